This design comes from an exercise in tuning for small area, a short achievable clock period and few clock cycles per item on the open sky130 flow, not from production work.
At most, simulation tests tie the RTL to the original design; equivalence was not proved.
The runs stand in the order in which they began. Some may have run side by side, so a run need not build on the results above it, and the first need not be the original design.
Some runs may be left out. An edit can pass the tests and still lose a function that they never use.
Function not checked in runs 2, 3, 8, 10, 11, 19 and 23: the RTL went through the layout flow alone.

==> flow/design.v <==
module conv2d_stream #(
    parameter int DATA_W = 8,
    parameter int COEF_W = 8,
    parameter int IMG_W  = 8,
    parameter int IMG_H  = 8,
    parameter int ACC_W  = 20,
    parameter int SHIFT  = 4,
    parameter int OUT_W  = 16
) (
    input  logic              clk,
    input  logic              in_st,
    input  logic              coef_we,
    input  logic [3:0]        coef_addr,
    input  logic [COEF_W-1:0] coef_din,
    input  logic              pix_valid,
    output logic              pix_ready,
    input  logic [DATA_W-1:0] pix_din,
    output logic [OUT_W-1:0]  dout,
    output logic              out_st,
    input  logic              out_ready,
    output logic              frame_done
);
    localparam int PROD_W = DATA_W + COEF_W;
    localparam int COL_W  = (IMG_W > 1) ? $clog2(IMG_W) : 1;
    localparam int ROW_W  = (IMG_H > 1) ? $clog2(IMG_H) : 1;
    localparam logic [71:0] K_DEF = 72'h01_02_01_02_04_02_01_02_01;
    typedef enum logic {
        RUN,
        FLUSH
    } state_e;
    state_e              state_q, state_d;
    logic [COL_W-1:0]    col_q, col_d;
    logic [ROW_W-1:0]    row_q, row_d;
    logic [8:0][COEF_W-1:0] coef_q;
    logic [8:0][COEF_W-1:0] coef_d;
    logic [2:0][2:0][DATA_W-1:0] win_q;
    logic [2:0][2:0][DATA_W-1:0] win_d;
    logic [8:0][PROD_W-1:0] prod_q;
    logic [8:0][PROD_W-1:0] prod_d;
    logic [DATA_W-1:0]   lb_top_mem [0:IMG_W-1];
    logic [DATA_W-1:0]   lb_mid_mem [0:IMG_W-1];
    logic                s1_valid_q, s1_valid_d;
    logic [OUT_W-1:0]    dout_q, dout_d;
    logic                out_st_q, out_st_d;
    logic                frame_done_q, frame_done_d;
    logic                ready_en_q;
    logic                stall;
    logic                accept;
    logic                last_col;
    logic                last_row;
    logic                win_done;
    logic                final_consume;
    logic [ACC_W-1:0]    sum;
    logic [ACC_W-1:0]    shifted;
    logic [OUT_W-1:0]    sat_val;
    always_comb begin
        stall         = out_st_q && !out_ready;
        pix_ready     = ready_en_q && (state_q == RUN) && !stall;
        accept        = pix_valid && pix_ready;
        last_col      = (col_q == COL_W'(IMG_W - 1));
        last_row      = (row_q == ROW_W'(IMG_H - 1));
        win_done      = accept && (row_q >= ROW_W'(2)) && (col_q >= COL_W'(2));
        final_consume = (state_q == FLUSH) && out_st_q && out_ready && !s1_valid_q;
    end
    always_comb begin
        state_d = state_q;
        col_d   = col_q;
        row_d   = row_q;
        if (accept) begin
            col_d = last_col ? '0 : col_q + COL_W'(1);
            if (last_col) begin
                row_d = last_row ? '0 : row_q + ROW_W'(1);
            end
            if (last_col && last_row) begin
                state_d = FLUSH;
            end
        end
        if (final_consume) begin
            state_d = RUN;
            col_d   = '0;
            row_d   = '0;
        end
    end
    always_comb begin
        coef_d = coef_q;
        for (int i = 0; i < 9; i++) begin
            if (coef_we && (coef_addr == 4'(i))) begin
                coef_d[i] = coef_din;
            end
        end
    end
    always_comb begin
        win_d = win_q;
        if (accept) begin
            for (int r = 0; r < 3; r++) begin
                win_d[r][0] = win_q[r][1];
                win_d[r][1] = win_q[r][2];
            end
            win_d[0][2] = lb_top_mem[col_q];
            win_d[1][2] = lb_mid_mem[col_q];
            win_d[2][2] = pix_din;
        end
    end
    always_comb begin
        prod_d     = prod_q;
        s1_valid_d = s1_valid_q;
        if (!stall) begin
            s1_valid_d = win_done;
            for (int r = 0; r < 3; r++) begin
                for (int c = 0; c < 3; c++) begin
                    prod_d[r*3 + c] = PROD_W'(win_d[r][c]) * PROD_W'(coef_q[r*3 + c]);
                end
            end
        end
    end
    always_comb begin
        sum = '0;
        for (int i = 0; i < 9; i++) begin
            sum = sum + ACC_W'(prod_q[i]);
        end
        shifted = sum >> SHIFT;
        sat_val = ((shifted >> OUT_W) != '0) ? '1 : OUT_W'(shifted);
        out_st_d     = out_st_q;
        dout_d       = dout_q;
        frame_done_d = final_consume;
        if (!stall) begin
            out_st_d = s1_valid_q;
            if (s1_valid_q) begin
                dout_d = sat_val;
            end
        end
    end
    always_ff @(posedge clk) begin
        if (in_st) begin
            state_q      <= RUN;
            col_q        <= '0;
            row_q        <= '0;
            s1_valid_q   <= 1'b0;
            out_st_q     <= 1'b0;
            dout_q       <= '0;
            frame_done_q <= 1'b0;
            ready_en_q   <= 1'b0;
            for (int i = 0; i < 9; i++) begin
                coef_q[i] <= COEF_W'(K_DEF[8*i +: 8]);
            end
        end else begin
            state_q      <= state_d;
            col_q        <= col_d;
            row_q        <= row_d;
            s1_valid_q   <= s1_valid_d;
            out_st_q     <= out_st_d;
            dout_q       <= dout_d;
            frame_done_q <= frame_done_d;
            ready_en_q   <= 1'b1;
            coef_q       <= coef_d;
        end
    end
    always_ff @(posedge clk) begin
        win_q  <= win_d;
        prod_q <= prod_d;
        if (accept) begin
            lb_top_mem[col_q] <= lb_mid_mem[col_q];
            lb_mid_mem[col_q] <= pix_din;
        end
    end
    assign dout       = dout_q;
    assign out_st     = out_st_q;
    assign frame_done = frame_done_q;
endmodule
==> flow/run.sh <==
#!/bin/bash
# synth_recipe.tcl (not shown) runs the flow's synth.tcl, then flattens the netlist and writes it again
# the make line also repeats each setting of config.mk as NAME=value (left out here)
make -C /OpenROAD-flow-scripts/flow DESIGN_CONFIG=/design/flow/config.mk WORK_HOME=/design/flow/orfs CLKGATE_MAP_FILE= SYNTH_SCRIPT=/design/flow/synth_recipe.tcl finish
==> flow/config.mk <==
export PLATFORM = sky130hd
export DESIGN_NAME = conv2d_stream
export DESIGN_NICKNAME = conv2d_stream
export VERILOG_FILES = /design/flow/design.v
export SDC_FILE = /design/flow/constraint.sdc
export NUM_CORES = 4
export LEC_CHECK = 0
export CAP_MARGIN = 20
export CORE_MARGIN = 2
export CORE_UTILIZATION = 40
export SLEW_MARGIN = 20
==> flow/constraint.sdc <==
create_clock -name core_clock -period 6.5 [get_ports {clk}]
set_input_delay 1.3000 -clock core_clock [delete_from_list [all_inputs] [get_ports {clk}]]
set_output_delay 1.3000 -clock core_clock [all_outputs]
set_load 0.01 [all_outputs]
==> results.sh, run 1 <==
export IMPL_clockBufferDepth=3
export IMPL_synthArstFlopShare=0
export IMPL_grt_pass1_vias=28000
export IMPL_slew_headroom=0.275
export IMPL_start_util=0.404
export IMPL_num_rows=112
export IMPL_hold_end="dout_q[5]"
export IMPL_htreeDepth=2
export IMPL_end_kind="register"
export IMPL_post_route_util=0.485
export IMPL_wl_mm=100
export IMPL_worstPathArrival_ns=6.64
export IMPL_drv_cap=0
export IMPL_final_cells=5346
export IMPL_synthXorXnorAreaFrac=0.0160
export IMPL_fin_area_um2=45400
export IMPL_worstSetupPathType="in2reg"
export IMPL_cts_hold_buf=0
export IMPL_drv_slew=0
export IMPL_clk_pin_slew_ns=0.06
export IMPL_io_buffers=43
export IMPL_startpoint_type="input port"
export IMPL_vias=26600
export IMPL_ys_ff_latch=446
export IMPL_synth_compound_area_frac=0.0613
export IMPL_synth_mux_area_frac=0.0569
export IMPL_cp_max_fo=7
export IMPL_area_growth_pct=20.0
export IMPL_worst_pin_slew_ns=1.08
export IMPL_fp_dieH_um=312
export IMPL_synth_edf_count=272
export IMPL_avgSynthCellArea_um2=10.7
export IMPL_synth_comb_area_leader="adder cells"
export IMPL_grt_overflow=0
export IMPL_dr_pass1_iters=5
export IMPL_cts_made_buffers=52
export IMPL_skew_ns=0.0635
export IMPL_wl_per_cell_um=18.7
export IMPL_drtIter0Drc=1710
export IMPL_r2r_cells=20
export IMPL_place_area_um2=43100
export IMPL_cts_tree="done"
export IMPL_ys_seq_area_frac=0.308
export IMPL_synth_warning_count=1
export IMPL_r2r_end="prod_q[46]"
export IMPL_antenna_left=0
export IMPL_gp_congestion=0.880
export IMPL_min_delay_start="dout_q[5]"
export IMPL_max_freq_mhz=159
export IMPL_clockRootBuffer="clkbuf_16"
export IMPL_layout_drive_gt1_share=0.163
export IMPL_dieArea_um2=97100
export IMPL_setup_viol=0
export IMPL_min_path_cells=2
export IMPL_synth_top_flop_cell="edfxtp_1"
export IMPL_yosys_cell_types_count=66
export IMPL_vias_per_cell=4.98
export IMPL_post_route_period_util=0.965
export IMPL_hold_path_class="reg2reg"
export IMPL_design_core_area_um2=93600
export IMPL_outcome="finished clean"
export IMPL_clk_latency_ns=0.65
export IMPL_grt_max_degree=86
export IMPL_drc=0
export IMPL_crit_required_ns=6.87
export IMPL_synthCells=3532
export IMPL_yosys_area_share_adder=0.344
export IMPL_synth_cell_area_um2=37900
export IMPL_grt_usage=0.212
export IMPL_io_pins=44
export IMPL_yosys_area_share_simple=0.145
export IMPL_antenna_found_initial=3
export IMPL_syn_num_nets=4337
export IMPL_dp_hpwl_mm=78.3
export IMPL_grt_pass1_wl_mm=160
export IMPL_die_w_um=312
export IMPL_hold_viol=0
export IMPL_dpl_cell_count=5228
export IMPL_nets=4852
export IMPL_rrSetupSlack_ns=0.59
export IMPL_cts_sinks=446
export IMPL_fin_crit_ns=6.27
how the worst max path moves through the flow:
stage | startpoint | endpoint | cells after the start
final | out_ready | prod_q[15] | 25
after global routing | out_ready | prod_q[93] | 25
after CTS | out_ready | prod_q[94] | 23
after detailed placement | out_ready | prod_q[13] | 22
after global placement | out_ready | prod_q[13] | 22
after floorplan | out_ready | prod_q[141] | 22
worst max-delay path, stage by stage:
cell	delay [ns]
dlygate4sd2_1	0.22
and2b_2	0.25
nor3b_4	0.16
buf_4	0.17
and2_4	0.18
buf_6	0.14
buf_12	0.14
mux2i_1	0.22
buf_4	0.17
buf_6	0.11
nor2b_1	0.05
fa_1	0.44
ha_1	0.29
inv_1	0.05
fa_1	0.49
fa_1	0.51
inv_1	0.04
ha_1	0.27
buf_4	0.14
o21a_1	0.16
o31a_1	0.12
o31a_1	0.31
o21bai_1	0.24
nand2_1	0.13
a211o_1	0.32
Yosys cell counts (all sizes together) (29+ instances only):
cell	number	area [um2]
mux4	32	758
inv	635	2380
ha	347	4340
nor2b	311	1950
nand2	262	983
edfxtp	272	8170
o21a	46	345
nor2	184	691
dfxtp	174	3480
and2	159	997
fa	433	8670
a21oi	69	375
buf	29	163
xnor2	68	596
mux2i	119	1280
o21ai	55	275
what timing repair did:
item                                    in CTS  in global routing
endpoints found under the setup margin      29                 22
cloned                                       3                  0
setup buffers                               15                  1
pin swaps                                   24                  6
resized for setup                           47                 12
per-layer routing:
layer,vias to the layer above,global-route usage,routed length (um)
li1,12600,-,-
met1,13400,0.307,46900
met2,551,0.343,45800
met3,91,0.0256,5240
met4,2,0.0453,2130
met5,-,0,13
through the flow:
stage               setup WS, ns  hold slack [ns]  TNS [ns]
finish                     0.228            0.452         0
global route             -0.0155            0.484   -0.0219
CTS                        0.180            0.455         0
detailed placement        -0.841            0.446    -36.92
global placement          -0.796            0.442    -33.60
floorplan                 0.0101            0.453         0
flip-flops by register name, indices dropped and copies added (netlist names), named ones only:
name / cells
lb_top_mem: 64
out_st_q: 1
coef_q: 72
win_q: 72
s1_valid_q: 1
dout_q: 16
frame_done_q: 1
ready_en_q: 1
col_q: 3
prod_q: 144
row_q: 3
lb_mid_mem: 64
state_q: 1
layout make-up:
cell class	instances	area [um2]
Inverter	635	2390
Sequential cell	446	11700
Clock buffer	70	1460
Multi-Input combinational cell	2395	23800
Fill cell	8745	48200
Tap cell	1254	1570
Timing Repair Buffer	517	4170
Clock inverter	28	359
Antenna cell	1	2.50
cell usage in the layout (no fill, tap or decap), types with 9 or more instances in the layout:
cell,n
a211o_1,11
a211oi_1,20
a21o_1,24
a21oi_1,61
a31oi_1,9
and2_1,157
and3_1,10
buf_4,460
clkbuf_1,11
clkbuf_16,54
clkdlybuf4s50_1,41
clkinv_2,13
dfxtp_1,173
edfxtp_1,272
fa_1,431
ha_1,345
inv_1,634
mux2_2,9
mux2i_1,109
mux4_1,10
mux4_2,22
nand2_1,259
nand2b_1,12
nand3_1,27
nor2_1,183
nor2b_1,310
nor3_1,14
o211ai_1,18
o21a_1,46
o21ai_0,49
o31a_1,27
or2_2,9
or4_1,14
xnor2_1,68
cell families after synthesis:
| group | after synthesis |
|---|---|
| simple gates | 1051 |
| fa+ha+maj | 780 |
| buf+inv | 691 |
| flops | 446 |
| compound gates | 334 |
| mux | 161 |
| xor+xnor | 69 |
Testbench counts, summed over its fixed seeds: cycles 16,904, items 9,216.
Power of run 1 is not shown: the default activity estimate is doubtful for this run.
==> inputs of run 2 (changes only) <==
==> flow/design.v (replaced) <==
module conv2d_stream #(
    parameter int DATA_W = 8,
    parameter int COEF_W = 8,
    parameter int IMG_W  = 8,
    parameter int IMG_H  = 8,
    parameter int ACC_W  = 20,
    parameter int SHIFT  = 4,
    parameter int OUT_W  = 16
) (
    input  logic              clk,
    input  logic              in_st,
    input  logic              coef_we,
    input  logic [3:0]        coef_addr,
    input  logic [COEF_W-1:0] coef_din,
    input  logic              pix_valid,
    output logic              pix_ready,
    input  logic [DATA_W-1:0] pix_din,
    output logic [OUT_W-1:0]  dout,
    output logic              out_st,
    input  logic              out_ready,
    output logic              frame_done
);
    localparam logic [71:0] K_DEF = 72'h01_02_01_02_04_02_01_02_01;
    localparam int NQ  = 5;           
    localparam int CAP = NQ + 1;         
    localparam int NS  = 4;           
    localparam int CW  = $clog2(CAP + 1);
    localparam int QW  = (NQ > 1) ? $clog2(NQ) : 1;
    logic [2:0]   col_q, row_q;
    logic         ready_q;
    logic [CW-1:0] cnt_q, cnt_d;
    logic         accept, win, lastpix, pop;
    logic [18:0][7:0] sr_q;
    logic [8:0][7:0]  coef_q;
    logic [NS-1:0] v_q, l_q;   
    assign pix_ready = ready_q;
    assign accept    = pix_valid && ready_q;
    assign win       = (row_q >= 3'd2) && (col_q >= 3'd2);
    assign lastpix   = (row_q == 3'd7) && (col_q == 3'd7);
    always_comb begin
        cnt_d = cnt_q;
        if (accept && win) cnt_d = cnt_d + CW'(1);
        if (pop) cnt_d = cnt_d - CW'(1);
    end
    always_ff @(posedge clk) begin
        if (in_st) begin
            col_q   <= '0;
            row_q   <= '0;
            ready_q <= 1'b1;
            cnt_q   <= '0;
            v_q[0]  <= 1'b0;
            l_q[0]  <= 1'b0;
        end else begin
            cnt_q   <= cnt_d;
            ready_q <= (cnt_d < CW'(CAP));
            v_q[0]  <= accept && win;
            l_q[0]  <= accept && lastpix;
            if (accept) begin
                col_q <= col_q + 3'd1;
                if (col_q == 3'd7) row_q <= row_q + 3'd1;
            end
        end
    end
    always_ff @(posedge clk) begin
        if (accept) sr_q <= {sr_q[17:0], pix_din};
    end
    always_ff @(posedge clk) begin
        for (int i = 0; i < 9; i++) begin
            if (in_st) coef_q[i] <= K_DEF[8*i +: 8];
            else if (coef_we && coef_addr == 4'(i)) coef_q[i] <= coef_din;
        end
    end
    logic [8:0][7:0] wn;    
    always_comb begin
        for (int i = 0; i < 3; i++)
            for (int j = 0; j < 3; j++)
                wn[3*i + j] = sr_q[8*(2 - i) + (2 - j)];
    end
    logic [7:0][7:0] nw0;
    logic [7:0][7:0] nw1;
    logic [7:0][7:0] nw2;
    logic [7:0][7:0] nw3;
    logic [7:0][7:0] nw4;
    logic [7:0][7:0] nw5;
    logic [7:0][7:0] nw6;
    logic [7:0][7:0] nw7;
    logic [7:0][7:0] nw8;
    always_comb begin
        for (int i = 0; i < 8; i++) for (int j = 0; j < 8; j++) nw0[i][j] = ~(wn[0][i] & coef_q[0][j]);
        for (int i = 0; i < 8; i++) for (int j = 0; j < 8; j++) nw1[i][j] = ~(wn[1][i] & coef_q[1][j]);
        for (int i = 0; i < 8; i++) for (int j = 0; j < 8; j++) nw2[i][j] = ~(wn[2][i] & coef_q[2][j]);
        for (int i = 0; i < 8; i++) for (int j = 0; j < 8; j++) nw3[i][j] = ~(wn[3][i] & coef_q[3][j]);
        for (int i = 0; i < 8; i++) for (int j = 0; j < 8; j++) nw4[i][j] = ~(wn[4][i] & coef_q[4][j]);
        for (int i = 0; i < 8; i++) for (int j = 0; j < 8; j++) nw5[i][j] = ~(wn[5][i] & coef_q[5][j]);
        for (int i = 0; i < 8; i++) for (int j = 0; j < 8; j++) nw6[i][j] = ~(wn[6][i] & coef_q[6][j]);
        for (int i = 0; i < 8; i++) for (int j = 0; j < 8; j++) nw7[i][j] = ~(wn[7][i] & coef_q[7][j]);
        for (int i = 0; i < 8; i++) for (int j = 0; j < 8; j++) nw8[i][j] = ~(wn[8][i] & coef_q[8][j]);
    end
    logic s1, c2, s3, c4, s5, c6, s7, c8, s9, c10, s11, c12, s13, c14, s15, c16;
    logic s17, c18, s19, c20, s21, c22, s23, c24, s25, c26, s27, c28, s29, c30, s31, c32;
    logic s33, c34, s35, c36, s37, c38, s39, c40, s41, c42, s43, c44, s45, c46, s47, c48;
    logic s49, c50, s51, c52, s53, c54, s55, c56, s57, c58, s59, c60, s61, c62, s63, c64;
    logic s65, c66, s67, c68, s69, c70, s71, c72, s73, c74, s75, c76, s77, c78, s79, c80;
    logic s81, c82, s83, c84, s85, c86, s87, c88, s89, c90, s91, c92, s93, c94, s95, c96;
    logic s97, c98, s99, c100, s101, c102, s103, c104, s105, c106, s107, c108, s109, c110, s111, c112;
    logic s113, c114, s115, c116, s117, c118, s119, c120, s121, c122, s123, c124, s125, c126, s127, c128;
    logic s129, c130, s131, c132, s133, c134, s135, c136, s137, c138, s139, c140, s141, c142, s143, c144;
    logic s145, c146, s147, c148, s149, c150, s151, c152, s153, c154, s155, c156, s157, c158, s159, c160;
    logic s161, c162, s163, c164, s165, c166, s167, c168, s169, c170, s171, c172, s173, c174, s175, c176;
    logic s177, c178, s179, c180, s181, c182, s183, c184, s185, c186, s187, c188, s189, c190, s191, c192;
    logic s193, c194, s195, c196, s197, c198, s199, c200, s201, c202, s203, c204, s205, c206, s207, c208;
    logic s209, c210, s211, c212, s213, c214, s215, c216, s217, c218, s219, c220, s221, c222, s223, c224;
    logic s225, c226, s227, c228, s229, c230, s231, c232, s233, c234, s235, c236, s237, c238, s239, c240;
    logic s241, c242, s243, c244, s245, c246, s247, c248, s249, c250, s251, c252, s253, c254, s255, c256;
    logic s257, c258, s259, c260, s261, c262, s263, c264, s265, c266, s267, c268, s269, c270, s271, c272;
    logic s273, c274, s275, c276, s277, c278, s279, c280, s281, c282, s283, c284, s285, c286, s287, c288;
    logic s289, c290, s291, c292, s293, c294, s295, c296, s297, c298, s299, c300, s301, c302, s303, c304;
    logic s305, c306, s307, c308, s309, c310, s311, c312, s313, c314, s315, c316, s317, c318, s319, c320;
    logic s321, c322, s323, c324, s325, c326, s327, c328, s329, c330, s331, c332, s333, c334, s335, c336;
    logic s337, c338, s339, c340, s341, c342, s343, c344, s345, c346, s347, c348, s349, c350, s351, c352;
    logic s353, c354, s355, c356, s357, c358, s359, c360, s361, c362, s363, c364, s365, c366, s367, c368;
    logic s369, c370, s371, c372, s373, c374, s375, c376, s377, c378, s379, c380, s381, c382, s383, c384;
    logic s385, c386, s387, c388, s389, c390, s391, c392, s393, c394, s395, c396, s397, c398, s399, c400;
    logic s401, c402, s403, c404, s405, c406, s407, c408, s409, c410, s411, c412, s413, c414, s415, c416;
    logic s417, c418, s419, c420, s421, c422, s423, c424, s425, c426, s427, c428, s429, c430, s431, c432;
    logic s433, c434, s435, c436, s437, c438, s439, c440, s441, c442, s443, c444, s445, c446, s447, c448;
    logic s449, c450, s451, c452, s453, c454, s455, c456, s457, c458, s459, c460, s461, c462, s463, c464;
    logic s465, c466, s467, c468, s469, c470, s471, c472, s473, c474, s475, c476, s477, c478, s479, c480;
    logic s481, c482, s483, c484, s485, c486, s487, c488, s489, c490, s491, c492, s493, c494, s495, c496;
    logic s497, c498, s499, c500, s501, c502, s503, c504, s505, c506, s507, c508, s509, c510, s511, c512;
    logic s513, c514, s515, c516, s517, c518, s519, c520, s521, c522, s523, c524, s525, c526, s527, c528;
    logic s529, c530, s531, c532, s533, c534, s535, c536, s537, c538, s539, c540, s541, c542, s543, c544;
    logic s545, c546, s547, c548, s549, c550, s551, c552, s553, c554, s555, c556, s557, c558, s559, c560;
    logic s561, c562, s563, c564, s565, c566, s567, c568, s569, c570, s571, c572, s573, c574, s575, c576;
    logic s577, c578, s579, c580, s581, c582, s583, c584, s585, c586, s587, c588, s589, c590, s591, c592;
    logic s593, c594, s595, c596, s597, c598, s599, c600, s601, c602, s603, c604, s605, c606, s607, c608;
    logic s609, c610, s611, c612, s613, c614, s615, c616, s617, c618, s619, c620, s621, c622, s623, c624;
    logic s625, c626, s627, c628, s629, c630, s631, c632, s633, c634, s635, c636, s637, c638, s639, c640;
    logic s641, c642, s643, c644, s645, c646, s647, c648, s649, c650, s651, c652, s653, c654, s655, c656;
    logic s657, c658, s659, c660, s661, c662, s663, c664, s665, c666, s667, c668, s669, c670, s671, c672;
    logic s673, c674, s675, c676, s677, c678, s679, c680, s681, c682, s683, c684, s685, c686, s687, c688;
    logic s689, c690, s691, c692, s693, c694, s695, c696, s697, c698, s699, c700, s701, c702, s703, c704;
    logic s705, c706, s707, c708, s709, c710, s711, c712, s713, c714, s715, c716, s717, c718, s719, c720;
    logic s721, c722, s723, c724, s725, c726, s727, c728, s729, c730, s731, c732, s733, c734, s735, c736;
    logic s737, c738, s739, c740, s741, c742, s743, c744, s745, c746, s747, c748, s749, c750, s751, c752;
    logic s753, c754, s755, c756, s757, c758, s759, c760, s761, c762, s763, c764, s765, c766, s767, c768;
    logic s769, c770, s771, c772, s773, c774, s775, c776, s777, c778, s779, c780, s781, c782, s783, c784;
    logic s785, c786, s787, c788, s789, c790, s791, c792, s793, c794, s795, c796, s797, c798, s799, c800;
    logic r1_801, r1_802, r1_803, r1_804, r1_805, r1_806, r1_807, r1_808, r1_809, r1_810, r1_811, r1_812, r1_813, r1_814, r1_815, r1_816;
    logic r1_817, r1_818, r1_819, r1_820, r1_821, r1_822, r1_823, r1_824, r1_825, r1_826, r1_827, r1_828, r1_829, r1_830, r1_831, r1_832;
    logic r1_833, r1_834, r1_835, r1_836, r1_837, r1_838, r1_839, r1_840, r1_841, r1_842, r1_843, r1_844, r1_845, r1_846, r1_847, r1_848;
    logic r1_849, r1_850, r1_851, r1_852, r1_853, r1_854, r1_855, r1_856, r1_857, r1_858, r1_859, r1_860, r1_861, r1_862, r1_863, r1_864;
    logic r1_865, r1_866, r1_867, r1_868, r1_869, r1_870, r1_871, r1_872, r1_873, r1_874, r1_875, r1_876, r1_877, r1_878, r1_879, r1_880;
    logic r1_881, r1_882, r1_883, r1_884, r1_885, r1_886, r1_887, r1_888, r1_889, r1_890, r1_891, r1_892, r1_893, r1_894, r1_895, r1_896;
    logic r1_897, r1_898, r1_899, r1_900, r1_901, r1_902, r1_903, r1_904, r1_905, r1_906, r1_907, r1_908, r1_909, r1_910, r1_911, r1_912;
    logic r1_913, r1_914, r1_915, r1_916, r1_917, r1_918, r1_919, r1_920, r1_921, r1_922, r1_923, r1_924, r1_925, r1_926, r1_927, r1_928;
    logic r1_929, r1_930, r1_931, r1_932, r1_933, r1_934, r1_935, r1_936, r1_937, r1_938, r1_939, r1_940, r1_941, r1_942, r1_943, r1_944;
    logic r1_945, r1_946, r1_947, r1_948, r1_949, r1_950, r1_951, r1_952, r1_953, r1_954, r1_955, r1_956, r1_957, r1_958, r1_959, r1_960;
    logic r1_961, r1_962, r1_963, r1_964, r1_965, r1_966, r1_967, r1_968, r1_969, r1_970, r1_971, r1_972, r1_973, r1_974, r1_975, r1_976;
    logic s977, c978, s979, c980, s981, c982, s983, c984, s985, c986, s987, c988, s989, c990, s991, c992;
    logic s993, c994, s995, c996, s997, c998, s999, c1000, s1001, c1002, s1003, c1004, s1005, c1006, s1007, c1008;
    logic s1009, c1010, s1011, c1012, s1013, c1014, s1015, c1016, s1017, c1018, s1019, c1020, s1021, c1022, s1023, c1024;
    logic s1025, c1026, s1027, c1028, s1029, c1030, s1031, c1032, s1033, c1034, s1035, c1036, s1037, c1038, s1039, c1040;
    logic s1041, c1042, s1043, c1044, s1045, c1046, s1047, c1048, s1049, c1050, s1051, c1052, s1053, c1054, s1055, c1056;
    logic s1057, c1058, s1059, c1060, s1061, c1062, s1063, c1064, s1065, c1066, s1067, c1068, s1069, c1070, s1071, c1072;
    logic s1073, c1074, s1075, c1076, s1077, c1078, s1079, c1080, s1081, c1082, s1083, c1084, s1085, c1086, s1087, c1088;
    logic s1089, c1090, s1091, c1092, s1093, c1094, s1095, c1096, s1097, c1098, s1099, c1100, s1101, c1102, s1103, c1104;
    logic s1105, c1106, s1107, c1108, s1109, c1110, s1111, c1112, s1113, c1114, s1115, c1116, s1117, c1118, s1119, c1120;
    logic s1121, c1122, s1123, c1124, s1125, c1126, s1127, c1128, s1129, c1130, s1131, c1132, s1133, c1134, s1135, c1136;
    logic s1137, c1138, s1139, c1140, s1141, c1142, s1143, c1144, s1145, c1146, s1147, c1148, s1149, c1150, s1151, c1152;
    logic s1153, c1154, s1155, c1156, s1157, c1158, s1159, c1160, s1161, c1162, s1163, c1164, s1165, c1166, s1167, c1168;
    logic s1169, c1170, s1171, c1172, s1173, c1174, s1175, c1176, s1177, c1178, s1179, c1180, s1181, c1182, s1183, c1184;
    logic s1185, c1186, s1187, c1188, s1189, c1190, s1191, c1192, s1193, c1194, s1195, c1196, s1197, c1198, s1199, c1200;
    logic r2_1201, r2_1202, r2_1203, r2_1204, r2_1205, r2_1206, r2_1207, r2_1208, r2_1209, r2_1210, r2_1211, r2_1212, r2_1213, r2_1214, r2_1215, r2_1216;
    logic r2_1217, r2_1218, r2_1219, r2_1220, r2_1221, r2_1222, r2_1223, r2_1224, r2_1225, r2_1226, r2_1227, r2_1228, r2_1229, r2_1230, r2_1231, r2_1232;
    logic r2_1233, r2_1234, r2_1235, r2_1236, r2_1237, r2_1238, r2_1239, r2_1240, r2_1241, r2_1242, r2_1243, r2_1244, r2_1245, r2_1246, r2_1247, r2_1248;
    logic r2_1249, r2_1250, r2_1251, r2_1252, r2_1253, r2_1254, r2_1255, r2_1256, r2_1257, r2_1258, r2_1259, r2_1260, r2_1261, r2_1262, r2_1263, r2_1264;
    logic s1265, c1266, s1267, c1268, s1269, c1270, s1271, c1272, s1273, c1274, s1275, c1276, s1277, c1278, s1279, c1280;
    logic s1281, c1282, s1283, c1284, s1285, c1286, s1287, c1288, s1289, c1290, s1291, c1292, s1293, c1294, s1295, c1296;
    logic s1297, c1298, s1299, c1300, s1301, c1302, s1303, c1304, s1305, c1306, s1307, c1308, s1309, c1310, s1311, c1312;
    logic s1313, c1314, s1315, c1316, r3_1317, r3_1318, r3_1319, r3_1320, r3_1321, r3_1322, r3_1323, r3_1324, r3_1325, r3_1326, r3_1327, r3_1328;
    logic r3_1329, r3_1330, r3_1331, r3_1332, r3_1333, r3_1334, r3_1335, r3_1336, r3_1337, r3_1338, r3_1339, r3_1340, r3_1341, r3_1342, r3_1343, r3_1344;
    logic r3_1345, r3_1346, r3_1347, r3_1348, r3_1349, r3_1350, r3_1351, r3_1352, r3_1353, r3_1354, r3_1355, s1356, c1357, s1358, c1359, s1360;
    logic c1361, s1362, c1363, s1364, c1365, s1366, c1367, s1368, c1369, s1370, c1371, s1372, c1373, s1374, c1375, s1376;
    logic c1377;
    assign {c2, s1} = nw0[0][0] + nw1[0][0] + nw2[0][0];
    assign {c4, s3} = nw3[0][0] + nw4[0][0] + nw5[0][0];
    assign {c6, s5} = nw6[0][0] + nw7[0][0] + nw8[0][0];
    assign {c8, s7} = nw0[0][1] + nw0[1][0] + nw1[0][1];
    assign {c10, s9} = nw1[1][0] + nw2[0][1] + nw2[1][0];
    assign {c12, s11} = nw3[0][1] + nw3[1][0] + nw4[0][1];
    assign {c14, s13} = nw4[1][0] + nw5[0][1] + nw5[1][0];
    assign {c16, s15} = nw6[0][1] + nw6[1][0] + nw7[0][1];
    assign {c18, s17} = nw7[1][0] + nw8[0][1] + nw8[1][0];
    assign {c20, s19} = nw0[0][2] + nw0[1][1] + nw0[2][0];
    assign {c22, s21} = nw1[0][2] + nw1[1][1] + nw1[2][0];
    assign {c24, s23} = nw2[0][2] + nw2[1][1] + nw2[2][0];
    assign {c26, s25} = nw3[0][2] + nw3[1][1] + nw3[2][0];
    assign {c28, s27} = nw4[0][2] + nw4[1][1] + nw4[2][0];
    assign {c30, s29} = nw5[0][2] + nw5[1][1] + nw5[2][0];
    assign {c32, s31} = nw6[0][2] + nw6[1][1] + nw6[2][0];
    assign {c34, s33} = nw7[0][2] + nw7[1][1] + nw7[2][0];
    assign {c36, s35} = nw8[0][2] + nw8[1][1] + nw8[2][0];
    assign {c38, s37} = nw0[0][3] + nw0[1][2] + nw0[2][1];
    assign {c40, s39} = nw0[3][0] + nw1[0][3] + nw1[1][2];
    assign {c42, s41} = nw1[2][1] + nw1[3][0] + nw2[0][3];
    assign {c44, s43} = nw2[1][2] + nw2[2][1] + nw2[3][0];
    assign {c46, s45} = nw3[0][3] + nw3[1][2] + nw3[2][1];
    assign {c48, s47} = nw3[3][0] + nw4[0][3] + nw4[1][2];
    assign {c50, s49} = nw4[2][1] + nw4[3][0] + nw5[0][3];
    assign {c52, s51} = nw5[1][2] + nw5[2][1] + nw5[3][0];
    assign {c54, s53} = nw6[0][3] + nw6[1][2] + nw6[2][1];
    assign {c56, s55} = nw6[3][0] + nw7[0][3] + nw7[1][2];
    assign {c58, s57} = nw7[2][1] + nw7[3][0] + nw8[0][3];
    assign {c60, s59} = nw8[1][2] + nw8[2][1] + nw8[3][0];
    assign {c62, s61} = nw0[0][4] + nw0[1][3] + nw0[2][2];
    assign {c64, s63} = nw0[3][1] + nw0[4][0] + nw1[0][4];
    assign {c66, s65} = nw1[1][3] + nw1[2][2] + nw1[3][1];
    assign {c68, s67} = nw1[4][0] + nw2[0][4] + nw2[1][3];
    assign {c70, s69} = nw2[2][2] + nw2[3][1] + nw2[4][0];
    assign {c72, s71} = nw3[0][4] + nw3[1][3] + nw3[2][2];
    assign {c74, s73} = nw3[3][1] + nw3[4][0] + nw4[0][4];
    assign {c76, s75} = nw4[1][3] + nw4[2][2] + nw4[3][1];
    assign {c78, s77} = nw4[4][0] + nw5[0][4] + nw5[1][3];
    assign {c80, s79} = nw5[2][2] + nw5[3][1] + nw5[4][0];
    assign {c82, s81} = nw6[0][4] + nw6[1][3] + nw6[2][2];
    assign {c84, s83} = nw6[3][1] + nw6[4][0] + nw7[0][4];
    assign {c86, s85} = nw7[1][3] + nw7[2][2] + nw7[3][1];
    assign {c88, s87} = nw7[4][0] + nw8[0][4] + nw8[1][3];
    assign {c90, s89} = nw8[2][2] + nw8[3][1] + nw8[4][0];
    assign {c92, s91} = nw0[0][5] + nw0[1][4] + nw0[2][3];
    assign {c94, s93} = nw0[3][2] + nw0[4][1] + nw0[5][0];
    assign {c96, s95} = nw1[0][5] + nw1[1][4] + nw1[2][3];
    assign {c98, s97} = nw1[3][2] + nw1[4][1] + nw1[5][0];
    assign {c100, s99} = nw2[0][5] + nw2[1][4] + nw2[2][3];
    assign {c102, s101} = nw2[3][2] + nw2[4][1] + nw2[5][0];
    assign {c104, s103} = nw3[0][5] + nw3[1][4] + nw3[2][3];
    assign {c106, s105} = nw3[3][2] + nw3[4][1] + nw3[5][0];
    assign {c108, s107} = nw4[0][5] + nw4[1][4] + nw4[2][3];
    assign {c110, s109} = nw4[3][2] + nw4[4][1] + nw4[5][0];
    assign {c112, s111} = nw5[0][5] + nw5[1][4] + nw5[2][3];
    assign {c114, s113} = nw5[3][2] + nw5[4][1] + nw5[5][0];
    assign {c116, s115} = nw6[0][5] + nw6[1][4] + nw6[2][3];
    assign {c118, s117} = nw6[3][2] + nw6[4][1] + nw6[5][0];
    assign {c120, s119} = nw7[0][5] + nw7[1][4] + nw7[2][3];
    assign {c122, s121} = nw7[3][2] + nw7[4][1] + nw7[5][0];
    assign {c124, s123} = nw8[0][5] + nw8[1][4] + nw8[2][3];
    assign {c126, s125} = nw8[3][2] + nw8[4][1] + nw8[5][0];
    assign {c128, s127} = nw0[0][6] + nw0[1][5] + nw0[2][4];
    assign {c130, s129} = nw0[3][3] + nw0[4][2] + nw0[5][1];
    assign {c132, s131} = nw0[6][0] + nw1[0][6] + nw1[1][5];
    assign {c134, s133} = nw1[2][4] + nw1[3][3] + nw1[4][2];
    assign {c136, s135} = nw1[5][1] + nw1[6][0] + nw2[0][6];
    assign {c138, s137} = nw2[1][5] + nw2[2][4] + nw2[3][3];
    assign {c140, s139} = nw2[4][2] + nw2[5][1] + nw2[6][0];
    assign {c142, s141} = nw3[0][6] + nw3[1][5] + nw3[2][4];
    assign {c144, s143} = nw3[3][3] + nw3[4][2] + nw3[5][1];
    assign {c146, s145} = nw3[6][0] + nw4[0][6] + nw4[1][5];
    assign {c148, s147} = nw4[2][4] + nw4[3][3] + nw4[4][2];
    assign {c150, s149} = nw4[5][1] + nw4[6][0] + nw5[0][6];
    assign {c152, s151} = nw5[1][5] + nw5[2][4] + nw5[3][3];
    assign {c154, s153} = nw5[4][2] + nw5[5][1] + nw5[6][0];
    assign {c156, s155} = nw6[0][6] + nw6[1][5] + nw6[2][4];
    assign {c158, s157} = nw6[3][3] + nw6[4][2] + nw6[5][1];
    assign {c160, s159} = nw6[6][0] + nw7[0][6] + nw7[1][5];
    assign {c162, s161} = nw7[2][4] + nw7[3][3] + nw7[4][2];
    assign {c164, s163} = nw7[5][1] + nw7[6][0] + nw8[0][6];
    assign {c166, s165} = nw8[1][5] + nw8[2][4] + nw8[3][3];
    assign {c168, s167} = nw8[4][2] + nw8[5][1] + nw8[6][0];
    assign {c170, s169} = nw0[0][7] + nw0[1][6] + nw0[2][5];
    assign {c172, s171} = nw0[3][4] + nw0[4][3] + nw0[5][2];
    assign {c174, s173} = nw0[6][1] + nw0[7][0] + nw1[0][7];
    assign {c176, s175} = nw1[1][6] + nw1[2][5] + nw1[3][4];
    assign {c178, s177} = nw1[4][3] + nw1[5][2] + nw1[6][1];
    assign {c180, s179} = nw1[7][0] + nw2[0][7] + nw2[1][6];
    assign {c182, s181} = nw2[2][5] + nw2[3][4] + nw2[4][3];
    assign {c184, s183} = nw2[5][2] + nw2[6][1] + nw2[7][0];
    assign {c186, s185} = nw3[0][7] + nw3[1][6] + nw3[2][5];
    assign {c188, s187} = nw3[3][4] + nw3[4][3] + nw3[5][2];
    assign {c190, s189} = nw3[6][1] + nw3[7][0] + nw4[0][7];
    assign {c192, s191} = nw4[1][6] + nw4[2][5] + nw4[3][4];
    assign {c194, s193} = nw4[4][3] + nw4[5][2] + nw4[6][1];
    assign {c196, s195} = nw4[7][0] + nw5[0][7] + nw5[1][6];
    assign {c198, s197} = nw5[2][5] + nw5[3][4] + nw5[4][3];
    assign {c200, s199} = nw5[5][2] + nw5[6][1] + nw5[7][0];
    assign {c202, s201} = nw6[0][7] + nw6[1][6] + nw6[2][5];
    assign {c204, s203} = nw6[3][4] + nw6[4][3] + nw6[5][2];
    assign {c206, s205} = nw6[6][1] + nw6[7][0] + nw7[0][7];
    assign {c208, s207} = nw7[1][6] + nw7[2][5] + nw7[3][4];
    assign {c210, s209} = nw7[4][3] + nw7[5][2] + nw7[6][1];
    assign {c212, s211} = nw7[7][0] + nw8[0][7] + nw8[1][6];
    assign {c214, s213} = nw8[2][5] + nw8[3][4] + nw8[4][3];
    assign {c216, s215} = nw8[5][2] + nw8[6][1] + nw8[7][0];
    assign {c218, s217} = nw0[1][7] + nw0[2][6] + nw0[3][5];
    assign {c220, s219} = nw0[4][4] + nw0[5][3] + nw0[6][2];
    assign {c222, s221} = nw0[7][1] + nw1[1][7] + nw1[2][6];
    assign {c224, s223} = nw1[3][5] + nw1[4][4] + nw1[5][3];
    assign {c226, s225} = nw1[6][2] + nw1[7][1] + nw2[1][7];
    assign {c228, s227} = nw2[2][6] + nw2[3][5] + nw2[4][4];
    assign {c230, s229} = nw2[5][3] + nw2[6][2] + nw2[7][1];
    assign {c232, s231} = nw3[1][7] + nw3[2][6] + nw3[3][5];
    assign {c234, s233} = nw3[4][4] + nw3[5][3] + nw3[6][2];
    assign {c236, s235} = nw3[7][1] + nw4[1][7] + nw4[2][6];
    assign {c238, s237} = nw4[3][5] + nw4[4][4] + nw4[5][3];
    assign {c240, s239} = nw4[6][2] + nw4[7][1] + nw5[1][7];
    assign {c242, s241} = nw5[2][6] + nw5[3][5] + nw5[4][4];
    assign {c244, s243} = nw5[5][3] + nw5[6][2] + nw5[7][1];
    assign {c246, s245} = nw6[1][7] + nw6[2][6] + nw6[3][5];
    assign {c248, s247} = nw6[4][4] + nw6[5][3] + nw6[6][2];
    assign {c250, s249} = nw6[7][1] + nw7[1][7] + nw7[2][6];
    assign {c252, s251} = nw7[3][5] + nw7[4][4] + nw7[5][3];
    assign {c254, s253} = nw7[6][2] + nw7[7][1] + nw8[1][7];
    assign {c256, s255} = nw8[2][6] + nw8[3][5] + nw8[4][4];
    assign {c258, s257} = nw8[5][3] + nw8[6][2] + nw8[7][1];
    assign {c260, s259} = nw0[2][7] + nw0[3][6] + nw0[4][5];
    assign {c262, s261} = nw0[5][4] + nw0[6][3] + nw0[7][2];
    assign {c264, s263} = nw1[2][7] + nw1[3][6] + nw1[4][5];
    assign {c266, s265} = nw1[5][4] + nw1[6][3] + nw1[7][2];
    assign {c268, s267} = nw2[2][7] + nw2[3][6] + nw2[4][5];
    assign {c270, s269} = nw2[5][4] + nw2[6][3] + nw2[7][2];
    assign {c272, s271} = nw3[2][7] + nw3[3][6] + nw3[4][5];
    assign {c274, s273} = nw3[5][4] + nw3[6][3] + nw3[7][2];
    assign {c276, s275} = nw4[2][7] + nw4[3][6] + nw4[4][5];
    assign {c278, s277} = nw4[5][4] + nw4[6][3] + nw4[7][2];
    assign {c280, s279} = nw5[2][7] + nw5[3][6] + nw5[4][5];
    assign {c282, s281} = nw5[5][4] + nw5[6][3] + nw5[7][2];
    assign {c284, s283} = nw6[2][7] + nw6[3][6] + nw6[4][5];
    assign {c286, s285} = nw6[5][4] + nw6[6][3] + nw6[7][2];
    assign {c288, s287} = nw7[2][7] + nw7[3][6] + nw7[4][5];
    assign {c290, s289} = nw7[5][4] + nw7[6][3] + nw7[7][2];
    assign {c292, s291} = nw8[2][7] + nw8[3][6] + nw8[4][5];
    assign {c294, s293} = nw8[5][4] + nw8[6][3] + nw8[7][2];
    assign {c296, s295} = nw0[3][7] + nw0[4][6] + nw0[5][5];
    assign {c298, s297} = nw0[6][4] + nw0[7][3] + nw1[3][7];
    assign {c300, s299} = nw1[4][6] + nw1[5][5] + nw1[6][4];
    assign {c302, s301} = nw1[7][3] + nw2[3][7] + nw2[4][6];
    assign {c304, s303} = nw2[5][5] + nw2[6][4] + nw2[7][3];
    assign {c306, s305} = nw3[3][7] + nw3[4][6] + nw3[5][5];
    assign {c308, s307} = nw3[6][4] + nw3[7][3] + nw4[3][7];
    assign {c310, s309} = nw4[4][6] + nw4[5][5] + nw4[6][4];
    assign {c312, s311} = nw4[7][3] + nw5[3][7] + nw5[4][6];
    assign {c314, s313} = nw5[5][5] + nw5[6][4] + nw5[7][3];
    assign {c316, s315} = nw6[3][7] + nw6[4][6] + nw6[5][5];
    assign {c318, s317} = nw6[6][4] + nw6[7][3] + nw7[3][7];
    assign {c320, s319} = nw7[4][6] + nw7[5][5] + nw7[6][4];
    assign {c322, s321} = nw7[7][3] + nw8[3][7] + nw8[4][6];
    assign {c324, s323} = nw8[5][5] + nw8[6][4] + nw8[7][3];
    assign {c326, s325} = nw0[4][7] + nw0[5][6] + nw0[6][5];
    assign {c328, s327} = nw0[7][4] + nw1[4][7] + nw1[5][6];
    assign {c330, s329} = nw1[6][5] + nw1[7][4] + nw2[4][7];
    assign {c332, s331} = nw2[5][6] + nw2[6][5] + nw2[7][4];
    assign {c334, s333} = nw3[4][7] + nw3[5][6] + nw3[6][5];
    assign {c336, s335} = nw3[7][4] + nw4[4][7] + nw4[5][6];
    assign {c338, s337} = nw4[6][5] + nw4[7][4] + nw5[4][7];
    assign {c340, s339} = nw5[5][6] + nw5[6][5] + nw5[7][4];
    assign {c342, s341} = nw6[4][7] + nw6[5][6] + nw6[6][5];
    assign {c344, s343} = nw6[7][4] + nw7[4][7] + nw7[5][6];
    assign {c346, s345} = nw7[6][5] + nw7[7][4] + nw8[4][7];
    assign {c348, s347} = nw8[5][6] + nw8[6][5] + nw8[7][4];
    assign {c350, s349} = nw0[5][7] + nw0[6][6] + nw0[7][5];
    assign {c352, s351} = nw1[5][7] + nw1[6][6] + nw1[7][5];
    assign {c354, s353} = nw2[5][7] + nw2[6][6] + nw2[7][5];
    assign {c356, s355} = nw3[5][7] + nw3[6][6] + nw3[7][5];
    assign {c358, s357} = nw4[5][7] + nw4[6][6] + nw4[7][5];
    assign {c360, s359} = nw5[5][7] + nw5[6][6] + nw5[7][5];
    assign {c362, s361} = nw6[5][7] + nw6[6][6] + nw6[7][5];
    assign {c364, s363} = nw7[5][7] + nw7[6][6] + nw7[7][5];
    assign {c366, s365} = nw8[5][7] + nw8[6][6] + nw8[7][5];
    assign {c368, s367} = nw0[6][7] + nw0[7][6] + nw1[6][7];
    assign {c370, s369} = nw1[7][6] + nw2[6][7] + nw2[7][6];
    assign {c372, s371} = nw3[6][7] + nw3[7][6] + nw4[6][7];
    assign {c374, s373} = nw4[7][6] + nw5[6][7] + nw5[7][6];
    assign {c376, s375} = nw6[6][7] + nw6[7][6] + nw7[6][7];
    assign {c378, s377} = nw7[7][6] + nw8[6][7] + nw8[7][6];
    assign {c380, s379} = nw0[7][7] + nw1[7][7] + nw2[7][7];
    assign {c382, s381} = nw3[7][7] + nw4[7][7] + nw5[7][7];
    assign {c384, s383} = nw6[7][7] + nw7[7][7] + nw8[7][7];
    assign {c386, s385} = s1 + s3 + s5;
    assign {c388, s387} = c2 + c4 + c6;
    assign {c390, s389} = s7 + s9 + s11;
    assign {c392, s391} = s13 + s15 + s17;
    assign {c394, s393} = c8 + c10 + c12;
    assign {c396, s395} = c14 + c16 + c18;
    assign {c398, s397} = s19 + s21 + s23;
    assign {c400, s399} = s25 + s27 + s29;
    assign {c402, s401} = s31 + s33 + s35;
    assign {c404, s403} = c20 + c22 + c24;
    assign {c406, s405} = c26 + c28 + c30;
    assign {c408, s407} = c32 + c34 + c36;
    assign {c410, s409} = s37 + s39 + s41;
    assign {c412, s411} = s43 + s45 + s47;
    assign {c414, s413} = s49 + s51 + s53;
    assign {c416, s415} = s55 + s57 + s59;
    assign {c418, s417} = c38 + c40 + c42;
    assign {c420, s419} = c44 + c46 + c48;
    assign {c422, s421} = c50 + c52 + c54;
    assign {c424, s423} = c56 + c58 + c60;
    assign {c426, s425} = s61 + s63 + s65;
    assign {c428, s427} = s67 + s69 + s71;
    assign {c430, s429} = s73 + s75 + s77;
    assign {c432, s431} = s79 + s81 + s83;
    assign {c434, s433} = s85 + s87 + s89;
    assign {c436, s435} = c62 + c64 + c66;
    assign {c438, s437} = c68 + c70 + c72;
    assign {c440, s439} = c74 + c76 + c78;
    assign {c442, s441} = c80 + c82 + c84;
    assign {c444, s443} = c86 + c88 + c90;
    assign {c446, s445} = s91 + s93 + s95;
    assign {c448, s447} = s97 + s99 + s101;
    assign {c450, s449} = s103 + s105 + s107;
    assign {c452, s451} = s109 + s111 + s113;
    assign {c454, s453} = s115 + s117 + s119;
    assign {c456, s455} = s121 + s123 + s125;
    assign {c458, s457} = c92 + c94 + c96;
    assign {c460, s459} = c98 + c100 + c102;
    assign {c462, s461} = c104 + c106 + c108;
    assign {c464, s463} = c110 + c112 + c114;
    assign {c466, s465} = c116 + c118 + c120;
    assign {c468, s467} = c122 + c124 + c126;
    assign {c470, s469} = s127 + s129 + s131;
    assign {c472, s471} = s133 + s135 + s137;
    assign {c474, s473} = s139 + s141 + s143;
    assign {c476, s475} = s145 + s147 + s149;
    assign {c478, s477} = s151 + s153 + s155;
    assign {c480, s479} = s157 + s159 + s161;
    assign {c482, s481} = s163 + s165 + s167;
    assign {c484, s483} = c128 + c130 + c132;
    assign {c486, s485} = c134 + c136 + c138;
    assign {c488, s487} = c140 + c142 + c144;
    assign {c490, s489} = c146 + c148 + c150;
    assign {c492, s491} = c152 + c154 + c156;
    assign {c494, s493} = c158 + c160 + c162;
    assign {c496, s495} = c164 + c166 + c168;
    assign {c498, s497} = s169 + s171 + s173;
    assign {c500, s499} = s175 + s177 + s179;
    assign {c502, s501} = s181 + s183 + s185;
    assign {c504, s503} = s187 + s189 + s191;
    assign {c506, s505} = s193 + s195 + s197;
    assign {c508, s507} = s199 + s201 + s203;
    assign {c510, s509} = s205 + s207 + s209;
    assign {c512, s511} = s211 + s213 + s215;
    assign {c514, s513} = c170 + c172 + c174;
    assign {c516, s515} = c176 + c178 + c180;
    assign {c518, s517} = c182 + c184 + c186;
    assign {c520, s519} = c188 + c190 + c192;
    assign {c522, s521} = c194 + c196 + c198;
    assign {c524, s523} = c200 + c202 + c204;
    assign {c526, s525} = c206 + c208 + c210;
    assign {c528, s527} = c212 + c214 + c216;
    assign {c530, s529} = s217 + s219 + s221;
    assign {c532, s531} = s223 + s225 + s227;
    assign {c534, s533} = s229 + s231 + s233;
    assign {c536, s535} = s235 + s237 + s239;
    assign {c538, s537} = s241 + s243 + s245;
    assign {c540, s539} = s247 + s249 + s251;
    assign {c542, s541} = s253 + s255 + s257;
    assign {c544, s543} = c218 + c220 + c222;
    assign {c546, s545} = c224 + c226 + c228;
    assign {c548, s547} = c230 + c232 + c234;
    assign {c550, s549} = c236 + c238 + c240;
    assign {c552, s551} = c242 + c244 + c246;
    assign {c554, s553} = c248 + c250 + c252;
    assign {c556, s555} = c254 + c256 + c258;
    assign {c558, s557} = s259 + s261 + s263;
    assign {c560, s559} = s265 + s267 + s269;
    assign {c562, s561} = s271 + s273 + s275;
    assign {c564, s563} = s277 + s279 + s281;
    assign {c566, s565} = s283 + s285 + s287;
    assign {c568, s567} = s289 + s291 + s293;
    assign {c570, s569} = c260 + c262 + c264;
    assign {c572, s571} = c266 + c268 + c270;
    assign {c574, s573} = c272 + c274 + c276;
    assign {c576, s575} = c278 + c280 + c282;
    assign {c578, s577} = c284 + c286 + c288;
    assign {c580, s579} = c290 + c292 + c294;
    assign {c582, s581} = s295 + s297 + s299;
    assign {c584, s583} = s301 + s303 + s305;
    assign {c586, s585} = s307 + s309 + s311;
    assign {c588, s587} = s313 + s315 + s317;
    assign {c590, s589} = s319 + s321 + s323;
    assign {c592, s591} = c296 + c298 + c300;
    assign {c594, s593} = c302 + c304 + c306;
    assign {c596, s595} = c308 + c310 + c312;
    assign {c598, s597} = c314 + c316 + c318;
    assign {c600, s599} = c320 + c322 + c324;
    assign {c602, s601} = s325 + s327 + s329;
    assign {c604, s603} = s331 + s333 + s335;
    assign {c606, s605} = s337 + s339 + s341;
    assign {c608, s607} = s343 + s345 + s347;
    assign {c610, s609} = c326 + c328 + c330;
    assign {c612, s611} = c332 + c334 + c336;
    assign {c614, s613} = c338 + c340 + c342;
    assign {c616, s615} = c344 + c346 + c348;
    assign {c618, s617} = s349 + s351 + s353;
    assign {c620, s619} = s355 + s357 + s359;
    assign {c622, s621} = s361 + s363 + s365;
    assign {c624, s623} = c350 + c352 + c354;
    assign {c626, s625} = c356 + c358 + c360;
    assign {c628, s627} = c362 + c364 + c366;
    assign {c630, s629} = s367 + s369 + s371;
    assign {c632, s631} = s373 + s375 + s377;
    assign {c634, s633} = c368 + c370 + c372;
    assign {c636, s635} = c374 + c376 + c378;
    assign {c638, s637} = s379 + s381 + s383;
    assign {c640, s639} = c380 + c382 + c384;
    assign {c642, s641} = c386 + s387 + s389;
    assign {c644, s643} = c388 + c390 + c392;
    assign {c646, s645} = s393 + s395 + s397;
    assign {c648, s647} = c394 + c396 + c398;
    assign {c650, s649} = c400 + c402 + s403;
    assign {c652, s651} = s405 + s407 + s409;
    assign {c654, s653} = s411 + s413 + s415;
    assign {c656, s655} = c404 + c406 + c408;
    assign {c658, s657} = c410 + c412 + c414;
    assign {c660, s659} = c416 + s417 + s419;
    assign {c662, s661} = s421 + s423 + s425;
    assign {c664, s663} = s427 + s429 + s431;
    assign {c666, s665} = c418 + c420 + c422;
    assign {c668, s667} = c424 + c426 + c428;
    assign {c670, s669} = c430 + c432 + c434;
    assign {c672, s671} = s435 + s437 + s439;
    assign {c674, s673} = s441 + s443 + s445;
    assign {c676, s675} = s447 + s449 + s451;
    assign {c678, s677} = c436 + c438 + c440;
    assign {c680, s679} = c442 + c444 + c446;
    assign {c682, s681} = c448 + c450 + c452;
    assign {c684, s683} = c454 + c456 + s457;
    assign {c686, s685} = s459 + s461 + s463;
    assign {c688, s687} = s465 + s467 + s469;
    assign {c690, s689} = s471 + s473 + s475;
    assign {c692, s691} = s477 + s479 + s481;
    assign {c694, s693} = c458 + c460 + c462;
    assign {c696, s695} = c464 + c466 + c468;
    assign {c698, s697} = c470 + c472 + c474;
    assign {c700, s699} = c476 + c478 + c480;
    assign {c702, s701} = c482 + s483 + s485;
    assign {c704, s703} = s487 + s489 + s491;
    assign {c706, s705} = s493 + s495 + s497;
    assign {c708, s707} = s499 + s501 + s503;
    assign {c710, s709} = s505 + s507 + s509;
    assign {c712, s711} = c484 + c486 + c488;
    assign {c714, s713} = c490 + c492 + c494;
    assign {c716, s715} = c496 + c498 + c500;
    assign {c718, s717} = c502 + c504 + c506;
    assign {c720, s719} = c508 + c510 + c512;
    assign {c722, s721} = s513 + s515 + s517;
    assign {c724, s723} = s519 + s521 + s523;
    assign {c726, s725} = s525 + s527 + s529;
    assign {c728, s727} = s531 + s533 + s535;
    assign {c730, s729} = s537 + s539 + s541;
    assign {c732, s731} = c514 + c516 + c518;
    assign {c734, s733} = c520 + c522 + c524;
    assign {c736, s735} = c526 + c528 + c530;
    assign {c738, s737} = c532 + c534 + c536;
    assign {c740, s739} = c538 + c540 + c542;
    assign {c742, s741} = s543 + s545 + s547;
    assign {c744, s743} = s549 + s551 + s553;
    assign {c746, s745} = s555 + s557 + s559;
    assign {c748, s747} = s561 + s563 + s565;
    assign {c750, s749} = c544 + c546 + c548;
    assign {c752, s751} = c550 + c552 + c554;
    assign {c754, s753} = c556 + c558 + c560;
    assign {c756, s755} = c562 + c564 + c566;
    assign {c758, s757} = c568 + s569 + s571;
    assign {c760, s759} = s573 + s575 + s577;
    assign {c762, s761} = s579 + s581 + s583;
    assign {c764, s763} = s585 + s587 + s589;
    assign {c766, s765} = c570 + c572 + c574;
    assign {c768, s767} = c576 + c578 + c580;
    assign {c770, s769} = c582 + c584 + c586;
    assign {c772, s771} = c588 + c590 + s591;
    assign {c774, s773} = s593 + s595 + s597;
    assign {c776, s775} = s599 + s601 + s603;
    assign {c778, s777} = c592 + c594 + c596;
    assign {c780, s779} = c598 + c600 + c602;
    assign {c782, s781} = c604 + c606 + c608;
    assign {c784, s783} = s609 + s611 + s613;
    assign {c786, s785} = s615 + s617 + s619;
    assign {c788, s787} = c610 + c612 + c614;
    assign {c790, s789} = c616 + c618 + c620;
    assign {c792, s791} = c622 + s623 + s625;
    assign {c794, s793} = s627 + s629 + s631;
    assign {c796, s795} = c624 + c626 + c628;
    assign {c798, s797} = c630 + c632 + s633;
    assign {c800, s799} = c634 + c636 + c638;
    assign {c978, s977} = r1_804 + r1_805 + r1_806;
    assign {c980, s979} = r1_809 + r1_810 + r1_811;
    assign {c982, s981} = r1_812 + r1_813 + r1_814;
    assign {c984, s983} = r1_815 + r1_816 + r1_817;
    assign {c986, s985} = r1_818 + r1_819 + r1_820;
    assign {c988, s987} = r1_821 + r1_822 + r1_823;
    assign {c990, s989} = r1_825 + r1_826 + r1_827;
    assign {c992, s991} = r1_828 + r1_829 + r1_830;
    assign {c994, s993} = r1_831 + r1_832 + r1_833;
    assign {c996, s995} = r1_834 + r1_835 + r1_836;
    assign {c998, s997} = r1_838 + r1_839 + r1_840;
    assign {c1000, s999} = r1_841 + r1_842 + r1_843;
    assign {c1002, s1001} = r1_844 + r1_845 + r1_846;
    assign {c1004, s1003} = r1_847 + r1_848 + r1_849;
    assign {c1006, s1005} = r1_852 + r1_853 + r1_854;
    assign {c1008, s1007} = r1_855 + r1_856 + r1_857;
    assign {c1010, s1009} = r1_858 + r1_859 + r1_860;
    assign {c1012, s1011} = r1_861 + r1_862 + r1_863;
    assign {c1014, s1013} = r1_864 + r1_865 + r1_866;
    assign {c1016, s1015} = r1_867 + r1_868 + r1_869;
    assign {c1018, s1017} = r1_870 + r1_871 + r1_872;
    assign {c1020, s1019} = r1_873 + r1_874 + r1_875;
    assign {c1022, s1021} = r1_876 + r1_877 + r1_878;
    assign {c1024, s1023} = r1_879 + r1_880 + r1_881;
    assign {c1026, s1025} = r1_882 + r1_883 + r1_884;
    assign {c1028, s1027} = r1_885 + r1_886 + r1_887;
    assign {c1030, s1029} = r1_889 + r1_890 + r1_891;
    assign {c1032, s1031} = r1_892 + r1_893 + r1_894;
    assign {c1034, s1033} = r1_895 + r1_896 + r1_897;
    assign {c1036, s1035} = r1_898 + r1_899 + r1_900;
    assign {c1038, s1037} = r1_901 + r1_902 + r1_903;
    assign {c1040, s1039} = r1_904 + r1_905 + r1_906;
    assign {c1042, s1041} = r1_909 + r1_910 + r1_911;
    assign {c1044, s1043} = r1_912 + r1_913 + r1_914;
    assign {c1046, s1045} = r1_915 + r1_916 + r1_917;
    assign {c1048, s1047} = r1_918 + r1_919 + r1_920;
    assign {c1050, s1049} = r1_921 + r1_922 + r1_923;
    assign {c1052, s1051} = r1_926 + r1_927 + r1_928;
    assign {c1054, s1053} = r1_929 + r1_930 + r1_931;
    assign {c1056, s1055} = r1_932 + r1_933 + r1_934;
    assign {c1058, s1057} = r1_935 + r1_936 + r1_937;
    assign {c1060, s1059} = r1_938 + r1_939 + r1_940;
    assign {c1062, s1061} = r1_942 + r1_943 + r1_944;
    assign {c1064, s1063} = r1_945 + r1_946 + r1_947;
    assign {c1066, s1065} = r1_948 + r1_949 + r1_950;
    assign {c1068, s1067} = r1_951 + r1_952 + r1_953;
    assign {c1070, s1069} = r1_954 + r1_955 + r1_956;
    assign {c1072, s1071} = r1_957 + r1_958 + r1_959;
    assign {c1074, s1073} = r1_960 + r1_961 + r1_962;
    assign {c1076, s1075} = r1_963 + r1_964 + r1_965;
    assign {c1078, s1077} = r1_966 + r1_967 + r1_968;
    assign {c1080, s1079} = r1_971 + r1_972 + r1_973;
    assign {c1082, s1081} = s977 + r1_807 + r1_808;
    assign {c1084, s1083} = c978 + s979 + s981;
    assign {c1086, s1085} = c980 + c982 + s983;
    assign {c1088, s1087} = s985 + s987 + r1_824;
    assign {c1090, s1089} = c984 + c986 + c988;
    assign {c1092, s1091} = s989 + s991 + s993;
    assign {c1094, s1093} = c990 + c992 + c994;
    assign {c1096, s1095} = c996 + s997 + s999;
    assign {c1098, s1097} = s1001 + s1003 + r1_850;
    assign {c1100, s1099} = c998 + c1000 + c1002;
    assign {c1102, s1101} = c1004 + s1005 + s1007;
    assign {c1104, s1103} = s1009 + s1011 + s1013;
    assign {c1106, s1105} = c1006 + c1008 + c1010;
    assign {c1108, s1107} = c1012 + c1014 + c1016;
    assign {c1110, s1109} = s1017 + s1019 + s1021;
    assign {c1112, s1111} = s1023 + s1025 + s1027;
    assign {c1114, s1113} = c1018 + c1020 + c1022;
    assign {c1116, s1115} = c1024 + c1026 + c1028;
    assign {c1118, s1117} = s1029 + s1031 + s1033;
    assign {c1120, s1119} = s1035 + s1037 + s1039;
    assign {c1122, s1121} = c1030 + c1032 + c1034;
    assign {c1124, s1123} = c1036 + c1038 + c1040;
    assign {c1126, s1125} = s1041 + s1043 + s1045;
    assign {c1128, s1127} = s1047 + s1049 + r1_924;
    assign {c1130, s1129} = c1042 + c1044 + c1046;
    assign {c1132, s1131} = c1048 + c1050 + s1051;
    assign {c1134, s1133} = s1053 + s1055 + s1057;
    assign {c1136, s1135} = c1052 + c1054 + c1056;
    assign {c1138, s1137} = c1058 + c1060 + s1061;
    assign {c1140, s1139} = s1063 + s1065 + s1067;
    assign {c1142, s1141} = c1062 + c1064 + c1066;
    assign {c1144, s1143} = c1068 + s1069 + s1071;
    assign {c1146, s1145} = c1070 + c1072 + c1074;
    assign {c1148, s1147} = s1075 + s1077 + r1_969;
    assign {c1150, s1149} = c1076 + c1078 + s1079;
    assign {c1152, s1151} = c1080 + r1_975 + r1_976;
    assign {c1154, s1153} = c1084 + s1085 + s1087;
    assign {c1156, s1155} = c1086 + c1088 + s1089;
    assign {c1158, s1157} = s1091 + s995 + r1_837;
    assign {c1160, s1159} = c1090 + c1092 + s1093;
    assign {c1162, s1161} = s1095 + s1097 + r1_851;
    assign {c1164, s1163} = c1094 + c1096 + c1098;
    assign {c1166, s1165} = s1099 + s1101 + s1103;
    assign {c1168, s1167} = c1100 + c1102 + c1104;
    assign {c1170, s1169} = s1105 + s1107 + s1109;
    assign {c1172, s1171} = c1106 + c1108 + c1110;
    assign {c1174, s1173} = c1112 + s1113 + s1115;
    assign {c1176, s1175} = s1117 + s1119 + r1_907;
    assign {c1178, s1177} = c1114 + c1116 + c1118;
    assign {c1180, s1179} = c1120 + s1121 + s1123;
    assign {c1182, s1181} = s1125 + s1127 + r1_925;
    assign {c1184, s1183} = c1122 + c1124 + c1126;
    assign {c1186, s1185} = c1128 + s1129 + s1131;
    assign {c1188, s1187} = s1133 + s1059 + r1_941;
    assign {c1190, s1189} = c1130 + c1132 + c1134;
    assign {c1192, s1191} = s1135 + s1137 + s1139;
    assign {c1194, s1193} = c1136 + c1138 + c1140;
    assign {c1196, s1195} = s1141 + s1143 + s1073;
    assign {c1198, s1197} = c1142 + c1144 + s1145;
    assign {c1200, s1199} = c1146 + c1148 + s1149;
    assign {c1266, s1265} = r2_1208 + r2_1209 + r2_1210;
    assign {c1268, s1267} = r2_1211 + r2_1212 + r2_1213;
    assign {c1270, s1269} = r2_1215 + r2_1216 + r2_1217;
    assign {c1272, s1271} = r2_1220 + r2_1221 + r2_1222;
    assign {c1274, s1273} = r2_1223 + r2_1224 + r2_1225;
    assign {c1276, s1275} = r2_1226 + r2_1227 + r2_1228;
    assign {c1278, s1277} = r2_1229 + r2_1230 + r2_1231;
    assign {c1280, s1279} = r2_1232 + r2_1233 + r2_1234;
    assign {c1282, s1281} = r2_1235 + r2_1236 + r2_1237;
    assign {c1284, s1283} = r2_1238 + r2_1239 + r2_1240;
    assign {c1286, s1285} = r2_1241 + r2_1242 + r2_1243;
    assign {c1288, s1287} = r2_1244 + r2_1245 + r2_1246;
    assign {c1290, s1289} = r2_1249 + r2_1250 + r2_1251;
    assign {c1292, s1291} = r2_1253 + r2_1254 + r2_1255;
    assign {c1294, s1293} = r2_1258 + r2_1259 + r2_1260;
    assign {c1296, s1295} = r2_1261 + r2_1262 + r2_1263;
    assign {c1298, s1297} = c1266 + s1267 + r2_1214;
    assign {c1300, s1299} = c1268 + s1269 + r2_1218;
    assign {c1302, s1301} = c1270 + s1271 + s1273;
    assign {c1304, s1303} = c1272 + c1274 + s1275;
    assign {c1306, s1305} = c1276 + c1278 + s1279;
    assign {c1308, s1307} = c1280 + c1282 + s1283;
    assign {c1310, s1309} = c1284 + c1286 + s1287;
    assign {c1312, s1311} = c1288 + s1289 + r2_1252;
    assign {c1314, s1313} = c1290 + s1291 + r2_1256;
    assign s1315 = ~(c1308 ^ s1309);
    assign c1316 = c1308 | s1309;
    assign s1356 = ~(r3_1326 ^ r3_1327);
    assign c1357 = r3_1326 | r3_1327;
    assign s1358 = ~(r3_1329 ^ r3_1330);
    assign c1359 = r3_1329 | r3_1330;
    assign {c1361, s1360} = r3_1331 + r3_1332 + r3_1333;
    assign {c1363, s1362} = r3_1334 + r3_1335 + r3_1336;
    assign {c1365, s1364} = r3_1337 + r3_1338 + r3_1339;
    assign {c1367, s1366} = r3_1340 + r3_1341 + r3_1342;
    assign {c1369, s1368} = r3_1343 + r3_1344 + r3_1345;
    assign {c1371, s1370} = r3_1346 + r3_1347 + r3_1348;
    assign {c1373, s1372} = r3_1349 + r3_1350 + r3_1351;
    assign s1374 = ~(r3_1352 ^ r3_1353);
    assign c1375 = r3_1352 | r3_1353;
    assign s1376 = ~(r3_1354 ^ r3_1355);
    assign c1377 = r3_1354 | r3_1355;
    always_ff @(posedge clk) begin
        r1_801 <= s385;
        r1_802 <= s641;
        r1_803 <= s391;
        r1_804 <= c642;
        r1_805 <= s643;
        r1_806 <= s645;
        r1_807 <= s399;
        r1_808 <= s401;
        r1_809 <= c644;
        r1_810 <= c646;
        r1_811 <= s647;
        r1_812 <= s649;
        r1_813 <= s651;
        r1_814 <= s653;
        r1_815 <= c648;
        r1_816 <= c650;
        r1_817 <= c652;
        r1_818 <= c654;
        r1_819 <= s655;
        r1_820 <= s657;
        r1_821 <= s659;
        r1_822 <= s661;
        r1_823 <= s663;
        r1_824 <= s433;
        r1_825 <= c656;
        r1_826 <= c658;
        r1_827 <= c660;
        r1_828 <= c662;
        r1_829 <= c664;
        r1_830 <= s665;
        r1_831 <= s667;
        r1_832 <= s669;
        r1_833 <= s671;
        r1_834 <= s673;
        r1_835 <= s675;
        r1_836 <= s453;
        r1_837 <= s455;
        r1_838 <= c666;
        r1_839 <= c668;
        r1_840 <= c670;
        r1_841 <= c672;
        r1_842 <= c674;
        r1_843 <= c676;
        r1_844 <= s677;
        r1_845 <= s679;
        r1_846 <= s681;
        r1_847 <= s683;
        r1_848 <= s685;
        r1_849 <= s687;
        r1_850 <= s689;
        r1_851 <= s691;
        r1_852 <= c678;
        r1_853 <= c680;
        r1_854 <= c682;
        r1_855 <= c684;
        r1_856 <= c686;
        r1_857 <= c688;
        r1_858 <= c690;
        r1_859 <= c692;
        r1_860 <= s693;
        r1_861 <= s695;
        r1_862 <= s697;
        r1_863 <= s699;
        r1_864 <= s701;
        r1_865 <= s703;
        r1_866 <= s705;
        r1_867 <= s707;
        r1_868 <= s709;
        r1_869 <= s511;
        r1_870 <= c694;
        r1_871 <= c696;
        r1_872 <= c698;
        r1_873 <= c700;
        r1_874 <= c702;
        r1_875 <= c704;
        r1_876 <= c706;
        r1_877 <= c708;
        r1_878 <= c710;
        r1_879 <= s711;
        r1_880 <= s713;
        r1_881 <= s715;
        r1_882 <= s717;
        r1_883 <= s719;
        r1_884 <= s721;
        r1_885 <= s723;
        r1_886 <= s725;
        r1_887 <= s727;
        r1_888 <= s729;
        r1_889 <= c712;
        r1_890 <= c714;
        r1_891 <= c716;
        r1_892 <= c718;
        r1_893 <= c720;
        r1_894 <= c722;
        r1_895 <= c724;
        r1_896 <= c726;
        r1_897 <= c728;
        r1_898 <= c730;
        r1_899 <= s731;
        r1_900 <= s733;
        r1_901 <= s735;
        r1_902 <= s737;
        r1_903 <= s739;
        r1_904 <= s741;
        r1_905 <= s743;
        r1_906 <= s745;
        r1_907 <= s747;
        r1_908 <= s567;
        r1_909 <= c732;
        r1_910 <= c734;
        r1_911 <= c736;
        r1_912 <= c738;
        r1_913 <= c740;
        r1_914 <= c742;
        r1_915 <= c744;
        r1_916 <= c746;
        r1_917 <= c748;
        r1_918 <= s749;
        r1_919 <= s751;
        r1_920 <= s753;
        r1_921 <= s755;
        r1_922 <= s757;
        r1_923 <= s759;
        r1_924 <= s761;
        r1_925 <= s763;
        r1_926 <= c750;
        r1_927 <= c752;
        r1_928 <= c754;
        r1_929 <= c756;
        r1_930 <= c758;
        r1_931 <= c760;
        r1_932 <= c762;
        r1_933 <= c764;
        r1_934 <= s765;
        r1_935 <= s767;
        r1_936 <= s769;
        r1_937 <= s771;
        r1_938 <= s773;
        r1_939 <= s775;
        r1_940 <= s605;
        r1_941 <= s607;
        r1_942 <= c766;
        r1_943 <= c768;
        r1_944 <= c770;
        r1_945 <= c772;
        r1_946 <= c774;
        r1_947 <= c776;
        r1_948 <= s777;
        r1_949 <= s779;
        r1_950 <= s781;
        r1_951 <= s783;
        r1_952 <= s785;
        r1_953 <= s621;
        r1_954 <= c778;
        r1_955 <= c780;
        r1_956 <= c782;
        r1_957 <= c784;
        r1_958 <= c786;
        r1_959 <= s787;
        r1_960 <= s789;
        r1_961 <= s791;
        r1_962 <= s793;
        r1_963 <= c788;
        r1_964 <= c790;
        r1_965 <= c792;
        r1_966 <= c794;
        r1_967 <= s795;
        r1_968 <= s797;
        r1_969 <= s635;
        r1_970 <= s637;
        r1_971 <= c796;
        r1_972 <= c798;
        r1_973 <= s799;
        r1_974 <= s639;
        r1_975 <= c800;
        r1_976 <= c640;
        r2_1201 <= r1_801;
        r2_1202 <= r1_802;
        r2_1203 <= r1_803;
        r2_1204 <= s1081;
        r2_1205 <= c1082;
        r2_1206 <= s1083;
        r2_1207 <= s1153;
        r2_1208 <= c1154;
        r2_1209 <= s1155;
        r2_1210 <= s1157;
        r2_1211 <= c1156;
        r2_1212 <= c1158;
        r2_1213 <= s1159;
        r2_1214 <= s1161;
        r2_1215 <= c1160;
        r2_1216 <= c1162;
        r2_1217 <= s1163;
        r2_1218 <= s1165;
        r2_1219 <= s1015;
        r2_1220 <= c1164;
        r2_1221 <= c1166;
        r2_1222 <= s1167;
        r2_1223 <= s1169;
        r2_1224 <= s1111;
        r2_1225 <= r1_888;
        r2_1226 <= c1168;
        r2_1227 <= c1170;
        r2_1228 <= s1171;
        r2_1229 <= s1173;
        r2_1230 <= s1175;
        r2_1231 <= r1_908;
        r2_1232 <= c1172;
        r2_1233 <= c1174;
        r2_1234 <= c1176;
        r2_1235 <= s1177;
        r2_1236 <= s1179;
        r2_1237 <= s1181;
        r2_1238 <= c1178;
        r2_1239 <= c1180;
        r2_1240 <= c1182;
        r2_1241 <= s1183;
        r2_1242 <= s1185;
        r2_1243 <= s1187;
        r2_1244 <= c1184;
        r2_1245 <= c1186;
        r2_1246 <= c1188;
        r2_1247 <= s1189;
        r2_1248 <= s1191;
        r2_1249 <= c1190;
        r2_1250 <= c1192;
        r2_1251 <= s1193;
        r2_1252 <= s1195;
        r2_1253 <= c1194;
        r2_1254 <= c1196;
        r2_1255 <= s1197;
        r2_1256 <= s1147;
        r2_1257 <= r1_970;
        r2_1258 <= c1198;
        r2_1259 <= s1199;
        r2_1260 <= r1_974;
        r2_1261 <= c1200;
        r2_1262 <= c1150;
        r2_1263 <= s1151;
        r2_1264 <= c1152;
        r3_1317 <= r2_1201;
        r3_1318 <= r2_1202;
        r3_1319 <= r2_1203;
        r3_1320 <= r2_1204;
        r3_1321 <= r2_1205;
        r3_1322 <= r2_1206;
        r3_1323 <= r2_1207;
        r3_1324 <= s1265;
        r3_1325 <= s1297;
        r3_1326 <= c1298;
        r3_1327 <= s1299;
        r3_1328 <= r2_1219;
        r3_1329 <= c1300;
        r3_1330 <= s1301;
        r3_1331 <= c1302;
        r3_1332 <= s1303;
        r3_1333 <= s1277;
        r3_1334 <= c1304;
        r3_1335 <= s1305;
        r3_1336 <= s1281;
        r3_1337 <= c1306;
        r3_1338 <= s1307;
        r3_1339 <= s1285;
        r3_1340 <= s1315;
        r3_1341 <= r2_1247;
        r3_1342 <= r2_1248;
        r3_1343 <= c1316;
        r3_1344 <= c1310;
        r3_1345 <= s1311;
        r3_1346 <= c1312;
        r3_1347 <= s1313;
        r3_1348 <= r2_1257;
        r3_1349 <= c1314;
        r3_1350 <= c1292;
        r3_1351 <= s1293;
        r3_1352 <= c1294;
        r3_1353 <= s1295;
        r3_1354 <= c1296;
        r3_1355 <= r2_1264;
    end
    always_ff @(posedge clk) begin
        if (in_st) begin
            v_q[NS-1:1] <= '0;
            l_q[NS-1:1] <= '0;
        end else begin
            v_q[NS-1:1] <= v_q[NS-2:0];
            l_q[NS-1:1] <= l_q[NS-2:0];
        end
    end
    logic [ACC_W-1:0] na, nb, sum;
    assign na = {1'b1, c1377, c1375, c1373, c1371, c1369, c1367, c1365, c1363, c1361, c1359, c1357, s1356, r3_1325, r3_1324, r3_1323, r3_1321, r3_1320, r3_1318, r3_1317};
    assign nb = {1'b1, 1'b1, s1376, s1374, s1372, s1370, s1368, s1366, s1364, s1362, s1360, s1358, r3_1328, 1'b1, 1'b1, 1'b1, r3_1322, 1'b1, r3_1319, 1'b1};
    assign sum = (~na) + (~nb);
    logic [OUT_W-1:0] res;
    logic             res_v, res_l;
    assign res   = sum[SHIFT +: OUT_W];    
    assign res_v = v_q[NS-1];
    assign res_l = l_q[NS-1];
    logic [OUT_W-1:0] hd_q;
    logic             hv_q, hl_q, fd_q;
    logic [NQ-1:0][OUT_W-1:0] qd_q;
    logic [NQ-1:0]    ql_q;
    logic [QW-1:0]    rp_q, wp_q;
    logic [CW-1:0]    qn_q;
    logic             head_free;
    assign pop       = hv_q && out_ready;
    assign head_free = !hv_q || out_ready;
    function automatic logic [QW-1:0] inc(input logic [QW-1:0] p);
        inc = (p == QW'(NQ - 1)) ? '0 : p + QW'(1);
    endfunction
    always_ff @(posedge clk) begin
        if (in_st) begin
            hv_q <= 1'b0;
            hl_q <= 1'b0;
            fd_q <= 1'b0;
            rp_q <= '0;
            wp_q <= '0;
            qn_q <= '0;
        end else begin
            fd_q <= pop && hl_q;
            if (head_free) begin
                if (qn_q != '0) begin
                    hv_q <= 1'b1;
                    hd_q <= qd_q[rp_q];
                    hl_q <= ql_q[rp_q];
                    rp_q <= inc(rp_q);
                    if (res_v) begin
                        qd_q[wp_q] <= res;
                        ql_q[wp_q] <= res_l;
                        wp_q <= inc(wp_q);
                    end else begin
                        qn_q <= qn_q - CW'(1);
                    end
                end else begin
                    hv_q <= res_v;
                    hl_q <= res_l;
                    if (res_v) hd_q <= res;
                end
            end else if (res_v) begin
                qd_q[wp_q] <= res;
                ql_q[wp_q] <= res_l;
                wp_q <= inc(wp_q);
                qn_q <= qn_q + CW'(1);
            end
        end
    end
    assign dout       = hd_q;
    assign out_st     = hv_q;
    assign frame_done = fd_q;
endmodule
==> results.sh, run 2 <==
export IMPL_dr_pass1_iters=6
export IMPL_dp_hpwl_mm=71.0
export IMPL_crit_buf_inv=2
export IMPL_yosys_cell_count_top_type="and2_1"
export IMPL_top_regs="sr_q: 152 flops, qd_q: 80 flops, coef_q: 72 flops"
export IMPL_max_freq_mhz=303
export IMPL_layout_drive_gt1_share=0.0532
export IMPL_outcome="finished clean"
export IMPL_num_rows=110
export IMPL_clockBufferDepth=3
export IMPL_yosys_area_share_simple=0.130
export IMPL_clockRootBuffer="clkbuf_16"
export IMPL_post_route_period_util=0.507
export IMPL_wl_per_cell_um=22.0
export IMPL_crit_required_ns=6.76
export IMPL_start_util=0.402
export IMPL_area_growth_pct=11.9
export IMPL_cts_made_buffers=72
export IMPL_grt_usage=0.207
export IMPL_drtIter0Drc=1668
export IMPL_hold_path_class="reg2reg"
export IMPL_top_register="sr_q"
export IMPL_antenna_left=0
export IMPL_grt_max_degree=86
export IMPL_startpoint_type="input port"
export IMPL_die_w_um=304
export IMPL_gp_congestion=0.919
export IMPL_rsz0062_at_grt="false"
export IMPL_worstPathArrival_ns=3.55
export IMPL_finalSetupTns_ns=0
export IMPL_drv_slew=0
export IMPL_yosys_area_share_adder=0.316
export IMPL_dieArea_um2=92500
export IMPL_fin_crit_ns=3.30
export IMPL_synth_mux_area_frac=0.0289
export IMPL_io_pins=44
export IMPL_drc=0
export IMPL_slew_headroom=0.360
export IMPL_syn_num_nets=3498
export IMPL_cts_sinks=631
export IMPL_hold_viol=0
export IMPL_vias_per_cell=4.95
export IMPL_slowest_delay_ns=0.59
export IMPL_grt_pass1_wl_mm=142
export IMPL_synth_compound_area_frac=0.0372
export IMPL_layout_commonest_cell="and2_1"
export IMPL_grt_overflow=0
export IMPL_antenna_found_initial=7
export IMPL_synth_top_flop_cell="dfxtp_1"
export IMPL_worst_pin_slew_ns=0.960
export IMPL_avgSynthCellArea_um2=12.5
export IMPL_synthCells=2891
export IMPL_clk_latency_ns=0.66
export IMPL_wl_mm=92.4
export IMPL_worstSetupPathType="in2reg"
export IMPL_synth_cell_area_um2=36000
export IMPL_vias=20800
export IMPL_synthArstFlopShare=0
export IMPL_io_buffers=43
export IMPL_ys_seq_area_frac=0.421
export IMPL_synth_edf_count=253
export IMPL_synth_warning_count=1
export IMPL_skew_ns=0.0489
export IMPL_grt_pass1_vias=22200
export IMPL_synthXorXnorAreaFrac=0.00552
export IMPL_layout_common_cells="and2_1, fa_1, inv_1"
export IMPL_cts_hold_buf=0
export IMPL_crit_family="buffers and inverters"
export IMPL_setup_viol=0
export IMPL_cpMaxStageDelayCell="buf_6"
export IMPL_synth_top_cell_by_area="fa_1"
export IMPL_post_cts_setup_buffer_count=0
export IMPL_largest_reg_flops=152
export IMPL_synth_area_top_cells="fa_1, edfxtp_1, dfxtp_1, and2_1, inv_1"
export IMPL_cts_resized=0
export IMPL_synth_common_cells="and2_1, fa_1, inv_1, dfxtp_1, edfxtp_1"
export IMPL_synth_top_area_share=0.302
export IMPL_clk_pin_slew_ns=0.06
export IMPL_fp_dieH_um=304
export IMPL_end_kind="register"
export IMPL_cp_max_fo=85
export IMPL_synth_comb_area_leader="adder cells"
export IMPL_path_cells="clkdlybuf4s50_1, nor2b_1, o21ai_1, nor2_4, buf_6"
export IMPL_design_core_area_um2=89600
export IMPL_drv_cap=0
export IMPL_ys_ff_latch=631
export IMPL_yosys_cell_types_count=58
export IMPL_htreeDepth=3
export IMPL_nets=3573
export IMPL_cts_tree="done"
==> run 2: logic make-up (layout without fill, tap and decap cells) <==
logic type	after synthesis	count (layout)
adder cells (fa/ha/maj)	582	582
XOR/XNOR	21	21
AO/OA/AOI/OAI	178	178
other	0	1
flip-flops	631	631
buffers and inverters	591	724
multiplexers	85	85
AND/OR/NAND/NOR	803	803
==> run 2: final cells by class <==
cell class	instances	area, um2
diodes	1	2.50
clock buffers	94	1980
clock inverters	38	469
fillers	8203	49300
inverters	539	2030
multi-input cells	1669	18700
flip-flops and latches	631	15200
well taps	1176	1470
repair buffers	53	519
==> run 2: path summary, 6_finish.rpt <==
| path | startpoint | endpoint | slack [ns] | cells after the start |
|---|---|---|---|---|
| worst min-delay path | r2_1248 | r3_1342 | 0.33 | 0 |
| worst min register to register | r2_1248 | r3_1342 | 0.33 | 0 |
| worst max-delay path | out_ready | qd_q[42] | 3.20 | 5 |
| worst max register to register | wp_q[0] | qd_q[70] | 3.40 | 7 |
==> run 2: stage by stage <==
stage	hold slack [ns]	std cells	setup slack, ns	instance area (um2)	utilization
2_1_floorplan	0.310	2891	0.704	36000	-
3_3_place_gp	0.312	4068	2.41	37900	0.422
3_5_place_dp	0.312	4068	2.35	37900	0.422
4_1_cts	0.324	4200	3.01	40300	0.450
5_1_grt	0.335	4200	3.02	40300	0.450
6_report	0.325	4201	3.20	40300	0.450
==> run 2: metal layers <==
metal | share of wire | GRT usage | up-vias | wire length (um)
met1 | 0.44 | 0.284 | 10800 | 40300
met4 | 0.025 | 0.0543 | 2 | 2330
met5 | 0.00014 | 0 | - | 13
met2 | 0.47 | 0.337 | 660 | 43600
li1 | - | - | 9144 | -
met3 | 0.068 | 0.0426 | 152 | 6240
Power of run 2 is not shown: the default activity estimate is doubtful for this run.
==> inputs of run 3 (changes only) <==
--- a/flow/design.v
+++ b/flow/design.v
@@ -22,7 +22,7 @@
 );
     localparam logic [71:0] K_DEF = 72'h01_02_01_02_04_02_01_02_01;
-    localparam int NQ  = 5;           
+    localparam int NQ  = 4;           
     localparam int CAP = NQ + 1;         
-    localparam int NS  = 4;           
+    localparam int NS  = 3;           
     localparam int CW  = $clog2(CAP + 1);
     localparam int QW  = (NQ > 1) ? $clog2(NQ) : 1;
@@ -147,19 +147,19 @@
     logic s769, c770, s771, c772, s773, c774, s775, c776, s777, c778, s779, c780, s781, c782, s783, c784;
     logic s785, c786, s787, c788, s789, c790, s791, c792, s793, c794, s795, c796, s797, c798, s799, c800;
-    logic r1_801, r1_802, r1_803, r1_804, r1_805, r1_806, r1_807, r1_808, r1_809, r1_810, r1_811, r1_812, r1_813, r1_814, r1_815, r1_816;
-    logic r1_817, r1_818, r1_819, r1_820, r1_821, r1_822, r1_823, r1_824, r1_825, r1_826, r1_827, r1_828, r1_829, r1_830, r1_831, r1_832;
-    logic r1_833, r1_834, r1_835, r1_836, r1_837, r1_838, r1_839, r1_840, r1_841, r1_842, r1_843, r1_844, r1_845, r1_846, r1_847, r1_848;
-    logic r1_849, r1_850, r1_851, r1_852, r1_853, r1_854, r1_855, r1_856, r1_857, r1_858, r1_859, r1_860, r1_861, r1_862, r1_863, r1_864;
-    logic r1_865, r1_866, r1_867, r1_868, r1_869, r1_870, r1_871, r1_872, r1_873, r1_874, r1_875, r1_876, r1_877, r1_878, r1_879, r1_880;
-    logic r1_881, r1_882, r1_883, r1_884, r1_885, r1_886, r1_887, r1_888, r1_889, r1_890, r1_891, r1_892, r1_893, r1_894, r1_895, r1_896;
-    logic r1_897, r1_898, r1_899, r1_900, r1_901, r1_902, r1_903, r1_904, r1_905, r1_906, r1_907, r1_908, r1_909, r1_910, r1_911, r1_912;
+    logic s801, c802, s803, c804, s805, c806, s807, c808, s809, c810, s811, c812, s813, c814, s815, c816;
+    logic s817, c818, s819, c820, s821, c822, s823, c824, s825, c826, s827, c828, s829, c830, s831, c832;
+    logic s833, c834, s835, c836, s837, c838, s839, c840, s841, c842, s843, c844, s845, c846, s847, c848;
+    logic s849, c850, s851, c852, s853, c854, s855, c856, s857, c858, s859, c860, s861, c862, s863, c864;
+    logic s865, c866, s867, c868, s869, c870, s871, c872, s873, c874, s875, c876, s877, c878, s879, c880;
+    logic s881, c882, s883, c884, s885, c886, s887, c888, s889, c890, s891, c892, s893, c894, s895, c896;
+    logic s897, c898, s899, c900, s901, c902, s903, c904, r1_905, r1_906, r1_907, r1_908, r1_909, r1_910, r1_911, r1_912;
     logic r1_913, r1_914, r1_915, r1_916, r1_917, r1_918, r1_919, r1_920, r1_921, r1_922, r1_923, r1_924, r1_925, r1_926, r1_927, r1_928;
     logic r1_929, r1_930, r1_931, r1_932, r1_933, r1_934, r1_935, r1_936, r1_937, r1_938, r1_939, r1_940, r1_941, r1_942, r1_943, r1_944;
     logic r1_945, r1_946, r1_947, r1_948, r1_949, r1_950, r1_951, r1_952, r1_953, r1_954, r1_955, r1_956, r1_957, r1_958, r1_959, r1_960;
     logic r1_961, r1_962, r1_963, r1_964, r1_965, r1_966, r1_967, r1_968, r1_969, r1_970, r1_971, r1_972, r1_973, r1_974, r1_975, r1_976;
-    logic s977, c978, s979, c980, s981, c982, s983, c984, s985, c986, s987, c988, s989, c990, s991, c992;
-    logic s993, c994, s995, c996, s997, c998, s999, c1000, s1001, c1002, s1003, c1004, s1005, c1006, s1007, c1008;
-    logic s1009, c1010, s1011, c1012, s1013, c1014, s1015, c1016, s1017, c1018, s1019, c1020, s1021, c1022, s1023, c1024;
-    logic s1025, c1026, s1027, c1028, s1029, c1030, s1031, c1032, s1033, c1034, s1035, c1036, s1037, c1038, s1039, c1040;
+    logic r1_977, r1_978, r1_979, r1_980, r1_981, r1_982, r1_983, r1_984, r1_985, r1_986, r1_987, r1_988, r1_989, r1_990, r1_991, r1_992;
+    logic r1_993, r1_994, r1_995, r1_996, r1_997, r1_998, r1_999, r1_1000, r1_1001, r1_1002, r1_1003, r1_1004, r1_1005, r1_1006, r1_1007, r1_1008;
+    logic r1_1009, r1_1010, r1_1011, r1_1012, r1_1013, r1_1014, r1_1015, r1_1016, r1_1017, r1_1018, r1_1019, r1_1020, r1_1021, r1_1022, r1_1023, r1_1024;
+    logic r1_1025, r1_1026, r1_1027, r1_1028, s1029, c1030, s1031, c1032, s1033, c1034, s1035, c1036, s1037, c1038, s1039, c1040;
     logic s1041, c1042, s1043, c1044, s1045, c1046, s1047, c1048, s1049, c1050, s1051, c1052, s1053, c1054, s1055, c1056;
     logic s1057, c1058, s1059, c1060, s1061, c1062, s1063, c1064, s1065, c1066, s1067, c1068, s1069, c1070, s1071, c1072;
@@ -171,17 +171,9 @@
     logic s1153, c1154, s1155, c1156, s1157, c1158, s1159, c1160, s1161, c1162, s1163, c1164, s1165, c1166, s1167, c1168;
     logic s1169, c1170, s1171, c1172, s1173, c1174, s1175, c1176, s1177, c1178, s1179, c1180, s1181, c1182, s1183, c1184;
-    logic s1185, c1186, s1187, c1188, s1189, c1190, s1191, c1192, s1193, c1194, s1195, c1196, s1197, c1198, s1199, c1200;
+    logic s1185, c1186, s1187, c1188, s1189, c1190, s1191, c1192, s1193, c1194, s1195, c1196, s1197, c1198, r2_1199, r2_1200;
     logic r2_1201, r2_1202, r2_1203, r2_1204, r2_1205, r2_1206, r2_1207, r2_1208, r2_1209, r2_1210, r2_1211, r2_1212, r2_1213, r2_1214, r2_1215, r2_1216;
     logic r2_1217, r2_1218, r2_1219, r2_1220, r2_1221, r2_1222, r2_1223, r2_1224, r2_1225, r2_1226, r2_1227, r2_1228, r2_1229, r2_1230, r2_1231, r2_1232;
-    logic r2_1233, r2_1234, r2_1235, r2_1236, r2_1237, r2_1238, r2_1239, r2_1240, r2_1241, r2_1242, r2_1243, r2_1244, r2_1245, r2_1246, r2_1247, r2_1248;
-    logic r2_1249, r2_1250, r2_1251, r2_1252, r2_1253, r2_1254, r2_1255, r2_1256, r2_1257, r2_1258, r2_1259, r2_1260, r2_1261, r2_1262, r2_1263, r2_1264;
-    logic s1265, c1266, s1267, c1268, s1269, c1270, s1271, c1272, s1273, c1274, s1275, c1276, s1277, c1278, s1279, c1280;
-    logic s1281, c1282, s1283, c1284, s1285, c1286, s1287, c1288, s1289, c1290, s1291, c1292, s1293, c1294, s1295, c1296;
-    logic s1297, c1298, s1299, c1300, s1301, c1302, s1303, c1304, s1305, c1306, s1307, c1308, s1309, c1310, s1311, c1312;
-    logic s1313, c1314, s1315, c1316, r3_1317, r3_1318, r3_1319, r3_1320, r3_1321, r3_1322, r3_1323, r3_1324, r3_1325, r3_1326, r3_1327, r3_1328;
-    logic r3_1329, r3_1330, r3_1331, r3_1332, r3_1333, r3_1334, r3_1335, r3_1336, r3_1337, r3_1338, r3_1339, r3_1340, r3_1341, r3_1342, r3_1343, r3_1344;
-    logic r3_1345, r3_1346, r3_1347, r3_1348, r3_1349, r3_1350, r3_1351, r3_1352, r3_1353, r3_1354, r3_1355, s1356, c1357, s1358, c1359, s1360;
-    logic c1361, s1362, c1363, s1364, c1365, s1366, c1367, s1368, c1369, s1370, c1371, s1372, c1373, s1374, c1375, s1376;
-    logic c1377;
+    logic r2_1233, r2_1234, r2_1235, r2_1236, r2_1237, s1238, c1239, s1240, c1241, s1242, c1243, s1244, c1245, s1246, c1247, s1248;
+    logic c1249, s1250, c1251, s1252, c1253, s1254, c1255, s1256, c1257, s1258, c1259, s1260, c1261;
     assign {c2, s1} = nw0[0][0] + nw1[0][0] + nw2[0][0];
     assign {c4, s3} = nw3[0][0] + nw4[0][0] + nw5[0][0];
@@ -584,438 +576,322 @@
     assign {c798, s797} = c630 + c632 + s633;
     assign {c800, s799} = c634 + c636 + c638;
-    assign {c978, s977} = r1_804 + r1_805 + r1_806;
-    assign {c980, s979} = r1_809 + r1_810 + r1_811;
-    assign {c982, s981} = r1_812 + r1_813 + r1_814;
-    assign {c984, s983} = r1_815 + r1_816 + r1_817;
-    assign {c986, s985} = r1_818 + r1_819 + r1_820;
-    assign {c988, s987} = r1_821 + r1_822 + r1_823;
-    assign {c990, s989} = r1_825 + r1_826 + r1_827;
-    assign {c992, s991} = r1_828 + r1_829 + r1_830;
-    assign {c994, s993} = r1_831 + r1_832 + r1_833;
-    assign {c996, s995} = r1_834 + r1_835 + r1_836;
-    assign {c998, s997} = r1_838 + r1_839 + r1_840;
-    assign {c1000, s999} = r1_841 + r1_842 + r1_843;
-    assign {c1002, s1001} = r1_844 + r1_845 + r1_846;
-    assign {c1004, s1003} = r1_847 + r1_848 + r1_849;
-    assign {c1006, s1005} = r1_852 + r1_853 + r1_854;
-    assign {c1008, s1007} = r1_855 + r1_856 + r1_857;
-    assign {c1010, s1009} = r1_858 + r1_859 + r1_860;
-    assign {c1012, s1011} = r1_861 + r1_862 + r1_863;
-    assign {c1014, s1013} = r1_864 + r1_865 + r1_866;
-    assign {c1016, s1015} = r1_867 + r1_868 + r1_869;
-    assign {c1018, s1017} = r1_870 + r1_871 + r1_872;
-    assign {c1020, s1019} = r1_873 + r1_874 + r1_875;
-    assign {c1022, s1021} = r1_876 + r1_877 + r1_878;
-    assign {c1024, s1023} = r1_879 + r1_880 + r1_881;
-    assign {c1026, s1025} = r1_882 + r1_883 + r1_884;
-    assign {c1028, s1027} = r1_885 + r1_886 + r1_887;
-    assign {c1030, s1029} = r1_889 + r1_890 + r1_891;
-    assign {c1032, s1031} = r1_892 + r1_893 + r1_894;
-    assign {c1034, s1033} = r1_895 + r1_896 + r1_897;
-    assign {c1036, s1035} = r1_898 + r1_899 + r1_900;
-    assign {c1038, s1037} = r1_901 + r1_902 + r1_903;
-    assign {c1040, s1039} = r1_904 + r1_905 + r1_906;
-    assign {c1042, s1041} = r1_909 + r1_910 + r1_911;
-    assign {c1044, s1043} = r1_912 + r1_913 + r1_914;
-    assign {c1046, s1045} = r1_915 + r1_916 + r1_917;
-    assign {c1048, s1047} = r1_918 + r1_919 + r1_920;
-    assign {c1050, s1049} = r1_921 + r1_922 + r1_923;
-    assign {c1052, s1051} = r1_926 + r1_927 + r1_928;
-    assign {c1054, s1053} = r1_929 + r1_930 + r1_931;
-    assign {c1056, s1055} = r1_932 + r1_933 + r1_934;
-    assign {c1058, s1057} = r1_935 + r1_936 + r1_937;
-    assign {c1060, s1059} = r1_938 + r1_939 + r1_940;
-    assign {c1062, s1061} = r1_942 + r1_943 + r1_944;
-    assign {c1064, s1063} = r1_945 + r1_946 + r1_947;
-    assign {c1066, s1065} = r1_948 + r1_949 + r1_950;
-    assign {c1068, s1067} = r1_951 + r1_952 + r1_953;
-    assign {c1070, s1069} = r1_954 + r1_955 + r1_956;
-    assign {c1072, s1071} = r1_957 + r1_958 + r1_959;
-    assign {c1074, s1073} = r1_960 + r1_961 + r1_962;
-    assign {c1076, s1075} = r1_963 + r1_964 + r1_965;
-    assign {c1078, s1077} = r1_966 + r1_967 + r1_968;
-    assign {c1080, s1079} = r1_971 + r1_972 + r1_973;
-    assign {c1082, s1081} = s977 + r1_807 + r1_808;
-    assign {c1084, s1083} = c978 + s979 + s981;
-    assign {c1086, s1085} = c980 + c982 + s983;
-    assign {c1088, s1087} = s985 + s987 + r1_824;
-    assign {c1090, s1089} = c984 + c986 + c988;
-    assign {c1092, s1091} = s989 + s991 + s993;
-    assign {c1094, s1093} = c990 + c992 + c994;
-    assign {c1096, s1095} = c996 + s997 + s999;
-    assign {c1098, s1097} = s1001 + s1003 + r1_850;
-    assign {c1100, s1099} = c998 + c1000 + c1002;
-    assign {c1102, s1101} = c1004 + s1005 + s1007;
-    assign {c1104, s1103} = s1009 + s1011 + s1013;
-    assign {c1106, s1105} = c1006 + c1008 + c1010;
-    assign {c1108, s1107} = c1012 + c1014 + c1016;
-    assign {c1110, s1109} = s1017 + s1019 + s1021;
-    assign {c1112, s1111} = s1023 + s1025 + s1027;
-    assign {c1114, s1113} = c1018 + c1020 + c1022;
-    assign {c1116, s1115} = c1024 + c1026 + c1028;
-    assign {c1118, s1117} = s1029 + s1031 + s1033;
-    assign {c1120, s1119} = s1035 + s1037 + s1039;
-    assign {c1122, s1121} = c1030 + c1032 + c1034;
-    assign {c1124, s1123} = c1036 + c1038 + c1040;
-    assign {c1126, s1125} = s1041 + s1043 + s1045;
-    assign {c1128, s1127} = s1047 + s1049 + r1_924;
-    assign {c1130, s1129} = c1042 + c1044 + c1046;
-    assign {c1132, s1131} = c1048 + c1050 + s1051;
-    assign {c1134, s1133} = s1053 + s1055 + s1057;
-    assign {c1136, s1135} = c1052 + c1054 + c1056;
-    assign {c1138, s1137} = c1058 + c1060 + s1061;
-    assign {c1140, s1139} = s1063 + s1065 + s1067;
-    assign {c1142, s1141} = c1062 + c1064 + c1066;
-    assign {c1144, s1143} = c1068 + s1069 + s1071;
-    assign {c1146, s1145} = c1070 + c1072 + c1074;
-    assign {c1148, s1147} = s1075 + s1077 + r1_969;
-    assign {c1150, s1149} = c1076 + c1078 + s1079;
-    assign {c1152, s1151} = c1080 + r1_975 + r1_976;
-    assign {c1154, s1153} = c1084 + s1085 + s1087;
-    assign {c1156, s1155} = c1086 + c1088 + s1089;
-    assign {c1158, s1157} = s1091 + s995 + r1_837;
-    assign {c1160, s1159} = c1090 + c1092 + s1093;
-    assign {c1162, s1161} = s1095 + s1097 + r1_851;
-    assign {c1164, s1163} = c1094 + c1096 + c1098;
-    assign {c1166, s1165} = s1099 + s1101 + s1103;
-    assign {c1168, s1167} = c1100 + c1102 + c1104;
-    assign {c1170, s1169} = s1105 + s1107 + s1109;
-    assign {c1172, s1171} = c1106 + c1108 + c1110;
-    assign {c1174, s1173} = c1112 + s1113 + s1115;
-    assign {c1176, s1175} = s1117 + s1119 + r1_907;
-    assign {c1178, s1177} = c1114 + c1116 + c1118;
-    assign {c1180, s1179} = c1120 + s1121 + s1123;
-    assign {c1182, s1181} = s1125 + s1127 + r1_925;
-    assign {c1184, s1183} = c1122 + c1124 + c1126;
-    assign {c1186, s1185} = c1128 + s1129 + s1131;
-    assign {c1188, s1187} = s1133 + s1059 + r1_941;
-    assign {c1190, s1189} = c1130 + c1132 + c1134;
-    assign {c1192, s1191} = s1135 + s1137 + s1139;
-    assign {c1194, s1193} = c1136 + c1138 + c1140;
-    assign {c1196, s1195} = s1141 + s1143 + s1073;
-    assign {c1198, s1197} = c1142 + c1144 + s1145;
-    assign {c1200, s1199} = c1146 + c1148 + s1149;
-    assign {c1266, s1265} = r2_1208 + r2_1209 + r2_1210;
-    assign {c1268, s1267} = r2_1211 + r2_1212 + r2_1213;
-    assign {c1270, s1269} = r2_1215 + r2_1216 + r2_1217;
-    assign {c1272, s1271} = r2_1220 + r2_1221 + r2_1222;
-    assign {c1274, s1273} = r2_1223 + r2_1224 + r2_1225;
-    assign {c1276, s1275} = r2_1226 + r2_1227 + r2_1228;
-    assign {c1278, s1277} = r2_1229 + r2_1230 + r2_1231;
-    assign {c1280, s1279} = r2_1232 + r2_1233 + r2_1234;
-    assign {c1282, s1281} = r2_1235 + r2_1236 + r2_1237;
-    assign {c1284, s1283} = r2_1238 + r2_1239 + r2_1240;
-    assign {c1286, s1285} = r2_1241 + r2_1242 + r2_1243;
-    assign {c1288, s1287} = r2_1244 + r2_1245 + r2_1246;
-    assign {c1290, s1289} = r2_1249 + r2_1250 + r2_1251;
-    assign {c1292, s1291} = r2_1253 + r2_1254 + r2_1255;
-    assign {c1294, s1293} = r2_1258 + r2_1259 + r2_1260;
-    assign {c1296, s1295} = r2_1261 + r2_1262 + r2_1263;
-    assign {c1298, s1297} = c1266 + s1267 + r2_1214;
-    assign {c1300, s1299} = c1268 + s1269 + r2_1218;
-    assign {c1302, s1301} = c1270 + s1271 + s1273;
-    assign {c1304, s1303} = c1272 + c1274 + s1275;
-    assign {c1306, s1305} = c1276 + c1278 + s1279;
-    assign {c1308, s1307} = c1280 + c1282 + s1283;
-    assign {c1310, s1309} = c1284 + c1286 + s1287;
-    assign {c1312, s1311} = c1288 + s1289 + r2_1252;
-    assign {c1314, s1313} = c1290 + s1291 + r2_1256;
-    assign s1315 = ~(c1308 ^ s1309);
-    assign c1316 = c1308 | s1309;
-    assign s1356 = ~(r3_1326 ^ r3_1327);
-    assign c1357 = r3_1326 | r3_1327;
-    assign s1358 = ~(r3_1329 ^ r3_1330);
-    assign c1359 = r3_1329 | r3_1330;
-    assign {c1361, s1360} = r3_1331 + r3_1332 + r3_1333;
-    assign {c1363, s1362} = r3_1334 + r3_1335 + r3_1336;
-    assign {c1365, s1364} = r3_1337 + r3_1338 + r3_1339;
-    assign {c1367, s1366} = r3_1340 + r3_1341 + r3_1342;
-    assign {c1369, s1368} = r3_1343 + r3_1344 + r3_1345;
-    assign {c1371, s1370} = r3_1346 + r3_1347 + r3_1348;
-    assign {c1373, s1372} = r3_1349 + r3_1350 + r3_1351;
-    assign s1374 = ~(r3_1352 ^ r3_1353);
-    assign c1375 = r3_1352 | r3_1353;
-    assign s1376 = ~(r3_1354 ^ r3_1355);
-    assign c1377 = r3_1354 | r3_1355;
+    assign {c802, s801} = c642 + s643 + s645;
+    assign {c804, s803} = c644 + c646 + s647;
+    assign {c806, s805} = s649 + s651 + s653;
+    assign {c808, s807} = c648 + c650 + c652;
+    assign {c810, s809} = c654 + s655 + s657;
+    assign {c812, s811} = s659 + s661 + s663;
+    assign {c814, s813} = c656 + c658 + c660;
+    assign {c816, s815} = c662 + c664 + s665;
+    assign {c818, s817} = s667 + s669 + s671;
+    assign {c820, s819} = s673 + s675 + s453;
+    assign {c822, s821} = c666 + c668 + c670;
+    assign {c824, s823} = c672 + c674 + c676;
+    assign {c826, s825} = s677 + s679 + s681;
+    assign {c828, s827} = s683 + s685 + s687;
+    assign {c830, s829} = c678 + c680 + c682;
+    assign {c832, s831} = c684 + c686 + c688;
+    assign {c834, s833} = c690 + c692 + s693;
+    assign {c836, s835} = s695 + s697 + s699;
+    assign {c838, s837} = s701 + s703 + s705;
+    assign {c840, s839} = s707 + s709 + s511;
+    assign {c842, s841} = c694 + c696 + c698;
+    assign {c844, s843} = c700 + c702 + c704;
+    assign {c846, s845} = c706 + c708 + c710;
+    assign {c848, s847} = s711 + s713 + s715;
+    assign {c850, s849} = s717 + s719 + s721;
+    assign {c852, s851} = s723 + s725 + s727;
+    assign {c854, s853} = c712 + c714 + c716;
+    assign {c856, s855} = c718 + c720 + c722;
+    assign {c858, s857} = c724 + c726 + c728;
+    assign {c860, s859} = c730 + s731 + s733;
+    assign {c862, s861} = s735 + s737 + s739;
+    assign {c864, s863} = s741 + s743 + s745;
+    assign {c866, s865} = c732 + c734 + c736;
+    assign {c868, s867} = c738 + c740 + c742;
+    assign {c870, s869} = c744 + c746 + c748;
+    assign {c872, s871} = s749 + s751 + s753;
+    assign {c874, s873} = s755 + s757 + s759;
+    assign {c876, s875} = c750 + c752 + c754;
+    assign {c878, s877} = c756 + c758 + c760;
+    assign {c880, s879} = c762 + c764 + s765;
+    assign {c882, s881} = s767 + s769 + s771;
+    assign {c884, s883} = s773 + s775 + s605;
+    assign {c886, s885} = c766 + c768 + c770;
+    assign {c888, s887} = c772 + c774 + c776;
+    assign {c890, s889} = s777 + s779 + s781;
+    assign {c892, s891} = s783 + s785 + s621;
+    assign {c894, s893} = c778 + c780 + c782;
+    assign {c896, s895} = c784 + c786 + s787;
+    assign {c898, s897} = s789 + s791 + s793;
+    assign {c900, s899} = c788 + c790 + c792;
+    assign {c902, s901} = c794 + s795 + s797;
+    assign {c904, s903} = c796 + c798 + s799;
+    assign {c1030, s1029} = r1_908 + r1_909 + r1_910;
+    assign {c1032, s1031} = r1_911 + r1_912 + r1_913;
+    assign {c1034, s1033} = r1_914 + r1_915 + r1_916;
+    assign {c1036, s1035} = r1_917 + r1_918 + r1_919;
+    assign {c1038, s1037} = r1_920 + r1_921 + r1_922;
+    assign {c1040, s1039} = r1_923 + r1_924 + r1_925;
+    assign {c1042, s1041} = r1_928 + r1_929 + r1_930;
+    assign {c1044, s1043} = r1_931 + r1_932 + r1_933;
+    assign {c1046, s1045} = r1_934 + r1_935 + r1_936;
+    assign {c1048, s1047} = r1_938 + r1_939 + r1_940;
+    assign {c1050, s1049} = r1_941 + r1_942 + r1_943;
+    assign {c1052, s1051} = r1_944 + r1_945 + r1_946;
+    assign {c1054, s1053} = r1_948 + r1_949 + r1_950;
+    assign {c1056, s1055} = r1_951 + r1_952 + r1_953;
+    assign {c1058, s1057} = r1_954 + r1_955 + r1_956;
+    assign {c1060, s1059} = r1_957 + r1_958 + r1_959;
+    assign {c1062, s1061} = r1_961 + r1_962 + r1_963;
+    assign {c1064, s1063} = r1_964 + r1_965 + r1_966;
+    assign {c1066, s1065} = r1_967 + r1_968 + r1_969;
+    assign {c1068, s1067} = r1_970 + r1_971 + r1_972;
+    assign {c1070, s1069} = r1_975 + r1_976 + r1_977;
+    assign {c1072, s1071} = r1_978 + r1_979 + r1_980;
+    assign {c1074, s1073} = r1_981 + r1_982 + r1_983;
+    assign {c1076, s1075} = r1_984 + r1_985 + r1_986;
+    assign {c1078, s1077} = r1_988 + r1_989 + r1_990;
+    assign {c1080, s1079} = r1_991 + r1_992 + r1_993;
+    assign {c1082, s1081} = r1_994 + r1_995 + r1_996;
+    assign {c1084, s1083} = r1_999 + r1_1000 + r1_1001;
+    assign {c1086, s1085} = r1_1002 + r1_1003 + r1_1004;
+    assign {c1088, s1087} = r1_1005 + r1_1006 + r1_1007;
+    assign {c1090, s1089} = r1_1008 + r1_1009 + r1_1010;
+    assign {c1092, s1091} = r1_1011 + r1_1012 + r1_1013;
+    assign {c1094, s1093} = r1_1015 + r1_1016 + r1_1017;
+    assign {c1096, s1095} = r1_1018 + r1_1019 + r1_1020;
+    assign {c1098, s1097} = r1_1022 + r1_1023 + r1_1024;
+    assign {c1100, s1099} = r1_1026 + r1_1027 + r1_1028;
+    assign {c1102, s1101} = c1032 + s1033 + s1035;
+    assign {c1104, s1103} = c1034 + c1036 + s1037;
+    assign {c1106, s1105} = s1039 + r1_926 + r1_927;
+    assign {c1108, s1107} = c1038 + c1040 + s1041;
+    assign {c1110, s1109} = s1043 + s1045 + r1_937;
+    assign {c1112, s1111} = c1042 + c1044 + c1046;
+    assign {c1114, s1113} = s1047 + s1049 + s1051;
+    assign {c1116, s1115} = c1048 + c1050 + c1052;
+    assign {c1118, s1117} = s1053 + s1055 + s1057;
+    assign {c1120, s1119} = c1054 + c1056 + c1058;
+    assign {c1122, s1121} = c1060 + s1061 + s1063;
+    assign {c1124, s1123} = s1065 + s1067 + r1_973;
+    assign {c1126, s1125} = c1062 + c1064 + c1066;
+    assign {c1128, s1127} = c1068 + s1069 + s1071;
+    assign {c1130, s1129} = s1073 + s1075 + r1_987;
+    assign {c1132, s1131} = c1070 + c1072 + c1074;
+    assign {c1134, s1133} = c1076 + s1077 + s1079;
+    assign {c1136, s1135} = s1081 + r1_997 + r1_998;
+    assign {c1138, s1137} = c1078 + c1080 + c1082;
+    assign {c1140, s1139} = s1083 + s1085 + s1087;
+    assign {c1142, s1141} = c1084 + c1086 + c1088;
+    assign {c1144, s1143} = s1089 + s1091 + r1_1014;
+    assign {c1146, s1145} = c1090 + c1092 + s1093;
+    assign {c1148, s1147} = c1094 + c1096 + s1097;
+    assign {c1150, s1149} = c1102 + s1103 + s1105;
+    assign {c1152, s1151} = c1104 + c1106 + s1107;
+    assign {c1154, s1153} = c1108 + c1110 + s1111;
+    assign {c1156, s1155} = c1112 + c1114 + s1115;
+    assign {c1158, s1157} = s1117 + s1059 + r1_960;
+    assign {c1160, s1159} = c1116 + c1118 + s1119;
+    assign {c1162, s1161} = s1121 + s1123 + r1_974;
+    assign {c1164, s1163} = c1120 + c1122 + c1124;
+    assign {c1166, s1165} = s1125 + s1127 + s1129;
+    assign {c1168, s1167} = c1126 + c1128 + c1130;
+    assign {c1170, s1169} = s1131 + s1133 + s1135;
+    assign {c1172, s1171} = c1132 + c1134 + c1136;
+    assign {c1174, s1173} = c1138 + c1140 + s1141;
+    assign {c1176, s1175} = c1142 + c1144 + s1145;
+    assign {c1178, s1177} = c1146 + s1147 + r1_1025;
+    assign {c1180, s1179} = c1148 + c1098 + s1099;
+    assign {c1182, s1181} = c1150 + s1151 + s1109;
+    assign {c1184, s1183} = c1152 + s1153 + s1113;
+    assign {c1186, s1185} = c1154 + s1155 + s1157;
+    assign {c1188, s1187} = c1156 + c1158 + s1159;
+    assign {c1190, s1189} = c1160 + c1162 + s1163;
+    assign {c1192, s1191} = c1164 + c1166 + s1167;
+    assign {c1194, s1193} = c1168 + c1170 + s1171;
+    assign {c1196, s1195} = c1172 + s1173 + s1143;
+    assign {c1198, s1197} = c1174 + s1175 + s1095;
+    assign s1238 = ~(r2_1222 ^ r2_1223);
+    assign c1239 = r2_1222 | r2_1223;
+    assign s1240 = ~(r2_1208 ^ r2_1209);
+    assign c1241 = r2_1208 | r2_1209;
+    assign s1242 = ~(r2_1211 ^ r2_1212);
+    assign c1243 = r2_1211 | r2_1212;
+    assign {c1245, s1244} = r2_1213 + r2_1214 + r2_1215;
+    assign {c1247, s1246} = r2_1216 + r2_1217 + r2_1218;
+    assign {c1249, s1248} = r2_1219 + r2_1220 + r2_1221;
+    assign {c1251, s1250} = s1238 + r2_1224 + r2_1225;
+    assign {c1253, s1252} = c1239 + r2_1226 + r2_1227;
+    assign {c1255, s1254} = r2_1228 + r2_1229 + r2_1230;
+    assign {c1257, s1256} = r2_1231 + r2_1232 + r2_1233;
+    assign s1258 = ~(r2_1234 ^ r2_1235);
+    assign c1259 = r2_1234 | r2_1235;
+    assign s1260 = ~(r2_1236 ^ r2_1237);
+    assign c1261 = r2_1236 | r2_1237;
     always_ff @(posedge clk) begin
-        r1_801 <= s385;
-        r1_802 <= s641;
-        r1_803 <= s391;
-        r1_804 <= c642;
-        r1_805 <= s643;
-        r1_806 <= s645;
-        r1_807 <= s399;
-        r1_808 <= s401;
-        r1_809 <= c644;
-        r1_810 <= c646;
-        r1_811 <= s647;
-        r1_812 <= s649;
-        r1_813 <= s651;
-        r1_814 <= s653;
-        r1_815 <= c648;
-        r1_816 <= c650;
-        r1_817 <= c652;
-        r1_818 <= c654;
-        r1_819 <= s655;
-        r1_820 <= s657;
-        r1_821 <= s659;
-        r1_822 <= s661;
-        r1_823 <= s663;
-        r1_824 <= s433;
-        r1_825 <= c656;
-        r1_826 <= c658;
-        r1_827 <= c660;
-        r1_828 <= c662;
-        r1_829 <= c664;
-        r1_830 <= s665;
-        r1_831 <= s667;
-        r1_832 <= s669;
-        r1_833 <= s671;
-        r1_834 <= s673;
-        r1_835 <= s675;
-        r1_836 <= s453;
-        r1_837 <= s455;
-        r1_838 <= c666;
-        r1_839 <= c668;
-        r1_840 <= c670;
-        r1_841 <= c672;
-        r1_842 <= c674;
-        r1_843 <= c676;
-        r1_844 <= s677;
-        r1_845 <= s679;
-        r1_846 <= s681;
-        r1_847 <= s683;
-        r1_848 <= s685;
-        r1_849 <= s687;
-        r1_850 <= s689;
-        r1_851 <= s691;
-        r1_852 <= c678;
-        r1_853 <= c680;
-        r1_854 <= c682;
-        r1_855 <= c684;
-        r1_856 <= c686;
-        r1_857 <= c688;
-        r1_858 <= c690;
-        r1_859 <= c692;
-        r1_860 <= s693;
-        r1_861 <= s695;
-        r1_862 <= s697;
-        r1_863 <= s699;
-        r1_864 <= s701;
-        r1_865 <= s703;
-        r1_866 <= s705;
-        r1_867 <= s707;
-        r1_868 <= s709;
-        r1_869 <= s511;
-        r1_870 <= c694;
-        r1_871 <= c696;
-        r1_872 <= c698;
-        r1_873 <= c700;
-        r1_874 <= c702;
-        r1_875 <= c704;
-        r1_876 <= c706;
-        r1_877 <= c708;
-        r1_878 <= c710;
-        r1_879 <= s711;
-        r1_880 <= s713;
-        r1_881 <= s715;
-        r1_882 <= s717;
-        r1_883 <= s719;
-        r1_884 <= s721;
-        r1_885 <= s723;
-        r1_886 <= s725;
-        r1_887 <= s727;
-        r1_888 <= s729;
-        r1_889 <= c712;
-        r1_890 <= c714;
-        r1_891 <= c716;
-        r1_892 <= c718;
-        r1_893 <= c720;
-        r1_894 <= c722;
-        r1_895 <= c724;
-        r1_896 <= c726;
-        r1_897 <= c728;
-        r1_898 <= c730;
-        r1_899 <= s731;
-        r1_900 <= s733;
-        r1_901 <= s735;
-        r1_902 <= s737;
-        r1_903 <= s739;
-        r1_904 <= s741;
-        r1_905 <= s743;
-        r1_906 <= s745;
-        r1_907 <= s747;
-        r1_908 <= s567;
-        r1_909 <= c732;
-        r1_910 <= c734;
-        r1_911 <= c736;
-        r1_912 <= c738;
-        r1_913 <= c740;
-        r1_914 <= c742;
-        r1_915 <= c744;
-        r1_916 <= c746;
-        r1_917 <= c748;
-        r1_918 <= s749;
-        r1_919 <= s751;
-        r1_920 <= s753;
-        r1_921 <= s755;
-        r1_922 <= s757;
-        r1_923 <= s759;
-        r1_924 <= s761;
-        r1_925 <= s763;
-        r1_926 <= c750;
-        r1_927 <= c752;
-        r1_928 <= c754;
-        r1_929 <= c756;
-        r1_930 <= c758;
-        r1_931 <= c760;
-        r1_932 <= c762;
-        r1_933 <= c764;
-        r1_934 <= s765;
-        r1_935 <= s767;
-        r1_936 <= s769;
-        r1_937 <= s771;
-        r1_938 <= s773;
-        r1_939 <= s775;
-        r1_940 <= s605;
-        r1_941 <= s607;
-        r1_942 <= c766;
-        r1_943 <= c768;
-        r1_944 <= c770;
-        r1_945 <= c772;
-        r1_946 <= c774;
-        r1_947 <= c776;
-        r1_948 <= s777;
-        r1_949 <= s779;
-        r1_950 <= s781;
-        r1_951 <= s783;
-        r1_952 <= s785;
-        r1_953 <= s621;
-        r1_954 <= c778;
-        r1_955 <= c780;
-        r1_956 <= c782;
-        r1_957 <= c784;
-        r1_958 <= c786;
-        r1_959 <= s787;
-        r1_960 <= s789;
-        r1_961 <= s791;
-        r1_962 <= s793;
-        r1_963 <= c788;
-        r1_964 <= c790;
-        r1_965 <= c792;
-        r1_966 <= c794;
-        r1_967 <= s795;
-        r1_968 <= s797;
-        r1_969 <= s635;
-        r1_970 <= s637;
-        r1_971 <= c796;
-        r1_972 <= c798;
-        r1_973 <= s799;
-        r1_974 <= s639;
-        r1_975 <= c800;
-        r1_976 <= c640;
-        r2_1201 <= r1_801;
-        r2_1202 <= r1_802;
-        r2_1203 <= r1_803;
-        r2_1204 <= s1081;
-        r2_1205 <= c1082;
-        r2_1206 <= s1083;
-        r2_1207 <= s1153;
-        r2_1208 <= c1154;
-        r2_1209 <= s1155;
-        r2_1210 <= s1157;
-        r2_1211 <= c1156;
-        r2_1212 <= c1158;
-        r2_1213 <= s1159;
-        r2_1214 <= s1161;
-        r2_1215 <= c1160;
-        r2_1216 <= c1162;
-        r2_1217 <= s1163;
+        r1_905 <= s385;
+        r1_906 <= s641;
+        r1_907 <= s391;
+        r1_908 <= s801;
+        r1_909 <= s399;
+        r1_910 <= s401;
+        r1_911 <= c802;
+        r1_912 <= s803;
+        r1_913 <= s805;
+        r1_914 <= c804;
+        r1_915 <= c806;
+        r1_916 <= s807;
+        r1_917 <= s809;
+        r1_918 <= s811;
+        r1_919 <= s433;
+        r1_920 <= c808;
+        r1_921 <= c810;
+        r1_922 <= c812;
+        r1_923 <= s813;
+        r1_924 <= s815;
+        r1_925 <= s817;
+        r1_926 <= s819;
+        r1_927 <= s455;
+        r1_928 <= c814;
+        r1_929 <= c816;
+        r1_930 <= c818;
+        r1_931 <= c820;
+        r1_932 <= s821;
+        r1_933 <= s823;
+        r1_934 <= s825;
+        r1_935 <= s827;
+        r1_936 <= s689;
+        r1_937 <= s691;
+        r1_938 <= c822;
+        r1_939 <= c824;
+        r1_940 <= c826;
+        r1_941 <= c828;
+        r1_942 <= s829;
+        r1_943 <= s831;
+        r1_944 <= s833;
+        r1_945 <= s835;
+        r1_946 <= s837;
+        r1_947 <= s839;
+        r1_948 <= c830;
+        r1_949 <= c832;
+        r1_950 <= c834;
+        r1_951 <= c836;
+        r1_952 <= c838;
+        r1_953 <= c840;
+        r1_954 <= s841;
+        r1_955 <= s843;
+        r1_956 <= s845;
+        r1_957 <= s847;
+        r1_958 <= s849;
+        r1_959 <= s851;
+        r1_960 <= s729;
+        r1_961 <= c842;
+        r1_962 <= c844;
+        r1_963 <= c846;
+        r1_964 <= c848;
+        r1_965 <= c850;
+        r1_966 <= c852;
+        r1_967 <= s853;
+        r1_968 <= s855;
+        r1_969 <= s857;
+        r1_970 <= s859;
+        r1_971 <= s861;
+        r1_972 <= s863;
+        r1_973 <= s747;
+        r1_974 <= s567;
+        r1_975 <= c854;
+        r1_976 <= c856;
+        r1_977 <= c858;
+        r1_978 <= c860;
+        r1_979 <= c862;
+        r1_980 <= c864;
+        r1_981 <= s865;
+        r1_982 <= s867;
+        r1_983 <= s869;
+        r1_984 <= s871;
+        r1_985 <= s873;
+        r1_986 <= s761;
+        r1_987 <= s763;
+        r1_988 <= c866;
+        r1_989 <= c868;
+        r1_990 <= c870;
+        r1_991 <= c872;
+        r1_992 <= c874;
+        r1_993 <= s875;
+        r1_994 <= s877;
+        r1_995 <= s879;
+        r1_996 <= s881;
+        r1_997 <= s883;
+        r1_998 <= s607;
+        r1_999 <= c876;
+        r1_1000 <= c878;
+        r1_1001 <= c880;
+        r1_1002 <= c882;
+        r1_1003 <= c884;
+        r1_1004 <= s885;
+        r1_1005 <= s887;
+        r1_1006 <= s889;
+        r1_1007 <= s891;
+        r1_1008 <= c886;
+        r1_1009 <= c888;
+        r1_1010 <= c890;
+        r1_1011 <= c892;
+        r1_1012 <= s893;
+        r1_1013 <= s895;
+        r1_1014 <= s897;
+        r1_1015 <= c894;
+        r1_1016 <= c896;
+        r1_1017 <= c898;
+        r1_1018 <= s899;
+        r1_1019 <= s901;
+        r1_1020 <= s635;
+        r1_1021 <= s637;
+        r1_1022 <= c900;
+        r1_1023 <= c902;
+        r1_1024 <= s903;
+        r1_1025 <= s639;
+        r1_1026 <= c904;
+        r1_1027 <= c800;
+        r1_1028 <= c640;
+        r2_1199 <= r1_905;
+        r2_1200 <= r1_906;
+        r2_1201 <= r1_907;
+        r2_1202 <= s1029;
+        r2_1203 <= c1030;
+        r2_1204 <= s1031;
+        r2_1205 <= s1101;
+        r2_1206 <= s1149;
+        r2_1207 <= s1181;
+        r2_1208 <= c1182;
+        r2_1209 <= s1183;
+        r2_1210 <= r1_947;
+        r2_1211 <= c1184;
+        r2_1212 <= s1185;
+        r2_1213 <= c1186;
+        r2_1214 <= s1187;
+        r2_1215 <= s1161;
+        r2_1216 <= c1188;
+        r2_1217 <= s1189;
         r2_1218 <= s1165;
-        r2_1219 <= s1015;
-        r2_1220 <= c1164;
-        r2_1221 <= c1166;
-        r2_1222 <= s1167;
-        r2_1223 <= s1169;
-        r2_1224 <= s1111;
-        r2_1225 <= r1_888;
-        r2_1226 <= c1168;
-        r2_1227 <= c1170;
-        r2_1228 <= s1171;
-        r2_1229 <= s1173;
-        r2_1230 <= s1175;
-        r2_1231 <= r1_908;
-        r2_1232 <= c1172;
-        r2_1233 <= c1174;
-        r2_1234 <= c1176;
-        r2_1235 <= s1177;
-        r2_1236 <= s1179;
-        r2_1237 <= s1181;
-        r2_1238 <= c1178;
-        r2_1239 <= c1180;
-        r2_1240 <= c1182;
-        r2_1241 <= s1183;
-        r2_1242 <= s1185;
-        r2_1243 <= s1187;
-        r2_1244 <= c1184;
-        r2_1245 <= c1186;
-        r2_1246 <= c1188;
-        r2_1247 <= s1189;
-        r2_1248 <= s1191;
-        r2_1249 <= c1190;
-        r2_1250 <= c1192;
-        r2_1251 <= s1193;
-        r2_1252 <= s1195;
-        r2_1253 <= c1194;
-        r2_1254 <= c1196;
-        r2_1255 <= s1197;
-        r2_1256 <= s1147;
-        r2_1257 <= r1_970;
-        r2_1258 <= c1198;
-        r2_1259 <= s1199;
-        r2_1260 <= r1_974;
-        r2_1261 <= c1200;
-        r2_1262 <= c1150;
-        r2_1263 <= s1151;
-        r2_1264 <= c1152;
-        r3_1317 <= r2_1201;
-        r3_1318 <= r2_1202;
-        r3_1319 <= r2_1203;
-        r3_1320 <= r2_1204;
-        r3_1321 <= r2_1205;
-        r3_1322 <= r2_1206;
-        r3_1323 <= r2_1207;
-        r3_1324 <= s1265;
-        r3_1325 <= s1297;
-        r3_1326 <= c1298;
-        r3_1327 <= s1299;
-        r3_1328 <= r2_1219;
-        r3_1329 <= c1300;
-        r3_1330 <= s1301;
-        r3_1331 <= c1302;
-        r3_1332 <= s1303;
-        r3_1333 <= s1277;
-        r3_1334 <= c1304;
-        r3_1335 <= s1305;
-        r3_1336 <= s1281;
-        r3_1337 <= c1306;
-        r3_1338 <= s1307;
-        r3_1339 <= s1285;
-        r3_1340 <= s1315;
-        r3_1341 <= r2_1247;
-        r3_1342 <= r2_1248;
-        r3_1343 <= c1316;
-        r3_1344 <= c1310;
-        r3_1345 <= s1311;
-        r3_1346 <= c1312;
-        r3_1347 <= s1313;
-        r3_1348 <= r2_1257;
-        r3_1349 <= c1314;
-        r3_1350 <= c1292;
-        r3_1351 <= s1293;
-        r3_1352 <= c1294;
-        r3_1353 <= s1295;
-        r3_1354 <= c1296;
-        r3_1355 <= r2_1264;
+        r2_1219 <= c1190;
+        r2_1220 <= s1191;
+        r2_1221 <= s1169;
+        r2_1222 <= c1192;
+        r2_1223 <= s1193;
+        r2_1224 <= s1137;
+        r2_1225 <= s1139;
+        r2_1226 <= c1194;
+        r2_1227 <= s1195;
+        r2_1228 <= c1196;
+        r2_1229 <= s1197;
+        r2_1230 <= r1_1021;
+        r2_1231 <= c1198;
+        r2_1232 <= c1176;
+        r2_1233 <= s1177;
+        r2_1234 <= c1178;
+        r2_1235 <= s1179;
+        r2_1236 <= c1180;
+        r2_1237 <= c1100;
     end
     always_ff @(posedge clk) begin
@@ -1029,6 +905,6 @@
     end
     logic [ACC_W-1:0] na, nb, sum;
-    assign na = {1'b1, c1377, c1375, c1373, c1371, c1369, c1367, c1365, c1363, c1361, c1359, c1357, s1356, r3_1325, r3_1324, r3_1323, r3_1321, r3_1320, r3_1318, r3_1317};
-    assign nb = {1'b1, 1'b1, s1376, s1374, s1372, s1370, s1368, s1366, s1364, s1362, s1360, s1358, r3_1328, 1'b1, 1'b1, 1'b1, r3_1322, 1'b1, r3_1319, 1'b1};
+    assign na = {1'b1, c1261, c1259, c1257, c1255, c1253, c1251, c1249, c1247, c1245, c1243, c1241, s1240, r2_1207, r2_1206, r2_1205, r2_1203, r2_1202, r2_1200, r2_1199};
+    assign nb = {1'b1, 1'b1, s1260, s1258, s1256, s1254, s1252, s1250, s1248, s1246, s1244, s1242, r2_1210, 1'b1, 1'b1, 1'b1, r2_1204, 1'b1, r2_1201, 1'b1};
     assign sum = (~na) + (~nb);
     logic [OUT_W-1:0] res;
==> results.sh, run 3 <==
export IMPL_yosys_area_share_simple=0.145
export IMPL_start_util=0.402
export IMPL_die_w_um=288
export IMPL_drc=0
export IMPL_synthXorXnorAreaFrac=0.00511
export IMPL_cts_sinks=495
export IMPL_antenna_found_initial=1
export IMPL_cp_endpoint="r1_1006"
export IMPL_syn_num_nets=3228
export IMPL_post_cts_setup_buffer_count=0
export IMPL_slew_headroom=0.242
export IMPL_clockRootBuffer="clkbuf_16"
export IMPL_hold_path_class="reg2reg"
export IMPL_cts_tree="done"
export IMPL_design_core_area_um2=80300
export IMPL_multiInputGateArea_um2=18200
export IMPL_layout_drive_gt1_share=0.0476
export IMPL_clk_pin_slew_ns=0.06
export IMPL_htreeDepth=2
export IMPL_avgSynthCellArea_um2=12.3
export IMPL_crit_required_ns=7.04
export IMPL_synth_top_area_share=0.337
export IMPL_dpl_cell_count=3691
export IMPL_drv_slew=0
export IMPL_rrSetupSlack_ns=3.20
export IMPL_startpoint_type="register"
export IMPL_antenna_left=0
export IMPL_synth_area_top_cells="fa_1, edfxtp_1, dfxtp_1, and2_1, inv_1"
export IMPL_diodes=0
export IMPL_nets=3287
export IMPL_fp_dieH_um=288
export IMPL_grt_use_met3=0.0392
export IMPL_grt_pass1_vias=21000
export IMPL_synth_top_cell_by_area="fa_1"
export IMPL_synth_cell_area_um2=32300
export IMPL_largest_reg_flops=152
export IMPL_met2_usage=0.351
export IMPL_layout_commonest_cell="and2_1"
export IMPL_fin_crit_ns=3.30
export IMPL_final_cells=3793
export IMPL_top_regs="sr_q: 152 flops, coef_q: 72 flops, qd_q: 64 flops"
export IMPL_post_route_period_util=0.507
export IMPL_synth_top_flop_cell="dfxtp_1"
export IMPL_drv_cap=0
export IMPL_outcome="finished clean"
export IMPL_cts_hold_buf=0
export IMPL_area_growth_pct=10.9
export IMPL_clk_latency_ns=0.65
export IMPL_dieArea_um2=83100
export IMPL_grt_use_met1=0.292
export IMPL_setup_viol=0
export IMPL_synthArstFlopShare=0
export IMPL_max_freq_mhz=303
export IMPL_num_rows=104
export IMPL_synth_compound_area_frac=0.0310
export IMPL_finalSetupTns_ns=0
export IMPL_top_register="sr_q"
export IMPL_skew_ns=0.0438
export IMPL_yosys_area_share_adder=0.349
export IMPL_worstPathArrival_ns=3.84
export IMPL_yosys_cell_count_top_type="and2_1"
export IMPL_synth_common_cells="and2_1, fa_1, inv_1, dfxtp_1, edfxtp_1"
export IMPL_ys_seq_area_frac=0.380
export IMPL_gp_congestion=0.928
export IMPL_yosys_cell_types_count=53
export IMPL_startpoint="sr_q[23]"
export IMPL_cts_made_buffers=54
export IMPL_synth_edf_count=236
export IMPL_rsz0062_at_grt="false"
export IMPL_r2r_end="r1_1006"
export IMPL_fillers=7266
export IMPL_grt_overflow=0
export IMPL_wl_per_cell_um=22.7
export IMPL_cts_resized=0
export IMPL_clockBufferDepth=3
export IMPL_seq_area_um2=12300
export IMPL_vias_per_cell=5.13
export IMPL_dp_hpwl_mm=67.1
export IMPL_hold_viol=0
export IMPL_grt_pass1_wl_mm=132
export IMPL_synthCells=2628
export IMPL_synth_warning_count=1
export IMPL_grt_most_used_layer="met2"
export IMPL_synth_mux_area_frac=0.0323
export IMPL_drtIter0Drc=1547
export IMPL_vias=19400
export IMPL_synth_comb_area_leader="adder cells"
export IMPL_r2r_start="sr_q[23]"
export IMPL_worstSetupPathType="reg2reg"
export IMPL_io_buffers=43
export IMPL_cp_max_fo=9
export IMPL_dr_pass1_iters=5
export IMPL_worst_pin_slew_ns=1.13
export IMPL_ys_ff_latch=495
export IMPL_wl_mm=86.1
export IMPL_io_pins=44
export IMPL_r2r_cells=8
export IMPL_end_kind="register"
export IMPL_grt_usage=0.214
export IMPL_grt_max_degree=80
export IMPL_layout_common_cells="and2_1, fa_1, inv_1"
export IMPL_post_route_util=0.446
run 3: worst min-delay path by stage:
| stage | startpoint | endpoint | slack, ns | cells past startpoint |
|---|---|---|---|---|
| after floorplan | r1_906 | r2_1200 | 0.31 | 0 |
| after global placement | r1_947 | r2_1210 | 0.32 | 0 |
| final | r1_1021 | r2_1230 | 0.34 | 0 |
| after global routing | r1_907 | r2_1201 | 0.35 | 0 |
| after CTS | r1_1021 | r2_1230 | 0.34 | 0 |
| after detailed placement | r1_1021 | r2_1230 | 0.32 | 0 |
run 3: cell families after synthesis:
logic type / count (synthesis)
xor+xnor: 18
flops: 495
compound gates: 165
simple gates: 798
buf+inv: 495
fa+ha+maj: 575
mux: 82
run 3: through the flow:
stage	setup slack [ns]	hold slack [ns]	instance area (um2)
4_1_cts	3.20	0.339	35800
5_1_grt	3.11	0.351	35800
3_3_place_gp	2.77	0.318	34000
2_1_floorplan	0.685	0.310	32300
6_report	3.20	0.337	35800
3_5_place_dp	2.72	0.323	34000
run 3: area by class of cell:
type,instances,area share
multi-input cells,1638,0.508
flip-flops and latches,495,0.343
inverters,447,0.0470
clock buffers,74,0.0436
well taps,1060,0.0370
repair buffers,51,0.0136
clock inverters,28,0.00832
run 3: critical path, stage by stage, from the launching register on:
cell and delay (ns):
edfxtp_1 0.67, and2_1 0.31, fa_1 0.54, inv_1 0.06
fa_1 0.42, inv_1 0.14, fa_1 0.47, fa_1 0.53
inv_1 0.04
run 3: per-layer routing:
metal	up-vias	routed length [um]
met5	-	0
met4	0	2600
met2	733	41100
met1	10200	36700
met3	203	5700
li1	8295	-
Power of run 3 is not shown: the default activity estimate is doubtful for this run.
==> inputs of run 4 (changes only) <==
--- a/flow/design.v
+++ b/flow/design.v
@@ -22,7 +22,7 @@
 );
     localparam logic [71:0] K_DEF = 72'h01_02_01_02_04_02_01_02_01;
-    localparam int NQ  = 4;           
+    localparam int NQ  = 5;           
     localparam int CAP = NQ + 1;         
-    localparam int NS  = 3;           
+    localparam int NS  = 4;           
     localparam int CW  = $clog2(CAP + 1);
     localparam int QW  = (NQ > 1) ? $clog2(NQ) : 1;
@@ -147,19 +147,19 @@
     logic s769, c770, s771, c772, s773, c774, s775, c776, s777, c778, s779, c780, s781, c782, s783, c784;
     logic s785, c786, s787, c788, s789, c790, s791, c792, s793, c794, s795, c796, s797, c798, s799, c800;
-    logic s801, c802, s803, c804, s805, c806, s807, c808, s809, c810, s811, c812, s813, c814, s815, c816;
-    logic s817, c818, s819, c820, s821, c822, s823, c824, s825, c826, s827, c828, s829, c830, s831, c832;
-    logic s833, c834, s835, c836, s837, c838, s839, c840, s841, c842, s843, c844, s845, c846, s847, c848;
-    logic s849, c850, s851, c852, s853, c854, s855, c856, s857, c858, s859, c860, s861, c862, s863, c864;
-    logic s865, c866, s867, c868, s869, c870, s871, c872, s873, c874, s875, c876, s877, c878, s879, c880;
-    logic s881, c882, s883, c884, s885, c886, s887, c888, s889, c890, s891, c892, s893, c894, s895, c896;
-    logic s897, c898, s899, c900, s901, c902, s903, c904, r1_905, r1_906, r1_907, r1_908, r1_909, r1_910, r1_911, r1_912;
+    logic r1_801, r1_802, r1_803, r1_804, r1_805, r1_806, r1_807, r1_808, r1_809, r1_810, r1_811, r1_812, r1_813, r1_814, r1_815, r1_816;
+    logic r1_817, r1_818, r1_819, r1_820, r1_821, r1_822, r1_823, r1_824, r1_825, r1_826, r1_827, r1_828, r1_829, r1_830, r1_831, r1_832;
+    logic r1_833, r1_834, r1_835, r1_836, r1_837, r1_838, r1_839, r1_840, r1_841, r1_842, r1_843, r1_844, r1_845, r1_846, r1_847, r1_848;
+    logic r1_849, r1_850, r1_851, r1_852, r1_853, r1_854, r1_855, r1_856, r1_857, r1_858, r1_859, r1_860, r1_861, r1_862, r1_863, r1_864;
+    logic r1_865, r1_866, r1_867, r1_868, r1_869, r1_870, r1_871, r1_872, r1_873, r1_874, r1_875, r1_876, r1_877, r1_878, r1_879, r1_880;
+    logic r1_881, r1_882, r1_883, r1_884, r1_885, r1_886, r1_887, r1_888, r1_889, r1_890, r1_891, r1_892, r1_893, r1_894, r1_895, r1_896;
+    logic r1_897, r1_898, r1_899, r1_900, r1_901, r1_902, r1_903, r1_904, r1_905, r1_906, r1_907, r1_908, r1_909, r1_910, r1_911, r1_912;
     logic r1_913, r1_914, r1_915, r1_916, r1_917, r1_918, r1_919, r1_920, r1_921, r1_922, r1_923, r1_924, r1_925, r1_926, r1_927, r1_928;
     logic r1_929, r1_930, r1_931, r1_932, r1_933, r1_934, r1_935, r1_936, r1_937, r1_938, r1_939, r1_940, r1_941, r1_942, r1_943, r1_944;
     logic r1_945, r1_946, r1_947, r1_948, r1_949, r1_950, r1_951, r1_952, r1_953, r1_954, r1_955, r1_956, r1_957, r1_958, r1_959, r1_960;
     logic r1_961, r1_962, r1_963, r1_964, r1_965, r1_966, r1_967, r1_968, r1_969, r1_970, r1_971, r1_972, r1_973, r1_974, r1_975, r1_976;
-    logic r1_977, r1_978, r1_979, r1_980, r1_981, r1_982, r1_983, r1_984, r1_985, r1_986, r1_987, r1_988, r1_989, r1_990, r1_991, r1_992;
-    logic r1_993, r1_994, r1_995, r1_996, r1_997, r1_998, r1_999, r1_1000, r1_1001, r1_1002, r1_1003, r1_1004, r1_1005, r1_1006, r1_1007, r1_1008;
-    logic r1_1009, r1_1010, r1_1011, r1_1012, r1_1013, r1_1014, r1_1015, r1_1016, r1_1017, r1_1018, r1_1019, r1_1020, r1_1021, r1_1022, r1_1023, r1_1024;
-    logic r1_1025, r1_1026, r1_1027, r1_1028, s1029, c1030, s1031, c1032, s1033, c1034, s1035, c1036, s1037, c1038, s1039, c1040;
+    logic s977, c978, s979, c980, s981, c982, s983, c984, s985, c986, s987, c988, s989, c990, s991, c992;
+    logic s993, c994, s995, c996, s997, c998, s999, c1000, s1001, c1002, s1003, c1004, s1005, c1006, s1007, c1008;
+    logic s1009, c1010, s1011, c1012, s1013, c1014, s1015, c1016, s1017, c1018, s1019, c1020, s1021, c1022, s1023, c1024;
+    logic s1025, c1026, s1027, c1028, s1029, c1030, s1031, c1032, s1033, c1034, s1035, c1036, s1037, c1038, s1039, c1040;
     logic s1041, c1042, s1043, c1044, s1045, c1046, s1047, c1048, s1049, c1050, s1051, c1052, s1053, c1054, s1055, c1056;
     logic s1057, c1058, s1059, c1060, s1061, c1062, s1063, c1064, s1065, c1066, s1067, c1068, s1069, c1070, s1071, c1072;
@@ -171,9 +171,17 @@
     logic s1153, c1154, s1155, c1156, s1157, c1158, s1159, c1160, s1161, c1162, s1163, c1164, s1165, c1166, s1167, c1168;
     logic s1169, c1170, s1171, c1172, s1173, c1174, s1175, c1176, s1177, c1178, s1179, c1180, s1181, c1182, s1183, c1184;
-    logic s1185, c1186, s1187, c1188, s1189, c1190, s1191, c1192, s1193, c1194, s1195, c1196, s1197, c1198, r2_1199, r2_1200;
+    logic s1185, c1186, s1187, c1188, s1189, c1190, s1191, c1192, s1193, c1194, s1195, c1196, s1197, c1198, s1199, c1200;
     logic r2_1201, r2_1202, r2_1203, r2_1204, r2_1205, r2_1206, r2_1207, r2_1208, r2_1209, r2_1210, r2_1211, r2_1212, r2_1213, r2_1214, r2_1215, r2_1216;
     logic r2_1217, r2_1218, r2_1219, r2_1220, r2_1221, r2_1222, r2_1223, r2_1224, r2_1225, r2_1226, r2_1227, r2_1228, r2_1229, r2_1230, r2_1231, r2_1232;
-    logic r2_1233, r2_1234, r2_1235, r2_1236, r2_1237, s1238, c1239, s1240, c1241, s1242, c1243, s1244, c1245, s1246, c1247, s1248;
-    logic c1249, s1250, c1251, s1252, c1253, s1254, c1255, s1256, c1257, s1258, c1259, s1260, c1261;
+    logic r2_1233, r2_1234, r2_1235, r2_1236, r2_1237, r2_1238, r2_1239, r2_1240, r2_1241, r2_1242, r2_1243, r2_1244, r2_1245, r2_1246, r2_1247, r2_1248;
+    logic r2_1249, r2_1250, r2_1251, r2_1252, r2_1253, r2_1254, r2_1255, r2_1256, r2_1257, r2_1258, r2_1259, r2_1260, r2_1261, r2_1262, r2_1263, r2_1264;
+    logic s1265, c1266, s1267, c1268, s1269, c1270, s1271, c1272, s1273, c1274, s1275, c1276, s1277, c1278, s1279, c1280;
+    logic s1281, c1282, s1283, c1284, s1285, c1286, s1287, c1288, s1289, c1290, s1291, c1292, s1293, c1294, s1295, c1296;
+    logic s1297, c1298, s1299, c1300, s1301, c1302, s1303, c1304, s1305, c1306, s1307, c1308, s1309, c1310, s1311, c1312;
+    logic s1313, c1314, s1315, c1316, r3_1317, r3_1318, r3_1319, r3_1320, r3_1321, r3_1322, r3_1323, r3_1324, r3_1325, r3_1326, r3_1327, r3_1328;
+    logic r3_1329, r3_1330, r3_1331, r3_1332, r3_1333, r3_1334, r3_1335, r3_1336, r3_1337, r3_1338, r3_1339, r3_1340, r3_1341, r3_1342, r3_1343, r3_1344;
+    logic r3_1345, r3_1346, r3_1347, r3_1348, r3_1349, r3_1350, r3_1351, r3_1352, r3_1353, r3_1354, r3_1355, s1356, c1357, s1358, c1359, s1360;
+    logic c1361, s1362, c1363, s1364, c1365, s1366, c1367, s1368, c1369, s1370, c1371, s1372, c1373, s1374, c1375, s1376;
+    logic c1377;
     assign {c2, s1} = nw0[0][0] + nw1[0][0] + nw2[0][0];
     assign {c4, s3} = nw3[0][0] + nw4[0][0] + nw5[0][0];
@@ -576,322 +584,438 @@
     assign {c798, s797} = c630 + c632 + s633;
     assign {c800, s799} = c634 + c636 + c638;
-    assign {c802, s801} = c642 + s643 + s645;
-    assign {c804, s803} = c644 + c646 + s647;
-    assign {c806, s805} = s649 + s651 + s653;
-    assign {c808, s807} = c648 + c650 + c652;
-    assign {c810, s809} = c654 + s655 + s657;
-    assign {c812, s811} = s659 + s661 + s663;
-    assign {c814, s813} = c656 + c658 + c660;
-    assign {c816, s815} = c662 + c664 + s665;
-    assign {c818, s817} = s667 + s669 + s671;
-    assign {c820, s819} = s673 + s675 + s453;
-    assign {c822, s821} = c666 + c668 + c670;
-    assign {c824, s823} = c672 + c674 + c676;
-    assign {c826, s825} = s677 + s679 + s681;
-    assign {c828, s827} = s683 + s685 + s687;
-    assign {c830, s829} = c678 + c680 + c682;
-    assign {c832, s831} = c684 + c686 + c688;
-    assign {c834, s833} = c690 + c692 + s693;
-    assign {c836, s835} = s695 + s697 + s699;
-    assign {c838, s837} = s701 + s703 + s705;
-    assign {c840, s839} = s707 + s709 + s511;
-    assign {c842, s841} = c694 + c696 + c698;
-    assign {c844, s843} = c700 + c702 + c704;
-    assign {c846, s845} = c706 + c708 + c710;
-    assign {c848, s847} = s711 + s713 + s715;
-    assign {c850, s849} = s717 + s719 + s721;
-    assign {c852, s851} = s723 + s725 + s727;
-    assign {c854, s853} = c712 + c714 + c716;
-    assign {c856, s855} = c718 + c720 + c722;
-    assign {c858, s857} = c724 + c726 + c728;
-    assign {c860, s859} = c730 + s731 + s733;
-    assign {c862, s861} = s735 + s737 + s739;
-    assign {c864, s863} = s741 + s743 + s745;
-    assign {c866, s865} = c732 + c734 + c736;
-    assign {c868, s867} = c738 + c740 + c742;
-    assign {c870, s869} = c744 + c746 + c748;
-    assign {c872, s871} = s749 + s751 + s753;
-    assign {c874, s873} = s755 + s757 + s759;
-    assign {c876, s875} = c750 + c752 + c754;
-    assign {c878, s877} = c756 + c758 + c760;
-    assign {c880, s879} = c762 + c764 + s765;
-    assign {c882, s881} = s767 + s769 + s771;
-    assign {c884, s883} = s773 + s775 + s605;
-    assign {c886, s885} = c766 + c768 + c770;
-    assign {c888, s887} = c772 + c774 + c776;
-    assign {c890, s889} = s777 + s779 + s781;
-    assign {c892, s891} = s783 + s785 + s621;
-    assign {c894, s893} = c778 + c780 + c782;
-    assign {c896, s895} = c784 + c786 + s787;
-    assign {c898, s897} = s789 + s791 + s793;
-    assign {c900, s899} = c788 + c790 + c792;
-    assign {c902, s901} = c794 + s795 + s797;
-    assign {c904, s903} = c796 + c798 + s799;
-    assign {c1030, s1029} = r1_908 + r1_909 + r1_910;
-    assign {c1032, s1031} = r1_911 + r1_912 + r1_913;
-    assign {c1034, s1033} = r1_914 + r1_915 + r1_916;
-    assign {c1036, s1035} = r1_917 + r1_918 + r1_919;
-    assign {c1038, s1037} = r1_920 + r1_921 + r1_922;
-    assign {c1040, s1039} = r1_923 + r1_924 + r1_925;
-    assign {c1042, s1041} = r1_928 + r1_929 + r1_930;
-    assign {c1044, s1043} = r1_931 + r1_932 + r1_933;
-    assign {c1046, s1045} = r1_934 + r1_935 + r1_936;
-    assign {c1048, s1047} = r1_938 + r1_939 + r1_940;
-    assign {c1050, s1049} = r1_941 + r1_942 + r1_943;
-    assign {c1052, s1051} = r1_944 + r1_945 + r1_946;
-    assign {c1054, s1053} = r1_948 + r1_949 + r1_950;
-    assign {c1056, s1055} = r1_951 + r1_952 + r1_953;
-    assign {c1058, s1057} = r1_954 + r1_955 + r1_956;
-    assign {c1060, s1059} = r1_957 + r1_958 + r1_959;
-    assign {c1062, s1061} = r1_961 + r1_962 + r1_963;
-    assign {c1064, s1063} = r1_964 + r1_965 + r1_966;
-    assign {c1066, s1065} = r1_967 + r1_968 + r1_969;
-    assign {c1068, s1067} = r1_970 + r1_971 + r1_972;
-    assign {c1070, s1069} = r1_975 + r1_976 + r1_977;
-    assign {c1072, s1071} = r1_978 + r1_979 + r1_980;
-    assign {c1074, s1073} = r1_981 + r1_982 + r1_983;
-    assign {c1076, s1075} = r1_984 + r1_985 + r1_986;
-    assign {c1078, s1077} = r1_988 + r1_989 + r1_990;
-    assign {c1080, s1079} = r1_991 + r1_992 + r1_993;
-    assign {c1082, s1081} = r1_994 + r1_995 + r1_996;
-    assign {c1084, s1083} = r1_999 + r1_1000 + r1_1001;
-    assign {c1086, s1085} = r1_1002 + r1_1003 + r1_1004;
-    assign {c1088, s1087} = r1_1005 + r1_1006 + r1_1007;
-    assign {c1090, s1089} = r1_1008 + r1_1009 + r1_1010;
-    assign {c1092, s1091} = r1_1011 + r1_1012 + r1_1013;
-    assign {c1094, s1093} = r1_1015 + r1_1016 + r1_1017;
-    assign {c1096, s1095} = r1_1018 + r1_1019 + r1_1020;
-    assign {c1098, s1097} = r1_1022 + r1_1023 + r1_1024;
-    assign {c1100, s1099} = r1_1026 + r1_1027 + r1_1028;
-    assign {c1102, s1101} = c1032 + s1033 + s1035;
-    assign {c1104, s1103} = c1034 + c1036 + s1037;
-    assign {c1106, s1105} = s1039 + r1_926 + r1_927;
-    assign {c1108, s1107} = c1038 + c1040 + s1041;
-    assign {c1110, s1109} = s1043 + s1045 + r1_937;
-    assign {c1112, s1111} = c1042 + c1044 + c1046;
-    assign {c1114, s1113} = s1047 + s1049 + s1051;
-    assign {c1116, s1115} = c1048 + c1050 + c1052;
-    assign {c1118, s1117} = s1053 + s1055 + s1057;
-    assign {c1120, s1119} = c1054 + c1056 + c1058;
-    assign {c1122, s1121} = c1060 + s1061 + s1063;
-    assign {c1124, s1123} = s1065 + s1067 + r1_973;
-    assign {c1126, s1125} = c1062 + c1064 + c1066;
-    assign {c1128, s1127} = c1068 + s1069 + s1071;
-    assign {c1130, s1129} = s1073 + s1075 + r1_987;
-    assign {c1132, s1131} = c1070 + c1072 + c1074;
-    assign {c1134, s1133} = c1076 + s1077 + s1079;
-    assign {c1136, s1135} = s1081 + r1_997 + r1_998;
-    assign {c1138, s1137} = c1078 + c1080 + c1082;
-    assign {c1140, s1139} = s1083 + s1085 + s1087;
-    assign {c1142, s1141} = c1084 + c1086 + c1088;
-    assign {c1144, s1143} = s1089 + s1091 + r1_1014;
-    assign {c1146, s1145} = c1090 + c1092 + s1093;
-    assign {c1148, s1147} = c1094 + c1096 + s1097;
-    assign {c1150, s1149} = c1102 + s1103 + s1105;
-    assign {c1152, s1151} = c1104 + c1106 + s1107;
-    assign {c1154, s1153} = c1108 + c1110 + s1111;
-    assign {c1156, s1155} = c1112 + c1114 + s1115;
-    assign {c1158, s1157} = s1117 + s1059 + r1_960;
-    assign {c1160, s1159} = c1116 + c1118 + s1119;
-    assign {c1162, s1161} = s1121 + s1123 + r1_974;
-    assign {c1164, s1163} = c1120 + c1122 + c1124;
-    assign {c1166, s1165} = s1125 + s1127 + s1129;
-    assign {c1168, s1167} = c1126 + c1128 + c1130;
-    assign {c1170, s1169} = s1131 + s1133 + s1135;
-    assign {c1172, s1171} = c1132 + c1134 + c1136;
-    assign {c1174, s1173} = c1138 + c1140 + s1141;
-    assign {c1176, s1175} = c1142 + c1144 + s1145;
-    assign {c1178, s1177} = c1146 + s1147 + r1_1025;
-    assign {c1180, s1179} = c1148 + c1098 + s1099;
-    assign {c1182, s1181} = c1150 + s1151 + s1109;
-    assign {c1184, s1183} = c1152 + s1153 + s1113;
-    assign {c1186, s1185} = c1154 + s1155 + s1157;
-    assign {c1188, s1187} = c1156 + c1158 + s1159;
-    assign {c1190, s1189} = c1160 + c1162 + s1163;
-    assign {c1192, s1191} = c1164 + c1166 + s1167;
-    assign {c1194, s1193} = c1168 + c1170 + s1171;
-    assign {c1196, s1195} = c1172 + s1173 + s1143;
-    assign {c1198, s1197} = c1174 + s1175 + s1095;
-    assign s1238 = ~(r2_1222 ^ r2_1223);
-    assign c1239 = r2_1222 | r2_1223;
-    assign s1240 = ~(r2_1208 ^ r2_1209);
-    assign c1241 = r2_1208 | r2_1209;
-    assign s1242 = ~(r2_1211 ^ r2_1212);
-    assign c1243 = r2_1211 | r2_1212;
-    assign {c1245, s1244} = r2_1213 + r2_1214 + r2_1215;
-    assign {c1247, s1246} = r2_1216 + r2_1217 + r2_1218;
-    assign {c1249, s1248} = r2_1219 + r2_1220 + r2_1221;
-    assign {c1251, s1250} = s1238 + r2_1224 + r2_1225;
-    assign {c1253, s1252} = c1239 + r2_1226 + r2_1227;
-    assign {c1255, s1254} = r2_1228 + r2_1229 + r2_1230;
-    assign {c1257, s1256} = r2_1231 + r2_1232 + r2_1233;
-    assign s1258 = ~(r2_1234 ^ r2_1235);
-    assign c1259 = r2_1234 | r2_1235;
-    assign s1260 = ~(r2_1236 ^ r2_1237);
-    assign c1261 = r2_1236 | r2_1237;
+    assign {c978, s977} = r1_804 + r1_805 + r1_806;
+    assign {c980, s979} = r1_809 + r1_810 + r1_811;
+    assign {c982, s981} = r1_812 + r1_813 + r1_814;
+    assign {c984, s983} = r1_815 + r1_816 + r1_817;
+    assign {c986, s985} = r1_818 + r1_819 + r1_820;
+    assign {c988, s987} = r1_821 + r1_822 + r1_823;
+    assign {c990, s989} = r1_825 + r1_826 + r1_827;
+    assign {c992, s991} = r1_828 + r1_829 + r1_830;
+    assign {c994, s993} = r1_831 + r1_832 + r1_833;
+    assign {c996, s995} = r1_834 + r1_835 + r1_836;
+    assign {c998, s997} = r1_838 + r1_839 + r1_840;
+    assign {c1000, s999} = r1_841 + r1_842 + r1_843;
+    assign {c1002, s1001} = r1_844 + r1_845 + r1_846;
+    assign {c1004, s1003} = r1_847 + r1_848 + r1_849;
+    assign {c1006, s1005} = r1_852 + r1_853 + r1_854;
+    assign {c1008, s1007} = r1_855 + r1_856 + r1_857;
+    assign {c1010, s1009} = r1_858 + r1_859 + r1_860;
+    assign {c1012, s1011} = r1_861 + r1_862 + r1_863;
+    assign {c1014, s1013} = r1_864 + r1_865 + r1_866;
+    assign {c1016, s1015} = r1_867 + r1_868 + r1_869;
+    assign {c1018, s1017} = r1_870 + r1_871 + r1_872;
+    assign {c1020, s1019} = r1_873 + r1_874 + r1_875;
+    assign {c1022, s1021} = r1_876 + r1_877 + r1_878;
+    assign {c1024, s1023} = r1_879 + r1_880 + r1_881;
+    assign {c1026, s1025} = r1_882 + r1_883 + r1_884;
+    assign {c1028, s1027} = r1_885 + r1_886 + r1_887;
+    assign {c1030, s1029} = r1_889 + r1_890 + r1_891;
+    assign {c1032, s1031} = r1_892 + r1_893 + r1_894;
+    assign {c1034, s1033} = r1_895 + r1_896 + r1_897;
+    assign {c1036, s1035} = r1_898 + r1_899 + r1_900;
+    assign {c1038, s1037} = r1_901 + r1_902 + r1_903;
+    assign {c1040, s1039} = r1_904 + r1_905 + r1_906;
+    assign {c1042, s1041} = r1_909 + r1_910 + r1_911;
+    assign {c1044, s1043} = r1_912 + r1_913 + r1_914;
+    assign {c1046, s1045} = r1_915 + r1_916 + r1_917;
+    assign {c1048, s1047} = r1_918 + r1_919 + r1_920;
+    assign {c1050, s1049} = r1_921 + r1_922 + r1_923;
+    assign {c1052, s1051} = r1_926 + r1_927 + r1_928;
+    assign {c1054, s1053} = r1_929 + r1_930 + r1_931;
+    assign {c1056, s1055} = r1_932 + r1_933 + r1_934;
+    assign {c1058, s1057} = r1_935 + r1_936 + r1_937;
+    assign {c1060, s1059} = r1_938 + r1_939 + r1_940;
+    assign {c1062, s1061} = r1_942 + r1_943 + r1_944;
+    assign {c1064, s1063} = r1_945 + r1_946 + r1_947;
+    assign {c1066, s1065} = r1_948 + r1_949 + r1_950;
+    assign {c1068, s1067} = r1_951 + r1_952 + r1_953;
+    assign {c1070, s1069} = r1_954 + r1_955 + r1_956;
+    assign {c1072, s1071} = r1_957 + r1_958 + r1_959;
+    assign {c1074, s1073} = r1_960 + r1_961 + r1_962;
+    assign {c1076, s1075} = r1_963 + r1_964 + r1_965;
+    assign {c1078, s1077} = r1_966 + r1_967 + r1_968;
+    assign {c1080, s1079} = r1_971 + r1_972 + r1_973;
+    assign {c1082, s1081} = s977 + r1_807 + r1_808;
+    assign {c1084, s1083} = c978 + s979 + s981;
+    assign {c1086, s1085} = c980 + c982 + s983;
+    assign {c1088, s1087} = s985 + s987 + r1_824;
+    assign {c1090, s1089} = c984 + c986 + c988;
+    assign {c1092, s1091} = s989 + s991 + s993;
+    assign {c1094, s1093} = c990 + c992 + c994;
+    assign {c1096, s1095} = c996 + s997 + s999;
+    assign {c1098, s1097} = s1001 + s1003 + r1_850;
+    assign {c1100, s1099} = c998 + c1000 + c1002;
+    assign {c1102, s1101} = c1004 + s1005 + s1007;
+    assign {c1104, s1103} = s1009 + s1011 + s1013;
+    assign {c1106, s1105} = c1006 + c1008 + c1010;
+    assign {c1108, s1107} = c1012 + c1014 + c1016;
+    assign {c1110, s1109} = s1017 + s1019 + s1021;
+    assign {c1112, s1111} = s1023 + s1025 + s1027;
+    assign {c1114, s1113} = c1018 + c1020 + c1022;
+    assign {c1116, s1115} = c1024 + c1026 + c1028;
+    assign {c1118, s1117} = s1029 + s1031 + s1033;
+    assign {c1120, s1119} = s1035 + s1037 + s1039;
+    assign {c1122, s1121} = c1030 + c1032 + c1034;
+    assign {c1124, s1123} = c1036 + c1038 + c1040;
+    assign {c1126, s1125} = s1041 + s1043 + s1045;
+    assign {c1128, s1127} = s1047 + s1049 + r1_924;
+    assign {c1130, s1129} = c1042 + c1044 + c1046;
+    assign {c1132, s1131} = c1048 + c1050 + s1051;
+    assign {c1134, s1133} = s1053 + s1055 + s1057;
+    assign {c1136, s1135} = c1052 + c1054 + c1056;
+    assign {c1138, s1137} = c1058 + c1060 + s1061;
+    assign {c1140, s1139} = s1063 + s1065 + s1067;
+    assign {c1142, s1141} = c1062 + c1064 + c1066;
+    assign {c1144, s1143} = c1068 + s1069 + s1071;
+    assign {c1146, s1145} = c1070 + c1072 + c1074;
+    assign {c1148, s1147} = s1075 + s1077 + r1_969;
+    assign {c1150, s1149} = c1076 + c1078 + s1079;
+    assign {c1152, s1151} = c1080 + r1_975 + r1_976;
+    assign {c1154, s1153} = c1084 + s1085 + s1087;
+    assign {c1156, s1155} = c1086 + c1088 + s1089;
+    assign {c1158, s1157} = s1091 + s995 + r1_837;
+    assign {c1160, s1159} = c1090 + c1092 + s1093;
+    assign {c1162, s1161} = s1095 + s1097 + r1_851;
+    assign {c1164, s1163} = c1094 + c1096 + c1098;
+    assign {c1166, s1165} = s1099 + s1101 + s1103;
+    assign {c1168, s1167} = c1100 + c1102 + c1104;
+    assign {c1170, s1169} = s1105 + s1107 + s1109;
+    assign {c1172, s1171} = c1106 + c1108 + c1110;
+    assign {c1174, s1173} = c1112 + s1113 + s1115;
+    assign {c1176, s1175} = s1117 + s1119 + r1_907;
+    assign {c1178, s1177} = c1114 + c1116 + c1118;
+    assign {c1180, s1179} = c1120 + s1121 + s1123;
+    assign {c1182, s1181} = s1125 + s1127 + r1_925;
+    assign {c1184, s1183} = c1122 + c1124 + c1126;
+    assign {c1186, s1185} = c1128 + s1129 + s1131;
+    assign {c1188, s1187} = s1133 + s1059 + r1_941;
+    assign {c1190, s1189} = c1130 + c1132 + c1134;
+    assign {c1192, s1191} = s1135 + s1137 + s1139;
+    assign {c1194, s1193} = c1136 + c1138 + c1140;
+    assign {c1196, s1195} = s1141 + s1143 + s1073;
+    assign {c1198, s1197} = c1142 + c1144 + s1145;
+    assign {c1200, s1199} = c1146 + c1148 + s1149;
+    assign {c1266, s1265} = r2_1208 + r2_1209 + r2_1210;
+    assign {c1268, s1267} = r2_1211 + r2_1212 + r2_1213;
+    assign {c1270, s1269} = r2_1215 + r2_1216 + r2_1217;
+    assign {c1272, s1271} = r2_1220 + r2_1221 + r2_1222;
+    assign {c1274, s1273} = r2_1223 + r2_1224 + r2_1225;
+    assign {c1276, s1275} = r2_1226 + r2_1227 + r2_1228;
+    assign {c1278, s1277} = r2_1229 + r2_1230 + r2_1231;
+    assign {c1280, s1279} = r2_1232 + r2_1233 + r2_1234;
+    assign {c1282, s1281} = r2_1235 + r2_1236 + r2_1237;
+    assign {c1284, s1283} = r2_1238 + r2_1239 + r2_1240;
+    assign {c1286, s1285} = r2_1241 + r2_1242 + r2_1243;
+    assign {c1288, s1287} = r2_1244 + r2_1245 + r2_1246;
+    assign {c1290, s1289} = r2_1249 + r2_1250 + r2_1251;
+    assign {c1292, s1291} = r2_1253 + r2_1254 + r2_1255;
+    assign {c1294, s1293} = r2_1258 + r2_1259 + r2_1260;
+    assign {c1296, s1295} = r2_1261 + r2_1262 + r2_1263;
+    assign {c1298, s1297} = c1266 + s1267 + r2_1214;
+    assign {c1300, s1299} = c1268 + s1269 + r2_1218;
+    assign {c1302, s1301} = c1270 + s1271 + s1273;
+    assign {c1304, s1303} = c1272 + c1274 + s1275;
+    assign {c1306, s1305} = c1276 + c1278 + s1279;
+    assign {c1308, s1307} = c1280 + c1282 + s1283;
+    assign {c1310, s1309} = c1284 + c1286 + s1287;
+    assign {c1312, s1311} = c1288 + s1289 + r2_1252;
+    assign {c1314, s1313} = c1290 + s1291 + r2_1256;
+    assign s1315 = ~(c1308 ^ s1309);
+    assign c1316 = c1308 | s1309;
+    assign s1356 = ~(r3_1326 ^ r3_1327);
+    assign c1357 = r3_1326 | r3_1327;
+    assign s1358 = ~(r3_1329 ^ r3_1330);
+    assign c1359 = r3_1329 | r3_1330;
+    assign {c1361, s1360} = r3_1331 + r3_1332 + r3_1333;
+    assign {c1363, s1362} = r3_1334 + r3_1335 + r3_1336;
+    assign {c1365, s1364} = r3_1337 + r3_1338 + r3_1339;
+    assign {c1367, s1366} = r3_1340 + r3_1341 + r3_1342;
+    assign {c1369, s1368} = r3_1343 + r3_1344 + r3_1345;
+    assign {c1371, s1370} = r3_1346 + r3_1347 + r3_1348;
+    assign {c1373, s1372} = r3_1349 + r3_1350 + r3_1351;
+    assign s1374 = ~(r3_1352 ^ r3_1353);
+    assign c1375 = r3_1352 | r3_1353;
+    assign s1376 = ~(r3_1354 ^ r3_1355);
+    assign c1377 = r3_1354 | r3_1355;
     always_ff @(posedge clk) begin
-        r1_905 <= s385;
-        r1_906 <= s641;
-        r1_907 <= s391;
-        r1_908 <= s801;
-        r1_909 <= s399;
-        r1_910 <= s401;
-        r1_911 <= c802;
-        r1_912 <= s803;
-        r1_913 <= s805;
-        r1_914 <= c804;
-        r1_915 <= c806;
-        r1_916 <= s807;
-        r1_917 <= s809;
-        r1_918 <= s811;
-        r1_919 <= s433;
-        r1_920 <= c808;
-        r1_921 <= c810;
-        r1_922 <= c812;
-        r1_923 <= s813;
-        r1_924 <= s815;
-        r1_925 <= s817;
-        r1_926 <= s819;
-        r1_927 <= s455;
-        r1_928 <= c814;
-        r1_929 <= c816;
-        r1_930 <= c818;
-        r1_931 <= c820;
-        r1_932 <= s821;
-        r1_933 <= s823;
-        r1_934 <= s825;
-        r1_935 <= s827;
-        r1_936 <= s689;
-        r1_937 <= s691;
-        r1_938 <= c822;
-        r1_939 <= c824;
-        r1_940 <= c826;
-        r1_941 <= c828;
-        r1_942 <= s829;
-        r1_943 <= s831;
-        r1_944 <= s833;
-        r1_945 <= s835;
-        r1_946 <= s837;
-        r1_947 <= s839;
-        r1_948 <= c830;
-        r1_949 <= c832;
-        r1_950 <= c834;
-        r1_951 <= c836;
-        r1_952 <= c838;
-        r1_953 <= c840;
-        r1_954 <= s841;
-        r1_955 <= s843;
-        r1_956 <= s845;
-        r1_957 <= s847;
-        r1_958 <= s849;
-        r1_959 <= s851;
-        r1_960 <= s729;
-        r1_961 <= c842;
-        r1_962 <= c844;
-        r1_963 <= c846;
-        r1_964 <= c848;
-        r1_965 <= c850;
-        r1_966 <= c852;
-        r1_967 <= s853;
-        r1_968 <= s855;
-        r1_969 <= s857;
-        r1_970 <= s859;
-        r1_971 <= s861;
-        r1_972 <= s863;
-        r1_973 <= s747;
-        r1_974 <= s567;
-        r1_975 <= c854;
-        r1_976 <= c856;
-        r1_977 <= c858;
-        r1_978 <= c860;
-        r1_979 <= c862;
-        r1_980 <= c864;
-        r1_981 <= s865;
-        r1_982 <= s867;
-        r1_983 <= s869;
-        r1_984 <= s871;
-        r1_985 <= s873;
-        r1_986 <= s761;
-        r1_987 <= s763;
-        r1_988 <= c866;
-        r1_989 <= c868;
-        r1_990 <= c870;
-        r1_991 <= c872;
-        r1_992 <= c874;
-        r1_993 <= s875;
-        r1_994 <= s877;
-        r1_995 <= s879;
-        r1_996 <= s881;
-        r1_997 <= s883;
-        r1_998 <= s607;
-        r1_999 <= c876;
-        r1_1000 <= c878;
-        r1_1001 <= c880;
-        r1_1002 <= c882;
-        r1_1003 <= c884;
-        r1_1004 <= s885;
-        r1_1005 <= s887;
-        r1_1006 <= s889;
-        r1_1007 <= s891;
-        r1_1008 <= c886;
-        r1_1009 <= c888;
-        r1_1010 <= c890;
-        r1_1011 <= c892;
-        r1_1012 <= s893;
-        r1_1013 <= s895;
-        r1_1014 <= s897;
-        r1_1015 <= c894;
-        r1_1016 <= c896;
-        r1_1017 <= c898;
-        r1_1018 <= s899;
-        r1_1019 <= s901;
-        r1_1020 <= s635;
-        r1_1021 <= s637;
-        r1_1022 <= c900;
-        r1_1023 <= c902;
-        r1_1024 <= s903;
-        r1_1025 <= s639;
-        r1_1026 <= c904;
-        r1_1027 <= c800;
-        r1_1028 <= c640;
-        r2_1199 <= r1_905;
-        r2_1200 <= r1_906;
-        r2_1201 <= r1_907;
-        r2_1202 <= s1029;
-        r2_1203 <= c1030;
-        r2_1204 <= s1031;
-        r2_1205 <= s1101;
-        r2_1206 <= s1149;
-        r2_1207 <= s1181;
-        r2_1208 <= c1182;
-        r2_1209 <= s1183;
-        r2_1210 <= r1_947;
-        r2_1211 <= c1184;
-        r2_1212 <= s1185;
-        r2_1213 <= c1186;
-        r2_1214 <= s1187;
-        r2_1215 <= s1161;
-        r2_1216 <= c1188;
-        r2_1217 <= s1189;
+        r1_801 <= s385;
+        r1_802 <= s641;
+        r1_803 <= s391;
+        r1_804 <= c642;
+        r1_805 <= s643;
+        r1_806 <= s645;
+        r1_807 <= s399;
+        r1_808 <= s401;
+        r1_809 <= c644;
+        r1_810 <= c646;
+        r1_811 <= s647;
+        r1_812 <= s649;
+        r1_813 <= s651;
+        r1_814 <= s653;
+        r1_815 <= c648;
+        r1_816 <= c650;
+        r1_817 <= c652;
+        r1_818 <= c654;
+        r1_819 <= s655;
+        r1_820 <= s657;
+        r1_821 <= s659;
+        r1_822 <= s661;
+        r1_823 <= s663;
+        r1_824 <= s433;
+        r1_825 <= c656;
+        r1_826 <= c658;
+        r1_827 <= c660;
+        r1_828 <= c662;
+        r1_829 <= c664;
+        r1_830 <= s665;
+        r1_831 <= s667;
+        r1_832 <= s669;
+        r1_833 <= s671;
+        r1_834 <= s673;
+        r1_835 <= s675;
+        r1_836 <= s453;
+        r1_837 <= s455;
+        r1_838 <= c666;
+        r1_839 <= c668;
+        r1_840 <= c670;
+        r1_841 <= c672;
+        r1_842 <= c674;
+        r1_843 <= c676;
+        r1_844 <= s677;
+        r1_845 <= s679;
+        r1_846 <= s681;
+        r1_847 <= s683;
+        r1_848 <= s685;
+        r1_849 <= s687;
+        r1_850 <= s689;
+        r1_851 <= s691;
+        r1_852 <= c678;
+        r1_853 <= c680;
+        r1_854 <= c682;
+        r1_855 <= c684;
+        r1_856 <= c686;
+        r1_857 <= c688;
+        r1_858 <= c690;
+        r1_859 <= c692;
+        r1_860 <= s693;
+        r1_861 <= s695;
+        r1_862 <= s697;
+        r1_863 <= s699;
+        r1_864 <= s701;
+        r1_865 <= s703;
+        r1_866 <= s705;
+        r1_867 <= s707;
+        r1_868 <= s709;
+        r1_869 <= s511;
+        r1_870 <= c694;
+        r1_871 <= c696;
+        r1_872 <= c698;
+        r1_873 <= c700;
+        r1_874 <= c702;
+        r1_875 <= c704;
+        r1_876 <= c706;
+        r1_877 <= c708;
+        r1_878 <= c710;
+        r1_879 <= s711;
+        r1_880 <= s713;
+        r1_881 <= s715;
+        r1_882 <= s717;
+        r1_883 <= s719;
+        r1_884 <= s721;
+        r1_885 <= s723;
+        r1_886 <= s725;
+        r1_887 <= s727;
+        r1_888 <= s729;
+        r1_889 <= c712;
+        r1_890 <= c714;
+        r1_891 <= c716;
+        r1_892 <= c718;
+        r1_893 <= c720;
+        r1_894 <= c722;
+        r1_895 <= c724;
+        r1_896 <= c726;
+        r1_897 <= c728;
+        r1_898 <= c730;
+        r1_899 <= s731;
+        r1_900 <= s733;
+        r1_901 <= s735;
+        r1_902 <= s737;
+        r1_903 <= s739;
+        r1_904 <= s741;
+        r1_905 <= s743;
+        r1_906 <= s745;
+        r1_907 <= s747;
+        r1_908 <= s567;
+        r1_909 <= c732;
+        r1_910 <= c734;
+        r1_911 <= c736;
+        r1_912 <= c738;
+        r1_913 <= c740;
+        r1_914 <= c742;
+        r1_915 <= c744;
+        r1_916 <= c746;
+        r1_917 <= c748;
+        r1_918 <= s749;
+        r1_919 <= s751;
+        r1_920 <= s753;
+        r1_921 <= s755;
+        r1_922 <= s757;
+        r1_923 <= s759;
+        r1_924 <= s761;
+        r1_925 <= s763;
+        r1_926 <= c750;
+        r1_927 <= c752;
+        r1_928 <= c754;
+        r1_929 <= c756;
+        r1_930 <= c758;
+        r1_931 <= c760;
+        r1_932 <= c762;
+        r1_933 <= c764;
+        r1_934 <= s765;
+        r1_935 <= s767;
+        r1_936 <= s769;
+        r1_937 <= s771;
+        r1_938 <= s773;
+        r1_939 <= s775;
+        r1_940 <= s605;
+        r1_941 <= s607;
+        r1_942 <= c766;
+        r1_943 <= c768;
+        r1_944 <= c770;
+        r1_945 <= c772;
+        r1_946 <= c774;
+        r1_947 <= c776;
+        r1_948 <= s777;
+        r1_949 <= s779;
+        r1_950 <= s781;
+        r1_951 <= s783;
+        r1_952 <= s785;
+        r1_953 <= s621;
+        r1_954 <= c778;
+        r1_955 <= c780;
+        r1_956 <= c782;
+        r1_957 <= c784;
+        r1_958 <= c786;
+        r1_959 <= s787;
+        r1_960 <= s789;
+        r1_961 <= s791;
+        r1_962 <= s793;
+        r1_963 <= c788;
+        r1_964 <= c790;
+        r1_965 <= c792;
+        r1_966 <= c794;
+        r1_967 <= s795;
+        r1_968 <= s797;
+        r1_969 <= s635;
+        r1_970 <= s637;
+        r1_971 <= c796;
+        r1_972 <= c798;
+        r1_973 <= s799;
+        r1_974 <= s639;
+        r1_975 <= c800;
+        r1_976 <= c640;
+        r2_1201 <= r1_801;
+        r2_1202 <= r1_802;
+        r2_1203 <= r1_803;
+        r2_1204 <= s1081;
+        r2_1205 <= c1082;
+        r2_1206 <= s1083;
+        r2_1207 <= s1153;
+        r2_1208 <= c1154;
+        r2_1209 <= s1155;
+        r2_1210 <= s1157;
+        r2_1211 <= c1156;
+        r2_1212 <= c1158;
+        r2_1213 <= s1159;
+        r2_1214 <= s1161;
+        r2_1215 <= c1160;
+        r2_1216 <= c1162;
+        r2_1217 <= s1163;
         r2_1218 <= s1165;
-        r2_1219 <= c1190;
-        r2_1220 <= s1191;
-        r2_1221 <= s1169;
-        r2_1222 <= c1192;
-        r2_1223 <= s1193;
-        r2_1224 <= s1137;
-        r2_1225 <= s1139;
-        r2_1226 <= c1194;
-        r2_1227 <= s1195;
-        r2_1228 <= c1196;
-        r2_1229 <= s1197;
-        r2_1230 <= r1_1021;
-        r2_1231 <= c1198;
-        r2_1232 <= c1176;
-        r2_1233 <= s1177;
-        r2_1234 <= c1178;
-        r2_1235 <= s1179;
-        r2_1236 <= c1180;
-        r2_1237 <= c1100;
+        r2_1219 <= s1015;
+        r2_1220 <= c1164;
+        r2_1221 <= c1166;
+        r2_1222 <= s1167;
+        r2_1223 <= s1169;
+        r2_1224 <= s1111;
+        r2_1225 <= r1_888;
+        r2_1226 <= c1168;
+        r2_1227 <= c1170;
+        r2_1228 <= s1171;
+        r2_1229 <= s1173;
+        r2_1230 <= s1175;
+        r2_1231 <= r1_908;
+        r2_1232 <= c1172;
+        r2_1233 <= c1174;
+        r2_1234 <= c1176;
+        r2_1235 <= s1177;
+        r2_1236 <= s1179;
+        r2_1237 <= s1181;
+        r2_1238 <= c1178;
+        r2_1239 <= c1180;
+        r2_1240 <= c1182;
+        r2_1241 <= s1183;
+        r2_1242 <= s1185;
+        r2_1243 <= s1187;
+        r2_1244 <= c1184;
+        r2_1245 <= c1186;
+        r2_1246 <= c1188;
+        r2_1247 <= s1189;
+        r2_1248 <= s1191;
+        r2_1249 <= c1190;
+        r2_1250 <= c1192;
+        r2_1251 <= s1193;
+        r2_1252 <= s1195;
+        r2_1253 <= c1194;
+        r2_1254 <= c1196;
+        r2_1255 <= s1197;
+        r2_1256 <= s1147;
+        r2_1257 <= r1_970;
+        r2_1258 <= c1198;
+        r2_1259 <= s1199;
+        r2_1260 <= r1_974;
+        r2_1261 <= c1200;
+        r2_1262 <= c1150;
+        r2_1263 <= s1151;
+        r2_1264 <= c1152;
+        r3_1317 <= r2_1201;
+        r3_1318 <= r2_1202;
+        r3_1319 <= r2_1203;
+        r3_1320 <= r2_1204;
+        r3_1321 <= r2_1205;
+        r3_1322 <= r2_1206;
+        r3_1323 <= r2_1207;
+        r3_1324 <= s1265;
+        r3_1325 <= s1297;
+        r3_1326 <= c1298;
+        r3_1327 <= s1299;
+        r3_1328 <= r2_1219;
+        r3_1329 <= c1300;
+        r3_1330 <= s1301;
+        r3_1331 <= c1302;
+        r3_1332 <= s1303;
+        r3_1333 <= s1277;
+        r3_1334 <= c1304;
+        r3_1335 <= s1305;
+        r3_1336 <= s1281;
+        r3_1337 <= c1306;
+        r3_1338 <= s1307;
+        r3_1339 <= s1285;
+        r3_1340 <= s1315;
+        r3_1341 <= r2_1247;
+        r3_1342 <= r2_1248;
+        r3_1343 <= c1316;
+        r3_1344 <= c1310;
+        r3_1345 <= s1311;
+        r3_1346 <= c1312;
+        r3_1347 <= s1313;
+        r3_1348 <= r2_1257;
+        r3_1349 <= c1314;
+        r3_1350 <= c1292;
+        r3_1351 <= s1293;
+        r3_1352 <= c1294;
+        r3_1353 <= s1295;
+        r3_1354 <= c1296;
+        r3_1355 <= r2_1264;
     end
     always_ff @(posedge clk) begin
@@ -905,6 +1029,6 @@
     end
     logic [ACC_W-1:0] na, nb, sum;
-    assign na = {1'b1, c1261, c1259, c1257, c1255, c1253, c1251, c1249, c1247, c1245, c1243, c1241, s1240, r2_1207, r2_1206, r2_1205, r2_1203, r2_1202, r2_1200, r2_1199};
-    assign nb = {1'b1, 1'b1, s1260, s1258, s1256, s1254, s1252, s1250, s1248, s1246, s1244, s1242, r2_1210, 1'b1, 1'b1, 1'b1, r2_1204, 1'b1, r2_1201, 1'b1};
+    assign na = {1'b1, c1377, c1375, c1373, c1371, c1369, c1367, c1365, c1363, c1361, c1359, c1357, s1356, r3_1325, r3_1324, r3_1323, r3_1321, r3_1320, r3_1318, r3_1317};
+    assign nb = {1'b1, 1'b1, s1376, s1374, s1372, s1370, s1368, s1366, s1364, s1362, s1360, s1358, r3_1328, 1'b1, 1'b1, 1'b1, r3_1322, 1'b1, r3_1319, 1'b1};
     assign sum = (~na) + (~nb);
     logic [OUT_W-1:0] res;
@@ -919,11 +1043,20 @@
     logic [QW-1:0]    rp_q, wp_q;
     logic [CW-1:0]    qn_q;
-    logic             head_free;
+    logic             head_free, load, from_q;
     assign pop       = hv_q && out_ready;
     assign head_free = !hv_q || out_ready;
+    assign from_q    = (qn_q != '0);
+    assign load      = head_free && (from_q || res_v);
     function automatic logic [QW-1:0] inc(input logic [QW-1:0] p);
         inc = (p == QW'(NQ - 1)) ? '0 : p + QW'(1);
     endfunction
     always_ff @(posedge clk) begin
+        if (res_v) begin
+            qd_q[wp_q] <= res;
+            ql_q[wp_q] <= res_l;
+        end
+        if (load) hd_q <= from_q ? qd_q[rp_q] : res;
+    end
+    always_ff @(posedge clk) begin
         if (in_st) begin
             hv_q <= 1'b0;
@@ -935,28 +1068,11 @@
         end else begin
             fd_q <= pop && hl_q;
+            if (res_v) wp_q <= inc(wp_q);
+            if (load) rp_q <= inc(rp_q);
             if (head_free) begin
-                if (qn_q != '0) begin
-                    hv_q <= 1'b1;
-                    hd_q <= qd_q[rp_q];
-                    hl_q <= ql_q[rp_q];
-                    rp_q <= inc(rp_q);
-                    if (res_v) begin
-                        qd_q[wp_q] <= res;
-                        ql_q[wp_q] <= res_l;
-                        wp_q <= inc(wp_q);
-                    end else begin
-                        qn_q <= qn_q - CW'(1);
-                    end
-                end else begin
-                    hv_q <= res_v;
-                    hl_q <= res_l;
-                    if (res_v) hd_q <= res;
-                end
-            end else if (res_v) begin
-                qd_q[wp_q] <= res;
-                ql_q[wp_q] <= res_l;
-                wp_q <= inc(wp_q);
-                qn_q <= qn_q + CW'(1);
+                hv_q <= from_q || res_v;
+                hl_q <= from_q ? ql_q[rp_q] : res_l;
             end
+            qn_q <= qn_q + CW'(res_v) - CW'(load);
         end
     end
--- a/flow/config.mk
+++ b/flow/config.mk
@@ -9,3 +9,4 @@
 export CORE_MARGIN = 2
 export CORE_UTILIZATION = 40
+export SETUP_SLACK_MARGIN = 4.0
 export SLEW_MARGIN = 20
==> results.sh, run 4 <==
export IMPL_post_route_period_util=0.425
export IMPL_min_path_cells=0
export IMPL_synth_top_cell_by_area="fa_1"
export IMPL_end_kind="register"
export IMPL_synth_area_top_cells="fa_1, edfxtp_1, dfxtp_1, and2_1, inv_1"
export IMPL_setup_viol=0
export IMPL_start_util=0.403
export IMPL_drtIter0Drc=1651
export IMPL_nets=3783
export IMPL_finalSetupTns_ns=0
export IMPL_drv_cap=0
export IMPL_yosys_cell_count_top_type="and2_1"
export IMPL_outcome="finished clean"
export IMPL_fp_dieH_um=305
export IMPL_ys_ff_latch=631
export IMPL_met3_wirelength_mm=6.42
export IMPL_die_w_um=305
export IMPL_yosys_area_share_adder=0.315
export IMPL_syn_num_nets=3510
export IMPL_clockBufferDepth=3
export IMPL_multiInputGateArea_um2=20000
export IMPL_io_buffers=43
export IMPL_cp_max_fo=3
export IMPL_layout_common_cells="inv_1, and2_1, fa_1"
export IMPL_synth_warning_count=1
export IMPL_htreeDepth=3
export IMPL_skew_ns=0.0288
export IMPL_grt_overflow=0
export IMPL_seq_area_um2=15200
export IMPL_clk_latency_ns=0.64
export IMPL_path_cells="and2_4, fa_1, inv_2, fa_2, inv_2, fa_2, inv_2"
export IMPL_dr_pass1_iters=8
export IMPL_wl_met1_mm=40.1
export IMPL_r2r_end="r1_850"
export IMPL_fin_crit_ns=2.76
export IMPL_dp_hpwl_mm=72.4
export IMPL_drc=0
export IMPL_layout_drive_gt1_share=0.242
export IMPL_worst_pin_slew_ns=1.09
export IMPL_cts_made_buffers=71
export IMPL_synth_top_flop_cell="dfxtp_1"
export IMPL_startpoint_type="register"
export IMPL_gp_congestion=0.914
export IMPL_io_pins=44
export IMPL_synthXorXnorAreaFrac=0.00585
export IMPL_startpoint="sr_q[77]"
export IMPL_synth_cell_area_um2=36200
export IMPL_synth_edf_count=253
export IMPL_cpMaxStageDelayCell="fa_2"
export IMPL_dieArea_um2=92800
export IMPL_wl_mm=98.0
export IMPL_clockRootBuffer="clkbuf_16"
export IMPL_grt_usage=0.215
export IMPL_synthCells=2900
export IMPL_worstSetupPathType="reg2reg"
export IMPL_grt_max_degree=95
export IMPL_synth_mux_area_frac=0.0292
export IMPL_synth_top_area_share=0.301
export IMPL_synth_comb_area_leader="adder cells"
export IMPL_largest_reg_flops=152
export IMPL_ys_seq_area_frac=0.419
export IMPL_route_met2_wl_mm=46.8
export IMPL_rrSetupSlack_ns=3.74
export IMPL_maxUsedRoutingLayer="met4"
export IMPL_yosys_cell_types_count=72
export IMPL_drv_slew=0
export IMPL_hold_path_class="reg2reg"
export IMPL_grt_pass1_vias=22800
export IMPL_wl_per_cell_um=22.3
export IMPL_hold_viol=0
export IMPL_slew_headroom=0.272
export IMPL_clk_pin_slew_ns=0.07
export IMPL_vias=21500
export IMPL_crit_required_ns=7.01
export IMPL_top_register="sr_q"
export IMPL_fillers=7906
export IMPL_cts_tree="done"
export IMPL_hold_end="r3_1328"
export IMPL_synth_common_cells="and2_1, fa_1, inv_1, dfxtp_1, edfxtp_1"
export IMPL_antenna_left=0
export IMPL_yosys_area_share_simple=0.132
export IMPL_max_freq_mhz=362
export IMPL_synthArstFlopShare=0
export IMPL_crit_top_cell="inv_2"
export IMPL_min_delay_start="r2_1219"
export IMPL_grt_pass1_wl_mm=146
export IMPL_design_core_area_um2=89700
export IMPL_top_regs="sr_q: 152 flops, qd_q: 80 flops, coef_q: 72 flops"
export IMPL_num_rows=110
export IMPL_slowest_delay_ns=0.61
export IMPL_cts_hold_buf=0
export IMPL_antenna_found_initial=2
export IMPL_cts_sinks=631
export IMPL_vias_per_cell=4.87
export IMPL_r2r_start="sr_q[77]"
export IMPL_r2r_cells=7
export IMPL_worstPathArrival_ns=3.28
export IMPL_area_growth_pct=20.0
export IMPL_rsz0062_at_grt="true"
export IMPL_avgSynthCellArea_um2=12.5
export IMPL_synth_compound_area_frac=0.0364
## run 4: cell families (layout without fill, tap and decap cells)
group           Yosys count  in the layout
simple gates            822            823
flops                   631            631
fa+ha+maj               585            585
buf+inv                 584            911
compound gates          175            175
mux                      84             84
xor+xnor                 19             19
other cells               0              1
## run 4: routing by layer
metal / up-vias / track usage
met3: 207 / 0.0369
met5: - / 0
met4: 0 / 0.0923
met1: 11000 / 0.282
li1: 9526 / -
met2: 738 / 0.352
## run 4: worst max-delay path, delay by kind of cell (launching register included)
| family | cells | cell delay (ns) |
|---|---|---|
| adders and majority gates | 3 | 1.74 |
| buffers and inverters | 3 | 0.15 |
| DFF | 1 | 0.52 |
| and+or+nand+nor | 1 | 0.20 |
## run 4: layout make-up
cell class / instances / area share
timing repair buffer: 241 / 0.0491
antenna: 1 / 0.0000577
inverter: 542 / 0.0472
sequential: 631 / 0.351
clock inverter: 28 / 0.00868
clock buffer: 100 / 0.0490
multi-input combinational: 1686 / 0.461
tap: 1176 / 0.0339
## run 4: worst max-delay path by stage
stage / to / slack, ns / depth (start not counted)
detailed placement: qn_q[2] / 2.61 / 11
CTS: r1_850 / 3.77 / 7
floorplan: qn_q[2] / 3.49 / 10
finish: r1_850 / 3.74 / 7
global route: r1_867 / 3.71 / 7
global placement: qn_q[2] / 2.63 / 11
## run 4: timing repair
action,CTS,global route
pin swaps,140,153
endpoints found under the setup margin,310,224
resized for setup,380,196
cloned,1,3
setup buffers,153,34
endpoints found under the hold margin,0,0
## run 4: metrics by stage
stage          hold WS, ns  utilization  setup slack, ns  area (um2)  instances
6_report             0.321        0.483             3.74       43400       4405
5_1_grt              0.328        0.483             3.71       43400       4404
4_1_cts              0.320        0.475             3.77       42600       4367
3_5_place_dp         0.312        0.425             2.61       38100       4085
3_3_place_gp         0.311        0.425             2.63       38100       4085
2_1_floorplan        0.310            -             3.49       36300       2900
Testbench counts for the RTL of run 4, summed over its fixed seeds: cycles 16,544, items 9,216.
Power of run 4 is not shown: the default activity estimate is doubtful for this run.
==> inputs of run 5 (changes only) <==
--- a/flow/config.mk
+++ b/flow/config.mk
@@ -8,5 +8,6 @@
 export CAP_MARGIN = 20
 export CORE_MARGIN = 2
-export CORE_UTILIZATION = 40
+export CORE_UTILIZATION = 60
+export PLACE_DENSITY = 0.7
 export SETUP_SLACK_MARGIN = 4.0
 export SLEW_MARGIN = 20
==> results.sh, run 5 <==
export IMPL_outcome="finished clean"
export IMPL_wl_mm=99.9
export IMPL_yosys_area_share_adder=0.315
export IMPL_layout_drive_gt1_share=0.214
export IMPL_htreeDepth=3
export IMPL_hold_viol=0
export IMPL_layout_common_cells="and2_1, inv_1, fa_1"
export IMPL_design_core_area_um2=59200
export IMPL_syn_num_nets=3510
export IMPL_yosys_area_share_simple=0.132
export IMPL_top_register="sr_q"
export IMPL_r2r_start="sr_q[139]"
export IMPL_gp_congestion=0.953
export IMPL_antenna_found_initial=2
export IMPL_io_buffers=43
export IMPL_r2r_cells=8
export IMPL_cts_tree="done"
export IMPL_cp_max_fo=6
export IMPL_dr_pass1_iters=6
export IMPL_synth_mux_area_frac=0.0292
export IMPL_synth_top_cell_by_area="fa_1"
export IMPL_vias=22400
export IMPL_fin_crit_ns=2.70
export IMPL_io_pins=44
export IMPL_synth_top_flop_cell="dfxtp_1"
export IMPL_fp_dieH_um=249
export IMPL_grt_pass1_vias=24300
export IMPL_synthArstFlopShare=0
export IMPL_grt_pass1_wl_mm=151
export IMPL_drv_slew=0
export IMPL_num_rows=89
export IMPL_clockRootBuffer="clkbuf_16"
export IMPL_synthCells=2900
export IMPL_avgSynthCellArea_um2=12.5
export IMPL_finalSetupTns_ns=0
export IMPL_vias_per_cell=5.60
export IMPL_area_growth_pct=17.6
export IMPL_rrSetupSlack_ns=3.80
export IMPL_cts_sinks=631
export IMPL_startpoint_type="register"
export IMPL_start_util=0.610
export IMPL_slew_headroom=0.268
export IMPL_synth_common_cells="and2_1, fa_1, inv_1, dfxtp_1, edfxtp_1"
export IMPL_rsz0062_at_grt="true"
export IMPL_drtIter0Drc=1685
export IMPL_setup_viol=0
export IMPL_wl_per_cell_um=25.0
export IMPL_synth_cell_area_um2=36200
export IMPL_ys_seq_area_frac=0.419
export IMPL_worst_pin_slew_ns=1.09
export IMPL_synth_warning_count=1
export IMPL_largest_reg_flops=152
export IMPL_layout_commonest_cell="and2_1"
export IMPL_synth_area_top_cells="fa_1, edfxtp_1, dfxtp_1, and2_1, inv_1"
export IMPL_fillers=3977
export IMPL_dp_hpwl_mm=72.8
export IMPL_worstPathArrival_ns=3.20
export IMPL_die_w_um=249
export IMPL_dieArea_um2=62200
export IMPL_diodes=0
export IMPL_startpoint="sr_q[139]"
export IMPL_clk_latency_ns=0.62
export IMPL_dpl_cell_count=3681
export IMPL_crit_required_ns=7.00
export IMPL_final_cells=3999
export IMPL_yosys_cell_count_top_type="and2_1"
export IMPL_synth_comb_area_leader="adder cells"
export IMPL_end_kind="register"
export IMPL_worstSetupPathType="reg2reg"
export IMPL_drc=0
export IMPL_ys_ff_latch=631
export IMPL_cts_made_buffers=69
export IMPL_cp_endpoint="r1_924"
export IMPL_clk_pin_slew_ns=0.06
export IMPL_synth_compound_area_frac=0.0364
export IMPL_post_route_util=0.718
export IMPL_top_regs="sr_q: 152 flops, qd_q: 80 flops, coef_q: 72 flops"
export IMPL_antenna_left=0
export IMPL_r2r_end="r1_924"
export IMPL_grt_overflow=0
export IMPL_clockBufferDepth=3
export IMPL_post_route_period_util=0.416
export IMPL_grt_usage=0.332
export IMPL_synthXorXnorAreaFrac=0.00585
export IMPL_grt_max_degree=159
export IMPL_synth_top_area_share=0.301
export IMPL_synth_edf_count=253
export IMPL_hold_path_class="reg2reg"
export IMPL_skew_ns=0.0278
export IMPL_nets=3782
export IMPL_max_freq_mhz=370
export IMPL_drv_cap=0
export IMPL_yosys_cell_types_count=72
[run 5: cell counts after synthesis]
Identical to the previous run, type by type.
[run 5: worst min path at each step]
stage,to,cells past startpoint,startpoint
floorplan,r2_1202,0,r1_802
global placement,r2_1231,0,r1_908
detailed placement,r2_1231,0,r1_908
CTS,r3_1321,0,r2_1205
global route,r2_1203,0,r1_803
finish,r3_1321,0,r2_1205
[run 5: worst max-delay path, stage by stage, from the launching register on]
cell	delay (ns)
edfxtp_1	0.54
buf_6	0.19
and2_4	0.15
fa_1	0.49
inv_2	0.04
fa_2	0.59
inv_2	0.05
fa_2	0.52
inv_1	0.04
[run 5: cell families (layout without fill, tap and decap cells)]
group	count (synthesis)	in the layout
adders and majority gates	585	585
and+or+nand+nor	822	823
xor gates and xnor gates	19	19
buffers and inverters	584	909
AOI/OAI and AO/OA	175	175
muxes	84	84
DFF	631	631
[run 5: cell type report]
cell class / count / area, um2 / area share
multi-input combinational: 1686 / 19800 / 0.465
timing repair buffer: 242 / 2170 / 0.0511
clock inverter: 27 / 253 / 0.00594
tap: 773 / 967 / 0.0227
clock buffer: 98 / 2080 / 0.0490
sequential: 631 / 15200 / 0.358
inverter: 542 / 2050 / 0.0482
[run 5: what timing repair did]
item | CTS | global route
hold buffers | 0 | 0
resized for setup | 320 | 157
gates cloned | 1 | 1
setup buffers | 152 | 38
setup endpoints to repair | 292 | 203
pin swaps | 124 | 127
[run 5: routing by layer]
metal  vias up  global-route usage  part of all wire
met3       275              0.0587             0.071
met5         -                   0                 0
met1     11700               0.421              0.38
met4         0               0.166             0.060
met2       931               0.554              0.49
li1       9522                   -                 -
[run 5: metrics by stage]
stage	setup slack [ns]	hold slack [ns]	cell area [um2]
after floorplan	3.49	0.310	36300
after global placement	2.53	0.311	37600
after detailed placement	2.52	0.312	37600
after CTS	3.81	0.325	41800
after global routing	3.76	0.333	42500
final	3.80	0.325	42500
Power of run 5 is not shown: the default activity estimate is doubtful for this run.
==> inputs of run 6 (changes only) <==
==> flow/flow/run.sh (new file) <==
#!/bin/bash
# Standard ORFS layout, with one netlist step between synthesis and floorplan:
# flow/polfix.py re-chooses full-adder and AND/NAND polarities to drop inverters.
set -euo pipefail
R=orfs/results/${FLOW_PLATFORM:-sky130hd}/conv2d_stream/base
bash standard.sh synth > synth.log 2>&1
cp $R/1_2_yosys.v $R/1_2_yosys.orig.v
python3 flow/polfix.py $R/1_2_yosys.orig.v $R/1_2_yosys.pf.v > polfix.log 2>&1
cp $R/1_2_yosys.pf.v $R/1_2_yosys.v
touch $R/1_2_yosys.v
bash standard.sh finish > finish.log 2>&1
grep -c polinv_ $R/1_2_yosys.v >> polfix.log || true
==> flow/flow/polfix.py (new file) <==
#!/usr/bin/env python3
"""Re-choose the polarity of full adders and two-input AND/NAND gates in a mapped
sky130hd netlist so that fewer inverters are needed.

A full adder is self-dual: FA(~a, ~b, ~c) = (~sum, ~carry).  So any fa cell may be
fed complemented inputs if its consumers take its outputs complemented.  An and2
cell may become a nand2 (and back) the same way.  The netlist's inverters are taken
out, each signal is given the polarity that needs the fewest inverters, and one
inverter per signal is put back where a consumer still needs the other polarity.
Registers, ports and all other cells are left as they are.

usage: polfix.py IN.v OUT.v
"""
import re
import sys

INV_AREA = 3.7536
FLEX = {  # type -> (complement type, area)
    "sky130_fd_sc_hd__and2_1": ("sky130_fd_sc_hd__nand2_1", 6.256),
    "sky130_fd_sc_hd__and2_0": ("sky130_fd_sc_hd__nand2_1", 6.256),
    "sky130_fd_sc_hd__nand2_1": ("sky130_fd_sc_hd__and2_1", 3.7536),
}
FA_TYPES = {"sky130_fd_sc_hd__fa_1", "sky130_fd_sc_hd__fa_2", "sky130_fd_sc_hd__fa_4"}
INV_TYPES = {"sky130_fd_sc_hd__inv_1", "sky130_fd_sc_hd__inv_2", "sky130_fd_sc_hd__clkinv_1"}
OUT_PINS = {"X", "Y", "Q", "Q_N", "SUM", "COUT", "HI", "LO"}

src = open(sys.argv[1]).read()
mod_m = re.search(r"module\s+(\w+)\s*\((.*?)\);", src, re.S)
body_start = mod_m.end()
end_i = src.rindex("endmodule")

cell_re = re.compile(r"^\s*(sky130_fd_sc_hd__\w+)\s+(\S+)\s*\((.*?)\);", re.S | re.M)
pin_re = re.compile(r"\.(\w+)\(\s*(.*?)\s*\)\s*(?:,|$)", re.S)

cells = []
for m in cell_re.finditer(src, body_start, end_i):
    typ, name, body = m.group(1), m.group(2), m.group(3)
    pins = [(p, n.strip()) for p, n in pin_re.findall(body)]
    cells.append({"type": typ, "name": name, "pins": pins, "span": (m.start(), m.end())})

ports = set()
for m in re.finditer(r"^\s*(input|output|inout)\s+(?:wire\s+)?(\[[^\]]*\]\s*)?(\\\S+|\w+)", src[body_start:end_i], re.M):
    ports.add(m.group(3))


def port_of(net):
    b = net.split("[")[0].strip()
    return b in ports or net in ports


if re.search(r"^\s*assign\b", src[body_start:end_i], re.M):
    sys.exit("assign statements are not handled")

driver = {}
loads = {}
for ci, c in enumerate(cells):
    for p, n in c["pins"]:
        if p in OUT_PINS:
            driver[n] = (ci, p)
        else:
            loads.setdefault(n, []).append((ci, p))

# removable inverters: neither side touches a port
removable = set()
for ci, c in enumerate(cells):
    if c["type"] in INV_TYPES:
        d = dict(c["pins"])
        if not port_of(d["A"]) and not port_of(d["Y"]):
            removable.add(ci)


def root(n):
    p = 0
    seen = 0
    while n in driver and driver[n][0] in removable:
        ci = driver[n][0]
        n = dict(cells[ci]["pins"])["A"]
        p ^= 1
        seen += 1
        if seen > 1000:
            raise Exception("inverter loop")
    return n, p


# variables: fa cells and flexible gates; state 1 = output physically complemented
var = {}
for ci, c in enumerate(cells):
    if c["type"] in FA_TYPES or c["type"] in FLEX:
        var[ci] = 0

# consumers of each root: list of (cell index or None, pin, parity)
cons = {}
for ci, c in enumerate(cells):
    if ci in removable:
        continue
    for p, n in c["pins"]:
        if p in OUT_PINS:
            continue
        r, par = root(n)
        cons.setdefault(r, []).append((ci, p, par))
# output ports as consumers wanting the true value
for n in list(driver):
    if port_of(n):
        r, par = root(n)
        cons.setdefault(r, []).append((None, n, par))

roots = set(cons)
root_driver = {}
for r in roots:
    if r in driver:
        ci, p = driver[r]
        root_driver[r] = ci
# roots driven by a variable cell
roots_of_cell = {}
for r, ci in root_driver.items():
    if ci in var:
        roots_of_cell.setdefault(ci, []).append(r)
# roots consumed by each fa cell
fa_in_roots = {}
for r, lst in cons.items():
    for ci, p, par in lst:
        if ci is not None and ci in var and cells[ci]["type"] in FA_TYPES:
            fa_in_roots.setdefault(ci, set()).add(r)


def root_cost(r):
    ci = root_driver.get(r)
    d = var.get(ci, 0) if ci is not None else 0
    need = False
    for cj, p, par in cons[r]:
        want = par
        if cj is not None and cj in var and cells[cj]["type"] in FA_TYPES:
            want ^= var[cj]
        if want != d:
            need = True
            break
    cost = INV_AREA if need else 0.0
    if ci is not None and ci in var and cells[ci]["type"] in FLEX:
        typ = cells[ci]["type"]
        cost += FLEX[typ][1] if var[ci] == 0 else FLEX[FLEX[typ][0]][1]
    return cost


def touched(ci):
    s = set(roots_of_cell.get(ci, []))
    s |= fa_in_roots.get(ci, set())
    return s


def total():
    return sum(root_cost(r) for r in roots)


before = total()
import random
random.seed(1)
flex_in = {}  # fa cell -> flexible cells driving its input roots
for ci in var:
    if cells[ci]["type"] in FA_TYPES:
        fl = set()
        for r in fa_in_roots.get(ci, ()):
            d = root_driver.get(r)
            if d is not None and d in var and cells[d]["type"] in FLEX:
                fl.add(d)
        flex_in[ci] = fl


def move_cells(ci):
    return [ci] + sorted(flex_in.get(ci, ()))


def local_cost(cs):
    t = set()
    for c in cs:
        t |= touched(c)
    return t


varlist = list(var)
cur = before
T = 4.0
iters = 300000
for it in range(iters):
    T = 4.0 * (1 - it / iters) + 0.01
    ci = random.choice(varlist)
    cs = [ci]
    if ci in flex_in and random.random() < 0.7:
        cs = move_cells(ci)
    t = local_cost(cs)
    c0 = sum(root_cost(r) for r in t)
    for c in cs:
        var[c] ^= 1
    c1 = sum(root_cost(r) for r in t)
    dlt = c1 - c0
    if dlt <= 0 or random.random() < pow(2.718281828, -dlt / T):
        cur += dlt
    else:
        for c in cs:
            var[c] ^= 1
improved = True
passes = 0
while improved and passes < 50:
    improved = False
    passes += 1
    for ci in varlist:
        for cs in ([ci], move_cells(ci)):
            t = local_cost(cs)
            c0 = sum(root_cost(r) for r in t)
            for c in cs:
                var[c] ^= 1
            c1 = sum(root_cost(r) for r in t)
            if c1 < c0 - 1e-9:
                improved = True
            else:
                for c in cs:
                    var[c] ^= 1
after = total()
print(f"polfix: {len(removable)} inverters taken out; cost {before:.1f} -> {after:.1f} um2 "
      f"after {passes} passes; {sum(var.values())} cells flipped", file=sys.stderr)

# rewrite
new_inv = {}   # root -> inverter output net
new_cells_txt = []
k = 0


def pname(r):
    """Name of the net the driver of root r drives: renamed when it carries the complement."""
    ci = root_driver.get(r)
    d = var.get(ci, 0) if ci is not None else 0
    if not d:
        return r
    if r.startswith(chr(92)):
        return r + "_pn"
    return r + "_pn"


def phys(r, want):
    """Net carrying root r with polarity want (1 = complemented)."""
    global k
    ci = root_driver.get(r)
    d = var.get(ci, 0) if ci is not None else 0
    if want == d:
        return pname(r)
    if r not in new_inv:
        k += 1
        y = f"polinv_{k}_y"
        new_inv[r] = y
        new_cells_txt.append(f"  sky130_fd_sc_hd__inv_1 polinv_{k} (\n    .A({pname(r)}{' ' if r.startswith(chr(92)) else ''}),\n    .Y({y})\n  );\n")
    return new_inv[r]


repl = {}
renamed = set()
for ci, c in enumerate(cells):
    if ci in removable:
        repl[ci] = ""
        continue
    typ = c["type"]
    if ci in var and typ in FLEX and var[ci]:
        typ = FLEX[typ][0]
    pins = []
    for p, n in c["pins"]:
        if p in OUT_PINS:
            if typ != c["type"]:
                p = "Y" if typ.startswith("sky130_fd_sc_hd__nand") else "X"
            if n in roots and pname(n) != n:
                renamed.add(pname(n))
                n = pname(n)
            pins.append((p, n))
        else:
            r, par = root(n)
            want = par
            if ci in var and c["type"] in FA_TYPES:
                want ^= var[ci]
            pins.append((p, phys(r, want)))
    txt = f"  {typ} {c['name']} (\n" + ",\n".join(f"    .{p}({n}{' ' if n.startswith(chr(92)) else ''})" for p, n in pins) + "\n  );"
    repl[ci] = txt

# output ports driven through removed inverters are not possible (ports excluded), but a port
# net that is a root consumer with parity must still be satisfied
for r, lst in cons.items():
    for cj, n, par in lst:
        if cj is None:
            ci = root_driver.get(r)
            d = var.get(ci, 0) if ci is not None else 0
            if n != r or par != d:
                sys.exit(f"port net {n} would change polarity")

out = []
pos = 0
for ci, c in enumerate(cells):
    a, b = c["span"]
    out.append(src[pos:a])
    out.append(("\n" if repl[ci] else "") + repl[ci])
    pos = b
tail = src[pos:]
decl = "".join(f"  wire {y};\n" for y in new_inv.values())
decl += "".join(f"  wire {y}{' ' if y.startswith(chr(92)) else ''};\n" for y in sorted(renamed))
out.append("\n" + "".join(new_cells_txt))
res = "".join(out) + tail
# declare the new wires right after the module header
res = res[:body_start] + "\n" + decl + res[body_start:]
open(sys.argv[2], "w").write(res)
==> flow/standard.sh (new file) <==
#!/bin/bash
# synth_recipe.tcl (not shown) runs the flow's synth.tcl, then flattens the netlist and writes it again
# the make line also repeats each setting of config.mk as NAME=value (left out here)
make -C /OpenROAD-flow-scripts/flow DESIGN_CONFIG=/design/flow/config.mk WORK_HOME=/design/flow/orfs CLKGATE_MAP_FILE= SYNTH_SCRIPT=/design/flow/synth_recipe.tcl "${@:-finish}"
removed: flow/run.sh
==> results.sh, run 6 <==
export IMPL_drtIter0Drc=1810
export IMPL_post_route_period_util=0.412
export IMPL_num_rows=85
export IMPL_clk_latency_ns=0.61
export IMPL_die_w_um=238
export IMPL_layout_commonest_cell="nand2_1"
export IMPL_grt_max_degree=127
export IMPL_io_buffers=43
export IMPL_end_kind="register"
export IMPL_top_regs="sr_q: 152 flops, qd_q: 80 flops, coef_q: 72 flops"
export IMPL_cts_made_buffers=69
export IMPL_area_growth_pct=18.0
export IMPL_htreeDepth=3
export IMPL_clockRootBuffer="clkbuf_16"
export IMPL_slew_headroom=0.300
export IMPL_hold_path_class="reg2reg"
export IMPL_fillers=3507
export IMPL_largest_reg_flops=152
export IMPL_wl_mm=91.3
export IMPL_cts_hold_buf=0
export IMPL_rrSetupSlack_ns=3.82
export IMPL_dieArea_um2=56700
export IMPL_crit_required_ns=6.86
export IMPL_grt_overflow=0
export IMPL_drv_slew=0
export IMPL_cp_endpoint="qd_q[46]"
export IMPL_drc=0
export IMPL_synth_cell_area_um2=32900
export IMPL_cts_tree="done"
export IMPL_startpoint_type="register"
export IMPL_r2r_cells=10
export IMPL_rsz0062_at_grt="true"
export IMPL_synth_warning_count=1
export IMPL_r2r_start="r3_1343"
export IMPL_top_register="sr_q"
export IMPL_antenna_left=0
export IMPL_drv_cap=0
export IMPL_clockBufferDepth=3
export IMPL_grt_pass1_vias=22300
export IMPL_worstSetupPathType="reg2reg"
export IMPL_nets=3267
export IMPL_layout_drive_gt1_share=0.194
export IMPL_layout_common_cells="nand2_1, fa_1, dfxtp_1"
export IMPL_avgSynthCellArea_um2=13.7
export IMPL_cp_max_fo=6
export IMPL_r2r_end="qd_q[46]"
export IMPL_startpoint="r3_1343"
export IMPL_vias=20800
export IMPL_setup_viol=0
export IMPL_io_pins=44
export IMPL_vias_per_cell=6.10
export IMPL_grt_usage=0.333
export IMPL_cts_sinks=631
export IMPL_gp_congestion=0.975
export IMPL_dr_pass1_iters=5
export IMPL_fin_crit_ns=2.68
export IMPL_place_area_um2=34200
export IMPL_dp_hpwl_mm=66.2
export IMPL_fin_area_um2=38800
export IMPL_syn_num_nets=3016
export IMPL_synthCells=2406
export IMPL_max_freq_mhz=374
export IMPL_antenna_found_initial=3
export IMPL_finalSetupTns_ns=0
export IMPL_worst_pin_slew_ns=1.04
export IMPL_grt_pass1_wl_mm=137
export IMPL_hold_viol=0
export IMPL_start_util=0.608
export IMPL_skew_ns=0.0172
export IMPL_outcome="finished clean"
export IMPL_worstPathArrival_ns=3.04
export IMPL_design_core_area_um2=54000
export IMPL_fp_dieH_um=238
export IMPL_holdWs_ns=0.323
export IMPL_clk_pin_slew_ns=0.06
export IMPL_wl_per_cell_um=26.8
-- run 6: cell types whose count changed in the layout (fill, tap and decap cells not counted), sizes merged --
cell	change
and2	-573
nand2	+573
inv	-495
buf	-25
clkbuf	-9
clkinv	+6
clkdlybuf4s15	+3
clkinvlp	+3
bufinv	+1
clkdlybuf4s50	+1
diode	+1
dlymetal6s2s	-1
-- run 6: cell type report --
type | instances | area, um2 | share of cell area
timing repair inverter | 1 | 5.00 | 0.000129
clock inverter | 35 | 365 | 0.00942
tap | 696 | 871 | 0.0225
sequential | 631 | 15300 | 0.394
multi-input combinational | 1686 | 18000 | 0.464
timing repair buffer | 220 | 2160 | 0.0557
inverter | 48 | 184 | 0.00474
antenna | 1 | 2.50 | 0.0000646
clock buffer | 89 | 1900 | 0.0489
-- run 6: worst min-delay path by stage --
stage | depth (start not counted) | startpoint | end
after floorplan | 0 | r1_802 | r2_1202
after global placement | 0 | r2_1203 | r3_1319
after detailed placement | 0 | r2_1205 | r3_1321
after CTS | 0 | r2_1205 | r3_1321
after global routing | 0 | r2_1205 | r3_1321
final | 0 | r2_1219 | r3_1328
-- run 6: stage by stage --
step	std cells	utilization	worst slack (ns)
2_1_floorplan	2406	-	2.25
3_3_place_gp	3112	0.632	2.64
3_5_place_dp	3112	0.633	2.63
4_1_cts	3349	0.704	3.86
5_1_grt	3406	0.717	3.74
6_report	3407	0.718	3.82
-- run 6: what timing repair did --
| action | in CTS | in global routing |
|---|---|---|
| setup buffers | 111 | 55 |
| pin swaps | 38 | 60 |
| gates cloned | 2 | 1 |
| gates resized for setup | 208 | 83 |
| endpoints found under the setup margin | 423 | 177 |
-- run 6: layer usage --
metal | global-route usage | vias up | wire length, um
met5 | 0 | - | 0
met4 | 0.146 | 0 | 5180
met3 | 0.0733 | 342 | 7940
met2 | 0.560 | 1184 | 44200
met1 | 0.421 | 10800 | 34000
li1 | - | 8487 | -
-- run 6: worst max-delay path, cell delays in order, from the launching register on --
cell and delay [ns]:
dfxtp_2 0.32, fa_1 0.55, inv_2 0.05, ha_4 0.25, and4_4 0.19, and2_4 0.17, a21boi_4 0.15, nor4b_4 0.28
a311oi_4 0.08, buf_6 0.18, a22o_1 0.22
Power of run 6 is not shown: the default activity estimate is doubtful for this run.
==> inputs of run 7 (changes only) <==
--- a/flow/config.mk
+++ b/flow/config.mk
@@ -9,4 +9,5 @@
 export CORE_MARGIN = 2
 export CORE_UTILIZATION = 60
+export CTS_BUF_LIST = sky130_fd_sc_hd__clkbuf_4 sky130_fd_sc_hd__clkbuf_8
 export PLACE_DENSITY = 0.7
 export SETUP_SLACK_MARGIN = 4.0
==> results.sh, run 7 <==
export IMPL_wl_met1_mm=34.0
export IMPL_layout_drive_gt1_share=0.217
export IMPL_clk_pin_slew_ns=0.07
export IMPL_cts_sinks=631
export IMPL_drtIter0Drc=1871
export IMPL_post_route_period_util=0.411
export IMPL_max_freq_mhz=375
export IMPL_clockRootBuffer="clkbuf_8"
export IMPL_fin_crit_ns=2.67
export IMPL_route_met2_wl_mm=44.3
export IMPL_min_path_cells=0
export IMPL_startpoint="r3_1333"
export IMPL_antenna_found_initial=3
export IMPL_final_cells=3476
export IMPL_hold_viol=0
export IMPL_outcome="finished clean"
export IMPL_end_kind="register"
export IMPL_largest_reg_flops=152
export IMPL_area_growth_pct=17.8
export IMPL_start_util=0.608
export IMPL_fp_dieH_um=238
export IMPL_slew_headroom=0.249
export IMPL_r2r_cells=10
export IMPL_crit_buf_inv=2
export IMPL_synthCells=2406
export IMPL_dieArea_um2=56700
export IMPL_skew_ns=0.0270
export IMPL_crit_required_ns=6.95
export IMPL_drc=0
export IMPL_syn_num_nets=3016
export IMPL_num_rows=85
export IMPL_htreeDepth=3
export IMPL_worst_path_stages=10
export IMPL_worstPathArrival_ns=3.12
export IMPL_avgSynthCellArea_um2=13.7
export IMPL_wl_per_cell_um=26.2
export IMPL_crit_family="adder cells"
export IMPL_io_pins=44
export IMPL_grt_overflow=0
export IMPL_pre_cts_ws_ns=2.63
export IMPL_layout_common_cells="nand2_1, fa_1, dfxtp_1"
export IMPL_nets=3300
export IMPL_top_regs="sr_q: 152 flops, qd_q: 80 flops, coef_q: 72 flops"
export IMPL_grt_usage=0.335
export IMPL_io_buffers=43
export IMPL_cp_max_fo=6
export IMPL_setup_viol=0
export IMPL_clockBufferDepth=3
export IMPL_finalSetupTns_ns=0
export IMPL_top_register="sr_q"
export IMPL_design_core_area_um2=54000
export IMPL_drv_cap=0
export IMPL_cts_hold_buf=0
export IMPL_worstSetupPathType="reg2reg"
export IMPL_layout_commonest_cell="nand2_1"
export IMPL_drv_slew=0
export IMPL_grt_pass1_vias=22600
export IMPL_vias_per_cell=5.99
export IMPL_wl_mm=91.1
export IMPL_path_cells="fa_1, inv_2, ha_4, and3_4, o211ai_1, a21oi_2, nor4b_4, a311oi_4, buf_6, a22o_1"
export IMPL_postLayoutSetupSlackWorst_ns=3.83
export IMPL_cts_made_buffers=104
export IMPL_met3_wirelength_mm=7.82
export IMPL_cts_tree="done"
export IMPL_cpMaxStageDelayCell="fa_1"
export IMPL_grt_max_degree=127
export IMPL_grt_pass1_wl_mm=138
export IMPL_slowest_delay_ns=0.54
export IMPL_min_delay_start="r1_974"
export IMPL_dp_hpwl_mm=66.2
export IMPL_gp_congestion=0.975
export IMPL_synth_cell_area_um2=32900
export IMPL_vias=20800
export IMPL_maxUsedRoutingLayer="met5"
export IMPL_synth_warning_count=1
export IMPL_dr_pass1_iters=6
export IMPL_clk_latency_ns=0.72
export IMPL_antenna_left=0
export IMPL_startpoint_type="register"
export IMPL_hold_path_class="reg2reg"
export IMPL_worst_pin_slew_ns=1.12
export IMPL_dpl_cell_count=3112
export IMPL_die_w_um=238
export IMPL_rsz0062_at_grt="true"
export IMPL_r2r_start="r3_1333"
[run 7: metrics by stage]
step                       util  cell area [um2]  hold WS, ns
after floorplan               -            33000        0.310
after global placement    0.632            34200        0.311
after detailed placement  0.633            34200        0.312
after CTS                 0.705            38100        0.327
after global routing      0.716            38700        0.325
final                     0.717            38700        0.317
[run 7: worst paths after layout]
kind                   end  slack [ns]
hold / removal     r2_1260        0.32
setup reg to reg  qd_q[46]        3.83
hold reg to reg    r2_1260        0.32
setup / recovery  qd_q[46]        3.83
[run 7: per-layer routing]
layer  global-route usage  up-vias
li1                     -     8579
met4                0.155        2
met3               0.0753      326
met5                    0        -
met2                0.557     1168
met1                0.423    10800
[run 7: final cells by class]
class | count | area, um2
multi-input combinational | 1686 | 17900
fill | 3532 | 15300
sequential | 631 | 15300
timing repair buffer | 218 | 2140
clock buffer | 159 | 1930
tap | 696 | 871
clock inverter | 35 | 352
inverter | 48 | 184
timing repair inverter | 1 | 5.00
antenna | 2 | 5.00
[run 7: what timing repair did]
| action | CTS | global route |
|---|---|---|
| cloned | 2 | 0 |
| setup buffers | 117 | 49 |
| endpoints found under the setup margin | 369 | 187 |
| resized for setup | 210 | 75 |
| pin swaps | 43 | 42 |
[run 7: worst register-to-register path, delay by kind of cell (launching register included)]
kind / cells / cell delay, ns
adder cells (fa/ha/maj): 2 / 0.78
AO/OA/AOI/OAI: 4 / 0.57
AND/OR/NAND/NOR: 2 / 0.52
flip-flops: 1 / 0.32
buffers and inverters: 2 / 0.22
Power of run 7 is not shown: the default activity estimate is doubtful for this run.
==> inputs of run 8 (changes only) <==
--- a/flow/design.v
+++ b/flow/design.v
@@ -65,8 +65,16 @@
         if (accept) sr_q <= {sr_q[17:0], pix_din};
     end
+    logic       cw_q;
+    logic [3:0] ca_q;
+    logic [7:0] cd_q;
+    always_ff @(posedge clk) begin
+        cw_q <= coef_we && !in_st;
+        ca_q <= coef_addr;
+        cd_q <= coef_din;
+    end
     always_ff @(posedge clk) begin
         for (int i = 0; i < 9; i++) begin
             if (in_st) coef_q[i] <= K_DEF[8*i +: 8];
-            else if (coef_we && coef_addr == 4'(i)) coef_q[i] <= coef_din;
+            else if (cw_q && ca_q == 4'(i)) coef_q[i] <= cd_q;
         end
     end
@@ -179,9 +187,8 @@
     logic s1281, c1282, s1283, c1284, s1285, c1286, s1287, c1288, s1289, c1290, s1291, c1292, s1293, c1294, s1295, c1296;
     logic s1297, c1298, s1299, c1300, s1301, c1302, s1303, c1304, s1305, c1306, s1307, c1308, s1309, c1310, s1311, c1312;
-    logic s1313, c1314, s1315, c1316, r3_1317, r3_1318, r3_1319, r3_1320, r3_1321, r3_1322, r3_1323, r3_1324, r3_1325, r3_1326, r3_1327, r3_1328;
-    logic r3_1329, r3_1330, r3_1331, r3_1332, r3_1333, r3_1334, r3_1335, r3_1336, r3_1337, r3_1338, r3_1339, r3_1340, r3_1341, r3_1342, r3_1343, r3_1344;
-    logic r3_1345, r3_1346, r3_1347, r3_1348, r3_1349, r3_1350, r3_1351, r3_1352, r3_1353, r3_1354, r3_1355, s1356, c1357, s1358, c1359, s1360;
-    logic c1361, s1362, c1363, s1364, c1365, s1366, c1367, s1368, c1369, s1370, c1371, s1372, c1373, s1374, c1375, s1376;
-    logic c1377;
+    logic s1313, c1314, s1315, c1316, s1317, c1318, s1319, c1320, s1321, c1322, s1323, c1324, s1325, c1326, s1327, c1328;
+    logic s1329, c1330, s1331, c1332, s1333, c1334, s1335, c1336, s1337, c1338, r3_1339, r3_1340, r3_1341, r3_1342, r3_1343, r3_1344;
+    logic r3_1345, r3_1346, r3_1347, r3_1348, r3_1349, r3_1350, r3_1351, r3_1352, r3_1353, r3_1354, r3_1355, r3_1356, r3_1357, r3_1358, r3_1359, r3_1360;
+    logic r3_1361, r3_1362, r3_1363, r3_1364, r3_1365, r3_1366, r3_1367, r3_1368, r3_1369, r3_1370;
     assign {c2, s1} = nw0[0][0] + nw1[0][0] + nw2[0][0];
     assign {c4, s3} = nw3[0][0] + nw4[0][0] + nw5[0][0];
@@ -723,19 +730,19 @@
     assign s1315 = ~(c1308 ^ s1309);
     assign c1316 = c1308 | s1309;
-    assign s1356 = ~(r3_1326 ^ r3_1327);
-    assign c1357 = r3_1326 | r3_1327;
-    assign s1358 = ~(r3_1329 ^ r3_1330);
-    assign c1359 = r3_1329 | r3_1330;
-    assign {c1361, s1360} = r3_1331 + r3_1332 + r3_1333;
-    assign {c1363, s1362} = r3_1334 + r3_1335 + r3_1336;
-    assign {c1365, s1364} = r3_1337 + r3_1338 + r3_1339;
-    assign {c1367, s1366} = r3_1340 + r3_1341 + r3_1342;
-    assign {c1369, s1368} = r3_1343 + r3_1344 + r3_1345;
-    assign {c1371, s1370} = r3_1346 + r3_1347 + r3_1348;
-    assign {c1373, s1372} = r3_1349 + r3_1350 + r3_1351;
-    assign s1374 = ~(r3_1352 ^ r3_1353);
-    assign c1375 = r3_1352 | r3_1353;
-    assign s1376 = ~(r3_1354 ^ r3_1355);
-    assign c1377 = r3_1354 | r3_1355;
+    assign s1317 = ~(c1298 ^ s1299);
+    assign c1318 = c1298 | s1299;
+    assign s1319 = ~(c1300 ^ s1301);
+    assign c1320 = c1300 | s1301;
+    assign {c1322, s1321} = c1302 + s1303 + s1277;
+    assign {c1324, s1323} = c1304 + s1305 + s1281;
+    assign {c1326, s1325} = c1306 + s1307 + s1285;
+    assign {c1328, s1327} = s1315 + r2_1247 + r2_1248;
+    assign {c1330, s1329} = c1316 + c1310 + s1311;
+    assign {c1332, s1331} = c1312 + s1313 + r2_1257;
+    assign {c1334, s1333} = c1314 + c1292 + s1293;
+    assign s1335 = ~(c1294 ^ s1295);
+    assign c1336 = c1294 | s1295;
+    assign s1337 = ~(c1296 ^ r2_1264);
+    assign c1338 = c1296 | r2_1264;
     always_ff @(posedge clk) begin
         r1_801 <= s385;
@@ -979,43 +986,36 @@
         r2_1263 <= s1151;
         r2_1264 <= c1152;
-        r3_1317 <= r2_1201;
-        r3_1318 <= r2_1202;
-        r3_1319 <= r2_1203;
-        r3_1320 <= r2_1204;
-        r3_1321 <= r2_1205;
-        r3_1322 <= r2_1206;
-        r3_1323 <= r2_1207;
-        r3_1324 <= s1265;
-        r3_1325 <= s1297;
-        r3_1326 <= c1298;
-        r3_1327 <= s1299;
-        r3_1328 <= r2_1219;
-        r3_1329 <= c1300;
-        r3_1330 <= s1301;
-        r3_1331 <= c1302;
-        r3_1332 <= s1303;
-        r3_1333 <= s1277;
-        r3_1334 <= c1304;
-        r3_1335 <= s1305;
-        r3_1336 <= s1281;
-        r3_1337 <= c1306;
-        r3_1338 <= s1307;
-        r3_1339 <= s1285;
-        r3_1340 <= s1315;
-        r3_1341 <= r2_1247;
-        r3_1342 <= r2_1248;
-        r3_1343 <= c1316;
-        r3_1344 <= c1310;
-        r3_1345 <= s1311;
-        r3_1346 <= c1312;
-        r3_1347 <= s1313;
-        r3_1348 <= r2_1257;
-        r3_1349 <= c1314;
-        r3_1350 <= c1292;
-        r3_1351 <= s1293;
-        r3_1352 <= c1294;
-        r3_1353 <= s1295;
-        r3_1354 <= c1296;
-        r3_1355 <= r2_1264;
+        r3_1339 <= r2_1201;
+        r3_1340 <= r2_1202;
+        r3_1341 <= r2_1203;
+        r3_1342 <= r2_1204;
+        r3_1343 <= r2_1205;
+        r3_1344 <= r2_1206;
+        r3_1345 <= r2_1207;
+        r3_1346 <= s1265;
+        r3_1347 <= s1297;
+        r3_1348 <= s1317;
+        r3_1349 <= r2_1219;
+        r3_1350 <= c1318;
+        r3_1351 <= s1319;
+        r3_1352 <= c1320;
+        r3_1353 <= s1321;
+        r3_1354 <= c1322;
+        r3_1355 <= s1323;
+        r3_1356 <= c1324;
+        r3_1357 <= s1325;
+        r3_1358 <= c1326;
+        r3_1359 <= s1327;
+        r3_1360 <= c1328;
+        r3_1361 <= s1329;
+        r3_1362 <= c1330;
+        r3_1363 <= s1331;
+        r3_1364 <= c1332;
+        r3_1365 <= s1333;
+        r3_1366 <= c1334;
+        r3_1367 <= s1335;
+        r3_1368 <= c1336;
+        r3_1369 <= s1337;
+        r3_1370 <= c1338;
     end
     always_ff @(posedge clk) begin
@@ -1029,6 +1029,6 @@
     end
     logic [ACC_W-1:0] na, nb, sum;
-    assign na = {1'b1, c1377, c1375, c1373, c1371, c1369, c1367, c1365, c1363, c1361, c1359, c1357, s1356, r3_1325, r3_1324, r3_1323, r3_1321, r3_1320, r3_1318, r3_1317};
-    assign nb = {1'b1, 1'b1, s1376, s1374, s1372, s1370, s1368, s1366, s1364, s1362, s1360, s1358, r3_1328, 1'b1, 1'b1, 1'b1, r3_1322, 1'b1, r3_1319, 1'b1};
+    assign na = {1'b1, r3_1370, r3_1368, r3_1366, r3_1364, r3_1362, r3_1360, r3_1358, r3_1356, r3_1354, r3_1352, r3_1350, r3_1348, r3_1347, r3_1346, r3_1345, r3_1343, r3_1342, r3_1340, r3_1339};
+    assign nb = {1'b1, 1'b1, r3_1369, r3_1367, r3_1365, r3_1363, r3_1361, r3_1359, r3_1357, r3_1355, r3_1353, r3_1351, r3_1349, 1'b1, 1'b1, 1'b1, r3_1344, 1'b1, r3_1341, 1'b1};
     assign sum = (~na) + (~nb);
     logic [OUT_W-1:0] res;
--- a/flow/config.mk
+++ b/flow/config.mk
@@ -9,5 +9,4 @@
 export CORE_MARGIN = 2
 export CORE_UTILIZATION = 60
-export CTS_BUF_LIST = sky130_fd_sc_hd__clkbuf_4 sky130_fd_sc_hd__clkbuf_8
 export PLACE_DENSITY = 0.7
 export SETUP_SLACK_MARGIN = 4.0
==> results.sh, run 8 <==
export IMPL_outcome="finished clean"
export IMPL_htreeDepth=3
export IMPL_seq_area_um2=15400
export IMPL_cpMaxStageDelayCell="or4b_4"
export IMPL_end_kind="register"
export IMPL_multiInputGateArea_um2=17500
export IMPL_grt_pass1_vias=22300
export IMPL_top_register="sr_q"
export IMPL_num_rows=85
export IMPL_largest_reg_flops=152
export IMPL_dr_pass1_iters=5
export IMPL_grt_usage=0.331
export IMPL_layout_common_cells="nand2_1, fa_1, dfxtp_1"
export IMPL_fillers=3613
export IMPL_synthCells=2419
export IMPL_place_area_um2=34200
export IMPL_drc=0
export IMPL_post_route_period_util=0.418
export IMPL_worst_pin_slew_ns=0.966
export IMPL_nets=3244
export IMPL_antenna_left=0
export IMPL_hold_viol=0
export IMPL_avgSynthCellArea_um2=13.6
export IMPL_worstPathArrival_ns=3.07
export IMPL_io_pins=44
export IMPL_r2r_start="r3_1344"
export IMPL_wl_per_cell_um=26.8
export IMPL_gp_congestion=0.997
export IMPL_clk_latency_ns=0.62
export IMPL_cts_sinks=637
export IMPL_vias=20700
export IMPL_start_util=0.608
export IMPL_finalSetupTns_ns=0
export IMPL_die_w_um=238
export IMPL_wl_mm=90.8
export IMPL_layout_commonest_cell="nand2_1"
export IMPL_hold_path_class="reg2reg"
export IMPL_skew_ns=0.0342
export IMPL_setup_viol=0
export IMPL_drv_slew=0
export IMPL_cts_made_buffers=68
export IMPL_fin_crit_ns=2.72
export IMPL_drtIter0Drc=1999
export IMPL_fin_area_um2=38300
export IMPL_clk_pin_slew_ns=0.06
export IMPL_cts_tree="done"
export IMPL_io_buffers=43
export IMPL_grt_pass1_wl_mm=136
export IMPL_synth_warning_count=1
export IMPL_dp_hpwl_mm=65.7
export IMPL_startpoint_type="register"
export IMPL_min_delay_start="r2_1207"
export IMPL_fp_dieH_um=238
export IMPL_antenna_found_initial=3
export IMPL_syn_num_nets=3025
export IMPL_grt_overflow=0
export IMPL_grt_max_degree=133
export IMPL_top_regs="sr_q: 152 flops, qd_q: 80 flops, coef_q: 72 flops"
export IMPL_layout_drive_gt1_share=0.161
export IMPL_rsz0062_at_grt="true"
export IMPL_area_growth_pct=16.6
export IMPL_crit_required_ns=6.85
export IMPL_cp_max_fo=6
export IMPL_slowest_delay_ns=0.52
export IMPL_cts_hold_buf=0
export IMPL_diodes=0
export IMPL_vias_per_cell=6.10
export IMPL_startpoint="r3_1344"
export IMPL_path_cells="inv_1, ha_1, or4b_4, a2111o_1, o21ai_2, a31oi_1, mux2i_2, mux2_4"
export IMPL_dieArea_um2=56700
export IMPL_drv_cap=0
export IMPL_clockBufferDepth=3
export IMPL_synth_cell_area_um2=32900
export IMPL_clockRootBuffer="clkbuf_16"
export IMPL_worstSetupPathType="reg2reg"
export IMPL_design_core_area_um2=54000
export IMPL_slew_headroom=0.353
export IMPL_max_freq_mhz=368
[run 8: area by class of cell]
class / instances / share of cell area
repair inverters: 1 / 0.000131
flip-flops and latches: 637 / 0.402
multi-input cells: 1669 / 0.458
inverters: 67 / 0.00676
clock buffers: 94 / 0.0516
well taps: 696 / 0.0227
clock inverters: 30 / 0.00771
repair buffers: 194 / 0.0512
[run 8: worst max-delay path: cells and delay by family (launching register included)]
| family | cells | cell delay (ns) |
|---|---|---|
| buffers and inverters | 1 | 0.04 |
| multiplexers | 2 | 0.54 |
| AO/OA/AOI/OAI | 3 | 0.80 |
| AND/OR/NAND/NOR | 1 | 0.52 |
| flip-flops | 1 | 0.31 |
| adder cells (fa/ha/maj) | 1 | 0.26 |
[run 8: what timing repair did]
| action | 4_1_cts | 5_1_grt |
|---|---|---|
| cloned | 2 | 1 |
| pin swaps | 25 | 29 |
| gates resized for setup | 172 | 59 |
| endpoints found under the setup margin | 393 | 155 |
| setup buffers | 98 | 38 |
[run 8: per-stage QoR]
stage / std cells / hold WS [ns] / utilization / worst slack [ns]
2_1_floorplan: 2419 / 0.310 / - / 2.22
3_3_place_gp: 3125 / 0.312 / 0.633 / 2.52
3_5_place_dp: 3125 / 0.312 / 0.633 / 2.49
4_1_cts: 3349 / 0.325 / 0.698 / 3.77
5_1_grt: 3388 / 0.330 / 0.709 / 3.69
6_report: 3388 / 0.326 / 0.709 / 3.78
[run 8: path summary, 6_finish.rpt]
check	endpoint	slack (ns)	depth (start not counted)
worst max-delay path	hd_q[12]	3.78	8
worst min-delay path	r3_1345	0.33	0
worst max register to register	hd_q[12]	3.78	8
worst min register to register	r3_1345	0.33	0
[run 8: per-layer routing]
metal | global-route usage | vias up | wire (um)
li1 | - | 8449 | -
met1 | 0.421 | 10700 | 33900
met2 | 0.547 | 1173 | 44200
met3 | 0.0865 | 311 | 8560
met4 | 0.135 | 6 | 4120
met5 | 0 | - | 39
Power of run 8 is not shown: the default activity estimate is doubtful for this run.
--- run 9: outline of the changes from run 8 ---
flow/design.v: 1082 -> 1091 lines; modules unchanged: 0
  conv2d_stream: edited, 1082 -> 1091 lines, shown in part
==> module conv2d_stream, changes in run 9, first 38 of 1755 lines <==
@@ -22,5 +22,5 @@
 );
     localparam logic [71:0] K_DEF = 72'h01_02_01_02_04_02_01_02_01;
-    localparam int NQ  = 5;           
+    localparam int NQ  = 4;           
     localparam int CAP = NQ + 1;         
     localparam int NS  = 4;           
@@ -31,7 +31,7 @@
     logic [CW-1:0] cnt_q, cnt_d;
     logic         accept, win, lastpix, pop;
-    logic [18:0][7:0] sr_q;
+    logic [17:0][7:0] sr_q;
     logic [8:0][7:0]  coef_q;
-    logic [NS-1:0] v_q, l_q;   
+    logic [2:0] v_q, l_q;   
     assign pix_ready = ready_q;
     assign accept    = pix_valid && ready_q;
@@ -63,5 +63,5 @@
     end
     always_ff @(posedge clk) begin
-        if (accept) sr_q <= {sr_q[17:0], pix_din};
+        if (accept) sr_q <= {sr_q[16:0], pix_din};
     end
     logic       cw_q;
@@ -83,5 +83,5 @@
         for (int i = 0; i < 3; i++)
             for (int j = 0; j < 3; j++)
-                wn[3*i + j] = sr_q[8*(2 - i) + (2 - j)];
+                wn[3*i + j] = (i == 2 && j == 2) ? pix_din : sr_q[8*(2 - i) + (2 - j) - 1];
     end
     logic [7:0][7:0] nw0;
@@ -153,6 +153,6 @@
     logic s737, c738, s739, c740, s741, c742, s743, c744, s745, c746, s747, c748, s749, c750, s751, c752;
     logic s753, c754, s755, c756, s757, c758, s759, c760, s761, c762, s763, c764, s765, c766, s767, c768;
-    logic s769, c770, s771, c772, s773, c774, s775, c776, s777, c778, s779, c780, s781, c782, s783, c784;
-    logic s785, c786, s787, c788, s789, c790, s791, c792, s793, c794, s795, c796, s797, c798, s799, c800;
+    logic r1_769, r1_770, r1_771, r1_772, r1_773, r1_774, r1_775, r1_776, r1_777, r1_778, r1_779, r1_780, r1_781, r1_782, r1_783, r1_784;
+    logic r1_785, r1_786, r1_787, r1_788, r1_789, r1_790, r1_791, r1_792, r1_793, r1_794, r1_795, r1_796, r1_797, r1_798, r1_799, r1_800;
--- a/flow/config.mk
+++ b/flow/config.mk
@@ -6,4 +6,5 @@
 export NUM_CORES = 4
 export LEC_CHECK = 0
+export ABC_CLOCK_PERIOD_IN_PS = 2500
 export CAP_MARGIN = 20
 export CORE_MARGIN = 2
==> results.sh, run 9 <==
export IMPL_die_w_um=234
export IMPL_largest_reg_flops=144
export IMPL_path_cells="nand2_1, fa_1, fa_1, fa_1"
export IMPL_wl_per_cell_um=26.1
export IMPL_met3_wirelength_mm=7.43
export IMPL_clk_pin_slew_ns=0.06
export IMPL_worst_path_stages=4
export IMPL_rrSetupSlack_ns=3.95
export IMPL_layout_drive_gt1_share=0.148
export IMPL_drtIter0Drc=1784
export IMPL_clockBufferDepth=3
export IMPL_grt_max_degree=124
export IMPL_synthCells=2309
export IMPL_slew_headroom=0.358
export IMPL_rsz0062_at_grt="true"
export IMPL_post_route_period_util=0.392
export IMPL_drv_cap=0
export IMPL_crit_top_cell="fa_1"
export IMPL_vias=19400
export IMPL_synth_warning_count=1
export IMPL_start_util=0.605
export IMPL_hold_path_class="reg2reg"
export IMPL_slowest_delay_ns=0.61
export IMPL_clockRootBuffer="clkbuf_16"
export IMPL_end_kind="register"
export IMPL_grt_usage=0.320
export IMPL_avgSynthCellArea_um2=13.7
export IMPL_layout_common_cells="nand2_1, fa_1, dfxtp_1"
export IMPL_fp_dieH_um=234
export IMPL_area_growth_pct=14.5
export IMPL_crit_buf_inv=0
export IMPL_worst_pin_slew_ns=0.962
export IMPL_vias_per_cell=6.01
export IMPL_layout_commonest_cell="nand2_1"
export IMPL_finalSetupTns_ns=0
export IMPL_grt_pass1_vias=21000
export IMPL_skew_ns=0.0485
export IMPL_nets=3088
export IMPL_crit_required_ns=6.98
export IMPL_antenna_found_initial=1
export IMPL_top_register="sr_q"
export IMPL_cts_made_buffers=61
export IMPL_num_rows=84
export IMPL_hold_viol=0
export IMPL_setup_viol=0
export IMPL_worstPathArrival_ns=3.03
export IMPL_drc=0
export IMPL_design_core_area_um2=52300
export IMPL_wl_mm=84.1
export IMPL_outcome="finished clean"
export IMPL_route_met2_wl_mm=41.5
export IMPL_grt_pass1_wl_mm=126
export IMPL_worstSetupPathType="reg2reg"
export IMPL_fin_crit_ns=2.55
export IMPL_dp_hpwl_mm=62.2
export IMPL_drv_slew=0
export IMPL_dieArea_um2=54700
export IMPL_cts_tree="done"
export IMPL_io_buffers=43
export IMPL_startpoint_type="register"
export IMPL_gp_congestion=0.996
export IMPL_clk_latency_ns=0.66
export IMPL_grt_overflow=0
export IMPL_dr_pass1_iters=5
export IMPL_synth_cell_area_um2=31700
export IMPL_cts_hold_buf=0
export IMPL_antenna_left=0
export IMPL_htreeDepth=2
export IMPL_wl_met1_mm=31.4
export IMPL_top_regs="sr_q: 144 flops, coef_q: 72 flops, qd_q: 64 flops"
export IMPL_r2r_cells=4
export IMPL_cpMaxStageDelayCell="edfxtp_1"
export IMPL_cp_max_fo=9
export IMPL_io_pins=44
export IMPL_min_path_cells=0
export IMPL_crit_family="adder cells"
export IMPL_max_freq_mhz=392
export IMPL_syn_num_nets=2911
export IMPL_cts_sinks=614
export IMPL_maxUsedRoutingLayer="met4"
[run 9: final cells by class]
class | instances | area [um2]
repair inverters | 1 | 5.00
repair buffers | 158 | 1490
diodes | 1 | 2.50
clock buffers | 77 | 1700
multi-input cells | 1582 | 16900
fillers | 3595 | 16100
clock inverters | 38 | 419
flip-flops and latches | 614 | 14700
well taps | 688 | 861
inverters | 68 | 263
[run 9: what timing repair did]
action	CTS	global route
resized for setup	145	50
pin swaps	8	27
hold endpoints to repair	0	0
gates cloned	1	1
endpoints found under the setup margin	337	115
setup buffers	77	32
[run 9: routing by layer]
metal	track usage	up-vias
met4	0.124	0
met5	0	-
met1	0.413	10100
met2	0.536	1020
li1	-	7946
met3	0.0669	298
[run 9: final timing paths]
kind / start / end
setup reg to reg: sr_q[125] / r1_864
hold reg to reg: r2_1242 / r3_1352
hold / removal: r2_1242 / r3_1352
setup / recovery: sr_q[125] / r1_864
[run 9: metrics by stage]
step | std cells | hold slack, ns | worst slack [ns] | cell area [um2] | util
finish | 3227 | 0.326 | 3.95 | 36300 | 0.693
global route | 3226 | 0.329 | 3.88 | 36300 | 0.693
CTS | 3193 | 0.328 | 3.84 | 35900 | 0.685
detailed placement | 3000 | 0.312 | 2.50 | 32900 | 0.628
global placement | 3000 | 0.312 | 2.60 | 32900 | 0.628
floorplan | 2309 | 0.310 | 2.34 | 31700 | -
Testbench counts for the RTL of run 9, summed over its fixed seeds: cycles 16,512, items 9,216.
Power of run 9 is not shown: the default activity estimate is doubtful for this run.
==> inputs of run 10 (changes only) <==
==> flow/design.v (replaced) <==
module conv2d_stream #(
    parameter int DATA_W = 8,
    parameter int COEF_W = 8,
    parameter int IMG_W  = 8,
    parameter int IMG_H  = 8,
    parameter int ACC_W  = 20,
    parameter int SHIFT  = 4,
    parameter int OUT_W  = 16
) (
    input  logic              clk,
    input  logic              in_st,
    input  logic              coef_we,
    input  logic [3:0]        coef_addr,
    input  logic [COEF_W-1:0] coef_din,
    input  logic              pix_valid,
    output logic              pix_ready,
    input  logic [DATA_W-1:0] pix_din,
    output logic [OUT_W-1:0]  dout,
    output logic              out_st,
    input  logic              out_ready,
    output logic              frame_done
);
    localparam logic [71:0] K_DEF = 72'h01_02_01_02_04_02_01_02_01;
    localparam int NQ  = 4;           
    localparam int CAP = NQ + 1;         
    localparam int NS  = 4;           
    localparam int CW  = $clog2(CAP + 1);
    localparam int QW  = (NQ > 1) ? $clog2(NQ) : 1;
    logic [2:0]   col_q, row_q;
    logic         ready_q;
    logic [CW-1:0] cnt_q, cnt_d;
    logic         accept, win, lastpix, pop;
    logic [17:0][7:0] sr_q;
    logic [8:0][7:0]  coef_q;
    logic [2:0] v_q, l_q;   
    assign pix_ready = ready_q;
    assign accept    = pix_valid && ready_q;
    assign win       = (row_q >= 3'd2) && (col_q >= 3'd2);
    assign lastpix   = (row_q == 3'd7) && (col_q == 3'd7);
    always_comb begin
        cnt_d = cnt_q;
        if (accept && win) cnt_d = cnt_d + CW'(1);
        if (pop) cnt_d = cnt_d - CW'(1);
    end
    always_ff @(posedge clk) begin
        if (in_st) begin
            col_q   <= '0;
            row_q   <= '0;
            ready_q <= 1'b1;
            cnt_q   <= '0;
            v_q[0]  <= 1'b0;
            l_q[0]  <= 1'b0;
        end else begin
            cnt_q   <= cnt_d;
            ready_q <= (cnt_d < CW'(CAP));
            v_q[0]  <= accept && win;
            l_q[0]  <= accept && lastpix;
            if (accept) begin
                col_q <= col_q + 3'd1;
                if (col_q == 3'd7) row_q <= row_q + 3'd1;
            end
        end
    end
    always_ff @(posedge clk) begin
        if (accept) sr_q <= {sr_q[16:0], pix_din};
    end
    logic       cw_q;
    logic [3:0] ca_q;
    logic [7:0] cd_q;
    always_ff @(posedge clk) begin
        cw_q <= coef_we && !in_st;
        ca_q <= coef_addr;
        cd_q <= coef_din;
    end
    always_ff @(posedge clk) begin
        for (int i = 0; i < 9; i++) begin
            if (in_st) coef_q[i] <= K_DEF[8*i +: 8];
            else if (cw_q && ca_q == 4'(i)) coef_q[i] <= cd_q;
        end
    end
    logic [8:0][7:0] wn;    
    always_comb begin
        for (int i = 0; i < 3; i++)
            for (int j = 0; j < 3; j++)
                wn[3*i + j] = (i == 2 && j == 2) ? sr_q[0] : sr_q[8*(2 - i) + (2 - j) - 1];
    end
    logic [7:0][7:0] nw0;
    logic [7:0][7:0] nw1;
    logic [7:0][7:0] nw2;
    logic [7:0][7:0] nw3;
    logic [7:0][7:0] nw4;
    logic [7:0][7:0] nw5;
    logic [7:0][7:0] nw6;
    logic [7:0][7:0] nw7;
    logic [7:0][7:0] nw8;
    always_comb begin
        for (int i = 0; i < 8; i++) for (int j = 0; j < 8; j++) nw0[i][j] = ~(wn[0][i] & coef_q[0][j]);
        for (int i = 0; i < 8; i++) for (int j = 0; j < 8; j++) nw1[i][j] = ~(wn[1][i] & coef_q[1][j]);
        for (int i = 0; i < 8; i++) for (int j = 0; j < 8; j++) nw2[i][j] = ~(wn[2][i] & coef_q[2][j]);
        for (int i = 0; i < 8; i++) for (int j = 0; j < 8; j++) nw3[i][j] = ~(wn[3][i] & coef_q[3][j]);
        for (int i = 0; i < 8; i++) for (int j = 0; j < 8; j++) nw4[i][j] = ~(wn[4][i] & coef_q[4][j]);
        for (int i = 0; i < 8; i++) for (int j = 0; j < 8; j++) nw5[i][j] = ~(wn[5][i] & coef_q[5][j]);
        for (int i = 0; i < 8; i++) for (int j = 0; j < 8; j++) nw6[i][j] = ~(wn[6][i] & coef_q[6][j]);
        for (int i = 0; i < 8; i++) for (int j = 0; j < 8; j++) nw7[i][j] = ~(wn[7][i] & coef_q[7][j]);
        for (int i = 0; i < 8; i++) for (int j = 0; j < 8; j++) nw8[i][j] = ~(wn[8][i] & coef_q[8][j]);
    end
    logic s1, c2, s3, c4, s5, c6, s7, c8, s9, c10, s11, c12, s13, c14, s15, c16;
    logic s17, c18, s19, c20, s21, c22, s23, c24, s25, c26, s27, c28, s29, c30, s31, c32;
    logic s33, c34, s35, c36, s37, c38, s39, c40, s41, c42, s43, c44, s45, c46, s47, c48;
    logic s49, c50, s51, c52, s53, c54, s55, c56, s57, c58, s59, c60, s61, c62, s63, c64;
    logic s65, c66, s67, c68, s69, c70, s71, c72, s73, c74, s75, c76, s77, c78, s79, c80;
    logic s81, c82, s83, c84, s85, c86, s87, c88, s89, c90, s91, c92, s93, c94, s95, c96;
    logic s97, c98, s99, c100, s101, c102, s103, c104, s105, c106, s107, c108, s109, c110, s111, c112;
    logic s113, c114, s115, c116, s117, c118, s119, c120, s121, c122, s123, c124, s125, c126, s127, c128;
    logic s129, c130, s131, c132, s133, c134, s135, c136, s137, c138, s139, c140, s141, c142, s143, c144;
    logic s145, c146, s147, c148, s149, c150, s151, c152, s153, c154, s155, c156, s157, c158, s159, c160;
    logic s161, c162, s163, c164, s165, c166, s167, c168, s169, c170, s171, c172, s173, c174, s175, c176;
    logic s177, c178, s179, c180, s181, c182, s183, c184, s185, c186, s187, c188, s189, c190, s191, c192;
    logic s193, c194, s195, c196, s197, c198, s199, c200, s201, c202, s203, c204, s205, c206, s207, c208;
    logic s209, c210, s211, c212, s213, c214, s215, c216, s217, c218, s219, c220, s221, c222, s223, c224;
    logic s225, c226, s227, c228, s229, c230, s231, c232, s233, c234, s235, c236, s237, c238, s239, c240;
    logic s241, c242, s243, c244, s245, c246, s247, c248, s249, c250, s251, c252, s253, c254, s255, c256;
    logic s257, c258, s259, c260, s261, c262, s263, c264, s265, c266, s267, c268, s269, c270, s271, c272;
    logic s273, c274, s275, c276, s277, c278, s279, c280, s281, c282, s283, c284, s285, c286, s287, c288;
    logic s289, c290, s291, c292, s293, c294, s295, c296, s297, c298, s299, c300, s301, c302, s303, c304;
    logic s305, c306, s307, c308, s309, c310, s311, c312, s313, c314, s315, c316, s317, c318, s319, c320;
    logic s321, c322, s323, c324, s325, c326, s327, c328, s329, c330, s331, c332, s333, c334, s335, c336;
    logic s337, c338, s339, c340, s341, c342, s343, c344, s345, c346, s347, c348, s349, c350, s351, c352;
    logic s353, c354, s355, c356, s357, c358, s359, c360, s361, c362, s363, c364, s365, c366, s367, c368;
    logic s369, c370, s371, c372, s373, c374, s375, c376, s377, c378, s379, c380, s381, c382, s383, c384;
    logic s385, c386, s387, c388, s389, c390, s391, c392, s393, c394, s395, c396, s397, c398, s399, c400;
    logic s401, c402, s403, c404, s405, c406, s407, c408, s409, c410, s411, c412, s413, c414, s415, c416;
    logic s417, c418, s419, c420, s421, c422, s423, c424, s425, c426, s427, c428, s429, c430, s431, c432;
    logic s433, c434, s435, c436, s437, c438, s439, c440, s441, c442, s443, c444, s445, c446, s447, c448;
    logic s449, c450, s451, c452, s453, c454, s455, c456, s457, c458, s459, c460, s461, c462, s463, c464;
    logic s465, c466, s467, c468, s469, c470, s471, c472, s473, c474, s475, c476, s477, c478, s479, c480;
    logic s481, c482, s483, c484, s485, c486, s487, c488, s489, c490, s491, c492, s493, c494, s495, c496;
    logic s497, c498, s499, c500, s501, c502, s503, c504, s505, c506, s507, c508, s509, c510, s511, c512;
    logic s513, c514, s515, c516, s517, c518, s519, c520, s521, c522, s523, c524, s525, c526, s527, c528;
    logic s529, c530, s531, c532, s533, c534, s535, c536, s537, c538, s539, c540, s541, c542, s543, c544;
    logic s545, c546, s547, c548, s549, c550, s551, c552, s553, c554, s555, c556, s557, c558, s559, c560;
    logic s561, c562, s563, c564, s565, c566, s567, c568, s569, c570, s571, c572, s573, c574, s575, c576;
    logic s577, c578, s579, c580, s581, c582, s583, c584, s585, c586, s587, c588, s589, c590, s591, c592;
    logic s593, c594, s595, c596, s597, c598, s599, c600, s601, c602, s603, c604, s605, c606, s607, c608;
    logic s609, c610, s611, c612, s613, c614, s615, c616, s617, c618, s619, c620, s621, c622, s623, c624;
    logic s625, c626, s627, c628, s629, c630, s631, c632, s633, c634, s635, c636, s637, c638, s639, c640;
    logic s641, c642, s643, c644, s645, c646, s647, c648, s649, c650, s651, c652, s653, c654, s655, c656;
    logic s657, c658, s659, c660, s661, c662, s663, c664, s665, c666, s667, c668, s669, c670, s671, c672;
    logic s673, c674, s675, c676, s677, c678, s679, c680, s681, c682, s683, c684, s685, c686, s687, c688;
    logic s689, c690, s691, c692, s693, c694, s695, c696, r1_697, r1_698, r1_699, r1_700, r1_701, r1_702, r1_703, r1_704;
    logic r1_705, r1_706, r1_707, r1_708, r1_709, r1_710, r1_711, r1_712, r1_713, r1_714, r1_715, r1_716, r1_717, r1_718, r1_719, r1_720;
    logic r1_721, r1_722, r1_723, r1_724, r1_725, r1_726, r1_727, r1_728, r1_729, r1_730, r1_731, r1_732, r1_733, r1_734, r1_735, r1_736;
    logic r1_737, r1_738, r1_739, r1_740, r1_741, r1_742, r1_743, r1_744, r1_745, r1_746, r1_747, r1_748, r1_749, r1_750, r1_751, r1_752;
    logic r1_753, r1_754, r1_755, r1_756, r1_757, r1_758, r1_759, r1_760, r1_761, r1_762, r1_763, r1_764, r1_765, r1_766, r1_767, r1_768;
    logic r1_769, r1_770, r1_771, r1_772, r1_773, r1_774, r1_775, r1_776, r1_777, r1_778, r1_779, r1_780, r1_781, r1_782, r1_783, r1_784;
    logic r1_785, r1_786, r1_787, r1_788, r1_789, r1_790, r1_791, r1_792, r1_793, r1_794, r1_795, r1_796, r1_797, r1_798, r1_799, r1_800;
    logic r1_801, r1_802, r1_803, r1_804, r1_805, r1_806, r1_807, r1_808, r1_809, r1_810, r1_811, r1_812, r1_813, r1_814, r1_815, r1_816;
    logic r1_817, r1_818, r1_819, r1_820, r1_821, r1_822, r1_823, r1_824, r1_825, r1_826, r1_827, r1_828, r1_829, r1_830, r1_831, r1_832;
    logic r1_833, r1_834, r1_835, r1_836, r1_837, r1_838, r1_839, r1_840, r1_841, r1_842, r1_843, r1_844, r1_845, r1_846, r1_847, r1_848;
    logic r1_849, r1_850, r1_851, r1_852, r1_853, r1_854, r1_855, r1_856, r1_857, r1_858, r1_859, r1_860, s861, c862, s863, c864;
    logic s865, c866, s867, c868, s869, c870, s871, c872, s873, c874, s875, c876, s877, c878, s879, c880;
    logic s881, c882, s883, c884, s885, c886, s887, c888, s889, c890, s891, c892, s893, c894, s895, c896;
    logic s897, c898, s899, c900, s901, c902, s903, c904, s905, c906, s907, c908, s909, c910, s911, c912;
    logic s913, c914, s915, c916, s917, c918, s919, c920, s921, c922, s923, c924, s925, c926, s927, c928;
    logic s929, c930, s931, c932, s933, c934, s935, c936, s937, c938, s939, c940, s941, c942, s943, c944;
    logic s945, c946, s947, c948, s949, c950, s951, c952, s953, c954, s955, c956, s957, c958, s959, c960;
    logic s961, c962, s963, c964, s965, c966, s967, c968, s969, c970, s971, c972, s973, c974, s975, c976;
    logic s977, c978, s979, c980, s981, c982, s983, c984, s985, c986, s987, c988, s989, c990, s991, c992;
    logic s993, c994, s995, c996, s997, c998, s999, c1000, s1001, c1002, s1003, c1004, s1005, c1006, s1007, c1008;
    logic s1009, c1010, s1011, c1012, s1013, c1014, s1015, c1016, s1017, c1018, s1019, c1020, s1021, c1022, s1023, c1024;
    logic s1025, c1026, s1027, c1028, s1029, c1030, s1031, c1032, s1033, c1034, s1035, c1036, s1037, c1038, s1039, c1040;
    logic s1041, c1042, s1043, c1044, s1045, c1046, s1047, c1048, s1049, c1050, s1051, c1052, s1053, c1054, s1055, c1056;
    logic s1057, c1058, s1059, c1060, s1061, c1062, s1063, c1064, s1065, c1066, s1067, c1068, s1069, c1070, s1071, c1072;
    logic s1073, c1074, s1075, c1076, s1077, c1078, s1079, c1080, s1081, c1082, s1083, c1084, s1085, c1086, s1087, c1088;
    logic s1089, c1090, s1091, c1092, s1093, c1094, s1095, c1096, s1097, c1098, s1099, c1100, s1101, c1102, s1103, c1104;
    logic s1105, c1106, s1107, c1108, s1109, c1110, s1111, c1112, s1113, c1114, s1115, c1116, s1117, c1118, s1119, c1120;
    logic s1121, c1122, s1123, c1124, s1125, c1126, s1127, c1128, s1129, c1130, s1131, c1132, s1133, c1134, s1135, c1136;
    logic s1137, c1138, s1139, c1140, s1141, c1142, s1143, c1144, s1145, c1146, s1147, c1148, s1149, c1150, s1151, c1152;
    logic s1153, c1154, s1155, c1156, s1157, c1158, s1159, c1160, s1161, c1162, s1163, c1164, s1165, c1166, s1167, c1168;
    logic s1169, c1170, s1171, c1172, s1173, c1174, s1175, c1176, s1177, c1178, s1179, c1180, s1181, c1182, s1183, c1184;
    logic s1185, c1186, s1187, c1188, s1189, c1190, s1191, c1192, s1193, c1194, s1195, c1196, s1197, c1198, s1199, c1200;
    logic r2_1201, r2_1202, r2_1203, r2_1204, r2_1205, r2_1206, r2_1207, r2_1208, r2_1209, r2_1210, r2_1211, r2_1212, r2_1213, r2_1214, r2_1215, r2_1216;
    logic r2_1217, r2_1218, r2_1219, r2_1220, r2_1221, r2_1222, r2_1223, r2_1224, r2_1225, r2_1226, r2_1227, r2_1228, r2_1229, r2_1230, r2_1231, r2_1232;
    logic r2_1233, r2_1234, r2_1235, r2_1236, r2_1237, r2_1238, r2_1239, r2_1240, r2_1241, r2_1242, r2_1243, r2_1244, r2_1245, r2_1246, r2_1247, r2_1248;
    logic r2_1249, r2_1250, r2_1251, r2_1252, r2_1253, r2_1254, r2_1255, r2_1256, r2_1257, r2_1258, s1259, c1260, s1261, c1262, s1263, c1264;
    logic s1265, c1266, s1267, c1268, s1269, c1270, s1271, c1272, s1273, c1274, s1275, c1276, s1277, c1278, s1279, c1280;
    logic s1281, c1282, s1283, c1284, s1285, c1286, s1287, c1288, s1289, c1290, s1291, c1292, s1293, c1294, s1295, c1296;
    logic s1297, c1298, s1299, c1300, s1301, c1302, s1303, c1304, s1305, c1306, s1307, c1308, s1309, c1310, s1311, c1312;
    logic s1313, c1314, s1315, c1316, s1317, c1318, s1319, c1320, r3_1321, r3_1322, r3_1323, r3_1324, r3_1325, r3_1326, r3_1327, r3_1328;
    logic r3_1329, r3_1330, r3_1331, r3_1332, r3_1333, r3_1334, r3_1335, r3_1336, r3_1337, r3_1338, r3_1339, r3_1340, r3_1341, r3_1342, r3_1343, r3_1344;
    logic r3_1345, r3_1346, r3_1347, r3_1348, r3_1349, r3_1350, r3_1351, r3_1352, r3_1353;
    assign {c2, s1} = nw0[0][0] + nw1[0][0] + nw2[0][0];
    assign {c4, s3} = nw3[0][0] + nw4[0][0] + nw5[0][0];
    assign {c6, s5} = nw0[0][1] + nw0[1][0] + nw1[0][1];
    assign {c8, s7} = nw1[1][0] + nw2[0][1] + nw2[1][0];
    assign {c10, s9} = nw3[0][1] + nw3[1][0] + nw4[0][1];
    assign {c12, s11} = nw4[1][0] + nw5[0][1] + nw5[1][0];
    assign {c14, s13} = nw6[0][1] + nw6[1][0] + nw7[0][1];
    assign {c16, s15} = nw0[0][2] + nw0[1][1] + nw0[2][0];
    assign {c18, s17} = nw1[0][2] + nw1[1][1] + nw1[2][0];
    assign {c20, s19} = nw2[0][2] + nw2[1][1] + nw2[2][0];
    assign {c22, s21} = nw3[0][2] + nw3[1][1] + nw3[2][0];
    assign {c24, s23} = nw4[0][2] + nw4[1][1] + nw4[2][0];
    assign {c26, s25} = nw5[0][2] + nw5[1][1] + nw5[2][0];
    assign {c28, s27} = nw6[0][2] + nw6[1][1] + nw6[2][0];
    assign {c30, s29} = nw7[0][2] + nw7[1][1] + nw7[2][0];
    assign {c32, s31} = nw0[0][3] + nw0[1][2] + nw0[2][1];
    assign {c34, s33} = nw0[3][0] + nw1[0][3] + nw1[1][2];
    assign {c36, s35} = nw1[2][1] + nw1[3][0] + nw2[0][3];
    assign {c38, s37} = nw2[1][2] + nw2[2][1] + nw2[3][0];
    assign {c40, s39} = nw3[0][3] + nw3[1][2] + nw3[2][1];
    assign {c42, s41} = nw3[3][0] + nw4[0][3] + nw4[1][2];
    assign {c44, s43} = nw4[2][1] + nw4[3][0] + nw5[0][3];
    assign {c46, s45} = nw5[1][2] + nw5[2][1] + nw5[3][0];
    assign {c48, s47} = nw6[0][3] + nw6[1][2] + nw6[2][1];
    assign {c50, s49} = nw6[3][0] + nw7[0][3] + nw7[1][2];
    assign {c52, s51} = nw0[0][4] + nw0[1][3] + nw0[2][2];
    assign {c54, s53} = nw0[3][1] + nw0[4][0] + nw1[0][4];
    assign {c56, s55} = nw1[1][3] + nw1[2][2] + nw1[3][1];
    assign {c58, s57} = nw1[4][0] + nw2[0][4] + nw2[1][3];
    assign {c60, s59} = nw2[2][2] + nw2[3][1] + nw2[4][0];
    assign {c62, s61} = nw3[0][4] + nw3[1][3] + nw3[2][2];
    assign {c64, s63} = nw3[3][1] + nw3[4][0] + nw4[0][4];
    assign {c66, s65} = nw4[1][3] + nw4[2][2] + nw4[3][1];
    assign {c68, s67} = nw4[4][0] + nw5[0][4] + nw5[1][3];
    assign {c70, s69} = nw5[2][2] + nw5[3][1] + nw5[4][0];
    assign {c72, s71} = nw6[0][4] + nw6[1][3] + nw6[2][2];
    assign {c74, s73} = nw6[3][1] + nw6[4][0] + nw7[0][4];
    assign {c76, s75} = nw7[1][3] + nw7[2][2] + nw7[3][1];
    assign {c78, s77} = nw0[0][5] + nw0[1][4] + nw0[2][3];
    assign {c80, s79} = nw0[3][2] + nw0[4][1] + nw0[5][0];
    assign {c82, s81} = nw1[0][5] + nw1[1][4] + nw1[2][3];
    assign {c84, s83} = nw1[3][2] + nw1[4][1] + nw1[5][0];
    assign {c86, s85} = nw2[0][5] + nw2[1][4] + nw2[2][3];
    assign {c88, s87} = nw2[3][2] + nw2[4][1] + nw2[5][0];
    assign {c90, s89} = nw3[0][5] + nw3[1][4] + nw3[2][3];
    assign {c92, s91} = nw3[3][2] + nw3[4][1] + nw3[5][0];
    assign {c94, s93} = nw4[0][5] + nw4[1][4] + nw4[2][3];
    assign {c96, s95} = nw4[3][2] + nw4[4][1] + nw4[5][0];
    assign {c98, s97} = nw5[0][5] + nw5[1][4] + nw5[2][3];
    assign {c100, s99} = nw5[3][2] + nw5[4][1] + nw5[5][0];
    assign {c102, s101} = nw6[0][5] + nw6[1][4] + nw6[2][3];
    assign {c104, s103} = nw6[3][2] + nw6[4][1] + nw6[5][0];
    assign {c106, s105} = nw7[0][5] + nw7[1][4] + nw7[2][3];
    assign {c108, s107} = nw7[3][2] + nw7[4][1] + nw7[5][0];
    assign {c110, s109} = nw0[0][6] + nw0[1][5] + nw0[2][4];
    assign {c112, s111} = nw0[3][3] + nw0[4][2] + nw0[5][1];
    assign {c114, s113} = nw0[6][0] + nw1[0][6] + nw1[1][5];
    assign {c116, s115} = nw1[2][4] + nw1[3][3] + nw1[4][2];
    assign {c118, s117} = nw1[5][1] + nw1[6][0] + nw2[0][6];
    assign {c120, s119} = nw2[1][5] + nw2[2][4] + nw2[3][3];
    assign {c122, s121} = nw2[4][2] + nw2[5][1] + nw2[6][0];
    assign {c124, s123} = nw3[0][6] + nw3[1][5] + nw3[2][4];
    assign {c126, s125} = nw3[3][3] + nw3[4][2] + nw3[5][1];
    assign {c128, s127} = nw3[6][0] + nw4[0][6] + nw4[1][5];
    assign {c130, s129} = nw4[2][4] + nw4[3][3] + nw4[4][2];
    assign {c132, s131} = nw4[5][1] + nw4[6][0] + nw5[0][6];
    assign {c134, s133} = nw5[1][5] + nw5[2][4] + nw5[3][3];
    assign {c136, s135} = nw5[4][2] + nw5[5][1] + nw5[6][0];
    assign {c138, s137} = nw6[0][6] + nw6[1][5] + nw6[2][4];
    assign {c140, s139} = nw6[3][3] + nw6[4][2] + nw6[5][1];
    assign {c142, s141} = nw6[6][0] + nw7[0][6] + nw7[1][5];
    assign {c144, s143} = nw7[2][4] + nw7[3][3] + nw7[4][2];
    assign {c146, s145} = nw0[0][7] + nw0[1][6] + nw0[2][5];
    assign {c148, s147} = nw0[3][4] + nw0[4][3] + nw0[5][2];
    assign {c150, s149} = nw0[6][1] + nw0[7][0] + nw1[0][7];
    assign {c152, s151} = nw1[1][6] + nw1[2][5] + nw1[3][4];
    assign {c154, s153} = nw1[4][3] + nw1[5][2] + nw1[6][1];
    assign {c156, s155} = nw1[7][0] + nw2[0][7] + nw2[1][6];
    assign {c158, s157} = nw2[2][5] + nw2[3][4] + nw2[4][3];
    assign {c160, s159} = nw2[5][2] + nw2[6][1] + nw2[7][0];
    assign {c162, s161} = nw3[0][7] + nw3[1][6] + nw3[2][5];
    assign {c164, s163} = nw3[3][4] + nw3[4][3] + nw3[5][2];
    assign {c166, s165} = nw3[6][1] + nw3[7][0] + nw4[0][7];
    assign {c168, s167} = nw4[1][6] + nw4[2][5] + nw4[3][4];
    assign {c170, s169} = nw4[4][3] + nw4[5][2] + nw4[6][1];
    assign {c172, s171} = nw4[7][0] + nw5[0][7] + nw5[1][6];
    assign {c174, s173} = nw5[2][5] + nw5[3][4] + nw5[4][3];
    assign {c176, s175} = nw5[5][2] + nw5[6][1] + nw5[7][0];
    assign {c178, s177} = nw6[0][7] + nw6[1][6] + nw6[2][5];
    assign {c180, s179} = nw6[3][4] + nw6[4][3] + nw6[5][2];
    assign {c182, s181} = nw6[6][1] + nw6[7][0] + nw7[0][7];
    assign {c184, s183} = nw7[1][6] + nw7[2][5] + nw7[3][4];
    assign {c186, s185} = nw7[4][3] + nw7[5][2] + nw7[6][1];
    assign {c188, s187} = nw0[1][7] + nw0[2][6] + nw0[3][5];
    assign {c190, s189} = nw0[4][4] + nw0[5][3] + nw0[6][2];
    assign {c192, s191} = nw0[7][1] + nw1[1][7] + nw1[2][6];
    assign {c194, s193} = nw1[3][5] + nw1[4][4] + nw1[5][3];
    assign {c196, s195} = nw1[6][2] + nw1[7][1] + nw2[1][7];
    assign {c198, s197} = nw2[2][6] + nw2[3][5] + nw2[4][4];
    assign {c200, s199} = nw2[5][3] + nw2[6][2] + nw2[7][1];
    assign {c202, s201} = nw3[1][7] + nw3[2][6] + nw3[3][5];
    assign {c204, s203} = nw3[4][4] + nw3[5][3] + nw3[6][2];
    assign {c206, s205} = nw3[7][1] + nw4[1][7] + nw4[2][6];
    assign {c208, s207} = nw4[3][5] + nw4[4][4] + nw4[5][3];
    assign {c210, s209} = nw4[6][2] + nw4[7][1] + nw5[1][7];
    assign {c212, s211} = nw5[2][6] + nw5[3][5] + nw5[4][4];
    assign {c214, s213} = nw5[5][3] + nw5[6][2] + nw5[7][1];
    assign {c216, s215} = nw6[1][7] + nw6[2][6] + nw6[3][5];
    assign {c218, s217} = nw6[4][4] + nw6[5][3] + nw6[6][2];
    assign {c220, s219} = nw6[7][1] + nw7[1][7] + nw7[2][6];
    assign {c222, s221} = nw7[3][5] + nw7[4][4] + nw7[5][3];
    assign {c224, s223} = nw0[2][7] + nw0[3][6] + nw0[4][5];
    assign {c226, s225} = nw0[5][4] + nw0[6][3] + nw0[7][2];
    assign {c228, s227} = nw1[2][7] + nw1[3][6] + nw1[4][5];
    assign {c230, s229} = nw1[5][4] + nw1[6][3] + nw1[7][2];
    assign {c232, s231} = nw2[2][7] + nw2[3][6] + nw2[4][5];
    assign {c234, s233} = nw2[5][4] + nw2[6][3] + nw2[7][2];
    assign {c236, s235} = nw3[2][7] + nw3[3][6] + nw3[4][5];
    assign {c238, s237} = nw3[5][4] + nw3[6][3] + nw3[7][2];
    assign {c240, s239} = nw4[2][7] + nw4[3][6] + nw4[4][5];
    assign {c242, s241} = nw4[5][4] + nw4[6][3] + nw4[7][2];
    assign {c244, s243} = nw5[2][7] + nw5[3][6] + nw5[4][5];
    assign {c246, s245} = nw5[5][4] + nw5[6][3] + nw5[7][2];
    assign {c248, s247} = nw6[2][7] + nw6[3][6] + nw6[4][5];
    assign {c250, s249} = nw6[5][4] + nw6[6][3] + nw6[7][2];
    assign {c252, s251} = nw7[2][7] + nw7[3][6] + nw7[4][5];
    assign {c254, s253} = nw7[5][4] + nw7[6][3] + nw7[7][2];
    assign {c256, s255} = nw0[3][7] + nw0[4][6] + nw0[5][5];
    assign {c258, s257} = nw0[6][4] + nw0[7][3] + nw1[3][7];
    assign {c260, s259} = nw1[4][6] + nw1[5][5] + nw1[6][4];
    assign {c262, s261} = nw1[7][3] + nw2[3][7] + nw2[4][6];
    assign {c264, s263} = nw2[5][5] + nw2[6][4] + nw2[7][3];
    assign {c266, s265} = nw3[3][7] + nw3[4][6] + nw3[5][5];
    assign {c268, s267} = nw3[6][4] + nw3[7][3] + nw4[3][7];
    assign {c270, s269} = nw4[4][6] + nw4[5][5] + nw4[6][4];
    assign {c272, s271} = nw4[7][3] + nw5[3][7] + nw5[4][6];
    assign {c274, s273} = nw5[5][5] + nw5[6][4] + nw5[7][3];
    assign {c276, s275} = nw6[3][7] + nw6[4][6] + nw6[5][5];
    assign {c278, s277} = nw6[6][4] + nw6[7][3] + nw7[3][7];
    assign {c280, s279} = nw7[4][6] + nw7[5][5] + nw7[6][4];
    assign {c282, s281} = nw0[4][7] + nw0[5][6] + nw0[6][5];
    assign {c284, s283} = nw0[7][4] + nw1[4][7] + nw1[5][6];
    assign {c286, s285} = nw1[6][5] + nw1[7][4] + nw2[4][7];
    assign {c288, s287} = nw2[5][6] + nw2[6][5] + nw2[7][4];
    assign {c290, s289} = nw3[4][7] + nw3[5][6] + nw3[6][5];
    assign {c292, s291} = nw3[7][4] + nw4[4][7] + nw4[5][6];
    assign {c294, s293} = nw4[6][5] + nw4[7][4] + nw5[4][7];
    assign {c296, s295} = nw5[5][6] + nw5[6][5] + nw5[7][4];
    assign {c298, s297} = nw6[4][7] + nw6[5][6] + nw6[6][5];
    assign {c300, s299} = nw6[7][4] + nw7[4][7] + nw7[5][6];
    assign {c302, s301} = nw0[5][7] + nw0[6][6] + nw0[7][5];
    assign {c304, s303} = nw1[5][7] + nw1[6][6] + nw1[7][5];
    assign {c306, s305} = nw2[5][7] + nw2[6][6] + nw2[7][5];
    assign {c308, s307} = nw3[5][7] + nw3[6][6] + nw3[7][5];
    assign {c310, s309} = nw4[5][7] + nw4[6][6] + nw4[7][5];
    assign {c312, s311} = nw5[5][7] + nw5[6][6] + nw5[7][5];
    assign {c314, s313} = nw6[5][7] + nw6[6][6] + nw6[7][5];
    assign {c316, s315} = nw7[5][7] + nw7[6][6] + nw7[7][5];
    assign {c318, s317} = nw0[6][7] + nw0[7][6] + nw1[6][7];
    assign {c320, s319} = nw1[7][6] + nw2[6][7] + nw2[7][6];
    assign {c322, s321} = nw3[6][7] + nw3[7][6] + nw4[6][7];
    assign {c324, s323} = nw4[7][6] + nw5[6][7] + nw5[7][6];
    assign {c326, s325} = nw6[6][7] + nw6[7][6] + nw7[6][7];
    assign {c328, s327} = nw0[7][7] + nw1[7][7] + nw2[7][7];
    assign {c330, s329} = nw3[7][7] + nw4[7][7] + nw5[7][7];
    assign {c332, s331} = s1 + s3 + nw6[0][0];
    assign {c334, s333} = c2 + c4 + s5;
    assign {c336, s335} = s7 + s9 + s11;
    assign {c338, s337} = c6 + c8 + c10;
    assign {c340, s339} = c12 + c14 + s15;
    assign {c342, s341} = s17 + s19 + s21;
    assign {c344, s343} = s23 + s25 + s27;
    assign {c346, s345} = c16 + c18 + c20;
    assign {c348, s347} = c22 + c24 + c26;
    assign {c350, s349} = c28 + c30 + s31;
    assign {c352, s351} = s33 + s35 + s37;
    assign {c354, s353} = s39 + s41 + s43;
    assign {c356, s355} = s45 + s47 + s49;
    assign {c358, s357} = c32 + c34 + c36;
    assign {c360, s359} = c38 + c40 + c42;
    assign {c362, s361} = c44 + c46 + c48;
    assign {c364, s363} = c50 + s51 + s53;
    assign {c366, s365} = s55 + s57 + s59;
    assign {c368, s367} = s61 + s63 + s65;
    assign {c370, s369} = s67 + s69 + s71;
    assign {c372, s371} = s73 + s75 + nw7[4][0];
    assign {c374, s373} = c52 + c54 + c56;
    assign {c376, s375} = c58 + c60 + c62;
    assign {c378, s377} = c64 + c66 + c68;
    assign {c380, s379} = c70 + c72 + c74;
    assign {c382, s381} = c76 + s77 + s79;
    assign {c384, s383} = s81 + s83 + s85;
    assign {c386, s385} = s87 + s89 + s91;
    assign {c388, s387} = s93 + s95 + s97;
    assign {c390, s389} = s99 + s101 + s103;
    assign {c392, s391} = c78 + c80 + c82;
    assign {c394, s393} = c84 + c86 + c88;
    assign {c396, s395} = c90 + c92 + c94;
    assign {c398, s397} = c96 + c98 + c100;
    assign {c400, s399} = c102 + c104 + c106;
    assign {c402, s401} = c108 + s109 + s111;
    assign {c404, s403} = s113 + s115 + s117;
    assign {c406, s405} = s119 + s121 + s123;
    assign {c408, s407} = s125 + s127 + s129;
    assign {c410, s409} = s131 + s133 + s135;
    assign {c412, s411} = s137 + s139 + s141;
    assign {c414, s413} = s143 + nw7[5][1] + nw7[6][0];
    assign {c416, s415} = c110 + c112 + c114;
    assign {c418, s417} = c116 + c118 + c120;
    assign {c420, s419} = c122 + c124 + c126;
    assign {c422, s421} = c128 + c130 + c132;
    assign {c424, s423} = c134 + c136 + c138;
    assign {c426, s425} = c140 + c142 + c144;
    assign {c428, s427} = s145 + s147 + s149;
    assign {c430, s429} = s151 + s153 + s155;
    assign {c432, s431} = s157 + s159 + s161;
    assign {c434, s433} = s163 + s165 + s167;
    assign {c436, s435} = s169 + s171 + s173;
    assign {c438, s437} = s175 + s177 + s179;
    assign {c440, s439} = s181 + s183 + s185;
    assign {c442, s441} = c146 + c148 + c150;
    assign {c444, s443} = c152 + c154 + c156;
    assign {c446, s445} = c158 + c160 + c162;
    assign {c448, s447} = c164 + c166 + c168;
    assign {c450, s449} = c170 + c172 + c174;
    assign {c452, s451} = c176 + c178 + c180;
    assign {c454, s453} = c182 + c184 + c186;
    assign {c456, s455} = s187 + s189 + s191;
    assign {c458, s457} = s193 + s195 + s197;
    assign {c460, s459} = s199 + s201 + s203;
    assign {c462, s461} = s205 + s207 + s209;
    assign {c464, s463} = s211 + s213 + s215;
    assign {c466, s465} = s217 + s219 + s221;
    assign {c468, s467} = c188 + c190 + c192;
    assign {c470, s469} = c194 + c196 + c198;
    assign {c472, s471} = c200 + c202 + c204;
    assign {c474, s473} = c206 + c208 + c210;
    assign {c476, s475} = c212 + c214 + c216;
    assign {c478, s477} = c218 + c220 + c222;
    assign {c480, s479} = s223 + s225 + s227;
    assign {c482, s481} = s229 + s231 + s233;
    assign {c484, s483} = s235 + s237 + s239;
    assign {c486, s485} = s241 + s243 + s245;
    assign {c488, s487} = s247 + s249 + s251;
    assign {c490, s489} = c224 + c226 + c228;
    assign {c492, s491} = c230 + c232 + c234;
    assign {c494, s493} = c236 + c238 + c240;
    assign {c496, s495} = c242 + c244 + c246;
    assign {c498, s497} = c248 + c250 + c252;
    assign {c500, s499} = c254 + s255 + s257;
    assign {c502, s501} = s259 + s261 + s263;
    assign {c504, s503} = s265 + s267 + s269;
    assign {c506, s505} = s271 + s273 + s275;
    assign {c508, s507} = s277 + s279 + nw7[7][3];
    assign {c510, s509} = c256 + c258 + c260;
    assign {c512, s511} = c262 + c264 + c266;
    assign {c514, s513} = c268 + c270 + c272;
    assign {c516, s515} = c274 + c276 + c278;
    assign {c518, s517} = c280 + s281 + s283;
    assign {c520, s519} = s285 + s287 + s289;
    assign {c522, s521} = s291 + s293 + s295;
    assign {c524, s523} = s297 + s299 + nw7[6][5];
    assign {c526, s525} = c282 + c284 + c286;
    assign {c528, s527} = c288 + c290 + c292;
    assign {c530, s529} = c294 + c296 + c298;
    assign {c532, s531} = c300 + s301 + s303;
    assign {c534, s533} = s305 + s307 + s309;
    assign {c536, s535} = s311 + s313 + s315;
    assign {c538, s537} = c302 + c304 + c306;
    assign {c540, s539} = c308 + c310 + c312;
    assign {c542, s541} = c314 + c316 + s317;
    assign {c544, s543} = s319 + s321 + s323;
    assign {c546, s545} = c318 + c320 + c322;
    assign {c548, s547} = c324 + c326 + s327;
    assign {c550, s549} = s329 + nw6[7][7] + nw7[7][7];
    assign {c552, s551} = c332 + s333 + s335;
    assign {c554, s553} = c334 + c336 + s337;
    assign {c556, s555} = s339 + s341 + s343;
    assign {c558, s557} = c338 + c340 + c342;
    assign {c560, s559} = c344 + s345 + s347;
    assign {c562, s561} = s349 + s351 + s353;
    assign {c564, s563} = s355 + nw7[2][1] + nw7[3][0];
    assign {c566, s565} = c346 + c348 + c350;
    assign {c568, s567} = c352 + c354 + c356;
    assign {c570, s569} = s357 + s359 + s361;
    assign {c572, s571} = s363 + s365 + s367;
    assign {c574, s573} = c358 + c360 + c362;
    assign {c576, s575} = c364 + c366 + c368;
    assign {c578, s577} = c370 + c372 + s373;
    assign {c580, s579} = s375 + s377 + s379;
    assign {c582, s581} = s381 + s383 + s385;
    assign {c584, s583} = s387 + s389 + s105;
    assign {c586, s585} = c374 + c376 + c378;
    assign {c588, s587} = c380 + c382 + c384;
    assign {c590, s589} = c386 + c388 + c390;
    assign {c592, s591} = s391 + s393 + s395;
    assign {c594, s593} = s397 + s399 + s401;
    assign {c596, s595} = s403 + s405 + s407;
    assign {c598, s597} = s409 + s411 + s413;
    assign {c600, s599} = c392 + c394 + c396;
    assign {c602, s601} = c398 + c400 + c402;
    assign {c604, s603} = c404 + c406 + c408;
    assign {c606, s605} = c410 + c412 + c414;
    assign {c608, s607} = s415 + s417 + s419;
    assign {c610, s609} = s421 + s423 + s425;
    assign {c612, s611} = s427 + s429 + s431;
    assign {c614, s613} = s433 + s435 + s437;
    assign {c616, s615} = c416 + c418 + c420;
    assign {c618, s617} = c422 + c424 + c426;
    assign {c620, s619} = c428 + c430 + c432;
    assign {c622, s621} = c434 + c436 + c438;
    assign {c624, s623} = c440 + s441 + s443;
    assign {c626, s625} = s445 + s447 + s449;
    assign {c628, s627} = s451 + s453 + s455;
    assign {c630, s629} = s457 + s459 + s461;
    assign {c632, s631} = s463 + s465 + nw7[6][2];
    assign {c634, s633} = c442 + c444 + c446;
    assign {c636, s635} = c448 + c450 + c452;
    assign {c638, s637} = c454 + c456 + c458;
    assign {c640, s639} = c460 + c462 + c464;
    assign {c642, s641} = c466 + s467 + s469;
    assign {c644, s643} = s471 + s473 + s475;
    assign {c646, s645} = s477 + s479 + s481;
    assign {c648, s647} = s483 + s485 + s487;
    assign {c650, s649} = c468 + c470 + c472;
    assign {c652, s651} = c474 + c476 + c478;
    assign {c654, s653} = c480 + c482 + c484;
    assign {c656, s655} = c486 + c488 + s489;
    assign {c658, s657} = s491 + s493 + s495;
    assign {c660, s659} = s497 + s499 + s501;
    assign {c662, s661} = s503 + s505 + s507;
    assign {c664, s663} = c490 + c492 + c494;
    assign {c666, s665} = c496 + c498 + c500;
    assign {c668, s667} = c502 + c504 + c506;
    assign {c670, s669} = c508 + s509 + s511;
    assign {c672, s671} = s513 + s515 + s517;
    assign {c674, s673} = s519 + s521 + s523;
    assign {c676, s675} = c510 + c512 + c514;
    assign {c678, s677} = c516 + c518 + c520;
    assign {c680, s679} = c522 + c524 + s525;
    assign {c682, s681} = s527 + s529 + s531;
    assign {c684, s683} = c526 + c528 + c530;
    assign {c686, s685} = c532 + c534 + c536;
    assign {c688, s687} = s537 + s539 + s541;
    assign {c690, s689} = s543 + s325 + nw7[7][6];
    assign {c692, s691} = c538 + c540 + c542;
    assign {c694, s693} = c544 + s545 + s547;
    assign {c696, s695} = c546 + c548 + c550;
    assign {c862, s861} = r1_697 + r1_698 + nw8[0][0];
    assign {c864, s863} = r1_699 + r1_700 + r1_701;
    assign {c866, s865} = r1_702 + r1_703 + r1_704;
    assign {c868, s867} = r1_705 + nw8[0][2] + nw8[1][1];
    assign {c870, s869} = r1_706 + r1_707 + r1_708;
    assign {c872, s871} = r1_709 + r1_710 + r1_711;
    assign {c874, s873} = nw8[0][3] + nw8[1][2] + nw8[2][1];
    assign {c876, s875} = r1_712 + r1_713 + r1_714;
    assign {c878, s877} = r1_715 + r1_716 + r1_717;
    assign {c880, s879} = r1_718 + r1_719 + r1_720;
    assign {c882, s881} = r1_721 + nw8[0][4] + nw8[1][3];
    assign {c884, s883} = nw8[2][2] + nw8[3][1] + nw8[4][0];
    assign {c886, s885} = r1_722 + r1_723 + r1_724;
    assign {c888, s887} = r1_725 + r1_726 + r1_727;
    assign {c890, s889} = r1_728 + r1_729 + r1_730;
    assign {c892, s891} = r1_731 + r1_732 + nw8[0][5];
    assign {c894, s893} = nw8[1][4] + nw8[2][3] + nw8[3][2];
    assign {c896, s895} = r1_733 + r1_734 + r1_735;
    assign {c898, s897} = r1_736 + r1_737 + r1_738;
    assign {c900, s899} = r1_739 + r1_740 + r1_741;
    assign {c902, s901} = r1_742 + r1_743 + r1_744;
    assign {c904, s903} = r1_745 + nw8[0][6] + nw8[1][5];
    assign {c906, s905} = nw8[2][4] + nw8[3][3] + nw8[4][2];
    assign {c908, s907} = r1_746 + r1_747 + r1_748;
    assign {c910, s909} = r1_749 + r1_750 + r1_751;
    assign {c912, s911} = r1_752 + r1_753 + r1_754;
    assign {c914, s913} = r1_755 + r1_756 + r1_757;
    assign {c916, s915} = r1_758 + r1_759 + r1_760;
    assign {c918, s917} = r1_761 + r1_762 + nw8[0][7];
    assign {c920, s919} = nw8[1][6] + nw8[2][5] + nw8[3][4];
    assign {c922, s921} = nw8[4][3] + nw8[5][2] + nw8[6][1];
    assign {c924, s923} = r1_763 + r1_764 + r1_765;
    assign {c926, s925} = r1_766 + r1_767 + r1_768;
    assign {c928, s927} = r1_769 + r1_770 + r1_771;
    assign {c930, s929} = r1_772 + r1_773 + r1_774;
    assign {c932, s931} = r1_775 + r1_776 + r1_777;
    assign {c934, s933} = r1_778 + r1_779 + r1_780;
    assign {c936, s935} = nw8[1][7] + nw8[2][6] + nw8[3][5];
    assign {c938, s937} = nw8[4][4] + nw8[5][3] + nw8[6][2];
    assign {c940, s939} = r1_781 + r1_782 + r1_783;
    assign {c942, s941} = r1_784 + r1_785 + r1_786;
    assign {c944, s943} = r1_787 + r1_788 + r1_789;
    assign {c946, s945} = r1_790 + r1_791 + r1_792;
    assign {c948, s947} = r1_793 + r1_794 + r1_795;
    assign {c950, s949} = r1_796 + r1_797 + r1_798;
    assign {c952, s951} = nw8[2][7] + nw8[3][6] + nw8[4][5];
    assign {c954, s953} = nw8[5][4] + nw8[6][3] + nw8[7][2];
    assign {c956, s955} = r1_799 + r1_800 + r1_801;
    assign {c958, s957} = r1_802 + r1_803 + r1_804;
    assign {c960, s959} = r1_805 + r1_806 + r1_807;
    assign {c962, s961} = r1_808 + r1_809 + r1_810;
    assign {c964, s963} = r1_811 + r1_812 + r1_813;
    assign {c966, s965} = nw8[3][7] + nw8[4][6] + nw8[5][5];
    assign {c968, s967} = r1_814 + r1_815 + r1_816;
    assign {c970, s969} = r1_817 + r1_818 + r1_819;
    assign {c972, s971} = r1_820 + r1_821 + r1_822;
    assign {c974, s973} = r1_823 + r1_824 + r1_825;
    assign {c976, s975} = r1_826 + r1_827 + nw8[4][7];
    assign {c978, s977} = nw8[5][6] + nw8[6][5] + nw8[7][4];
    assign {c980, s979} = r1_828 + r1_829 + r1_830;
    assign {c982, s981} = r1_831 + r1_832 + r1_833;
    assign {c984, s983} = r1_834 + r1_835 + r1_836;
    assign {c986, s985} = r1_837 + r1_838 + r1_839;
    assign {c988, s987} = nw8[5][7] + nw8[6][6] + nw8[7][5];
    assign {c990, s989} = r1_840 + r1_841 + r1_842;
    assign {c992, s991} = r1_843 + r1_844 + r1_845;
    assign {c994, s993} = r1_846 + r1_847 + nw8[6][7];
    assign {c996, s995} = r1_848 + r1_849 + r1_850;
    assign {c998, s997} = r1_851 + r1_852 + r1_853;
    assign {c1000, s999} = r1_855 + r1_856 + r1_857;
    assign {c1002, s1001} = c862 + s863 + nw8[0][1];
    assign {c1004, s1003} = c864 + s865 + s867;
    assign {c1006, s1005} = c866 + c868 + s869;
    assign {c1008, s1007} = s871 + s873 + nw8[3][0];
    assign {c1010, s1009} = c870 + c872 + c874;
    assign {c1012, s1011} = s875 + s877 + s879;
    assign {c1014, s1013} = c876 + c878 + c880;
    assign {c1016, s1015} = c882 + c884 + s885;
    assign {c1018, s1017} = s887 + s889 + s891;
    assign {c1020, s1019} = s893 + nw8[4][1] + nw8[5][0];
    assign {c1022, s1021} = c886 + c888 + c890;
    assign {c1024, s1023} = c892 + c894 + s895;
    assign {c1026, s1025} = s897 + s899 + s901;
    assign {c1028, s1027} = s903 + s905 + nw8[5][1];
    assign {c1030, s1029} = c896 + c898 + c900;
    assign {c1032, s1031} = c902 + c904 + c906;
    assign {c1034, s1033} = s907 + s909 + s911;
    assign {c1036, s1035} = s913 + s915 + s917;
    assign {c1038, s1037} = s919 + s921 + nw8[7][0];
    assign {c1040, s1039} = c908 + c910 + c912;
    assign {c1042, s1041} = c914 + c916 + c918;
    assign {c1044, s1043} = c920 + c922 + s923;
    assign {c1046, s1045} = s925 + s927 + s929;
    assign {c1048, s1047} = s931 + s933 + s935;
    assign {c1050, s1049} = c924 + c926 + c928;
    assign {c1052, s1051} = c930 + c932 + c934;
    assign {c1054, s1053} = c936 + c938 + s939;
    assign {c1056, s1055} = s941 + s943 + s945;
    assign {c1058, s1057} = s947 + s949 + s951;
    assign {c1060, s1059} = c940 + c942 + c944;
    assign {c1062, s1061} = c946 + c948 + c950;
    assign {c1064, s1063} = c952 + c954 + s955;
    assign {c1066, s1065} = s957 + s959 + s961;
    assign {c1068, s1067} = s963 + s965 + nw8[6][4];
    assign {c1070, s1069} = c956 + c958 + c960;
    assign {c1072, s1071} = c962 + c964 + c966;
    assign {c1074, s1073} = s967 + s969 + s971;
    assign {c1076, s1075} = s973 + s975 + s977;
    assign {c1078, s1077} = c968 + c970 + c972;
    assign {c1080, s1079} = c974 + c976 + c978;
    assign {c1082, s1081} = s979 + s981 + s983;
    assign {c1084, s1083} = c980 + c982 + c984;
    assign {c1086, s1085} = c986 + c988 + s989;
    assign {c1088, s1087} = s991 + s993 + nw8[7][6];
    assign {c1090, s1089} = c990 + c992 + c994;
    assign {c1092, s1091} = s995 + s997 + r1_854;
    assign {c1094, s1093} = c996 + c998 + s999;
    assign {c1096, s1095} = c1002 + s1003 + nw8[2][0];
    assign {c1098, s1097} = c1004 + s1005 + s1007;
    assign {c1100, s1099} = c1006 + c1008 + s1009;
    assign {c1102, s1101} = s1011 + s881 + s883;
    assign {c1104, s1103} = c1010 + c1012 + s1013;
    assign {c1106, s1105} = s1015 + s1017 + s1019;
    assign {c1108, s1107} = c1014 + c1016 + c1018;
    assign {c1110, s1109} = c1020 + s1021 + s1023;
    assign {c1112, s1111} = s1025 + s1027 + nw8[6][0];
    assign {c1114, s1113} = c1022 + c1024 + c1026;
    assign {c1116, s1115} = c1028 + s1029 + s1031;
    assign {c1118, s1117} = s1033 + s1035 + s1037;
    assign {c1120, s1119} = c1030 + c1032 + c1034;
    assign {c1122, s1121} = c1036 + c1038 + s1039;
    assign {c1124, s1123} = s1041 + s1043 + s1045;
    assign {c1126, s1125} = s1047 + s937 + nw8[7][1];
    assign {c1128, s1127} = c1040 + c1042 + c1044;
    assign {c1130, s1129} = c1046 + c1048 + s1049;
    assign {c1132, s1131} = s1051 + s1053 + s1055;
    assign {c1134, s1133} = c1050 + c1052 + c1054;
    assign {c1136, s1135} = c1056 + c1058 + s1059;
    assign {c1138, s1137} = s1061 + s1063 + s1065;
    assign {c1140, s1139} = c1060 + c1062 + c1064;
    assign {c1142, s1141} = c1066 + c1068 + s1069;
    assign {c1144, s1143} = s1071 + s1073 + s1075;
    assign {c1146, s1145} = c1070 + c1072 + c1074;
    assign {c1148, s1147} = c1076 + s1077 + s1079;
    assign {c1150, s1149} = s1081 + s985 + s987;
    assign {c1152, s1151} = c1078 + c1080 + c1082;
    assign {c1154, s1153} = s1083 + s1085 + s1087;
    assign {c1156, s1155} = c1084 + c1086 + c1088;
    assign {c1158, s1157} = s1089 + s1091 + nw8[7][7];
    assign {c1160, s1159} = c1090 + c1092 + s1093;
    assign {c1162, s1161} = c1094 + c1000 + r1_860;
    assign {c1164, s1163} = c1098 + s1099 + s1101;
    assign {c1166, s1165} = c1100 + c1102 + s1103;
    assign {c1168, s1167} = c1104 + c1106 + s1107;
    assign {c1170, s1169} = c1108 + c1110 + c1112;
    assign {c1172, s1171} = s1113 + s1115 + s1117;
    assign {c1174, s1173} = c1114 + c1116 + c1118;
    assign {c1176, s1175} = s1119 + s1121 + s1123;
    assign {c1178, s1177} = c1120 + c1122 + c1124;
    assign {c1180, s1179} = c1126 + s1127 + s1129;
    assign {c1182, s1181} = s1131 + s1057 + s953;
    assign {c1184, s1183} = c1128 + c1130 + c1132;
    assign {c1186, s1185} = s1133 + s1135 + s1137;
    assign {c1188, s1187} = c1134 + c1136 + c1138;
    assign {c1190, s1189} = s1139 + s1141 + s1143;
    assign {c1192, s1191} = c1140 + c1142 + c1144;
    assign {c1194, s1193} = s1145 + s1147 + s1149;
    assign {c1196, s1195} = c1146 + c1148 + c1150;
    assign {c1198, s1197} = c1152 + c1154 + s1155;
    assign {c1200, s1199} = c1156 + c1158 + s1159;
    assign {c1260, s1259} = r2_1208 + r2_1209 + r2_1210;
    assign {c1262, s1261} = r2_1211 + r2_1212 + r2_1213;
    assign {c1264, s1263} = r2_1215 + r2_1216 + r2_1217;
    assign {c1266, s1265} = r2_1218 + r2_1219 + r2_1220;
    assign {c1268, s1267} = r2_1223 + r2_1224 + r2_1225;
    assign {c1270, s1269} = r2_1228 + r2_1229 + r2_1230;
    assign {c1272, s1271} = r2_1231 + r2_1232 + r2_1233;
    assign {c1274, s1273} = r2_1235 + r2_1236 + r2_1237;
    assign {c1276, s1275} = r2_1239 + r2_1240 + r2_1241;
    assign {c1278, s1277} = r2_1243 + r2_1244 + r2_1245;
    assign {c1280, s1279} = r2_1248 + r2_1249 + r2_1250;
    assign {c1282, s1281} = r2_1251 + r2_1252 + r2_1253;
    assign {c1284, s1283} = r2_1255 + r2_1256 + r2_1257;
    assign s1285 = ~(c1264 ^ s1265);
    assign c1286 = c1264 | s1265;
    assign {c1288, s1287} = c1266 + s1267 + r2_1226;
    assign {c1290, s1289} = c1268 + s1269 + s1271;
    assign {c1292, s1291} = c1270 + c1272 + s1273;
    assign s1293 = ~(c1274 ^ s1275);
    assign c1294 = c1274 | s1275;
    assign {c1296, s1295} = c1276 + s1277 + r2_1246;
    assign s1297 = ~(c1260 ^ s1261);
    assign c1298 = c1260 | s1261;
    assign s1299 = ~(c1262 ^ s1263);
    assign c1300 = c1262 | s1263;
    assign {c1302, s1301} = s1285 + r2_1221 + r2_1222;
    assign {c1304, s1303} = c1286 + s1287 + r2_1227;
    assign {c1306, s1305} = c1288 + s1289 + r2_1234;
    assign {c1308, s1307} = c1290 + s1291 + r2_1238;
    assign {c1310, s1309} = c1292 + s1293 + r2_1242;
    assign {c1312, s1311} = c1294 + s1295 + r2_1247;
    assign {c1314, s1313} = c1296 + c1278 + s1279;
    assign {c1316, s1315} = c1280 + s1281 + r2_1254;
    assign s1317 = ~(c1282 ^ s1283);
    assign c1318 = c1282 | s1283;
    assign s1319 = ~(c1284 ^ r2_1258);
    assign c1320 = c1284 | r2_1258;
    always_ff @(posedge clk) begin
        r1_697 <= s331;
        r1_698 <= nw7[0][0];
        r1_699 <= s551;
        r1_700 <= s13;
        r1_701 <= nw7[1][0];
        r1_702 <= c552;
        r1_703 <= s553;
        r1_704 <= s555;
        r1_705 <= s29;
        r1_706 <= c554;
        r1_707 <= c556;
        r1_708 <= s557;
        r1_709 <= s559;
        r1_710 <= s561;
        r1_711 <= s563;
        r1_712 <= c558;
        r1_713 <= c560;
        r1_714 <= c562;
        r1_715 <= c564;
        r1_716 <= s565;
        r1_717 <= s567;
        r1_718 <= s569;
        r1_719 <= s571;
        r1_720 <= s369;
        r1_721 <= s371;
        r1_722 <= c566;
        r1_723 <= c568;
        r1_724 <= c570;
        r1_725 <= c572;
        r1_726 <= s573;
        r1_727 <= s575;
        r1_728 <= s577;
        r1_729 <= s579;
        r1_730 <= s581;
        r1_731 <= s583;
        r1_732 <= s107;
        r1_733 <= c574;
        r1_734 <= c576;
        r1_735 <= c578;
        r1_736 <= c580;
        r1_737 <= c582;
        r1_738 <= c584;
        r1_739 <= s585;
        r1_740 <= s587;
        r1_741 <= s589;
        r1_742 <= s591;
        r1_743 <= s593;
        r1_744 <= s595;
        r1_745 <= s597;
        r1_746 <= c586;
        r1_747 <= c588;
        r1_748 <= c590;
        r1_749 <= c592;
        r1_750 <= c594;
        r1_751 <= c596;
        r1_752 <= c598;
        r1_753 <= s599;
        r1_754 <= s601;
        r1_755 <= s603;
        r1_756 <= s605;
        r1_757 <= s607;
        r1_758 <= s609;
        r1_759 <= s611;
        r1_760 <= s613;
        r1_761 <= s439;
        r1_762 <= nw7[7][0];
        r1_763 <= c600;
        r1_764 <= c602;
        r1_765 <= c604;
        r1_766 <= c606;
        r1_767 <= c608;
        r1_768 <= c610;
        r1_769 <= c612;
        r1_770 <= c614;
        r1_771 <= s615;
        r1_772 <= s617;
        r1_773 <= s619;
        r1_774 <= s621;
        r1_775 <= s623;
        r1_776 <= s625;
        r1_777 <= s627;
        r1_778 <= s629;
        r1_779 <= s631;
        r1_780 <= nw7[7][1];
        r1_781 <= c616;
        r1_782 <= c618;
        r1_783 <= c620;
        r1_784 <= c622;
        r1_785 <= c624;
        r1_786 <= c626;
        r1_787 <= c628;
        r1_788 <= c630;
        r1_789 <= c632;
        r1_790 <= s633;
        r1_791 <= s635;
        r1_792 <= s637;
        r1_793 <= s639;
        r1_794 <= s641;
        r1_795 <= s643;
        r1_796 <= s645;
        r1_797 <= s647;
        r1_798 <= s253;
        r1_799 <= c634;
        r1_800 <= c636;
        r1_801 <= c638;
        r1_802 <= c640;
        r1_803 <= c642;
        r1_804 <= c644;
        r1_805 <= c646;
        r1_806 <= c648;
        r1_807 <= s649;
        r1_808 <= s651;
        r1_809 <= s653;
        r1_810 <= s655;
        r1_811 <= s657;
        r1_812 <= s659;
        r1_813 <= s661;
        r1_814 <= c650;
        r1_815 <= c652;
        r1_816 <= c654;
        r1_817 <= c656;
        r1_818 <= c658;
        r1_819 <= c660;
        r1_820 <= c662;
        r1_821 <= s663;
        r1_822 <= s665;
        r1_823 <= s667;
        r1_824 <= s669;
        r1_825 <= s671;
        r1_826 <= s673;
        r1_827 <= nw7[7][4];
        r1_828 <= c664;
        r1_829 <= c666;
        r1_830 <= c668;
        r1_831 <= c670;
        r1_832 <= c672;
        r1_833 <= c674;
        r1_834 <= s675;
        r1_835 <= s677;
        r1_836 <= s679;
        r1_837 <= s681;
        r1_838 <= s533;
        r1_839 <= s535;
        r1_840 <= c676;
        r1_841 <= c678;
        r1_842 <= c680;
        r1_843 <= c682;
        r1_844 <= s683;
        r1_845 <= s685;
        r1_846 <= s687;
        r1_847 <= s689;
        r1_848 <= c684;
        r1_849 <= c686;
        r1_850 <= c688;
        r1_851 <= c690;
        r1_852 <= s691;
        r1_853 <= s693;
        r1_854 <= s549;
        r1_855 <= c692;
        r1_856 <= c694;
        r1_857 <= s695;
        r1_858 <= c328;
        r1_859 <= c330;
        r1_860 <= c696;
        r2_1201 <= s861;
        r2_1202 <= s1001;
        r2_1203 <= nw8[1][0];
        r2_1204 <= s1095;
        r2_1205 <= c1096;
        r2_1206 <= s1097;
        r2_1207 <= s1163;
        r2_1208 <= c1164;
        r2_1209 <= s1165;
        r2_1210 <= s1105;
        r2_1211 <= c1166;
        r2_1212 <= s1167;
        r2_1213 <= s1109;
        r2_1214 <= s1111;
        r2_1215 <= c1168;
        r2_1216 <= s1169;
        r2_1217 <= s1171;
        r2_1218 <= c1170;
        r2_1219 <= c1172;
        r2_1220 <= s1173;
        r2_1221 <= s1175;
        r2_1222 <= s1125;
        r2_1223 <= c1174;
        r2_1224 <= c1176;
        r2_1225 <= s1177;
        r2_1226 <= s1179;
        r2_1227 <= s1181;
        r2_1228 <= c1178;
        r2_1229 <= c1180;
        r2_1230 <= c1182;
        r2_1231 <= s1183;
        r2_1232 <= s1185;
        r2_1233 <= s1067;
        r2_1234 <= nw8[7][3];
        r2_1235 <= c1184;
        r2_1236 <= c1186;
        r2_1237 <= s1187;
        r2_1238 <= s1189;
        r2_1239 <= c1188;
        r2_1240 <= c1190;
        r2_1241 <= s1191;
        r2_1242 <= s1193;
        r2_1243 <= c1192;
        r2_1244 <= c1194;
        r2_1245 <= s1195;
        r2_1246 <= s1151;
        r2_1247 <= s1153;
        r2_1248 <= c1196;
        r2_1249 <= s1197;
        r2_1250 <= s1157;
        r2_1251 <= c1198;
        r2_1252 <= s1199;
        r2_1253 <= r1_858;
        r2_1254 <= r1_859;
        r2_1255 <= c1200;
        r2_1256 <= c1160;
        r2_1257 <= s1161;
        r2_1258 <= c1162;
        r3_1321 <= r2_1201;
        r3_1322 <= r2_1202;
        r3_1323 <= r2_1203;
        r3_1324 <= r2_1204;
        r3_1325 <= r2_1205;
        r3_1326 <= r2_1206;
        r3_1327 <= r2_1207;
        r3_1328 <= s1259;
        r3_1329 <= s1297;
        r3_1330 <= r2_1214;
        r3_1331 <= c1298;
        r3_1332 <= s1299;
        r3_1333 <= c1300;
        r3_1334 <= s1301;
        r3_1335 <= c1302;
        r3_1336 <= s1303;
        r3_1337 <= c1304;
        r3_1338 <= s1305;
        r3_1339 <= c1306;
        r3_1340 <= s1307;
        r3_1341 <= c1308;
        r3_1342 <= s1309;
        r3_1343 <= c1310;
        r3_1344 <= s1311;
        r3_1345 <= c1312;
        r3_1346 <= s1313;
        r3_1347 <= c1314;
        r3_1348 <= s1315;
        r3_1349 <= c1316;
        r3_1350 <= s1317;
        r3_1351 <= c1318;
        r3_1352 <= s1319;
        r3_1353 <= c1320;
    end
    always_ff @(posedge clk) begin
        if (in_st) begin
            v_q[2:1] <= '0;
            l_q[2:1] <= '0;
        end else begin
            v_q[2:1] <= v_q[1:0];
            l_q[2:1] <= l_q[1:0];
        end
    end
    logic [ACC_W-1:0] na, nb, sum;
    assign na = {1'b1, r3_1353, r3_1351, r3_1349, r3_1347, r3_1345, r3_1343, r3_1341, r3_1339, r3_1337, r3_1335, r3_1333, r3_1331, r3_1329, r3_1328, r3_1327, r3_1325, r3_1324, r3_1322, r3_1321};
    assign nb = {1'b1, 1'b1, r3_1352, r3_1350, r3_1348, r3_1346, r3_1344, r3_1342, r3_1340, r3_1338, r3_1336, r3_1334, r3_1332, r3_1330, 1'b1, 1'b1, r3_1326, 1'b1, r3_1323, 1'b1};
    assign sum = (~na) + (~nb);
    logic [OUT_W-1:0] res;
    logic             res_v, res_l;
    assign res   = sum[SHIFT +: OUT_W];    
    assign res_v = v_q[2];
    assign res_l = l_q[2];
    logic [OUT_W-1:0] hd_q;
    logic             hv_q, hl_q, fd_q;
    logic [NQ-1:0][OUT_W-1:0] qd_q;
    logic [NQ-1:0]    ql_q;
    logic [QW-1:0]    rp_q, wp_q;
    logic [CW-1:0]    qn_q;
    logic             head_free, load, from_q;
    assign pop       = hv_q && out_ready;
    assign head_free = !hv_q || out_ready;
    assign from_q    = (qn_q != '0);
    assign load      = head_free && (from_q || res_v);
    function automatic logic [QW-1:0] inc(input logic [QW-1:0] p);
        inc = (p == QW'(NQ - 1)) ? '0 : p + QW'(1);
    endfunction
    always_ff @(posedge clk) begin
        if (res_v) begin
            qd_q[wp_q] <= res;
            ql_q[wp_q] <= res_l;
        end
        if (load) hd_q <= from_q ? qd_q[rp_q] : res;
    end
    always_ff @(posedge clk) begin
        if (in_st) begin
            hv_q <= 1'b0;
            hl_q <= 1'b0;
            fd_q <= 1'b0;
            rp_q <= '0;
            wp_q <= '0;
            qn_q <= '0;
        end else begin
            fd_q <= pop && hl_q;
            if (res_v) wp_q <= inc(wp_q);
            if (load) rp_q <= inc(rp_q);
            if (head_free) begin
                hv_q <= from_q || res_v;
                hl_q <= from_q ? ql_q[rp_q] : res_l;
            end
            qn_q <= qn_q + CW'(res_v) - CW'(load);
        end
    end
    assign dout       = hd_q;
    assign out_st     = hv_q;
    assign frame_done = fd_q;
endmodule
--- a/flow/config.mk
+++ b/flow/config.mk
@@ -6,5 +6,4 @@
 export NUM_CORES = 4
 export LEC_CHECK = 0
-export ABC_CLOCK_PERIOD_IN_PS = 2500
 export CAP_MARGIN = 20
 export CORE_MARGIN = 2
==> results.sh, run 10 <==
export IMPL_drtIter0Drc=1890
export IMPL_grt_overflow=0
export IMPL_worst_pin_slew_ns=1.07
export IMPL_synth_cell_area_um2=31800
export IMPL_synth_warning_count=1
export IMPL_diodes=0
export IMPL_nets=3197
export IMPL_cts_made_buffers=61
export IMPL_worstPathArrival_ns=3.30
export IMPL_io_buffers=43
export IMPL_cts_sinks=592
export IMPL_avgSynthCellArea_um2=13.2
export IMPL_io_pins=44
export IMPL_hold_viol=0
export IMPL_grt_use_met3=0.0581
export IMPL_fillers=3501
export IMPL_layout_common_cells="nand2_1, fa_1, dfxtp_1"
export IMPL_antenna_found_initial=0
export IMPL_wl_mm=85.9
export IMPL_cp_max_fo=6
export IMPL_outcome="finished clean"
export IMPL_hold_path_class="reg2reg"
export IMPL_end_kind="register"
export IMPL_gp_congestion=1.02
export IMPL_grt_max_degree=151
export IMPL_startpoint="sr_q[6]"
export IMPL_design_core_area_um2=52600
export IMPL_drv_slew=0
export IMPL_grt_pass1_wl_mm=129
export IMPL_drv_cap=0
export IMPL_cts_hold_buf=0
export IMPL_clk_pin_slew_ns=0.06
export IMPL_slew_headroom=0.280
export IMPL_cts_tree="done"
export IMPL_grt_pass1_vias=21700
export IMPL_vias_per_cell=6.03
export IMPL_drc=0
export IMPL_setup_viol=0
export IMPL_met2_usage=0.542
export IMPL_start_util=0.606
export IMPL_max_freq_mhz=366
export IMPL_path_cells="buf_6, buf_12, nand2_4, fa_2, fa_2, fa_2, fa_2"
export IMPL_top_regs="sr_q: 144 flops, coef_q: 72 flops, qd_q: 64 flops"
export IMPL_finalSetupTns_ns=0
export IMPL_min_delay_start="r2_1203"
export IMPL_layout_drive_gt1_share=0.189
export IMPL_rrSetupSlack_ns=3.77
export IMPL_r2r_start="sr_q[6]"
export IMPL_synthCells=2414
export IMPL_post_route_period_util=0.420
export IMPL_cpMaxStageDelayCell="fa_2"
export IMPL_startpoint_type="register"
export IMPL_dr_pass1_iters=7
export IMPL_crit_top_cell="fa_2"
export IMPL_die_w_um=234
export IMPL_num_rows=84
export IMPL_top_register="sr_q"
export IMPL_fin_crit_ns=2.73
export IMPL_vias=20100
export IMPL_rsz0062_at_grt="true"
export IMPL_clockBufferDepth=3
export IMPL_slowest_delay_ns=0.54
export IMPL_htreeDepth=2
export IMPL_worstSetupPathType="reg2reg"
export IMPL_grt_usage=0.320
export IMPL_syn_num_nets=3017
export IMPL_skew_ns=0.0119
export IMPL_clk_latency_ns=0.63
export IMPL_crit_required_ns=7.07
export IMPL_largest_reg_flops=144
export IMPL_area_growth_pct=16.8
export IMPL_layout_commonest_cell="nand2_1"
export IMPL_dp_hpwl_mm=60.7
export IMPL_dieArea_um2=54900
export IMPL_wl_per_cell_um=25.7
export IMPL_grt_use_met1=0.422
export IMPL_clockRootBuffer="clkbuf_16"
export IMPL_antenna_left=0
export IMPL_grt_most_used_layer="met2"
export IMPL_fp_dieH_um=234
-- run 10: repair_timing --
item | CTS | global route
cloned | 1 | 2
resized for setup | 157 | 118
setup buffers | 80 | 51
pin swaps | 15 | 58
setup endpoints to repair | 256 | 131
-- run 10: metal layers --
metal / wire (um) / part of all wire / vias to the layer above
met1: 32300 / 0.38 / 10500
met5: 0 / 0 / -
li1: - / - / 8315
met2: 43400 / 0.51 / 1018
met3: 6640 / 0.077 / 254
met4: 3510 / 0.041 / 0
-- run 10: area by class of cell --
cell class | instances | area, um2 | share of cell area
Inverter | 81 | 312 | 0.00838
Timing Repair Buffer | 185 | 1860 | 0.0499
Clock buffer | 79 | 1810 | 0.0488
Sequential cell | 592 | 14200 | 0.383
Timing Repair inverter | 1 | 5.00 | 0.000135
Tap cell | 688 | 861 | 0.0232
Multi-Input combinational cell | 1672 | 17700 | 0.476
Clock inverter | 37 | 418 | 0.0112
-- run 10: path summary, 6_finish.rpt --
path / depth (start not counted) / endpoint
worst min-delay path: 0 / r3_1323
worst max register to register: 7 / r2_1217
worst min register to register: 0 / r3_1323
worst max-delay path: 7 / r2_1217
-- run 10: stage by stage --
stage          hold WS (ns)  setup slack, ns   util  cell area [um2]  cells
6_report              0.327             3.77  0.707            37200   3335
5_1_grt               0.333             3.71  0.707            37200   3335
4_1_cts               0.327             3.79  0.691            36300   3282
3_5_place_dp          0.312             2.48  0.630            33100   3085
3_3_place_gp          0.310             2.54  0.630            33100   3085
2_1_floorplan         0.310             2.37      -            32100   2414
-- run 10: critical path, delay by kind of cell (launching register included) --
kind                       cells  cell delay [ns]
adders and majority gates      4             1.93
buffers and inverters          2             0.30
and+or+nand+nor                1             0.06
DFF                            1             0.39
Power of run 10 is not shown: the default activity estimate is doubtful for this run.
==> inputs of run 11 (changes only) <==
--- a/flow/config.mk
+++ b/flow/config.mk
@@ -9,4 +9,6 @@
 export CORE_MARGIN = 2
 export CORE_UTILIZATION = 60
+export CTS_CLUSTER_DIAMETER = 120
+export CTS_CLUSTER_SIZE = 28
 export PLACE_DENSITY = 0.7
 export SETUP_SLACK_MARGIN = 4.0
==> results.sh, run 11 <==
export IMPL_clockRootBuffer="clkbuf_16"
export IMPL_drtIter0Drc=1706
export IMPL_outcome="finished clean"
export IMPL_largest_reg_flops=144
export IMPL_crit_top_cell="fa_2"
export IMPL_post_route_period_util=0.420
export IMPL_skew_ns=0.0384
export IMPL_dp_hpwl_mm=60.7
export IMPL_synth_cell_area_um2=31800
export IMPL_synth_warning_count=1
export IMPL_drv_slew=0
export IMPL_syn_num_nets=3017
export IMPL_num_rows=84
export IMPL_slowest_delay_ns=0.58
export IMPL_seq_area_um2=14200
export IMPL_layout_drive_gt1_share=0.172
export IMPL_grt_overflow=0
export IMPL_post_route_util=0.682
export IMPL_grt_usage=0.312
export IMPL_cp_max_fo=5
export IMPL_rsz0062_at_grt="true"
export IMPL_antenna_left=0
export IMPL_layout_commonest_cell="nand2_1"
export IMPL_slew_headroom=0.267
export IMPL_htreeDepth=1
export IMPL_top_regs="sr_q: 144 flops, coef_q: 72 flops, qd_q: 64 flops"
export IMPL_io_pins=44
export IMPL_pre_cts_ws_ns=2.48
export IMPL_crit_family="adder cells"
export IMPL_worstSetupPathType="reg2reg"
export IMPL_io_buffers=43
export IMPL_wl_per_cell_um=25.6
export IMPL_startpoint_type="register"
export IMPL_wl_mm=84.2
export IMPL_max_freq_mhz=366
export IMPL_vias_per_cell=6.00
export IMPL_layout_common_cells="nand2_1, fa_1, dfxtp_1"
export IMPL_route_met2_wl_mm=42.8
export IMPL_design_core_area_um2=52600
export IMPL_grt_max_degree=151
export IMPL_wl_met1_mm=32.0
export IMPL_cts_tree="done"
export IMPL_top_register="sr_q"
export IMPL_avgSynthCellArea_um2=13.2
export IMPL_diodes=0
export IMPL_postLayoutSetupSlackWorst_ns=3.77
export IMPL_grt_pass1_vias=21100
export IMPL_fillers=3726
export IMPL_cts_made_buffers=25
export IMPL_start_util=0.606
export IMPL_clockBufferDepth=3
export IMPL_synthCells=2414
export IMPL_path_cells="buf_12, nand2_4, fa_2, fa_2, fa_2, fa_2"
export IMPL_r2r_start="sr_q[5]"
export IMPL_worstPathArrival_ns=3.24
export IMPL_min_delay_start="r2_1214"
export IMPL_dieArea_um2=54900
export IMPL_hold_path_class="reg2reg"
export IMPL_die_w_um=234
export IMPL_vias=19700
export IMPL_met3_wirelength_mm=6.22
export IMPL_cts_sinks=592
export IMPL_antenna_found_initial=0
export IMPL_hold_viol=0
export IMPL_drc=0
export IMPL_worst_pin_slew_ns=1.09
export IMPL_clk_pin_slew_ns=0.12
export IMPL_finalSetupTns_ns=0
export IMPL_fp_dieH_um=234
export IMPL_cpMaxStageDelayCell="fa_2"
export IMPL_maxUsedRoutingLayer="met4"
export IMPL_dr_pass1_iters=6
export IMPL_clk_latency_ns=0.62
export IMPL_startpoint="sr_q[5]"
export IMPL_setup_viol=0
export IMPL_fin_crit_ns=2.73
export IMPL_end_kind="register"
export IMPL_drv_cap=0
export IMPL_crit_required_ns=7.01
export IMPL_grt_pass1_wl_mm=126
export IMPL_crit_buf_inv=1
export IMPL_gp_congestion=1.02
export IMPL_area_growth_pct=12.6
export IMPL_nets=3178
export IMPL_multiInputGateArea_um2=17700
## run 11: cell count changes in the layout (fill, tap and decap cells not counted), moves of 3 or more
cell and delta:
clkbuf_16 -43, clkbuf_1 +14, buf_4 +13, clkinv_2 -12, dfxtp_1 -11, bufinv_16 -8
clkinvlp_4 -7, dfxtp_2 +7, clkbuf_8 -5, dfxtp_4 +4, fa_1 -4, fa_2 +4
nand2_2 -4, inv_4 -3
## run 11: final timing paths
kind | to | slack [ns] | depth (start not counted)
worst min register to register | r3_1330 | 0.33 | 0
worst max register to register | r2_1217 | 3.77 | 6
worst max-delay path | r2_1217 | 3.77 | 6
worst min-delay path | r3_1330 | 0.33 | 0
## run 11: metrics by stage
stage / std cells / hold slack (ns) / cell area (um2)
after floorplan: 2414 / 0.310 / 32100
after global placement: 3085 / 0.310 / 33100
after detailed placement: 3085 / 0.312 / 33100
after CTS: 3215 / 0.337 / 34900
after global routing: 3282 / 0.346 / 35900
final: 3282 / 0.333 / 35900
## run 11: final cells by class
class,count,area share
Tap cell,688,0.0240
Clock inverter,2,0.00108
Clock buffer,44,0.0194
Timing Repair inverter,1,0.000140
Inverter,81,0.00869
Timing Repair Buffer,201,0.0554
Multi-Input combinational cell,1673,0.494
Sequential cell,592,0.397
## run 11: layer usage
layer,vias to the layer above,GRT usage
met2,895,0.534
met4,0,0.0945
met5,-,0
met1,10400,0.414
li1,8247,-
met3,203,0.0496
## run 11: repair_timing
action	in CTS	in global routing
pin swaps	11	62
resized for setup	166	126
gates cloned	1	4
hold buffers	0	0
endpoints found under the setup margin	324	148
setup buffers	83	63
## run 11: worst register-to-register path: cells and delay by family, from the launching register on
kind	cells	cell delay, ns
adder cells (fa/ha/maj)	4	1.98
buffers and inverters	1	0.16
flip-flops	1	0.43
AND/OR/NAND/NOR	1	0.06
Power of run 11 is not shown: the default activity estimate is doubtful for this run.
==> inputs of run 12 (changes only) <==
==> flow/design.v: back to that of run 9 <==
--- a/flow/config.mk
+++ b/flow/config.mk
@@ -9,6 +9,4 @@
 export CORE_MARGIN = 2
 export CORE_UTILIZATION = 60
-export CTS_CLUSTER_DIAMETER = 120
-export CTS_CLUSTER_SIZE = 28
 export PLACE_DENSITY = 0.7
 export SETUP_SLACK_MARGIN = 4.0
==> results.sh, run 12 <==
export IMPL_top_regs="sr_q: 144 flops, coef_q: 72 flops, qd_q: 64 flops"
export IMPL_slowest_delay_ns=0.61
export IMPL_crit_buf_inv=0
export IMPL_hold_path_class="reg2reg"
export IMPL_synth_warning_count=1
export IMPL_clockBufferDepth=3
export IMPL_fillers=3595
export IMPL_clk_latency_ns=0.66
export IMPL_drc=0
export IMPL_htreeDepth=2
export IMPL_avgSynthCellArea_um2=13.7
export IMPL_wl_mm=84.1
export IMPL_drv_cap=0
export IMPL_io_pins=44
export IMPL_layout_drive_gt1_share=0.148
export IMPL_grt_max_degree=124
export IMPL_antenna_left=0
export IMPL_outcome="finished clean"
export IMPL_rsz0062_at_grt="true"
export IMPL_synth_cell_area_um2=31700
export IMPL_layout_common_cells="nand2_1, fa_1, dfxtp_1"
export IMPL_worst_path_stages=4
export IMPL_worst_pin_slew_ns=0.962
export IMPL_top_register="sr_q"
export IMPL_crit_required_ns=6.98
export IMPL_design_core_area_um2=52300
export IMPL_fp_dieH_um=234
export IMPL_max_freq_mhz=392
export IMPL_antenna_found_initial=1
export IMPL_cp_max_fo=9
export IMPL_clk_pin_slew_ns=0.06
export IMPL_wl_per_cell_um=26.1
export IMPL_worstSetupPathType="reg2reg"
export IMPL_grt_overflow=0
export IMPL_largest_reg_flops=144
export IMPL_grt_pass1_vias=21000
export IMPL_rrSetupSlack_ns=3.95
export IMPL_area_growth_pct=14.5
export IMPL_hold_viol=0
export IMPL_end_kind="register"
export IMPL_cts_hold_buf=0
export IMPL_dp_hpwl_mm=62.2
export IMPL_gp_congestion=0.996
export IMPL_clockRootBuffer="clkbuf_16"
export IMPL_layout_commonest_cell="nand2_1"
export IMPL_startpoint_type="register"
export IMPL_min_path_cells=0
export IMPL_r2r_cells=4
export IMPL_finalSetupTns_ns=0
export IMPL_grt_pass1_wl_mm=126
export IMPL_slew_headroom=0.358
export IMPL_cpMaxStageDelayCell="edfxtp_1"
export IMPL_die_w_um=234
export IMPL_dieArea_um2=54700
export IMPL_met2_usage=0.536
export IMPL_start_util=0.605
export IMPL_num_rows=84
export IMPL_nets=3088
export IMPL_grt_most_used_layer="met2"
export IMPL_dr_pass1_iters=5
export IMPL_syn_num_nets=2911
export IMPL_vias=19400
export IMPL_grt_use_met1=0.413
export IMPL_fin_crit_ns=2.55
export IMPL_cts_made_buffers=61
export IMPL_skew_ns=0.0485
export IMPL_path_cells="nand2_1, fa_1, fa_1, fa_1"
export IMPL_cts_sinks=614
export IMPL_post_route_period_util=0.392
export IMPL_vias_per_cell=6.01
export IMPL_setup_viol=0
export IMPL_drv_slew=0
export IMPL_grt_use_met3=0.0669
export IMPL_io_buffers=43
export IMPL_crit_family="adder cells"
export IMPL_cts_tree="done"
export IMPL_grt_usage=0.320
export IMPL_crit_top_cell="fa_1"
export IMPL_synthCells=2309
export IMPL_worstPathArrival_ns=3.03
export IMPL_drtIter0Drc=1784
export IMPL_seq_area_um2=14700
export IMPL_multiInputGateArea_um2=16900
-- run 12: changes by cell type in the layout (fill, tap and decap cells not counted), sizes merged, moves of 17 or more --
cell     delta
nand4      -17
buf        -42
o2bb2ai    +33
clkinv     +21
dfxtp      +22
clkbuf     +33
nand2      -33
-- run 12: final timing paths --
kind                   from       to
setup / recovery  sr_q[125]   r1_864
hold / removal      r2_1242  r3_1352
setup reg to reg  sr_q[125]   r1_864
hold reg to reg     r2_1242  r3_1352
-- run 12: through the flow --
step	instances	hold WS, ns	utilization	instance area [um2]	setup slack, ns
2_1_floorplan	2309	0.310	-	31700	2.34
3_3_place_gp	3000	0.312	0.628	32900	2.60
3_5_place_dp	3000	0.312	0.628	32900	2.50
4_1_cts	3193	0.328	0.685	35900	3.84
5_1_grt	3226	0.329	0.693	36300	3.88
6_report	3227	0.326	0.693	36300	3.95
-- run 12: repair_timing --
action                     4_1_cts  5_1_grt
setup buffers                   77       32
pin swaps                        8       27
setup endpoints to repair      337      115
gates cloned                     1        1
gates resized for setup        145       50
-- run 12: area by class of cell --
cell class | count | share of cell area
timing repair buffer | 158 | 0.0411
multi-input combinational | 1582 | 0.465
clock inverter | 38 | 0.0116
timing repair inverter | 1 | 0.000138
antenna | 1 | 0.0000690
clock buffer | 77 | 0.0470
sequential | 614 | 0.404
inverter | 68 | 0.00725
tap | 688 | 0.0237
-- run 12: routing by layer --
| layer | part of all wire | routed length (um) |
|---|---|---|
| met1 | 0.37 | 31400 |
| met2 | 0.49 | 41500 |
| met3 | 0.088 | 7430 |
| met4 | 0.045 | 3760 |
| met5 | 0 | 0 |
Testbench counts for the RTL of run 12, summed over its fixed seeds: cycles 16,512, items 9,216.
Power of run 12 is not shown: the default activity estimate is doubtful for this run.
==> inputs of run 13 (changes only) <==
--- a/flow/config.mk
+++ b/flow/config.mk
@@ -9,5 +9,7 @@
 export CORE_MARGIN = 2
 export CORE_UTILIZATION = 60
+export CTS_CLUSTER_DIAMETER = 100
+export CTS_CLUSTER_SIZE = 24
 export PLACE_DENSITY = 0.7
-export SETUP_SLACK_MARGIN = 4.0
+export SETUP_SLACK_MARGIN = 4.3
 export SLEW_MARGIN = 20
==> results.sh, run 13 <==
export IMPL_layout_drive_gt1_share=0.393
export IMPL_cts_sinks=614
export IMPL_drc=0
export IMPL_top_regs="sr_q: 144 flops, coef_q: 72 flops, qd_q: 64 flops"
export IMPL_io_buffers=43
export IMPL_grt_max_degree=147
export IMPL_grt_pass1_wl_mm=130
export IMPL_grt_pass1_vias=21100
export IMPL_vias_per_cell=6.01
export IMPL_min_delay_start="r2_1243"
export IMPL_layout_commonest_cell="nand2_1"
export IMPL_clockBufferDepth=3
export IMPL_wl_mm=87.3
export IMPL_grt_overflow=0
export IMPL_largest_reg_flops=144
export IMPL_antenna_left=0
export IMPL_synthCells=2309
export IMPL_cts_tree="done"
export IMPL_io_pins=44
export IMPL_clk_pin_slew_ns=0.11
export IMPL_gp_congestion=1.01
export IMPL_avgSynthCellArea_um2=13.7
export IMPL_die_w_um=234
export IMPL_layout_common_cells="nand2_1, fa_2, dfxtp_1"
export IMPL_r2r_start="r1_874"
export IMPL_worstSetupPathType="reg2reg"
export IMPL_clk_latency_ns=0.65
export IMPL_hold_viol=0
export IMPL_nets=3118
export IMPL_worstPathArrival_ns=3.08
export IMPL_slowest_delay_ns=0.62
export IMPL_vias=19400
export IMPL_wl_per_cell_um=27.1
export IMPL_outcome="finished clean"
export IMPL_post_route_period_util=0.393
export IMPL_drtIter0Drc=1617
export IMPL_design_core_area_um2=52300
export IMPL_cts_hold_buf=0
export IMPL_dp_hpwl_mm=63.6
export IMPL_cp_max_fo=1
export IMPL_skew_ns=0.0230
export IMPL_hold_path_class="reg2reg"
export IMPL_drv_slew=0
export IMPL_dieArea_um2=54700
export IMPL_worst_pin_slew_ns=1.11
export IMPL_slew_headroom=0.259
export IMPL_fp_dieH_um=234
export IMPL_synth_cell_area_um2=31700
export IMPL_finalSetupTns_ns=0
export IMPL_crit_required_ns=7.02
export IMPL_top_register="sr_q"
export IMPL_drv_cap=0
export IMPL_start_util=0.605
export IMPL_crit_top_cell="fa_2"
export IMPL_area_growth_pct=20.8
export IMPL_syn_num_nets=2911
export IMPL_cpMaxStageDelayCell="fa_2"
export IMPL_num_rows=84
export IMPL_max_freq_mhz=391
export IMPL_cts_made_buffers=30
export IMPL_grt_usage=0.330
export IMPL_htreeDepth=1
export IMPL_rsz0062_at_grt="true"
export IMPL_diodes=0
export IMPL_startpoint_type="register"
export IMPL_startpoint="r1_874"
export IMPL_end_kind="register"
export IMPL_synth_warning_count=1
export IMPL_antenna_found_initial=5
export IMPL_fin_crit_ns=2.56
export IMPL_dr_pass1_iters=5
export IMPL_clockRootBuffer="clkbuf_16"
export IMPL_path_cells="fa_2, fa_2, fa_2, fa_2"
export IMPL_setup_viol=0
## run 13: what timing repair did
item,in CTS,in global routing
setup buffers,134,26
resized for setup,700,242
setup endpoints to repair,482,248
pin swaps,260,202
gates cloned,9,3
## run 13: stage by stage
stage          setup WS (ns)  hold slack, ns  cells  area, um2  utilization
3_5_place_dp            2.49           0.312   3000      33300        0.636
2_1_floorplan           2.34           0.310   2309      32100            -
5_1_grt                 3.92           0.343   3228      38300        0.731
3_3_place_gp            2.63           0.311   3000      33300        0.636
6_report                3.94           0.326   3228      38300        0.731
4_1_cts                 3.94           0.334   3199      37200        0.711
## run 13: area by class of cell
cell class | instances | area, um2
clock buffer | 50 | 827
timing repair inverter | 1 | 7.51
inverter | 68 | 263
timing repair buffer | 219 | 2380
tap | 688 | 861
sequential | 614 | 14900
clock inverter | 6 | 60.1
multi-input combinational | 1582 | 19000
fill | 3304 | 14100
## run 13: path summary, 6_finish.rpt
check             slack (ns)  cells after the start      end
setup / recovery        3.94                      4  r2_1261
hold / removal          0.33                      0  r3_1353
setup reg to reg        3.94                      4  r2_1261
hold reg to reg         0.33                      0  r3_1353
## run 13: per-layer routing
layer | share of wire | global-route usage
met1 | 0.38 | 0.435
met2 | 0.50 | 0.559
met3 | 0.078 | 0.0536
met4 | 0.045 | 0.120
met5 | 0.00021 | 0
## run 13: critical path: cells and delay by family (launching register included)
family     cells  cell delay, ns
fa+ha+maj      4            2.09
flops          1            0.34
Power of run 13 is not shown: the default activity estimate is doubtful for this run.
==> run 14: too many edits to list; what changed since run 13 <==
flow/design.v: 1091 -> 1074 lines; modules unchanged: 0
  conv2d_stream: edited, 1091 -> 1074 lines, shown in part
==> module conv2d_stream, changes in run 14, first 20 of 1400 lines <==
@@ -83,5 +83,5 @@
         for (int i = 0; i < 3; i++)
             for (int j = 0; j < 3; j++)
-                wn[3*i + j] = (i == 2 && j == 2) ? pix_din : sr_q[8*(2 - i) + (2 - j) - 1];
+                wn[3*i + j] = (i == 2 && j == 2) ? sr_q[0] : sr_q[8*(2 - i) + (2 - j) - 1];
     end
     logic [7:0][7:0] nw0;
@@ -148,9 +148,9 @@
     logic s657, c658, s659, c660, s661, c662, s663, c664, s665, c666, s667, c668, s669, c670, s671, c672;
     logic s673, c674, s675, c676, s677, c678, s679, c680, s681, c682, s683, c684, s685, c686, s687, c688;
-    logic s689, c690, s691, c692, s693, c694, s695, c696, s697, c698, s699, c700, s701, c702, s703, c704;
-    logic s705, c706, s707, c708, s709, c710, s711, c712, s713, c714, s715, c716, s717, c718, s719, c720;
-    logic s721, c722, s723, c724, s725, c726, s727, c728, s729, c730, s731, c732, s733, c734, s735, c736;
-    logic s737, c738, s739, c740, s741, c742, s743, c744, s745, c746, s747, c748, s749, c750, s751, c752;
-    logic s753, c754, s755, c756, s757, c758, s759, c760, s761, c762, s763, c764, s765, c766, s767, c768;
+    logic s689, c690, s691, c692, s693, c694, s695, c696, r1_697, r1_698, r1_699, r1_700, r1_701, r1_702, r1_703, r1_704;
+    logic r1_705, r1_706, r1_707, r1_708, r1_709, r1_710, r1_711, r1_712, r1_713, r1_714, r1_715, r1_716, r1_717, r1_718, r1_719, r1_720;
+    logic r1_721, r1_722, r1_723, r1_724, r1_725, r1_726, r1_727, r1_728, r1_729, r1_730, r1_731, r1_732, r1_733, r1_734, r1_735, r1_736;
+    logic r1_737, r1_738, r1_739, r1_740, r1_741, r1_742, r1_743, r1_744, r1_745, r1_746, r1_747, r1_748, r1_749, r1_750, r1_751, r1_752;
+    logic r1_753, r1_754, r1_755, r1_756, r1_757, r1_758, r1_759, r1_760, r1_761, r1_762, r1_763, r1_764, r1_765, r1_766, r1_767, r1_768;
--- a/flow/config.mk
+++ b/flow/config.mk
@@ -8,8 +8,8 @@
 export CAP_MARGIN = 20
 export CORE_MARGIN = 2
-export CORE_UTILIZATION = 60
+export CORE_UTILIZATION = 70
 export CTS_CLUSTER_DIAMETER = 100
 export CTS_CLUSTER_SIZE = 24
-export PLACE_DENSITY = 0.7
-export SETUP_SLACK_MARGIN = 4.3
+export PLACE_DENSITY = 0.8
+export SETUP_SLACK_MARGIN = 4.0
 export SLEW_MARGIN = 20
==> results.sh, run 14 <==
export IMPL_finalSetupTns_ns=0
export IMPL_rsz0062_at_grt="true"
export IMPL_clockBufferDepth=3
export IMPL_hold_viol=0
export IMPL_num_rows=78
export IMPL_layout_common_cells="nand2_1, fa_1, dfxtp_1"
export IMPL_skew_ns=0.0304
export IMPL_hold_path_class="reg2reg"
export IMPL_fp_dieH_um=217
export IMPL_grt_use_met1=0.457
export IMPL_wl_per_cell_um=26.7
export IMPL_cts_hold_buf=0
export IMPL_area_growth_pct=10.3
export IMPL_top_register="sr_q"
export IMPL_crit_family="adder cells"
export IMPL_r2r_start="r1_749"
export IMPL_io_buffers=43
export IMPL_synth_warning_count=1
export IMPL_worstSetupPathType="reg2reg"
export IMPL_cp_endpoint="r2_1204"
export IMPL_min_delay_start="r2_1187"
export IMPL_dp_hpwl_mm=60.6
export IMPL_startpoint="r1_749"
export IMPL_layout_commonest_cell="nand2_1"
export IMPL_dpl_cell_count=2972
export IMPL_drv_slew=0
export IMPL_setup_viol=0
export IMPL_dr_pass1_iters=6
export IMPL_clockRootBuffer="clkbuf_16"
export IMPL_avgSynthCellArea_um2=13.3
export IMPL_met2_usage=0.636
export IMPL_cp_max_fo=1
export IMPL_r2r_cells=4
export IMPL_syn_num_nets=2988
export IMPL_cts_sinks=600
export IMPL_vias=20000
export IMPL_startpoint_type="register"
export IMPL_design_core_area_um2=45100
export IMPL_post_route_util=0.777
export IMPL_nets=3113
export IMPL_grt_overflow=0
export IMPL_outcome="finished clean"
export IMPL_grt_usage=0.366
export IMPL_largest_reg_flops=144
export IMPL_grt_pass1_vias=21700
export IMPL_drtIter0Drc=2023
export IMPL_drc=0
export IMPL_cts_made_buffers=29
export IMPL_synth_cell_area_um2=31700
export IMPL_grt_max_degree=151
export IMPL_grt_most_used_layer="met2"
export IMPL_die_w_um=217
export IMPL_antenna_found_initial=2
export IMPL_io_pins=44
export IMPL_top_regs="sr_q: 144 flops, coef_q: 72 flops, qd_q: 64 flops"
export IMPL_crit_top_cell="fa_1"
export IMPL_dieArea_um2=47100
export IMPL_grt_pass1_wl_mm=127
export IMPL_path_cells="fa_1, fa_2, fa_1, fa_1"
export IMPL_synthCells=2387
export IMPL_cpMaxStageDelayCell="fa_1"
export IMPL_worst_pin_slew_ns=1.08
export IMPL_wl_mm=83.8
export IMPL_final_cells=3134
export IMPL_clk_pin_slew_ns=0.10
export IMPL_slowest_delay_ns=0.61
export IMPL_r2r_end="r2_1204"
export IMPL_cts_tree="done"
export IMPL_worstPathArrival_ns=3.01
export IMPL_crit_required_ns=7.00
export IMPL_fin_crit_ns=2.51
export IMPL_max_freq_mhz=399
export IMPL_rrSetupSlack_ns=3.99
export IMPL_post_route_period_util=0.386
export IMPL_drv_cap=0
export IMPL_layout_drive_gt1_share=0.118
export IMPL_slew_headroom=0.278
export IMPL_gp_congestion=0.967
export IMPL_htreeDepth=1
export IMPL_grt_use_met3=0.0709
export IMPL_antenna_left=0
export IMPL_clk_latency_ns=0.62
export IMPL_end_kind="register"
export IMPL_start_util=0.704
export IMPL_vias_per_cell=6.38
export IMPL_worst_path_stages=4
export IMPL_crit_buf_inv=0
-- run 14: final cells by class --
class | instances | area (um2)
multi-input cells | 1632 | 17100
fillers | 2661 | 10100
clock inverters | 3 | 58.8
well taps | 600 | 751
flip-flops and latches | 600 | 14400
diodes | 2 | 5.00
inverters | 92 | 353
repair buffers | 157 | 1580
clock buffers | 48 | 797
-- run 14: worst min path at each step --
| stage | to | slack, ns | cells past startpoint |
|---|---|---|---|
| finish | r3_1331 | 0.34 | 0 |
| global route | r2_1246 | 0.34 | 0 |
| CTS | r3_1333 | 0.33 | 0 |
| detailed placement | r3_1333 | 0.31 | 0 |
| global placement | r3_1332 | 0.31 | 0 |
| floorplan | r2_1246 | 0.31 | 0 |
-- run 14: per-layer routing --
metal	up-vias	wire, um
met5	-	9
met4	2	4310
met3	330	7350
met2	1213	42500
met1	10400	29700
li1	8057	-
-- run 14: through the flow --
step | setup WS (ns) | hold slack, ns | cell area, um2
final | 3.99 | 0.336 | 35000
after global routing | 3.94 | 0.343 | 35000
after floorplan | 2.46 | 0.310 | 31800
after detailed placement | 2.51 | 0.314 | 32800
after global placement | 2.54 | 0.312 | 32800
after CTS | 3.93 | 0.334 | 34500
-- run 14: timing repair --
| item | 4_1_cts | 5_1_grt |
|---|---|---|
| pin swaps | 8 | 24 |
| resized for setup | 124 | 69 |
| setup buffers | 69 | 40 |
| setup endpoints to repair | 243 | 103 |
Testbench counts for the RTL of run 14, summed over its fixed seeds: cycles 16,512, items 9,216.
Power of run 14 is not shown: the default activity estimate is doubtful for this run.
==> inputs of run 15 (changes only) <==
--- a/flow/config.mk
+++ b/flow/config.mk
@@ -8,8 +8,8 @@
 export CAP_MARGIN = 20
 export CORE_MARGIN = 2
-export CORE_UTILIZATION = 70
+export CORE_UTILIZATION = 60
 export CTS_CLUSTER_DIAMETER = 100
 export CTS_CLUSTER_SIZE = 24
-export PLACE_DENSITY = 0.8
-export SETUP_SLACK_MARGIN = 4.0
+export PLACE_DENSITY = 0.7
+export SETUP_SLACK_MARGIN = 3.8
 export SLEW_MARGIN = 20
==> results.sh, run 15 <==
export IMPL_worstPathArrival_ns=3.15
export IMPL_design_core_area_um2=52400
export IMPL_grt_max_degree=136
export IMPL_hold_path_class="reg2reg"
export IMPL_crit_required_ns=6.99
export IMPL_nets=3040
export IMPL_synthCells=2387
export IMPL_fin_crit_ns=2.66
export IMPL_fin_area_um2=34200
export IMPL_synth_cell_area_um2=31700
export IMPL_path_cells="nand2_1, fa_1, fa_1, fa_1"
export IMPL_wl_mm=79.2
export IMPL_drtIter0Drc=1762
export IMPL_drv_cap=0
export IMPL_post_route_period_util=0.409
export IMPL_grt_usage=0.304
export IMPL_cts_sinks=600
export IMPL_largest_reg_flops=144
export IMPL_crit_family="adder cells"
export IMPL_htreeDepth=1
export IMPL_vias=19000
export IMPL_outcome="finished clean"
export IMPL_place_area_um2=32900
export IMPL_cts_hold_buf=0
export IMPL_hold_viol=0
export IMPL_clk_pin_slew_ns=0.10
export IMPL_syn_num_nets=2988
export IMPL_dieArea_um2=54800
export IMPL_start_util=0.605
export IMPL_drc=0
export IMPL_dp_hpwl_mm=60.7
export IMPL_clk_latency_ns=0.63
export IMPL_die_w_um=234
export IMPL_wl_per_cell_um=25.1
export IMPL_vias_per_cell=6.02
export IMPL_antenna_found_initial=0
export IMPL_synth_warning_count=1
export IMPL_antenna_left=0
export IMPL_drv_slew=0
export IMPL_gp_congestion=0.989
export IMPL_slew_headroom=0.215
export IMPL_finalSetupTns_ns=0
export IMPL_top_regs="sr_q: 144 flops, coef_q: 72 flops, qd_q: 64 flops"
export IMPL_grt_pass1_wl_mm=123
export IMPL_cpMaxStageDelayCell="edfxtp_1"
export IMPL_max_freq_mhz=376
export IMPL_clockRootBuffer="clkbuf_16"
export IMPL_io_buffers=43
export IMPL_layout_commonest_cell="nand2_1"
export IMPL_seq_area_um2=14300
export IMPL_holdWs_ns=0.334
export IMPL_worstSetupPathType="reg2reg"
export IMPL_layout_drive_gt1_share=0.0536
export IMPL_fp_dieH_um=234
export IMPL_worst_pin_slew_ns=1.18
export IMPL_cp_max_fo=9
export IMPL_rrSetupSlack_ns=3.84
export IMPL_layout_common_cells="nand2_1, fa_1, dfxtp_1"
export IMPL_top_register="sr_q"
export IMPL_num_rows=84
export IMPL_rsz0062_at_grt="false"
export IMPL_slowest_delay_ns=0.78
export IMPL_area_growth_pct=7.80
export IMPL_io_pins=44
export IMPL_avgSynthCellArea_um2=13.3
export IMPL_startpoint_type="register"
export IMPL_cts_made_buffers=29
export IMPL_grt_overflow=0
export IMPL_multiInputGateArea_um2=17000
export IMPL_end_kind="register"
export IMPL_crit_buf_inv=0
export IMPL_grt_pass1_vias=20700
export IMPL_crit_top_cell="fa_1"
export IMPL_dr_pass1_iters=7
export IMPL_cts_tree="done"
export IMPL_setup_viol=0
export IMPL_fillers=3848
export IMPL_skew_ns=0.0218
export IMPL_clockBufferDepth=3
## run 15: final timing paths
kind / startpoint / endpoint / cells past startpoint
max: sr_q[10] / r1_812 / 4
min: r2_1189 / r3_1333 / 0
max reg2reg: sr_q[10] / r1_812 / 4
min reg2reg: r2_1189 / r3_1333 / 0
## run 15: layer usage
layer | share of wire | vias up | track usage
li1 | - | 7924 | -
met1 | 0.39 | 9944 | 0.405
met2 | 0.50 | 875 | 0.522
met3 | 0.068 | 212 | 0.0426
met4 | 0.035 | 0 | 0.0967
met5 | 0 | - | 0
## run 15: per-stage QoR
step | cells | setup slack, ns | utilization
floorplan | 2387 | 2.46 | -
global placement | 3059 | 2.56 | 0.627
detailed placement | 3059 | 2.47 | 0.627
CTS | 3141 | 3.61 | 0.650
global route | 3149 | 3.72 | 0.652
finish | 3150 | 3.84 | 0.652
## run 15: layout make-up
type                    instances  area share
clock inverters                 3     0.00143
multi-input cells            1632       0.496
well taps                     688      0.0252
flip-flops and latches        600       0.418
diodes                          1   0.0000731
inverters                      92      0.0103
repair buffers                 84      0.0252
clock buffers                  50      0.0235
## run 15: timing repair
action | in CTS | in global routing
pin swaps | 0 | 2
endpoints found under the setup margin | 115 | 61
resized for setup | 34 | 15
setup buffers | 29 | 7
Power of run 15 is not shown: the default activity estimate is doubtful for this run.
==> inputs of run 16 (changes only) <==
--- a/flow/config.mk
+++ b/flow/config.mk
@@ -12,4 +12,5 @@
 export CTS_CLUSTER_SIZE = 24
 export PLACE_DENSITY = 0.7
-export SETUP_SLACK_MARGIN = 3.8
+export SETUP_SLACK_MARGIN = 4.0
 export SLEW_MARGIN = 20
+export TNS_END_PERCENT = 30
==> results.sh, run 16 <==
export IMPL_outcome="finished clean"
export IMPL_clockBufferDepth=3
export IMPL_clk_latency_ns=0.63
export IMPL_largest_reg_flops=144
export IMPL_cpMaxStageDelayCell="edfxtp_1"
export IMPL_worstSetupPathType="reg2reg"
export IMPL_cts_hold_buf=0
export IMPL_cp_max_fo=6
export IMPL_io_pins=44
export IMPL_grt_usage=0.308
export IMPL_rsz0062_at_grt="true"
export IMPL_cts_made_buffers=29
export IMPL_layout_common_cells="nand2_1, fa_1, dfxtp_1"
export IMPL_htreeDepth=1
export IMPL_crit_family="adder cells"
export IMPL_io_buffers=43
export IMPL_layout_commonest_cell="nand2_1"
export IMPL_dpl_cell_count=3060
export IMPL_start_util=0.605
export IMPL_grt_pass1_vias=21000
export IMPL_antenna_found_initial=0
export IMPL_pre_cts_ws_ns=2.70
export IMPL_dp_hpwl_mm=60.8
export IMPL_synthCells=2387
export IMPL_top_regs="sr_q: 144 flops, coef_q: 72 flops, qd_q: 64 flops"
export IMPL_startpoint_type="register"
export IMPL_grt_pass1_wl_mm=124
export IMPL_final_cells=3218
export IMPL_post_route_util=0.667
export IMPL_max_freq_mhz=388
export IMPL_fin_crit_ns=2.58
export IMPL_crit_buf_inv=1
export IMPL_grt_overflow=0
export IMPL_cts_sinks=600
export IMPL_syn_num_nets=2988
export IMPL_area_growth_pct=10.2
export IMPL_vias=19300
export IMPL_finalSetupTns_ns=0
export IMPL_wl_mm=81.0
export IMPL_drc=0
export IMPL_nets=3112
export IMPL_grt_max_degree=122
export IMPL_avgSynthCellArea_um2=13.3
export IMPL_cts_tree="done"
export IMPL_crit_required_ns=7.01
export IMPL_end_kind="register"
export IMPL_clk_pin_slew_ns=0.10
export IMPL_dr_pass1_iters=6
export IMPL_post_route_period_util=0.397
export IMPL_dieArea_um2=54800
export IMPL_synth_warning_count=1
export IMPL_diodes=0
export IMPL_num_rows=84
export IMPL_skew_ns=0.0212
export IMPL_drtIter0Drc=1629
export IMPL_drv_slew=0
export IMPL_drv_cap=0
export IMPL_wl_per_cell_um=25.2
export IMPL_fp_dieH_um=234
export IMPL_gp_congestion=0.948
export IMPL_path_cells="buf_2, nand2_1, fa_1, fa_1, fa_1"
export IMPL_antenna_left=0
export IMPL_clockRootBuffer="clkbuf_16"
export IMPL_hold_path_class="reg2reg"
export IMPL_crit_top_cell="fa_1"
export IMPL_hold_viol=0
export IMPL_postLayoutSetupSlackWorst_ns=3.92
export IMPL_top_register="sr_q"
export IMPL_slowest_delay_ns=0.57
export IMPL_die_w_um=234
export IMPL_setup_viol=0
export IMPL_vias_per_cell=6.00
export IMPL_worst_pin_slew_ns=1.06
export IMPL_layout_drive_gt1_share=0.105
export IMPL_design_core_area_um2=52400
export IMPL_slew_headroom=0.287
export IMPL_synth_cell_area_um2=31700
export IMPL_worstPathArrival_ns=3.09
==> run 16: through the flow <==
stage               hold slack, ns  instance area (um2)
CTS                          0.335                34400
floorplan                    0.310                31800
global placement             0.312                32900
finish                       0.334                35000
global route                 0.340                35000
detailed placement           0.312                32900
==> run 16: layout make-up <==
class	count	area, um2
Clock buffer	46	790
Clock inverter	4	40.0
Fill cell	3819	17500
Inverter	92	353
Multi-Input combinational cell	1632	17100
Sequential cell	600	14300
Tap cell	688	861
Timing Repair Buffer	155	1510
Timing Repair inverter	1	5.00
==> run 16: what timing repair did <==
| action | CTS | global route |
|---|---|---|
| pin swaps | 7 | 12 |
| setup buffers | 59 | 47 |
| resized for setup | 129 | 40 |
| cloned | 1 | 1 |
| endpoints found under the setup margin | 372 | 152 |
==> run 16: layer usage <==
layer / share of wire / GRT usage / wire (um)
met5: 0 / 0 / 0
met4: 0.039 / 0.101 / 3120
met3: 0.079 / 0.0556 / 6380
met2: 0.50 / 0.526 / 40500
met1: 0.38 / 0.404 / 31000
==> run 16: worst paths after layout <==
check | start | end | slack (ns) | depth (start not counted)
setup reg to reg | sr_q[129] | r1_744 | 3.92 | 5
hold / removal | r2_1189 | r3_1333 | 0.33 | 0
hold reg to reg | r2_1189 | r3_1333 | 0.33 | 0
setup / recovery | sr_q[129] | r1_744 | 3.92 | 5
Power of run 16 is not shown: the default activity estimate is doubtful for this run.
==> inputs of run 17 (changes only) <==
--- a/flow/config.mk
+++ b/flow/config.mk
@@ -11,6 +11,6 @@
 export CTS_CLUSTER_DIAMETER = 100
 export CTS_CLUSTER_SIZE = 24
+export GPL_ROUTABILITY_DRIVEN = 0
 export PLACE_DENSITY = 0.7
 export SETUP_SLACK_MARGIN = 4.0
 export SLEW_MARGIN = 20
-export TNS_END_PERCENT = 30
==> results.sh, run 17 <==
export IMPL_outcome="finished clean"
export IMPL_diodes=0
export IMPL_worst_pin_slew_ns=1.13
export IMPL_drv_cap=0
export IMPL_layout_commonest_cell="nand2_1"
export IMPL_die_w_um=234
export IMPL_fp_dieH_um=234
export IMPL_crit_buf_inv=0
export IMPL_largest_reg_flops=144
export IMPL_cts_sinks=600
export IMPL_wl_met1_mm=29.7
export IMPL_met3_wirelength_mm=7.03
export IMPL_clk_latency_ns=0.63
export IMPL_grt_max_degree=151
export IMPL_grt_pass1_wl_mm=123
export IMPL_dr_pass1_iters=6
export IMPL_cts_hold_buf=0
export IMPL_clockBufferDepth=3
export IMPL_max_freq_mhz=399
export IMPL_pre_cts_ws_ns=2.48
export IMPL_antenna_found_initial=3
export IMPL_layout_drive_gt1_share=0.125
export IMPL_crit_required_ns=7.01
export IMPL_layout_common_cells="nand2_1, fa_1, dfxtp_1"
export IMPL_path_cells="fa_1, fa_2, fa_1, fa_1"
export IMPL_postLayoutSetupSlackWorst_ns=3.99
export IMPL_num_rows=84
export IMPL_vias=19700
export IMPL_end_kind="register"
export IMPL_cp_max_fo=1
export IMPL_finalSetupTns_ns=0
export IMPL_antenna_left=0
export IMPL_fin_crit_ns=2.51
export IMPL_drtIter0Drc=1803
export IMPL_maxUsedRoutingLayer="met5"
export IMPL_wl_per_cell_um=24.5
export IMPL_top_regs="sr_q: 144 flops, coef_q: 72 flops, qd_q: 64 flops"
export IMPL_area_growth_pct=10.8
export IMPL_place_area_um2=32900
export IMPL_io_pins=44
export IMPL_grt_usage=0.302
export IMPL_nets=3129
export IMPL_cts_made_buffers=29
export IMPL_cpMaxStageDelayCell="fa_1"
export IMPL_cts_tree="done"
export IMPL_htreeDepth=1
export IMPL_clockRootBuffer="clkbuf_16"
export IMPL_drc=0
export IMPL_synthCells=2387
export IMPL_start_util=0.605
export IMPL_design_core_area_um2=52400
export IMPL_wl_mm=79.2
export IMPL_synth_warning_count=1
export IMPL_fin_area_um2=35200
export IMPL_slew_headroom=0.245
export IMPL_startpoint_type="register"
export IMPL_top_register="sr_q"
export IMPL_grt_overflow=0
export IMPL_grt_pass1_vias=21200
export IMPL_hold_path_class="reg2reg"
export IMPL_drv_slew=0
export IMPL_skew_ns=0.0259
export IMPL_worstPathArrival_ns=3.02
export IMPL_io_buffers=43
export IMPL_slowest_delay_ns=0.58
export IMPL_dp_hpwl_mm=59.1
export IMPL_avgSynthCellArea_um2=13.3
export IMPL_clk_pin_slew_ns=0.09
export IMPL_crit_top_cell="fa_1"
export IMPL_worstSetupPathType="reg2reg"
export IMPL_dieArea_um2=54800
export IMPL_synth_cell_area_um2=31700
export IMPL_hold_viol=0
export IMPL_setup_viol=0
export IMPL_crit_family="adder cells"
export IMPL_route_met2_wl_mm=38.4
export IMPL_rsz0062_at_grt="true"
export IMPL_vias_per_cell=6.09
export IMPL_post_route_period_util=0.386
export IMPL_syn_num_nets=2988
run 17: timing repair:
action                                  in CTS  in global routing
endpoints found under the setup margin     234                114
pin swaps                                    7                 15
gates resized for setup                    130                 60
setup buffers                               88                 38
run 17: worst paths after layout:
kind / slack (ns) / cells after the start / end / startpoint
hold reg to reg: 0.33 / 0 / r3_1333 / r2_1189
setup reg to reg: 3.99 / 4 / r2_1200 / r1_739
setup / recovery: 3.99 / 4 / r2_1200 / r1_739
hold / removal: 0.33 / 0 / r3_1333 / r2_1189
run 17: per-stage QoR:
| stage | hold WS, ns | utilization | cells |
|---|---|---|---|
| 2_1_floorplan | 0.310 | - | 2387 |
| 3_3_place_gp | 0.311 | 0.627 | 3059 |
| 3_5_place_dp | 0.312 | 0.627 | 3059 |
| 4_1_cts | 0.334 | 0.663 | 3199 |
| 5_1_grt | 0.344 | 0.671 | 3237 |
| 6_report | 0.334 | 0.671 | 3237 |
run 17: final cells by class:
| class | instances | area [um2] |
|---|---|---|
| clock buffer | 49 | 852 |
| clock inverter | 3 | 26.3 |
| fill | 3658 | 17300 |
| inverter | 92 | 353 |
| multi-input combinational | 1632 | 17100 |
| sequential | 600 | 14400 |
| tap | 688 | 861 |
| timing repair buffer | 173 | 1600 |
run 17: per-layer routing:
metal	track usage	up-vias
li1	-	8104
met4	0.126	4
met3	0.0601	306
met1	0.390	10200
met2	0.502	1113
met5	0	-
Power of run 17 is not shown: the default activity estimate is doubtful for this run.
==> inputs of run 18 (changes only) <==
--- a/flow/config.mk
+++ b/flow/config.mk
@@ -11,5 +11,4 @@
 export CTS_CLUSTER_DIAMETER = 100
 export CTS_CLUSTER_SIZE = 24
-export GPL_ROUTABILITY_DRIVEN = 0
 export PLACE_DENSITY = 0.7
 export SETUP_SLACK_MARGIN = 4.0
==> results.sh, run 18 <==
export IMPL_layout_commonest_cell="nand2_1"
export IMPL_cts_made_buffers=29
export IMPL_layout_common_cells="nand2_1, fa_1, dfxtp_1"
export IMPL_crit_required_ns=7.02
export IMPL_htreeDepth=1
export IMPL_synth_cell_area_um2=31700
export IMPL_largest_reg_flops=144
export IMPL_area_growth_pct=11.1
export IMPL_antenna_left=0
export IMPL_clk_pin_slew_ns=0.10
export IMPL_gp_congestion=0.922
export IMPL_wl_mm=81.4
export IMPL_fin_crit_ns=2.50
export IMPL_min_delay_start="r1_859"
export IMPL_r2r_start="r1_733"
export IMPL_startpoint_type="register"
export IMPL_setup_viol=0
export IMPL_rsz0062_at_grt="true"
export IMPL_io_buffers=43
export IMPL_fin_area_um2=35300
export IMPL_place_area_um2=32900
export IMPL_synth_warning_count=1
export IMPL_post_route_period_util=0.385
export IMPL_slew_headroom=0.253
export IMPL_grt_overflow=0
export IMPL_cp_max_fo=1
export IMPL_cts_tree="done"
export IMPL_fillers=3736
export IMPL_vias=19300
export IMPL_die_w_um=234
export IMPL_post_route_util=0.672
export IMPL_holdWs_ns=0.332
export IMPL_grt_pass1_vias=21100
export IMPL_startpoint="r1_733"
export IMPL_cts_sinks=600
export IMPL_nets=3126
export IMPL_drv_slew=0
export IMPL_drc=0
export IMPL_max_freq_mhz=399
export IMPL_num_rows=84
export IMPL_start_util=0.605
export IMPL_worstPathArrival_ns=3.03
export IMPL_top_register="sr_q"
export IMPL_wl_per_cell_um=25.2
export IMPL_hold_viol=0
export IMPL_worst_pin_slew_ns=1.12
export IMPL_grt_max_degree=151
export IMPL_synthCells=2387
export IMPL_grt_pass1_wl_mm=124
export IMPL_clockBufferDepth=3
export IMPL_clk_latency_ns=0.64
export IMPL_design_core_area_um2=52400
export IMPL_fp_dieH_um=234
export IMPL_clockRootBuffer="clkbuf_16"
export IMPL_cts_hold_buf=0
export IMPL_io_pins=44
export IMPL_drtIter0Drc=1729
export IMPL_worstSetupPathType="reg2reg"
export IMPL_dr_pass1_iters=5
export IMPL_end_kind="register"
export IMPL_layout_drive_gt1_share=0.130
export IMPL_hold_path_class="reg2reg"
export IMPL_seq_area_um2=14400
export IMPL_outcome="finished clean"
export IMPL_grt_usage=0.309
export IMPL_dp_hpwl_mm=61.3
export IMPL_multiInputGateArea_um2=17200
export IMPL_dieArea_um2=54800
export IMPL_syn_num_nets=2988
export IMPL_drv_cap=0
export IMPL_vias_per_cell=5.96
export IMPL_skew_ns=0.0444
export IMPL_top_regs="sr_q: 144 flops, coef_q: 72 flops, qd_q: 64 flops"
export IMPL_diodes=0
export IMPL_antenna_found_initial=0
export IMPL_finalSetupTns_ns=0
export IMPL_avgSynthCellArea_um2=13.3
==> run 18: cell types whose count changed in the layout (fill, tap and decap cells not counted), moves of 2 or more <==
cell      before  now
dfxtp_1      312  309
ha_4           3    5
clkbuf_8       3    0
dfxtp_2       57   59
fa_2          10   20
buf_4        100   97
clkbuf_1      16   18
buf_12        25   28
fa_1         533  523
clkbuf_2       6    2
==> run 18: path summary, 6_finish.rpt <==
path,end,slack [ns],depth (start not counted)
max reg2reg,r2_1200,4.00,4
max,r2_1200,4.00,4
min reg2reg,r2_1246,0.33,0
min,r2_1246,0.33,0
==> run 18: timing repair <==
| item | 4_1_cts | 5_1_grt |
|---|---|---|
| pin swaps | 9 | 25 |
| endpoints found under the setup margin | 251 | 106 |
| cloned | 0 | 0 |
| setup buffers | 81 | 41 |
| resized for setup | 135 | 77 |
==> run 18: worst max-delay path, stage by stage (launching register included) <==
cell,delay (ns)
dfxtp_1,0.35
fa_1,0.52
fa_1,0.55
fa_1,0.56
fa_1,0.41
==> run 18: area by class of cell <==
class                   count  area share
clock buffers              48      0.0232
repair buffers            170      0.0467
inverters                  92      0.0100
clock inverters             4    0.000887
multi-input cells        1632       0.487
well taps                 688      0.0244
flip-flops and latches    600       0.408
==> run 18: metrics by stage <==
| step | worst slack, ns | std cells |
|---|---|---|
| 2_1_floorplan | 2.46 | 2387 |
| 3_5_place_dp | 2.46 | 3060 |
| 4_1_cts | 3.92 | 3193 |
| 3_3_place_gp | 2.52 | 3060 |
| 5_1_grt | 3.94 | 3234 |
| 6_report | 4.00 | 3234 |
==> run 18: layer usage <==
layer	track usage	vias up	wire length [um]
met5	0	-	0
met4	0.105	0	3200
met3	0.0503	222	6060
met2	0.533	898	40700
met1	0.403	10100	31400
li1	-	8090	-
Power of run 18 is not shown: the default activity estimate is doubtful for this run.
==> inputs of run 19 (changes only) <==
--- a/flow/design.v
+++ b/flow/design.v
@@ -73,8 +73,12 @@
         cd_q <= coef_din;
     end
+    logic [7:0] cn1, cn2, cn4;
+    assign cn1 = in_st ? 8'd1 : cd_q;
+    assign cn2 = in_st ? 8'd2 : cd_q;
+    assign cn4 = in_st ? 8'd4 : cd_q;
     always_ff @(posedge clk) begin
         for (int i = 0; i < 9; i++) begin
-            if (in_st) coef_q[i] <= K_DEF[8*i +: 8];
-            else if (cw_q && ca_q == 4'(i)) coef_q[i] <= cd_q;
+            if (in_st || (cw_q && ca_q == 4'(i)))
+                coef_q[i] <= (K_DEF[8*i +: 8] == 8'd1) ? cn1 : (K_DEF[8*i +: 8] == 8'd2) ? cn2 : cn4;
         end
     end
==> results.sh, run 19 <==
export IMPL_outcome="finished clean"
export IMPL_hold_viol=0
export IMPL_worstSetupPathType="reg2reg"
export IMPL_dieArea_um2=54000
export IMPL_syn_num_nets=2810
export IMPL_gp_congestion=1.05
export IMPL_vias=18600
export IMPL_clk_latency_ns=0.63
export IMPL_min_delay_start="r2_1189"
export IMPL_nets=3034
export IMPL_design_core_area_um2=51500
export IMPL_drtIter0Drc=1737
export IMPL_cts_tree="done"
export IMPL_die_w_um=232
export IMPL_postLayoutSetupSlackWorst_ns=3.99
export IMPL_crit_required_ns=6.99
export IMPL_clockBufferDepth=3
export IMPL_slew_headroom=0.295
export IMPL_cts_sinks=600
export IMPL_min_path_cells=0
export IMPL_top_register="sr_q"
export IMPL_rsz0062_at_grt="true"
export IMPL_pre_cts_ws_ns=2.55
export IMPL_startpoint_type="register"
export IMPL_start_util=0.608
export IMPL_fp_dieH_um=232
export IMPL_r2r_start="sr_q[73]"
export IMPL_r2r_cells=4
export IMPL_top_regs="sr_q: 144 flops, coef_q: 72 flops, qd_q: 64 flops"
export IMPL_max_freq_mhz=398
export IMPL_hold_end="r3_1333"
export IMPL_clk_pin_slew_ns=0.10
export IMPL_multiInputGateArea_um2=16000
export IMPL_vias_per_cell=5.93
export IMPL_cp_max_fo=9
export IMPL_worst_pin_slew_ns=1.06
export IMPL_rrSetupSlack_ns=3.99
export IMPL_largest_reg_flops=144
export IMPL_fin_crit_ns=2.51
export IMPL_grt_pass1_vias=20200
export IMPL_antenna_found_initial=4
export IMPL_clockRootBuffer="clkbuf_16"
export IMPL_setup_viol=0
export IMPL_synth_cell_area_um2=31300
export IMPL_fillers=3467
export IMPL_end_kind="register"
export IMPL_layout_common_cells="nand2_1, fa_1, edfxtp_1"
export IMPL_wl_mm=80.9
export IMPL_post_route_util=0.696
export IMPL_finalSetupTns_ns=0
export IMPL_area_growth_pct=14.5
export IMPL_worstPathArrival_ns=3.00
export IMPL_dp_hpwl_mm=59.8
export IMPL_htreeDepth=1
export IMPL_num_rows=83
export IMPL_fin_area_um2=35900
export IMPL_drc=0
export IMPL_cts_made_buffers=29
export IMPL_drv_slew=0
export IMPL_antenna_left=0
export IMPL_hold_path_class="reg2reg"
export IMPL_synthCells=2208
export IMPL_grt_pass1_wl_mm=122
export IMPL_skew_ns=0.0269
export IMPL_avgSynthCellArea_um2=14.2
export IMPL_place_area_um2=32500
export IMPL_io_pins=44
export IMPL_dr_pass1_iters=5
export IMPL_r2r_end="r1_719"
export IMPL_synth_warning_count=1
export IMPL_io_buffers=43
export IMPL_layout_drive_gt1_share=0.134
export IMPL_wl_per_cell_um=25.8
export IMPL_grt_usage=0.308
export IMPL_grt_max_degree=133
export IMPL_post_route_period_util=0.386
export IMPL_drv_cap=0
export IMPL_layout_commonest_cell="nand2_1"
export IMPL_seq_area_um2=15000
export IMPL_grt_overflow=0
-- run 19: changes by cell type in the layout (fill, tap and decap cells not counted), moves of 21 or more --
| cell | previous run | this run |
|---|---|---|
| inv_1 | 90 | 111 |
| edfxtp_1 | 228 | 300 |
| buf_12 | 28 | 77 |
| dfxtp_2 | 59 | 2 |
| a21oi_1 | 38 | 14 |
| mux2i_1 | 59 | 4 |
| o22ai_1 | 1 | 49 |
| nor2_1 | 102 | 23 |
-- run 19: worst max-delay path, cell delays in order (launching register included) --
cell and delay [ns]:
edfxtp_1 0.65, nand2_1 0.15, fa_1 0.51, fa_1 0.58
fa_1 0.47
-- run 19: layer usage --
metal	up-vias	share of wire	GRT usage	wire [um]
li1	7629	-	-	-
met1	9742	0.38	0.408	30700
met2	974	0.50	0.523	40400
met3	248	0.081	0.0510	6590
met4	2	0.039	0.110	3180
met5	-	0.00016	0	13
-- run 19: final cells by class --
type / instances / area share
inverter: 114 / 0.0121
clock inverter: 3 / 0.000942
clock buffer: 51 / 0.0225
multi-input combinational: 1453 / 0.445
timing repair buffer: 234 / 0.0766
tap: 680 / 0.0237
antenna: 1 / 0.0000698
sequential: 600 / 0.419
-- run 19: per-stage QoR --
step	hold WS (ns)	cells
2_1_floorplan	0.310	2208
3_3_place_gp	0.311	2893
3_5_place_dp	0.313	2893
4_1_cts	0.328	3081
5_1_grt	0.335	3135
6_report	0.327	3136
-- run 19: what timing repair did --
| action | CTS | global route |
|---|---|---|
| resized for setup | 106 | 42 |
| hold buffers | 0 | 0 |
| pin swaps | 11 | 22 |
| gates cloned | 0 | 1 |
| setup buffers | 134 | 53 |
| endpoints found under the setup margin | 369 | 152 |
-- run 19: how the worst max path moves through the flow --
stage          startpoint  endpoint  slack (ns)
5_1_grt          sr_q[71]    r1_813        3.95
3_3_place_gp    out_ready   qn_q[2]        2.62
6_report         sr_q[73]    r1_719        3.99
4_1_cts         pix_valid   ready_q        3.84
2_1_floorplan   pix_valid  row_q[2]        2.34
3_5_place_dp    pix_valid   ready_q        2.55
Power of run 19 is not shown: the default activity estimate is doubtful for this run.
==> inputs of run 20 (changes only) <==
--- a/flow/design.v
+++ b/flow/design.v
@@ -73,12 +73,8 @@
         cd_q <= coef_din;
     end
-    logic [7:0] cn1, cn2, cn4;
-    assign cn1 = in_st ? 8'd1 : cd_q;
-    assign cn2 = in_st ? 8'd2 : cd_q;
-    assign cn4 = in_st ? 8'd4 : cd_q;
     always_ff @(posedge clk) begin
         for (int i = 0; i < 9; i++) begin
-            if (in_st || (cw_q && ca_q == 4'(i)))
-                coef_q[i] <= (K_DEF[8*i +: 8] == 8'd1) ? cn1 : (K_DEF[8*i +: 8] == 8'd2) ? cn2 : cn4;
+            if (in_st) coef_q[i] <= K_DEF[8*i +: 8];
+            else if (cw_q && ca_q == 4'(i)) coef_q[i] <= cd_q;
         end
     end
--- a/flow/config.mk
+++ b/flow/config.mk
@@ -9,6 +9,6 @@
 export CORE_MARGIN = 2
 export CORE_UTILIZATION = 60
-export CTS_CLUSTER_DIAMETER = 100
-export CTS_CLUSTER_SIZE = 24
+export CTS_CLUSTER_DIAMETER = 110
+export CTS_CLUSTER_SIZE = 26
 export PLACE_DENSITY = 0.7
 export SETUP_SLACK_MARGIN = 4.0
==> results.sh, run 20 <==
export IMPL_worstPathArrival_ns=2.85
export IMPL_syn_num_nets=2988
export IMPL_start_util=0.605
export IMPL_slew_headroom=0.258
export IMPL_cp_max_fo=5
export IMPL_clk_pin_slew_ns=0.10
export IMPL_diodes=0
export IMPL_layout_commonest_cell="nand2_1"
export IMPL_fin_area_um2=35300
export IMPL_drv_cap=0
export IMPL_max_freq_mhz=398
export IMPL_dr_pass1_iters=6
export IMPL_drc=0
export IMPL_largest_reg_flops=144
export IMPL_met2_usage=0.534
export IMPL_antenna_found_initial=0
export IMPL_wl_mm=81.9
export IMPL_multiInputGateArea_um2=17100
export IMPL_design_core_area_um2=52400
export IMPL_grt_usage=0.310
export IMPL_worst_pin_slew_ns=1.11
export IMPL_htreeDepth=1
export IMPL_crit_required_ns=6.84
export IMPL_grt_max_degree=151
export IMPL_setup_viol=0
export IMPL_die_w_um=234
export IMPL_dp_hpwl_mm=61.3
export IMPL_vias=19400
export IMPL_hold_path_class="reg2reg"
export IMPL_area_growth_pct=11.1
export IMPL_grt_use_met3=0.0474
export IMPL_startpoint_type="register"
export IMPL_io_pins=44
export IMPL_drv_slew=0
export IMPL_post_route_period_util=0.386
export IMPL_skew_ns=0.0492
export IMPL_io_buffers=43
export IMPL_synthCells=2387
export IMPL_top_register="sr_q"
export IMPL_fin_crit_ns=2.51
export IMPL_cts_made_buffers=27
export IMPL_nets=3133
export IMPL_rrSetupSlack_ns=3.99
export IMPL_cts_tree="done"
export IMPL_fp_dieH_um=234
export IMPL_clockRootBuffer="clkbuf_16"
export IMPL_wl_per_cell_um=25.3
export IMPL_r2r_end="qd_q[61]"
export IMPL_gp_congestion=0.922
export IMPL_grt_pass1_wl_mm=124
export IMPL_hold_viol=0
export IMPL_cts_sinks=600
export IMPL_min_delay_start="r2_1188"
export IMPL_grt_pass1_vias=20900
export IMPL_top_regs="sr_q: 144 flops, coef_q: 72 flops, qd_q: 64 flops"
export IMPL_hold_end="r3_1332"
export IMPL_layout_drive_gt1_share=0.131
export IMPL_finalSetupTns_ns=0
export IMPL_grt_most_used_layer="met2"
export IMPL_dieArea_um2=54800
export IMPL_place_area_um2=32900
export IMPL_vias_per_cell=5.99
export IMPL_grt_use_met1=0.405
export IMPL_r2r_cells=8
export IMPL_rsz0062_at_grt="true"
export IMPL_antenna_left=0
export IMPL_synth_cell_area_um2=31700
export IMPL_fillers=3733
export IMPL_grt_overflow=0
export IMPL_r2r_start="r3_1334"
export IMPL_outcome="finished clean"
export IMPL_worstSetupPathType="reg2reg"
export IMPL_clk_latency_ns=0.65
export IMPL_drtIter0Drc=1645
export IMPL_num_rows=84
export IMPL_min_path_cells=0
export IMPL_seq_area_um2=14400
export IMPL_end_kind="register"
export IMPL_synth_warning_count=1
export IMPL_clockBufferDepth=3
export IMPL_avgSynthCellArea_um2=13.3
export IMPL_layout_common_cells="nand2_1, fa_1, dfxtp_1"
## run 20: cell type report
type / count / area share
Tap cell: 688 / 0.0244
Clock inverter: 2 / 0.00142
Inverter: 92 / 0.0100
Multi-Input combinational cell: 1632 / 0.486
Sequential cell: 600 / 0.408
Clock buffer: 47 / 0.0213
Timing Repair Buffer: 179 / 0.0488
## run 20: worst max path at each step
stage                    end  startpoint
finish              qd_q[61]     r3_1334
floorplan           row_q[0]   pix_valid
detailed placement   qn_q[2]   out_ready
global placement     qn_q[2]   out_ready
global route        qd_q[61]     r3_1334
CTS                  qn_q[2]   out_ready
## run 20: metal layers
layer	wire (um)	vias to the layer above
met5	0	-
met4	3390	0
met3	6050	224
met2	40900	896
met1	31500	10200
li1	-	8103
## run 20: timing repair
item	4_1_cts	5_1_grt
setup buffers	84	47
setup endpoints to repair	254	109
resized for setup	140	68
hold buffers	0	0
pin swaps	8	26
hold endpoints to repair	0	0
## run 20: critical path: stages (launching register included)
cell      delay [ns]
dfxtp_1         0.32
inv_1           0.04
ha_1            0.27
nor4b_4         0.32
o211ai_1        0.15
buf_4           0.19
a311oi_1        0.48
o21a_1          0.32
o32ai_1         0.12
## run 20: per-stage QoR
stage	hold slack [ns]	std cells	worst slack (ns)	utilization
floorplan	0.310	2387	2.46	-
detailed placement	0.312	3060	2.46	0.627
global placement	0.313	3060	2.52	0.627
global route	0.346	3240	3.87	0.672
finish	0.334	3240	3.99	0.672
CTS	0.335	3193	3.93	0.661
Testbench counts for the RTL of run 20, summed over its fixed seeds: cycles 16,512, items 9,216.
Power of run 20 is not shown: the default activity estimate is doubtful for this run.
==> inputs of run 21 (changes only) <==
--- a/flow/config.mk
+++ b/flow/config.mk
@@ -9,7 +9,7 @@
 export CORE_MARGIN = 2
 export CORE_UTILIZATION = 60
-export CTS_CLUSTER_DIAMETER = 110
-export CTS_CLUSTER_SIZE = 26
+export CTS_CLUSTER_DIAMETER = 100
+export CTS_CLUSTER_SIZE = 24
 export PLACE_DENSITY = 0.7
-export SETUP_SLACK_MARGIN = 4.0
+export SETUP_SLACK_MARGIN = 4.1
 export SLEW_MARGIN = 20
==> results.sh, run 21 <==
export IMPL_outcome="finished clean"
export IMPL_cts_tree="done"
export IMPL_worst_pin_slew_ns=1.14
export IMPL_grt_usage=0.314
export IMPL_clockRootBuffer="clkbuf_16"
export IMPL_top_regs="sr_q: 144 flops, coef_q: 72 flops, qd_q: 64 flops"
export IMPL_gp_congestion=0.922
export IMPL_clk_pin_slew_ns=0.10
export IMPL_io_buffers=43
export IMPL_crit_required_ns=7.03
export IMPL_synth_warning_count=1
export IMPL_worstSetupPathType="in2reg"
export IMPL_hold_path_class="reg2reg"
export IMPL_drtIter0Drc=1603
export IMPL_end_kind="register"
export IMPL_slowest_delay_ns=0.38
export IMPL_slew_headroom=0.234
export IMPL_rsz0062_at_grt="true"
export IMPL_avgSynthCellArea_um2=13.3
export IMPL_drv_slew=0
export IMPL_cts_sinks=600
export IMPL_layout_common_cells="nand2_1, fa_1, dfxtp_1"
export IMPL_fin_area_um2=36100
export IMPL_antenna_left=0
export IMPL_max_freq_mhz=397
export IMPL_synthCells=2387
export IMPL_layout_drive_gt1_share=0.191
export IMPL_drc=0
export IMPL_setup_viol=0
export IMPL_num_rows=84
export IMPL_vias=19500
export IMPL_worstPathArrival_ns=3.05
export IMPL_syn_num_nets=2988
export IMPL_cpMaxStageDelayCell="fa_2"
export IMPL_place_area_um2=32900
export IMPL_io_pins=44
export IMPL_top_register="sr_q"
export IMPL_skew_ns=0.0409
export IMPL_r2r_start="r1_742"
export IMPL_cp_max_fo=4
export IMPL_cts_made_buffers=29
export IMPL_nets=3157
export IMPL_synth_cell_area_um2=31700
export IMPL_r2r_cells=4
export IMPL_grt_max_degree=151
export IMPL_wl_per_cell_um=25.4
export IMPL_fp_dieH_um=234
export IMPL_wl_mm=82.8
export IMPL_dp_hpwl_mm=61.3
export IMPL_post_route_period_util=0.388
export IMPL_hold_viol=0
export IMPL_start_util=0.605
export IMPL_vias_per_cell=5.99
export IMPL_grt_pass1_vias=21300
export IMPL_startpoint_type="input port"
export IMPL_grt_overflow=0
export IMPL_dieArea_um2=54800
export IMPL_finalSetupTns_ns=0
export IMPL_fin_crit_ns=2.52
export IMPL_drv_cap=0
export IMPL_die_w_um=234
export IMPL_largest_reg_flops=144
export IMPL_htreeDepth=1
export IMPL_layout_commonest_cell="nand2_1"
export IMPL_clk_latency_ns=0.64
export IMPL_antenna_found_initial=0
export IMPL_area_growth_pct=13.6
export IMPL_design_core_area_um2=52400
export IMPL_crit_top_cell="inv_1"
export IMPL_min_delay_start="r1_859"
export IMPL_grt_pass1_wl_mm=126
export IMPL_cts_hold_buf=0
export IMPL_holdWs_ns=0.333
export IMPL_diodes=0
export IMPL_path_cells="clkdlybuf4s15_2, nor2b_4, a21oi_4, ha_4, inv_1, ha_2, inv_1, fa_2, xor2_2, xnor2_1, nor2_1"
export IMPL_clockBufferDepth=3
export IMPL_startpoint="out_ready"
export IMPL_min_path_cells=0
export IMPL_dr_pass1_iters=8
==> run 21: per-stage QoR <==
| stage | worst slack, ns | std cells | utilization |
|---|---|---|---|
| 2_1_floorplan | 2.46 | 2387 | - |
| 3_3_place_gp | 2.52 | 3060 | 0.627 |
| 3_5_place_dp | 2.46 | 3060 | 0.627 |
| 4_1_cts | 3.97 | 3242 | 0.675 |
| 5_1_grt | 3.94 | 3265 | 0.687 |
| 6_report | 3.98 | 3265 | 0.687 |
==> run 21: repair_timing <==
item                                    CTS  global route
pin swaps                                54           117
gates cloned                              0             1
resized for setup                       243           147
endpoints found under the hold margin     0             0
endpoints found under the setup margin  389           144
setup buffers                           130            22
==> run 21: cell type report <==
type                            instances  area, um2
Clock inverter                          4       31.3
Clock buffer                           48        818
Tap cell                              688        861
Sequential cell                       600      14500
Multi-Input combinational cell       1632      17500
Inverter                               92        353
Timing Repair Buffer                  201       2040
Fill cell                            3621      16400
==> run 21: critical path, delay by kind of cell <==
family | cells | cell delay [ns]
AO/OA/AOI/OAI | 1 | 0.15
XOR/XNOR | 2 | 0.36
adder cells (fa/ha/maj) | 3 | 0.76
buffers and inverters | 3 | 0.36
AND/OR/NAND/NOR | 2 | 0.12
==> run 21: path summary, 6_finish.rpt <==
kind,end,slack (ns)
worst min-delay path,r2_1246,0.33
worst min register to register,r2_1246,0.33
worst max register to register,r2_1200,4.00
worst max-delay path,qn_q[2],3.98
==> run 21: per-layer routing <==
layer | global-route usage | share of wire
met3 | 0.0482 | 0.075
met5 | 0 | 0
met2 | 0.539 | 0.50
met1 | 0.410 | 0.38
met4 | 0.111 | 0.041
Power of run 21 is not shown: the default activity estimate is doubtful for this run.
==> inputs of run 22 (changes only) <==
--- a/flow/design.v
+++ b/flow/design.v
@@ -188,7 +188,7 @@
     logic s1297, c1298, s1299, c1300, s1301, c1302, s1303, c1304, s1305, c1306, s1307, c1308, s1309, c1310, s1311, c1312;
     logic s1313, c1314, s1315, c1316, s1317, c1318, s1319, c1320, s1321, c1322, s1323, c1324, s1325, c1326, s1327, c1328;
-    logic r3_1329, r3_1330, r3_1331, r3_1332, r3_1333, r3_1334, r3_1335, r3_1336, r3_1337, r3_1338, r3_1339, r3_1340, r3_1341, r3_1342, r3_1343, r3_1344;
-    logic r3_1345, r3_1346, r3_1347, r3_1348, r3_1349, r3_1350, r3_1351, r3_1352, r3_1353, r3_1354, r3_1355, r3_1356, r3_1357, r3_1358, r3_1359, r3_1360;
-    logic r3_1361;
+    logic nc1329, r3_1330, r3_1331, r3_1332, r3_1333, r3_1334, r3_1335, r3_1336, r3_1337, r3_1338, r3_1339, r3_1340, r3_1341, r3_1342, r3_1343, r3_1344;
+    logic r3_1345, r3_1346, r3_1347, r3_1348, r3_1349, r3_1350, r3_1351, r3_1352, r3_1353, r3_1354, r3_1355, r3_1356, r3_1357;
+    logic [4:0] lowsum;
     assign {c2, s1} = nw0[0][0] + nw1[0][0] + nw2[0][0];
     assign {c4, s3} = nw3[0][0] + nw4[0][0] + nw5[0][0];
@@ -746,4 +746,6 @@
     assign s1327 = ~(c1284 ^ r2_1250);
     assign c1328 = c1284 | r2_1250;
+    assign lowsum = {1'b0, ~r2_1189, ~r2_1188, ~r2_1186, ~r2_1185} + {1'b0, ~r2_1190, 1'b0, ~r2_1187, 1'b0};
+    assign nc1329 = ~lowsum[4];
     always_ff @(posedge clk) begin
         r1_697 <= s331;
@@ -977,37 +979,32 @@
         r2_1249 <= s1141;
         r2_1250 <= c1142;
-        r3_1329 <= r2_1185;
-        r3_1330 <= r2_1186;
-        r3_1331 <= r2_1187;
-        r3_1332 <= r2_1188;
-        r3_1333 <= r2_1189;
-        r3_1334 <= r2_1190;
-        r3_1335 <= s1251;
-        r3_1336 <= s1285;
-        r3_1337 <= s1305;
-        r3_1338 <= s1255;
-        r3_1339 <= c1306;
-        r3_1340 <= s1307;
-        r3_1341 <= c1308;
-        r3_1342 <= s1309;
-        r3_1343 <= c1310;
-        r3_1344 <= s1311;
-        r3_1345 <= c1312;
-        r3_1346 <= s1313;
-        r3_1347 <= c1314;
-        r3_1348 <= s1315;
-        r3_1349 <= c1316;
-        r3_1350 <= s1317;
-        r3_1351 <= c1318;
-        r3_1352 <= s1319;
-        r3_1353 <= c1320;
-        r3_1354 <= s1321;
-        r3_1355 <= c1322;
-        r3_1356 <= s1323;
-        r3_1357 <= c1324;
-        r3_1358 <= s1325;
-        r3_1359 <= c1326;
-        r3_1360 <= s1327;
-        r3_1361 <= c1328;
+        r3_1330 <= s1251;
+        r3_1331 <= nc1329;
+        r3_1332 <= s1285;
+        r3_1333 <= s1305;
+        r3_1334 <= s1255;
+        r3_1335 <= c1306;
+        r3_1336 <= s1307;
+        r3_1337 <= c1308;
+        r3_1338 <= s1309;
+        r3_1339 <= c1310;
+        r3_1340 <= s1311;
+        r3_1341 <= c1312;
+        r3_1342 <= s1313;
+        r3_1343 <= c1314;
+        r3_1344 <= s1315;
+        r3_1345 <= c1316;
+        r3_1346 <= s1317;
+        r3_1347 <= c1318;
+        r3_1348 <= s1319;
+        r3_1349 <= c1320;
+        r3_1350 <= s1321;
+        r3_1351 <= c1322;
+        r3_1352 <= s1323;
+        r3_1353 <= c1324;
+        r3_1354 <= s1325;
+        r3_1355 <= c1326;
+        r3_1356 <= s1327;
+        r3_1357 <= c1328;
     end
     always_ff @(posedge clk) begin
@@ -1021,6 +1018,6 @@
     end
     logic [ACC_W-1:0] na, nb, sum;
-    assign na = {1'b1, r3_1361, r3_1359, r3_1357, r3_1355, r3_1353, r3_1351, r3_1349, r3_1347, r3_1345, r3_1343, r3_1341, r3_1339, r3_1337, r3_1336, r3_1335, r3_1333, r3_1332, r3_1330, r3_1329};
-    assign nb = {1'b1, 1'b1, r3_1360, r3_1358, r3_1356, r3_1354, r3_1352, r3_1350, r3_1348, r3_1346, r3_1344, r3_1342, r3_1340, r3_1338, 1'b1, 1'b1, r3_1334, 1'b1, r3_1331, 1'b1};
+    assign na = {1'b1, r3_1357, r3_1355, r3_1353, r3_1351, r3_1349, r3_1347, r3_1345, r3_1343, r3_1341, r3_1339, r3_1337, r3_1335, r3_1333, r3_1332, r3_1330, 1'b1, 1'b1, 1'b1, 1'b1};
+    assign nb = {1'b1, 1'b1, r3_1356, r3_1354, r3_1352, r3_1350, r3_1348, r3_1346, r3_1344, r3_1342, r3_1340, r3_1338, r3_1336, r3_1334, 1'b1, r3_1331, 1'b1, 1'b1, 1'b1, 1'b1};
     assign sum = (~na) + (~nb);
     logic [OUT_W-1:0] res;
--- a/flow/config.mk
+++ b/flow/config.mk
@@ -12,4 +12,4 @@
 export CTS_CLUSTER_SIZE = 24
 export PLACE_DENSITY = 0.7
-export SETUP_SLACK_MARGIN = 4.1
+export SETUP_SLACK_MARGIN = 4.0
 export SLEW_MARGIN = 20
==> results.sh, run 22 <==
export IMPL_outcome="finished clean"
export IMPL_rsz0062_at_grt="true"
export IMPL_clk_pin_slew_ns=0.10
export IMPL_io_pins=44
export IMPL_nets=3054
export IMPL_cp_max_fo=1
export IMPL_antenna_found_initial=2
export IMPL_clk_latency_ns=0.62
export IMPL_syn_num_nets=2911
export IMPL_grt_overflow=0
export IMPL_vias=18800
export IMPL_drc=0
export IMPL_gp_congestion=0.952
export IMPL_crit_required_ns=7.01
export IMPL_avgSynthCellArea_um2=13.6
export IMPL_area_growth_pct=10.6
export IMPL_htreeDepth=1
export IMPL_dp_hpwl_mm=59.8
export IMPL_min_path_cells=0
export IMPL_fin_area_um2=34700
export IMPL_holdWs_ns=0.336
export IMPL_skew_ns=0.0294
export IMPL_drv_slew=0
export IMPL_grt_usage=0.308
export IMPL_top_regs="sr_q: 144 flops, coef_q: 72 flops, qd_q: 64 flops"
export IMPL_layout_common_cells="nand2_1, fa_1, dfxtp_1"
export IMPL_r2r_cells=4
export IMPL_grt_pass1_vias=20700
export IMPL_fin_crit_ns=2.49
export IMPL_grt_max_degree=67
export IMPL_top_register="sr_q"
export IMPL_drv_cap=0
export IMPL_drtIter0Drc=1515
export IMPL_end_kind="register"
export IMPL_largest_reg_flops=144
export IMPL_worstSetupPathType="reg2reg"
export IMPL_worstPathArrival_ns=3.00
export IMPL_wl_mm=79.7
export IMPL_start_util=0.610
export IMPL_wl_per_cell_um=25.3
export IMPL_grt_pass1_wl_mm=123
export IMPL_clockRootBuffer="clkbuf_16"
export IMPL_startpoint_type="register"
export IMPL_finalSetupTns_ns=0
export IMPL_design_core_area_um2=51500
export IMPL_antenna_left=0
export IMPL_post_route_util=0.674
export IMPL_min_delay_start="r1_859"
export IMPL_die_w_um=233
export IMPL_fillers=3721
export IMPL_post_route_period_util=0.383
export IMPL_num_rows=83
export IMPL_io_buffers=43
export IMPL_vias_per_cell=5.96
export IMPL_worst_pin_slew_ns=1.12
export IMPL_seq_area_um2=14300
export IMPL_startpoint="r1_737"
export IMPL_max_freq_mhz=402
export IMPL_clockBufferDepth=3
export IMPL_cts_hold_buf=0
export IMPL_slew_headroom=0.251
export IMPL_r2r_start="r1_737"
export IMPL_rrSetupSlack_ns=4.01
export IMPL_fp_dieH_um=233
export IMPL_dieArea_um2=54200
export IMPL_synthCells=2307
export IMPL_diodes=0
export IMPL_multiInputGateArea_um2=16900
export IMPL_hold_viol=0
export IMPL_synth_cell_area_um2=31400
export IMPL_hold_path_class="reg2reg"
export IMPL_synth_warning_count=1
export IMPL_layout_drive_gt1_share=0.125
export IMPL_place_area_um2=32600
export IMPL_setup_viol=0
export IMPL_cts_sinks=596
export IMPL_layout_commonest_cell="nand2_1"
export IMPL_cts_made_buffers=28
export IMPL_dr_pass1_iters=6
export IMPL_cts_tree="done"
==> run 22: metal layers <==
layer | routed length [um] | track usage
met2 | 39600 | 0.526
met4 | 2920 | 0.100
met3 | 6040 | 0.0555
met5 | 12 | 0
met1 | 31100 | 0.403
==> run 22: cell type report <==
class,instances,area share
Clock inverter,2,0.000577
Timing Repair inverter,2,0.000288
Tap cell,680,0.0245
Clock buffer,49,0.0227
Sequential cell,596,0.412
Inverter,74,0.00822
Timing Repair Buffer,164,0.0450
Multi-Input combinational cell,1584,0.487
==> run 22: path summary, 6_finish.rpt <==
path | end
min reg2reg | r2_1246
min | r2_1246
max | r2_1200
max reg2reg | r2_1200
==> run 22: repair_timing <==
item | in CTS | in global routing
setup buffers | 83 | 32
endpoints found under the hold margin | 0 | 0
cloned | 2 | 1
endpoints found under the setup margin | 350 | 93
resized for setup | 124 | 55
pin swaps | 10 | 17
==> run 22: worst max-delay path: stages, from the launching register on <==
cell,delay (ns)
dfxtp_1,0.38
fa_1,0.47
fa_1,0.63
fa_1,0.45
fa_1,0.45
==> run 22: per-stage QoR <==
step,cells,setup slack (ns)
global placement,2982,2.68
floorplan,2307,2.45
detailed placement,2982,2.69
global route,3151,3.95
CTS,3118,4.00
finish,3151,4.01
Testbench counts for the RTL of run 22, summed over its fixed seeds: cycles 16,512, items 9,216.
Power of run 22 is not shown: the default activity estimate is doubtful for this run.
==> inputs of run 23 (changes only) <==
--- a/flow/design.v
+++ b/flow/design.v
@@ -22,6 +22,6 @@
 );
     localparam logic [71:0] K_DEF = 72'h01_02_01_02_04_02_01_02_01;
-    localparam int NQ  = 4;           
-    localparam int CAP = NQ + 1;         
+    localparam int NQ  = 3;           
+    localparam int CAP = NQ + 2;         
     localparam int NS  = 4;           
     localparam int CW  = $clog2(CAP + 1);
@@ -979,32 +979,38 @@
         r2_1249 <= s1141;
         r2_1250 <= c1142;
-        r3_1330 <= s1251;
-        r3_1331 <= nc1329;
-        r3_1332 <= s1285;
-        r3_1333 <= s1305;
-        r3_1334 <= s1255;
-        r3_1335 <= c1306;
-        r3_1336 <= s1307;
-        r3_1337 <= c1308;
-        r3_1338 <= s1309;
-        r3_1339 <= c1310;
-        r3_1340 <= s1311;
-        r3_1341 <= c1312;
-        r3_1342 <= s1313;
-        r3_1343 <= c1314;
-        r3_1344 <= s1315;
-        r3_1345 <= c1316;
-        r3_1346 <= s1317;
-        r3_1347 <= c1318;
-        r3_1348 <= s1319;
-        r3_1349 <= c1320;
-        r3_1350 <= s1321;
-        r3_1351 <= c1322;
-        r3_1352 <= s1323;
-        r3_1353 <= c1324;
-        r3_1354 <= s1325;
-        r3_1355 <= c1326;
-        r3_1356 <= s1327;
-        r3_1357 <= c1328;
+    end
+    logic hold3;
+    assign hold3 = v_q[2] && (qn_q == CW'(NQ));
+    always_ff @(posedge clk) begin
+        if (!hold3) begin
+            r3_1330 <= s1251;
+            r3_1331 <= nc1329;
+            r3_1332 <= s1285;
+            r3_1333 <= s1305;
+            r3_1334 <= s1255;
+            r3_1335 <= c1306;
+            r3_1336 <= s1307;
+            r3_1337 <= c1308;
+            r3_1338 <= s1309;
+            r3_1339 <= c1310;
+            r3_1340 <= s1311;
+            r3_1341 <= c1312;
+            r3_1342 <= s1313;
+            r3_1343 <= c1314;
+            r3_1344 <= s1315;
+            r3_1345 <= c1316;
+            r3_1346 <= s1317;
+            r3_1347 <= c1318;
+            r3_1348 <= s1319;
+            r3_1349 <= c1320;
+            r3_1350 <= s1321;
+            r3_1351 <= c1322;
+            r3_1352 <= s1323;
+            r3_1353 <= c1324;
+            r3_1354 <= s1325;
+            r3_1355 <= c1326;
+            r3_1356 <= s1327;
+            r3_1357 <= c1328;
+        end
     end
     always_ff @(posedge clk) begin
@@ -1013,6 +1019,10 @@
             l_q[2:1] <= '0;
         end else begin
-            v_q[2:1] <= v_q[1:0];
-            l_q[2:1] <= l_q[1:0];
+            v_q[1:1] <= v_q[0:0];
+            l_q[1:1] <= l_q[0:0];
+            if (!hold3) begin
+                v_q[2] <= v_q[1];
+                l_q[2] <= l_q[1];
+            end
         end
     end
@@ -1024,5 +1034,5 @@
     logic             res_v, res_l;
     assign res   = sum[SHIFT +: OUT_W];    
-    assign res_v = v_q[2];
+    assign res_v = v_q[2] && !hold3;
     assign res_l = l_q[2];
     logic [OUT_W-1:0] hd_q;
==> results.sh, run 23 <==
export IMPL_outcome="finished clean"
export IMPL_crit_buf_inv=1
export IMPL_area_growth_pct=10.4
export IMPL_grt_overflow=0
export IMPL_holdWs_ns=0.335
export IMPL_vias_per_cell=5.88
export IMPL_grt_max_degree=101
export IMPL_design_core_area_um2=51200
export IMPL_min_path_cells=0
export IMPL_fp_dieH_um=232
export IMPL_cts_hold_buf=0
export IMPL_worstSetupPathType="reg2reg"
export IMPL_min_delay_start="r1_859"
export IMPL_layout_common_cells="nand2_1, fa_1, dfxtp_1"
export IMPL_cts_tree="done"
export IMPL_avgSynthCellArea_um2=13.1
export IMPL_dr_pass1_iters=5
export IMPL_synthCells=2364
export IMPL_wl_mm=77.8
export IMPL_route_met2_wl_mm=38.9
export IMPL_drv_cap=0
export IMPL_crit_family="adder cells"
export IMPL_nets=3099
export IMPL_clockBufferDepth=3
export IMPL_skew_ns=0.0269
export IMPL_worst_path_stages=5
export IMPL_clk_pin_slew_ns=0.09
export IMPL_wl_per_cell_um=24.4
export IMPL_wl_met1_mm=30.2
export IMPL_cp_max_fo=6
export IMPL_crit_top_cell="fa_1"
export IMPL_grt_usage=0.303
export IMPL_grt_pass1_vias=20600
export IMPL_htreeDepth=1
export IMPL_io_buffers=43
export IMPL_clockRootBuffer="clkbuf_16"
export IMPL_hold_viol=0
export IMPL_finalSetupTns_ns=0
export IMPL_setup_viol=0
export IMPL_maxUsedRoutingLayer="met4"
export IMPL_cts_sinks=579
export IMPL_crit_required_ns=7.00
export IMPL_slowest_delay_ns=0.59
export IMPL_met3_wirelength_mm=5.70
export IMPL_slew_headroom=0.241
export IMPL_drtIter0Drc=1534
export IMPL_grt_pass1_wl_mm=120
export IMPL_path_cells="buf_2, nand2_1, fa_1, fa_1, fa_1"
export IMPL_worstPathArrival_ns=3.04
export IMPL_largest_reg_flops=144
export IMPL_layout_commonest_cell="nand2_1"
export IMPL_hold_path_class="reg2reg"
export IMPL_dieArea_um2=53600
export IMPL_synth_cell_area_um2=31100
export IMPL_clk_latency_ns=0.63
export IMPL_startpoint_type="register"
export IMPL_synth_warning_count=1
export IMPL_top_regs="sr_q: 144 flops, coef_q: 72 flops, qd_q: 48 flops"
export IMPL_rrSetupSlack_ns=3.95
export IMPL_end_kind="register"
export IMPL_layout_drive_gt1_share=0.113
export IMPL_rsz0062_at_grt="true"
export IMPL_diodes=0
export IMPL_fillers=3682
export IMPL_r2r_start="sr_q[133]"
export IMPL_start_util=0.607
export IMPL_antenna_left=0
export IMPL_max_freq_mhz=393
export IMPL_die_w_um=232
export IMPL_io_pins=44
export IMPL_worst_pin_slew_ns=1.14
export IMPL_syn_num_nets=2966
export IMPL_dp_hpwl_mm=58.6
export IMPL_r2r_cells=5
export IMPL_fin_crit_ns=2.55
export IMPL_gp_congestion=0.940
export IMPL_vias=18800
export IMPL_cts_made_buffers=28
export IMPL_post_route_period_util=0.392
export IMPL_cpMaxStageDelayCell="fa_1"
export IMPL_num_rows=83
export IMPL_drc=0
export IMPL_top_register="sr_q"
export IMPL_antenna_found_initial=0
export IMPL_hold_end="r2_1246"
export IMPL_r2r_end="r1_744"
export IMPL_drv_slew=0
-- run 23: cell count changes in the layout (fill, tap and decap cells not counted), moves of 17 or more --
cell       previous run  this run
a21oi_1              15        33
dfxtp_1             305       281
inv_1                72       115
mux2i_1              72        89
mux4_2               17         0
nor2_1               88       106
o22ai_1               1        46
o2bb2ai_1            44         0
-- run 23: repair_timing --
action / in CTS / in global routing
pin swaps: 16 / 21
endpoints found under the setup margin: 346 / 176
setup buffers: 74 / 38
resized for setup: 133 / 59
-- run 23: through the flow --
stage	utilization	instances	cell area (um2)	worst slack, ns
5_1_grt	0.670	3196	34300	3.90
4_1_cts	0.662	3158	33900	3.93
3_5_place_dp	0.629	3035	32200	2.52
2_1_floorplan	-	2364	31100	2.34
3_3_place_gp	0.629	3035	32200	2.77
6_report	0.670	3196	34300	3.95
-- run 23: worst max path at each step --
stage / from / to / slack [ns]
after floorplan: pix_valid / row_q[2] / 2.34
after global placement: out_ready / qn_q[2] / 2.77
after detailed placement: pix_valid / ready_q / 2.52
after CTS: pix_valid / ready_q / 3.93
after global routing: wp_q[0] / qd_q[28] / 3.90
final: sr_q[133] / r1_744 / 3.95
-- run 23: cell type report --
cell class                      instances  area (um2)  area share
Multi-Input combinational cell       1608       16600       0.484
Sequential cell                       579       14100       0.410
Timing Repair Buffer                  163        1490      0.0434
Tap cell                              680         851      0.0248
Clock buffer                           46         768      0.0224
Inverter                              117         469      0.0137
Clock inverter                          3        38.8     0.00113
-- run 23: metal layers --
metal | vias to the layer above | global-route usage
met5 | - | 0
met4 | 0 | 0.103
met3 | 201 | 0.0476
met2 | 778 | 0.517
met1 | 9931 | 0.398
li1 | 7883 | -
Power of run 23 is not shown: the default activity estimate is doubtful for this run.

## afterwards: timing with drivers on the ports
The flow's constraints put no driver on any port. The routed layouts listed below were extracted and timed again, unchanged, in two steps. Step 1, drivers: a clkbuf_16 drives clk and a buf_2 each remaining input, both assumed. Step 2 times the ports against the registers' clock, not the clock port: input delays grow and output delays shrink by t, the midpoint of the rising clock arrivals with the driver on. Three values: ideal, step 1, step 2; two values: the first two.
run	t, ns	setup slack, ns	worst setup path after step 2	pins driven straight from the clock port
run 1	0.679	0.228 / 0.269 / -0.410	input to register	1
run 2	0.699	3.202 / 3.236 / 2.537	input to register	1
run 3	0.694	3.204 / 3.204 / 2.722	input to register	1
run 4	0.692	3.738 / 3.738 / 3.376	input to register	1
run 5	0.668	3.797 / 3.797 / 3.262	input to register	1
run 6	0.667	3.823 / 3.823 / 3.238	input to register	1
run 7	0.768	3.830 / 3.830 / 3.325	input to register	1
run 8	0.666	3.781 / 3.781 / 3.368	input to register	1
run 9	0.702	3.950 / 3.950 / 3.331	input to register	1
run 10	0.682	3.769 / 3.769 / 3.395	input to register	1
run 11	0.663	3.767 / 3.767 / 3.465	input to register	1
run 12	0.702	3.950 / 3.950 / 3.331	input to register	1
run 13	0.695	3.943 / 3.943 / 3.418	input to register	1
run 14	0.669	3.991 / 3.964 / 3.427	input to register	1
run 15	0.679	3.841 / 3.812 / 3.336	input to register	1
run 16	0.681	3.921 / 3.921 / 3.441	input to register	1
run 17	0.682	3.993 / 3.959 / 3.393	input to register	1
run 18	0.678	3.996 / 3.953 / 3.404	input to register	1
run 19	0.674	3.988 / 3.982 / 3.358	input to register	1
run 20	0.684	3.990 / 3.947 / 3.403	input to register	1
run 21	0.677	3.978 / 3.955 / 3.333	input to register	1
run 22	0.669	4.009 / 3.986 / 3.476	input to register	1
run 23	0.674	3.953 / 3.953 / 3.396	input to register	1
Met with ideal ports but missed after step 2: setup timing in run 1. The setup slack of run 2, which loses most, moves by +0.034 ns with the drivers and by -0.665 ns with both steps.
